Background: an optimization exercise with open tools, aiming at small area and a short achievable clock period. Do not read the settings as production practice. At most, simulation tests tie the RTL to the original design; equivalence was not proved. Runs are listed by start time; runs that overlapped did not see each other's results, and the first one shown may already differ from the original design. Some runs may be left out. An edit can pass the tests and still lose a function that they never use. The RTL of runs 4, 5, 8, 12, 14, 33, 42 and 43 was laid out without a check of its function. Power and IR drop assume default switching activity.

### config.mk
export PLATFORM = sky130hd
export DESIGN_NAME = divTop
export DESIGN_NICKNAME = divTop
export VERILOG_FILES = /design/flow/design.v
export SDC_FILE = /design/flow/constraint.sdc
export NUM_CORES = 4
export LEC_CHECK = 0
export CAP_MARGIN = 20
export CORE_MARGIN = 2
export CORE_UTILIZATION = 40
export SLEW_MARGIN = 20
### constraint.sdc
create_clock -name core_clock -period 11.0 [get_ports {clk}]
set_input_delay 2.2000 -clock core_clock [delete_from_list [all_inputs] [get_ports {clk}]]
set_output_delay 2.2000 -clock core_clock [all_outputs]
set_load 0.01 [all_outputs]
### design.v
package divPkg;
    localparam int DataWidth = 16;
    localparam int RowsPerStage = 4;
    localparam int NumStages = DataWidth / RowsPerStage;
    localparam int Latency = NumStages + 2;
    typedef logic [DataWidth-1:0] data_t;
    localparam data_t MostNegative = {1'b1, {(DataWidth-1){1'b0}}};
    typedef struct packed {
        logic  valid;
        logic  negate;
        logic  err;
        data_t dividendBits;
        data_t divisorMag;
        data_t partialRem;
        data_t quotient;
    } divWork_t;
    localparam int WorkWidth = 3 + 4 * DataWidth;
endpackage
`timescale 1ns/1ps
module operandCondition (
    input  logic     clk,
    input  logic     arstN,
    input  logic     inValid,
    input  divPkg::data_t    dividend,
    input  divPkg::data_t    divisor,
    output divPkg::divWork_t work
);
    divPkg::data_t    dividendMag;
    divPkg::data_t    divisorMag;
    logic     errNext;
    divPkg::divWork_t workNext;
    assign dividendMag = dividend[divPkg::DataWidth-1] ? (~dividend + 1'b1) : dividend;
    assign divisorMag  = divisor[divPkg::DataWidth-1] ? (~divisor + 1'b1) : divisor;
    assign errNext = (dividendMag == divPkg::MostNegative) ||
                     (divisorMag == divPkg::MostNegative) ||
                     (divisorMag == '0);
    always_comb begin
        workNext              = '0;
        workNext.valid        = inValid;
        workNext.negate       = dividend[divPkg::DataWidth-1] ^ divisor[divPkg::DataWidth-1];
        workNext.err          = errNext;
        workNext.dividendBits = dividendMag;
        workNext.divisorMag   = divisorMag;
    end
    logic               validQ;
    divPkg::divWork_t   payloadQ;
    always_ff @(posedge clk or negedge arstN) begin
        if (!arstN) begin
            validQ <= 1'b0;
        end else begin
            validQ <= workNext.valid;
        end
    end
    always_ff @(posedge clk) begin
        payloadQ <= workNext;
    end
    always_comb begin
        work       = payloadQ;
        work.valid = validQ;
    end
endmodule
`timescale 1ns/1ps
module divRow (
    input  divPkg::data_t partialRemIn,
    input  logic  dividendBit,
    input  divPkg::data_t divisorMag,
    output divPkg::data_t partialRemOut,
    output logic  quotientBit
);
    divPkg::data_t              shiftedRem;
    logic               shiftedOut;
    logic [divPkg::DataWidth:0] trialDiff;
    logic               borrow;
    assign {shiftedOut, shiftedRem} = {partialRemIn, dividendBit};
    assign trialDiff = {1'b0, shiftedRem} - {1'b0, divisorMag};
    assign borrow    = trialDiff[divPkg::DataWidth];
    assign quotientBit = ~borrow | shiftedOut;
    assign partialRemOut = quotientBit ? trialDiff[divPkg::DataWidth-1:0] : shiftedRem;
endmodule
`timescale 1ns/1ps
module divStage #(
    parameter int stageIndex = 0
) (
    input  logic     clk,
    input  logic     arstN,
    input  divPkg::divWork_t workIn,
    output divPkg::divWork_t workOut
);
    localparam int TopBit = divPkg::DataWidth - 1 - stageIndex * divPkg::RowsPerStage;
    divPkg::data_t                   remChain [divPkg::RowsPerStage+1];
    logic [divPkg::RowsPerStage-1:0] stageQuot;
    divPkg::divWork_t                workNext;
    assign remChain[0] = workIn.partialRem;
    for (genvar row = 0; row < divPkg::RowsPerStage; row++) begin : gRow
        divRow rowInst (
            .partialRemIn  (remChain[row]),
            .dividendBit   (workIn.dividendBits[TopBit-row]),
            .divisorMag    (workIn.divisorMag),
            .partialRemOut (remChain[row+1]),
            .quotientBit   (stageQuot[divPkg::RowsPerStage-1-row])
        );
    end
    always_comb begin
        workNext            = workIn;
        workNext.partialRem = remChain[divPkg::RowsPerStage];
        workNext.quotient[TopBit -: divPkg::RowsPerStage] = stageQuot;
    end
    logic               validQ;
    divPkg::divWork_t   payloadQ;
    always_ff @(posedge clk or negedge arstN) begin
        if (!arstN) begin
            validQ <= 1'b0;
        end else begin
            validQ <= workNext.valid;
        end
    end
    always_ff @(posedge clk) begin
        payloadQ <= workNext;
    end
    always_comb begin
        workOut       = payloadQ;
        workOut.valid = validQ;
    end
endmodule
`timescale 1ns/1ps
module resultFormat (
    input  logic     clk,
    input  logic     arstN,
    input  divPkg::divWork_t work,
    output logic     outValid,
    output divPkg::data_t    quotient,
    output divPkg::data_t    remainder,
    output logic     err
);
    divPkg::data_t signedQuot;
    assign signedQuot = work.negate ? (~work.quotient + 1'b1) : work.quotient;
    always_ff @(posedge clk or negedge arstN) begin
        if (!arstN) begin
            outValid <= 1'b0;
        end else begin
            outValid <= work.valid;
        end
    end
    always_ff @(posedge clk) begin
        quotient <= signedQuot;
        remainder <= work.partialRem;
        err       <= work.err;
    end
endmodule
`timescale 1ns/1ps
module divTop (
    input  logic  clk,
    input  logic  arstN,
    input  logic  inValid,
    input  divPkg::data_t dividend,
    input  divPkg::data_t divisor,
    output logic  outValid,
    output divPkg::data_t quotient,
    output divPkg::data_t remainder,
    output logic  err
);
    logic [(divPkg::NumStages+1)*divPkg::WorkWidth-1:0] stageWork;
    operandCondition condInst (
        .clk      (clk),
        .arstN    (arstN),
        .inValid  (inValid),
        .dividend (dividend),
        .divisor  (divisor),
        .work     (stageWork[0 +: divPkg::WorkWidth])
    );
    for (genvar stage = 0; stage < divPkg::NumStages; stage++) begin : gStage
        divStage #(
            .stageIndex (stage)
        ) stageInst (
            .clk     (clk),
            .arstN   (arstN),
            .workIn  (stageWork[stage*divPkg::WorkWidth +: divPkg::WorkWidth]),
            .workOut (stageWork[(stage+1)*divPkg::WorkWidth +: divPkg::WorkWidth])
        );
    end
    resultFormat formatInst (
        .clk       (clk),
        .arstN     (arstN),
        .work      (stageWork[divPkg::NumStages*divPkg::WorkWidth +: divPkg::WorkWidth]),
        .outValid  (outValid),
        .quotient  (quotient),
        .remainder (remainder),
        .err       (err)
    );
endmodule
### run.sh
#!/bin/bash
# synth_recipe.tcl (not shown) runs the flow's synth.tcl, then flattens the netlist and writes it again
# the make line also repeats each setting of config.mk as NAME=value (left out here)
make -C /OpenROAD-flow-scripts/flow DESIGN_CONFIG=/design/flow/config.mk WORK_HOME=/design/flow/orfs CLKGATE_MAP_FILE= SYNTH_SCRIPT=/design/flow/synth_recipe.tcl finish
==> results of run 1 <==
## cell families after synthesis
| logic type | Yosys count |
|---|---|
| mux | 111 |
| xor+xnor | 203 |
| fa+ha+maj | 260 |
| simple gates | 733 |
| flops | 257 |
| buf+inv | 231 |
| other cells | 1 |
| compound gates | 642 |
## cell usage after synthesis, types with 6 or more instances
cell      count
or4_1        13
a211oi_1     31
a21boi_0     17
or2_2         8
and2_1       17
nand3b_1     16
nor4_1       11
nor3b_1       9
mux2i_1      25
o211ai_1     41
fa_1         15
buf_2        11
o21a_1       42
dfxtp_1     251
nand4_1       7
o221ai_1     17
nor2_1      155
o41ai_1      11
a21oi_1     146
nor3_1       73
mux2_4        8
dfrtp_1       6
o21ai_0     136
a21o_1       50
o31a_1        8
nand2_1     190
o31ai_1      25
xnor2_1     147
nand2b_1     42
a211o_1       9
clkbuf_1     29
ha_1        245
and3_1       18
mux2_2       77
o211a_1       9
xor2_1       56
or3_1        33
inv_1       177
nand3_1      86
a31oi_1      20
o21bai_1     15
nor2b_1      44
## per-layer routing
| layer | global-route usage | vias up |
|---|---|---|
| met5 | 0 | - |
| met2 | 0.3084 | 425 |
| met1 | 0.2939 | 8356 |
| met4 | 0.06089 | 0 |
| met3 | 0.03026 | 85 |
| li1 | - | 9075 |
## metrics by stage
stage                     worst slack (ps)  TNS [ps]  cells  area, µm²    util
after CTS                            67.83         0   3248      23290  0.4633
after global placement               377.3         0   3190      22170  0.4409
after detailed placement             1.078         0   3190      22170  0.4409
after floorplan                      639.4         0   2444      20430       -
after global routing                -32.12    -60.89   3260      23520  0.4679
final                                613.1         0   3260      23520  0.4679
## flip-flops by register name, indices dropped and copies added, names as in the netlist
name / flops
condInst.payloadQ: 34
gStage.stageInst.validQ: 4
gStage.stageInst.payloadQ: 184
condInst.validQ: 1
formatInst.quotient: 16
formatInst.err: 1
formatInst.outValid: 1
formatInst.remainder: 16
## cells in the final DEF (no fill, tap or decap), types with 30 or more instances in the layout
master,n
inv_1,177
buf_4,62
a211oi_1,30
nand2_1,190
a21oi_1,146
or3_1,33
o21a_1,42
nand2b_1,42
nor2_1,155
clkdlybuf4s50_1,68
a21o_1,49
nor2b_1,44
xnor2_1,147
nor3_1,71
ha_1,245
o21ai_0,130
o211ai_1,41
clkbuf_16,31
xor2_1,56
mux2_2,77
nand3_1,86
dfxtp_1,248
## critical path: cells and delay by family (launching register included)
family	cells	cell delay, ps
buffers and inverters	7	910
adder cells (fa/ha/maj)	5	1650
multiplexers	4	1250
AND/OR/NAND/NOR	8	1490
AO/OA/AOI/OAI	21	4550
flip-flops	1	400
## worst max-delay path by stage
stage / startpoint / to / slack (ps) / depth (start not counted)
after floorplan: gStage[0].stageInst.payloadQ[33] / gStage[1].stageInst.payloadQ[24] / 640 / 45
after global placement: gStage[2].stageInst.payloadQ[33] / gStage[3].stageInst.payloadQ[19] / 380 / 43
after detailed placement: gStage[2].stageInst.payloadQ[33] / gStage[3].stageInst.payloadQ[19] / 1 / 42
after CTS: gStage[2].stageInst.payloadQ[33] / gStage[3].stageInst.payloadQ[19] / 70 / 43
after global routing: gStage[1].stageInst.payloadQ[36] / gStage[2].stageInst.payloadQ[24] / -30 / 50
final: gStage[2].stageInst.payloadQ[32] / gStage[3].stageInst.payloadQ[30] / 610 / 45
## cell type report
type / count / area share
multi-input cells: 1956 / 0.6152
flip-flops and latches: 257 / 0.2201
repair buffers: 134 / 0.05175
clock buffers: 38 / 0.03580
well taps: 672 / 0.03574
inverters: 183 / 0.02936
clock inverters: 20 / 0.01197
## what timing repair did
item | CTS | global route
endpoints found under the hold margin | 0 | 0
setup buffers | 0 | 12
pin swaps | 0 | 4
gates cloned | 0 | 0
hold buffers | 0 | 0
gates resized for setup | 1 | 35
setup endpoints to repair | 2 | 64
==> impl_metrics.py, run 1 <==
metrics = {
    "synthesis": {
        "seq_area_frac_synth": 0.2536,
        "postSynthCellCount": 2438,
        "synthMuxAreaShare": 0.06130,
        "synth_xor_area_frac": 0.08711,
        "async_reset_ff_frac": 0.02335,
        "synth_top_area_cell": "dfxtp_1",
        "synth_cell_type_count": 86,
        "synth-compound-area-share": 0.2125,
        "synthTopCellsByArea": "dfxtp_1 25%, ha_1 15%, xnor2_1 6.3%, mux2_2 4.2%, a21oi_1 3.6%",
        "synth_edf_count": 0,
        "netlist.area_leader.share": 0.2462,
        "syn_area_um2": 20410,
        "yosys_warnings": 14,
        "synth_seq_cells": 257,
        "synth_comb_area_leader": "compound AO/OA/AOI/OAI gates",
        "synth-simple-area-share": 0.1761,
        "synth_fa_ha_area_frac": 0.1649,
        "syn_area_per_cell_um2": 8.371,
        "ys.flop_type": "dfxtp_1",
    },
    "floorplan": {
        "core_area_um2": 50270,
        "io_pins": 69,
        "die_h_um": 229.9,
        "initial_core_util": 0.4060,
        "die_x_um": 229.9,
        "rows": 82,
        "die_area_um2": 52850,
    },
    "route": {
        "highest_layer": "met4",
        "wirelength_mm": 55.12,
        "via_per_inst": 5.503,
        "wl_met3_mm": 2.901,
        "firstDrtPassIters": 5,
        "vias": 17940,
        "dr_wl_met2_mm": 22.92,
        "drt_iter0_drc": 1224,
        "wl_met1_mm": 27.66,
        "wl_per_cell_um": 16.91,
        "detail-route-antenna-nets": 0,
        "route.detailed.drc": 0,
    },
    "final_layout": {
        "drive_gt1_frac": 0.1012,
        "nNetsFinal": 2858,
        "multi_input_area_um2": 14470,
        "areaGrowthSynthToFinish_pct": 15.26,
        "layout.area.seq_um2": 5179,
        "num_antenna_cells": 0,
        "fillers": 4913,
    },
    "worst_hold_path": {
        "hold_path_class": "register to register",
        "holdPathStages": 0,
        "holdCritStartpoint": "gStage[2].stageInst.payloadQ[13]",
        "min_to": "gStage[3].stageInst.payloadQ[13]",
    },
    "sta": {
        "min_period_ps": 10390,
        "setup_viol": 0,
        "min_period_over_period": 0.9443,
        "whs_ps": 322.5,
        "worstMarginPinSlew_ps": 822.9,
        "hold_viol": 0,
        "slew_headroom": 0.4467,
        "max_freq_mhz": 96.28,
        "report.final.slew_viol_count": 0,
        "finClkSkew_ps": 15.80,
    },
    "worst_setup_path": {
        "critical-path-max-stage-delay_ps": 420,
        "reg2reg_from": "gStage[2].stageInst.payloadQ[32]",
        "slowest_stage": "fa_1",
        "reg2reg_depth": 45,
        "setup.worst_path.class": "register to register",
        "arrival_ps": 10890,
        "r2r_slack_ps": 610,
        "cp-end-kind": "register",
        "r2r-end": "gStage[3].stageInst.payloadQ[30]",
        "critical_path_required_ps": 11500,
        "critPathLaunchType": "register",
        "path_common_cell": "ha_1",
        "cp_max_fo": 12,
    },
    "global_route": {
        "overflow": 0,
        "grt_pass1_wl_mm": 88.73,
        "grt_pass1_vias": 17150,
        "grt_max_degree": 38,
        "antenna_found_initial": 2,
        "track_usage": 0.2027,
    },
    "placed_design": {
        "portBuffers": 68,
        "dp_hpwl_mm": 44.76,
        "gp_congestion": 0.9297,
    },
    "status": {
        "status": "complete, no violations",
    },
    "clock_tree": {
        "cts_tree": "done",
        "clock_latency_ps": 590,
        "numCtsBuffers": 31,
        "clk_pin_slew_ps": 60,
        "cts.sinks": 257,
        "clockBufferDepth": 3,
        "htreeDepth": 1,
        "root_buffer": "clkbuf_16",
    },
    "flow_run": {
        "maxCapViolCount": 0,
    },
}
Power of run 1 is left out: the tool's default activity adds up to more than one toggle a clock period on the data nets, which glitch-free logic cannot reach.
==> run 2: changes to the inputs <==
==> design.v (replaced) <==
`timescale 1ns/1ps
module divTop (
    input  logic        clk,
    input  logic        arstN,
    input  logic        inValid,
    input  logic [15:0] dividend,
    input  logic [15:0] divisor,
    output logic        outValid,
    output logic [15:0] quotient,
    output logic [15:0] remainder,
    output logic        err
);
    logic        v_in;
    logic [15:0] a_in, b_in;
    always_ff @(posedge clk or negedge arstN)
        if (!arstN) v_in <= 1'b0;
        else        v_in <= inValid;
    always_ff @(posedge clk) begin
        a_in <= dividend;
        b_in <= divisor;
    end
    logic [14:0] am_c, dm_c;
    logic        neg_c, err_c;
    assign am_c  = a_in[15] ? (~a_in[14:0] + 15'd1) : a_in[14:0];
    assign dm_c  = b_in[15] ? (~b_in[14:0] + 15'd1) : b_in[14:0];
    assign neg_c = a_in[15] ^ b_in[15];
    assign err_c = (a_in == 16'h8000) || (b_in[14:0] == 15'd0);
    logic [0:0] s0;
    assign s0 = am_c[14];
    logic [1:0] t0;
    assign t0 = {1'b0, s0} - {1'b0, dm_c[0:0]};
    logic qb0;
    assign qb0 = ~t0[1] & (dm_c[14:1] == 14'd0);
    logic [0:0] r0;
    assign r0 = qb0 ? t0[0:0] : s0;
    logic [0:0] qs0;
    assign qs0 = qb0;
    logic [1:0] s1;
    assign s1 = {r0, am_c[13]};
    logic [2:0] t1;
    assign t1 = {1'b0, s1} - {1'b0, dm_c[1:0]};
    logic qb1;
    assign qb1 = ~t1[2] & (dm_c[14:2] == 13'd0);
    logic [1:0] r1;
    assign r1 = qb1 ? t1[1:0] : s1;
    logic [1:0] qs1;
    assign qs1 = {qs0, qb1};
    logic [2:0] s2;
    assign s2 = {r1, am_c[12]};
    logic [3:0] t2;
    assign t2 = {1'b0, s2} - {1'b0, dm_c[2:0]};
    logic qb2;
    assign qb2 = ~t2[3] & (dm_c[14:3] == 12'd0);
    logic [2:0] r2;
    assign r2 = qb2 ? t2[2:0] : s2;
    logic [2:0] qs2;
    assign qs2 = {qs1, qb2};
    logic [11:0] ar2;
    assign ar2 = am_c[11:0];
    logic v_1;
    always_ff @(posedge clk or negedge arstN)
        if (!arstN) v_1 <= 1'b0;
        else        v_1 <= v_in;
    logic [14:0] d_1;
    logic [11:0] a_1;
    logic [2:0] q_1;
    logic [2:0] r_1;
    logic [0:0] neg_1;
    logic [0:0] err_1;
    always_ff @(posedge clk) begin
        d_1 <= dm_c;
        a_1 <= ar2;
        q_1 <= qs2;
        r_1 <= r2;
        neg_1 <= neg_c;
        err_1 <= err_c;
    end
    logic [3:0] s3;
    assign s3 = {r_1, a_1[11]};
    logic [4:0] t3;
    assign t3 = {1'b0, s3} - {1'b0, d_1[3:0]};
    logic qb3;
    assign qb3 = ~t3[4] & (d_1[14:4] == 11'd0);
    logic [3:0] r3;
    assign r3 = qb3 ? t3[3:0] : s3;
    logic [3:0] qs3;
    assign qs3 = {q_1, qb3};
    logic [4:0] s4;
    assign s4 = {r3, a_1[10]};
    logic [5:0] t4;
    assign t4 = {1'b0, s4} - {1'b0, d_1[4:0]};
    logic qb4;
    assign qb4 = ~t4[5] & (d_1[14:5] == 10'd0);
    logic [4:0] r4;
    assign r4 = qb4 ? t4[4:0] : s4;
    logic [4:0] qs4;
    assign qs4 = {qs3, qb4};
    logic [5:0] s5;
    assign s5 = {r4, a_1[9]};
    logic [6:0] t5;
    assign t5 = {1'b0, s5} - {1'b0, d_1[5:0]};
    logic qb5;
    assign qb5 = ~t5[6] & (d_1[14:6] == 9'd0);
    logic [5:0] r5;
    assign r5 = qb5 ? t5[5:0] : s5;
    logic [5:0] qs5;
    assign qs5 = {qs4, qb5};
    logic [8:0] ar5;
    assign ar5 = a_1[8:0];
    logic v_2;
    always_ff @(posedge clk or negedge arstN)
        if (!arstN) v_2 <= 1'b0;
        else        v_2 <= v_1;
    logic [14:0] d_2;
    logic [8:0] a_2;
    logic [5:0] q_2;
    logic [5:0] r_2;
    logic [0:0] neg_2;
    logic [0:0] err_2;
    always_ff @(posedge clk) begin
        d_2 <= d_1;
        a_2 <= ar5;
        q_2 <= qs5;
        r_2 <= r5;
        neg_2 <= neg_1;
        err_2 <= err_1;
    end
    logic [6:0] s6;
    assign s6 = {r_2, a_2[8]};
    logic [7:0] t6;
    assign t6 = {1'b0, s6} - {1'b0, d_2[6:0]};
    logic qb6;
    assign qb6 = ~t6[7] & (d_2[14:7] == 8'd0);
    logic [6:0] r6;
    assign r6 = qb6 ? t6[6:0] : s6;
    logic [6:0] qs6;
    assign qs6 = {q_2, qb6};
    logic [7:0] s7;
    assign s7 = {r6, a_2[7]};
    logic [8:0] t7;
    assign t7 = {1'b0, s7} - {1'b0, d_2[7:0]};
    logic qb7;
    assign qb7 = ~t7[8] & (d_2[14:8] == 7'd0);
    logic [7:0] r7;
    assign r7 = qb7 ? t7[7:0] : s7;
    logic [7:0] qs7;
    assign qs7 = {qs6, qb7};
    logic [8:0] s8;
    assign s8 = {r7, a_2[6]};
    logic [9:0] t8;
    assign t8 = {1'b0, s8} - {1'b0, d_2[8:0]};
    logic qb8;
    assign qb8 = ~t8[9] & (d_2[14:9] == 6'd0);
    logic [8:0] r8;
    assign r8 = qb8 ? t8[8:0] : s8;
    logic [8:0] qs8;
    assign qs8 = {qs7, qb8};
    logic [5:0] ar8;
    assign ar8 = a_2[5:0];
    logic v_3;
    always_ff @(posedge clk or negedge arstN)
        if (!arstN) v_3 <= 1'b0;
        else        v_3 <= v_2;
    logic [14:0] d_3;
    logic [5:0] a_3;
    logic [8:0] q_3;
    logic [8:0] r_3;
    logic [0:0] neg_3;
    logic [0:0] err_3;
    always_ff @(posedge clk) begin
        d_3 <= d_2;
        a_3 <= ar8;
        q_3 <= qs8;
        r_3 <= r8;
        neg_3 <= neg_2;
        err_3 <= err_2;
    end
    logic [9:0] s9;
    assign s9 = {r_3, a_3[5]};
    logic [10:0] t9;
    assign t9 = {1'b0, s9} - {1'b0, d_3[9:0]};
    logic qb9;
    assign qb9 = ~t9[10] & (d_3[14:10] == 5'd0);
    logic [9:0] r9;
    assign r9 = qb9 ? t9[9:0] : s9;
    logic [9:0] qs9;
    assign qs9 = {q_3, qb9};
    logic [10:0] s10;
    assign s10 = {r9, a_3[4]};
    logic [11:0] t10;
    assign t10 = {1'b0, s10} - {1'b0, d_3[10:0]};
    logic qb10;
    assign qb10 = ~t10[11] & (d_3[14:11] == 4'd0);
    logic [10:0] r10;
    assign r10 = qb10 ? t10[10:0] : s10;
    logic [10:0] qs10;
    assign qs10 = {qs9, qb10};
    logic [11:0] s11;
    assign s11 = {r10, a_3[3]};
    logic [12:0] t11;
    assign t11 = {1'b0, s11} - {1'b0, d_3[11:0]};
    logic qb11;
    assign qb11 = ~t11[12] & (d_3[14:12] == 3'd0);
    logic [11:0] r11;
    assign r11 = qb11 ? t11[11:0] : s11;
    logic [11:0] qs11;
    assign qs11 = {qs10, qb11};
    logic [2:0] ar11;
    assign ar11 = a_3[2:0];
    logic v_4;
    always_ff @(posedge clk or negedge arstN)
        if (!arstN) v_4 <= 1'b0;
        else        v_4 <= v_3;
    logic [14:0] d_4;
    logic [2:0] a_4;
    logic [11:0] q_4;
    logic [11:0] r_4;
    logic [0:0] neg_4;
    logic [0:0] err_4;
    always_ff @(posedge clk) begin
        d_4 <= d_3;
        a_4 <= ar11;
        q_4 <= qs11;
        r_4 <= r11;
        neg_4 <= neg_3;
        err_4 <= err_3;
    end
    logic [12:0] s12;
    assign s12 = {r_4, a_4[2]};
    logic [13:0] t12;
    assign t12 = {1'b0, s12} - {1'b0, d_4[12:0]};
    logic qb12;
    assign qb12 = ~t12[13] & (d_4[14:13] == 2'd0);
    logic [12:0] r12;
    assign r12 = qb12 ? t12[12:0] : s12;
    logic [12:0] qs12;
    assign qs12 = {q_4, qb12};
    logic [13:0] s13;
    assign s13 = {r12, a_4[1]};
    logic [14:0] t13;
    assign t13 = {1'b0, s13} - {1'b0, d_4[13:0]};
    logic qb13;
    assign qb13 = ~t13[14] & (d_4[14:14] == 1'd0);
    logic [13:0] r13;
    assign r13 = qb13 ? t13[13:0] : s13;
    logic [13:0] qs13;
    assign qs13 = {qs12, qb13};
    logic [14:0] s14;
    assign s14 = {r13, a_4[0]};
    logic [15:0] t14;
    assign t14 = {1'b0, s14} - {1'b0, d_4[14:0]};
    logic qb14;
    assign qb14 = ~t14[15];
    logic [14:0] r14;
    assign r14 = qb14 ? t14[14:0] : s14;
    logic [14:0] qs14;
    assign qs14 = {qs13, qb14};
    logic [15:0] qo;
    assign qo = neg_4 ? (16'd0 - {1'b0, qs14}) : {1'b0, qs14};
    always_ff @(posedge clk or negedge arstN)
        if (!arstN) outValid <= 1'b0;
        else        outValid <= v_4;
    logic [14:0] remQ;
    always_ff @(posedge clk) begin
        quotient <= qo;
        remQ     <= r14;
        err      <= err_4;
    end
    assign remainder = {1'b0, remQ};
endmodule
==> run 2 against run 1 <==
Effect of this change:
- maximum frequency up 31%
- clock skew down 8.7 ps
- non-clock buffer count down 63
- final cell count down 48%
- via count down 52%
- worst hold slack worse by 3.2 ps
- setup slack better by 2400 ps
- flip-flop and latch count down 29
- die area down 40%
- synthesized cell count down 50%
- count of clock-buffer cells in the layout down 4
- sequential share of layout area up 11 points
- critical path type unchanged
==> impl_metrics.py, run 2 <==
metrics = {
    "placed_design": {
        "dp_hpwl_mm": 19.47,
        "placed_area_um2": 13200,
        "gp_congestion": 0.8157,
        "portBuffers": 67,
        "place_inst": 1658,
    },
    "synthesis": {
        "synthTopCellsByCount": "222 x dfxtp_1, 122 x ha_1, 94 x inv_1, 88 x mux2_2, 83 x xnor2_1",
        "synth_edf_count": 0,
        "postSynthCellCount": 1221,
        "async_reset_ff_frac": 0.02632,
        "synth_seq_cells": 228,
        "ys.flop_type": "dfxtp_1",
        "synthMostInstantiatedCell": "dfxtp_1",
        "synthTopCellsByArea": "dfxtp_1 37%, ha_1 13%, mux2_2 8.2%, xnor2_1 6.0%, inv_1 2.9%",
        "seq_area_frac_synth": 0.3793,
        "synth_top_area_cell": "dfxtp_1",
        "synth_cell_type_count": 72,
        "syn_area_um2": 12110,
        "syn_area_per_cell_um2": 9.919,
        "netlist.area_leader.share": 0.3669,
        "yosys_warnings": 1,
    },
    "worst_setup_path": {
        "r2r_slack_ps": 3050,
        "critical-path-max-stage-delay_ps": 730,
        "arrival_ps": 8420,
        "reg2reg_from": "d_4[1]",
        "setup.worst_path.class": "register to register",
        "cp_max_fo": 21,
        "r2r-end": "quotient[10]",
        "path_common_cell": "ha_1",
        "reg2reg_depth": 29,
        "critical_path_required_ps": 11470,
        "slowest_stage": "o31a_1",
        "critPathLaunchType": "register",
        "cp-end-kind": "register",
    },
    "route": {
        "firstDrtPassIters": 6,
        "via_per_inst": 5.058,
        "detail-route-antenna-nets": 0,
        "route.detailed.drc": 0,
        "wl_per_cell_um": 14.42,
        "drt_iter0_drc": 332,
        "wirelength_mm": 24.58,
        "vias": 8619,
    },
    "power_and_ir_drop": {
        "p_comb_frac": 0.407,
        "leakagePower_uw": 0.006014,
        "clockPowerShare": 0.278,
        "power.density_nw_per_um2": 227.1,
        "seqPwrFrac": 0.315,
        "p_sw_frac": 0.3311,
        "power.switching_uw": 1060,
        "ir_drop_uv": 131.0,
        "internal_power_uw": 2143,
        "power.total_uw": 3203,
    },
    "sta": {
        "report.final.slew_viol_count": 0,
        "worstMarginPinSlew_ps": 1088,
        "setup_tns_ps": 0,
        "max_freq_mhz": 125.8,
        "hold_viol": 0,
        "min_period_ps": 7951,
        "min_period_over_period": 0.7229,
        "rsz0062_at_grt": "no",
        "setup_viol": 0,
        "slew_headroom": 0.2562,
        "finClkSkew_ps": 7.111,
    },
    "final_layout": {
        "num_antenna_cells": 0,
        "mostFrequentLayoutCells": "222 x dfxtp_1, 122 x ha_1, 94 x inv_1",
        "drive_gt1_frac": 0.1202,
        "layout_commonest_cell": "dfxtp_1",
        "layout.area.seq_um2": 4594,
        "top_regs": "a_in (16), b_in (16), quotient (16)",
        "final_cells": 1704,
        "areaGrowthSynthToFinish_pct": 16.44,
        "fillers": 2758,
        "nNetsFinal": 1466,
        "multi_input_area_um2": 7066,
        "stdcell_area_um2": 14100,
    },
    "status": {
        "status": "complete, no violations",
    },
    "clock_tree": {
        "cts_tree": "done",
        "clockBufferDepth": 3,
        "clk_pin_slew_ps": 60,
        "cts_resized": 0,
        "postCtsHoldBufs": 0,
        "root_buffer": "clkbuf_16",
        "cts_setup_buffers": 0,
        "clock_latency_ps": 540,
        "numCtsBuffers": 25,
        "cts.sinks": 228,
        "htreeDepth": 1,
    },
    "global_route": {
        "grt_max_degree": 25,
        "grt_pass1_vias": 8491,
        "antenna_found_initial": 0,
        "track_usage": 0.1589,
        "grt_pass1_wl_mm": 40.94,
        "overflow": 0,
    },
    "floorplan": {
        "die_x_um": 178.0,
        "rows": 63,
        "die_area_um2": 31690,
        "initial_core_util": 0.4076,
        "io_pins": 69,
        "core_area_um2": 29720,
        "die_h_um": 178.0,
    },
    "worst_hold_path": {
        "holdPathStages": 0,
        "min_to": "err_3",
        "hold_path_class": "register to register",
        "holdCritStartpoint": "err_2",
    },
    "flow_run": {
        "maxCapViolCount": 0,
    },
}
run 2: cell families after synthesis:
family / share of synthesized area
other: 0.0003096
multiplexers: 0.09421
XOR/XNOR: 0.08388
buffers and inverters: 0.03864
AND/OR/NAND/NOR: 0.1082
flip-flops: 0.3793
adder cells (fa/ha/maj): 0.1492
AO/OA/AOI/OAI: 0.1463
run 2: critical path, delay by kind of cell, from the launching register on:
kind / cells / cell delay [ps]
muxes: 1 / 420
xor gates and xnor gates: 1 / 160
adders and majority gates: 4 / 1120
and+or+nand+nor: 7 / 1090
DFF: 1 / 420
AOI/OAI and AO/OA: 12 / 3720
buffers and inverters: 4 / 950
run 2: metal layers:
metal	global-route usage	share of wire	routed length (µm)
met2	0.2899	0.49	12130
met4	0.05396	0.033	817
met5	0	0	0
met1	0.1894	0.44	10800
met3	0.02366	0.034	832
run 2: layout make-up:
type	count	area share
clock buffers	34	0.05031
flip-flops and latches	228	0.3258
repair buffers	71	0.04968
clock inverters	12	0.01304
multi-input cells	873	0.5010
inverters	96	0.02555
well taps	390	0.03460
run 2: per-stage QoR:
stage | setup WS [ps] | utilization | hold slack (ps)
after floorplan | 4147 | - | 309.6
after global placement | 3287 | 0.4441 | 310.7
after detailed placement | 3123 | 0.4441 | 312.1
after CTS | 3065 | 0.4742 | 319.8
after global routing | 2082 | 0.4745 | 330.2
final | 3049 | 0.4745 | 319.3
run 2: how the worst max path moves through the flow:
stage	startpoint	endpoint	slack, ps	depth (start not counted)
finish	d_4[1]	quotient[10]	3050	29
detailed placement	d_4[1]	quotient[14]	3120	27
global placement	d_4[1]	quotient[14]	3290	27
global route	d_4[1]	quotient[10]	2080	29
CTS	d_4[1]	quotient[14]	3070	27
floorplan	d_4[1]	quotient[14]	4150	33
run 2: power by group through the flow:
| stage | clock network (µW) | registers, µW | logic, µW |
|---|---|---|---|
| after floorplan | 0 | 1030 | 963 |
| after global placement | 0 | 1030 | 1280 |
| after detailed placement | 0 | 1030 | 1300 |
| after CTS | 918 | 1010 | 1310 |
| after global routing | 947 | 1020 | 1470 |
| final | 890 | 1010 | 1300 |
==> run 3: changes to the inputs <==
--- a/config.mk
+++ b/config.mk
@@ -10,2 +10,3 @@
 export CORE_UTILIZATION = 40
+export SETUP_SLACK_MARGIN = 5
 export SLEW_MARGIN = 20
==> run 3 against run 2 <==
Effect of this change:
- register-to-register slack improved by 1900 ps
- count of clock-buffer cells in the layout fell by 2
- setup slack improved by 1900 ps
- via count rose by 4.8%
- clock power rose by 1%
- core utilization rose by 4.3 points
- cell area rose by 9.1%
- clock skew rose by 9.6 ps
- sequential power barely moved
==> impl_metrics.py, run 3 <==
metrics = {
    "status": {
        "status": "complete, no violations",
    },
    "worst_setup_path": {
        "reg2reg_from": "d_4[5]",
        "startpoint": "d_4[5]",
        "cp_num_cells": 26,
        "cp_max_fo": 6,
        "path_delay_family": "compound AO/OA/AOI/OAI gates",
        "path_buf_inv": 4,
        "critical_path_required_ps": 11470,
        "slowest_stage": "o41a_4",
        "r2r_slack_ps": 4910,
        "cp-end-kind": "register",
        "critical-path-max-stage-delay_ps": 470,
        "arrival_ps": 6560,
        "reg2reg_depth": 26,
        "setup.worst_path.class": "register to register",
        "critPathLaunchType": "register",
    },
    "clock_tree": {
        "root_buffer": "clkbuf_16",
        "cts.sinks": 228,
        "cts_tree": "done",
        "clk_pin_slew_ps": 60,
        "clock_latency_ps": 540,
        "clockBufferDepth": 3,
        "numCtsBuffers": 25,
        "postCtsHoldBufs": 0,
        "htreeDepth": 1,
    },
    "route": {
        "route.detailed.drc": 0,
        "via_per_inst": 5.107,
        "wirelength_mm": 26.54,
        "firstDrtPassIters": 5,
        "drt_iter0_drc": 360,
        "vias": 9029,
        "detail-route-antenna-nets": 0,
        "wl_per_cell_um": 15.01,
    },
    "final_layout": {
        "layout_commonest_cell": "dfxtp_1",
        "areaGrowthSynthToFinish_pct": 27.04,
        "mostFrequentLayoutCells": "217 x dfxtp_1, 94 x ha_1, 85 x inv_1",
        "nNetsFinal": 1530,
        "top_regs": "a_in (16), b_in (16), quotient (16)",
        "drive_gt1_frac": 0.2337,
        "num_antenna_cells": 0,
    },
    "synthesis": {
        "netlist.area_leader.share": 0.3669,
        "synth_top_area_cell": "dfxtp_1",
        "syn_area_per_cell_um2": 9.919,
        "seq_area_frac_synth": 0.3793,
        "async_reset_ff_frac": 0.02632,
        "synthMostInstantiatedCell": "dfxtp_1",
        "ys.flop_type": "dfxtp_1",
        "synthTopCellsByCount": "222 x dfxtp_1, 122 x ha_1, 94 x inv_1, 88 x mux2_2, 83 x xnor2_1",
        "synthTopCellsByArea": "dfxtp_1 37%, ha_1 13%, mux2_2 8.2%, xnor2_1 6.0%, inv_1 2.9%",
        "synth_seq_cells": 228,
        "yosys_warnings": 1,
        "syn_area_um2": 12110,
        "postSynthCellCount": 1221,
        "synth_edf_count": 0,
        "synth_cell_type_count": 72,
    },
    "floorplan": {
        "rows": 63,
        "io_pins": 69,
        "die_area_um2": 31690,
        "initial_core_util": 0.4076,
        "core_area_um2": 29720,
        "die_h_um": 178.0,
        "die_x_um": 178.0,
    },
    "sta": {
        "slew_headroom": 0.3992,
        "worstMarginPinSlew_ps": 900.0,
        "max_freq_mhz": 164.2,
        "setup_viol": 0,
        "min_period_over_period": 0.5536,
        "rsz0062_at_grt": "yes",
        "finClkSkew_ps": 16.73,
        "setup_tns_ps": 0,
        "report.final.slew_viol_count": 0,
        "hold_viol": 0,
        "min_period_ps": 6090,
        "whs_ps": 321.3,
    },
    "worst_hold_path": {
        "holdPathStages": 0,
        "hold_path_class": "register to register",
        "holdCritStartpoint": "a_3[0]",
    },
    "placed_design": {
        "portBuffers": 67,
        "dp_hpwl_mm": 19.36,
        "gp_congestion": 0.8157,
    },
    "global_route": {
        "grt_pass1_wl_mm": 43.41,
        "antenna_found_initial": 0,
        "track_usage": 0.1673,
        "grt_max_degree": 25,
        "overflow": 0,
        "grt_pass1_vias": 8864,
    },
    "power_and_ir_drop": {
        "leakagePower_uw": 0.006456,
        "power.density_nw_per_um2": 225.7,
        "ir_drop_uv": 142.3,
        "power.total_uw": 3473,
    },
    "flow_run": {
        "maxCapViolCount": 0,
    },
}
run 3: cell families (layout without fill, tap and decap cells):
kind of cell | Yosys count | in the layout | synth area share
simple gates | 260 | 260 | 0.1082
buf+inv | 120 | 275 | 0.03864
mux | 103 | 103 | 0.09421
flops | 228 | 228 | 0.3793
other cells | 1 | 1 | 0.0003096
compound gates | 257 | 259 | 0.1463
fa+ha+maj | 136 | 136 | 0.1492
xor+xnor | 116 | 116 | 0.08388
run 3: final cells by class:
class                           instances  area [µm²]
Inverter                               96       379.1
Sequential cell                       228        4606
Tap cell                              390       488.0
Clock inverter                         14       207.7
Fill cell                            2623       14330
Timing Repair inverter                  1       7.507
Multi-Input combinational cell        875        7780
Timing Repair Buffer                  132        1216
Clock buffer                           32       701.9
run 3: worst paths after layout:
check / endpoint
max in group asynchronous: v_3
min in group asynchronous: outValid
max: quotient[4]
max reg2reg: quotient[4]
min: a_4[0]
min reg2reg: a_4[0]
run 3: stage by stage:
stage / cell area [µm²] / util / std cells / setup WS (ps)
2_1_floorplan: 12260 / - / 1221 / 4974
3_3_place_gp: 13310 / 0.4477 / 1658 / 3239
3_5_place_dp: 13310 / 0.4477 / 1658 / 3091
4_1_cts: 14930 / 0.5024 / 1747 / 4986
5_1_grt: 15390 / 0.5177 / 1768 / 4698
6_report: 15390 / 0.5177 / 1768 / 4910
run 3: metal layers:
metal / track usage / up-vias / routed length, µm
met4: 0.04918 / 0 / 714
met1: 0.2109 / 4191 / 11980
met5: 0 / - / 0
li1: - / 4623 / -
met3: 0.02515 / 54 / 1006
met2: 0.2947 / 161 / 12840
run 3: timing repair:
action / 4_1_cts / 5_1_grt
pin swaps: 29 / 38
resized for setup: 77 / 59
cloned: 3 / 1
setup buffers: 40 / 20
setup endpoints to repair: 54 / 57
run 3: power by group:
part	switching [µW]	leakage (µW)	internal, µW
logic	761	0.00408	796
registers	64.6	0.00193	949
clock network	351	0.000444	552
total	1180	0.00646	2300
==> run 4: changes to the inputs <==
==> design.v (replaced) <==
`timescale 1ns/1ps
module divTop (
    input  logic        clk,
    input  logic        arstN,
    input  logic        inValid,
    input  logic [15:0] dividend,
    input  logic [15:0] divisor,
    output logic        outValid,
    output logic [15:0] quotient,
    output logic [15:0] remainder,
    output logic        err
);
    logic        v_in;
    logic [15:0] a_in, b_in;
    always_ff @(posedge clk or negedge arstN)
        if (!arstN) v_in <= 1'b0;
        else        v_in <= inValid;
    always_ff @(posedge clk) begin
        a_in <= dividend;
        b_in <= divisor;
    end
    logic [14:0] am_c, dm_c;
    logic        neg_c, err_c;
    assign am_c  = a_in[15] ? (~a_in[14:0] + 15'd1) : a_in[14:0];
    assign dm_c  = b_in[15] ? (~b_in[14:0] + 15'd1) : b_in[14:0];
    assign neg_c = a_in[15] ^ b_in[15];
    assign err_c = (a_in == 16'h8000) || (b_in[14:0] == 15'd0);
    logic [0:0] s0;
    assign s0 = am_c[14];
    logic [1:0] t0;
    assign t0 = {1'b0, s0} - {1'b0, dm_c[0:0]};
    logic qb0;
    assign qb0 = ~t0[1] & (dm_c[14:1] == 14'd0);
    logic [0:0] r0;
    assign r0 = qb0 ? t0[0:0] : s0;
    logic [0:0] qs0;
    assign qs0 = qb0;
    logic [1:0] s1;
    assign s1 = {r0, am_c[13]};
    logic [2:0] t1;
    assign t1 = {1'b0, s1} - {1'b0, dm_c[1:0]};
    logic qb1;
    assign qb1 = ~t1[2] & (dm_c[14:2] == 13'd0);
    logic [1:0] r1;
    assign r1 = qb1 ? t1[1:0] : s1;
    logic [1:0] qs1;
    assign qs1 = {qs0, qb1};
    logic [12:0] ar1;
    assign ar1 = am_c[12:0];
    logic v_1;
    always_ff @(posedge clk or negedge arstN)
        if (!arstN) v_1 <= 1'b0;
        else        v_1 <= v_in;
    logic [14:0] d_1;
    logic [12:0] a_1;
    logic [1:0] q_1;
    logic [1:0] r_1;
    logic [0:0] neg_1;
    logic [0:0] err_1;
    always_ff @(posedge clk) begin
        d_1 <= dm_c;
        a_1 <= ar1;
        q_1 <= qs1;
        r_1 <= r1;
        neg_1 <= neg_c;
        err_1 <= err_c;
    end
    logic [2:0] s2;
    assign s2 = {r_1, a_1[12]};
    logic [3:0] t2;
    assign t2 = {1'b0, s2} - {1'b0, d_1[2:0]};
    logic qb2;
    assign qb2 = ~t2[3] & (d_1[14:3] == 12'd0);
    logic [2:0] r2;
    assign r2 = qb2 ? t2[2:0] : s2;
    logic [2:0] qs2;
    assign qs2 = {q_1, qb2};
    logic [3:0] s3;
    assign s3 = {r2, a_1[11]};
    logic [4:0] t3;
    assign t3 = {1'b0, s3} - {1'b0, d_1[3:0]};
    logic qb3;
    assign qb3 = ~t3[4] & (d_1[14:4] == 11'd0);
    logic [3:0] r3;
    assign r3 = qb3 ? t3[3:0] : s3;
    logic [3:0] qs3;
    assign qs3 = {qs2, qb3};
    logic [10:0] ar3;
    assign ar3 = a_1[10:0];
    logic v_2;
    always_ff @(posedge clk or negedge arstN)
        if (!arstN) v_2 <= 1'b0;
        else        v_2 <= v_1;
    logic [14:0] d_2;
    logic [10:0] a_2;
    logic [3:0] q_2;
    logic [3:0] r_2;
    logic [0:0] neg_2;
    logic [0:0] err_2;
    always_ff @(posedge clk) begin
        d_2 <= d_1;
        a_2 <= ar3;
        q_2 <= qs3;
        r_2 <= r3;
        neg_2 <= neg_1;
        err_2 <= err_1;
    end
    logic [4:0] s4;
    assign s4 = {r_2, a_2[10]};
    logic [5:0] t4;
    assign t4 = {1'b0, s4} - {1'b0, d_2[4:0]};
    logic qb4;
    assign qb4 = ~t4[5] & (d_2[14:5] == 10'd0);
    logic [4:0] r4;
    assign r4 = qb4 ? t4[4:0] : s4;
    logic [4:0] qs4;
    assign qs4 = {q_2, qb4};
    logic [5:0] s5;
    assign s5 = {r4, a_2[9]};
    logic [6:0] t5;
    assign t5 = {1'b0, s5} - {1'b0, d_2[5:0]};
    logic qb5;
    assign qb5 = ~t5[6] & (d_2[14:6] == 9'd0);
    logic [5:0] r5;
    assign r5 = qb5 ? t5[5:0] : s5;
    logic [5:0] qs5;
    assign qs5 = {qs4, qb5};
    logic [8:0] ar5;
    assign ar5 = a_2[8:0];
    logic v_3;
    always_ff @(posedge clk or negedge arstN)
        if (!arstN) v_3 <= 1'b0;
        else        v_3 <= v_2;
    logic [14:0] d_3;
    logic [8:0] a_3;
    logic [5:0] q_3;
    logic [5:0] r_3;
    logic [0:0] neg_3;
    logic [0:0] err_3;
    always_ff @(posedge clk) begin
        d_3 <= d_2;
        a_3 <= ar5;
        q_3 <= qs5;
        r_3 <= r5;
        neg_3 <= neg_2;
        err_3 <= err_2;
    end
    logic [6:0] s6;
    assign s6 = {r_3, a_3[8]};
    logic [7:0] t6;
    assign t6 = {1'b0, s6} - {1'b0, d_3[6:0]};
    logic qb6;
    assign qb6 = ~t6[7] & (d_3[14:7] == 8'd0);
    logic [6:0] r6;
    assign r6 = qb6 ? t6[6:0] : s6;
    logic [6:0] qs6;
    assign qs6 = {q_3, qb6};
    logic [7:0] s7;
    assign s7 = {r6, a_3[7]};
    logic [8:0] t7;
    assign t7 = {1'b0, s7} - {1'b0, d_3[7:0]};
    logic qb7;
    assign qb7 = ~t7[8] & (d_3[14:8] == 7'd0);
    logic [7:0] r7;
    assign r7 = qb7 ? t7[7:0] : s7;
    logic [7:0] qs7;
    assign qs7 = {qs6, qb7};
    logic [6:0] ar7;
    assign ar7 = a_3[6:0];
    logic v_4;
    always_ff @(posedge clk or negedge arstN)
        if (!arstN) v_4 <= 1'b0;
        else        v_4 <= v_3;
    logic [14:0] d_4;
    logic [6:0] a_4;
    logic [7:0] q_4;
    logic [7:0] r_4;
    logic [0:0] neg_4;
    logic [0:0] err_4;
    always_ff @(posedge clk) begin
        d_4 <= d_3;
        a_4 <= ar7;
        q_4 <= qs7;
        r_4 <= r7;
        neg_4 <= neg_3;
        err_4 <= err_3;
    end
    logic [8:0] s8;
    assign s8 = {r_4, a_4[6]};
    logic [9:0] t8;
    assign t8 = {1'b0, s8} - {1'b0, d_4[8:0]};
    logic qb8;
    assign qb8 = ~t8[9] & (d_4[14:9] == 6'd0);
    logic [8:0] r8;
    assign r8 = qb8 ? t8[8:0] : s8;
    logic [8:0] qs8;
    assign qs8 = {q_4, qb8};
    logic [9:0] s9;
    assign s9 = {r8, a_4[5]};
    logic [10:0] t9;
    assign t9 = {1'b0, s9} - {1'b0, d_4[9:0]};
    logic qb9;
    assign qb9 = ~t9[10] & (d_4[14:10] == 5'd0);
    logic [9:0] r9;
    assign r9 = qb9 ? t9[9:0] : s9;
    logic [9:0] qs9;
    assign qs9 = {qs8, qb9};
    logic [4:0] ar9;
    assign ar9 = a_4[4:0];
    logic v_5;
    always_ff @(posedge clk or negedge arstN)
        if (!arstN) v_5 <= 1'b0;
        else        v_5 <= v_4;
    logic [14:0] d_5;
    logic [4:0] a_5;
    logic [9:0] q_5;
    logic [9:0] r_5;
    logic [0:0] neg_5;
    logic [0:0] err_5;
    always_ff @(posedge clk) begin
        d_5 <= d_4;
        a_5 <= ar9;
        q_5 <= qs9;
        r_5 <= r9;
        neg_5 <= neg_4;
        err_5 <= err_4;
    end
    logic [10:0] s10;
    assign s10 = {r_5, a_5[4]};
    logic [11:0] t10;
    assign t10 = {1'b0, s10} - {1'b0, d_5[10:0]};
    logic qb10;
    assign qb10 = ~t10[11] & (d_5[14:11] == 4'd0);
    logic [10:0] r10;
    assign r10 = qb10 ? t10[10:0] : s10;
    logic [10:0] qs10;
    assign qs10 = {q_5, qb10};
    logic [11:0] s11;
    assign s11 = {r10, a_5[3]};
    logic [12:0] t11;
    assign t11 = {1'b0, s11} - {1'b0, d_5[11:0]};
    logic qb11;
    assign qb11 = ~t11[12] & (d_5[14:12] == 3'd0);
    logic [11:0] r11;
    assign r11 = qb11 ? t11[11:0] : s11;
    logic [11:0] qs11;
    assign qs11 = {qs10, qb11};
    logic [2:0] ar11;
    assign ar11 = a_5[2:0];
    logic v_6;
    always_ff @(posedge clk or negedge arstN)
        if (!arstN) v_6 <= 1'b0;
        else        v_6 <= v_5;
    logic [14:0] d_6;
    logic [2:0] a_6;
    logic [11:0] q_6;
    logic [11:0] r_6;
    logic [0:0] neg_6;
    logic [0:0] err_6;
    always_ff @(posedge clk) begin
        d_6 <= d_5;
        a_6 <= ar11;
        q_6 <= qs11;
        r_6 <= r11;
        neg_6 <= neg_5;
        err_6 <= err_5;
    end
    logic [12:0] s12;
    assign s12 = {r_6, a_6[2]};
    logic [13:0] t12;
    assign t12 = {1'b0, s12} - {1'b0, d_6[12:0]};
    logic qb12;
    assign qb12 = ~t12[13] & (d_6[14:13] == 2'd0);
    logic [12:0] r12;
    assign r12 = qb12 ? t12[12:0] : s12;
    logic [12:0] qs12;
    assign qs12 = {q_6, qb12};
    logic [13:0] s13;
    assign s13 = {r12, a_6[1]};
    logic [14:0] t13;
    assign t13 = {1'b0, s13} - {1'b0, d_6[13:0]};
    logic qb13;
    assign qb13 = ~t13[14] & (d_6[14:14] == 1'd0);
    logic [13:0] r13;
    assign r13 = qb13 ? t13[13:0] : s13;
    logic [13:0] qs13;
    assign qs13 = {qs12, qb13};
    logic [0:0] ar13;
    assign ar13 = a_6[0:0];
    logic v_7;
    always_ff @(posedge clk or negedge arstN)
        if (!arstN) v_7 <= 1'b0;
        else        v_7 <= v_6;
    logic [14:0] d_7;
    logic [0:0] a_7;
    logic [13:0] q_7;
    logic [13:0] r_7;
    logic [0:0] neg_7;
    logic [0:0] err_7;
    always_ff @(posedge clk) begin
        d_7 <= d_6;
        a_7 <= ar13;
        q_7 <= qs13;
        r_7 <= r13;
        neg_7 <= neg_6;
        err_7 <= err_6;
    end
    logic [14:0] s14;
    assign s14 = {r_7, a_7[0]};
    logic [15:0] t14;
    assign t14 = {1'b0, s14} - {1'b0, d_7[14:0]};
    logic qb14;
    assign qb14 = ~t14[15];
    logic [14:0] r14;
    assign r14 = qb14 ? t14[14:0] : s14;
    logic [14:0] qs14;
    assign qs14 = {q_7, qb14};
    logic [15:0] qo;
    assign qo = neg_7 ? (16'd0 - {1'b0, qs14}) : {1'b0, qs14};
    always_ff @(posedge clk or negedge arstN)
        if (!arstN) outValid <= 1'b0;
        else        outValid <= v_7;
    logic [14:0] remQ;
    always_ff @(posedge clk) begin
        quotient <= qo;
        remQ     <= r14;
        err      <= err_7;
    end
    assign remainder = {1'b0, remQ};
endmodule
==> run 4 against run 3 <==
Effect of this change:
- clock power is 43% higher
- power increased by 17%
- core utilization is 4.1 points lower
- setup slack improved by 1000 ps
- sequential power increased by 53%
- via count rose by 5.4%
- cell area up 9.9%
- flip-flop and latch count increased by 125
==> impl_metrics.py, run 4 <==
metrics = {
    "clock_tree": {
        "cts_setup_buffers": 0,
        "clk_pin_slew_ps": 60,
        "clockBufferDepth": 3,
        "cts.sinks": 353,
        "numCtsBuffers": 37,
        "cts_resized": 0,
        "cts_tree": "done",
        "postCtsHoldBufs": 0,
        "htreeDepth": 2,
        "clock_latency_ps": 530,
        "root_buffer": "clkbuf_16",
    },
    "sta": {
        "finClkSkew_ps": 5.865,
        "min_period_over_period": 0.4628,
        "slew_headroom": 0.3503,
        "worstMarginPinSlew_ps": 967.1,
        "max_freq_mhz": 196.4,
        "whs_ps": 324.2,
        "setup_tns_ps": 0,
        "rsz0062_at_grt": "no",
        "setup_viol": 0,
        "report.final.slew_viol_count": 0,
        "hold_viol": 0,
        "min_period_ps": 5091,
    },
    "synthesis": {
        "syn_area_um2": 14400,
        "synth_cell_type_count": 62,
        "synth_seq_cells": 353,
        "yosys_warnings": 1,
        "seq_area_frac_synth": 0.4940,
        "netlist.area_leader.share": 0.4784,
        "ys.flop_type": "dfxtp_1",
        "synthMostInstantiatedCell": "dfxtp_1",
        "synthTopCellsByCount": "344 x dfxtp_1, 127 x inv_1, 122 x ha_1, 104 x nand2_1, 93 x o21ai_0",
        "synth_top_area_cell": "dfxtp_1",
        "syn_area_per_cell_um2": 10.29,
        "synthTopCellsByArea": "dfxtp_1 48%, ha_1 11%, xnor2_1 4.6%, mux2_2 4.4%, inv_1 3.3%",
        "postSynthCellCount": 1399,
        "synth_edf_count": 0,
        "async_reset_ff_frac": 0.02550,
    },
    "floorplan": {
        "io_pins": 69,
        "rows": 69,
        "die_area_um2": 37520,
        "initial_core_util": 0.4057,
        "die_h_um": 193.7,
        "die_x_um": 193.7,
        "core_area_um2": 35480,
    },
    "power_and_ir_drop": {
        "leakagePower_uw": 0.007403,
        "power.switching_uw": 1227,
        "power.total_uw": 4049,
        "p_sw_frac": 0.3030,
        "power.density_nw_per_um2": 239.5,
        "clockPowerShare": 0.318,
        "seqPwrFrac": 0.384,
        "p_comb_frac": 0.298,
        "internal_power_uw": 2822,
        "ir_drop_uv": 142.2,
    },
    "worst_setup_path": {
        "r2r-end": "r_7[13]",
        "r2r_slack_ps": 5910,
        "crit_chain": "inv_1, ha_1, nor2b_1, o31a_1, o41ai_1, o21bai_1, a41oi_1, buf_4, mux2_2, ha_1, o21a_1, o31a_1, o311a_1, o311ai_0, a21oi_1, a31oi_1, buf_4, inv_2, mux2_2",
        "path_buf_inv": 4,
        "setup.worst_path.class": "register to register",
        "arrival_ps": 5510,
        "reg2reg_from": "d_6[1]",
        "path_delay_family": "compound AO/OA/AOI/OAI gates",
        "critical_path_required_ps": 11420,
        "slowest_stage": "dfxtp_1",
        "cp-end-kind": "register",
        "cp_max_fo": 23,
        "critPathLaunchType": "register",
        "critical-path-max-stage-delay_ps": 440,
        "reg2reg_depth": 19,
    },
    "flow_run": {
        "maxCapViolCount": 0,
    },
    "global_route": {
        "grt_max_degree": 29,
        "grt_pass1_vias": 9706,
        "track_usage": 0.1396,
        "grt_pass1_wl_mm": 44.13,
        "overflow": 0,
        "antenna_found_initial": 0,
    },
    "placed_design": {
        "dp_hpwl_mm": 20.21,
        "gp_congestion": 0.8229,
        "portBuffers": 67,
        "place_inst": 1916,
    },
    "final_layout": {
        "layout_commonest_cell": "dfxtp_1",
        "mostFrequentLayoutCells": "344 x dfxtp_1, 127 x inv_1, 122 x ha_1",
        "top_regs": "a_in (16), b_in (16), quotient (16)",
        "num_antenna_cells": 0,
        "final_cells": 1984,
        "areaGrowthSynthToFinish_pct": 17.45,
        "nNetsFinal": 1665,
        "fillers": 3275,
        "drive_gt1_frac": 0.09586,
    },
    "worst_hold_path": {
        "holdCritStartpoint": "a_2[6]",
        "min_to": "a_3[6]",
        "hold_path_class": "register to register",
        "holdPathStages": 0,
    },
    "route": {
        "route.detailed.drc": 0,
        "firstDrtPassIters": 4,
        "via_per_inst": 4.797,
        "wirelength_mm": 26.04,
        "detail-route-antenna-nets": 0,
        "drt_iter0_drc": 273,
        "vias": 9518,
        "wl_per_cell_um": 13.12,
    },
    "status": {
        "status": "complete, no violations",
    },
}
-- run 4: cell count changes after synthesis, sizes merged, moves of 5 or more --
cell | before | now
o21ai | 52 | 94
mux2i | 15 | 10
a21oi | 59 | 74
or4 | 3 | 8
o31ai | 15 | 21
o31a | 11 | 5
inv | 96 | 128
o2111ai | 7 | 0
and2 | 7 | 2
xnor2 | 83 | 76
nand2 | 56 | 104
dfxtp | 222 | 344
mux2 | 88 | 57
nor2 | 70 | 60
-- run 4: power groups by stage --
stage	clock [µW]	combinational [µW]	sequential [µW]
6_report	1290	1210	1550
5_1_grt	1380	1360	1580
4_1_cts	1330	1220	1560
3_5_place_dp	0	1210	1590
3_3_place_gp	0	1180	1590
2_1_floorplan	0	858	1580
-- run 4: routing by layer --
metal	part of all wire	global-route usage	vias up
li1	-	-	4986
met1	0.44	0.1590	4341
met2	0.50	0.2579	140
met3	0.032	0.02574	51
met4	0.026	0.05259	0
met5	0	0	-
-- run 4: how the worst max path moves through the flow --
stage	from	end	slack, ps	depth (start not counted)
after floorplan	d_6[1]	r_7[10]	6190	18
after CTS	d_6[1]	r_7[7]	5870	19
after detailed placement	d_6[1]	r_7[12]	5890	19
after global routing	d_6[1]	r_7[13]	5490	19
final	d_6[1]	r_7[13]	5910	19
after global placement	d_6[1]	r_7[10]	6030	19
-- run 4: logic make-up (layout without fill, tap and decap cells) --
group | count (synthesis) | in the layout | share of synthesized area
other | 1 | 1 | 0.0002605
AOI/OAI and AO/OA | 286 | 286 | 0.1216
DFF | 353 | 353 | 0.4940
buffers and inverters | 147 | 271 | 0.03868
muxes | 67 | 67 | 0.05180
adders and majority gates | 136 | 136 | 0.1255
and+or+nand+nor | 298 | 298 | 0.1006
xor gates and xnor gates | 111 | 111 | 0.06754
-- run 4: layout make-up --
| class | count | area [µm²] | area share |
|---|---|---|---|
| Tap cell | 461 | 576.8 | 0.03412 |
| Clock inverter | 22 | 257.7 | 0.01524 |
| Multi-Input combinational cell | 899 | 6726 | 0.3978 |
| Timing Repair Buffer | 73 | 715.7 | 0.04233 |
| Inverter | 130 | 488.0 | 0.02886 |
| Sequential cell | 353 | 7112 | 0.4206 |
| Clock buffer | 46 | 1031 | 0.06098 |
-- run 4: through the flow --
step	setup slack, ps	instance area [µm²]	util
detailed placement	5892	15620	0.4402
CTS	5867	16910	0.4765
global placement	6029	15620	0.4402
floorplan	6189	14400	-
finish	5909	16910	0.4765
global route	5495	16910	0.4765
==> run 5: changes to the inputs <==
==> design.v (replaced) <==
`timescale 1ns/1ps
module divTop (
    input  logic        clk,
    input  logic        arstN,
    input  logic        inValid,
    input  logic [15:0] dividend,
    input  logic [15:0] divisor,
    output logic        outValid,
    output logic [15:0] quotient,
    output logic [15:0] remainder,
    output logic        err
);
    logic [14:0] am_c, dm_c;
    logic        neg_c, err_c;
    assign am_c  = dividend[15] ? (~dividend[14:0] + 15'd1) : dividend[14:0];
    assign dm_c  = divisor[15] ? (~divisor[14:0] + 15'd1) : divisor[14:0];
    assign neg_c = dividend[15] ^ divisor[15];
    assign err_c = (dividend == 16'h8000) || (divisor[14:0] == 15'd0);
    logic [0:0] s0;
    assign s0 = am_c[14];
    logic [1:0] t0;
    assign t0 = {1'b0, s0} - {1'b0, dm_c[0:0]};
    logic qb0;
    assign qb0 = ~t0[1] & (dm_c[14:1] == 14'd0);
    logic [0:0] r0;
    assign r0 = qb0 ? t0[0:0] : s0;
    logic [0:0] qs0;
    assign qs0 = qb0;
    logic [1:0] s1;
    assign s1 = {r0, am_c[13]};
    logic [2:0] t1;
    assign t1 = {1'b0, s1} - {1'b0, dm_c[1:0]};
    logic qb1;
    assign qb1 = ~t1[2] & (dm_c[14:2] == 13'd0);
    logic [1:0] r1;
    assign r1 = qb1 ? t1[1:0] : s1;
    logic [1:0] qs1;
    assign qs1 = {qs0, qb1};
    logic [12:0] ar_1;
    assign ar_1 = am_c[12:0];
    logic v_1;
    always_ff @(posedge clk or negedge arstN)
        if (!arstN) v_1 <= 1'b0;
        else        v_1 <= inValid;
    logic [14:0] d_1;
    logic [12:0] a_1;
    logic [1:0] q_1;
    logic [1:0] r_1;
    logic [0:0] neg_1;
    logic [0:0] err_1;
    always_ff @(posedge clk) begin
        d_1 <= dm_c;
        a_1 <= ar_1;
        q_1 <= qs1;
        r_1 <= r1;
        neg_1 <= neg_c;
        err_1 <= err_c;
    end
    logic [2:0] s2;
    assign s2 = {r_1, a_1[12]};
    logic [3:0] t2;
    assign t2 = {1'b0, s2} - {1'b0, d_1[2:0]};
    logic qb2;
    assign qb2 = ~t2[3] & (d_1[14:3] == 12'd0);
    logic [2:0] r2;
    assign r2 = qb2 ? t2[2:0] : s2;
    logic [2:0] qs2;
    assign qs2 = {q_1, qb2};
    logic [3:0] s3;
    assign s3 = {r2, a_1[11]};
    logic [4:0] t3;
    assign t3 = {1'b0, s3} - {1'b0, d_1[3:0]};
    logic qb3;
    assign qb3 = ~t3[4] & (d_1[14:4] == 11'd0);
    logic [3:0] r3;
    assign r3 = qb3 ? t3[3:0] : s3;
    logic [3:0] qs3;
    assign qs3 = {qs2, qb3};
    logic [4:0] s4;
    assign s4 = {r3, a_1[10]};
    logic [5:0] t4;
    assign t4 = {1'b0, s4} - {1'b0, d_1[4:0]};
    logic qb4;
    assign qb4 = ~t4[5] & (d_1[14:5] == 10'd0);
    logic [4:0] r4;
    assign r4 = qb4 ? t4[4:0] : s4;
    logic [4:0] qs4;
    assign qs4 = {qs3, qb4};
    logic [9:0] ar_2;
    assign ar_2 = a_1[9:0];
    logic v_2;
    always_ff @(posedge clk or negedge arstN)
        if (!arstN) v_2 <= 1'b0;
        else        v_2 <= v_1;
    logic [14:0] d_2;
    logic [9:0] a_2;
    logic [4:0] q_2;
    logic [4:0] r_2;
    logic [0:0] neg_2;
    logic [0:0] err_2;
    always_ff @(posedge clk) begin
        d_2 <= d_1;
        a_2 <= ar_2;
        q_2 <= qs4;
        r_2 <= r4;
        neg_2 <= neg_1;
        err_2 <= err_1;
    end
    logic [5:0] s5;
    assign s5 = {r_2, a_2[9]};
    logic [6:0] t5;
    assign t5 = {1'b0, s5} - {1'b0, d_2[5:0]};
    logic qb5;
    assign qb5 = ~t5[6] & (d_2[14:6] == 9'd0);
    logic [5:0] r5;
    assign r5 = qb5 ? t5[5:0] : s5;
    logic [5:0] qs5;
    assign qs5 = {q_2, qb5};
    logic [6:0] s6;
    assign s6 = {r5, a_2[8]};
    logic [7:0] t6;
    assign t6 = {1'b0, s6} - {1'b0, d_2[6:0]};
    logic qb6;
    assign qb6 = ~t6[7] & (d_2[14:7] == 8'd0);
    logic [6:0] r6;
    assign r6 = qb6 ? t6[6:0] : s6;
    logic [6:0] qs6;
    assign qs6 = {qs5, qb6};
    logic [7:0] s7;
    assign s7 = {r6, a_2[7]};
    logic [8:0] t7;
    assign t7 = {1'b0, s7} - {1'b0, d_2[7:0]};
    logic qb7;
    assign qb7 = ~t7[8] & (d_2[14:8] == 7'd0);
    logic [7:0] r7;
    assign r7 = qb7 ? t7[7:0] : s7;
    logic [7:0] qs7;
    assign qs7 = {qs6, qb7};
    logic [6:0] ar_3;
    assign ar_3 = a_2[6:0];
    logic v_3;
    always_ff @(posedge clk or negedge arstN)
        if (!arstN) v_3 <= 1'b0;
        else        v_3 <= v_2;
    logic [14:0] d_3;
    logic [6:0] a_3;
    logic [7:0] q_3;
    logic [7:0] r_3;
    logic [0:0] neg_3;
    logic [0:0] err_3;
    always_ff @(posedge clk) begin
        d_3 <= d_2;
        a_3 <= ar_3;
        q_3 <= qs7;
        r_3 <= r7;
        neg_3 <= neg_2;
        err_3 <= err_2;
    end
    logic [8:0] s8;
    assign s8 = {r_3, a_3[6]};
    logic [9:0] t8;
    assign t8 = {1'b0, s8} - {1'b0, d_3[8:0]};
    logic qb8;
    assign qb8 = ~t8[9] & (d_3[14:9] == 6'd0);
    logic [8:0] r8;
    assign r8 = qb8 ? t8[8:0] : s8;
    logic [8:0] qs8;
    assign qs8 = {q_3, qb8};
    logic [9:0] s9;
    assign s9 = {r8, a_3[5]};
    logic [10:0] t9;
    assign t9 = {1'b0, s9} - {1'b0, d_3[9:0]};
    logic qb9;
    assign qb9 = ~t9[10] & (d_3[14:10] == 5'd0);
    logic [9:0] r9;
    assign r9 = qb9 ? t9[9:0] : s9;
    logic [9:0] qs9;
    assign qs9 = {qs8, qb9};
    logic [10:0] s10;
    assign s10 = {r9, a_3[4]};
    logic [11:0] t10;
    assign t10 = {1'b0, s10} - {1'b0, d_3[10:0]};
    logic qb10;
    assign qb10 = ~t10[11] & (d_3[14:11] == 4'd0);
    logic [10:0] r10;
    assign r10 = qb10 ? t10[10:0] : s10;
    logic [10:0] qs10;
    assign qs10 = {qs9, qb10};
    logic [3:0] ar_4;
    assign ar_4 = a_3[3:0];
    logic v_4;
    always_ff @(posedge clk or negedge arstN)
        if (!arstN) v_4 <= 1'b0;
        else        v_4 <= v_3;
    logic [14:0] d_4;
    logic [3:0] a_4;
    logic [10:0] q_4;
    logic [10:0] r_4;
    logic [0:0] neg_4;
    logic [0:0] err_4;
    always_ff @(posedge clk) begin
        d_4 <= d_3;
        a_4 <= ar_4;
        q_4 <= qs10;
        r_4 <= r10;
        neg_4 <= neg_3;
        err_4 <= err_3;
    end
    logic [11:0] s11;
    assign s11 = {r_4, a_4[3]};
    logic [12:0] t11;
    assign t11 = {1'b0, s11} - {1'b0, d_4[11:0]};
    logic qb11;
    assign qb11 = ~t11[12] & (d_4[14:12] == 3'd0);
    logic [11:0] r11;
    assign r11 = qb11 ? t11[11:0] : s11;
    logic [11:0] qs11;
    assign qs11 = {q_4, qb11};
    logic [12:0] s12;
    assign s12 = {r11, a_4[2]};
    logic [13:0] t12;
    assign t12 = {1'b0, s12} - {1'b0, d_4[12:0]};
    logic qb12;
    assign qb12 = ~t12[13] & (d_4[14:13] == 2'd0);
    logic [12:0] r12;
    assign r12 = qb12 ? t12[12:0] : s12;
    logic [12:0] qs12;
    assign qs12 = {qs11, qb12};
    logic [13:0] s13;
    assign s13 = {r12, a_4[1]};
    logic [14:0] t13;
    assign t13 = {1'b0, s13} - {1'b0, d_4[13:0]};
    logic qb13;
    assign qb13 = ~t13[14] & (d_4[14:14] == 1'd0);
    logic [13:0] r13;
    assign r13 = qb13 ? t13[13:0] : s13;
    logic [13:0] qs13;
    assign qs13 = {qs12, qb13};
    logic [0:0] ar_5;
    assign ar_5 = a_4[0:0];
    logic v_5;
    always_ff @(posedge clk or negedge arstN)
        if (!arstN) v_5 <= 1'b0;
        else        v_5 <= v_4;
    logic [14:0] d_5;
    logic [0:0] a_5;
    logic [13:0] q_5;
    logic [13:0] r_5;
    logic [0:0] neg_5;
    logic [0:0] err_5;
    always_ff @(posedge clk) begin
        d_5 <= d_4;
        a_5 <= ar_5;
        q_5 <= qs13;
        r_5 <= r13;
        neg_5 <= neg_4;
        err_5 <= err_4;
    end
    logic [14:0] s14;
    assign s14 = {r_5, a_5[0]};
    logic [15:0] t14;
    assign t14 = {1'b0, s14} - {1'b0, d_5[14:0]};
    logic qb14;
    assign qb14 = ~t14[15];
    logic [14:0] r14;
    assign r14 = qb14 ? t14[14:0] : s14;
    logic [14:0] qs14;
    assign qs14 = {q_5, qb14};
    logic [15:0] qo_c;
    assign qo_c = neg_5 ? (16'd0 - {1'b0, qs14}) : {1'b0, qs14};
    assign outValid  = v_5;
    assign quotient  = qo_c;
    assign remainder = {1'b0, r14};
    assign err       = err_5;
endmodule
==> run 5 against run 4 <==
Effect of this change:
- power down 18%
- register-to-register slack worse by 880 ps
- clock power down 35%
- highest routed layer unchanged
- non-clock buffer count up 62
- critical endpoint is now r_5[11]
- synthesized cell count down 13%
- still clean
- clock skew up 9.4 ps
- flip-flop and latch count down 148
==> impl_metrics.py, run 5 <==
metrics = {
    "status": {
        "status": "complete, no violations",
    },
    "synthesis": {
        "yosys_warnings": 1,
        "ys.flop_type": "dfxtp_1",
        "synth_seq_cells": 205,
        "netlist.area_leader.share": 0.3455,
        "synth_cell_type_count": 70,
        "synth_edf_count": 0,
        "async_reset_ff_frac": 0.02439,
        "seq_area_frac_synth": 0.3563,
        "synth_top_area_cell": "dfxtp_1",
        "syn_area_um2": 11590,
        "synthTopCellsByCount": "200 x dfxtp_1, 122 x ha_1, 110 x inv_1, 81 x xnor2_1, 78 x nor2_1",
        "synthMostInstantiatedCell": "dfxtp_1",
        "syn_area_per_cell_um2": 9.514,
        "synthTopCellsByArea": "dfxtp_1 35%, ha_1 13%, mux2_2 7.5%, xnor2_1 6.1%, inv_1 3.6%",
        "postSynthCellCount": 1218,
    },
    "final_layout": {
        "utilization": 0.5174,
        "mostFrequentLayoutCells": "193 x dfxtp_1, 103 x inv_1, 100 x ha_1",
        "multi_input_area_um2": 7650,
        "fillers": 2617,
        "areaGrowthSynthToFinish_pct": 27.81,
        "drive_gt1_frac": 0.2257,
        "layout.area.seq_um2": 4140,
        "nNetsFinal": 1533,
        "layout_commonest_cell": "dfxtp_1",
        "num_antenna_cells": 0,
    },
    "worst_setup_path": {
        "arrival_ps": 6360,
        "cp-end-kind": "register",
        "setup.worst_path.class": "register to register",
        "cp_max_fo": 8,
        "critPathLaunchType": "register",
        "critical_path_required_ps": 11390,
    },
    "route": {
        "detail-route-antenna-nets": 0,
        "wirelength_mm": 26.52,
        "firstDrtPassIters": 5,
        "drt_iter0_drc": 279,
        "vias": 8847,
        "route.detailed.drc": 0,
        "wl_per_cell_um": 15.05,
        "via_per_inst": 5.021,
    },
    "clock_tree": {
        "root_buffer": "clkbuf_16",
        "cts.sinks": 205,
        "numCtsBuffers": 22,
        "clockBufferDepth": 3,
        "htreeDepth": 1,
        "clk_pin_slew_ps": 70,
        "cts_tree": "done",
        "clock_latency_ps": 510,
    },
    "floorplan": {
        "die_h_um": 174.2,
        "die_area_um2": 30350,
        "io_pins": 69,
        "initial_core_util": 0.4048,
        "rows": 62,
        "core_area_um2": 28630,
        "die_x_um": 174.2,
    },
    "global_route": {
        "overflow": 0,
        "grt_pass1_wl_mm": 42.66,
        "track_usage": 0.1704,
        "antenna_found_initial": 0,
        "grt_pass1_vias": 8897,
        "grt_max_degree": 22,
    },
    "sta": {
        "min_period_ps": 5968,
        "finClkSkew_ps": 15.27,
        "setup_tns_ps": 0,
        "rsz0062_at_grt": "yes",
        "report.final.slew_viol_count": 0,
        "slew_headroom": 0.4461,
        "max_freq_mhz": 167.6,
        "min_period_over_period": 0.5425,
        "setup_viol": 0,
        "worstMarginPinSlew_ps": 823.3,
        "hold_viol": 0,
    },
    "flow_run": {
        "maxCapViolCount": 0,
    },
    "placed_design": {
        "portBuffers": 67,
        "gp_congestion": 0.8393,
        "dp_hpwl_mm": 19.59,
    },
    "power_and_ir_drop": {
        "ir_drop_uv": 95.08,
        "power.density_nw_per_um2": 222.9,
        "leakagePower_uw": 0.006415,
    },
    "worst_hold_path": {
        "hold_path_class": "register to register",
    },
}
-- run 5: changes by cell type in the layout (fill, tap and decap cells not counted), sizes merged, moves of 18 or more --
| cell | change |
|---|---|
| clkbuf | -19 |
| inv | -22 |
| nor2 | +18 |
| mux2 | +20 |
| nand2 | -36 |
| o21ai | -40 |
| buf | +62 |
| dfxtp | -144 |
-- run 5: stage by stage --
step                      std cells  total power (µW)  hold slack [ps]  worst slack [ps]  area [µm²]
after floorplan                1218              1841            309.6              5021       11650
after global placement         1654              2225            311.0              3348       12710
after detailed placement       1654              2238            312.1              3360       12710
after CTS                      1745              3236            321.3              4988       14390
after global routing           1762              3515            326.5              4870       14810
final                          1762              3301            312.8              5032       14810
-- run 5: layout make-up --
cell class	count	area share
repair inverters	1	0.0004224
inverters	111	0.02957
well taps	384	0.03244
clock inverters	13	0.01529
clock buffers	27	0.04190
multi-input cells	886	0.5165
flip-flops and latches	205	0.2795
repair buffers	135	0.08439
-- run 5: final timing paths --
check | depth (start not counted) | from | endpoint | slack, ps
worst max-delay path | 26 | d_4[4] | r_5[11] | 5030
worst min-delay path | 0 | q_4[7] | q_5[10] | 310
worst max register to register | 26 | d_4[4] | r_5[11] | 5030
worst min register to register | 0 | q_4[7] | q_5[10] | 310
max in group asynchronous | 1 | arstN | v_3 | 8900
min in group asynchronous | 1 | arstN | v_4 | 1920
-- run 5: routing by layer --
| metal | share of wire | global-route usage | vias to the layer above |
|---|---|---|---|
| met1 | 0.43 | 0.1947 | 4102 |
| met4 | 0.026 | 0.05602 | 0 |
| met3 | 0.029 | 0.02056 | 47 |
| met2 | 0.52 | 0.3257 | 143 |
| met5 | 0 | 0 | - |
| li1 | - | - | 4555 |
-- run 5: critical path, cell delays in order (launching register included) --
cell and delay (ps):
dfxtp_1 420, inv_1 180, ha_4 330, o21a_1 110, o31a_1 210, o21ai_2 120, a21oi_4 180, buf_12 160
mux2_4 330, ha_4 300, a21oi_2 60, nor2b_2 180, nor3_4 70, nor3_4 160, a21oi_2 100, a2111o_2 590
mux2_4 360, ha_4 220, nor2b_4 130, o31a_1 310, o211ai_1 260, a21o_1 250, a31oi_4 120, a31oi_4 210
buf_12 160, inv_12 50, mux2_2 280
-- run 5: cells by family (layout without fill, tap and decap cells) --
| group | Yosys count | after routing | synth area share |
|---|---|---|---|
| mux | 95 | 95 | 0.09037 |
| buf+inv | 128 | 287 | 0.04276 |
| xor+xnor | 113 | 113 | 0.08540 |
| compound gates | 247 | 248 | 0.1390 |
| flops | 205 | 205 | 0.3563 |
| simple gates | 293 | 293 | 0.1300 |
| fa+ha+maj | 136 | 136 | 0.1559 |
| other cells | 1 | 1 | 0.0003236 |
-- run 5: what timing repair did --
action                                  4_1_cts  5_1_grt
setup buffers                                47       17
endpoints found under the setup margin       47       39
pin swaps                                    34       40
resized for setup                            90       64
hold buffers                                  0        0
cloned                                        4        0
-- run 5: power by group --
part | internal [µW] | leakage [µW] | switching (µW)
Clock | 543 | 0.000404 | 296
Combinational | 805 | 0.00428 | 767
Sequential | 833 | 0.00173 | 57.8
==> run 6: changes to the inputs <==
==> design.v (replaced) <==
`timescale 1ns/1ps
module divTop (
    input  logic        clk,
    input  logic        arstN,
    input  logic        inValid,
    input  logic [15:0] dividend,
    input  logic [15:0] divisor,
    output logic        outValid,
    output logic [15:0] quotient,
    output logic [15:0] remainder,
    output logic        err
);
    logic [14:0] am_c, dm_c;
    logic        neg_c, err_c;
    assign am_c  = dividend[15] ? (~dividend[14:0] + 15'd1) : dividend[14:0];
    assign dm_c  = divisor[15] ? (~divisor[14:0] + 15'd1) : divisor[14:0];
    assign neg_c = dividend[15] ^ divisor[15];
    assign err_c = (dividend == 16'h8000) || (divisor[14:0] == 15'd0);
    logic [0:0] s0;
    assign s0 = am_c[14];
    logic [1:0] t0;
    assign t0 = {1'b0, s0} - {1'b0, dm_c[0:0]};
    logic qb0;
    assign qb0 = ~t0[1] & (dm_c[14:1] == 14'd0);
    logic [0:0] r0;
    assign r0 = qb0 ? t0[0:0] : s0;
    logic [0:0] qs0;
    assign qs0 = qb0;
    logic [13:0] ar_1;
    assign ar_1 = am_c[13:0];
    logic v_1;
    always_ff @(posedge clk or negedge arstN)
        if (!arstN) v_1 <= 1'b0;
        else        v_1 <= inValid;
    logic [14:0] d_1;
    logic [13:0] a_1;
    logic [0:0] q_1;
    logic [0:0] r_1;
    logic [0:0] neg_1;
    logic [0:0] err_1;
    always_ff @(posedge clk) begin
        d_1 <= dm_c;
        a_1 <= ar_1;
        q_1 <= qs0;
        r_1 <= r0;
        neg_1 <= neg_c;
        err_1 <= err_c;
    end
    logic [1:0] s1;
    assign s1 = {r_1, a_1[13]};
    logic [2:0] t1;
    assign t1 = {1'b0, s1} - {1'b0, d_1[1:0]};
    logic qb1;
    assign qb1 = ~t1[2] & (d_1[14:2] == 13'd0);
    logic [1:0] r1;
    assign r1 = qb1 ? t1[1:0] : s1;
    logic [1:0] qs1;
    assign qs1 = {q_1, qb1};
    logic [2:0] s2;
    assign s2 = {r1, a_1[12]};
    logic [3:0] t2;
    assign t2 = {1'b0, s2} - {1'b0, d_1[2:0]};
    logic qb2;
    assign qb2 = ~t2[3] & (d_1[14:3] == 12'd0);
    logic [2:0] r2;
    assign r2 = qb2 ? t2[2:0] : s2;
    logic [2:0] qs2;
    assign qs2 = {qs1, qb2};
    logic [3:0] s3;
    assign s3 = {r2, a_1[11]};
    logic [4:0] t3;
    assign t3 = {1'b0, s3} - {1'b0, d_1[3:0]};
    logic qb3;
    assign qb3 = ~t3[4] & (d_1[14:4] == 11'd0);
    logic [3:0] r3;
    assign r3 = qb3 ? t3[3:0] : s3;
    logic [3:0] qs3;
    assign qs3 = {qs2, qb3};
    logic [10:0] ar_2;
    assign ar_2 = a_1[10:0];
    logic v_2;
    always_ff @(posedge clk or negedge arstN)
        if (!arstN) v_2 <= 1'b0;
        else        v_2 <= v_1;
    logic [14:0] d_2;
    logic [10:0] a_2;
    logic [3:0] q_2;
    logic [3:0] r_2;
    logic [0:0] neg_2;
    logic [0:0] err_2;
    always_ff @(posedge clk) begin
        d_2 <= d_1;
        a_2 <= ar_2;
        q_2 <= qs3;
        r_2 <= r3;
        neg_2 <= neg_1;
        err_2 <= err_1;
    end
    logic [4:0] s4;
    assign s4 = {r_2, a_2[10]};
    logic [5:0] t4;
    assign t4 = {1'b0, s4} - {1'b0, d_2[4:0]};
    logic qb4;
    assign qb4 = ~t4[5] & (d_2[14:5] == 10'd0);
    logic [4:0] r4;
    assign r4 = qb4 ? t4[4:0] : s4;
    logic [4:0] qs4;
    assign qs4 = {q_2, qb4};
    logic [5:0] s5;
    assign s5 = {r4, a_2[9]};
    logic [6:0] t5;
    assign t5 = {1'b0, s5} - {1'b0, d_2[5:0]};
    logic qb5;
    assign qb5 = ~t5[6] & (d_2[14:6] == 9'd0);
    logic [5:0] r5;
    assign r5 = qb5 ? t5[5:0] : s5;
    logic [5:0] qs5;
    assign qs5 = {qs4, qb5};
    logic [8:0] ar_3;
    assign ar_3 = a_2[8:0];
    logic v_3;
    always_ff @(posedge clk or negedge arstN)
        if (!arstN) v_3 <= 1'b0;
        else        v_3 <= v_2;
    logic [14:0] d_3;
    logic [8:0] a_3;
    logic [5:0] q_3;
    logic [5:0] r_3;
    logic [0:0] neg_3;
    logic [0:0] err_3;
    always_ff @(posedge clk) begin
        d_3 <= d_2;
        a_3 <= ar_3;
        q_3 <= qs5;
        r_3 <= r5;
        neg_3 <= neg_2;
        err_3 <= err_2;
    end
    logic [6:0] s6;
    assign s6 = {r_3, a_3[8]};
    logic [7:0] t6;
    assign t6 = {1'b0, s6} - {1'b0, d_3[6:0]};
    logic qb6;
    assign qb6 = ~t6[7] & (d_3[14:7] == 8'd0);
    logic [6:0] r6;
    assign r6 = qb6 ? t6[6:0] : s6;
    logic [6:0] qs6;
    assign qs6 = {q_3, qb6};
    logic [7:0] s7;
    assign s7 = {r6, a_3[7]};
    logic [8:0] t7;
    assign t7 = {1'b0, s7} - {1'b0, d_3[7:0]};
    logic qb7;
    assign qb7 = ~t7[8] & (d_3[14:8] == 7'd0);
    logic [7:0] r7;
    assign r7 = qb7 ? t7[7:0] : s7;
    logic [7:0] qs7;
    assign qs7 = {qs6, qb7};
    logic [6:0] ar_4;
    assign ar_4 = a_3[6:0];
    logic v_4;
    always_ff @(posedge clk or negedge arstN)
        if (!arstN) v_4 <= 1'b0;
        else        v_4 <= v_3;
    logic [14:0] d_4;
    logic [6:0] a_4;
    logic [7:0] q_4;
    logic [7:0] r_4;
    logic [0:0] neg_4;
    logic [0:0] err_4;
    always_ff @(posedge clk) begin
        d_4 <= d_3;
        a_4 <= ar_4;
        q_4 <= qs7;
        r_4 <= r7;
        neg_4 <= neg_3;
        err_4 <= err_3;
    end
    logic [8:0] s8;
    assign s8 = {r_4, a_4[6]};
    logic [9:0] t8;
    assign t8 = {1'b0, s8} - {1'b0, d_4[8:0]};
    logic qb8;
    assign qb8 = ~t8[9] & (d_4[14:9] == 6'd0);
    logic [8:0] r8;
    assign r8 = qb8 ? t8[8:0] : s8;
    logic [8:0] qs8;
    assign qs8 = {q_4, qb8};
    logic [9:0] s9;
    assign s9 = {r8, a_4[5]};
    logic [10:0] t9;
    assign t9 = {1'b0, s9} - {1'b0, d_4[9:0]};
    logic qb9;
    assign qb9 = ~t9[10] & (d_4[14:10] == 5'd0);
    logic [9:0] r9;
    assign r9 = qb9 ? t9[9:0] : s9;
    logic [9:0] qs9;
    assign qs9 = {qs8, qb9};
    logic [4:0] ar_5;
    assign ar_5 = a_4[4:0];
    logic v_5;
    always_ff @(posedge clk or negedge arstN)
        if (!arstN) v_5 <= 1'b0;
        else        v_5 <= v_4;
    logic [14:0] d_5;
    logic [4:0] a_5;
    logic [9:0] q_5;
    logic [9:0] r_5;
    logic [0:0] neg_5;
    logic [0:0] err_5;
    always_ff @(posedge clk) begin
        d_5 <= d_4;
        a_5 <= ar_5;
        q_5 <= qs9;
        r_5 <= r9;
        neg_5 <= neg_4;
        err_5 <= err_4;
    end
    logic [10:0] s10;
    assign s10 = {r_5, a_5[4]};
    logic [11:0] t10;
    assign t10 = {1'b0, s10} - {1'b0, d_5[10:0]};
    logic qb10;
    assign qb10 = ~t10[11] & (d_5[14:11] == 4'd0);
    logic [10:0] r10;
    assign r10 = qb10 ? t10[10:0] : s10;
    logic [10:0] qs10;
    assign qs10 = {q_5, qb10};
    logic [11:0] s11;
    assign s11 = {r10, a_5[3]};
    logic [12:0] t11;
    assign t11 = {1'b0, s11} - {1'b0, d_5[11:0]};
    logic qb11;
    assign qb11 = ~t11[12] & (d_5[14:12] == 3'd0);
    logic [11:0] r11;
    assign r11 = qb11 ? t11[11:0] : s11;
    logic [11:0] qs11;
    assign qs11 = {qs10, qb11};
    logic [2:0] ar_6;
    assign ar_6 = a_5[2:0];
    logic v_6;
    always_ff @(posedge clk or negedge arstN)
        if (!arstN) v_6 <= 1'b0;
        else        v_6 <= v_5;
    logic [14:0] d_6;
    logic [2:0] a_6;
    logic [11:0] q_6;
    logic [11:0] r_6;
    logic [0:0] neg_6;
    logic [0:0] err_6;
    always_ff @(posedge clk) begin
        d_6 <= d_5;
        a_6 <= ar_6;
        q_6 <= qs11;
        r_6 <= r11;
        neg_6 <= neg_5;
        err_6 <= err_5;
    end
    logic [12:0] s12;
    assign s12 = {r_6, a_6[2]};
    logic [13:0] t12;
    assign t12 = {1'b0, s12} - {1'b0, d_6[12:0]};
    logic qb12;
    assign qb12 = ~t12[13] & (d_6[14:13] == 2'd0);
    logic [12:0] r12;
    assign r12 = qb12 ? t12[12:0] : s12;
    logic [12:0] qs12;
    assign qs12 = {q_6, qb12};
    logic [13:0] s13;
    assign s13 = {r12, a_6[1]};
    logic [14:0] t13;
    assign t13 = {1'b0, s13} - {1'b0, d_6[13:0]};
    logic qb13;
    assign qb13 = ~t13[14] & (d_6[14:14] == 1'd0);
    logic [13:0] r13;
    assign r13 = qb13 ? t13[13:0] : s13;
    logic [13:0] qs13;
    assign qs13 = {qs12, qb13};
    logic [0:0] ar_7;
    assign ar_7 = a_6[0:0];
    logic v_7;
    always_ff @(posedge clk or negedge arstN)
        if (!arstN) v_7 <= 1'b0;
        else        v_7 <= v_6;
    logic [14:0] d_7;
    logic [0:0] a_7;
    logic [13:0] q_7;
    logic [13:0] r_7;
    logic [0:0] neg_7;
    logic [0:0] err_7;
    always_ff @(posedge clk) begin
        d_7 <= d_6;
        a_7 <= ar_7;
        q_7 <= qs13;
        r_7 <= r13;
        neg_7 <= neg_6;
        err_7 <= err_6;
    end
    logic [14:0] s14;
    assign s14 = {r_7, a_7[0]};
    logic [15:0] t14;
    assign t14 = {1'b0, s14} - {1'b0, d_7[14:0]};
    logic qb14;
    assign qb14 = ~t14[15];
    logic [14:0] r14;
    assign r14 = qb14 ? t14[14:0] : s14;
    logic [14:0] qs14;
    assign qs14 = {q_7, qb14};
    logic v_8;
    always_ff @(posedge clk or negedge arstN)
        if (!arstN) v_8 <= 1'b0;
        else        v_8 <= v_7;
    logic [14:0] d_8;
    logic [14:0] q_8;
    logic [14:0] r_8;
    logic [0:0] neg_8;
    logic [0:0] err_8;
    always_ff @(posedge clk) begin
        d_8 <= d_7;
        q_8 <= qs14;
        r_8 <= r14;
        neg_8 <= neg_7;
        err_8 <= err_7;
    end
    logic [15:0] qo_c;
    assign qo_c = neg_8 ? (16'd0 - {1'b0, q_8}) : {1'b0, q_8};
    assign outValid  = v_8;
    assign quotient  = qo_c;
    assign remainder = {1'b0, r_8};
    assign err       = err_8;
endmodule
==> run 6 against run 5 <==
Effect of this change:
- largest power group is now sequential cells
- wire length is 8.8% lower
- critical path type unchanged
- die area is 18% higher
- sequential share of layout area is 12 points higher
- still clean
- global-route usage is 3.1 points lower
- power is 12% higher
- final cell count is 7.4% higher
==> impl_metrics.py, run 6 <==
metrics = {
    "worst_setup_path": {
        "critical-path-max-stage-delay_ps": 550,
        "critPathLaunchType": "register",
        "critical_path_required_ps": 11390,
        "setup.worst_path.class": "register to register",
        "cp-end-kind": "register",
        "arrival_ps": 5550,
        "cp_max_fo": 22,
        "slowest_stage": "o211ai_2",
        "crit_chain": "inv_1, ha_1, nor2b_1, o31a_1, o311a_1, o211ai_2, inv_1, mux2_2, ha_1, o21ai_0, a21oi_1, o21ai_1, o21ai_1, o31ai_1, a211oi_2, buf_4, mux2_2",
    },
    "synthesis": {
        "ys.flop_type": "dfxtp_1",
        "synthMostInstantiatedCell": "dfxtp_1",
        "syn_area_um2": 13750,
        "synth_edf_count": 0,
        "synth_seq_cells": 319,
        "async_reset_ff_frac": 0.02508,
        "netlist.area_leader.share": 0.4528,
        "synthTopCellsByCount": "311 x dfxtp_1, 127 x inv_1, 122 x ha_1, 83 x xnor2_1, 76 x o21ai_0",
        "synth_top_area_cell": "dfxtp_1",
        "yosys_warnings": 1,
        "seq_area_frac_synth": 0.4674,
        "synth_cell_type_count": 71,
        "syn_area_per_cell_um2": 10.31,
        "synthTopCellsByArea": "dfxtp_1 45%, ha_1 11%, xnor2_1 5.3%, mux2_2 5.2%, inv_1 3.5%",
        "postSynthCellCount": 1333,
    },
    "placed_design": {
        "dp_hpwl_mm": 19.04,
        "place_inst": 1834,
        "gp_congestion": 0.8292,
        "portBuffers": 67,
        "placed_area_um2": 14910,
    },
    "final_layout": {
        "stdcell_area_um2": 16070,
        "areaGrowthSynthToFinish_pct": 16.85,
        "nNetsFinal": 1593,
        "final_cells": 1892,
        "num_antenna_cells": 0,
        "fillers": 3119,
        "layout_commonest_cell": "dfxtp_1",
        "mostFrequentLayoutCells": "311 x dfxtp_1, 127 x inv_1, 122 x ha_1",
        "drive_gt1_frac": 0.09972,
    },
    "clock_tree": {
        "cts.sinks": 319,
        "clock_latency_ps": 510,
        "htreeDepth": 2,
        "cts_resized": 0,
        "cts_tree": "done",
        "postCtsHoldBufs": 0,
        "root_buffer": "clkbuf_16",
        "numCtsBuffers": 34,
        "clk_pin_slew_ps": 60,
        "clockBufferDepth": 3,
        "cts_setup_buffers": 0,
    },
    "sta": {
        "worstMarginPinSlew_ps": 1078,
        "slew_headroom": 0.2758,
        "finClkSkew_ps": 13.22,
        "report.final.slew_viol_count": 0,
        "max_freq_mhz": 194.0,
        "setup_viol": 0,
        "rsz0062_at_grt": "no",
        "setup_tns_ps": 0,
        "hold_viol": 0,
        "min_period_ps": 5154,
        "min_period_over_period": 0.4685,
    },
    "route": {
        "detail-route-antenna-nets": 0,
        "wl_per_cell_um": 12.78,
        "wirelength_mm": 24.18,
        "vias": 9128,
        "firstDrtPassIters": 4,
        "drt_iter0_drc": 223,
        "route.detailed.drc": 0,
        "via_per_inst": 4.825,
    },
    "flow_run": {
        "maxCapViolCount": 0,
    },
    "power_and_ir_drop": {
        "ir_drop_uv": 138.0,
        "internal_power_uw": 2581,
        "power.density_nw_per_um2": 230.9,
        "p_sw_frac": 0.3040,
        "p_comb_frac": 0.321,
        "clockPowerShare": 0.306,
        "leakagePower_uw": 0.007019,
        "power.switching_uw": 1128,
        "seqPwrFrac": 0.374,
    },
    "floorplan": {
        "io_pins": 69,
        "initial_core_util": 0.4080,
        "die_x_um": 189.4,
        "rows": 67,
        "die_h_um": 189.4,
        "core_area_um2": 33700,
        "die_area_um2": 35870,
    },
    "worst_hold_path": {
        "hold_path_class": "register to register",
    },
    "global_route": {
        "grt_pass1_vias": 9412,
        "antenna_found_initial": 0,
        "track_usage": 0.1397,
        "grt_pass1_wl_mm": 42.37,
        "grt_max_degree": 26,
        "overflow": 0,
    },
    "status": {
        "status": "complete, no violations",
    },
}
## run 6: cell types whose count changed in the layout (fill, tap and decap cells not counted), moves of 11 or more
| cell | previous run | this run |
|---|---|---|
| a21oi_1 | 53 | 73 |
| buf_4 | 59 | 1 |
| clkbuf_16 | 23 | 34 |
| dfxtp_1 | 193 | 311 |
| ha_1 | 100 | 122 |
| ha_4 | 18 | 0 |
| inv_1 | 103 | 127 |
| o21ai_0 | 39 | 76 |
## run 6: per-layer routing
layer,GRT usage,wire (µm)
met1,0.1590,10670
met2,0.2636,12270
met3,0.02317,674
met4,0.04592,560
met5,0,0
## run 6: layout make-up
cell class / instances / area, µm² / share of cell area
inverter: 130 / 488.0 / 0.03037
clock buffer: 43 / 944.7 / 0.05880
multi-input combinational: 869 / 6766 / 0.4211
timing repair buffer: 68 / 678.2 / 0.04221
clock inverter: 15 / 202.7 / 0.01262
sequential: 319 / 6426 / 0.4000
tap: 448 / 560.5 / 0.03489
## run 6: power by group through the flow
stage                     clock, µW  combinational, µW  sequential [µW]
final                          1130               1190             1390
after floorplan                   0                884             1400
after global routing           1220               1350             1400
after global placement            0               1150             1410
after detailed placement          0               1180             1410
after CTS                      1180               1190             1390
## run 6: logic make-up after synthesis
group                      count (synthesis)  synth area share
DFF                                      319            0.4674
AOI/OAI and AO/OA                        286            0.1342
and+or+nand+nor                          254           0.08854
buffers and inverters                    145           0.04104
adders and majority gates                136            0.1314
xor gates and xnor gates                 113           0.07198
muxes                                     79           0.06516
other                                      1         0.0002727
## run 6: worst paths after layout
kind                       startpoint  endpoint  slack (ps)  cells past startpoint
setup / recovery               d_6[1]    r_7[2]        5850                     17
hold / removal                 q_6[1]    q_7[3]         320                      0
setup reg to reg               d_6[1]    r_7[2]        5850                     17
hold reg to reg                q_6[1]    q_7[3]         320                      0
max in group asynchronous       arstN       v_7        8790                      1
min in group asynchronous       arstN       v_6        1960                      1
## run 6: stage by stage
| step | total power (µW) | worst slack [ps] | hold slack (ps) | utilization |
|---|---|---|---|---|
| global placement | 2567 | 5848 | 311.9 | 0.4425 |
| global route | 3974 | 5444 | 329.0 | 0.4768 |
| detailed placement | 2596 | 5760 | 312.1 | 0.4425 |
| floorplan | 2285 | 6517 | 309.6 | - |
| finish | 3709 | 5846 | 324.1 | 0.4768 |
| CTS | 3757 | 5859 | 325.3 | 0.4765 |
## run 6: critical path: cells and delay by family (launching register included)
family,cells,cell delay [ps]
AOI/OAI and AO/OA,9,2410
adders and majority gates,2,630
buffers and inverters,3,690
and+or+nand+nor,1,140
muxes,2,720
DFF,1,450
==> run 7: changes to the inputs <==
==> flow/run.sh (new file) <==
#!/bin/bash
# Standard layout, with timing repair aiming MARGIN ns below the clock period.
set -euo pipefail
cd "$(dirname "$0")/.."
MARGIN=$(cat flow/margin.txt)
bash standard.sh SETUP_SLACK_MARGIN=$MARGIN finish > standard_flow.log 2>&1
==> flow/margin.txt (new file) <==
7
==> standard.sh (new file) <==
#!/bin/bash
# synth_recipe.tcl (not shown) runs the flow's synth.tcl, then flattens the netlist and writes it again
# the make line also repeats each setting of config.mk as NAME=value (left out here)
make -C /OpenROAD-flow-scripts/flow DESIGN_CONFIG=/design/flow/config.mk WORK_HOME=/design/flow/orfs CLKGATE_MAP_FILE= SYNTH_SCRIPT=/design/flow/synth_recipe.tcl "${@:-finish}"
--- a/config.mk
+++ b/config.mk
@@ -10,3 +10,2 @@
 export CORE_UTILIZATION = 40
-export SETUP_SLACK_MARGIN = 5
 export SLEW_MARGIN = 20
removed: run.sh
==> run 7 against run 6 <==
Effect of this change:
- first-iteration DRC count rose by 12%
- synthesized cell count did not move
- final cell count rose by 5.1%
- cell area rose by 12%
- largest power group is now combinational cells
- clock power barely moved
- still clean on timing, DRC and antenna
- core utilization rose by 5.6 points
- critical endpoint is now quotient[13]
- largest cell class unchanged
- die area did not move
- critical path depth fell by 9
- maximum frequency rose by 21%
- highest routed layer unchanged
==> impl_metrics.py, run 7 <==
metrics = {
    "final_layout": {
        "drive_gt1_frac": 0.2740,
        "layout.area.seq_um2": 6462,
        "areaGrowthSynthToFinish_pct": 30.49,
        "mostFrequentLayoutCells": "296 x dfxtp_1, 110 x inv_1, 92 x ha_1",
        "nNetsFinal": 1686,
        "num_antenna_cells": 0,
        "multi_input_area_um2": 7856,
        "fillers": 2962,
        "layout_commonest_cell": "dfxtp_1",
    },
    "synthesis": {
        "synth_top_area_cell": "dfxtp_1",
        "synthMostInstantiatedCell": "dfxtp_1",
        "ys.flop_type": "dfxtp_1",
        "async_reset_ff_frac": 0.02508,
        "netlist.area_leader.share": 0.4528,
        "synth_seq_cells": 319,
        "syn_area_um2": 13750,
        "synth_cell_type_count": 71,
        "yosys_warnings": 1,
        "postSynthCellCount": 1333,
        "synthTopCellsByArea": "dfxtp_1 45%, ha_1 11%, xnor2_1 5.3%, mux2_2 5.2%, inv_1 3.5%",
        "seq_area_frac_synth": 0.4674,
        "syn_area_per_cell_um2": 10.31,
        "synth_edf_count": 0,
        "synthTopCellsByCount": "311 x dfxtp_1, 127 x inv_1, 122 x ha_1, 83 x xnor2_1, 76 x o21ai_0",
    },
    "global_route": {
        "track_usage": 0.1497,
        "overflow": 0,
        "antenna_found_initial": 0,
        "grt_pass1_vias": 9725,
        "grt_pass1_wl_mm": 44.39,
        "grt_max_degree": 26,
    },
    "clock_tree": {
        "root_buffer": "clkbuf_16",
        "cts_tree": "done",
        "htreeDepth": 2,
        "clk_pin_slew_ps": 60,
        "postCtsHoldBufs": 0,
        "numCtsBuffers": 35,
        "clock_latency_ps": 520,
        "clockBufferDepth": 3,
        "cts.sinks": 319,
    },
    "sta": {
        "max_freq_mhz": 234.0,
        "setup_tns_ps": 0,
        "setup_viol": 0,
        "report.final.slew_viol_count": 0,
        "hold_viol": 0,
        "worstMarginPinSlew_ps": 730.1,
        "rsz0062_at_grt": "yes",
        "min_period_over_period": 0.3885,
        "finClkSkew_ps": 25.46,
        "whs_ps": 321.2,
        "slew_headroom": 0.5069,
        "min_period_ps": 4273,
        "fin_ws_ps": 6727,
    },
    "worst_hold_path": {
        "hold_path_class": "register to register",
        "min_to": "a_4[6]",
        "holdCritStartpoint": "a_3[6]",
        "holdPathStages": 0,
    },
    "floorplan": {
        "die_x_um": 189.4,
        "die_h_um": 189.4,
        "rows": 67,
        "core_area_um2": 33700,
        "io_pins": 69,
        "initial_core_util": 0.4080,
        "die_area_um2": 35870,
    },
    "placed_design": {
        "gp_congestion": 0.8149,
        "dp_hpwl_mm": 19.10,
        "portBuffers": 67,
        "place_ws_ps": 5959,
    },
    "route": {
        "detail-route-antenna-nets": 0,
        "drt_iter0_drc": 249,
        "route.detailed.drc": 0,
        "vias": 9652,
        "firstDrtPassIters": 4,
        "wirelength_mm": 27.31,
        "wl_per_cell_um": 13.74,
        "via_per_inst": 4.855,
    },
    "worst_setup_path": {
        "reg2reg_from": "d_5[1]",
        "r2r-end": "r_6[5]",
        "critPathLaunchType": "register",
        "cp_max_fo": 4,
        "arrival_ps": 2070,
        "critical_path_required_ps": 8800,
        "setup.worst_path.class": "register to output pin",
        "reg2reg_depth": 17,
        "r2r_slack_ps": 6730,
        "cp-end-kind": "output pin",
    },
    "power_and_ir_drop": {
        "ir_drop_uv": 135.1,
        "leakagePower_uw": 0.007744,
        "power.total_uw": 4008,
        "power.density_nw_per_um2": 223.4,
    },
    "flow_run": {
        "maxCapViolCount": 0,
    },
    "status": {
        "status": "complete, no violations",
    },
}
## run 7: cell counts after synthesis
No cell type changed its count.
## run 7: how the worst max path moves through the flow
stage | startpoint | depth (start not counted) | end | slack [ps]
floorplan | dividend[5] | 10 | r_1 | 6710
global placement | dividend[3] | 11 | r_1 | 6030
detailed placement | dividend[3] | 11 | r_1 | 5960
CTS | d_5[4] | 18 | r_6[5] | 6670
global route | d_5[5] | 17 | r_6[5] | 6580
finish | q_8[3] | 8 | quotient[13] | 6730
## run 7: cell families after synthesis
| logic type | Yosys count | synth area share |
|---|---|---|
| AO/OA/AOI/OAI | 286 | 0.1342 |
| XOR/XNOR | 113 | 0.07198 |
| adder cells (fa/ha/maj) | 136 | 0.1314 |
| buffers and inverters | 145 | 0.04104 |
| flip-flops | 319 | 0.4674 |
| multiplexers | 79 | 0.06516 |
| other | 1 | 0.0002727 |
| AND/OR/NAND/NOR | 254 | 0.08854 |
## run 7: layout make-up
cell class              count  area share
well taps                 448     0.03124
multi-input cells         870      0.4379
inverters                 130     0.02776
flip-flops and latches    319      0.3602
clock buffers              49     0.05565
clock inverters            13    0.008229
repair inverters            1   0.0003487
repair buffers            158     0.07867
## run 7: power by group
part | switching (µW) | total, µW | internal [µW]
sequential | 82.6 | 1400 | 1310
clock | 456 | 1120 | 667
combinational | 734 | 1490 | 754
## run 7: worst max-delay path, cell delays in order, from the launching register on
cell      delay (ps)
dfxtp_4          360
nor3_4           190
nand2b_1         130
nor2_4           170
buf_6            130
nand3_4           90
o31ai_4          210
xnor2_1          130
buf_2            150
## run 7: stage by stage
step / cell area (µm²) / utilization / std cells
2_1_floorplan: 13990 / - / 1333
3_3_place_gp: 15140 / 0.4492 / 1835
3_5_place_dp: 15140 / 0.4492 / 1835
4_1_cts: 17210 / 0.5107 / 1961
5_1_grt: 17940 / 0.5324 / 1988
6_report: 17940 / 0.5324 / 1988
## run 7: repair_timing
item,in CTS,in global routing
gates resized for setup,205,107
pin swaps,59,71
endpoints found under the setup margin,77,70
gates cloned,3,1
setup buffers,61,26
## run 7: layer usage
| layer | vias up | GRT usage | wire length (µm) |
|---|---|---|---|
| li1 | 4954 | - | - |
| met3 | 52 | 0.02743 | 864 |
| met5 | - | 0 | 0 |
| met4 | 0 | 0.05426 | 820 |
| met2 | 147 | 0.2909 | 14370 |
| met1 | 4499 | 0.1598 | 11260 |
==> run 8: changes to the inputs <==
--- a/design.v
+++ b/design.v
@@ -118,4 +118,14 @@
     assign qs5 = {qs4, qb5};
-    logic [8:0] ar_3;
-    assign ar_3 = a_2[8:0];
+    logic [6:0] s6;
+    assign s6 = {r5, a_2[8]};
+    logic [7:0] t6;
+    assign t6 = {1'b0, s6} - {1'b0, d_2[6:0]};
+    logic qb6;
+    assign qb6 = ~t6[7] & (d_2[14:7] == 8'd0);
+    logic [6:0] r6;
+    assign r6 = qb6 ? t6[6:0] : s6;
+    logic [6:0] qs6;
+    assign qs6 = {qs5, qb6};
+    logic [7:0] ar_3;
+    assign ar_3 = a_2[7:0];
     logic v_3;
@@ -125,5 +135,5 @@
     logic [14:0] d_3;
-    logic [8:0] a_3;
-    logic [5:0] q_3;
-    logic [5:0] r_3;
+    logic [7:0] a_3;
+    logic [6:0] q_3;
+    logic [6:0] r_3;
     logic [0:0] neg_3;
@@ -133,4 +143,4 @@
         a_3 <= ar_3;
-        q_3 <= qs5;
-        r_3 <= r5;
+        q_3 <= qs6;
+        r_3 <= r6;
         neg_3 <= neg_2;
@@ -138,14 +148,4 @@
     end
-    logic [6:0] s6;
-    assign s6 = {r_3, a_3[8]};
-    logic [7:0] t6;
-    assign t6 = {1'b0, s6} - {1'b0, d_3[6:0]};
-    logic qb6;
-    assign qb6 = ~t6[7] & (d_3[14:7] == 8'd0);
-    logic [6:0] r6;
-    assign r6 = qb6 ? t6[6:0] : s6;
-    logic [6:0] qs6;
-    assign qs6 = {q_3, qb6};
     logic [7:0] s7;
-    assign s7 = {r6, a_3[7]};
+    assign s7 = {r_3, a_3[7]};
     logic [8:0] t7;
@@ -157,5 +157,15 @@
     logic [7:0] qs7;
-    assign qs7 = {qs6, qb7};
-    logic [6:0] ar_4;
-    assign ar_4 = a_3[6:0];
+    assign qs7 = {q_3, qb7};
+    logic [8:0] s8;
+    assign s8 = {r7, a_3[6]};
+    logic [9:0] t8;
+    assign t8 = {1'b0, s8} - {1'b0, d_3[8:0]};
+    logic qb8;
+    assign qb8 = ~t8[9] & (d_3[14:9] == 6'd0);
+    logic [8:0] r8;
+    assign r8 = qb8 ? t8[8:0] : s8;
+    logic [8:0] qs8;
+    assign qs8 = {qs7, qb8};
+    logic [5:0] ar_4;
+    assign ar_4 = a_3[5:0];
     logic v_4;
@@ -165,5 +175,5 @@
     logic [14:0] d_4;
-    logic [6:0] a_4;
-    logic [7:0] q_4;
-    logic [7:0] r_4;
+    logic [5:0] a_4;
+    logic [8:0] q_4;
+    logic [8:0] r_4;
     logic [0:0] neg_4;
@@ -173,4 +183,4 @@
         a_4 <= ar_4;
-        q_4 <= qs7;
-        r_4 <= r7;
+        q_4 <= qs8;
+        r_4 <= r8;
         neg_4 <= neg_3;
@@ -178,14 +188,4 @@
     end
-    logic [8:0] s8;
-    assign s8 = {r_4, a_4[6]};
-    logic [9:0] t8;
-    assign t8 = {1'b0, s8} - {1'b0, d_4[8:0]};
-    logic qb8;
-    assign qb8 = ~t8[9] & (d_4[14:9] == 6'd0);
-    logic [8:0] r8;
-    assign r8 = qb8 ? t8[8:0] : s8;
-    logic [8:0] qs8;
-    assign qs8 = {q_4, qb8};
     logic [9:0] s9;
-    assign s9 = {r8, a_4[5]};
+    assign s9 = {r_4, a_4[5]};
     logic [10:0] t9;
@@ -197,5 +197,15 @@
     logic [9:0] qs9;
-    assign qs9 = {qs8, qb9};
-    logic [4:0] ar_5;
-    assign ar_5 = a_4[4:0];
+    assign qs9 = {q_4, qb9};
+    logic [10:0] s10;
+    assign s10 = {r9, a_4[4]};
+    logic [11:0] t10;
+    assign t10 = {1'b0, s10} - {1'b0, d_4[10:0]};
+    logic qb10;
+    assign qb10 = ~t10[11] & (d_4[14:11] == 4'd0);
+    logic [10:0] r10;
+    assign r10 = qb10 ? t10[10:0] : s10;
+    logic [10:0] qs10;
+    assign qs10 = {qs9, qb10};
+    logic [3:0] ar_5;
+    assign ar_5 = a_4[3:0];
     logic v_5;
@@ -205,5 +215,5 @@
     logic [14:0] d_5;
-    logic [4:0] a_5;
-    logic [9:0] q_5;
-    logic [9:0] r_5;
+    logic [3:0] a_5;
+    logic [10:0] q_5;
+    logic [10:0] r_5;
     logic [0:0] neg_5;
@@ -213,4 +223,4 @@
         a_5 <= ar_5;
-        q_5 <= qs9;
-        r_5 <= r9;
+        q_5 <= qs10;
+        r_5 <= r10;
         neg_5 <= neg_4;
@@ -218,14 +228,4 @@
     end
-    logic [10:0] s10;
-    assign s10 = {r_5, a_5[4]};
-    logic [11:0] t10;
-    assign t10 = {1'b0, s10} - {1'b0, d_5[10:0]};
-    logic qb10;
-    assign qb10 = ~t10[11] & (d_5[14:11] == 4'd0);
-    logic [10:0] r10;
-    assign r10 = qb10 ? t10[10:0] : s10;
-    logic [10:0] qs10;
-    assign qs10 = {q_5, qb10};
     logic [11:0] s11;
-    assign s11 = {r10, a_5[3]};
+    assign s11 = {r_5, a_5[3]};
     logic [12:0] t11;
@@ -237,5 +237,15 @@
     logic [11:0] qs11;
-    assign qs11 = {qs10, qb11};
-    logic [2:0] ar_6;
-    assign ar_6 = a_5[2:0];
+    assign qs11 = {q_5, qb11};
+    logic [12:0] s12;
+    assign s12 = {r11, a_5[2]};
+    logic [13:0] t12;
+    assign t12 = {1'b0, s12} - {1'b0, d_5[12:0]};
+    logic qb12;
+    assign qb12 = ~t12[13] & (d_5[14:13] == 2'd0);
+    logic [12:0] r12;
+    assign r12 = qb12 ? t12[12:0] : s12;
+    logic [12:0] qs12;
+    assign qs12 = {qs11, qb12};
+    logic [1:0] ar_6;
+    assign ar_6 = a_5[1:0];
     logic v_6;
@@ -245,5 +255,5 @@
     logic [14:0] d_6;
-    logic [2:0] a_6;
-    logic [11:0] q_6;
-    logic [11:0] r_6;
+    logic [1:0] a_6;
+    logic [12:0] q_6;
+    logic [12:0] r_6;
     logic [0:0] neg_6;
@@ -253,4 +263,4 @@
         a_6 <= ar_6;
-        q_6 <= qs11;
-        r_6 <= r11;
+        q_6 <= qs12;
+        r_6 <= r12;
         neg_6 <= neg_5;
@@ -258,14 +268,4 @@
     end
-    logic [12:0] s12;
-    assign s12 = {r_6, a_6[2]};
-    logic [13:0] t12;
-    assign t12 = {1'b0, s12} - {1'b0, d_6[12:0]};
-    logic qb12;
-    assign qb12 = ~t12[13] & (d_6[14:13] == 2'd0);
-    logic [12:0] r12;
-    assign r12 = qb12 ? t12[12:0] : s12;
-    logic [12:0] qs12;
-    assign qs12 = {q_6, qb12};
     logic [13:0] s13;
-    assign s13 = {r12, a_6[1]};
+    assign s13 = {r_6, a_6[1]};
     logic [14:0] t13;
@@ -277,27 +277,7 @@
     logic [13:0] qs13;
-    assign qs13 = {qs12, qb13};
-    logic [0:0] ar_7;
-    assign ar_7 = a_6[0:0];
-    logic v_7;
-    always_ff @(posedge clk or negedge arstN)
-        if (!arstN) v_7 <= 1'b0;
-        else        v_7 <= v_6;
-    logic [14:0] d_7;
-    logic [0:0] a_7;
-    logic [13:0] q_7;
-    logic [13:0] r_7;
-    logic [0:0] neg_7;
-    logic [0:0] err_7;
-    always_ff @(posedge clk) begin
-        d_7 <= d_6;
-        a_7 <= ar_7;
-        q_7 <= qs13;
-        r_7 <= r13;
-        neg_7 <= neg_6;
-        err_7 <= err_6;
-    end
+    assign qs13 = {q_6, qb13};
     logic [14:0] s14;
-    assign s14 = {r_7, a_7[0]};
+    assign s14 = {r13, a_6[0]};
     logic [15:0] t14;
-    assign t14 = {1'b0, s14} - {1'b0, d_7[14:0]};
+    assign t14 = {1'b0, s14} - {1'b0, d_6[14:0]};
     logic qb14;
@@ -307,25 +287,21 @@
     logic [14:0] qs14;
-    assign qs14 = {q_7, qb14};
-    logic v_8;
+    assign qs14 = {qs13, qb14};
+    logic [15:0] qo_c;
+    assign qo_c = neg_6 ? (16'd0 - {1'b0, qs14}) : {1'b0, qs14};
+    logic v_7;
     always_ff @(posedge clk or negedge arstN)
-        if (!arstN) v_8 <= 1'b0;
-        else        v_8 <= v_7;
-    logic [14:0] d_8;
-    logic [14:0] q_8;
-    logic [14:0] r_8;
-    logic [0:0] neg_8;
-    logic [0:0] err_8;
+        if (!arstN) v_7 <= 1'b0;
+        else        v_7 <= v_6;
+    logic [15:0] qo_7;
+    logic [14:0] r_7;
+    logic [0:0] err_7;
     always_ff @(posedge clk) begin
-        d_8 <= d_7;
-        q_8 <= qs14;
-        r_8 <= r14;
-        neg_8 <= neg_7;
-        err_8 <= err_7;
+        qo_7 <= qo_c;
+        r_7 <= r14;
+        err_7 <= err_6;
     end
-    logic [15:0] qo_c;
-    assign qo_c = neg_8 ? (16'd0 - {1'b0, q_8}) : {1'b0, q_8};
-    assign outValid  = v_8;
-    assign quotient  = qo_c;
-    assign remainder = {1'b0, r_8};
-    assign err       = err_8;
+    assign outValid  = v_7;
+    assign quotient  = qo_7;
+    assign remainder = {1'b0, r_7};
+    assign err       = err_7;
 endmodule
==> run 8 against run 7 <==
Effect of this change:
- count of clock-buffer cells in the layout shrank 13
- setup slack worse by 610 ps
- clock skew shrank 10 ps
- critical path depth up 17
- flip-flop and latch count fell by 43
- worst hold slack improved by 2.5 ps
- synthesized area decreased by 3.6%
- first-iteration DRC count rose by 8.8%
==> impl_metrics.py, run 8 <==
metrics = {
    "status": {
        "status": "complete, no violations",
    },
    "sta": {
        "worstMarginPinSlew_ps": 1345,
        "report.final.slew_viol_count": 0,
        "rsz0062_at_grt": "yes",
        "slew_headroom": 0.1016,
        "min_period_ps": 4882,
        "finClkSkew_ps": 15.07,
        "hold_viol": 0,
        "min_period_over_period": 0.4438,
        "setup_tns_ps": 0,
        "max_freq_mhz": 204.8,
        "setup_viol": 0,
    },
    "synthesis": {
        "syn_area_per_cell_um2": 10.13,
        "synth_top_area_cell": "dfxtp_1",
        "netlist.area_leader.share": 0.4065,
        "synth_edf_count": 0,
        "synthMostInstantiatedCell": "dfxtp_1",
        "ys.flop_type": "dfxtp_1",
        "postSynthCellCount": 1308,
        "seq_area_frac_synth": 0.4197,
        "synthTopCellsByArea": "dfxtp_1 41%, ha_1 12%, mux2_2 7.3%, xnor2_1 5.4%, inv_1 3.4%",
        "yosys_warnings": 1,
        "synth_cell_type_count": 76,
        "synthTopCellsByCount": "269 x dfxtp_1, 122 x ha_1, 119 x inv_1, 86 x mux2_2, 82 x xnor2_1",
        "syn_area_um2": 13250,
        "async_reset_ff_frac": 0.02536,
        "synth_seq_cells": 276,
    },
    "route": {
        "wl_per_cell_um": 15.56,
        "route.detailed.drc": 0,
        "via_per_inst": 5.046,
        "drt_iter0_drc": 271,
        "detail-route-antenna-nets": 0,
        "firstDrtPassIters": 4,
        "wirelength_mm": 31.25,
        "vias": 10140,
    },
    "worst_setup_path": {
        "setup.worst_path.class": "register to register",
        "endpoint": "r_3[1]",
        "critical-path-max-stage-delay_ps": 370,
        "reg2reg_from": "d_2[1]",
        "cp-end-kind": "register",
        "startpoint": "d_2[1]",
        "reg2reg_depth": 25,
        "critPathLaunchType": "register",
        "critical_path_required_ps": 11450,
        "slowest_stage": "dfxtp_4",
        "r2r_slack_ps": 6120,
        "r2r-end": "r_3[1]",
        "arrival_ps": 5330,
        "path_common_cell": "o21a_1",
        "cp_max_fo": 6,
    },
    "power_and_ir_drop": {
        "leakagePower_uw": 0.007723,
        "power.density_nw_per_um2": 239.8,
        "ir_drop_uv": 131.3,
    },
    "global_route": {
        "grt_pass1_vias": 10600,
        "grt_max_degree": 26,
        "overflow": 0,
        "antenna_found_initial": 0,
        "grt_pass1_wl_mm": 50.58,
        "track_usage": 0.1803,
    },
    "final_layout": {
        "largest_reg_flops": 16,
        "multi_input_area_um2": 8668,
        "largest-register": "qo_7",
        "num_antenna_cells": 0,
        "drive_gt1_frac": 0.3459,
        "mostFrequentLayoutCells": "254 x dfxtp_1, 114 x buf_4, 100 x inv_1",
        "areaGrowthSynthToFinish_pct": 38.11,
        "layout.area.seq_um2": 5589,
        "fillers": 2822,
        "layout_commonest_cell": "dfxtp_1",
        "stdcell_area_um2": 18300,
        "nNetsFinal": 1716,
    },
    "floorplan": {
        "initial_core_util": 0.4072,
        "rows": 66,
        "io_pins": 69,
        "die_area_um2": 34590,
        "core_area_um2": 32540,
        "die_x_um": 186.0,
        "die_h_um": 186.0,
    },
    "placed_design": {
        "placed_area_um2": 14800,
        "dp_hpwl_mm": 21.49,
        "gp_congestion": 0.8554,
        "portBuffers": 67,
    },
    "clock_tree": {
        "cts_tree": "done",
        "htreeDepth": 1,
        "postCtsHoldBufs": 0,
        "root_buffer": "clkbuf_16",
        "clockBufferDepth": 3,
        "clock_latency_ps": 560,
        "clk_pin_slew_ps": 60,
        "cts.sinks": 276,
        "numCtsBuffers": 30,
    },
    "worst_hold_path": {
        "hold_path_class": "register to register",
    },
    "flow_run": {
        "maxCapViolCount": 0,
    },
}
-- run 8: cells by family (layout without fill, tap and decap cells) --
logic type	count (synthesis)	in the layout	synth area share
other	1	1	0.0002831
AND/OR/NAND/NOR	264	264	0.1015
buffers and inverters	139	397	0.04033
AO/OA/AOI/OAI	276	277	0.1413
flip-flops	276	276	0.4197
multiplexers	101	101	0.08443
adder cells (fa/ha/maj)	136	136	0.1364
XOR/XNOR	115	115	0.07603
-- run 8: layout make-up --
cell class	count	share of cell area
Multi-Input combinational cell	894	0.4738
Sequential cell	276	0.3055
Timing Repair Buffer	221	0.1071
Tap cell	442	0.03023
Clock buffer	36	0.04390
Inverter	121	0.02701
Timing Repair inverter	1	0.0006155
Clock inverter	18	0.01190
-- run 8: worst max-delay path: cells and delay by family, from the launching register on --
kind / cells / cell delay, ps
AOI/OAI and AO/OA: 13 / 2340
adders and majority gates: 3 / 820
muxes: 2 / 520
and+or+nand+nor: 3 / 380
DFF: 1 / 370
buffers and inverters: 4 / 360
-- run 8: how the worst min path moves through the flow --
stage                start      to  cells past startpoint
floorplan           a_5[1]  a_6[1]                      0
global placement     neg_4   neg_5                      0
detailed placement  a_5[1]  a_6[1]                      0
CTS                 a_5[1]  a_6[1]                      0
global route        a_5[1]  a_6[1]                      0
finish              a_5[1]  a_6[1]                      0
-- run 8: what timing repair did --
action                     CTS  global route
setup endpoints to repair   85            81
setup buffers              122            31
pin swaps                   92            67
resized for setup          249           121
cloned                       2             0
-- run 8: power by group --
group / switching, µW / internal (µW)
clock network: 403 / 614
logic: 983 / 1160
registers: 71.9 / 1160
total: 1460 / 2930
-- run 8: layer usage --
layer,track usage,wire length [µm]
met3,0.02270,831
met1,0.1904,12570
met2,0.3570,16740
met5,0,0
met4,0.07181,1109
-- run 8: stage by stage --
step | hold WS, ps | std cells | total power [µW] | worst slack (ps) | util
floorplan | 309.5 | 1308 | 2406 | 6200 | -
global placement | 311.6 | 1800 | 2752 | 5362 | 0.4548
detailed placement | 312.0 | 1800 | 2764 | 5298 | 0.4548
CTS | 324.2 | 1978 | 4223 | 6067 | 0.5420
global route | 327.5 | 2009 | 4658 | 5848 | 0.5623
finish | 323.7 | 2009 | 4388 | 6118 | 0.5623
==> run 9: changes to the inputs <==
==> design.v: back to that of run 6 <==
==> flow/margin.txt (replaced) <==
7.5
==> run 9 against run 8 <==
Effect of this change:
- critical path depth decreased by 17
- still clean on timing, DRC and antenna
- critical endpoint is now quotient[13]
- sequential power increased by 14%
- core utilization increased by 0.36 points
- die area increased by 3.7%
- flip-flop and latch count increased by 43
- wire length decreased by 11%
- setup slack improved by 680 ps
- register-to-register slack improved by 710 ps
- worst hold slack got worse by 0.68 ps
- clock power increased by 25%
- largest power group unchanged
==> impl_metrics.py, run 9 <==
metrics = {
    "synthesis": {
        "synth_top_area_cell": "dfxtp_1",
        "netlist.area_leader.share": 0.4528,
        "syn_area_per_cell_um2": 10.31,
        "synthMuxAreaShare": 0.06516,
        "synthTopCellsByCount": "311 x dfxtp_1, 127 x inv_1, 122 x ha_1, 83 x xnor2_1, 76 x o21ai_0",
        "synth_cell_type_count": 71,
        "async_reset_ff_frac": 0.02508,
        "synth_xor_area_frac": 0.07198,
        "yosys_warnings": 1,
        "synth-compound-area-share": 0.1342,
        "synthTopCellsByArea": "dfxtp_1 45%, ha_1 11%, xnor2_1 5.3%, mux2_2 5.2%, inv_1 3.5%",
        "synth_seq_cells": 319,
        "seq_area_frac_synth": 0.4674,
        "synth_comb_area_leader": "compound AO/OA/AOI/OAI gates",
        "synth_edf_count": 0,
        "ys.flop_type": "dfxtp_1",
        "synthMostInstantiatedCell": "dfxtp_1",
        "synth-simple-area-share": 0.08854,
        "synth_fa_ha_area_frac": 0.1314,
        "postSynthCellCount": 1333,
        "syn_area_um2": 13750,
    },
    "route": {
        "firstDrtPassIters": 7,
        "drt_iter0_drc": 236,
        "via_per_inst": 4.831,
        "vias": 9836,
        "route.detailed.drc": 0,
        "detail-route-antenna-nets": 0,
        "wl_per_cell_um": 13.60,
        "wirelength_mm": 27.69,
    },
    "final_layout": {
        "utilization": 0.5660,
        "mostFrequentLayoutCells": "287 x dfxtp_1, 100 x buf_4, 99 x inv_1",
        "nNetsFinal": 1733,
        "areaGrowthSynthToFinish_pct": 38.72,
        "num_antenna_cells": 0,
        "drive_gt1_frac": 0.3445,
        "layout_commonest_cell": "dfxtp_1",
    },
    "worst_setup_path": {
        "arrival_ps": 2000,
        "cp-end-kind": "output pin",
        "path_buf_inv": 2,
        "r2r-end": "r_6[4]",
        "critical-path-max-stage-delay_ps": 340,
        "critPathLaunchType": "register",
        "reg2reg_depth": 19,
        "critical_path_required_ps": 8800,
        "cp_num_cells": 8,
        "crit_chain": "nor3_4, nand2b_1, nor2_4, buf_6, nand3_4, o31ai_4, xnor2_1, buf_2",
        "cp_max_fo": 4,
        "setup.worst_path.class": "register to output pin",
        "path_delay_family": "simple AND/OR/NAND/NOR gates",
        "reg2reg_from": "d_5[5]",
        "r2r_slack_ps": 6830,
        "slowest_stage": "dfxtp_2",
    },
    "sta": {
        "hold_viol": 0,
        "max_freq_mhz": 238.0,
        "worstMarginPinSlew_ps": 730.4,
        "rsz0062_at_grt": "yes",
        "report.final.slew_viol_count": 0,
        "slew_headroom": 0.5067,
        "finClkSkew_ps": 14.73,
        "fin_ws_ps": 6799,
        "min_period_ps": 4201,
        "setup_viol": 0,
        "min_period_over_period": 0.3819,
        "setup_tns_ps": 0,
    },
    "floorplan": {
        "initial_core_util": 0.4080,
        "io_pins": 69,
        "rows": 67,
        "die_h_um": 189.4,
        "die_x_um": 189.4,
        "die_area_um2": 35870,
        "core_area_um2": 33700,
    },
    "flow_run": {
        "maxCapViolCount": 0,
    },
    "placed_design": {
        "place_ws_ps": 5912,
        "dp_hpwl_mm": 18.82,
        "gp_congestion": 0.7801,
        "portBuffers": 67,
    },
    "global_route": {
        "track_usage": 0.1534,
        "grt_pass1_wl_mm": 45.95,
        "grt_pass1_vias": 10300,
        "grt_max_degree": 26,
        "overflow": 0,
        "antenna_found_initial": 0,
    },
    "worst_hold_path": {
        "holdCritStartpoint": "q_6[3]",
        "min_to": "q_7[5]",
        "hold_path_class": "register to register",
        "holdPathStages": 0,
    },
    "clock_tree": {
        "htreeDepth": 2,
        "cts.sinks": 319,
        "numCtsBuffers": 36,
        "cts_tree": "done",
        "postCtsHoldBufs": 0,
        "root_buffer": "clkbuf_16",
        "clk_pin_slew_ps": 60,
        "clock_latency_ps": 530,
        "clockBufferDepth": 3,
    },
    "power_and_ir_drop": {
        "ir_drop_uv": 106.7,
        "power.density_nw_per_um2": 221.3,
        "power.total_uw": 4221,
        "leakagePower_uw": 0.008209,
    },
    "status": {
        "status": "complete, no violations",
    },
}
==> run 9: timing repair <==
action                     4_1_cts  5_1_grt
resized for setup              282      149
setup buffers                  104       31
setup endpoints to repair      102       84
gates cloned                     3        0
pin swaps                       90       66
==> run 9: power breakdown <==
group | switching [µW] | internal (µW)
Sequential | 84.1 | 1320
Combinational | 760 | 794
Clock | 475 | 792
==> run 9: worst max path at each step <==
stage,startpoint,slack [ps],endpoint
3_5_place_dp,dividend[3],5910,r_1
6_report,q_8[3],6800,quotient[13]
3_3_place_gp,dividend[3],5970,r_1
2_1_floorplan,dividend[5],6710,r_1
4_1_cts,q_8[4],6720,quotient[13]
5_1_grt,q_8[3],6640,quotient[13]
==> run 9: routing by layer <==
layer | global-route usage | vias to the layer above | share of wire
li1 | - | 5042 | -
met1 | 0.1628 | 4604 | 0.40
met2 | 0.3047 | 150 | 0.55
met3 | 0.02502 | 40 | 0.032
met4 | 0.04860 | 0 | 0.020
met5 | 0 | - | 0
==> run 9: final cells by class <==
class | count | area, µm²
repair inverters | 1 | 7.507
repair buffers | 204 | 1821
flip-flops and latches | 319 | 6476
inverters | 130 | 515.5
multi-input cells | 870 | 8413
clock inverters | 19 | 325.3
fillers | 2852 | 14630
well taps | 448 | 560.5
clock buffers | 45 | 954.7
==> run 9: worst reg2reg max path, cell delays in order (launching register included) <==
cell,delay [ps]
dfxtp_2,340
inv_2,50
ha_4,260
o21a_1,120
o21a_1,170
o32ai_4,110
o21ai_2,210
a211oi_2,100
or4b_4,580
mux2_4,360
fa_2,370
nor2b_4,120
o21ai_2,60
a21oi_2,220
o22ai_4,120
o21ai_2,190
o221ai_4,160
buf_6,170
inv_8,70
mux2_4,290
==> run 9: kinds of logic (layout without fill, tap and decap cells) <==
family	Yosys count	count (layout)
flip-flops	319	319
AO/OA/AOI/OAI	286	286
AND/OR/NAND/NOR	254	255
buffers and inverters	145	399
adder cells (fa/ha/maj)	136	136
XOR/XNOR	113	113
multiplexers	79	79
other	1	1
==> run 9: through the flow <==
stage          cell area, µm²  std cells  hold WS, ps
6_report                19070       2036        323.1
5_1_grt                 19070       2036        329.0
4_1_cts                 18180       2005        323.9
3_5_place_dp            15400       1834        312.1
3_3_place_gp            15400       1834        312.1
2_1_floorplan           14270       1333        309.6
==> run 10: changes to the inputs <==
==> flow/run.sh (replaced) <==
#!/bin/bash
# Standard layout (standard.sh), with timing repair aiming a few ns below the clock
# period (flow/margin.txt, passed as SETUP_SLACK_MARGIN) and any extra ORFS make variables
# listed one per line in flow/extra.txt. The whole output goes to standard_flow.log here.
set -euo pipefail
cd "$(dirname "$0")/.."
MARGIN=$(cat flow/margin.txt)
ARGS=()
if [[ -f flow/extra.txt ]]; then
  while IFS= read -r line; do
    [[ -n "$line" ]] && ARGS+=("$line")
  done < flow/extra.txt
fi
bash standard.sh "SETUP_SLACK_MARGIN=$MARGIN" "${ARGS[@]}" finish > standard_flow.log 2>&1
==> flow/extra.txt (new file) <==
BUFFER_PORTS_ARGS=-buffer_cell sky130_fd_sc_hd__buf_2
==> flow/margin.txt (replaced) <==
7
--- a/config.mk
+++ b/config.mk
@@ -9,3 +9,3 @@
 export CORE_MARGIN = 2
-export CORE_UTILIZATION = 40
+export CORE_UTILIZATION = 65
 export SLEW_MARGIN = 20
==> run 10 against run 9 <==
Effect of this change:
- sequential power hardly changed
- count of clock-buffer cells in the layout is 8 lower
- synthesized cell count stayed put
- cell area is 9.2% lower
- power is 6.0% lower
- sequential share of layout area is 3.3 points higher
- register-to-register slack worse by 130 ps
- largest cell class unchanged
==> impl_metrics.py, run 10 <==
metrics = {
    "status": {
        "status": "complete, no violations",
    },
    "power_and_ir_drop": {
        "p_comb_frac": 0.380,
        "ir_drop_uv": 126.6,
        "p_sw_frac": 0.3289,
        "power.density_nw_per_um2": 229.1,
        "internal_power_uw": 2661,
        "clockPowerShare": 0.269,
        "seqPwrFrac": 0.351,
        "power.switching_uw": 1304,
        "leakagePower_uw": 0.007627,
    },
    "synthesis": {
        "async_reset_ff_frac": 0.02508,
        "seq_area_frac_synth": 0.4674,
        "synthMostInstantiatedCell": "dfxtp_1",
        "synth_cell_type_count": 71,
        "synthTopCellsByArea": "dfxtp_1 45%, ha_1 11%, xnor2_1 5.3%, mux2_2 5.2%, inv_1 3.5%",
        "synth_seq_cells": 319,
        "netlist.area_leader.share": 0.4528,
        "synthTopCellsByCount": "311 x dfxtp_1, 127 x inv_1, 122 x ha_1, 83 x xnor2_1, 76 x o21ai_0",
        "syn_area_per_cell_um2": 10.31,
        "synth_top_area_cell": "dfxtp_1",
        "postSynthCellCount": 1333,
        "syn_area_um2": 13750,
        "ys.flop_type": "dfxtp_1",
        "synth_edf_count": 0,
        "yosys_warnings": 1,
    },
    "sta": {
        "rsz0062_at_grt": "yes",
        "min_period_ps": 4304,
        "worstMarginPinSlew_ps": 741.1,
        "whs_ps": 320.7,
        "min_period_over_period": 0.3913,
        "setup_tns_ps": 0,
        "fin_ws_ps": 6696,
        "report.final.slew_viol_count": 0,
        "hold_viol": 0,
        "finClkSkew_ps": 14.93,
        "max_freq_mhz": 232.4,
        "setup_viol": 0,
        "slew_headroom": 0.4994,
    },
    "clock_tree": {
        "numCtsBuffers": 31,
        "htreeDepth": 1,
        "clk_pin_slew_ps": 70,
        "clockBufferDepth": 3,
        "postCtsHoldBufs": 0,
        "clock_latency_ps": 560,
        "root_buffer": "clkbuf_16",
        "cts_tree": "done",
        "cts.sinks": 319,
    },
    "floorplan": {
        "die_area_um2": 22330,
        "rows": 53,
        "io_pins": 69,
        "core_area_um2": 20890,
        "die_h_um": 149.4,
        "die_x_um": 149.4,
        "initial_core_util": 0.6582,
    },
    "global_route": {
        "grt_max_degree": 26,
        "overflow": 0,
        "grt_pass1_wl_mm": 44.44,
        "track_usage": 0.2430,
        "antenna_found_initial": 0,
        "grt_pass1_vias": 9721,
    },
    "route": {
        "vias": 9864,
        "wirelength_mm": 29.16,
        "wl_per_cell_um": 16.22,
        "detail-route-antenna-nets": 0,
        "route.detailed.drc": 0,
        "via_per_inst": 5.486,
        "drt_iter0_drc": 369,
        "firstDrtPassIters": 4,
    },
    "placed_design": {
        "portBuffers": 67,
        "place_inst": 1662,
        "dp_hpwl_mm": 18.77,
        "place_ws_ps": 6284,
        "gp_congestion": 0.8493,
    },
    "worst_setup_path": {
        "setup.worst_path.class": "register to register",
        "cp_max_fo": 8,
        "arrival_ps": 4740,
        "cp-end-kind": "register",
        "critPathLaunchType": "register",
        "critical_path_required_ps": 11440,
    },
    "final_layout": {
        "areaGrowthSynthToFinish_pct": 25.92,
        "mostFrequentLayoutCells": "294 x dfxtp_1, 115 x inv_1, 91 x ha_1",
        "final_cells": 1798,
        "drive_gt1_frac": 0.3027,
        "num_antenna_cells": 0,
        "layout_commonest_cell": "dfxtp_1",
        "nNetsFinal": 1670,
    },
    "flow_run": {
        "maxCapViolCount": 0,
    },
    "worst_hold_path": {
        "hold_path_class": "register to register",
    },
}
-- run 10: cell types whose count changed in the layout (fill, tap and decap cells not counted), sizes merged --
cell / delta
dlygate4sd2: -19
clkdlybuf4s50: -18
buf: -9
clkbuf: -8
dlymetal6s2s: -7
clkinv: +5
bufinv: -4
clkdlybuf4s15: -2
inv: -2
bufbuf: -1
clkinvlp: +1
nor2: -1
-- run 10: final cells by class --
cell class,count,area (µm²)
Sequential cell,319,6455
Tap cell,275,344.1
Timing Repair Buffer,148,1074
Inverter,130,506.7
Clock inverter,20,211.5
Fill cell,1170,3576
Multi-Input combinational cell,869,7884
Clock buffer,37,838.3
-- run 10: what timing repair did --
action | in CTS | in global routing
setup buffers | 53 | 23
cloned | 3 | 0
endpoints found under the setup margin | 70 | 70
pin swaps | 40 | 61
resized for setup | 118 | 115
-- run 10: cell families (layout without fill, tap and decap cells) --
family,Yosys count,in the layout,synth area share
compound gates,286,286,0.1342
xor+xnor,113,113,0.07198
fa+ha+maj,136,136,0.1314
buf+inv,145,335,0.04104
flops,319,319,0.4674
mux,79,79,0.06516
other cells,1,1,0.0002727
simple gates,254,254,0.08854
-- run 10: worst paths after layout --
check,from,endpoint,slack (ps),depth (start not counted)
worst max-delay path,d_5[4],r_6[5],6700,18
worst min-delay path,a_2[7],a_3[7],320,0
worst max register to register,d_5[4],r_6[5],6700,18
worst min register to register,a_2[7],a_3[7],320,0
max in group asynchronous,arstN,v_5,9360,1
min in group asynchronous,arstN,v_8,1480,1
-- run 10: layer usage --
layer	global-route usage	part of all wire	vias to the layer above
li1	-	-	4925
met1	0.2557	0.38	4619
met2	0.4729	0.53	220
met3	0.03445	0.035	100
met4	0.1114	0.049	0
met5	0	0	-
-- run 10: power groups by stage --
stage / Combinational (µW) / Sequential, µW / Clock [µW]
floorplan: 917 / 1400 / 0
global placement: 1130 / 1410 / 0
detailed placement: 1160 / 1410 / 0
CTS: 1330 / 1390 / 1080
global route: 1650 / 1410 / 1130
finish: 1510 / 1390 / 1070
-- run 10: per-stage QoR --
stage                     utilization  total power, µW  area (µm²)
final                          0.8288             3966       17310
after CTS                      0.7933             3792       16570
after detailed placement       0.6984             2573       14590
after floorplan                     -             2320       13990
after global routing           0.8288             4186       17310
after global placement         0.6984             2540       14590
-- run 10: critical path, cell delays in order, from the launching register on --
cell      delay [ps]
dfxtp_2          340
inv_2             50
ha_4             270
o21a_1           130
o21a_1           170
o32ai_4           90
o21ai_2          190
a211oi_2          90
or4b_4           630
mux2_4           370
fa_2             370
nor2b_2          150
o21ai_2           80
a21oi_2          220
o22ai_4          110
o21ai_2          210
o221ai_4         200
clkinv_4         180
mux2_4           320
==> run 11: changes to the inputs <==
--- a/config.mk
+++ b/config.mk
@@ -9,3 +9,5 @@
 export CORE_MARGIN = 2
-export CORE_UTILIZATION = 65
+export CORE_UTILIZATION = 40
+export CTS_BUF_LIST = sky130_fd_sc_hd__clkbuf_16
+export CTS_CLUSTER_SIZE = 20
 export SLEW_MARGIN = 20
==> run 11 against run 10 <==
Effect of this change:
- sequential share of layout area down 0.29 points
- cell area up 0.80%
- wire length down 7.9%
==> impl_metrics.py, run 11 <==
metrics = {
    "status": {
        "status": "complete, no violations",
    },
    "route": {
        "route.detailed.drc": 0,
        "via_per_inst": 4.855,
        "wirelength_mm": 26.85,
        "firstDrtPassIters": 4,
        "drt_iter0_drc": 236,
        "detail-route-antenna-nets": 0,
        "vias": 9584,
        "wl_per_cell_um": 13.60,
    },
    "global_route": {
        "grt_pass1_vias": 9678,
        "antenna_found_initial": 1,
        "overflow": 0,
        "track_usage": 0.1484,
        "grt_max_degree": 26,
        "grt_pass1_wl_mm": 44.22,
    },
    "floorplan": {
        "rows": 67,
        "initial_core_util": 0.4080,
        "die_x_um": 189.4,
        "die_h_um": 189.4,
        "io_pins": 69,
        "core_area_um2": 33700,
        "die_area_um2": 35870,
    },
    "synthesis": {
        "yosys_warnings": 1,
        "syn_area_per_cell_um2": 10.31,
        "synth_seq_cells": 319,
        "synth_top_area_cell": "dfxtp_1",
        "netlist.area_leader.share": 0.4528,
        "synthTopCellsByArea": "dfxtp_1 45%, ha_1 11%, xnor2_1 5.3%, mux2_2 5.2%, inv_1 3.5%",
        "synthTopCellsByCount": "311 x dfxtp_1, 127 x inv_1, 122 x ha_1, 83 x xnor2_1, 76 x o21ai_0",
        "synth_cell_type_count": 71,
        "postSynthCellCount": 1333,
        "syn_area_um2": 13750,
        "seq_area_frac_synth": 0.4674,
        "synth_edf_count": 0,
        "synthMostInstantiatedCell": "dfxtp_1",
        "async_reset_ff_frac": 0.02508,
        "ys.flop_type": "dfxtp_1",
    },
    "clock_tree": {
        "cts_tree": "done",
        "clock_latency_ps": 530,
        "root_buffer": "clkbuf_16",
        "htreeDepth": 2,
        "cts.sinks": 319,
        "postCtsHoldBufs": 0,
        "numCtsBuffers": 35,
        "clk_pin_slew_ps": 60,
        "clockBufferDepth": 3,
    },
    "placed_design": {
        "gp_congestion": 0.8313,
        "place_inst": 1835,
        "placed_area_um2": 14800,
        "dp_hpwl_mm": 19.00,
        "portBuffers": 67,
        "place_ws_ps": 6301,
    },
    "sta": {
        "setup_viol": 0,
        "worstMarginPinSlew_ps": 696.8,
        "finClkSkew_ps": 17.90,
        "report.final.slew_viol_count": 0,
        "min_period_over_period": 0.3818,
        "fin_ws_ps": 6801,
        "slew_headroom": 0.5294,
        "rsz0062_at_grt": "yes",
        "hold_viol": 0,
        "min_period_ps": 4199,
        "setup_tns_ps": 0,
        "max_freq_mhz": 238.1,
    },
    "power_and_ir_drop": {
        "p_sw_frac": 0.3266,
        "clockPowerShare": 0.283,
        "power.density_nw_per_um2": 225.2,
        "p_comb_frac": 0.361,
        "ir_drop_uv": 141.0,
        "internal_power_uw": 2646,
        "leakagePower_uw": 0.007641,
        "power.total_uw": 3930,
        "seqPwrFrac": 0.356,
        "power.switching_uw": 1283,
    },
    "worst_setup_path": {
        "crit_chain": "inv_4, ha_4, o21a_1, o21a_1, o32ai_4, o21ai_2, a211oi_2, or4b_4, buf_6, mux2_4, ha_4, or3_1, o22ai_2, o21ai_2, o221ai_4, clkinv_4, mux2_4",
        "arrival_ps": 4610,
        "slowest_stage": "or4b_4",
        "critical-path-max-stage-delay_ps": 630,
        "setup.worst_path.class": "register to register",
        "critical_path_required_ps": 11410,
        "cp-end-kind": "register",
        "cp_max_fo": 8,
        "critPathLaunchType": "register",
    },
    "flow_run": {
        "maxCapViolCount": 0,
    },
    "final_layout": {
        "drive_gt1_frac": 0.2903,
        "stdcell_area_um2": 17450,
        "areaGrowthSynthToFinish_pct": 26.93,
        "final_cells": 1974,
        "mostFrequentLayoutCells": "295 x dfxtp_1, 116 x inv_1, 95 x ha_1",
        "layout_commonest_cell": "dfxtp_1",
        "num_antenna_cells": 0,
        "nNetsFinal": 1671,
    },
    "worst_hold_path": {
        "hold_path_class": "register to register",
    },
}
run 11: cell count changes in the layout (fill, tap and decap cells not counted), moves of 4 or more:
cell	delta
ha_1	+4
mux2_4	-4
buf_6	+6
buf_4	-4
clkinv_1	+7
mux2_2	+4
ha_4	-5
inv_2	+4
clkbuf_8	-4
clkbuf_16	+5
run 11: per-stage QoR:
step,hold WS (ps),util
global placement,310.2,0.4393
CTS,323.2,0.4979
global route,329.1,0.5179
floorplan,309.6,-
detailed placement,312.1,0.4393
finish,323.7,0.5179
run 11: cell type report:
type	count	area, µm²
timing repair buffer	145	1039
clock buffer	36	900.9
multi-input combinational	869	7767
clock inverter	27	229.0
sequential	319	6456
inverter	130	499.2
fill	3006	16250
tap	448	560.5
run 11: worst max-delay path: cells and delay by family (launching register included):
family | cells | cell delay (ps)
buffers and inverters | 3 | 400
and+or+nand+nor | 2 | 1010
DFF | 1 | 350
muxes | 2 | 640
adders and majority gates | 2 | 430
AOI/OAI and AO/OA | 8 | 1260
run 11: routing by layer:
metal / GRT usage / vias up / wire length (µm)
met5: 0 / - / 0
met4: 0.05963 / 0 / 961
met3: 0.02669 / 68 / 844
met2: 0.2773 / 143 / 13830
met1: 0.1655 / 4458 / 11220
li1: - / 4915 / -
run 11: what timing repair did:
action	in CTS	in global routing
setup buffers	52	22
resized for setup	104	115
pin swaps	41	53
endpoints found under the setup margin	72	69
gates cloned	2	0
run 11: cells by family after synthesis:
kind of cell | after synthesis | synth area share
muxes | 79 | 0.06516
xor gates and xnor gates | 113 | 0.07198
adders and majority gates | 136 | 0.1314
buffers and inverters | 145 | 0.04104
AOI/OAI and AO/OA | 286 | 0.1342
and+or+nand+nor | 254 | 0.08854
other | 1 | 0.0002727
DFF | 319 | 0.4674
run 11: path summary, 6_finish.rpt:
kind                       cells after the start     end  slack, ps  startpoint
setup / recovery                              17  r_6[7]       6800      d_5[5]
hold / removal                                 0  a_2[5]        320      a_1[5]
setup reg to reg                              17  r_6[7]       6800      d_5[5]
hold reg to reg                                0  a_2[5]        320      a_1[5]
max in group asynchronous                      1     v_5       9330       arstN
min in group asynchronous                      1     v_1       1510       arstN
run 11: power groups by stage:
stage	Clock, µW	Combinational, µW	Sequential (µW)
global placement	0	1140	1410
detailed placement	0	1160	1420
global route	1200	1570	1420
finish	1110	1420	1400
CTS	1140	1300	1390
floorplan	0	917	1400
==> run 12: changes to the inputs <==
==> design.v (replaced) <==
`timescale 1ns/1ps
module divTop (
    input  logic        clk,
    input  logic        arstN,
    input  logic        inValid,
    input  logic [15:0] dividend,
    input  logic [15:0] divisor,
    output logic        outValid,
    output logic [15:0] quotient,
    output logic [15:0] remainder,
    output logic        err
);
    logic [14:0] am_c, dm_c;
    logic        neg_c, err_c;
    assign am_c  = dividend[15] ? (~dividend[14:0] + 15'd1) : dividend[14:0];
    assign dm_c  = divisor[15] ? (~divisor[14:0] + 15'd1) : divisor[14:0];
    assign neg_c = dividend[15] ^ divisor[15];
    assign err_c = (dividend == 16'h8000) || (divisor[14:0] == 15'd0);
    logic [14:0] ar_1;
    assign ar_1 = am_c[14:0];
    logic v_1;
    always_ff @(posedge clk or negedge arstN)
        if (!arstN) v_1 <= 1'b0;
        else        v_1 <= inValid;
    logic [14:0] d_1;
    logic [14:0] a_1;
    logic [0:0] neg_1;
    logic [0:0] err_1;
    always_ff @(posedge clk) begin
        d_1 <= dm_c;
        a_1 <= ar_1;
        neg_1 <= neg_c;
        err_1 <= err_c;
    end
    logic [0:0] s0;
    assign s0 = a_1[14];
    logic [1:0] t0;
    assign t0 = {1'b0, s0} - {1'b0, d_1[0:0]};
    logic qb0;
    assign qb0 = ~t0[1] & (d_1[14:1] == 14'd0);
    logic [0:0] r0;
    assign r0 = qb0 ? t0[0:0] : s0;
    logic [0:0] qs0;
    assign qs0 = qb0;
    logic [1:0] s1;
    assign s1 = {r0, a_1[13]};
    logic [2:0] t1;
    assign t1 = {1'b0, s1} - {1'b0, d_1[1:0]};
    logic qb1;
    assign qb1 = ~t1[2] & (d_1[14:2] == 13'd0);
    logic [1:0] r1;
    assign r1 = qb1 ? t1[1:0] : s1;
    logic [1:0] qs1;
    assign qs1 = {qs0, qb1};
    logic [2:0] s2;
    assign s2 = {r1, a_1[12]};
    logic [3:0] t2;
    assign t2 = {1'b0, s2} - {1'b0, d_1[2:0]};
    logic qb2;
    assign qb2 = ~t2[3] & (d_1[14:3] == 12'd0);
    logic [2:0] r2;
    assign r2 = qb2 ? t2[2:0] : s2;
    logic [2:0] qs2;
    assign qs2 = {qs1, qb2};
    logic [11:0] ar_2;
    assign ar_2 = a_1[11:0];
    logic v_2;
    always_ff @(posedge clk or negedge arstN)
        if (!arstN) v_2 <= 1'b0;
        else        v_2 <= v_1;
    logic [14:0] d_2;
    logic [11:0] a_2;
    logic [2:0] q_2;
    logic [2:0] r_2;
    logic [0:0] neg_2;
    logic [0:0] err_2;
    always_ff @(posedge clk) begin
        d_2 <= d_1;
        a_2 <= ar_2;
        q_2 <= qs2;
        r_2 <= r2;
        neg_2 <= neg_1;
        err_2 <= err_1;
    end
    logic [3:0] s3;
    assign s3 = {r_2, a_2[11]};
    logic [4:0] t3;
    assign t3 = {1'b0, s3} - {1'b0, d_2[3:0]};
    logic qb3;
    assign qb3 = ~t3[4] & (d_2[14:4] == 11'd0);
    logic [3:0] r3;
    assign r3 = qb3 ? t3[3:0] : s3;
    logic [3:0] qs3;
    assign qs3 = {q_2, qb3};
    logic [4:0] s4;
    assign s4 = {r3, a_2[10]};
    logic [5:0] t4;
    assign t4 = {1'b0, s4} - {1'b0, d_2[4:0]};
    logic qb4;
    assign qb4 = ~t4[5] & (d_2[14:5] == 10'd0);
    logic [4:0] r4;
    assign r4 = qb4 ? t4[4:0] : s4;
    logic [4:0] qs4;
    assign qs4 = {qs3, qb4};
    logic [9:0] ar_3;
    assign ar_3 = a_2[9:0];
    logic v_3;
    always_ff @(posedge clk or negedge arstN)
        if (!arstN) v_3 <= 1'b0;
        else        v_3 <= v_2;
    logic [14:0] d_3;
    logic [9:0] a_3;
    logic [4:0] q_3;
    logic [4:0] r_3;
    logic [0:0] neg_3;
    logic [0:0] err_3;
    always_ff @(posedge clk) begin
        d_3 <= d_2;
        a_3 <= ar_3;
        q_3 <= qs4;
        r_3 <= r4;
        neg_3 <= neg_2;
        err_3 <= err_2;
    end
    logic [5:0] s5;
    assign s5 = {r_3, a_3[9]};
    logic [6:0] t5;
    assign t5 = {1'b0, s5} - {1'b0, d_3[5:0]};
    logic qb5;
    assign qb5 = ~t5[6] & (d_3[14:6] == 9'd0);
    logic [5:0] r5;
    assign r5 = qb5 ? t5[5:0] : s5;
    logic [5:0] qs5;
    assign qs5 = {q_3, qb5};
    logic [6:0] s6;
    assign s6 = {r5, a_3[8]};
    logic [7:0] t6;
    assign t6 = {1'b0, s6} - {1'b0, d_3[6:0]};
    logic qb6;
    assign qb6 = ~t6[7] & (d_3[14:7] == 8'd0);
    logic [6:0] r6;
    assign r6 = qb6 ? t6[6:0] : s6;
    logic [6:0] qs6;
    assign qs6 = {qs5, qb6};
    logic [7:0] ar_4;
    assign ar_4 = a_3[7:0];
    logic v_4;
    always_ff @(posedge clk or negedge arstN)
        if (!arstN) v_4 <= 1'b0;
        else        v_4 <= v_3;
    logic [14:0] d_4;
    logic [7:0] a_4;
    logic [6:0] q_4;
    logic [6:0] r_4;
    logic [0:0] neg_4;
    logic [0:0] err_4;
    always_ff @(posedge clk) begin
        d_4 <= d_3;
        a_4 <= ar_4;
        q_4 <= qs6;
        r_4 <= r6;
        neg_4 <= neg_3;
        err_4 <= err_3;
    end
    logic [7:0] s7;
    assign s7 = {r_4, a_4[7]};
    logic [8:0] t7;
    assign t7 = {1'b0, s7} - {1'b0, d_4[7:0]};
    logic qb7;
    assign qb7 = ~t7[8] & (d_4[14:8] == 7'd0);
    logic [7:0] r7;
    assign r7 = qb7 ? t7[7:0] : s7;
    logic [7:0] qs7;
    assign qs7 = {q_4, qb7};
    logic [8:0] s8;
    assign s8 = {r7, a_4[6]};
    logic [9:0] t8;
    assign t8 = {1'b0, s8} - {1'b0, d_4[8:0]};
    logic qb8;
    assign qb8 = ~t8[9] & (d_4[14:9] == 6'd0);
    logic [8:0] r8;
    assign r8 = qb8 ? t8[8:0] : s8;
    logic [8:0] qs8;
    assign qs8 = {qs7, qb8};
    logic [5:0] ar_5;
    assign ar_5 = a_4[5:0];
    logic v_5;
    always_ff @(posedge clk or negedge arstN)
        if (!arstN) v_5 <= 1'b0;
        else        v_5 <= v_4;
    logic [14:0] d_5;
    logic [5:0] a_5;
    logic [8:0] q_5;
    logic [8:0] r_5;
    logic [0:0] neg_5;
    logic [0:0] err_5;
    always_ff @(posedge clk) begin
        d_5 <= d_4;
        a_5 <= ar_5;
        q_5 <= qs8;
        r_5 <= r8;
        neg_5 <= neg_4;
        err_5 <= err_4;
    end
    logic [9:0] s9;
    assign s9 = {r_5, a_5[5]};
    logic [10:0] t9;
    assign t9 = {1'b0, s9} - {1'b0, d_5[9:0]};
    logic qb9;
    assign qb9 = ~t9[10] & (d_5[14:10] == 5'd0);
    logic [9:0] r9;
    assign r9 = qb9 ? t9[9:0] : s9;
    logic [9:0] qs9;
    assign qs9 = {q_5, qb9};
    logic [10:0] s10;
    assign s10 = {r9, a_5[4]};
    logic [11:0] t10;
    assign t10 = {1'b0, s10} - {1'b0, d_5[10:0]};
    logic qb10;
    assign qb10 = ~t10[11] & (d_5[14:11] == 4'd0);
    logic [10:0] r10;
    assign r10 = qb10 ? t10[10:0] : s10;
    logic [10:0] qs10;
    assign qs10 = {qs9, qb10};
    logic [3:0] ar_6;
    assign ar_6 = a_5[3:0];
    logic v_6;
    always_ff @(posedge clk or negedge arstN)
        if (!arstN) v_6 <= 1'b0;
        else        v_6 <= v_5;
    logic [14:0] d_6;
    logic [3:0] a_6;
    logic [10:0] q_6;
    logic [10:0] r_6;
    logic [0:0] neg_6;
    logic [0:0] err_6;
    always_ff @(posedge clk) begin
        d_6 <= d_5;
        a_6 <= ar_6;
        q_6 <= qs10;
        r_6 <= r10;
        neg_6 <= neg_5;
        err_6 <= err_5;
    end
    logic [11:0] s11;
    assign s11 = {r_6, a_6[3]};
    logic [12:0] t11;
    assign t11 = {1'b0, s11} - {1'b0, d_6[11:0]};
    logic qb11;
    assign qb11 = ~t11[12] & (d_6[14:12] == 3'd0);
    logic [11:0] r11;
    assign r11 = qb11 ? t11[11:0] : s11;
    logic [11:0] qs11;
    assign qs11 = {q_6, qb11};
    logic [12:0] s12;
    assign s12 = {r11, a_6[2]};
    logic [13:0] t12;
    assign t12 = {1'b0, s12} - {1'b0, d_6[12:0]};
    logic qb12;
    assign qb12 = ~t12[13] & (d_6[14:13] == 2'd0);
    logic [12:0] r12;
    assign r12 = qb12 ? t12[12:0] : s12;
    logic [12:0] qs12;
    assign qs12 = {qs11, qb12};
    logic [1:0] ar_7;
    assign ar_7 = a_6[1:0];
    logic v_7;
    always_ff @(posedge clk or negedge arstN)
        if (!arstN) v_7 <= 1'b0;
        else        v_7 <= v_6;
    logic [14:0] d_7;
    logic [1:0] a_7;
    logic [12:0] q_7;
    logic [12:0] r_7;
    logic [0:0] neg_7;
    logic [0:0] err_7;
    always_ff @(posedge clk) begin
        d_7 <= d_6;
        a_7 <= ar_7;
        q_7 <= qs12;
        r_7 <= r12;
        neg_7 <= neg_6;
        err_7 <= err_6;
    end
    logic [13:0] s13;
    assign s13 = {r_7, a_7[1]};
    logic [14:0] t13;
    assign t13 = {1'b0, s13} - {1'b0, d_7[13:0]};
    logic qb13;
    assign qb13 = ~t13[14] & (d_7[14:14] == 1'd0);
    logic [13:0] r13;
    assign r13 = qb13 ? t13[13:0] : s13;
    logic [13:0] qs13;
    assign qs13 = {q_7, qb13};
    logic [14:0] s14;
    assign s14 = {r13, a_7[0]};
    logic [15:0] t14;
    assign t14 = {1'b0, s14} - {1'b0, d_7[14:0]};
    logic qb14;
    assign qb14 = ~t14[15];
    logic [14:0] r14;
    assign r14 = qb14 ? t14[14:0] : s14;
    logic [14:0] qs14;
    assign qs14 = {qs13, qb14};
    logic v_8;
    always_ff @(posedge clk or negedge arstN)
        if (!arstN) v_8 <= 1'b0;
        else        v_8 <= v_7;
    logic [14:0] d_8;
    logic [14:0] q_8;
    logic [14:0] r_8;
    logic [0:0] neg_8;
    logic [0:0] err_8;
    always_ff @(posedge clk) begin
        d_8 <= d_7;
        q_8 <= qs14;
        r_8 <= r14;
        neg_8 <= neg_7;
        err_8 <= err_7;
    end
    logic [15:0] qo_c;
    assign qo_c = neg_8 ? (16'd0 - {1'b0, q_8}) : {1'b0, q_8};
    assign outValid  = v_8;
    assign quotient  = qo_c;
    assign remainder = {1'b0, r_8};
    assign err       = err_8;
endmodule
--- a/config.mk
+++ b/config.mk
@@ -11,3 +11,4 @@
 export CTS_BUF_LIST = sky130_fd_sc_hd__clkbuf_16
-export CTS_CLUSTER_SIZE = 20
+export CTS_CLUSTER_DIAMETER = 150
+export CTS_CLUSTER_SIZE = 30
 export SLEW_MARGIN = 20
==> run 12 against run 11 <==
Effect of this change:
- via count up 1.4%
- worst hold slack better by 2.2 ps
- register-to-register slack lost 80 ps
- final cell count fell by 0.41%
- flip-flop and latch count shrank 7
- largest power group unchanged
- still clean
- critical path type is now register to output pin
==> impl_metrics.py, run 12 <==
metrics = {
    "clock_tree": {
        "cts_tree": "done",
        "root_buffer": "clkbuf_16",
        "clockBufferDepth": 3,
        "numCtsBuffers": 14,
        "cts.sinks": 312,
        "clock_latency_ps": 510,
        "clk_pin_slew_ps": 120,
        "htreeDepth": 1,
    },
    "final_layout": {
        "layout.area.seq_um2": 6315,
        "nNetsFinal": 1681,
        "layout_commonest_cell": "dfxtp_1",
        "mostFrequentLayoutCells": "285 x dfxtp_1, 105 x inv_1, 93 x ha_1",
        "final_cells": 1966,
        "areaGrowthSynthToFinish_pct": 20.91,
        "stdcell_area_um2": 16690,
        "num_antenna_cells": 0,
        "multi_input_area_um2": 7913,
        "drive_gt1_frac": 0.2641,
        "fillers": 3093,
        "utilization": 0.4868,
    },
    "route": {
        "wl_per_cell_um": 13.93,
        "firstDrtPassIters": 5,
        "vias": 9716,
        "drt_iter0_drc": 379,
        "detail-route-antenna-nets": 0,
        "route.detailed.drc": 0,
        "wirelength_mm": 27.39,
        "via_per_inst": 4.942,
    },
    "synthesis": {
        "synth_cell_type_count": 69,
        "synthMostInstantiatedCell": "dfxtp_1",
        "synth_seq_cells": 312,
        "synth-simple-area-share": 0.1079,
        "synth-compound-area-share": 0.1344,
        "ys.flop_type": "dfxtp_1",
        "synth_comb_area_leader": "compound AO/OA/AOI/OAI gates",
        "synth_top_area_cell": "dfxtp_1",
        "synth_xor_area_frac": 0.06853,
        "synthTopCellsByArea": "dfxtp_1 44%, ha_1 11%, xnor2_1 5.3%, mux2_2 4.9%, inv_1 3.1%",
        "synth_edf_count": 0,
        "yosys_warnings": 1,
        "syn_area_per_cell_um2": 10.22,
        "synth_fa_ha_area_frac": 0.1309,
        "seq_area_frac_synth": 0.4554,
        "netlist.area_leader.share": 0.4409,
        "synthTopCellsByCount": "304 x dfxtp_1, 122 x ha_1, 113 x inv_1, 87 x nor2_1, 84 x xnor2_1",
        "async_reset_ff_frac": 0.02564,
        "syn_area_um2": 13800,
        "synthMuxAreaShare": 0.06454,
        "postSynthCellCount": 1350,
    },
    "sta": {
        "rsz0062_at_grt": "yes",
        "worstMarginPinSlew_ps": 713.2,
        "hold_viol": 0,
        "max_freq_mhz": 209.8,
        "slew_headroom": 0.5202,
        "setup_tns_ps": 0,
        "min_period_over_period": 0.4333,
        "min_period_ps": 4766,
        "finClkSkew_ps": 19.57,
        "report.final.slew_viol_count": 0,
        "setup_viol": 0,
    },
    "power_and_ir_drop": {
        "ir_drop_uv": 168.5,
        "leakagePower_uw": 0.007185,
        "power.density_nw_per_um2": 216.9,
        "internal_power_uw": 2377,
        "seqPwrFrac": 0.371,
        "p_comb_frac": 0.470,
        "power.switching_uw": 1243,
        "p_sw_frac": 0.3434,
        "clockPowerShare": 0.159,
    },
    "worst_setup_path": {
        "reg2reg_depth": 20,
        "arrival_ps": 2570,
        "cp_max_fo": 2,
        "critPathLaunchType": "register",
        "cp-end-kind": "output pin",
        "critical_path_required_ps": 8800,
        "setup.worst_path.class": "register to output pin",
    },
    "status": {
        "status": "complete, no violations",
    },
    "floorplan": {
        "initial_core_util": 0.4026,
        "die_x_um": 189.8,
        "io_pins": 69,
        "rows": 68,
        "die_h_um": 189.8,
        "die_area_um2": 36010,
        "core_area_um2": 34290,
    },
    "global_route": {
        "grt_max_degree": 32,
        "track_usage": 0.1505,
        "grt_pass1_vias": 9853,
        "grt_pass1_wl_mm": 45.60,
        "antenna_found_initial": 0,
        "overflow": 0,
    },
    "placed_design": {
        "placed_area_um2": 14710,
        "dp_hpwl_mm": 19.85,
        "portBuffers": 67,
        "place_inst": 1859,
        "gp_congestion": 0.8188,
    },
    "worst_hold_path": {
        "hold_path_class": "register to register",
        "holdPathStages": 0,
    },
    "flow_run": {
        "maxCapViolCount": 0,
    },
}
==> run 12: cell types whose count changed after synthesis, moves of 6 or more <==
cell      change
a21boi_0      -8
a21o_1       -12
and3_1        +6
dfxtp_1       -7
inv_1        -14
nand2_1      +10
nand4_1       +6
nor2_1       +12
o211ai_1      +6
o21ai_0      -11
xor2_1        -6
==> run 12: worst max-delay path, cell delays in order (launching register included) <==
cell and delay, ps:
dfxtp_2 330, or4_4 540, or4_4 440, or3_4 390
o31a_1 240, buf_2 130
==> run 12: cells by family (layout without fill, tap and decap cells) <==
logic type                 count (synthesis)  in the layout
AOI/OAI and AO/OA                        276            278
and+or+nand+nor                          309            309
xor gates and xnor gates                 108            108
buffers and inverters                    130            289
muxes                                     78             78
adders and majority gates                136            136
DFF                                      312            312
other                                      1              1
==> run 12: power by group through the flow <==
| stage | registers (µW) | clock network, µW | logic, µW |
|---|---|---|---|
| floorplan | 1360 | 0 | 1080 |
| global placement | 1370 | 0 | 1310 |
| detailed placement | 1370 | 0 | 1330 |
| CTS | 1350 | 605 | 1590 |
| global route | 1360 | 644 | 1870 |
| finish | 1340 | 576 | 1700 |
==> run 12: cell type report <==
class                           instances  share of cell area
Multi-Input combinational cell        910              0.4741
Sequential cell                       312              0.3784
Timing Repair Buffer                  157             0.06372
Tap cell                              455             0.03411
Inverter                              115             0.02631
Clock buffer                           14             0.02099
Clock inverter                          3            0.002399
==> run 12: final timing paths <==
path	startpoint	end	slack, ps
worst max-delay path	q_8[6]	quotient[15]	6230
worst min-delay path	a_6[0]	a_7[0]	330
worst max register to register	a_7[1]	r_8[2]	6720
worst min register to register	a_6[0]	a_7[0]	330
max in group asynchronous	arstN	v_5	9320
min in group asynchronous	arstN	v_2	1520
==> run 12: what timing repair did <==
action                                  CTS  global route
pin swaps                                52            54
resized for setup                       132            61
hold buffers                              0             0
setup buffers                            58            27
endpoints found under the setup margin   73            72
cloned                                    5             0
==> run 12: through the flow <==
step / hold WS, ps / power [µW] / setup WS (ps)
floorplan: 309.5 / 2436 / 6807
global placement: 310.0 / 2679 / 5915
detailed placement: 312.1 / 2701 / 5867
CTS: 325.4 / 3545 / 6212
global route: 322.0 / 3874 / 6160
finish: 325.9 / 3619 / 6234
==> run 12: layer usage <==
layer  up-vias  global-route usage  wire [µm]
li1       4995                   -          -
met1      4544              0.1687      11410
met2       136              0.3005      14740
met3        41             0.01513        713
met4         0             0.03787        527
met5         -                   0          0
==> run 13: changes to the inputs <==
==> design.v: back to that of run 6 <==
==> run 13 against run 12 <==
Effect of this change:
- still clean on timing, DRC and antenna
- count of clock-buffer cells in the layout unchanged
- clock skew hardly changed
- combinational power shrank 16%
- global-route usage fell by 0.64 points
- cell area grew 0.47%
- clock power up 1%
- final cell count is 1.5% lower
- power fell by 6.0%
- non-clock buffer count decreased by 5
- wire length decreased by 3.9%
- register-to-register slack gained 70 ps
- core utilization is 1.1 points higher
==> impl_metrics.py, run 13 <==
metrics = {
    "worst_setup_path": {
        "cp-end-kind": "register",
        "critical_path_required_ps": 11410,
        "cp_max_fo": 8,
        "slowest_stage": "or4b_4",
        "crit_chain": "inv_4, ha_4, nand2b_4, a21oi_4, o32ai_4, o21ai_2, a211oi_2, or4b_4, mux2_4, inv_2, ha_4, nor2b_4, o211ai_1, a31oi_2, and4_1, a2111oi_4, a21oi_2, xor2_1, mux2_4",
        "critical-path-max-stage-delay_ps": 620,
        "critPathLaunchType": "register",
        "setup.worst_path.class": "register to register",
        "arrival_ps": 4620,
    },
    "sta": {
        "slew_headroom": 0.5344,
        "min_period_ps": 4211,
        "whs_ps": 330.7,
        "rsz0062_at_grt": "yes",
        "min_period_over_period": 0.3828,
        "worstMarginPinSlew_ps": 689.4,
        "hold_viol": 0,
        "finClkSkew_ps": 19.51,
        "setup_viol": 0,
        "report.final.slew_viol_count": 0,
        "fin_ws_ps": 6789,
        "max_freq_mhz": 237.5,
        "setup_tns_ps": 0,
    },
    "placed_design": {
        "gp_congestion": 0.8313,
        "place_inst": 1835,
        "place_ws_ps": 6301,
        "portBuffers": 67,
        "dp_hpwl_mm": 19.00,
    },
    "route": {
        "detail-route-antenna-nets": 0,
        "vias": 9443,
        "firstDrtPassIters": 4,
        "drt_iter0_drc": 289,
        "route.detailed.drc": 0,
        "via_per_inst": 4.878,
        "wl_per_cell_um": 13.59,
        "wirelength_mm": 26.32,
    },
    "global_route": {
        "antenna_found_initial": 0,
        "track_usage": 0.1441,
        "grt_max_degree": 32,
        "overflow": 0,
        "grt_pass1_wl_mm": 43.25,
        "grt_pass1_vias": 9440,
    },
    "final_layout": {
        "drive_gt1_frac": 0.2863,
        "final_cells": 1936,
        "mostFrequentLayoutCells": "290 x dfxtp_1, 114 x inv_1, 95 x ha_1",
        "layout_commonest_cell": "dfxtp_1",
        "num_antenna_cells": 0,
        "nNetsFinal": 1657,
        "areaGrowthSynthToFinish_pct": 21.96,
        "fillers": 3103,
    },
    "synthesis": {
        "netlist.area_leader.share": 0.4528,
        "synth_seq_cells": 319,
        "synth_top_area_cell": "dfxtp_1",
        "synth_edf_count": 0,
        "synth_cell_type_count": 71,
        "synthTopCellsByArea": "dfxtp_1 45%, ha_1 11%, xnor2_1 5.3%, mux2_2 5.2%, inv_1 3.5%",
        "async_reset_ff_frac": 0.02508,
        "synthMostInstantiatedCell": "dfxtp_1",
        "seq_area_frac_synth": 0.4674,
        "syn_area_per_cell_um2": 10.31,
        "postSynthCellCount": 1333,
        "syn_area_um2": 13750,
        "ys.flop_type": "dfxtp_1",
        "yosys_warnings": 1,
        "synthTopCellsByCount": "311 x dfxtp_1, 127 x inv_1, 122 x ha_1, 83 x xnor2_1, 76 x o21ai_0",
    },
    "floorplan": {
        "core_area_um2": 33700,
        "rows": 67,
        "die_area_um2": 35870,
        "die_x_um": 189.4,
        "initial_core_util": 0.4080,
        "die_h_um": 189.4,
        "io_pins": 69,
    },
    "power_and_ir_drop": {
        "power.total_uw": 3401,
        "power.density_nw_per_um2": 202.8,
        "leakagePower_uw": 0.007308,
        "ir_drop_uv": 106.2,
    },
    "clock_tree": {
        "clock_latency_ps": 510,
        "cts_tree": "done",
        "htreeDepth": 1,
        "numCtsBuffers": 14,
        "clk_pin_slew_ps": 110,
        "cts.sinks": 319,
        "root_buffer": "clkbuf_16",
        "clockBufferDepth": 3,
    },
    "status": {
        "status": "complete, no violations",
    },
    "worst_hold_path": {
        "hold_path_class": "register to register",
    },
    "flow_run": {
        "maxCapViolCount": 0,
    },
}
[run 13: cell types whose count changed in the layout (fill, tap and decap cells not counted), sizes merged, moves of 6 or more]
| cell | previous run | this run |
|---|---|---|
| inv | 117 | 130 |
| a21o | 15 | 27 |
| and3 | 9 | 3 |
| a21boi | 3 | 11 |
| dfxtp | 304 | 311 |
| nand4 | 7 | 1 |
| o21ai | 69 | 80 |
| nor2 | 88 | 75 |
| nand2 | 81 | 71 |
| xor2 | 24 | 30 |
[run 13: power by group]
group          switching (µW)  internal (µW)  total, µW  leakage, µW
Clock                     344            238        582     0.000197
Combinational             723            701       1420      0.00442
Sequential               83.3           1310       1400      0.00269
[run 13: worst paths after layout]
path / from / end / slack [ps] / depth (start not counted)
worst max-delay path: d_5[1] / r_6[11] / 6790 / 19
worst max register to register: d_5[1] / r_6[11] / 6790 / 19
worst min register to register: a_4[2] / a_5[2] / 330 / 0
worst min-delay path: a_4[2] / a_5[2] / 330 / 0
max in group asynchronous: arstN / v_5 / 9330 / 1
min in group asynchronous: arstN / v_1 / 1510 / 1
[run 13: cell families after synthesis]
family,count (synthesis),share of synthesized area
xor gates and xnor gates,113,0.07198
and+or+nand+nor,254,0.08854
adders and majority gates,136,0.1314
muxes,79,0.06516
DFF,319,0.4674
AOI/OAI and AO/OA,286,0.1342
buffers and inverters,145,0.04104
other,1,0.0002727
[run 13: area by class of cell]
| class | count | area, µm² | area share |
|---|---|---|---|
| well taps | 448 | 560.5 | 0.03343 |
| multi-input cells | 869 | 7752 | 0.4623 |
| inverters | 130 | 501.7 | 0.02992 |
| repair buffers | 152 | 1094 | 0.06521 |
| clock inverters | 4 | 40.04 | 0.002388 |
| flip-flops and latches | 319 | 6470 | 0.3858 |
| clock buffers | 14 | 350.3 | 0.02089 |
[run 13: stage by stage]
stage               cell area (µm²)    util
finish                        16770  0.4976
global route                  16770  0.4976
CTS                           16170  0.4798
detailed placement            14800  0.4393
global placement              14800  0.4393
floorplan                     13990       -
[run 13: repair_timing]
action	CTS	global route
endpoints found under the setup margin	72	71
setup buffers	54	26
cloned	3	0
resized for setup	125	103
endpoints found under the hold margin	0	0
pin swaps	47	48
hold buffers	0	0
[run 13: critical path: cells and delay by family, from the launching register on]
family | cells | cell delay, ps
adders and majority gates | 2 | 450
xor gates and xnor gates | 1 | 150
and+or+nand+nor | 4 | 1010
muxes | 2 | 620
AOI/OAI and AO/OA | 8 | 1380
buffers and inverters | 2 | 110
DFF | 1 | 390
[run 13: layer usage]
| layer | wire length, µm | share of wire | GRT usage |
|---|---|---|---|
| met5 | 0 | 0 | 0 |
| met2 | 13750 | 0.52 | 0.2785 |
| met4 | 838 | 0.032 | 0.04085 |
| met1 | 11120 | 0.42 | 0.1654 |
| met3 | 605 | 0.023 | 0.01705 |
==> run 14: changes to the inputs <==
--- a/design.v
+++ b/design.v
@@ -308,2 +308,10 @@
     assign qs14 = {q_7, qb14};
+    logic [15:0] qo_c;
+    logic [15:0] z_c;
+    assign z_c[0] = 1'b0;
+    genvar gz;
+    for (gz = 1; gz < 16; gz++) begin : gZ
+        assign z_c[gz] = |qs14[gz-1:0];
+    end
+    assign qo_c = {1'b0, qs14} ^ ({16{neg_7}} & z_c);
     logic v_8;
@@ -312,18 +320,12 @@
         else        v_8 <= v_7;
-    logic [14:0] d_8;
-    logic [14:0] q_8;
+    logic [15:0] qo_8;
     logic [14:0] r_8;
-    logic [0:0] neg_8;
     logic [0:0] err_8;
     always_ff @(posedge clk) begin
-        d_8 <= d_7;
-        q_8 <= qs14;
+        qo_8 <= qo_c;
         r_8 <= r14;
-        neg_8 <= neg_7;
         err_8 <= err_7;
     end
-    logic [15:0] qo_c;
-    assign qo_c = neg_8 ? (16'd0 - {1'b0, q_8}) : {1'b0, q_8};
     assign outValid  = v_8;
-    assign quotient  = qo_c;
+    assign quotient  = qo_8;
     assign remainder = {1'b0, r_8};
==> run 14 against run 13 <==
Effect of this change:
- first-iteration DRC count down 6.6%
- setup slack better by 82 ps
- power up 2.7%
- global-route usage up 0.45 points
- sequential power about the same
- critical path depth down 8
- clock power up 2%
- sequential share of layout area down 0.49 points
- synthesized area up 2.4%
- critical endpoint is now r_1
- die area up 2.3%
- register-to-register slack better by 190 ps
- still clean
==> impl_metrics.py, run 14 <==
metrics = {
    "route": {
        "firstDrtPassIters": 4,
        "dr_wl_met2_mm": 14.29,
        "via_per_inst": 4.943,
        "drt_iter0_drc": 270,
        "wl_met3_um": 624,
        "detail-route-antenna-nets": 0,
        "vias": 9679,
        "highest_layer": "met5",
        "wl_met1_mm": 12.00,
        "wl_per_cell_um": 14.12,
        "route.detailed.drc": 0,
        "wirelength_mm": 27.65,
    },
    "final_layout": {
        "drive_gt1_frac": 0.2641,
        "mostFrequentLayoutCells": "295 x dfxtp_1, 124 x inv_1, 92 x ha_1",
        "num_antenna_cells": 0,
        "layout_commonest_cell": "dfxtp_1",
        "fillers": 3075,
        "nNetsFinal": 1671,
        "utilization": 0.4892,
        "largest_reg_flops": 16,
        "largest-register": "qo_8",
        "areaGrowthSynthToFinish_pct": 20.34,
    },
    "worst_setup_path": {
        "cp-end-kind": "register",
        "critical_path_required_ps": 11440,
        "setup.worst_path.class": "input pin to register",
        "path_buf_inv": 1,
        "critical-path-max-stage-delay_ps": 560,
        "critPathLaunchType": "input pin",
        "path_delay_family": "simple AND/OR/NAND/NOR gates",
        "arrival_ps": 4570,
        "slowest_stage": "or4_4",
        "crit_chain": "buf_8, or4_4, nor4_4, nand2_2, or3_4, nand2_4, xor2_4, ha_2, nor3_2, and3_4, mux2i_1",
        "cp_max_fo": 3,
    },
    "synthesis": {
        "seq_area_frac_synth": 0.4565,
        "synth-compound-area-share": 0.1331,
        "postSynthCellCount": 1358,
        "synth_cell_type_count": 67,
        "synth_fa_ha_area_frac": 0.1275,
        "ys.flop_type": "dfxtp_1",
        "synthMuxAreaShare": 0.08097,
        "yosys_warnings": 1,
        "synthTopCellsByArea": "dfxtp_1 44%, ha_1 11%, mux2_2 7.0%, xnor2_1 5.1%, inv_1 3.5%",
        "synth_comb_area_leader": "compound AO/OA/AOI/OAI gates",
        "syn_area_per_cell_um2": 10.37,
        "async_reset_ff_frac": 0.02508,
        "synth-simple-area-share": 0.09190,
        "netlist.area_leader.share": 0.4423,
        "synth_top_area_cell": "dfxtp_1",
        "synthMostInstantiatedCell": "dfxtp_1",
        "synth_edf_count": 0,
        "synth_seq_cells": 319,
        "synthTopCellsByCount": "311 x dfxtp_1, 130 x inv_1, 121 x ha_1, 87 x mux2_2, 82 x xnor2_1",
        "synth_xor_area_frac": 0.06906,
        "syn_area_um2": 14080,
    },
    "clock_tree": {
        "clk_pin_slew_ps": 120,
        "root_buffer": "clkbuf_16",
        "postCtsHoldBufs": 0,
        "cts.sinks": 319,
        "cts_tree": "done",
        "numCtsBuffers": 14,
        "clock_latency_ps": 520,
        "htreeDepth": 1,
        "clockBufferDepth": 3,
    },
    "flow_run": {
        "maxCapViolCount": 0,
    },
    "global_route": {
        "antenna_found_initial": 1,
        "grt_max_degree": 32,
        "grt_pass1_vias": 9637,
        "track_usage": 0.1486,
        "grt_pass1_wl_mm": 45.20,
        "overflow": 0,
    },
    "floorplan": {
        "rows": 68,
        "die_h_um": 191.6,
        "die_area_um2": 36710,
        "core_area_um2": 34630,
        "die_x_um": 191.6,
        "io_pins": 69,
        "initial_core_util": 0.4065,
    },
    "status": {
        "status": "complete, no violations",
    },
    "sta": {
        "report.final.slew_viol_count": 0,
        "finClkSkew_ps": 31.12,
        "max_freq_mhz": 242.2,
        "slew_headroom": 0.3942,
        "worstMarginPinSlew_ps": 908.7,
        "setup_tns_ps": 0,
        "rsz0062_at_grt": "yes",
        "hold_viol": 0,
        "whs_ps": 321.5,
        "fin_ws_ps": 6871,
        "setup_viol": 0,
        "min_period_ps": 4129,
        "min_period_over_period": 0.3754,
    },
    "placed_design": {
        "place_ws_ps": 6030,
        "gp_congestion": 0.8192,
        "portBuffers": 67,
        "dp_hpwl_mm": 20.43,
    },
    "power_and_ir_drop": {
        "p_comb_frac": 0.425,
        "p_sw_frac": 0.3381,
        "clockPowerShare": 0.169,
        "seqPwrFrac": 0.405,
        "power.density_nw_per_um2": 206.1,
        "leakagePower_uw": 0.007328,
        "power.total_uw": 3492,
        "internal_power_uw": 2311,
        "power.switching_uw": 1181,
        "ir_drop_uv": 149.1,
    },
    "worst_hold_path": {
        "hold_path_class": "register to register",
    },
}
[run 14: cell count changes after synthesis, moves of 5 or more]
cell | before | now
mux2_4 | 5 | 0
a31oi_1 | 4 | 17
mux2_2 | 64 | 87
a21oi_1 | 73 | 64
nor3_1 | 21 | 30
mux2i_1 | 10 | 16
o41ai_1 | 3 | 9
o31ai_1 | 20 | 15
a21boi_0 | 11 | 3
or4_1 | 3 | 9
clkbuf_1 | 7 | 13
o21ai_0 | 76 | 64
nand2_1 | 71 | 46
nand3_1 | 14 | 8
[run 14: cell type report]
cell class	count	area, µm²	area share
Timing Repair Buffer	142	969.7	0.05724
Timing Repair inverter	1	6.256	0.0003693
Inverter	131	511.7	0.03021
Clock inverter	4	40.04	0.002364
Multi-Input combinational cell	892	8039	0.4746
Tap cell	455	569.3	0.03361
Clock buffer	14	350.3	0.02068
Sequential cell	319	6454	0.3810
[run 14: cell families (layout without fill, tap and decap cells)]
group           Yosys count  in the layout
simple gates            257            257
fa+ha+maj               135            135
mux                     103            103
flops                   319            319
compound gates          283            285
buf+inv                 149            292
xor+xnor                111            111
other cells               1              1
[run 14: per-stage QoR]
step	area (µm²)	std cells
3_5_place_dp	15160	1863
5_1_grt	16940	1958
2_1_floorplan	14350	1358
3_3_place_gp	15160	1863
4_1_cts	16360	1930
6_report	16940	1958
[run 14: power by group through the flow]
stage	combinational [µW]	sequential [µW]	clock, µW
5_1_grt	1650	1440	650
3_5_place_dp	1290	1440	0
2_1_floorplan	994	1450	0
3_3_place_gp	1270	1440	0
6_report	1490	1420	592
4_1_cts	1410	1420	614
[run 14: what timing repair did]
| item | in CTS | in global routing |
|---|---|---|
| setup buffers | 47 | 27 |
| setup endpoints to repair | 61 | 58 |
| resized for setup | 94 | 86 |
| pin swaps | 37 | 41 |
| cloned | 2 | 1 |
[run 14: path summary, 6_finish.rpt]
check / start / end / slack (ps) / depth (start not counted)
min in group asynchronous: arstN / v_1 / 1520 / 1
max reg2reg: d_6[1] / r_7[11] / 6980 / 17
min reg2reg: a_1[8] / a_2[8] / 320 / 0
max in group asynchronous: arstN / v_5 / 9310 / 1
min: a_1[8] / a_2[8] / 320 / 0
max: dividend[4] / r_1 / 6870 / 11
[run 14: per-layer routing]
layer / up-vias / track usage
met5: - / 0
met4: 2 / 0.03905
met3: 47 / 0.01791
met2: 121 / 0.2805
met1: 4512 / 0.1767
li1: 4997 / -
==> run 15: changes to the inputs <==
--- a/design.v
+++ b/design.v
@@ -308,10 +308,2 @@
     assign qs14 = {q_7, qb14};
-    logic [15:0] qo_c;
-    logic [15:0] z_c;
-    assign z_c[0] = 1'b0;
-    genvar gz;
-    for (gz = 1; gz < 16; gz++) begin : gZ
-        assign z_c[gz] = |qs14[gz-1:0];
-    end
-    assign qo_c = {1'b0, qs14} ^ ({16{neg_7}} & z_c);
     logic v_8;
@@ -320,12 +312,18 @@
         else        v_8 <= v_7;
-    logic [15:0] qo_8;
+    logic [14:0] d_8;
+    logic [14:0] q_8;
     logic [14:0] r_8;
+    logic [0:0] neg_8;
     logic [0:0] err_8;
     always_ff @(posedge clk) begin
-        qo_8 <= qo_c;
+        d_8 <= d_7;
+        q_8 <= qs14;
         r_8 <= r14;
+        neg_8 <= neg_7;
         err_8 <= err_7;
     end
+    logic [15:0] qo_c;
+    assign qo_c = neg_8 ? (16'd0 - {1'b0, q_8}) : {1'b0, q_8};
     assign outValid  = v_8;
-    assign quotient  = qo_8;
+    assign quotient  = qo_c;
     assign remainder = {1'b0, r_8};
==> flow/margin.txt (replaced) <==
6.5
==> run 15 against run 14 <==
Effect of this change:
- still clean
- sequential power about the same
- final cell count is 3.8% lower
- maximum frequency down 4.8%
- non-clock buffer count down 44
- critical path type is now register to register
- largest cell class unchanged
- highest routed layer is now met4
==> impl_metrics.py, run 15 <==
metrics = {
    "route": {
        "via_per_inst": 4.863,
        "drt_iter0_drc": 273,
        "detail-route-antenna-nets": 0,
        "firstDrtPassIters": 4,
        "vias": 9162,
        "route.detailed.drc": 0,
        "wirelength_mm": 25.51,
        "wl_per_cell_um": 13.54,
    },
    "floorplan": {
        "die_x_um": 189.4,
        "core_area_um2": 33700,
        "die_h_um": 189.4,
        "io_pins": 69,
        "rows": 67,
        "die_area_um2": 35870,
        "initial_core_util": 0.4080,
    },
    "placed_design": {
        "portBuffers": 67,
        "gp_congestion": 0.8416,
        "placed_area_um2": 14580,
        "dp_hpwl_mm": 19.39,
    },
    "power_and_ir_drop": {
        "ir_drop_uv": 116.8,
        "leakagePower_uw": 0.006868,
        "power.density_nw_per_um2": 205.9,
    },
    "synthesis": {
        "syn_area_per_cell_um2": 10.31,
        "synthMostInstantiatedCell": "dfxtp_1",
        "synth_cell_type_count": 71,
        "netlist.area_leader.share": 0.4528,
        "synth_seq_cells": 319,
        "syn_area_um2": 13750,
        "ys.flop_type": "dfxtp_1",
        "seq_area_frac_synth": 0.4674,
        "synthTopCellsByArea": "dfxtp_1 45%, ha_1 11%, xnor2_1 5.3%, mux2_2 5.2%, inv_1 3.5%",
        "synth_top_area_cell": "dfxtp_1",
        "postSynthCellCount": 1333,
        "async_reset_ff_frac": 0.02508,
        "synth_edf_count": 0,
        "synthTopCellsByCount": "311 x dfxtp_1, 127 x inv_1, 122 x ha_1, 83 x xnor2_1, 76 x o21ai_0",
        "yosys_warnings": 1,
    },
    "final_layout": {
        "num_antenna_cells": 0,
        "layout_commonest_cell": "dfxtp_1",
        "nNetsFinal": 1606,
        "areaGrowthSynthToFinish_pct": 12.93,
        "mostFrequentLayoutCells": "306 x dfxtp_1, 127 x inv_1, 117 x ha_1",
        "fillers": 3183,
        "multi_input_area_um2": 7064,
        "stdcell_area_um2": 15530,
        "drive_gt1_frac": 0.1748,
        "layout.area.seq_um2": 6437,
    },
    "sta": {
        "min_period_ps": 4337,
        "min_period_over_period": 0.3943,
        "hold_viol": 0,
        "setup_viol": 0,
        "finClkSkew_ps": 23.48,
        "report.final.slew_viol_count": 0,
        "max_freq_mhz": 230.6,
        "worstMarginPinSlew_ps": 1065,
        "rsz0062_at_grt": "no",
        "setup_tns_ps": 0,
        "slew_headroom": 0.2902,
    },
    "worst_setup_path": {
        "setup.worst_path.class": "register to register",
        "arrival_ps": 4740,
        "critPathLaunchType": "register",
        "reg2reg_from": "d_6[1]",
        "r2r-end": "r_7[11]",
        "critical_path_required_ps": 11400,
        "reg2reg_depth": 18,
        "cp-end-kind": "register",
        "cp_max_fo": 6,
        "r2r_slack_ps": 6660,
    },
    "worst_hold_path": {
        "holdPathStages": 0,
        "min_to": "q_8[13]",
        "hold_path_class": "register to register",
        "holdCritStartpoint": "q_7[12]",
    },
    "global_route": {
        "grt_pass1_wl_mm": 42.06,
        "overflow": 0,
        "antenna_found_initial": 0,
        "track_usage": 0.1389,
        "grt_pass1_vias": 9293,
        "grt_max_degree": 32,
    },
    "clock_tree": {
        "cts.sinks": 319,
        "numCtsBuffers": 14,
        "clockBufferDepth": 3,
        "cts_tree": "done",
        "htreeDepth": 1,
        "clock_latency_ps": 520,
        "root_buffer": "clkbuf_16",
        "clk_pin_slew_ps": 110,
    },
    "flow_run": {
        "maxCapViolCount": 0,
    },
    "status": {
        "status": "complete, no violations",
    },
}
==> run 15: report_power, final <==
group	internal [µW]	switching [µW]	total, µW	leakage, µW
clock	238	346	584	0.000192
combinational	574	653	1230	0.00399
sequential	1310	77.1	1390	0.00269
==> run 15: how the worst max path moves through the flow <==
| stage | slack [ps] | startpoint | to |
|---|---|---|---|
| after floorplan | 6520 | d_6[1] | r_7[10] |
| after global placement | 5950 | dividend[5] | r_1 |
| after detailed placement | 5930 | dividend[5] | r_1 |
| after CTS | 6500 | d_5[1] | r_6[11] |
| after global routing | 6480 | d_5[1] | r_6[3] |
| final | 6660 | d_6[1] | r_7[11] |
==> run 15: worst max-delay path, stage by stage, from the launching register on <==
cell and delay [ps]:
dfxtp_4 400, inv_1 60, ha_1 280, nor2b_1 140
o31a_1 340, o311a_4 350, o211ai_4 310, buf_6 150
mux2_4 310, ha_4 290, o21ai_0 90, a21oi_1 230
o21ai_2 120, o21ai_2 250, o31ai_4 110, a211oi_2 180
buf_4 170, buf_6 130, mux2_2 340
==> run 15: layout make-up <==
cell class | count | share of cell area
multi-input combinational | 871 | 0.4550
sequential | 319 | 0.4146
timing repair buffer | 98 | 0.03731
clock inverter | 3 | 0.002337
inverter | 130 | 0.03167
clock buffer | 14 | 0.02256
tap | 448 | 0.03610
timing repair inverter | 1 | 0.0004835
==> run 15: cells by family after synthesis <==
family | count (synthesis) | share of synthesized area
other cells | 1 | 0.0002727
compound gates | 286 | 0.1342
fa+ha+maj | 136 | 0.1314
buf+inv | 145 | 0.04104
flops | 319 | 0.4674
mux | 79 | 0.06516
xor+xnor | 113 | 0.07198
simple gates | 254 | 0.08854
==> run 15: per-layer routing <==
layer	share of wire	global-route usage	routed length, µm	vias to the layer above
met2	0.51	0.2643	13040	105
met1	0.44	0.1615	11250	4273
met4	0.025	0.04174	635	0
met5	0	0	0	-
met3	0.022	0.01687	573	30
li1	-	-	-	4754
==> run 15: repair_timing <==
| action | in CTS | in global routing |
|---|---|---|
| cloned | 2 | 3 |
| hold buffers | 0 | 0 |
| pin swaps | 7 | 20 |
| setup buffers | 10 | 18 |
| endpoints found under the setup margin | 54 | 55 |
| resized for setup | 19 | 57 |
==> run 15: through the flow <==
step                      hold slack, ps  std cells  worst slack [ps]  utilization  power, µW
after floorplan                    309.6       1333              6517            -       2285
after global placement             311.7       1834              5955       0.4325       2520
after detailed placement           312.1       1834              5931       0.4325       2544
after CTS                          335.9       1863              6504       0.4487       3160
after global routing               342.3       1884              6484       0.4608       3426
final                              333.5       1884              6663       0.4608       3197
==> run 16: changes to the inputs <==
--- a/design.v
+++ b/design.v
@@ -18,12 +18,8 @@
     assign err_c = (dividend == 16'h8000) || (divisor[14:0] == 15'd0);
-    logic [0:0] s0;
-    assign s0 = am_c[14];
-    logic [1:0] t0;
-    assign t0 = {1'b0, s0} - {1'b0, dm_c[0:0]};
-    logic qb0;
-    assign qb0 = ~t0[1] & (dm_c[14:1] == 14'd0);
-    logic [0:0] r0;
-    assign r0 = qb0 ? t0[0:0] : s0;
-    logic [0:0] qs0;
-    assign qs0 = qb0;
+    logic am14_c, dOne_c;
+    assign am14_c = dividend[15] ? (~dividend[14] ^ (dividend[13:0] == 14'd0)) : dividend[14];
+    assign dOne_c = (divisor == 16'h0001) || (divisor == 16'hffff);
+    logic [0:0] qs0, r0;
+    assign qs0 = am14_c & dOne_c;
+    assign r0  = am14_c & ~dOne_c;
     logic [13:0] ar_1;
@@ -308,2 +304,10 @@
     assign qs14 = {q_7, qb14};
+    logic [15:0] qo_c;
+    logic [15:0] z_c;
+    assign z_c[0] = 1'b0;
+    genvar gz;
+    for (gz = 1; gz < 16; gz++) begin : gZ
+        assign z_c[gz] = |qs14[gz-1:0];
+    end
+    assign qo_c = {1'b0, qs14} ^ ({16{neg_7}} & z_c);
     logic v_8;
@@ -312,18 +316,12 @@
         else        v_8 <= v_7;
-    logic [14:0] d_8;
-    logic [14:0] q_8;
+    logic [15:0] qo_8;
     logic [14:0] r_8;
-    logic [0:0] neg_8;
     logic [0:0] err_8;
     always_ff @(posedge clk) begin
-        d_8 <= d_7;
-        q_8 <= qs14;
+        qo_8 <= qo_c;
         r_8 <= r14;
-        neg_8 <= neg_7;
         err_8 <= err_7;
     end
-    logic [15:0] qo_c;
-    assign qo_c = neg_8 ? (16'd0 - {1'b0, q_8}) : {1'b0, q_8};
     assign outValid  = v_8;
-    assign quotient  = qo_c;
+    assign quotient  = qo_8;
     assign remainder = {1'b0, r_8};
==> flow/margin.txt (replaced) <==
7
--- a/config.mk
+++ b/config.mk
@@ -12,3 +12,3 @@
 export CTS_CLUSTER_DIAMETER = 150
-export CTS_CLUSTER_SIZE = 30
+export CTS_CLUSTER_SIZE = 25
 export SLEW_MARGIN = 20
==> run 16 against run 15 <==
Effect of this change:
- non-clock buffer count up 28
- highest routed layer unchanged
- largest cell class unchanged
- global-route usage is 0.41 points higher
- sequential power about the same
- worst hold slack worse by 10 ps
- via count up 1.5%
- count of clock-buffer cells in the layout rose by 3
- critical path depth stayed put
- still clean
- first-iteration DRC count up 1.5%
- critical path type unchanged
- sequential share of layout area decreased by 1.7 points
- core utilization increased by 2.3 points
- clock power grew 7.7%
- maximum frequency is 3.5% lower
==> impl_metrics.py, run 16 <==
metrics = {
    "clock_tree": {
        "clock_latency_ps": 500,
        "htreeDepth": 1,
        "postCtsHoldBufs": 0,
        "cts_tree": "done",
        "cts.sinks": 319,
        "clockBufferDepth": 3,
        "root_buffer": "clkbuf_16",
        "numCtsBuffers": 16,
        "clk_pin_slew_ps": 100,
    },
    "final_layout": {
        "drive_gt1_frac": 0.2198,
        "num_antenna_cells": 0,
        "nNetsFinal": 1634,
        "layout_commonest_cell": "dfxtp_1",
        "largest_reg_flops": 16,
        "largest-register": "qo_8",
        "utilization": 0.4838,
        "mostFrequentLayoutCells": "304 x dfxtp_1, 112 x inv_1, 107 x ha_1",
        "areaGrowthSynthToFinish_pct": 18.91,
    },
    "floorplan": {
        "core_area_um2": 33530,
        "die_area_um2": 35600,
        "die_h_um": 188.7,
        "rows": 67,
        "initial_core_util": 0.4068,
        "io_pins": 69,
        "die_x_um": 188.7,
    },
    "worst_setup_path": {
        "arrival_ps": 4900,
        "crit_chain": "inv_4, ha_4, nor2b_4, o31a_1, or4_4, a221oi_4, a2111oi_4, buf_6, mux2_4, fa_2, nor2b_2, o31a_1, o211a_1, o21a_1, o21ai_2, a211oi_4, buf_6, mux2_4",
        "critical_path_required_ps": 11400,
        "cp_max_fo": 6,
        "critPathLaunchType": "register",
        "cp-end-kind": "register",
        "critical-path-max-stage-delay_ps": 460,
        "setup.worst_path.class": "register to register",
        "slowest_stage": "or4_4",
    },
    "sta": {
        "max_freq_mhz": 222.5,
        "min_period_over_period": 0.4086,
        "rsz0062_at_grt": "yes",
        "setup_viol": 0,
        "setup_tns_ps": 0,
        "finClkSkew_ps": 19.52,
        "whs_ps": 323.0,
        "report.final.slew_viol_count": 0,
        "slew_headroom": 0.4230,
        "hold_viol": 0,
        "min_period_ps": 4494,
        "worstMarginPinSlew_ps": 858.9,
    },
    "synthesis": {
        "syn_area_per_cell_um2": 10.22,
        "netlist.area_leader.share": 0.4564,
        "postSynthCellCount": 1335,
        "synth_cell_type_count": 66,
        "seq_area_frac_synth": 0.4711,
        "synth_top_area_cell": "dfxtp_1",
        "syn_area_um2": 13640,
        "yosys_warnings": 1,
        "async_reset_ff_frac": 0.02508,
        "synthTopCellsByCount": "311 x dfxtp_1, 122 x ha_1, 114 x inv_1, 85 x nor2_1, 85 x xnor2_1",
        "synth_edf_count": 0,
        "ys.flop_type": "dfxtp_1",
        "synthMostInstantiatedCell": "dfxtp_1",
        "synth_seq_cells": 319,
        "synthTopCellsByArea": "dfxtp_1 46%, ha_1 11%, xnor2_1 5.5%, mux2_2 4.8%, inv_1 3.1%",
    },
    "route": {
        "wirelength_mm": 25.71,
        "via_per_inst": 4.863,
        "detail-route-antenna-nets": 0,
        "vias": 9303,
        "drt_iter0_drc": 277,
        "route.detailed.drc": 0,
        "wl_per_cell_um": 13.44,
        "firstDrtPassIters": 4,
    },
    "flow_run": {
        "maxCapViolCount": 0,
    },
    "global_route": {
        "grt_pass1_vias": 9308,
        "overflow": 0,
        "grt_max_degree": 32,
        "track_usage": 0.1430,
        "grt_pass1_wl_mm": 42.90,
        "antenna_found_initial": 0,
    },
    "placed_design": {
        "gp_congestion": 0.7886,
        "dp_hpwl_mm": 18.57,
        "portBuffers": 67,
    },
    "status": {
        "status": "complete, no violations",
    },
    "power_and_ir_drop": {
        "ir_drop_uv": 134.2,
        "leakagePower_uw": 0.007113,
        "power.density_nw_per_um2": 213.0,
    },
    "worst_hold_path": {
        "hold_path_class": "register to register",
    },
}
run 16: changes by cell type after synthesis, moves of 5 or more:
| cell | delta |
|---|---|
| inv_1 | -13 |
| mux2_2 | -6 |
| a21o_1 | -7 |
| nor3_1 | +5 |
| o21bai_1 | -5 |
| nor2_1 | +10 |
| clkbuf_1 | +6 |
| or2_2 | +8 |
| mux2_4 | -5 |
| o41ai_1 | +7 |
| a21oi_1 | +9 |
| a21boi_0 | -8 |
run 16: worst max-delay path: cells and delay by family (launching register included):
family | cells | cell delay (ps)
AO/OA/AOI/OAI | 8 | 1680
AND/OR/NAND/NOR | 3 | 710
multiplexers | 2 | 620
adder cells (fa/ha/maj) | 2 | 580
buffers and inverters | 3 | 430
flip-flops | 1 | 370
run 16: worst paths after layout:
check / startpoint / endpoint / slack (ps) / cells past startpoint
setup / recovery: d_6[1] / r_7[3] / 6510 / 18
hold / removal: q_6[2] / q_7[4] / 320 / 0
setup reg to reg: d_6[1] / r_7[3] / 6510 / 18
hold reg to reg: q_6[2] / q_7[4] / 320 / 0
max in group asynchronous: arstN / v_2 / 9330 / 1
min in group asynchronous: arstN / v_6 / 1510 / 1
run 16: through the flow:
step / cell area, µm² / total power, µW / setup slack [ps] / std cells
after floorplan: 13900 / 2394 / 6615 / 1335
after global placement: 14700 / 2621 / 6160 / 1836
after detailed placement: 14700 / 2648 / 6054 / 1836
after CTS: 15830 / 3411 / 6597 / 1898
after global routing: 16220 / 3704 / 6362 / 1913
final: 16220 / 3455 / 6506 / 1913
run 16: area by class of cell:
| class | count | area [µm²] |
|---|---|---|
| Fill cell | 3073 | 17310 |
| Clock inverter | 3 | 16.27 |
| Tap cell | 448 | 560.5 |
| Sequential cell | 319 | 6442 |
| Clock buffer | 17 | 425.4 |
| Multi-Input combinational cell | 885 | 7453 |
| Inverter | 115 | 441.7 |
| Timing Repair Buffer | 126 | 882.1 |
run 16: cells by family (layout without fill, tap and decap cells):
| group | Yosys count | after routing | synth area share |
|---|---|---|---|
| AOI/OAI and AO/OA | 279 | 280 | 0.1299 |
| xor gates and xnor gates | 114 | 114 | 0.07319 |
| adders and majority gates | 136 | 136 | 0.1324 |
| and+or+nand+nor | 287 | 288 | 0.1018 |
| DFF | 319 | 319 | 0.4711 |
| muxes | 66 | 66 | 0.05375 |
| other | 1 | 1 | 0.0002749 |
| buffers and inverters | 133 | 261 | 0.03760 |
run 16: report_power, final:
part	switching, µW	total, µW	internal, µW
sequential	80.6	1410	1330
clock	350	629	280
combinational	721	1410	691
run 16: routing by layer:
metal	global-route usage	vias up	wire length [µm]
met3	0.01956	49	693
met1	0.1621	4302	10920
met2	0.2745	119	13320
li1	-	4833	-
met4	0.04447	0	772
met5	0	-	0
run 16: timing repair:
action,4_1_cts,5_1_grt
gates resized for setup,75,58
setup endpoints to repair,60,56
setup buffers,37,14
gates cloned,5,1
pin swaps,27,15
==> run 17: changes to the inputs <==
--- a/design.v
+++ b/design.v
@@ -46,8 +46,15 @@
     assign s1 = {r_1, a_1[13]};
-    logic [2:0] t1;
-    assign t1 = {1'b0, s1} - {1'b0, d_1[1:0]};
+    logic [1:0] p1, t1;
+    logic [2:0] c1;
+    assign p1 = ~(s1 ^ d_1[1:0]);
+    logic g1_0_1;
+    assign g1_0_1 = (s1[1] & ~d_1[1]) | (p1[1] & (s1[0] | ~d_1[0]));
+    assign c1[0] = 1'b1;
+    assign c1[1] = (s1[0] | ~d_1[0]);
+    assign c1[2] = g1_0_1;
+    assign t1 = p1 ^ c1[1:0];
     logic qb1;
-    assign qb1 = ~t1[2] & (d_1[14:2] == 13'd0);
+    assign qb1 = c1[2] & (d_1[14:2] == 13'd0);
     logic [1:0] r1;
-    assign r1 = qb1 ? t1[1:0] : s1;
+    assign r1 = qb1 ? t1 : s1;
     logic [1:0] qs1;
@@ -56,8 +63,18 @@
     assign s2 = {r1, a_1[12]};
-    logic [3:0] t2;
-    assign t2 = {1'b0, s2} - {1'b0, d_1[2:0]};
+    logic [2:0] p2, t2;
+    logic [3:0] c2;
+    assign p2 = ~(s2 ^ d_1[2:0]);
+    logic g2_0_1;
+    assign g2_0_1 = (s2[1] & ~d_1[1]) | (p2[1] & (s2[0] | ~d_1[0]));
+    logic g2_2_2;
+    assign g2_2_2 = (s2[2] & ~d_1[2]) | (p2[2] & g2_0_1);
+    assign c2[0] = 1'b1;
+    assign c2[1] = (s2[0] | ~d_1[0]);
+    assign c2[2] = g2_0_1;
+    assign c2[3] = g2_2_2;
+    assign t2 = p2 ^ c2[2:0];
     logic qb2;
-    assign qb2 = ~t2[3] & (d_1[14:3] == 12'd0);
+    assign qb2 = c2[3] & (d_1[14:3] == 12'd0);
     logic [2:0] r2;
-    assign r2 = qb2 ? t2[2:0] : s2;
+    assign r2 = qb2 ? t2 : s2;
     logic [2:0] qs2;
@@ -66,8 +83,25 @@
     assign s3 = {r2, a_1[11]};
-    logic [4:0] t3;
-    assign t3 = {1'b0, s3} - {1'b0, d_1[3:0]};
+    logic [3:0] p3, t3;
+    logic [4:0] c3;
+    assign p3 = ~(s3 ^ d_1[3:0]);
+    logic g3_0_1;
+    assign g3_0_1 = (s3[1] & ~d_1[1]) | (p3[1] & (s3[0] | ~d_1[0]));
+    logic g3_0_3;
+    assign g3_0_3 = (s3[3] & ~d_1[3]) | (p3[3] & (s3[2] & ~d_1[2]));
+    logic h3_0_3;
+    assign h3_0_3 = p3[3] & p3[2];
+    logic g3_1_3;
+    assign g3_1_3 = g3_0_3 | (h3_0_3 & g3_0_1);
+    logic g3_2_2;
+    assign g3_2_2 = (s3[2] & ~d_1[2]) | (p3[2] & g3_0_1);
+    assign c3[0] = 1'b1;
+    assign c3[1] = (s3[0] | ~d_1[0]);
+    assign c3[2] = g3_0_1;
+    assign c3[3] = g3_2_2;
+    assign c3[4] = g3_1_3;
+    assign t3 = p3 ^ c3[3:0];
     logic qb3;
-    assign qb3 = ~t3[4] & (d_1[14:4] == 11'd0);
+    assign qb3 = c3[4] & (d_1[14:4] == 11'd0);
     logic [3:0] r3;
-    assign r3 = qb3 ? t3[3:0] : s3;
+    assign r3 = qb3 ? t3 : s3;
     logic [3:0] qs3;
@@ -96,8 +130,28 @@
     assign s4 = {r_2, a_2[10]};
-    logic [5:0] t4;
-    assign t4 = {1'b0, s4} - {1'b0, d_2[4:0]};
+    logic [4:0] p4, t4;
+    logic [5:0] c4;
+    assign p4 = ~(s4 ^ d_2[4:0]);
+    logic g4_0_1;
+    assign g4_0_1 = (s4[1] & ~d_2[1]) | (p4[1] & (s4[0] | ~d_2[0]));
+    logic g4_0_3;
+    assign g4_0_3 = (s4[3] & ~d_2[3]) | (p4[3] & (s4[2] & ~d_2[2]));
+    logic h4_0_3;
+    assign h4_0_3 = p4[3] & p4[2];
+    logic g4_1_3;
+    assign g4_1_3 = g4_0_3 | (h4_0_3 & g4_0_1);
+    logic g4_3_2;
+    assign g4_3_2 = (s4[2] & ~d_2[2]) | (p4[2] & g4_0_1);
+    logic g4_3_4;
+    assign g4_3_4 = (s4[4] & ~d_2[4]) | (p4[4] & g4_1_3);
+    assign c4[0] = 1'b1;
+    assign c4[1] = (s4[0] | ~d_2[0]);
+    assign c4[2] = g4_0_1;
+    assign c4[3] = g4_3_2;
+    assign c4[4] = g4_1_3;
+    assign c4[5] = g4_3_4;
+    assign t4 = p4 ^ c4[4:0];
     logic qb4;
-    assign qb4 = ~t4[5] & (d_2[14:5] == 10'd0);
+    assign qb4 = c4[5] & (d_2[14:5] == 10'd0);
     logic [4:0] r4;
-    assign r4 = qb4 ? t4[4:0] : s4;
+    assign r4 = qb4 ? t4 : s4;
     logic [4:0] qs4;
@@ -106,8 +160,35 @@
     assign s5 = {r4, a_2[9]};
-    logic [6:0] t5;
-    assign t5 = {1'b0, s5} - {1'b0, d_2[5:0]};
+    logic [5:0] p5, t5;
+    logic [6:0] c5;
+    assign p5 = ~(s5 ^ d_2[5:0]);
+    logic g5_0_1;
+    assign g5_0_1 = (s5[1] & ~d_2[1]) | (p5[1] & (s5[0] | ~d_2[0]));
+    logic g5_0_3;
+    assign g5_0_3 = (s5[3] & ~d_2[3]) | (p5[3] & (s5[2] & ~d_2[2]));
+    logic h5_0_3;
+    assign h5_0_3 = p5[3] & p5[2];
+    logic g5_0_5;
+    assign g5_0_5 = (s5[5] & ~d_2[5]) | (p5[5] & (s5[4] & ~d_2[4]));
+    logic h5_0_5;
+    assign h5_0_5 = p5[5] & p5[4];
+    logic g5_1_3;
+    assign g5_1_3 = g5_0_3 | (h5_0_3 & g5_0_1);
+    logic g5_3_5;
+    assign g5_3_5 = g5_0_5 | (h5_0_5 & g5_1_3);
+    logic g5_4_2;
+    assign g5_4_2 = (s5[2] & ~d_2[2]) | (p5[2] & g5_0_1);
+    logic g5_4_4;
+    assign g5_4_4 = (s5[4] & ~d_2[4]) | (p5[4] & g5_1_3);
+    assign c5[0] = 1'b1;
+    assign c5[1] = (s5[0] | ~d_2[0]);
+    assign c5[2] = g5_0_1;
+    assign c5[3] = g5_4_2;
+    assign c5[4] = g5_1_3;
+    assign c5[5] = g5_4_4;
+    assign c5[6] = g5_3_5;
+    assign t5 = p5 ^ c5[5:0];
     logic qb5;
-    assign qb5 = ~t5[6] & (d_2[14:6] == 9'd0);
+    assign qb5 = c5[6] & (d_2[14:6] == 9'd0);
     logic [5:0] r5;
-    assign r5 = qb5 ? t5[5:0] : s5;
+    assign r5 = qb5 ? t5 : s5;
     logic [5:0] qs5;
@@ -136,8 +217,38 @@
     assign s6 = {r_3, a_3[8]};
-    logic [7:0] t6;
-    assign t6 = {1'b0, s6} - {1'b0, d_3[6:0]};
+    logic [6:0] p6, t6;
+    logic [7:0] c6;
+    assign p6 = ~(s6 ^ d_3[6:0]);
+    logic g6_0_1;
+    assign g6_0_1 = (s6[1] & ~d_3[1]) | (p6[1] & (s6[0] | ~d_3[0]));
+    logic g6_0_3;
+    assign g6_0_3 = (s6[3] & ~d_3[3]) | (p6[3] & (s6[2] & ~d_3[2]));
+    logic h6_0_3;
+    assign h6_0_3 = p6[3] & p6[2];
+    logic g6_0_5;
+    assign g6_0_5 = (s6[5] & ~d_3[5]) | (p6[5] & (s6[4] & ~d_3[4]));
+    logic h6_0_5;
+    assign h6_0_5 = p6[5] & p6[4];
+    logic g6_1_3;
+    assign g6_1_3 = g6_0_3 | (h6_0_3 & g6_0_1);
+    logic g6_3_5;
+    assign g6_3_5 = g6_0_5 | (h6_0_5 & g6_1_3);
+    logic g6_4_2;
+    assign g6_4_2 = (s6[2] & ~d_3[2]) | (p6[2] & g6_0_1);
+    logic g6_4_4;
+    assign g6_4_4 = (s6[4] & ~d_3[4]) | (p6[4] & g6_1_3);
+    logic g6_4_6;
+    assign g6_4_6 = (s6[6] & ~d_3[6]) | (p6[6] & g6_3_5);
+    assign c6[0] = 1'b1;
+    assign c6[1] = (s6[0] | ~d_3[0]);
+    assign c6[2] = g6_0_1;
+    assign c6[3] = g6_4_2;
+    assign c6[4] = g6_1_3;
+    assign c6[5] = g6_4_4;
+    assign c6[6] = g6_3_5;
+    assign c6[7] = g6_4_6;
+    assign t6 = p6 ^ c6[6:0];
     logic qb6;
-    assign qb6 = ~t6[7] & (d_3[14:7] == 8'd0);
+    assign qb6 = c6[7] & (d_3[14:7] == 8'd0);
     logic [6:0] r6;
-    assign r6 = qb6 ? t6[6:0] : s6;
+    assign r6 = qb6 ? t6 : s6;
     logic [6:0] qs6;
@@ -146,8 +257,49 @@
     assign s7 = {r6, a_3[7]};
-    logic [8:0] t7;
-    assign t7 = {1'b0, s7} - {1'b0, d_3[7:0]};
+    logic [7:0] p7, t7;
+    logic [8:0] c7;
+    assign p7 = ~(s7 ^ d_3[7:0]);
+    logic g7_0_1;
+    assign g7_0_1 = (s7[1] & ~d_3[1]) | (p7[1] & (s7[0] | ~d_3[0]));
+    logic g7_0_3;
+    assign g7_0_3 = (s7[3] & ~d_3[3]) | (p7[3] & (s7[2] & ~d_3[2]));
+    logic h7_0_3;
+    assign h7_0_3 = p7[3] & p7[2];
+    logic g7_0_5;
+    assign g7_0_5 = (s7[5] & ~d_3[5]) | (p7[5] & (s7[4] & ~d_3[4]));
+    logic h7_0_5;
+    assign h7_0_5 = p7[5] & p7[4];
+    logic g7_0_7;
+    assign g7_0_7 = (s7[7] & ~d_3[7]) | (p7[7] & (s7[6] & ~d_3[6]));
+    logic h7_0_7;
+    assign h7_0_7 = p7[7] & p7[6];
+    logic g7_1_3;
+    assign g7_1_3 = g7_0_3 | (h7_0_3 & g7_0_1);
+    logic g7_1_7;
+    assign g7_1_7 = g7_0_7 | (h7_0_7 & g7_0_5);
+    logic h7_1_7;
+    assign h7_1_7 = h7_0_7 & h7_0_5;
+    logic g7_2_7;
+    assign g7_2_7 = g7_1_7 | (h7_1_7 & g7_1_3);
+    logic g7_3_5;
+    assign g7_3_5 = g7_0_5 | (h7_0_5 & g7_1_3);
+    logic g7_4_2;
+    assign g7_4_2 = (s7[2] & ~d_3[2]) | (p7[2] & g7_0_1);
+    logic g7_4_4;
+    assign g7_4_4 = (s7[4] & ~d_3[4]) | (p7[4] & g7_1_3);
+    logic g7_4_6;
+    assign g7_4_6 = (s7[6] & ~d_3[6]) | (p7[6] & g7_3_5);
+    assign c7[0] = 1'b1;
+    assign c7[1] = (s7[0] | ~d_3[0]);
+    assign c7[2] = g7_0_1;
+    assign c7[3] = g7_4_2;
+    assign c7[4] = g7_1_3;
+    assign c7[5] = g7_4_4;
+    assign c7[6] = g7_3_5;
+    assign c7[7] = g7_4_6;
+    assign c7[8] = g7_2_7;
+    assign t7 = p7 ^ c7[7:0];
     logic qb7;
-    assign qb7 = ~t7[8] & (d_3[14:8] == 7'd0);
+    assign qb7 = c7[8] & (d_3[14:8] == 7'd0);
     logic [7:0] r7;
-    assign r7 = qb7 ? t7[7:0] : s7;
+    assign r7 = qb7 ? t7 : s7;
     logic [7:0] qs7;
==> flow/margin.txt (replaced) <==
6
==> run 17 against run 16 <==
Effect of this change:
- clock skew increased by 9.2 ps
- via count decreased by 4.6%
- critical path depth increased by 3
- global-route usage decreased by 0.80 points
- sequential power about the same
- highest routed layer unchanged
==> impl_metrics.py, run 17 <==
metrics = {
    "status": {
        "status": "complete, no violations",
    },
    "placed_design": {
        "dp_hpwl_mm": 19.17,
        "gp_congestion": 0.8509,
        "placed_area_um2": 14700,
        "portBuffers": 67,
    },
    "worst_setup_path": {
        "critical_path_required_ps": 11420,
        "arrival_ps": 5070,
        "cp_max_fo": 7,
        "critPathLaunchType": "register",
        "reg2reg_depth": 21,
        "cp-end-kind": "register",
        "setup.worst_path.class": "register to register",
    },
    "clock_tree": {
        "numCtsBuffers": 16,
        "cts_tree": "done",
        "clockBufferDepth": 3,
        "clk_pin_slew_ps": 100,
        "cts.sinks": 319,
        "clock_latency_ps": 520,
        "htreeDepth": 1,
        "root_buffer": "clkbuf_16",
    },
    "floorplan": {
        "core_area_um2": 34370,
        "initial_core_util": 0.4040,
        "die_area_um2": 36230,
        "die_h_um": 190.3,
        "io_pins": 69,
        "die_x_um": 190.3,
        "rows": 68,
    },
    "route": {
        "via_per_inst": 4.824,
        "detail-route-antenna-nets": 0,
        "wirelength_mm": 23.88,
        "wl_per_cell_um": 12.98,
        "drt_iter0_drc": 222,
        "firstDrtPassIters": 4,
        "route.detailed.drc": 0,
        "vias": 8877,
    },
    "synthesis": {
        "yosys_warnings": 1,
        "ys.flop_type": "dfxtp_1",
        "synth_xor_area_frac": 0.06937,
        "synthMostInstantiatedCell": "dfxtp_1",
        "async_reset_ff_frac": 0.02508,
        "postSynthCellCount": 1302,
        "synthTopCellsByArea": "dfxtp_1 45%, ha_1 10%, xnor2_1 5.2%, mux2_2 3.9%, fa_1 3.7%",
        "synth_seq_cells": 319,
        "synthMuxAreaShare": 0.06486,
        "synth-compound-area-share": 0.1298,
        "synth_comb_area_leader": "adder cells",
        "synth_cell_type_count": 78,
        "synthTopCellsByCount": "311 x dfxtp_1, 125 x inv_1, 113 x ha_1, 82 x xnor2_1, 72 x nand2_1",
        "syn_area_um2": 13890,
        "synth_edf_count": 0,
        "synth-simple-area-share": 0.09081,
        "seq_area_frac_synth": 0.4627,
        "synth_fa_ha_area_frac": 0.1393,
        "netlist.area_leader.share": 0.4483,
        "syn_area_per_cell_um2": 10.67,
        "synth_top_area_cell": "dfxtp_1",
    },
    "power_and_ir_drop": {
        "ir_drop_uv": 117.4,
        "leakagePower_uw": 0.006744,
        "power.density_nw_per_um2": 213.2,
    },
    "sta": {
        "setup_tns_ps": 0,
        "finClkSkew_ps": 28.76,
        "report.final.slew_viol_count": 0,
        "max_freq_mhz": 214.9,
        "min_period_over_period": 0.4231,
        "rsz0062_at_grt": "no",
        "min_period_ps": 4654,
        "slew_headroom": 0.3666,
        "worstMarginPinSlew_ps": 926.2,
        "hold_viol": 0,
        "setup_viol": 0,
    },
    "global_route": {
        "grt_max_degree": 27,
        "grt_pass1_vias": 8914,
        "overflow": 0,
        "antenna_found_initial": 0,
        "grt_pass1_wl_mm": 41.11,
        "track_usage": 0.1350,
    },
    "worst_hold_path": {
        "holdPathStages": 0,
        "hold_path_class": "register to register",
    },
    "final_layout": {
        "largest_reg_flops": 16,
        "mostFrequentLayoutCells": "311 x dfxtp_1, 127 x inv_1, 113 x ha_1",
        "stdcell_area_um2": 15240,
        "fillers": 3310,
        "nNetsFinal": 1557,
        "areaGrowthSynthToFinish_pct": 9.721,
        "num_antenna_cells": 0,
        "drive_gt1_frac": 0.1473,
        "layout_commonest_cell": "dfxtp_1",
        "largest-register": "qo_8",
        "utilization": 0.4433,
    },
    "flow_run": {
        "maxCapViolCount": 0,
    },
}
-- run 17: changes by cell type after synthesis, moves of 8 or more --
cell / change
o21ai_0: -20
mux2_4: +14
nor2_1: -16
inv_1: +11
mux2_2: -10
fa_1: +12
a21oi_1: -17
clkbuf_1: -8
ha_1: -9
-- run 17: power breakdown --
part | leakage (µW) | switching [µW] | internal [µW] | total (µW)
clock network | 0.000219 | 347 | 267 | 614
logic | 0.00383 | 654 | 570 | 1220
registers | 0.00269 | 77.9 | 1330 | 1410
total | 0.00674 | 1080 | 2170 | 3250
-- run 17: worst max-delay path, stage by stage (launching register included) --
cell,delay (ps)
dfxtp_1,370
ha_1,170
inv_1,50
fa_1,400
a21o_1,170
a21o_1,200
a21o_1,180
a21o_1,180
fa_1,380
nand4_1,90
buf_4,160
mux2i_2,290
inv_1,70
ha_1,280
a21o_1,190
a21oi_2,170
o21bai_1,80
a21oi_1,230
nor2b_1,120
o31ai_4,250
buf_4,200
mux2_2,340
-- run 17: repair_timing --
item | CTS | global route
endpoints found under the hold margin | 0 | 0
setup endpoints to repair | 0 | 18
setup buffers | 0 | 11
hold buffers | 0 | 0
resized for setup | 0 | 3
-- run 17: cells by family (layout without fill, tap and decap cells) --
group	count (synthesis)	after routing
adder cells (fa/ha/maj)	139	139
buffers and inverters	145	228
other	1	1
multiplexers	77	77
AO/OA/AOI/OAI	255	255
flip-flops	319	319
AND/OR/NAND/NOR	256	256
XOR/XNOR	110	110
-- run 17: through the flow --
| step | power (µW) | hold WS, ps | setup WS, ps | cells |
|---|---|---|---|---|
| after floorplan | 2404 | 309.6 | 6424 | 1302 |
| after global placement | 2637 | 310.3 | 6159 | 1809 |
| final | 3248 | 320.9 | 6346 | 1840 |
| after CTS | 3283 | 326.2 | 6015 | 1829 |
| after detailed placement | 2658 | 312.1 | 6048 | 1809 |
| after global routing | 3496 | 332.0 | 6056 | 1840 |
-- run 17: final timing paths --
path                        start      to  slack [ps]
setup / recovery           d_3[0]  r_4[3]        6350
hold / removal             a_4[1]  a_5[1]         320
setup reg to reg           d_3[0]  r_4[3]        6350
hold reg to reg            a_4[1]  a_5[1]         320
max in group asynchronous   arstN     v_3        9330
min in group asynchronous   arstN     v_8        1510
-- run 17: area by class of cell --
cell class                 instances  area [µm²]  area share
inverter                         128       485.5     0.03186
tap                              455       569.3     0.03736
multi-input combinational        838        6879      0.4514
clock buffer                      16       400.4     0.02627
sequential                       319        6426      0.4217
clock inverter                     4       32.53    0.002135
timing repair buffer              80       445.4     0.02923
-- run 17: routing by layer --
metal  GRT usage  vias up  wire (µm)
met2      0.2568      106      12240
li1            -     4627          -
met4     0.03429        0        577
met3     0.01601       37        542
met1      0.1594     4107      10520
met5           0        -          0
==> run 18: changes to the inputs <==
==> flow/margin.txt (replaced) <==
6.5
==> run 18 against run 17 <==
Effect of this change:
- combinational power about the same
- synthesized cell count unchanged
- cell area up 0.99%
- register-to-register slack better by 310 ps
- worst hold slack better by 5.8 ps
- count of clock-buffer cells in the layout unchanged
- core utilization up 0.44 points
- sequential share of layout area down 0.40 points
- critical endpoint is now r_4[1]
- largest power group unchanged
- highest routed layer unchanged
==> impl_metrics.py, run 18 <==
metrics = {
    "sta": {
        "worstMarginPinSlew_ps": 696.4,
        "max_freq_mhz": 230.3,
        "report.final.slew_viol_count": 0,
        "min_period_ps": 4343,
        "finClkSkew_ps": 20.25,
        "min_period_over_period": 0.3948,
        "hold_viol": 0,
        "rsz0062_at_grt": "no",
        "setup_tns_ps": 0,
        "slew_headroom": 0.5351,
        "setup_viol": 0,
    },
    "placed_design": {
        "gp_congestion": 0.8628,
        "dp_hpwl_mm": 19.33,
        "portBuffers": 67,
        "place_inst": 1809,
    },
    "worst_hold_path": {
        "holdCritStartpoint": "a_2[7]",
        "hold_path_class": "register to register",
        "min_to": "a_3[7]",
        "holdPathStages": 0,
    },
    "synthesis": {
        "async_reset_ff_frac": 0.02508,
        "synth_edf_count": 0,
        "yosys_warnings": 1,
        "synthMostInstantiatedCell": "dfxtp_1",
        "seq_area_frac_synth": 0.4627,
        "postSynthCellCount": 1302,
        "synthTopCellsByCount": "311 x dfxtp_1, 125 x inv_1, 113 x ha_1, 82 x xnor2_1, 72 x nand2_1",
        "synth_top_area_cell": "dfxtp_1",
        "synthTopCellsByArea": "dfxtp_1 45%, ha_1 10%, xnor2_1 5.2%, mux2_2 3.9%, fa_1 3.7%",
        "ys.flop_type": "dfxtp_1",
        "netlist.area_leader.share": 0.4483,
        "syn_area_per_cell_um2": 10.67,
        "synth_cell_type_count": 78,
        "syn_area_um2": 13890,
        "synth_seq_cells": 319,
    },
    "final_layout": {
        "fillers": 3277,
        "final_cells": 1844,
        "num_antenna_cells": 0,
        "nNetsFinal": 1562,
        "largest_reg_flops": 16,
        "multi_input_area_um2": 6992,
        "areaGrowthSynthToFinish_pct": 10.80,
        "utilization": 0.4477,
        "layout_commonest_cell": "dfxtp_1",
        "mostFrequentLayoutCells": "309 x dfxtp_1, 126 x inv_1, 113 x ha_1",
        "drive_gt1_frac": 0.1634,
        "layout.area.seq_um2": 6429,
        "largest-register": "qo_8",
    },
    "global_route": {
        "grt_pass1_vias": 9009,
        "grt_pass1_wl_mm": 41.50,
        "grt_max_degree": 27,
        "track_usage": 0.1372,
        "overflow": 0,
        "antenna_found_initial": 1,
    },
    "power_and_ir_drop": {
        "ir_drop_uv": 142.3,
        "power.total_uw": 3279,
        "power.density_nw_per_um2": 213.1,
        "leakagePower_uw": 0.006777,
    },
    "clock_tree": {
        "cts_tree": "done",
        "clockBufferDepth": 3,
        "clk_pin_slew_ps": 90,
        "cts.sinks": 319,
        "clock_latency_ps": 510,
        "htreeDepth": 1,
        "postCtsHoldBufs": 0,
        "root_buffer": "clkbuf_16",
        "numCtsBuffers": 16,
    },
    "route": {
        "wl_per_cell_um": 13.32,
        "via_per_inst": 4.849,
        "route.detailed.drc": 0,
        "detail-route-antenna-nets": 0,
        "firstDrtPassIters": 4,
        "drt_iter0_drc": 230,
        "wirelength_mm": 24.56,
        "vias": 8941,
    },
    "worst_setup_path": {
        "setup.worst_path.class": "register to register",
        "r2r_slack_ps": 6660,
        "critical_path_required_ps": 11400,
        "reg2reg_depth": 21,
        "r2r-end": "r_4[1]",
        "critPathLaunchType": "register",
        "arrival_ps": 4740,
        "cp-end-kind": "register",
        "cp_max_fo": 4,
        "reg2reg_from": "a_3[8]",
    },
    "floorplan": {
        "initial_core_util": 0.4040,
        "die_area_um2": 36230,
        "die_h_um": 190.3,
        "die_x_um": 190.3,
        "io_pins": 69,
        "rows": 68,
        "core_area_um2": 34370,
    },
    "flow_run": {
        "maxCapViolCount": 0,
    },
    "status": {
        "status": "complete, no violations",
    },
}
## run 18: cell counts after synthesis
No cell type changed its count.
## run 18: how the worst max path moves through the flow
stage / startpoint / endpoint / cells after the start
2_1_floorplan: d_3[0] / r_4[1] / 20
3_3_place_gp: d_3[0] / r_4[1] / 19
3_5_place_dp: d_3[0] / r_4[3] / 19
4_1_cts: d_3[0] / r_4[1] / 20
5_1_grt: a_3[8] / r_4[1] / 21
6_report: a_3[8] / r_4[1] / 21
## run 18: kinds of logic (layout without fill, tap and decap cells)
logic type | count (synthesis) | in the layout | share of synthesized area
buffers and inverters | 145 | 232 | 0.04288
AO/OA/AOI/OAI | 255 | 255 | 0.1298
AND/OR/NAND/NOR | 256 | 256 | 0.09081
XOR/XNOR | 110 | 110 | 0.06937
other | 1 | 1 | 0.0002700
flip-flops | 319 | 319 | 0.4627
adder cells (fa/ha/maj) | 139 | 139 | 0.1393
multiplexers | 77 | 77 | 0.06486
## run 18: report_power, final
group	switching, µW	internal [µW]
Clock	352	267
Combinational	670	579
Sequential	78.9	1330
## run 18: cell type report
class	count	area share
Timing Repair Buffer	85	0.03130
Inverter	128	0.03171
Clock inverter	3	0.001870
Sequential cell	319	0.4178
Clock buffer	16	0.02602
Multi-Input combinational cell	838	0.4543
Tap cell	455	0.03699
## run 18: metrics by stage
stage	cell area [µm²]	setup WS [ps]	hold WS, ps
global route	15390	6435	333.9
CTS	15210	6513	332.1
global placement	14700	6158	310.2
floorplan	13890	6519	309.6
finish	15390	6657	326.7
detailed placement	14700	6031	312.1
## run 18: critical path, stage by stage, from the launching register on
cell,delay (ps)
dfxtp_1,320
inv_1,50
ha_1,140
inv_1,50
fa_2,360
a21o_1,170
a21o_1,200
a21o_1,180
a21o_1,180
fa_1,370
nand4_1,230
mux2i_2,260
inv_1,60
ha_1,270
a21o_1,200
a21oi_2,150
o21bai_1,90
a21oi_2,160
nor2b_1,100
o31ai_4,210
buf_6,150
mux2_2,320
## run 18: metal layers
layer	vias up	GRT usage	share of wire	wire [µm]
met5	-	0	0	0
met2	109	0.2627	0.51	12640
met4	0	0.03280	0.023	554
li1	4628	-	-	-
met1	4166	0.1612	0.44	10810
met3	38	0.01656	0.022	552
## run 18: what timing repair did
item | CTS | global route
setup endpoints to repair | 39 | 40
pin swaps | 2 | 6
setup buffers | 8 | 8
gates resized for setup | 9 | 27
==> run 19: changes to the inputs <==
==> flow/margin.txt (replaced) <==
6.75
==> run 19 against run 18 <==
Effect of this change:
- first-iteration DRC count grew 8.3%
- flip-flop and latch count did not move
- register-to-register slack better by 110 ps
- non-clock buffer count is 24 higher
- core utilization rose by 1.3 points
- highest routed layer unchanged
- largest cell class unchanged
- sequential power hardly changed
- clock skew up 7.9 ps
- power is 2.1% higher
- critical path type unchanged
- synthesized cell count unchanged
- clock power about the same
==> impl_metrics.py, run 19 <==
metrics = {
    "status": {
        "status": "complete, no violations",
    },
    "floorplan": {
        "rows": 68,
        "io_pins": 69,
        "core_area_um2": 34370,
        "initial_core_util": 0.4040,
        "die_h_um": 190.3,
        "die_area_um2": 36230,
        "die_x_um": 190.3,
    },
    "placed_design": {
        "gp_congestion": 0.8395,
        "placed_area_um2": 14750,
        "portBuffers": 67,
        "dp_hpwl_mm": 19.75,
    },
    "sta": {
        "finClkSkew_ps": 28.11,
        "hold_viol": 0,
        "setup_tns_ps": 0,
        "report.final.slew_viol_count": 0,
        "min_period_over_period": 0.3851,
        "worstMarginPinSlew_ps": 679.9,
        "slew_headroom": 0.5461,
        "rsz0062_at_grt": "yes",
        "max_freq_mhz": 236.1,
        "min_period_ps": 4236,
        "setup_viol": 0,
    },
    "worst_setup_path": {
        "critical-path-max-stage-delay_ps": 390,
        "cp_max_fo": 7,
        "arrival_ps": 4650,
        "crit_chain": "inv_1, fa_2, a21o_1, a21o_1, a21o_1, a21o_1, fa_2, nand4_1, buf_6, mux2i_4, inv_1, ha_1, a21o_1, a21oi_2, o21bai_1, a21oi_2, nor2b_2, o31ai_4, buf_6, mux2_4",
        "path_common_cell": "a21o_1",
        "reg2reg_from": "d_3[1]",
        "setup.worst_path.class": "register to register",
        "critPathLaunchType": "register",
        "cp-end-kind": "register",
        "r2r_slack_ps": 6760,
        "critical_path_required_ps": 11420,
        "slowest_stage": "fa_2",
        "reg2reg_depth": 20,
        "r2r-end": "r_4[1]",
    },
    "clock_tree": {
        "clk_pin_slew_ps": 90,
        "cts.sinks": 319,
        "htreeDepth": 1,
        "numCtsBuffers": 16,
        "root_buffer": "clkbuf_16",
        "clockBufferDepth": 3,
        "postCtsHoldBufs": 0,
        "cts_tree": "done",
        "clock_latency_ps": 510,
    },
    "final_layout": {
        "areaGrowthSynthToFinish_pct": 13.95,
        "num_antenna_cells": 0,
        "drive_gt1_frac": 0.2031,
        "largest-register": "qo_8",
        "nNetsFinal": 1586,
        "mostFrequentLayoutCells": "306 x dfxtp_1, 122 x inv_1, 101 x ha_1",
        "layout_commonest_cell": "dfxtp_1",
        "fillers": 3229,
        "stdcell_area_um2": 15830,
        "largest_reg_flops": 16,
        "utilization": 0.4604,
    },
    "global_route": {
        "antenna_found_initial": 1,
        "overflow": 0,
        "grt_pass1_wl_mm": 42.69,
        "grt_max_degree": 27,
        "grt_pass1_vias": 9210,
        "track_usage": 0.1412,
    },
    "worst_hold_path": {
        "min_to": "q_5[7]",
        "hold_path_class": "register to register",
        "holdCritStartpoint": "q_4[5]",
        "holdPathStages": 0,
    },
    "synthesis": {
        "syn_area_per_cell_um2": 10.67,
        "yosys_warnings": 1,
        "synth_top_area_cell": "dfxtp_1",
        "ys.flop_type": "dfxtp_1",
        "postSynthCellCount": 1302,
        "netlist.area_leader.share": 0.4483,
        "synth_seq_cells": 319,
        "synthMostInstantiatedCell": "dfxtp_1",
        "syn_area_um2": 13890,
        "async_reset_ff_frac": 0.02508,
        "synthTopCellsByArea": "dfxtp_1 45%, ha_1 10%, xnor2_1 5.2%, mux2_2 3.9%, fa_1 3.7%",
        "synth_edf_count": 0,
        "synth_cell_type_count": 78,
        "seq_area_frac_synth": 0.4627,
        "synthTopCellsByCount": "311 x dfxtp_1, 125 x inv_1, 113 x ha_1, 82 x xnor2_1, 72 x nand2_1",
    },
    "power_and_ir_drop": {
        "ir_drop_uv": 106.8,
        "power.density_nw_per_um2": 211.6,
        "leakagePower_uw": 0.006919,
        "power.total_uw": 3349,
    },
    "route": {
        "wl_per_cell_um": 13.74,
        "route.detailed.drc": 0,
        "detail-route-antenna-nets": 0,
        "drt_iter0_drc": 249,
        "via_per_inst": 4.866,
        "wirelength_mm": 25.67,
        "firstDrtPassIters": 4,
        "vias": 9090,
    },
    "flow_run": {
        "maxCapViolCount": 0,
    },
}
==> run 19: cell types whose count changed in the layout (fill, tap and decap cells not counted), moves of 3 or more <==
cell,previous run,this run
a21oi_1,61,54
a21oi_2,8,15
buf_4,15,34
buf_6,3,8
dfxtp_1,309,306
fa_1,25,20
fa_2,1,6
ha_1,113,101
ha_2,0,3
ha_4,0,9
inv_1,126,122
inv_2,0,4
mux2_2,48,41
mux2_4,14,21
==> run 19: per-stage QoR <==
stage	setup slack (ps)	hold WS, ps	instances
after global placement	6291	310.4	1809
after detailed placement	6239	312.1	1809
after floorplan	6740	309.5	1302
after CTS	6747	327.8	1849
after global routing	6613	329.2	1868
final	6764	330.1	1868
==> run 19: logic make-up after synthesis <==
family / count (synthesis) / share of synthesized area
AOI/OAI and AO/OA: 255 / 0.1298
xor gates and xnor gates: 110 / 0.06937
adders and majority gates: 139 / 0.1393
buffers and inverters: 145 / 0.04288
DFF: 319 / 0.4627
muxes: 77 / 0.06486
other: 1 / 0.0002700
and+or+nand+nor: 256 / 0.09081
==> run 19: report_power, final <==
group / internal (µW) / total, µW / switching [µW] / leakage, µW
clock network: 267 / 617 / 350 / 0.000214
logic: 619 / 1320 / 698 / 0.00401
registers: 1330 / 1420 / 82.1 / 0.00269
total: 2220 / 3350 / 1130 / 0.00692
==> run 19: routing by layer <==
| metal | wire length, µm | part of all wire | track usage |
|---|---|---|---|
| met3 | 611 | 0.024 | 0.01546 |
| met5 | 0 | 0 | 0 |
| met1 | 11220 | 0.44 | 0.1676 |
| met4 | 554 | 0.022 | 0.03518 |
| met2 | 13290 | 0.52 | 0.2690 |
==> run 19: worst max-delay path by stage <==
stage,startpoint,to,slack (ps),depth (start not counted)
3_5_place_dp,d_1[5],r_2[3],6240,15
3_3_place_gp,d_1[6],r_2[3],6290,15
6_report,d_3[1],r_4[1],6760,20
2_1_floorplan,d_3[0],r_4[1],6740,20
5_1_grt,a_3[8],r_4[0],6610,23
4_1_cts,d_1[5],r_2[3],6750,15
==> run 19: worst max-delay path, delay by kind of cell, from the launching register on <==
| family | cells | cell delay (ps) |
|---|---|---|
| compound gates | 9 | 1610 |
| buf+inv | 4 | 480 |
| flops | 1 | 360 |
| mux | 2 | 520 |
| simple gates | 2 | 170 |
| fa+ha+maj | 3 | 980 |
==> run 19: repair_timing <==
action / CTS / global route
setup endpoints to repair: 53 / 48
gates resized for setup: 32 / 48
pin swaps: 15 / 28
setup buffers: 21 / 19
endpoints found under the hold margin: 0 / 0
cloned: 0 / 0
==> run 19: cell type report <==
class	count	area [µm²]	area share
Inverter	128	488.0	0.03083
Sequential cell	319	6437	0.4068
Clock inverter	3	28.78	0.001818
Clock buffer	16	400.4	0.02530
Timing Repair Buffer	109	680.7	0.04301
Multi-Input combinational cell	838	7221	0.4563
Tap cell	455	569.3	0.03597
==> run 20: changes to the inputs <==
==> flow/margin.txt (replaced) <==
6.5
--- a/config.mk
+++ b/config.mk
@@ -7,2 +7,3 @@
 export LEC_CHECK = 0
+export ABC_AREA = 1
 export CAP_MARGIN = 20
==> run 20 against run 19 <==
Effect of this change:
- final cell count grew 34%
- still clean
- wire length increased by 30%
- combinational power about the same
- highest routed layer unchanged
==> impl_metrics.py, run 20 <==
metrics = {
    "synthesis": {
        "syn_area_per_cell_um2": 7.855,
        "async_reset_ff_frac": 0.02508,
        "synth_seq_cells": 319,
        "netlist.area_leader.share": 0.4120,
        "seq_area_frac_synth": 0.4252,
        "synth_edf_count": 0,
        "synthTopCellsByArea": "dfxtp_1 41%, nand2_1 12%, ha_1 9.4%, inv_1 7.3%, nand3_1 5.3%",
        "postSynthCellCount": 1924,
        "syn_area_um2": 15110,
        "synthMostInstantiatedCell": "nand2_1",
        "synth_top_area_cell": "dfxtp_1",
        "ys.flop_type": "dfxtp_1",
        "yosys_warnings": 1,
        "synthTopCellsByCount": "498 x nand2_1, 311 x dfxtp_1, 295 x inv_1, 159 x nand3_1, 122 x nor2_1",
        "synth_cell_type_count": 42,
    },
    "final_layout": {
        "fillers": 3801,
        "mostFrequentLayoutCells": "498 x nand2_1, 311 x dfxtp_1, 296 x inv_1",
        "largest-register": "qo_8",
        "areaGrowthSynthToFinish_pct": 8.759,
        "multi_input_area_um2": 7442,
        "layout_commonest_cell": "nand2_1",
        "final_cells": 2505,
        "utilization": 0.4395,
        "num_antenna_cells": 0,
        "layout.area.seq_um2": 6426,
        "nNetsFinal": 2167,
        "largest_reg_flops": 16,
        "drive_gt1_frac": 0.06620,
    },
    "route": {
        "wirelength_mm": 33.45,
        "detail-route-antenna-nets": 0,
        "firstDrtPassIters": 5,
        "route.detailed.drc": 0,
        "vias": 11590,
        "drt_iter0_drc": 484,
        "wl_per_cell_um": 13.35,
        "via_per_inst": 4.626,
    },
    "global_route": {
        "overflow": 0,
        "track_usage": 0.1756,
        "grt_pass1_vias": 11670,
        "antenna_found_initial": 1,
        "grt_pass1_wl_mm": 55.59,
        "grt_max_degree": 27,
    },
    "floorplan": {
        "die_h_um": 198.4,
        "initial_core_util": 0.4041,
        "rows": 71,
        "die_area_um2": 39350,
        "io_pins": 69,
        "die_x_um": 198.4,
        "core_area_um2": 37400,
    },
    "power_and_ir_drop": {
        "ir_drop_uv": 95.68,
        "power.total_uw": 3349,
        "power.density_nw_per_um2": 203.7,
        "leakagePower_uw": 0.008473,
    },
    "worst_setup_path": {
        "setup.worst_path.class": "register to register",
        "arrival_ps": 4520,
        "critPathLaunchType": "register",
        "critical_path_required_ps": 11450,
        "cp_max_fo": 5,
        "cp-end-kind": "register",
        "r2r_slack_ps": 6930,
    },
    "status": {
        "status": "complete, no violations",
    },
    "sta": {
        "setup_viol": 0,
        "max_freq_mhz": 245.5,
        "report.final.slew_viol_count": 0,
        "worstMarginPinSlew_ps": 777.0,
        "setup_tns_ps": 0,
        "fin_ws_ps": 6927,
        "rsz0062_at_grt": "no",
        "slew_headroom": 0.4777,
        "hold_viol": 0,
        "min_period_over_period": 0.3703,
        "min_period_ps": 4073,
        "finClkSkew_ps": 36.44,
    },
    "clock_tree": {
        "htreeDepth": 1,
        "cts_tree": "done",
        "clk_pin_slew_ps": 100,
        "postCtsHoldBufs": 0,
        "clockBufferDepth": 3,
        "cts_setup_buffers": 0,
        "root_buffer": "clkbuf_16",
        "cts.sinks": 319,
        "numCtsBuffers": 16,
        "cts_resized": 0,
        "clock_latency_ps": 530,
    },
    "flow_run": {
        "maxCapViolCount": 0,
    },
    "placed_design": {
        "portBuffers": 67,
        "dp_hpwl_mm": 28.06,
        "place_inst": 2486,
        "place_ws_ps": 6948,
        "gp_congestion": 0.9001,
    },
    "worst_hold_path": {
        "hold_path_class": "register to register",
    },
}
[run 20: final timing paths]
path	startpoint	endpoint	cells past startpoint
worst max-delay path	d_1[0]	r_2[2]	18
worst min-delay path	d_6[9]	d_7[9]	0
worst max register to register	d_1[0]	r_2[2]	18
worst min register to register	d_6[9]	d_7[9]	0
max in group asynchronous	arstN	v_3	1
min in group asynchronous	arstN	v_7	1
[run 20: final cells by class]
| type | count | area share |
|---|---|---|
| Clock buffer | 17 | 0.02588 |
| Clock inverter | 2 | 0.0007612 |
| Inverter | 306 | 0.06988 |
| Tap cell | 511 | 0.03890 |
| Multi-Input combinational cell | 1282 | 0.4528 |
| Timing Repair Buffer | 68 | 0.02086 |
| Sequential cell | 319 | 0.3910 |
[run 20: critical path, cell delays in order, from the launching register on]
cell	delay [ps]
dfxtp_1	350
ha_1	200
inv_1	70
fa_1	160
inv_1	50
nor3_1	250
nand4_1	160
and2_1	220
fa_1	420
fa_1	380
nor2_1	90
nand4_1	210
nand2_1	100
o21ai_0	140
fa_1	450
inv_1	90
fa_1	400
or2_0	220
nand2_1	60
[run 20: per-stage QoR]
| step | area [µm²] | hold slack (ps) |
|---|---|---|
| after floorplan | 15110 | 309.6 |
| after CTS | 16440 | 323.9 |
| after global routing | 16440 | 331.6 |
| after global placement | 16000 | 310.0 |
| final | 16440 | 321.3 |
| after detailed placement | 16000 | 312.1 |
[run 20: per-layer routing]
metal | global-route usage | part of all wire | wire length, µm
met1 | 0.2113 | 0.44 | 14870
met2 | 0.3227 | 0.49 | 16540
met3 | 0.02085 | 0.028 | 951
met4 | 0.05987 | 0.033 | 1088
met5 | 0 | 0 | 0
[run 20: logic make-up after synthesis]
group,count (synthesis),share of synthesized area
other,1,0.0002481
AO/OA/AOI/OAI,149,0.05423
adder cells (fa/ha/maj),139,0.1280
AND/OR/NAND/NOR,910,0.2619
flip-flops,319,0.4252
XOR/XNOR,83,0.04810
buffers and inverters,323,0.08237
[run 20: report_power, final]
part	internal [µW]	switching [µW]	total, µW
combinational	486	812	1300
clock	279	356	635
sequential	1330	84.5	1420
==> run 21: changes to the inputs <==
--- a/config.mk
+++ b/config.mk
@@ -7,6 +7,5 @@
 export LEC_CHECK = 0
-export ABC_AREA = 1
 export CAP_MARGIN = 20
 export CORE_MARGIN = 2
-export CORE_UTILIZATION = 40
+export CORE_UTILIZATION = 55
 export CTS_BUF_LIST = sky130_fd_sc_hd__clkbuf_16
@@ -14,2 +13,3 @@
 export CTS_CLUSTER_SIZE = 25
+export PLACE_DENSITY = 0.75
 export SLEW_MARGIN = 20
==> run 21 against run 20 <==
Effect of this change:
- still clean on timing, DRC and antenna
- register-to-register slack got worse by 350 ps
- core utilization increased by 17 points
- sequential power about the same
- worst hold slack improved by 0.63 ps
- synthesized cell count decreased by 32%
- sequential share of layout area increased by 3.0 points
- highest routed layer unchanged
==> impl_metrics.py, run 21 <==
metrics = {
    "placed_design": {
        "placed_area_um2": 14540,
        "dp_hpwl_mm": 18.62,
        "place_ws_ps": 6075,
        "portBuffers": 67,
        "gp_congestion": 0.9202,
    },
    "synthesis": {
        "postSynthCellCount": 1302,
        "syn_area_per_cell_um2": 10.67,
        "yosys_warnings": 1,
        "synth_seq_cells": 319,
        "seq_area_frac_synth": 0.4627,
        "async_reset_ff_frac": 0.02508,
        "netlist.area_leader.share": 0.4483,
        "ys.flop_type": "dfxtp_1",
        "synthTopCellsByArea": "dfxtp_1 45%, ha_1 10%, xnor2_1 5.2%, mux2_2 3.9%, fa_1 3.7%",
        "synth_top_area_cell": "dfxtp_1",
        "syn_area_um2": 13890,
        "synth_edf_count": 0,
        "synthMostInstantiatedCell": "dfxtp_1",
        "synth_cell_type_count": 78,
        "synthTopCellsByCount": "311 x dfxtp_1, 125 x inv_1, 113 x ha_1, 82 x xnor2_1, 72 x nand2_1",
    },
    "global_route": {
        "antenna_found_initial": 0,
        "grt_pass1_wl_mm": 40.33,
        "grt_pass1_vias": 9032,
        "track_usage": 0.1814,
        "grt_max_degree": 27,
        "overflow": 0,
    },
    "worst_setup_path": {
        "path_delay_family": "compound AO/OA/AOI/OAI gates",
        "path_common_cell": "a21o_1",
        "arrival_ps": 4840,
        "crit_chain": "inv_1, ha_1, inv_1, fa_2, a21o_1, a21o_1, a21o_1, a21o_1, fa_2, nand4_1, mux2i_2, inv_1, ha_1, a21o_1, a21oi_2, o21bai_1, a21oi_2, nor2b_2, o31ai_4, buf_6, mux2_4",
        "critical_path_required_ps": 11410,
        "setup.worst_path.class": "register to register",
        "slowest_stage": "fa_2",
        "critPathLaunchType": "register",
        "cp_max_fo": 4,
        "critical-path-max-stage-delay_ps": 400,
        "path_buf_inv": 4,
        "cp-end-kind": "register",
    },
    "sta": {
        "min_period_ps": 4428,
        "slew_headroom": 0.5210,
        "min_period_over_period": 0.4025,
        "fin_ws_ps": 6572,
        "rsz0062_at_grt": "yes",
        "report.final.slew_viol_count": 0,
        "finClkSkew_ps": 22.03,
        "setup_tns_ps": 0,
        "max_freq_mhz": 225.8,
        "hold_viol": 0,
        "worstMarginPinSlew_ps": 717.5,
        "setup_viol": 0,
    },
    "final_layout": {
        "areaGrowthSynthToFinish_pct": 10.04,
        "fillers": 1981,
        "nNetsFinal": 1567,
        "multi_input_area_um2": 7004,
        "mostFrequentLayoutCells": "310 x dfxtp_1, 127 x inv_1, 112 x ha_1",
        "utilization": 0.6122,
        "largest-register": "qo_8",
        "layout.area.seq_um2": 6427,
        "drive_gt1_frac": 0.1663,
        "largest_reg_flops": 16,
        "layout_commonest_cell": "dfxtp_1",
        "stdcell_area_um2": 15280,
        "num_antenna_cells": 0,
    },
    "route": {
        "vias": 9056,
        "drt_iter0_drc": 407,
        "wirelength_mm": 24.27,
        "route.detailed.drc": 0,
        "detail-route-antenna-nets": 0,
        "wl_per_cell_um": 14.07,
        "firstDrtPassIters": 5,
        "via_per_inst": 5.250,
    },
    "floorplan": {
        "initial_core_util": 0.5563,
        "die_x_um": 162.9,
        "io_pins": 69,
        "rows": 58,
        "die_area_um2": 26540,
        "core_area_um2": 24960,
        "die_h_um": 162.9,
    },
    "power_and_ir_drop": {
        "ir_drop_uv": 163.9,
        "power.total_uw": 3296,
        "power.density_nw_per_um2": 215.7,
        "leakagePower_uw": 0.006820,
    },
    "clock_tree": {
        "clockBufferDepth": 3,
        "root_buffer": "clkbuf_16",
        "postCtsHoldBufs": 0,
        "clock_latency_ps": 510,
        "cts_tree": "done",
        "cts.sinks": 319,
        "htreeDepth": 1,
        "numCtsBuffers": 16,
        "clk_pin_slew_ps": 100,
    },
    "flow_run": {
        "maxCapViolCount": 0,
    },
    "worst_hold_path": {
        "hold_path_class": "register to register",
    },
    "status": {
        "status": "complete, no violations",
    },
}
[run 21: changes by cell type in the layout (fill, tap and decap cells not counted), sizes merged, moves of 34 or more]
cell   delta
nand2   -446
inv     -175
nand3   -150
mux2     +62
nor2     -55
xnor2    +55
and2     -34
[run 21: cell families after synthesis]
logic type	Yosys count	share of synthesized area
other	1	0.0002700
AO/OA/AOI/OAI	255	0.1298
multiplexers	77	0.06486
flip-flops	319	0.4627
AND/OR/NAND/NOR	256	0.09081
buffers and inverters	145	0.04288
XOR/XNOR	110	0.06937
adder cells (fa/ha/maj)	139	0.1393
[run 21: where the power goes]
part	internal, µW	leakage [µW]	switching (µW)
combinational	589	0.00391	682
sequential	1330	0.00269	77.6
clock	267	0.000219	347
total	2190	0.00682	1110
[run 21: path summary, 6_finish.rpt]
kind                       startpoint     end  slack (ps)  depth (start not counted)
max                            a_3[8]  r_4[5]        6570                         21
min                            a_2[7]  a_3[7]         320                          0
max reg2reg                    a_3[8]  r_4[5]        6570                         21
min reg2reg                    a_2[7]  a_3[7]         320                          0
max in group asynchronous       arstN     v_3        9310                          1
min in group asynchronous       arstN     v_4        1510                          1
[run 21: per-stage QoR]
step           hold WS [ps]  instances
2_1_floorplan         309.6       1302
3_3_place_gp          310.0       1683
3_5_place_dp          312.1       1683
4_1_cts               323.4       1713
5_1_grt               334.3       1725
6_report              322.0       1725
[run 21: cell type report]
cell class	count	area share
Inverter	128	0.03177
Sequential cell	319	0.4206
Clock inverter	4	0.002129
Clock buffer	16	0.02620
Multi-Input combinational cell	838	0.4583
Timing Repair Buffer	90	0.03398
Tap cell	330	0.02702
[run 21: what timing repair did]
item / CTS / global route
resized for setup: 7 / 29
pin swaps: 2 / 11
setup buffers: 10 / 12
setup endpoints to repair: 38 / 44
[run 21: metal layers]
layer,up-vias,track usage,part of all wire
met5,-,0,0
met4,0,0.04948,0.026
met3,42,0.01961,0.022
met2,133,0.3554,0.53
met1,4242,0.2068,0.42
li1,4639,-,-
==> run 22: changes to the inputs <==
==> flow/margin.txt (replaced) <==
6
--- a/config.mk
+++ b/config.mk
@@ -7,5 +7,6 @@
 export LEC_CHECK = 0
+export ABC_AREA = 1
 export CAP_MARGIN = 20
 export CORE_MARGIN = 2
-export CORE_UTILIZATION = 55
+export CORE_UTILIZATION = 40
 export CTS_BUF_LIST = sky130_fd_sc_hd__clkbuf_16
@@ -13,3 +14,2 @@
 export CTS_CLUSTER_SIZE = 25
-export PLACE_DENSITY = 0.75
 export SLEW_MARGIN = 20
==> run 22 against run 21 <==
Effect of this change:
- sequential power hardly changed
- critical path depth is 3 lower
- still clean on timing, DRC and antenna
- synthesized cell count is 48% higher
- highest routed layer unchanged
- non-clock buffer count is 22 lower
- largest power group unchanged
==> impl_metrics.py, run 22 <==
metrics = {
    "route": {
        "wl_per_cell_um": 13.35,
        "route.detailed.drc": 0,
        "detail-route-antenna-nets": 0,
        "firstDrtPassIters": 5,
        "drt_iter0_drc": 484,
        "via_per_inst": 4.626,
        "vias": 11590,
        "wirelength_mm": 33.45,
    },
    "worst_setup_path": {
        "critPathLaunchType": "register",
        "reg2reg_from": "d_1[0]",
        "slowest_stage": "fa_1",
        "r2r-end": "r_2[2]",
        "cp_max_fo": 5,
        "arrival_ps": 4520,
        "critical_path_required_ps": 11450,
        "cp-end-kind": "register",
        "r2r_slack_ps": 6930,
        "crit_chain": "ha_1, inv_1, fa_1, inv_1, nor3_1, nand4_1, and2_1, fa_1, fa_1, nor2_1, nand4_1, nand2_1, o21ai_0, fa_1, inv_1, fa_1, or2_0, nand2_1",
        "path_common_cell": "fa_1",
        "critical-path-max-stage-delay_ps": 450,
        "path_buf_inv": 3,
        "setup.worst_path.class": "register to register",
        "reg2reg_depth": 18,
        "path_delay_family": "adder cells",
    },
    "synthesis": {
        "synth_seq_cells": 319,
        "synth_edf_count": 0,
        "synthMostInstantiatedCell": "nand2_1",
        "ys.flop_type": "dfxtp_1",
        "yosys_warnings": 1,
        "synthTopCellsByCount": "498 x nand2_1, 311 x dfxtp_1, 295 x inv_1, 159 x nand3_1, 122 x nor2_1",
        "syn_area_um2": 15110,
        "synthTopCellsByArea": "dfxtp_1 41%, nand2_1 12%, ha_1 9.4%, inv_1 7.3%, nand3_1 5.3%",
        "synth_cell_type_count": 42,
        "async_reset_ff_frac": 0.02508,
        "synth_top_area_cell": "dfxtp_1",
        "syn_area_per_cell_um2": 7.855,
        "postSynthCellCount": 1924,
        "netlist.area_leader.share": 0.4120,
        "seq_area_frac_synth": 0.4252,
    },
    "clock_tree": {
        "cts_resized": 0,
        "clockBufferDepth": 3,
        "root_buffer": "clkbuf_16",
        "numCtsBuffers": 16,
        "htreeDepth": 1,
        "clock_latency_ps": 530,
        "cts_tree": "done",
        "cts_setup_buffers": 0,
        "postCtsHoldBufs": 0,
        "clk_pin_slew_ps": 100,
        "cts.sinks": 319,
    },
    "flow_run": {
        "maxCapViolCount": 0,
    },
    "global_route": {
        "overflow": 0,
        "grt_pass1_wl_mm": 55.59,
        "grt_pass1_vias": 11670,
        "antenna_found_initial": 1,
        "track_usage": 0.1756,
        "grt_max_degree": 27,
    },
    "sta": {
        "min_period_ps": 4073,
        "worstMarginPinSlew_ps": 777.0,
        "setup_tns_ps": 0,
        "slew_headroom": 0.4777,
        "min_period_over_period": 0.3703,
        "setup_viol": 0,
        "rsz0062_at_grt": "no",
        "hold_viol": 0,
        "report.final.slew_viol_count": 0,
        "finClkSkew_ps": 36.44,
        "max_freq_mhz": 245.5,
    },
    "worst_hold_path": {
        "hold_path_class": "register to register",
        "min_to": "d_7[9]",
        "holdPathStages": 0,
        "holdCritStartpoint": "d_6[9]",
    },
    "final_layout": {
        "mostFrequentLayoutCells": "498 x nand2_1, 311 x dfxtp_1, 296 x inv_1",
        "largest-register": "qo_8",
        "utilization": 0.4395,
        "drive_gt1_frac": 0.06620,
        "nNetsFinal": 2167,
        "layout_commonest_cell": "nand2_1",
        "layout.area.seq_um2": 6426,
        "multi_input_area_um2": 7442,
        "num_antenna_cells": 0,
        "areaGrowthSynthToFinish_pct": 8.759,
        "largest_reg_flops": 16,
        "fillers": 3801,
    },
    "status": {
        "status": "complete, no violations",
    },
    "placed_design": {
        "gp_congestion": 0.9001,
        "dp_hpwl_mm": 28.06,
        "portBuffers": 67,
    },
    "floorplan": {
        "die_x_um": 198.4,
        "rows": 71,
        "io_pins": 69,
        "initial_core_util": 0.4041,
        "die_h_um": 198.4,
        "die_area_um2": 39350,
        "core_area_um2": 37400,
    },
    "power_and_ir_drop": {
        "leakagePower_uw": 0.008473,
        "ir_drop_uv": 95.68,
        "power.density_nw_per_um2": 203.7,
    },
}
run 22: power by group:
group,switching [µW],internal (µW),leakage (µW)
sequential,84.5,1330,0.00269
combinational,812,486,0.00556
clock,356,279,0.000219
total,1250,2100,0.00847
run 22: layout make-up:
cell class | count | share of cell area
multi-input cells | 1282 | 0.4528
flip-flops and latches | 319 | 0.3910
inverters | 306 | 0.06988
well taps | 511 | 0.03890
clock buffers | 17 | 0.02588
repair buffers | 68 | 0.02086
clock inverters | 2 | 0.0007612
run 22: metrics by stage:
stage	instances	power [µW]	cell area, µm²	setup WS, ps	hold WS (ps)
after CTS	2505	3397	16440	6912	323.9
after global placement	2486	2741	16000	7031	310.0
final	2505	3349	16440	6927	321.3
after floorplan	1924	2409	15110	7280	309.6
after detailed placement	2486	2752	16000	6948	312.1
after global routing	2505	3640	16440	6510	331.6
run 22: cell families after synthesis:
family | Yosys count | share of synthesized area
adder cells (fa/ha/maj) | 139 | 0.1280
AND/OR/NAND/NOR | 910 | 0.2619
flip-flops | 319 | 0.4252
buffers and inverters | 323 | 0.08237
XOR/XNOR | 83 | 0.04810
other | 1 | 0.0002481
AO/OA/AOI/OAI | 149 | 0.05423
run 22: worst max-delay path by stage:
stage	from	to	slack (ps)	cells after the start
2_1_floorplan	d_1[0]	r_2[2]	7280	19
3_5_place_dp	d_1[1]	r_2[2]	6950	18
5_1_grt	a_1[13]	r_2[2]	6510	21
6_report	d_1[0]	r_2[2]	6930	18
4_1_cts	d_1[1]	r_2[2]	6910	18
3_3_place_gp	d_1[1]	r_2[2]	7030	18
run 22: per-layer routing:
| metal | track usage | up-vias | wire length, µm |
|---|---|---|---|
| met2 | 0.3227 | 153 | 16540 |
| met5 | 0 | - | 0 |
| met4 | 0.05987 | 0 | 1088 |
| li1 | - | 6163 | - |
| met1 | 0.2113 | 5206 | 14870 |
| met3 | 0.02085 | 65 | 951 |
==> run 23: changes to the inputs <==
==> flow/margin.txt (replaced) <==
7
==> run 23 against run 22 <==
Effect of this change:
- sequential power about the same
- maximum frequency increased by 5.9%
- flip-flop and latch count did not move
- register-to-register slack better by 230 ps
- synthesized area is the same
- core utilization rose by 0.34 points
- synthesized cell count is the same
- wire length grew 0.65%
- worst hold slack got worse by 0.86 ps
- die area unchanged
- clock power about the same
==> impl_metrics.py, run 23 <==
metrics = {
    "worst_setup_path": {
        "r2r_slack_ps": 7150,
        "setup.worst_path.class": "register to register",
        "cp-end-kind": "register",
        "cp_max_fo": 4,
        "arrival_ps": 4290,
        "critPathLaunchType": "register",
        "critical_path_required_ps": 11450,
        "reg2reg_depth": 19,
    },
    "clock_tree": {
        "clock_latency_ps": 520,
        "postCtsHoldBufs": 0,
        "root_buffer": "clkbuf_16",
        "cts.sinks": 319,
        "htreeDepth": 1,
        "clockBufferDepth": 3,
        "cts_tree": "done",
        "clk_pin_slew_ps": 110,
        "numCtsBuffers": 16,
    },
    "final_layout": {
        "largest_reg_flops": 16,
        "areaGrowthSynthToFinish_pct": 9.612,
        "drive_gt1_frac": 0.07708,
        "layout_commonest_cell": "nand2_1",
        "mostFrequentLayoutCells": "495 x nand2_1, 309 x dfxtp_1, 293 x inv_1",
        "stdcell_area_um2": 16570,
        "num_antenna_cells": 0,
        "largest-register": "qo_8",
        "nNetsFinal": 2171,
        "final_cells": 2509,
    },
    "route": {
        "vias": 11630,
        "via_per_inst": 4.633,
        "detail-route-antenna-nets": 0,
        "wl_per_cell_um": 13.42,
        "firstDrtPassIters": 5,
        "wirelength_mm": 33.66,
        "route.detailed.drc": 0,
        "drt_iter0_drc": 517,
    },
    "sta": {
        "setup_tns_ps": 0,
        "finClkSkew_ps": 34.80,
        "setup_viol": 0,
        "fin_ws_ps": 7154,
        "rsz0062_at_grt": "yes",
        "worstMarginPinSlew_ps": 772.7,
        "max_freq_mhz": 260.0,
        "min_period_ps": 3846,
        "slew_headroom": 0.4806,
        "report.final.slew_viol_count": 0,
        "min_period_over_period": 0.3496,
        "hold_viol": 0,
    },
    "status": {
        "status": "complete, no violations",
    },
    "synthesis": {
        "seq_area_frac_synth": 0.4252,
        "synth_edf_count": 0,
        "ys.flop_type": "dfxtp_1",
        "synth_cell_type_count": 42,
        "syn_area_um2": 15110,
        "syn_area_per_cell_um2": 7.855,
        "netlist.area_leader.share": 0.4120,
        "synthMostInstantiatedCell": "nand2_1",
        "async_reset_ff_frac": 0.02508,
        "synthTopCellsByCount": "498 x nand2_1, 311 x dfxtp_1, 295 x inv_1, 159 x nand3_1, 122 x nor2_1",
        "synth_top_area_cell": "dfxtp_1",
        "synthTopCellsByArea": "dfxtp_1 41%, nand2_1 12%, ha_1 9.4%, inv_1 7.3%, nand3_1 5.3%",
        "yosys_warnings": 1,
        "synth_seq_cells": 319,
        "postSynthCellCount": 1924,
    },
    "floorplan": {
        "die_h_um": 198.4,
        "rows": 71,
        "io_pins": 69,
        "core_area_um2": 37400,
        "die_x_um": 198.4,
        "die_area_um2": 39350,
        "initial_core_util": 0.4041,
    },
    "global_route": {
        "antenna_found_initial": 1,
        "track_usage": 0.1757,
        "overflow": 0,
        "grt_pass1_vias": 11670,
        "grt_pass1_wl_mm": 55.64,
        "grt_max_degree": 27,
    },
    "power_and_ir_drop": {
        "p_sw_frac": 0.3749,
        "internal_power_uw": 2101,
        "clockPowerShare": 0.189,
        "ir_drop_uv": 95.34,
        "p_comb_frac": 0.390,
        "leakagePower_uw": 0.008514,
        "power.density_nw_per_um2": 202.9,
        "power.total_uw": 3361,
        "seqPwrFrac": 0.421,
        "power.switching_uw": 1260,
    },
    "placed_design": {
        "dp_hpwl_mm": 28.06,
        "place_inst": 2486,
        "placed_area_um2": 16000,
        "portBuffers": 67,
        "place_ws_ps": 6948,
        "gp_congestion": 0.9001,
    },
    "worst_hold_path": {
        "hold_path_class": "register to register",
        "holdPathStages": 0,
    },
    "flow_run": {
        "maxCapViolCount": 0,
    },
}
==> run 23: cell counts after synthesis <==
Identical to the previous run, type by type.
==> run 23: cell families (layout without fill, tap and decap cells) <==
logic type               after synthesis  after routing  synth area share
AND/OR/NAND/NOR                      910            910            0.2619
buffers and inverters                323            397           0.08237
flip-flops                           319            319            0.4252
AO/OA/AOI/OAI                        149            149           0.05423
adder cells (fa/ha/maj)              139            139            0.1280
XOR/XNOR                              83             83           0.04810
other                                  1              1         0.0002481
==> run 23: worst paths after layout <==
check / startpoint / to
max in group asynchronous: arstN / v_3
max: d_1[0] / r_2[2]
max reg2reg: d_1[0] / r_2[2]
min in group asynchronous: arstN / v_7
min reg2reg: d_6[9] / d_7[9]
min: d_6[9] / d_7[9]
==> run 23: layer usage <==
| layer | wire, µm | GRT usage | vias up |
|---|---|---|---|
| met1 | 14870 | 0.2113 | 5230 |
| met3 | 1029 | 0.02085 | 63 |
| met5 | 0 | 0 | - |
| met2 | 16670 | 0.3231 | 166 |
| li1 | - | - | 6166 |
| met4 | 1088 | 0.05987 | 0 |
==> run 23: timing repair <==
| action | in CTS | in global routing |
|---|---|---|
| setup buffers | 1 | 3 |
| cloned | 0 | 0 |
| pin swaps | 1 | 6 |
| gates resized for setup | 3 | 23 |
| endpoints found under the setup margin | 3 | 45 |
==> run 23: critical path, stage by stage (launching register included) <==
cell     delay [ps]
dfxtp_2         370
ha_1            160
inv_1            50
fa_1            370
inv_2            80
nor3_2           50
nand3_1         110
nand2_1          80
and2_1          160
fa_2            370
fa_2            350
nor2_2          110
nand4_1         190
nand2_1         120
o21ai_1         110
fa_2            390
inv_1            80
fa_1            390
or2_0           200
nand2_1          60
==> run 23: per-stage QoR <==
step	utilization	hold WS (ps)
3_3_place_gp	0.4278	310.0
2_1_floorplan	-	309.6
5_1_grt	0.4429	331.6
3_5_place_dp	0.4278	312.1
4_1_cts	0.4399	323.9
6_report	0.4429	320.5
==> run 23: power groups by stage <==
stage	registers (µW)	clock network (µW)	logic [µW]
final	1420	635	1310
after global routing	1440	707	1510
after floorplan	1440	0	965
after global placement	1450	0	1300
after detailed placement	1450	0	1310
after CTS	1420	667	1310
==> run 23: layout make-up <==
cell class | instances | area (µm²)
fillers | 3794 | 20830
multi-input cells | 1282 | 7535
flip-flops and latches | 319 | 6429
inverters | 306 | 1152
well taps | 511 | 639.4
clock buffers | 17 | 425.4
repair buffers | 72 | 372.9
clock inverters | 2 | 12.51
==> run 24: changes to the inputs <==
==> design.v: back to that of run 16 <==
==> flow/margin.txt (replaced) <==
6.5
==> run 24 against run 23 <==
Effect of this change:
- clock skew down 12 ps
- still clean
- core utilization down 0.19 points
- combinational power increased by 5%
- die area grew 1.7%
- count of clock-buffer cells in the layout stayed put
- setup slack improved by 220 ps
- cell area is 0.51% higher
- wire length up 0.15%
==> impl_metrics.py, run 24 <==
metrics = {
    "clock_tree": {
        "cts_tree": "done",
        "clk_pin_slew_ps": 110,
        "cts_resized": 0,
        "cts.sinks": 319,
        "clockBufferDepth": 3,
        "htreeDepth": 1,
        "postCtsHoldBufs": 0,
        "root_buffer": "clkbuf_16",
        "clock_latency_ps": 500,
        "cts_setup_buffers": 0,
        "numCtsBuffers": 16,
    },
    "synthesis": {
        "yosys_warnings": 1,
        "synthTopCellsByArea": "dfxtp_1 40%, nand2_1 12%, ha_1 9.9%, inv_1 7.2%, nand3_1 4.9%",
        "ys.flop_type": "dfxtp_1",
        "postSynthCellCount": 1959,
        "synth_seq_cells": 319,
        "synth_cell_type_count": 49,
        "async_reset_ff_frac": 0.02508,
        "synth_top_area_cell": "dfxtp_1",
        "synthTopCellsByCount": "503 x nand2_1, 311 x dfxtp_1, 295 x inv_1, 151 x nand3_1, 122 x ha_1",
        "syn_area_per_cell_um2": 7.848,
        "syn_area_um2": 15370,
        "synth_edf_count": 0,
        "seq_area_frac_synth": 0.4180,
        "netlist.area_leader.share": 0.4049,
        "synthMostInstantiatedCell": "nand2_1",
    },
    "sta": {
        "finClkSkew_ps": 22.34,
        "report.final.slew_viol_count": 0,
        "slew_headroom": 0.3343,
        "worstMarginPinSlew_ps": 998.6,
        "hold_viol": 0,
        "min_period_ps": 3629,
        "setup_tns_ps": 0,
        "max_freq_mhz": 275.5,
        "setup_viol": 0,
        "rsz0062_at_grt": "no",
        "min_period_over_period": 0.3299,
    },
    "final_layout": {
        "num_antenna_cells": 0,
        "layout_commonest_cell": "nand2_1",
        "largest-register": "qo_8",
        "stdcell_area_um2": 16650,
        "drive_gt1_frac": 0.06953,
        "largest_reg_flops": 16,
        "mostFrequentLayoutCells": "503 x nand2_1, 311 x dfxtp_1, 296 x inv_1",
        "areaGrowthSynthToFinish_pct": 8.293,
        "nNetsFinal": 2198,
    },
    "worst_setup_path": {
        "setup.worst_path.class": "register to register",
        "path_delay_family": "simple AND/OR/NAND/NOR gates",
        "path_common_cell": "nand2_1",
        "crit_chain": "ha_1, fa_1, o21ai_0, nand3_1, nand2_1, nand2_1, nand2_1, nand2_1, and2_1, ha_1, inv_1, nor3_1, nand3_1, nand4_1, nand2_2, inv_1, nand2_1, nand2_1",
        "arrival_ps": 4060,
        "critPathLaunchType": "register",
        "cp-end-kind": "register",
        "cp_max_fo": 16,
        "critical-path-max-stage-delay_ps": 430,
        "path_buf_inv": 2,
        "slowest_stage": "o21ai_0",
        "critical_path_required_ps": 11430,
    },
    "floorplan": {
        "io_pins": 69,
        "rows": 71,
        "die_area_um2": 40020,
        "initial_core_util": 0.4072,
        "die_h_um": 200.1,
        "core_area_um2": 37760,
        "die_x_um": 200.1,
    },
    "global_route": {
        "antenna_found_initial": 0,
        "overflow": 0,
        "grt_pass1_vias": 11570,
        "grt_pass1_wl_mm": 56.01,
        "grt_max_degree": 27,
        "track_usage": 0.1733,
    },
    "route": {
        "vias": 11920,
        "firstDrtPassIters": 5,
        "detail-route-antenna-nets": 0,
        "drt_iter0_drc": 559,
        "wirelength_mm": 33.72,
        "wl_per_cell_um": 13.28,
        "route.detailed.drc": 0,
        "via_per_inst": 4.695,
    },
    "placed_design": {
        "portBuffers": 67,
        "dp_hpwl_mm": 28.19,
        "placed_area_um2": 16210,
        "gp_congestion": 0.9089,
    },
    "power_and_ir_drop": {
        "power.density_nw_per_um2": 205.1,
        "ir_drop_uv": 89.74,
        "leakagePower_uw": 0.008601,
    },
    "status": {
        "status": "complete, no violations",
    },
    "worst_hold_path": {
        "hold_path_class": "register to register",
    },
    "flow_run": {
        "maxCapViolCount": 0,
    },
}
[run 24: final timing paths]
kind / slack [ps] / cells after the start / start / to
worst max-delay path: 7370 / 18 / d_4[0] / r_5[1]
worst min-delay path: 330 / 0 / a_5[0] / a_6[0]
worst max register to register: 7370 / 18 / d_4[0] / r_5[1]
worst min register to register: 330 / 0 / a_5[0] / a_6[0]
max in group asynchronous: 9310 / 1 / arstN / v_1
min in group asynchronous: 1530 / 1 / arstN / v_8
[run 24: kinds of logic after synthesis]
| group | synth area share |
|---|---|
| xor gates and xnor gates | 0.05355 |
| other | 0.0002439 |
| buffers and inverters | 0.08350 |
| AOI/OAI and AO/OA | 0.06283 |
| adders and majority gates | 0.1175 |
| and+or+nand+nor | 0.2644 |
| DFF | 0.4180 |
[run 24: layer usage]
layer,track usage,share of wire,up-vias
met3,0.01697,0.029,65
li1,-,-,6322
met5,0,0,-
met1,0.2177,0.46,5317
met4,0.05816,0.035,0
met2,0.3106,0.47,216
[run 24: report_power, final]
group,internal (µW),leakage [µW],switching [µW]
Combinational,515,0.00569,852
Sequential,1330,0.00269,90.8
Clock,279,0.000219,344
[run 24: stage by stage]
| stage | setup slack, ps | cells | total power, µW | util | hold WS, ps |
|---|---|---|---|---|---|
| final | 7371 | 2539 | 3415 | 0.4410 | 326.0 |
| after global routing | 7009 | 2539 | 3714 | 0.4410 | 335.2 |
| after CTS | 7331 | 2539 | 3451 | 0.4410 | 328.5 |
| after detailed placement | 7297 | 2520 | 2819 | 0.4294 | 312.1 |
| after global placement | 7281 | 2520 | 2808 | 0.4294 | 309.5 |
| after floorplan | 7645 | 1959 | 2476 | - | 309.6 |
[run 24: layout make-up]
class	instances	area (µm²)
Clock inverter	2	12.51
Timing Repair Buffer	67	335.3
Multi-Input combinational cell	1319	7665
Clock buffer	17	425.4
Fill cell	3775	21110
Inverter	304	1146
Sequential cell	319	6426
Tap cell	511	639.4
==> run 25: changes to the inputs <==
==> flow/margin.txt (replaced) <==
7.2
==> run 25 against run 24 <==
Effect of this change:
- largest cell class unchanged
- still clean
- worst hold slack about the same
- clock power barely moved
- synthesized area is the same
- final cell count stayed put
- non-clock buffer count stayed put
- cell area up 0.22%
- synthesized cell count unchanged
- sequential share of layout area decreased by 0.076 points
- clock skew about the same
- via count rose by 0.20%
- maximum frequency is 3.9% higher
- first-iteration DRC count down 7.5%
==> impl_metrics.py, run 25 <==
metrics = {
    "worst_setup_path": {
        "critical_path_required_ps": 11440,
        "setup.worst_path.class": "register to register",
        "startpoint": "d_6[0]",
        "cp_max_fo": 15,
        "reg2reg_from": "d_6[0]",
        "cp-end-kind": "register",
        "critPathLaunchType": "register",
        "arrival_ps": 3930,
    },
    "sta": {
        "min_period_ps": 3491,
        "rsz0062_at_grt": "no",
        "min_period_over_period": 0.3174,
        "slew_headroom": 0.3339,
        "setup_viol": 0,
        "max_freq_mhz": 286.4,
        "hold_viol": 0,
        "report.final.slew_viol_count": 0,
        "finClkSkew_ps": 22.09,
        "worstMarginPinSlew_ps": 999.2,
        "setup_tns_ps": 0,
    },
    "placed_design": {
        "portBuffers": 67,
        "gp_congestion": 0.9089,
        "dp_hpwl_mm": 28.19,
    },
    "clock_tree": {
        "clockBufferDepth": 3,
        "postCtsHoldBufs": 0,
        "htreeDepth": 1,
        "cts_tree": "done",
        "cts_setup_buffers": 0,
        "clock_latency_ps": 500,
        "numCtsBuffers": 16,
        "cts.sinks": 319,
        "root_buffer": "clkbuf_16",
        "clk_pin_slew_ps": 110,
    },
    "final_layout": {
        "drive_gt1_frac": 0.07150,
        "utilization": 0.4420,
        "areaGrowthSynthToFinish_pct": 8.529,
        "largest_reg_flops": 16,
        "mostFrequentLayoutCells": "502 x nand2_1, 310 x dfxtp_1, 295 x inv_1",
        "multi_input_area_um2": 7700,
        "fillers": 3773,
        "layout_commonest_cell": "nand2_1",
        "nNetsFinal": 2198,
        "num_antenna_cells": 0,
        "layout.area.seq_um2": 6427,
        "largest-register": "qo_8",
    },
    "global_route": {
        "grt_pass1_wl_mm": 56.01,
        "grt_pass1_vias": 11570,
        "overflow": 0,
        "antenna_found_initial": 0,
        "grt_max_degree": 27,
        "track_usage": 0.1733,
    },
    "synthesis": {
        "async_reset_ff_frac": 0.02508,
        "synthTopCellsByCount": "503 x nand2_1, 311 x dfxtp_1, 295 x inv_1, 151 x nand3_1, 122 x ha_1",
        "seq_area_frac_synth": 0.4180,
        "netlist.area_leader.share": 0.4049,
        "synth_cell_type_count": 49,
        "yosys_warnings": 1,
        "synth_seq_cells": 319,
        "synthTopCellsByArea": "dfxtp_1 40%, nand2_1 12%, ha_1 9.9%, inv_1 7.2%, nand3_1 4.9%",
        "postSynthCellCount": 1959,
        "synth_edf_count": 0,
        "synthMostInstantiatedCell": "nand2_1",
        "ys.flop_type": "dfxtp_1",
        "syn_area_um2": 15370,
        "synth_top_area_cell": "dfxtp_1",
        "syn_area_per_cell_um2": 7.848,
    },
    "power_and_ir_drop": {
        "p_sw_frac": 0.3774,
        "ir_drop_uv": 89.69,
        "p_comb_frac": 0.401,
        "leakagePower_uw": 0.008636,
        "seqPwrFrac": 0.416,
        "power.density_nw_per_um2": 205.0,
        "clockPowerShare": 0.182,
        "power.switching_uw": 1291,
        "internal_power_uw": 2130,
    },
    "route": {
        "via_per_inst": 4.704,
        "route.detailed.drc": 0,
        "wirelength_mm": 33.72,
        "firstDrtPassIters": 5,
        "detail-route-antenna-nets": 0,
        "wl_per_cell_um": 13.28,
        "vias": 11940,
        "drt_iter0_drc": 517,
    },
    "floorplan": {
        "die_h_um": 200.1,
        "die_area_um2": 40020,
        "core_area_um2": 37760,
        "io_pins": 69,
        "initial_core_util": 0.4072,
        "rows": 71,
        "die_x_um": 200.1,
    },
    "worst_hold_path": {
        "holdCritStartpoint": "a_5[0]",
        "hold_path_class": "register to register",
    },
    "flow_run": {
        "maxCapViolCount": 0,
    },
    "status": {
        "status": "complete, no violations",
    },
}
-- run 25: cell count changes in the layout (fill, tap and decap cells not counted), moves of 2 or more --
cell | before | now
nand2_4 | 1 | 5
nand2_2 | 27 | 24
o21ai_0 | 49 | 47
o21ai_1 | 11 | 13
-- run 25: worst paths after layout --
kind | end | slack (ps) | depth (start not counted)
max | r_7[12] | 7510 | 18
min | a_6[0] | 330 | 0
max reg2reg | r_7[12] | 7510 | 18
min reg2reg | a_6[0] | 330 | 0
max in group asynchronous | v_1 | 9310 | 1
min in group asynchronous | v_8 | 1530 | 1
-- run 25: power by group through the flow --
stage / combinational (µW) / sequential [µW] / clock (µW)
3_3_place_gp: 1350 / 1450 / 0
5_1_grt: 1580 / 1450 / 698
2_1_floorplan: 1030 / 1440 / 0
3_5_place_dp: 1360 / 1460 / 0
6_report: 1370 / 1420 / 623
4_1_cts: 1370 / 1430 / 652
-- run 25: logic make-up after synthesis --
logic type               count (synthesis)  share of synthesized area
adder cells (fa/ha/maj)                136                     0.1175
other                                    1                  0.0002439
AO/OA/AOI/OAI                          173                    0.06283
AND/OR/NAND/NOR                        915                     0.2644
XOR/XNOR                                94                    0.05355
buffers and inverters                  321                    0.08350
flip-flops                             319                     0.4180
-- run 25: cell type report --
cell class / instances / share of cell area
clock inverters: 2 / 0.0007499
multi-input cells: 1319 / 0.4615
repair buffers: 67 / 0.02010
well taps: 511 / 0.03832
inverters: 304 / 0.06869
clock buffers: 17 / 0.02549
flip-flops and latches: 319 / 0.3852
-- run 25: layer usage --
layer	part of all wire	global-route usage	up-vias
li1	-	-	6321
met1	0.46	0.2177	5331
met2	0.48	0.3106	229
met3	0.033	0.01697	63
met4	0.034	0.05816	0
met5	0	0	-
-- run 25: metrics by stage --
| step | total power [µW] | instance area, µm² | std cells | worst slack [ps] | hold WS, ps |
|---|---|---|---|---|---|
| finish | 3420 | 16690 | 2539 | 7509 | 326.4 |
| global route | 3720 | 16690 | 2539 | 7205 | 335.2 |
| CTS | 3451 | 16650 | 2539 | 7331 | 328.5 |
| detailed placement | 2819 | 16210 | 2520 | 7297 | 312.1 |
| global placement | 2808 | 16210 | 2520 | 7281 | 309.5 |
| floorplan | 2476 | 15370 | 1959 | 7645 | 309.6 |
-- run 25: timing repair --
action	in CTS	in global routing
hold endpoints to repair	0	0
gates resized for setup	0	11
setup endpoints to repair	0	34
-- run 25: critical path, cell delays in order, from the launching register on --
cell and delay [ps]:
dfxtp_1 360, ha_1 230, fa_1 440, o21bai_1 360, nand2_1 130, nand2_1 80, nand2_1 40, nand2_1 80
nand2_1 70, and2_1 150, ha_1 350, a21o_1 200, nand2_1 60, nand2_1 60, nor2_1 220, nand2_1 150
nand2_4 190, nand3_1 160, nand2_1 90
==> run 26: changes to the inputs <==
==> flow/margin.txt (replaced) <==
8.1
==> run 26 against run 25 <==
Effect of this change:
- worst hold slack better by 0.98 ps
- register-to-register slack improved by 280 ps
- clock skew rose by 5.2 ps
- sequential share of layout area decreased by 6.9 points
==> impl_metrics.py, run 26 <==
metrics = {
    "sta": {
        "slew_headroom": 0.09886,
        "hold_viol": 0,
        "whs_ps": 327.4,
        "setup_tns_ps": 0,
        "min_period_ps": 3207,
        "fin_ws_ps": 7793,
        "report.final.slew_viol_count": 0,
        "worstMarginPinSlew_ps": 1344,
        "min_period_over_period": 0.2916,
        "max_freq_mhz": 311.8,
        "rsz0062_at_grt": "yes",
        "finClkSkew_ps": 27.24,
        "setup_viol": 0,
    },
    "floorplan": {
        "die_h_um": 200.1,
        "initial_core_util": 0.4072,
        "rows": 71,
        "die_area_um2": 40020,
        "core_area_um2": 37760,
        "die_x_um": 200.1,
        "io_pins": 69,
    },
    "worst_hold_path": {
        "hold_path_class": "register to register",
        "holdPathStages": 0,
    },
    "route": {
        "detail-route-antenna-nets": 0,
        "drt_iter0_drc": 624,
        "via_per_inst": 4.865,
        "wl_per_cell_um": 15.38,
        "route.detailed.drc": 0,
        "firstDrtPassIters": 5,
        "wirelength_mm": 41.23,
        "vias": 13040,
    },
    "worst_setup_path": {
        "arrival_ps": 3610,
        "reg2reg_depth": 24,
        "setup.worst_path.class": "register to register",
        "reg2reg_from": "d_6[9]",
        "startpoint": "d_6[9]",
        "critPathLaunchType": "register",
        "r2r_slack_ps": 7790,
        "endpoint": "r_7[11]",
        "cp_max_fo": 7,
        "r2r-end": "r_7[11]",
        "cp-end-kind": "register",
        "critical_path_required_ps": 11400,
    },
    "synthesis": {
        "async_reset_ff_frac": 0.02508,
        "syn_area_per_cell_um2": 7.848,
        "synthTopCellsByCount": "503 x nand2_1, 311 x dfxtp_1, 295 x inv_1, 151 x nand3_1, 122 x ha_1",
        "synth_seq_cells": 319,
        "yosys_warnings": 1,
        "ys.flop_type": "dfxtp_1",
        "netlist.area_leader.share": 0.4049,
        "synth_cell_type_count": 49,
        "syn_area_um2": 15370,
        "synthMostInstantiatedCell": "nand2_1",
        "synth_top_area_cell": "dfxtp_1",
        "synth_edf_count": 0,
        "synthTopCellsByArea": "dfxtp_1 40%, nand2_1 12%, ha_1 9.9%, inv_1 7.2%, nand3_1 4.9%",
        "postSynthCellCount": 1959,
        "seq_area_frac_synth": 0.4180,
    },
    "final_layout": {
        "num_antenna_cells": 0,
        "largest-register": "qo_8",
        "utilization": 0.5490,
        "layout_commonest_cell": "nand2_1",
        "largest_reg_flops": 16,
        "nNetsFinal": 2340,
        "drive_gt1_frac": 0.3525,
        "mostFrequentLayoutCells": "399 x nand2_1, 239 x dfxtp_1, 237 x inv_1",
        "areaGrowthSynthToFinish_pct": 34.82,
    },
    "global_route": {
        "antenna_found_initial": 0,
        "overflow": 0,
        "grt_max_degree": 27,
        "grt_pass1_wl_mm": 62.89,
        "grt_pass1_vias": 12590,
        "track_usage": 0.1978,
    },
    "power_and_ir_drop": {
        "power.total_uw": 4096,
        "leakagePower_uw": 0.009896,
        "ir_drop_uv": 91.91,
        "power.density_nw_per_um2": 197.6,
    },
    "placed_design": {
        "dp_hpwl_mm": 29.21,
        "place_ws_ps": 7312,
        "portBuffers": 67,
        "gp_congestion": 0.9404,
    },
    "clock_tree": {
        "cts_tree": "done",
        "cts.sinks": 319,
        "clock_latency_ps": 520,
        "postCtsHoldBufs": 0,
        "clockBufferDepth": 3,
        "clk_pin_slew_ps": 90,
        "root_buffer": "clkbuf_16",
        "htreeDepth": 1,
        "numCtsBuffers": 16,
    },
    "flow_run": {
        "maxCapViolCount": 0,
    },
    "status": {
        "status": "complete, no violations",
    },
}
## run 26: final cells by class
cell class	count	area [µm²]
Clock buffer	17	425.4
Clock inverter	2	12.51
Fill cell	3300	17030
Inverter	304	1262
Multi-Input combinational cell	1329	10190
Sequential cell	319	6551
Tap cell	511	639.4
Timing Repair Buffer	198	1630
Timing Repair inverter	1	16.27
## run 26: what timing repair did
| item | in CTS | in global routing |
|---|---|---|
| setup buffers | 91 | 39 |
| gates resized for setup | 392 | 278 |
| setup endpoints to repair | 97 | 97 |
| pin swaps | 117 | 128 |
| gates cloned | 10 | 2 |
## run 26: stage by stage
step / instance area (µm²) / cells
6_report: 20730 / 2681
5_1_grt: 20730 / 2681
4_1_cts: 19320 / 2640
3_5_place_dp: 16420 / 2520
3_3_place_gp: 16420 / 2520
2_1_floorplan: 15580 / 1959
## run 26: logic make-up after synthesis
family,after synthesis,share of synthesized area
xor+xnor,94,0.05355
flops,319,0.4180
simple gates,915,0.2644
buf+inv,321,0.08350
fa+ha+maj,136,0.1175
other cells,1,0.0002439
compound gates,173,0.06283
## run 26: critical path, stage by stage, from the launching register on
cell and delay, ps:
dfxtp_2 370, inv_4 50, ha_4 290, nand2_4 60, nor3_4 210, and2_4 180, nand2_4 50, nand2_4 100
nand2_8 100, clkinv_8 120, buf_4 120, nand2_4 50, buf_6 110, buf_4 110, buf_4 120, buf_4 120
buf_4 120, buf_4 130, buf_4 130, buf_6 110, buf_6 100, buf_6 100, buf_6 100, nand3_2 80
nand2_2 60
## run 26: worst min-delay path by stage
stage | from | to | slack [ps]
detailed placement | a_2[1] | a_3[1] | 310
CTS | a_4[4] | a_5[4] | 330
global placement | a_2[7] | a_3[7] | 310
finish | a_3[6] | a_4[6] | 330
global route | q_3[3] | q_4[5] | 340
floorplan | a_1[0] | a_2[0] | 310
## run 26: layer usage
metal | track usage | up-vias | wire length, µm
li1 | - | 6627 | -
met1 | 0.2482 | 6035 | 17770
met2 | 0.3490 | 280 | 20280
met3 | 0.01999 | 102 | 1377
met4 | 0.07791 | 0 | 1798
met5 | 0 | - | 0
## run 26: power breakdown
group	switching [µW]	internal (µW)	total [µW]
clock network	347	279	627
logic	1130	878	2010
registers	113	1350	1460
total	1590	2500	4100
==> run 27: changes to the inputs <==
==> flow/margin.txt (replaced) <==
7.8
==> run 27 against run 26 <==
Effect of this change:
- still clean
- count of clock-buffer cells in the layout is the same
- core utilization shrank 5.7 points
- clock power rose by 4.8%
- maximum frequency hardly changed
- register-to-register slack better by 20 ps
- wire length decreased by 8.8%
- flip-flop and latch count is the same
- sequential share of layout area rose by 3.4 points
- synthesized cell count unchanged
- via count is 3.6% lower
- critical path type is now register to output pin
- highest routed layer unchanged
==> impl_metrics.py, run 27 <==
metrics = {
    "synthesis": {
        "ys.flop_type": "dfxtp_1",
        "synthTopCellsByArea": "dfxtp_1 40%, nand2_1 12%, ha_1 9.9%, inv_1 7.2%, nand3_1 4.9%",
        "synthMostInstantiatedCell": "nand2_1",
        "async_reset_ff_frac": 0.02508,
        "synth_seq_cells": 319,
        "postSynthCellCount": 1959,
        "synth_top_area_cell": "dfxtp_1",
        "syn_area_um2": 15370,
        "syn_area_per_cell_um2": 7.848,
        "netlist.area_leader.share": 0.4049,
        "synth_cell_type_count": 49,
        "synth_edf_count": 0,
        "synthTopCellsByCount": "503 x nand2_1, 311 x dfxtp_1, 295 x inv_1, 151 x nand3_1, 122 x ha_1",
        "seq_area_frac_synth": 0.4180,
        "yosys_warnings": 1,
    },
    "final_layout": {
        "layout_commonest_cell": "nand2_1",
        "drive_gt1_frac": 0.2101,
        "num_antenna_cells": 0,
        "largest_reg_flops": 16,
        "largest-register": "qo_8",
        "mostFrequentLayoutCells": "470 x nand2_1, 272 x dfxtp_1, 260 x inv_1",
        "areaGrowthSynthToFinish_pct": 20.74,
        "nNetsFinal": 2249,
    },
    "clock_tree": {
        "root_buffer": "clkbuf_16",
        "cts.sinks": 319,
        "clk_pin_slew_ps": 90,
        "clock_latency_ps": 520,
        "cts_tree": "done",
        "htreeDepth": 1,
        "clockBufferDepth": 3,
        "numCtsBuffers": 16,
        "postCtsHoldBufs": 0,
    },
    "worst_setup_path": {
        "crit_chain": "buf_6",
        "path_buf_inv": 1,
        "setup.worst_path.class": "register to output pin",
        "path_delay_family": "flip-flops",
        "slowest_stage": "dfrtp_1",
        "r2r-end": "r_6[8]",
        "endpoint": "outValid",
        "arrival_ps": 1000,
        "cp_num_cells": 1,
        "reg2reg_from": "d_5[3]",
        "critical-path-max-stage-delay_ps": 380,
        "reg2reg_depth": 19,
        "startpoint": "v_8",
        "critical_path_required_ps": 8800,
        "r2r_slack_ps": 7810,
        "cp_max_fo": 1,
        "cp-end-kind": "output pin",
        "critPathLaunchType": "register",
    },
    "route": {
        "wirelength_mm": 37.62,
        "route.detailed.drc": 0,
        "firstDrtPassIters": 5,
        "vias": 12580,
        "via_per_inst": 4.853,
        "wl_per_cell_um": 14.52,
        "drt_iter0_drc": 671,
        "detail-route-antenna-nets": 0,
    },
    "power_and_ir_drop": {
        "p_sw_frac": 0.3817,
        "p_comb_frac": 0.442,
        "seqPwrFrac": 0.383,
        "internal_power_uw": 2328,
        "power.total_uw": 3765,
        "clockPowerShare": 0.174,
        "ir_drop_uv": 98.18,
        "leakagePower_uw": 0.009081,
        "power.switching_uw": 1437,
        "power.density_nw_per_um2": 202.8,
    },
    "global_route": {
        "grt_pass1_vias": 11800,
        "track_usage": 0.1778,
        "overflow": 0,
        "grt_max_degree": 27,
        "grt_pass1_wl_mm": 56.95,
        "antenna_found_initial": 0,
    },
    "placed_design": {
        "dp_hpwl_mm": 28.57,
        "portBuffers": 67,
        "gp_congestion": 0.9423,
    },
    "floorplan": {
        "initial_core_util": 0.4072,
        "rows": 71,
        "io_pins": 69,
        "die_area_um2": 40020,
        "die_h_um": 200.1,
        "die_x_um": 200.1,
        "core_area_um2": 37760,
    },
    "sta": {
        "max_freq_mhz": 312.0,
        "rsz0062_at_grt": "yes",
        "slew_headroom": 0.2509,
        "worstMarginPinSlew_ps": 1115,
        "setup_viol": 0,
        "report.final.slew_viol_count": 0,
        "min_period_over_period": 0.2914,
        "setup_tns_ps": 0,
        "min_period_ps": 3205,
        "finClkSkew_ps": 30.37,
        "hold_viol": 0,
    },
    "flow_run": {
        "maxCapViolCount": 0,
    },
    "status": {
        "status": "complete, no violations",
    },
    "worst_hold_path": {
        "hold_path_class": "register to register",
    },
}
==> run 27: cell counts after synthesis <==
No cell type changed its count.
==> run 27: cells by family after synthesis <==
logic type,share of synthesized area
AO/OA/AOI/OAI,0.06283
XOR/XNOR,0.05355
adder cells (fa/ha/maj),0.1175
buffers and inverters,0.08350
flip-flops,0.4180
other,0.0002439
AND/OR/NAND/NOR,0.2644
==> run 27: layout make-up <==
class / instances / area, µm²
fill: 3602 / 19190
multi-input combinational: 1326 / 9051
sequential: 319 / 6495
inverter: 304 / 1186
timing repair buffer: 110 / 719.4
tap: 511 / 639.4
clock buffer: 17 / 425.4
clock inverter: 3 / 37.54
timing repair inverter: 1 / 8.758
==> run 27: worst min-delay path by stage <==
stage / from / to / slack, ps / cells past startpoint
after floorplan: a_1[0] / a_2[0] / 310 / 0
after global placement: a_1[1] / a_2[1] / 310 / 0
after detailed placement: a_2[1] / a_3[1] / 310 / 0
after CTS: a_6[0] / a_7 / 330 / 0
after global routing: a_4[4] / a_5[4] / 340 / 0
final: neg_4 / neg_5 / 320 / 0
==> run 27: per-stage QoR <==
stage | hold slack (ps) | utilization | setup slack (ps) | instance area [µm²] | instances
finish | 319.7 | 0.4917 | 7795 | 18560 | 2591
global route | 335.7 | 0.4917 | 7660 | 18560 | 2591
CTS | 326.7 | 0.4573 | 7781 | 17260 | 2552
detailed placement | 312.1 | 0.4296 | 7314 | 16220 | 2520
global placement | 310.5 | 0.4296 | 7379 | 16220 | 2520
floorplan | 309.6 | - | 7819 | 15380 | 1959
==> run 27: what timing repair did <==
action,CTS,global route
setup buffers,8,34
resized for setup,89,237
endpoints found under the setup margin,56,60
pin swaps,13,73
gates cloned,4,5
==> run 27: routing by layer <==
| layer | GRT usage | routed length [µm] | vias up |
|---|---|---|---|
| met4 | 0.07106 | 1650 | 0 |
| met2 | 0.3241 | 18360 | 287 |
| met1 | 0.2125 | 16290 | 5782 |
| met3 | 0.02067 | 1320 | 82 |
| met5 | 0 | 0 | - |
| li1 | - | - | 6424 |
==> run 27: power by group through the flow <==
stage / clock [µW] / combinational, µW / sequential [µW]
5_1_grt: 721 / 1870 / 1460
3_3_place_gp: 0 / 1360 / 1450
6_report: 657 / 1670 / 1440
4_1_cts: 681 / 1460 / 1440
3_5_place_dp: 0 / 1360 / 1460
2_1_floorplan: 0 / 1030 / 1440
==> run 28: changes to the inputs <==
==> flow/margin.txt (replaced) <==
7.5
==> run 28 against run 27 <==
Effect of this change:
- still clean
- cell area is 7.9% lower
- worst hold slack better by 3.4 ps
- clock power shrank 5.0%
- count of clock-buffer cells in the layout did not move
- synthesized cell count unchanged
- flip-flop and latch count stayed put
- die area unchanged
- maximum frequency is 2.3% lower
- wire length decreased by 9.0%
==> impl_metrics.py, run 28 <==
metrics = {
    "placed_design": {
        "portBuffers": 67,
        "gp_congestion": 0.9089,
        "dp_hpwl_mm": 28.19,
        "place_inst": 2520,
        "placed_area_um2": 16210,
    },
    "global_route": {
        "overflow": 0,
        "grt_max_degree": 27,
        "top_usage_layer": "met2",
        "use_met2": 0.3112,
        "use_met1": 0.2179,
        "grt_pass1_wl_mm": 56.08,
        "grtUsageMet3": 0.01697,
        "track_usage": 0.1734,
        "antenna_found_initial": 0,
        "grt_pass1_vias": 11580,
    },
    "sta": {
        "setup_tns_ps": 0,
        "report.final.slew_viol_count": 0,
        "max_freq_mhz": 304.8,
        "setup_viol": 0,
        "worstMarginPinSlew_ps": 999.1,
        "rsz0062_at_grt": "no",
        "slew_headroom": 0.3284,
        "hold_viol": 0,
        "min_period_over_period": 0.2982,
        "finClkSkew_ps": 24.74,
        "min_period_ps": 3280,
    },
    "route": {
        "wl_per_cell_um": 13.43,
        "route.detailed.drc": 0,
        "detail-route-antenna-nets": 0,
        "wirelength_mm": 34.24,
        "vias": 12030,
        "firstDrtPassIters": 5,
        "via_per_inst": 4.720,
        "drt_iter0_drc": 567,
    },
    "clock_tree": {
        "root_buffer": "clkbuf_16",
        "cts.sinks": 319,
        "clock_latency_ps": 510,
        "htreeDepth": 1,
        "clk_pin_slew_ps": 120,
        "cts_tree": "done",
        "postCtsHoldBufs": 0,
        "clockBufferDepth": 3,
        "numCtsBuffers": 16,
    },
    "worst_setup_path": {
        "path_common_cell": "nand2_1",
        "cp-end-kind": "register",
        "setup.worst_path.class": "register to register",
        "path_delay_family": "simple AND/OR/NAND/NOR gates",
        "arrival_ps": 3660,
        "cp_max_fo": 15,
        "crit_chain": "ha_1, fa_1, nand3b_1, nand3_1, nand2_1, nand2_1, nand2_2, and2_1, ha_1, inv_1, o21bai_1, nand3_1, nand4_1, nand2_1, inv_2, nand2_4, nand3_1, nand2_1",
        "critPathLaunchType": "register",
        "path_buf_inv": 2,
        "reg2reg_from": "d_6[0]",
        "critical-path-max-stage-delay_ps": 470,
        "r2r-end": "r_7[12]",
        "critical_path_required_ps": 11380,
        "slowest_stage": "fa_1",
        "reg2reg_depth": 18,
        "r2r_slack_ps": 7720,
    },
    "power_and_ir_drop": {
        "leakagePower_uw": 0.008690,
        "ir_drop_uv": 89.41,
        "p_comb_frac": 0.409,
        "p_sw_frac": 0.3781,
        "power.switching_uw": 1315,
        "clockPowerShare": 0.180,
        "power.density_nw_per_um2": 203.5,
        "internal_power_uw": 2163,
        "seqPwrFrac": 0.411,
    },
    "final_layout": {
        "layout.area.seq_um2": 6447,
        "largest-register": "qo_8",
        "drive_gt1_frac": 0.1006,
        "mostFrequentLayoutCells": "498 x nand2_1, 296 x dfxtp_1, 291 x inv_1",
        "multi_input_area_um2": 7985,
        "largest_reg_flops": 16,
        "stdcell_area_um2": 17090,
        "nNetsFinal": 2208,
        "final_cells": 2549,
        "fillers": 3717,
        "layout_commonest_cell": "nand2_1",
        "num_antenna_cells": 0,
        "areaGrowthSynthToFinish_pct": 11.14,
        "utilization": 0.4526,
    },
    "synthesis": {
        "synth_top_area_cell": "dfxtp_1",
        "netlist.area_leader.share": 0.4049,
        "syn_area_um2": 15370,
        "synthMostInstantiatedCell": "nand2_1",
        "synthTopCellsByCount": "503 x nand2_1, 311 x dfxtp_1, 295 x inv_1, 151 x nand3_1, 122 x ha_1",
        "synth_seq_cells": 319,
        "yosys_warnings": 1,
        "async_reset_ff_frac": 0.02508,
        "ys.flop_type": "dfxtp_1",
        "seq_area_frac_synth": 0.4180,
        "synthTopCellsByArea": "dfxtp_1 40%, nand2_1 12%, ha_1 9.9%, inv_1 7.2%, nand3_1 4.9%",
        "synth_edf_count": 0,
        "postSynthCellCount": 1959,
        "synth_cell_type_count": 49,
        "syn_area_per_cell_um2": 7.848,
    },
    "worst_hold_path": {
        "holdPathStages": 0,
        "holdCritStartpoint": "a_5[0]",
        "hold_path_class": "register to register",
        "min_to": "a_6[0]",
    },
    "floorplan": {
        "initial_core_util": 0.4072,
        "die_x_um": 200.1,
        "die_area_um2": 40020,
        "io_pins": 69,
        "die_h_um": 200.1,
        "rows": 71,
        "core_area_um2": 37760,
    },
    "flow_run": {
        "maxCapViolCount": 0,
    },
    "status": {
        "status": "complete, no violations",
    },
}
==> run 28: power by group through the flow <==
| stage | clock (µW) | sequential (µW) | combinational [µW] |
|---|---|---|---|
| detailed placement | 0 | 1460 | 1360 |
| global route | 698 | 1450 | 1630 |
| finish | 624 | 1430 | 1420 |
| global placement | 0 | 1450 | 1350 |
| floorplan | 0 | 1440 | 1030 |
| CTS | 652 | 1430 | 1380 |
==> run 28: per-layer routing <==
layer  routed length [µm]  vias to the layer above
met5                    0                        -
met4                 1199                        0
met3                 1128                       66
met2                16180                      224
met1                15730                     5388
li1                     -                     6354
==> run 28: worst max path at each step <==
stage / startpoint / endpoint / slack [ps] / cells after the start
after floorplan: divisor[1] / d_1[12] / 7650 / 8
after global placement: divisor[1] / d_1[12] / 7280 / 9
after detailed placement: divisor[1] / d_1[12] / 7300 / 9
after CTS: d_6[11] / r_7[12] / 7500 / 20
after global routing: d_1[0] / r_2[2] / 7490 / 22
final: d_6[0] / r_7[12] / 7720 / 18
==> run 28: cell type report <==
| cell class | instances | share of cell area |
|---|---|---|
| repair buffers | 74 | 0.02416 |
| clock buffers | 17 | 0.02490 |
| clock inverters | 2 | 0.0007322 |
| multi-input cells | 1322 | 0.4673 |
| well taps | 511 | 0.03742 |
| flip-flops and latches | 319 | 0.3773 |
| inverters | 304 | 0.06817 |
==> run 28: logic make-up after synthesis <==
kind of cell / count (synthesis) / synth area share
xor gates and xnor gates: 94 / 0.05355
and+or+nand+nor: 915 / 0.2644
buffers and inverters: 321 / 0.08350
DFF: 319 / 0.4180
other: 1 / 0.0002439
adders and majority gates: 136 / 0.1175
AOI/OAI and AO/OA: 173 / 0.06283
==> run 28: repair_timing <==
item / 4_1_cts / 5_1_grt
gates cloned: 0 / 3
pin swaps: 1 / 4
setup buffers: 3 / 4
endpoints found under the setup margin: 26 / 53
resized for setup: 12 / 66
==> run 28: through the flow <==
| stage | setup slack, ps | hold WS (ps) | total power, µW |
|---|---|---|---|
| 3_3_place_gp | 7281 | 309.5 | 2808 |
| 5_1_grt | 7491 | 335.2 | 3777 |
| 6_report | 7720 | 323.2 | 3478 |
| 2_1_floorplan | 7645 | 309.6 | 2476 |
| 4_1_cts | 7501 | 328.5 | 3459 |
| 3_5_place_dp | 7297 | 312.1 | 2819 |
==> run 29: changes to the inputs <==
==> flow/extra.txt (replaced) <==
BUFFER_PORTS_ARGS=-buffer_cell sky130_fd_sc_hd__buf_2
ADDER_MAP_FILE=
==> run 29 against run 28 <==
Effect of this change:
- maximum frequency down 11%
- non-clock buffer count up 20
- sequential power about the same
- flip-flop and latch count unchanged
- setup slack worse by 400 ps
==> impl_metrics.py, run 29 <==
metrics = {
    "status": {
        "status": "complete, no violations",
    },
    "synthesis": {
        "postSynthCellCount": 2329,
        "netlist.area_leader.share": 0.3983,
        "yosys_warnings": 1,
        "synthMostInstantiatedCell": "nand2_1",
        "ys.flop_type": "dfxtp_1",
        "synth-simple-area-share": 0.3808,
        "synth_seq_cells": 319,
        "synth_comb_area_leader": "simple AND/OR/NAND/NOR gates",
        "seq_area_frac_synth": 0.4111,
        "synthTopCellsByArea": "dfxtp_1 40%, nand2_1 20%, inv_1 7.1%, nand3_1 6.1%, nor2_1 4.5%",
        "synth-compound-area-share": 0.05980,
        "async_reset_ff_frac": 0.02508,
        "syn_area_per_cell_um2": 6.711,
        "synthTopCellsByCount": "848 x nand2_1, 311 x dfxtp_1, 295 x inv_1, 190 x nand3_1, 188 x nor2_1",
        "synthMuxAreaShare": 0.0006404,
        "synth_cell_type_count": 50,
        "synth_edf_count": 0,
        "synth_fa_ha_area_frac": 0,
        "syn_area_um2": 15630,
        "synth_top_area_cell": "dfxtp_1",
        "synth_xor_area_frac": 0.05772,
    },
    "route": {
        "wl_per_cell_um": 12.57,
        "via_per_inst": 4.661,
        "detail-route-antenna-nets": 0,
        "vias": 13700,
        "drt_iter0_drc": 725,
        "route.detailed.drc": 0,
        "wirelength_mm": 36.94,
        "firstDrtPassIters": 5,
    },
    "sta": {
        "min_period_over_period": 0.3344,
        "report.final.slew_viol_count": 0,
        "finClkSkew_ps": 19.95,
        "slew_headroom": 0.4938,
        "setup_tns_ps": 0,
        "max_freq_mhz": 271.9,
        "setup_viol": 0,
        "min_period_ps": 3678,
        "fin_ws_ps": 7322,
        "whs_ps": 321.7,
        "rsz0062_at_grt": "yes",
        "hold_viol": 0,
        "worstMarginPinSlew_ps": 753.0,
    },
    "power_and_ir_drop": {
        "p_comb_frac": 0.391,
        "clockPowerShare": 0.184,
        "power.switching_uw": 1321,
        "p_sw_frac": 0.3915,
        "internal_power_uw": 2053,
        "power.density_nw_per_um2": 195.4,
        "seqPwrFrac": 0.425,
        "power.total_uw": 3373,
        "leakagePower_uw": 0.009267,
        "ir_drop_uv": 84.81,
    },
    "final_layout": {
        "fillers": 3984,
        "drive_gt1_frac": 0.1284,
        "mostFrequentLayoutCells": "843 x nand2_1, 309 x dfxtp_1, 290 x inv_1",
        "largest-register": "qo_8",
        "multi_input_area_um2": 7936,
        "areaGrowthSynthToFinish_pct": 10.47,
        "num_antenna_cells": 0,
        "nNetsFinal": 2456,
        "layout.area.seq_um2": 6429,
        "final_cells": 2940,
        "largest_reg_flops": 16,
        "layout_commonest_cell": "nand2_1",
    },
    "global_route": {
        "antenna_found_initial": 0,
        "grt_pass1_vias": 13050,
        "grt_max_degree": 30,
        "track_usage": 0.1812,
        "overflow": 0,
        "grt_pass1_wl_mm": 61.09,
    },
    "floorplan": {
        "die_x_um": 201.7,
        "core_area_um2": 38650,
        "io_pins": 69,
        "die_area_um2": 40670,
        "initial_core_util": 0.4044,
        "rows": 72,
        "die_h_um": 201.7,
    },
    "clock_tree": {
        "clockBufferDepth": 3,
        "clk_pin_slew_ps": 90,
        "cts.sinks": 319,
        "postCtsHoldBufs": 0,
        "numCtsBuffers": 16,
        "clock_latency_ps": 510,
        "cts_tree": "done",
        "htreeDepth": 1,
        "root_buffer": "clkbuf_16",
    },
    "placed_design": {
        "place_inst": 2896,
        "dp_hpwl_mm": 30.15,
        "place_ws_ps": 6509,
        "portBuffers": 67,
        "gp_congestion": 0.8978,
    },
    "worst_setup_path": {
        "r2r-end": "r_7[0]",
        "cp-end-kind": "register",
        "reg2reg_depth": 21,
        "critical_path_required_ps": 11440,
        "setup.worst_path.class": "input pin to register",
        "cp_max_fo": 2,
        "critPathLaunchType": "input pin",
        "arrival_ps": 4120,
        "r2r_slack_ps": 7850,
        "reg2reg_from": "d_6[5]",
    },
    "worst_hold_path": {
        "holdCritStartpoint": "q_5[4]",
        "min_to": "q_6[6]",
        "holdPathStages": 0,
        "hold_path_class": "register to register",
    },
    "flow_run": {
        "maxCapViolCount": 0,
    },
}
run 29: how the worst max path moves through the flow:
stage | start | endpoint | slack [ps]
floorplan | dividend[1] | q_1 | 7300
global placement | dividend[1] | q_1 | 6500
detailed placement | dividend[1] | q_1 | 6510
CTS | dividend[1] | q_1 | 7380
global route | dividend[1] | r_1 | 7210
finish | dividend[1] | a_1[5] | 7320
run 29: timing repair:
item | CTS | global route
endpoints found under the setup margin | 6 | 43
hold endpoints to repair | 0 | 0
pin swaps | 4 | 16
setup buffers | 18 | 7
resized for setup | 10 | 40
run 29: per-layer routing:
| layer | routed length, µm | vias up | track usage |
|---|---|---|---|
| met5 | 0 | - | 0 |
| met4 | 1168 | 0 | 0.06092 |
| met3 | 727 | 57 | 0.01506 |
| met2 | 17950 | 167 | 0.3312 |
| met1 | 17100 | 6144 | 0.2237 |
| li1 | - | 7334 | - |
run 29: cell type report:
cell class	count	share of cell area
multi-input cells	1657	0.4596
flip-flops and latches	319	0.3723
inverters	333	0.07239
well taps	518	0.03754
repair buffers	94	0.03326
clock buffers	16	0.02319
clock inverters	3	0.001667
run 29: cell families after synthesis:
logic type,count (synthesis)
and+or+nand+nor,1392
xor gates and xnor gates,103
muxes,1
AOI/OAI and AO/OA,160
DFF,319
buffers and inverters,353
other,1
run 29: critical path: stages:
cell     delay (ps)
buf_8           100
nor2_4           90
inv_2            50
nor2_4          150
inv_2            80
nor2_4           90
inv_2            60
buf_4           120
buf_4           120
buf_4           120
buf_4           120
buf_4           120
buf_4           120
buf_4           130
o21ai_0         270
xor2_1          180
run 29: stage by stage:
step,instance area (µm²),utilization
6_report,17270,0.4468
5_1_grt,17270,0.4468
4_1_cts,17080,0.4419
3_3_place_gp,16480,0.4265
2_1_floorplan,15640,-
3_5_place_dp,16480,0.4265
run 29: power by group through the flow:
stage	clock network, µW	registers, µW	logic, µW
2_1_floorplan	0	1450	997
3_3_place_gp	0	1470	1290
3_5_place_dp	0	1470	1300
4_1_cts	646	1440	1310
5_1_grt	687	1450	1510
6_report	622	1430	1320
==> run 30: changes to the inputs <==
--- a/config.mk
+++ b/config.mk
@@ -7,3 +7,2 @@
 export LEC_CHECK = 0
-export ABC_AREA = 1
 export CAP_MARGIN = 20
==> run 30 against run 29 <==
Effect of this change:
- still clean on timing, DRC and antenna
- sequential power grew 3%
- critical path depth up 3
- first-iteration DRC count down 44%
- clock skew is 2.5 ps lower
- register-to-register slack got worse by 1900 ps
- clock power about the same
- count of clock-buffer cells in the layout rose by 1
- synthesized cell count shrank 42%
- critical endpoint is now r_4[1]
- largest power group unchanged
==> impl_metrics.py, run 30 <==
metrics = {
    "placed_design": {
        "gp_congestion": 0.8165,
        "dp_hpwl_mm": 19.37,
        "place_ws_ps": 5538,
        "portBuffers": 67,
    },
    "final_layout": {
        "drive_gt1_frac": 0.3307,
        "num_antenna_cells": 0,
        "mostFrequentLayoutCells": "278 x dfxtp_1, 157 x xnor2_1, 110 x buf_4",
        "fillers": 2870,
        "largest_reg_flops": 16,
        "layout_commonest_cell": "dfxtp_1",
        "layout.area.seq_um2": 6502,
        "nNetsFinal": 1568,
        "areaGrowthSynthToFinish_pct": 30.50,
        "multi_input_area_um2": 7564,
        "largest-register": "qo_8",
    },
    "power_and_ir_drop": {
        "p_sw_frac": 0.3252,
        "internal_power_uw": 2260,
        "power.total_uw": 3350,
        "leakagePower_uw": 0.006744,
        "seqPwrFrac": 0.441,
        "p_comb_frac": 0.373,
        "clockPowerShare": 0.186,
        "power.density_nw_per_um2": 197.0,
        "ir_drop_uv": 110.0,
        "power.switching_uw": 1089,
    },
    "flow_run": {
        "maxCapViolCount": 0,
    },
    "worst_setup_path": {
        "critical-path-max-stage-delay_ps": 380,
        "path_delay_family": "adder cells",
        "r2r_slack_ps": 5910,
        "critical_path_required_ps": 11430,
        "crit_chain": "nor2b_4, maj3_2, maj3_2, maj3_2, maj3_2, a221o_1, a211oi_2, o2111ai_2, maj3_2, maj3_2, maj3_2, maj3_2, maj3_2, o22ai_4, nand3_4, inv_4, and3_4, nor4_2, a211oi_2",
        "cp-end-kind": "register",
        "slowest_stage": "a221o_1",
        "critPathLaunchType": "register",
        "arrival_ps": 5530,
        "r2r-end": "r_4[1]",
        "path_buf_inv": 1,
        "path_common_cell": "maj3_2",
        "reg2reg_depth": 19,
        "reg2reg_from": "d_3[0]",
        "setup.worst_path.class": "register to register",
        "cp_max_fo": 4,
    },
    "route": {
        "vias": 9839,
        "route.detailed.drc": 0,
        "via_per_inst": 4.974,
        "firstDrtPassIters": 6,
        "drt_iter0_drc": 404,
        "wirelength_mm": 28.08,
        "detail-route-antenna-nets": 0,
        "wl_per_cell_um": 14.20,
    },
    "worst_hold_path": {
        "holdPathStages": 0,
        "holdCritStartpoint": "a_3[6]",
        "hold_path_class": "register to register",
        "min_to": "a_4[6]",
    },
    "synthesis": {
        "seq_area_frac_synth": 0.4931,
        "synth_cell_type_count": 74,
        "synth_seq_cells": 319,
        "synth-compound-area-share": 0.1209,
        "synth_comb_area_leader": "XOR/XNOR gates",
        "async_reset_ff_frac": 0.02508,
        "syn_area_per_cell_um2": 9.725,
        "synth_xor_area_frac": 0.1600,
        "ys.flop_type": "dfxtp_1",
        "netlist.area_leader.share": 0.4778,
        "synth_edf_count": 0,
        "synth-simple-area-share": 0.1408,
        "synthTopCellsByCount": "311 x dfxtp_1, 178 x xnor2_1, 133 x nand2_1, 77 x inv_1, 72 x nor2_1",
        "synthMuxAreaShare": 0.006145,
        "synthTopCellsByArea": "dfxtp_1 48%, xnor2_1 12%, xor2_1 4.0%, nand2_1 3.8%, maj3_1 3.6%",
        "synthMostInstantiatedCell": "dfxtp_1",
        "postSynthCellCount": 1340,
        "synth_fa_ha_area_frac": 0.04388,
        "yosys_warnings": 1,
        "syn_area_um2": 13030,
        "synth_top_area_cell": "dfxtp_1",
    },
    "clock_tree": {
        "cts.sinks": 319,
        "clockBufferDepth": 3,
        "htreeDepth": 1,
        "clock_latency_ps": 510,
        "numCtsBuffers": 16,
        "cts_tree": "done",
        "root_buffer": "clkbuf_16",
        "clk_pin_slew_ps": 100,
    },
    "sta": {
        "max_freq_mhz": 196.3,
        "setup_tns_ps": 0,
        "report.final.slew_viol_count": 0,
        "hold_viol": 0,
        "rsz0062_at_grt": "yes",
        "worstMarginPinSlew_ps": 1005,
        "min_period_over_period": 0.4630,
        "slew_headroom": 0.3289,
        "min_period_ps": 5093,
        "finClkSkew_ps": 17.42,
        "setup_viol": 0,
        "fin_ws_ps": 5907,
    },
    "floorplan": {
        "die_h_um": 184.5,
        "rows": 66,
        "io_pins": 69,
        "die_x_um": 184.5,
        "core_area_um2": 32290,
        "die_area_um2": 34040,
        "initial_core_util": 0.4036,
    },
    "global_route": {
        "track_usage": 0.1647,
        "antenna_found_initial": 0,
        "grt_pass1_wl_mm": 46.11,
        "grt_pass1_vias": 9665,
        "overflow": 0,
        "grt_max_degree": 27,
    },
    "status": {
        "status": "complete, no violations",
    },
}
## run 30: cell count changes after synthesis, moves of 20 or more
cell	delta
nand3_1	-169
inv_2	-35
inv_1	-218
nor2_2	-20
nand2b_1	+23
o21ai_0	-23
o31ai_1	+22
nor2b_1	+22
nand2_1	-715
nor2_1	-116
nand2_2	-67
maj3_1	+47
xnor2_1	+137
clkbuf_1	+27
## run 30: layout make-up
| class | instances | area share |
|---|---|---|
| Multi-Input combinational cell | 901 | 0.4447 |
| Timing Repair Buffer | 214 | 0.09528 |
| Sequential cell | 319 | 0.3824 |
| Clock inverter | 4 | 0.001177 |
| Clock buffer | 17 | 0.02501 |
| Tap cell | 442 | 0.03252 |
| Inverter | 81 | 0.01891 |
## run 30: kinds of logic after synthesis
| logic type | Yosys count |
|---|---|
| simple gates | 372 |
| mux | 8 |
| other cells | 1 |
| buf+inv | 120 |
| compound gates | 226 |
| flops | 319 |
| xor+xnor | 238 |
| fa+ha+maj | 56 |
## run 30: routing by layer
metal / vias up / global-route usage / wire length, µm
met1: 4684 / 0.1829 / 11330
li1: 4936 / - / -
met3: 59 / 0.01778 / 721
met2: 160 / 0.3238 / 15180
met5: - / 0 / 0
met4: 0 / 0.05280 / 846
## run 30: how the worst max path moves through the flow
stage | startpoint | endpoint | slack [ps] | depth (start not counted)
floorplan | d_3[0] | r_4[1] | 5890 | 20
global placement | a_3[8] | r_4[1] | 5660 | 19
detailed placement | d_3[0] | r_4[1] | 5540 | 19
CTS | d_3[0] | r_4[1] | 5830 | 19
global route | d_3[0] | r_4[1] | 5720 | 19
finish | d_3[0] | r_4[1] | 5910 | 19
## run 30: timing repair
action	4_1_cts	5_1_grt
pin swaps	84	46
hold buffers	0	0
setup buffers	107	38
resized for setup	159	76
endpoints found under the setup margin	94	95
## run 30: through the flow
stage / instance area (µm²) / util / instances / hold WS [ps]
2_1_floorplan: 13750 / - / 1340 / 309.5
3_3_place_gp: 14410 / 0.4463 / 1812 / 310.3
3_5_place_dp: 14410 / 0.4463 / 1812 / 312.1
4_1_cts: 16350 / 0.5065 / 1940 / 331.9
5_1_grt: 17010 / 0.5267 / 1978 / 336.1
6_report: 17010 / 0.5267 / 1978 / 325.3
## run 30: power groups by stage
stage	Sequential [µW]	Clock (µW)	Combinational, µW
after floorplan	1470	0	725
after global placement	1500	0	889
after detailed placement	1500	0	897
after CTS	1480	652	1150
after global routing	1500	683	1360
final	1480	622	1250
==> run 31: changes to the inputs <==
==> flow/extra.txt (replaced) <==
BUFFER_PORTS_ARGS=-buffer_cell sky130_fd_sc_hd__buf_2
--- a/config.mk
+++ b/config.mk
@@ -7,5 +7,6 @@
 export LEC_CHECK = 0
+export ABC_AREA = 1
 export CAP_MARGIN = 20
 export CORE_MARGIN = 2
-export CORE_UTILIZATION = 40
+export CORE_UTILIZATION = 50
 export CTS_BUF_LIST = sky130_fd_sc_hd__clkbuf_16
==> run 31 against run 30 <==
Effect of this change:
- highest routed layer unchanged
- wire length rose by 26%
- synthesized area rose by 18%
- still clean on timing, DRC and antenna
- flip-flop and latch count did not move
==> impl_metrics.py, run 31 <==
metrics = {
    "final_layout": {
        "fillers": 2923,
        "layout.area.seq_um2": 6437,
        "largest_reg_flops": 16,
        "areaGrowthSynthToFinish_pct": 9.945,
        "drive_gt1_frac": 0.09543,
        "nNetsFinal": 2203,
        "mostFrequentLayoutCells": "498 x nand2_1, 302 x dfxtp_1, 291 x inv_1",
        "num_antenna_cells": 0,
        "final_cells": 2429,
        "layout_commonest_cell": "nand2_1",
        "largest-register": "qo_8",
        "multi_input_area_um2": 8006,
    },
    "synthesis": {
        "synth_top_area_cell": "dfxtp_1",
        "async_reset_ff_frac": 0.02508,
        "seq_area_frac_synth": 0.4180,
        "synth_cell_type_count": 49,
        "ys.flop_type": "dfxtp_1",
        "yosys_warnings": 1,
        "netlist.area_leader.share": 0.4049,
        "synth_seq_cells": 319,
        "postSynthCellCount": 1959,
        "syn_area_um2": 15370,
        "synthTopCellsByArea": "dfxtp_1 40%, nand2_1 12%, ha_1 9.9%, inv_1 7.2%, nand3_1 4.9%",
        "synthTopCellsByCount": "503 x nand2_1, 311 x dfxtp_1, 295 x inv_1, 151 x nand3_1, 122 x ha_1",
        "synth_edf_count": 0,
        "synthMostInstantiatedCell": "nand2_1",
        "syn_area_per_cell_um2": 7.848,
    },
    "clock_tree": {
        "htreeDepth": 1,
        "numCtsBuffers": 16,
        "clockBufferDepth": 3,
        "postCtsHoldBufs": 0,
        "clock_latency_ps": 510,
        "root_buffer": "clkbuf_16",
        "cts_tree": "done",
        "cts.sinks": 319,
        "clk_pin_slew_ps": 110,
    },
    "sta": {
        "min_period_over_period": 0.3019,
        "slew_headroom": 0.2968,
        "min_period_ps": 3321,
        "finClkSkew_ps": 22.80,
        "report.final.slew_viol_count": 0,
        "rsz0062_at_grt": "yes",
        "setup_tns_ps": 0,
        "worstMarginPinSlew_ps": 1046,
        "max_freq_mhz": 301.1,
        "hold_viol": 0,
        "setup_viol": 0,
    },
    "floorplan": {
        "initial_core_util": 0.5053,
        "core_area_um2": 30430,
        "die_h_um": 179.4,
        "die_x_um": 179.4,
        "rows": 64,
        "io_pins": 69,
        "die_area_um2": 32170,
    },
    "power_and_ir_drop": {
        "ir_drop_uv": 92.82,
        "power.density_nw_per_um2": 207.3,
        "leakagePower_uw": 0.008678,
        "power.total_uw": 3503,
    },
    "global_route": {
        "grt_pass1_wl_mm": 55.53,
        "overflow": 0,
        "track_usage": 0.2176,
        "grt_max_degree": 27,
        "grt_pass1_vias": 11340,
        "antenna_found_initial": 0,
    },
    "route": {
        "drt_iter0_drc": 618,
        "via_per_inst": 4.959,
        "wl_per_cell_um": 14.56,
        "route.detailed.drc": 0,
        "detail-route-antenna-nets": 0,
        "vias": 12050,
        "firstDrtPassIters": 6,
        "wirelength_mm": 35.36,
    },
    "worst_setup_path": {
        "setup.worst_path.class": "register to register",
        "path_common_cell": "nand2_1",
        "crit_chain": "inv_1, ha_1, nand2_1, nor2_1, and2_1, nand2_1, nand2_2, nand2_8, clkinv_8, nand2_1, and2_1, ha_1, nand2_1, o21ai_2, nand2_1, nand2_2, nand2_2, nand2_4, nand2_4, nand3_1, nand2_1",
        "critPathLaunchType": "register",
        "cp-end-kind": "register",
        "slowest_stage": "dfxtp_2",
        "r2r_slack_ps": 7680,
        "critical-path-max-stage-delay_ps": 370,
        "critical_path_required_ps": 11390,
        "cp_max_fo": 14,
        "arrival_ps": 3720,
    },
    "placed_design": {
        "gp_congestion": 0.9532,
        "portBuffers": 67,
        "dp_hpwl_mm": 28.62,
        "place_inst": 2405,
    },
    "status": {
        "status": "complete, no violations",
    },
    "worst_hold_path": {
        "hold_path_class": "register to register",
    },
    "flow_run": {
        "maxCapViolCount": 0,
    },
}
run 31: cell types whose count changed after synthesis, sizes merged, moves of 43 or more:
cell   delta
nand2   +398
inv     +224
xnor2   -133
nand3   +132
ha      +122
maj3     -56
a21oi    +45
and2     +43
run 31: worst max-delay path: cells and delay by family, from the launching register on:
kind	cells	cell delay, ps
and+or+nand+nor	16	1760
adders and majority gates	2	710
DFF	1	370
buffers and inverters	2	200
AOI/OAI and AO/OA	1	180
run 31: path summary, 6_finish.rpt:
check	startpoint	cells past startpoint	to
worst max-delay path	d_6[8]	21	r_7[12]
worst min-delay path	q_6[7]	0	q_7[9]
worst max register to register	d_6[8]	21	r_7[12]
worst min register to register	q_6[7]	0	q_7[9]
max in group asynchronous	arstN	1	v_4
min in group asynchronous	arstN	1	v_2
run 31: kinds of logic after synthesis:
logic type,Yosys count,synth area share
flip-flops,319,0.4180
AO/OA/AOI/OAI,173,0.06283
XOR/XNOR,94,0.05355
other,1,0.0002439
AND/OR/NAND/NOR,915,0.2644
adder cells (fa/ha/maj),136,0.1175
buffers and inverters,321,0.08350
run 31: area by class of cell:
| type | instances | area share |
|---|---|---|
| multi-input combinational | 1322 | 0.4736 |
| sequential | 319 | 0.3808 |
| inverter | 304 | 0.06884 |
| tap | 396 | 0.02931 |
| clock buffer | 17 | 0.02517 |
| timing repair buffer | 69 | 0.02147 |
| clock inverter | 2 | 0.0007402 |
run 31: per-stage QoR:
step           area [µm²]    util  hold WS (ps)  worst slack, ps
3_3_place_gp        16070  0.5280         309.8             7414
2_1_floorplan       15370       -         309.6             7645
5_1_grt             16900  0.5555         331.3             7469
6_report            16900  0.5555         326.3             7679
3_5_place_dp        16070  0.5280         312.1             7360
4_1_cts             16520  0.5429         328.5             7511
run 31: repair_timing:
item                       CTS  global route
hold endpoints to repair     0             0
cloned                       0             3
setup endpoints to repair   17            52
pin swaps                    0             6
setup buffers                0             2
gates resized for setup      6            68
run 31: per-layer routing:
| layer | global-route usage | vias up | share of wire |
|---|---|---|---|
| met5 | 0 | - | 0 |
| met3 | 0.02532 | 46 | 0.039 |
| met4 | 0.05645 | 0 | 0.024 |
| met2 | 0.3776 | 258 | 0.47 |
| li1 | - | 6337 | - |
| met1 | 0.2880 | 5404 | 0.47 |
run 31: report_power, final:
group	total, µW	switching (µW)	leakage, µW	internal, µW
clock network	629	350	0.000219	279
registers	1430	99.8	0.00269	1330
logic	1440	889	0.00577	552
==> run 32: changes to the inputs <==
--- a/config.mk
+++ b/config.mk
@@ -10,3 +10,3 @@
 export CORE_MARGIN = 2
-export CORE_UTILIZATION = 50
+export CORE_UTILIZATION = 60
 export CTS_BUF_LIST = sky130_fd_sc_hd__clkbuf_16
==> run 32 against run 31 <==
Effect of this change:
- non-clock buffer count grew 8
- combinational power about the same
- power shrank 0.28%
- flip-flop and latch count is the same
- final cell count is 2.4% lower
- maximum frequency decreased by 1.1%
- critical endpoint is now r_4[3]
- largest power group unchanged
- first-iteration DRC count is 17% higher
- worst hold slack better by 1.2 ps
- count of clock-buffer cells in the layout unchanged
==> impl_metrics.py, run 32 <==
metrics = {
    "final_layout": {
        "drive_gt1_frac": 0.09946,
        "nNetsFinal": 2211,
        "mostFrequentLayoutCells": "498 x nand2_1, 303 x dfxtp_1, 292 x inv_1",
        "largest_reg_flops": 16,
        "layout_commonest_cell": "nand2_1",
        "areaGrowthSynthToFinish_pct": 9.741,
        "largest-register": "qo_8",
        "num_antenna_cells": 0,
        "fillers": 2124,
    },
    "flow_run": {
        "maxCapViolCount": 0,
    },
    "route": {
        "route.detailed.drc": 0,
        "wl_per_cell_um": 14.52,
        "via_per_inst": 5.126,
        "vias": 12150,
        "drt_iter0_drc": 725,
        "firstDrtPassIters": 6,
        "detail-route-antenna-nets": 0,
        "wirelength_mm": 34.43,
    },
    "synthesis": {
        "synth-compound-area-share": 0.06283,
        "synthTopCellsByArea": "dfxtp_1 40%, nand2_1 12%, ha_1 9.9%, inv_1 7.2%, nand3_1 4.9%",
        "synthTopCellsByCount": "503 x nand2_1, 311 x dfxtp_1, 295 x inv_1, 151 x nand3_1, 122 x ha_1",
        "synth_edf_count": 0,
        "synth_seq_cells": 319,
        "synthMostInstantiatedCell": "nand2_1",
        "ys.flop_type": "dfxtp_1",
        "syn_area_um2": 15370,
        "synth_cell_type_count": 49,
        "synth_fa_ha_area_frac": 0.1175,
        "synth_top_area_cell": "dfxtp_1",
        "synth_xor_area_frac": 0.05355,
        "async_reset_ff_frac": 0.02508,
        "postSynthCellCount": 1959,
        "netlist.area_leader.share": 0.4049,
        "synth-simple-area-share": 0.2644,
        "yosys_warnings": 1,
        "seq_area_frac_synth": 0.4180,
        "synth_comb_area_leader": "simple AND/OR/NAND/NOR gates",
        "synthMuxAreaShare": 0,
        "syn_area_per_cell_um2": 7.848,
    },
    "floorplan": {
        "rows": 58,
        "die_h_um": 164.1,
        "core_area_um2": 25180,
        "io_pins": 69,
        "die_area_um2": 26920,
        "die_x_um": 164.1,
        "initial_core_util": 0.6106,
    },
    "placed_design": {
        "dp_hpwl_mm": 27.79,
        "gp_congestion": 0.9516,
        "portBuffers": 67,
    },
    "sta": {
        "rsz0062_at_grt": "no",
        "slew_headroom": 0.3088,
        "setup_tns_ps": 0,
        "max_freq_mhz": 297.7,
        "min_period_ps": 3359,
        "report.final.slew_viol_count": 0,
        "finClkSkew_ps": 17.44,
        "setup_viol": 0,
        "min_period_over_period": 0.3054,
        "whs_ps": 327.6,
        "worstMarginPinSlew_ps": 1037,
        "hold_viol": 0,
    },
    "power_and_ir_drop": {
        "leakagePower_uw": 0.008703,
        "clockPowerShare": 0.177,
        "seqPwrFrac": 0.411,
        "ir_drop_uv": 176.8,
        "p_comb_frac": 0.412,
        "p_sw_frac": 0.3803,
        "internal_power_uw": 2165,
        "power.density_nw_per_um2": 207.1,
        "power.switching_uw": 1329,
    },
    "clock_tree": {
        "clk_pin_slew_ps": 90,
        "cts.sinks": 319,
        "clockBufferDepth": 3,
        "htreeDepth": 1,
        "cts_tree": "done",
        "root_buffer": "clkbuf_16",
        "numCtsBuffers": 16,
        "clock_latency_ps": 500,
        "postCtsHoldBufs": 0,
    },
    "worst_setup_path": {
        "critical_path_required_ps": 11390,
        "reg2reg_from": "d_3[2]",
        "critPathLaunchType": "register",
        "arrival_ps": 3750,
        "setup.worst_path.class": "register to register",
        "cp-end-kind": "register",
        "cp_max_fo": 13,
        "reg2reg_depth": 17,
        "r2r_slack_ps": 7640,
        "r2r-end": "r_4[3]",
    },
    "worst_hold_path": {
        "hold_path_class": "register to register",
        "holdCritStartpoint": "a_5[2]",
        "min_to": "a_6[2]",
        "holdPathStages": 0,
    },
    "global_route": {
        "track_usage": 0.2538,
        "antenna_found_initial": 0,
        "overflow": 0,
        "grt_pass1_vias": 11480,
        "grt_max_degree": 27,
        "grt_pass1_wl_mm": 54.90,
    },
    "status": {
        "status": "complete, no violations",
    },
}
[run 32: power groups by stage]
| stage | registers [µW] | clock network [µW] | logic (µW) |
|---|---|---|---|
| after floorplan | 1440 | 0 | 1030 |
| after global placement | 1460 | 0 | 1340 |
| after detailed placement | 1460 | 0 | 1360 |
| after CTS | 1430 | 633 | 1370 |
| after global routing | 1450 | 671 | 1630 |
| final | 1430 | 619 | 1440 |
[run 32: logic make-up after synthesis]
family | count (synthesis)
flops | 319
xor+xnor | 94
simple gates | 915
fa+ha+maj | 136
compound gates | 173
buf+inv | 321
other cells | 1
[run 32: layout make-up]
class                           count  area (µm²)  share of cell area
Timing Repair Buffer               77       422.9             0.02506
Clock inverter                      2       12.51           0.0007416
Clock buffer                       17       425.4             0.02521
Multi-Input combinational cell   1322        7993              0.4737
Tap cell                          330       412.9             0.02447
Inverter                          304        1165             0.06904
Sequential cell                   319        6441              0.3818
[run 32: repair_timing]
item                       CTS  global route
setup endpoints to repair   34            53
setup buffers                0            10
resized for setup            8            67
pin swaps                    0             8
cloned                       0             3
[run 32: worst max path at each step]
stage | startpoint | end
after CTS | d_6[6] | r_7[7]
after global placement | d_6[0] | r_7[9]
after global routing | d_6[11] | r_7[6]
after floorplan | divisor[1] | d_1[12]
after detailed placement | d_4[0] | r_5[9]
final | d_3[2] | r_4[3]
[run 32: critical path, stage by stage (launching register included)]
cell and delay, ps:
dfxtp_1 400, inv_1 100, ha_2 390, nand2_1 80
o21ai_2 210, nand4_1 140, nand2_2 150, nand2_2 140
inv_2 130, nand2_1 80, and2_1 140, ha_1 340
inv_1 80, o21bai_1 200, a31oi_1 110, nand2_1 130
nand2_4 130, o21ai_0 300
[run 32: stage by stage]
stage / std cells / utilization / setup WS [ps] / power (µW) / area (µm²)
finish: 2371 / 0.6700 / 7641 / 3494 / 16870
global route: 2371 / 0.6700 / 7471 / 3751 / 16870
CTS: 2358 / 0.6534 / 7511 / 3437 / 16450
detailed placement: 2339 / 0.6348 / 7361 / 2815 / 15990
global placement: 2339 / 0.6348 / 7377 / 2798 / 15990
floorplan: 1959 / - / 7645 / 2476 / 15370
[run 32: per-layer routing]
| metal | track usage | routed length, µm | up-vias |
|---|---|---|---|
| met1 | 0.3306 | 15680 | 5429 |
| met3 | 0.02146 | 1318 | 71 |
| met2 | 0.4521 | 16350 | 315 |
| met5 | 0 | 0 | - |
| met4 | 0.06738 | 1085 | 0 |
| li1 | - | - | 6339 |
==> run 33: changes to the inputs <==
--- a/design.v
+++ b/design.v
@@ -15,3 +15,5 @@
     assign am_c  = dividend[15] ? (~dividend[14:0] + 15'd1) : dividend[14:0];
-    assign dm_c  = divisor[15] ? (~divisor[14:0] + 15'd1) : divisor[14:0];
+    assign dm_c  = divisor[15] ? divisor[14:0] : ~divisor[14:0];
+    logic ci_c;
+    assign ci_c  = ~divisor[15];
     assign neg_c = dividend[15] ^ divisor[15];
@@ -36,2 +38,3 @@
     logic [0:0] err_1;
+    logic [0:0] ci_1;
     always_ff @(posedge clk) begin
@@ -43,2 +46,3 @@
         err_1 <= err_c;
+        ci_1 <= ci_c;
     end
@@ -47,5 +51,5 @@
     logic [2:0] t1;
-    assign t1 = {1'b0, s1} - {1'b0, d_1[1:0]};
+    assign t1 = {1'b0, s1} + {1'b0, d_1[1:0]} + 3'(ci_1);
     logic qb1;
-    assign qb1 = ~t1[2] & (d_1[14:2] == 13'd0);
+    assign qb1 = t1[2] & (&d_1[14:2]);
     logic [1:0] r1;
@@ -57,5 +61,5 @@
     logic [3:0] t2;
-    assign t2 = {1'b0, s2} - {1'b0, d_1[2:0]};
+    assign t2 = {1'b0, s2} + {1'b0, d_1[2:0]} + 4'(ci_1);
     logic qb2;
-    assign qb2 = ~t2[3] & (d_1[14:3] == 12'd0);
+    assign qb2 = t2[3] & (&d_1[14:3]);
     logic [2:0] r2;
@@ -67,5 +71,5 @@
     logic [4:0] t3;
-    assign t3 = {1'b0, s3} - {1'b0, d_1[3:0]};
+    assign t3 = {1'b0, s3} + {1'b0, d_1[3:0]} + 5'(ci_1);
     logic qb3;
-    assign qb3 = ~t3[4] & (d_1[14:4] == 11'd0);
+    assign qb3 = t3[4] & (&d_1[14:4]);
     logic [3:0] r3;
@@ -86,2 +90,3 @@
     logic [0:0] err_2;
+    logic [0:0] ci_2;
     always_ff @(posedge clk) begin
@@ -93,2 +98,3 @@
         err_2 <= err_1;
+        ci_2 <= ci_1;
     end
@@ -97,5 +103,5 @@
     logic [5:0] t4;
-    assign t4 = {1'b0, s4} - {1'b0, d_2[4:0]};
+    assign t4 = {1'b0, s4} + {1'b0, d_2[4:0]} + 6'(ci_2);
     logic qb4;
-    assign qb4 = ~t4[5] & (d_2[14:5] == 10'd0);
+    assign qb4 = t4[5] & (&d_2[14:5]);
     logic [4:0] r4;
@@ -107,5 +113,5 @@
     logic [6:0] t5;
-    assign t5 = {1'b0, s5} - {1'b0, d_2[5:0]};
+    assign t5 = {1'b0, s5} + {1'b0, d_2[5:0]} + 7'(ci_2);
     logic qb5;
-    assign qb5 = ~t5[6] & (d_2[14:6] == 9'd0);
+    assign qb5 = t5[6] & (&d_2[14:6]);
     logic [5:0] r5;
@@ -126,2 +132,3 @@
     logic [0:0] err_3;
+    logic [0:0] ci_3;
     always_ff @(posedge clk) begin
@@ -133,2 +140,3 @@
         err_3 <= err_2;
+        ci_3 <= ci_2;
     end
@@ -137,5 +145,5 @@
     logic [7:0] t6;
-    assign t6 = {1'b0, s6} - {1'b0, d_3[6:0]};
+    assign t6 = {1'b0, s6} + {1'b0, d_3[6:0]} + 8'(ci_3);
     logic qb6;
-    assign qb6 = ~t6[7] & (d_3[14:7] == 8'd0);
+    assign qb6 = t6[7] & (&d_3[14:7]);
     logic [6:0] r6;
@@ -147,5 +155,5 @@
     logic [8:0] t7;
-    assign t7 = {1'b0, s7} - {1'b0, d_3[7:0]};
+    assign t7 = {1'b0, s7} + {1'b0, d_3[7:0]} + 9'(ci_3);
     logic qb7;
-    assign qb7 = ~t7[8] & (d_3[14:8] == 7'd0);
+    assign qb7 = t7[8] & (&d_3[14:8]);
     logic [7:0] r7;
@@ -166,2 +174,3 @@
     logic [0:0] err_4;
+    logic [0:0] ci_4;
     always_ff @(posedge clk) begin
@@ -173,2 +182,3 @@
         err_4 <= err_3;
+        ci_4 <= ci_3;
     end
@@ -177,5 +187,5 @@
     logic [9:0] t8;
-    assign t8 = {1'b0, s8} - {1'b0, d_4[8:0]};
+    assign t8 = {1'b0, s8} + {1'b0, d_4[8:0]} + 10'(ci_4);
     logic qb8;
-    assign qb8 = ~t8[9] & (d_4[14:9] == 6'd0);
+    assign qb8 = t8[9] & (&d_4[14:9]);
     logic [8:0] r8;
@@ -187,5 +197,5 @@
     logic [10:0] t9;
-    assign t9 = {1'b0, s9} - {1'b0, d_4[9:0]};
+    assign t9 = {1'b0, s9} + {1'b0, d_4[9:0]} + 11'(ci_4);
     logic qb9;
-    assign qb9 = ~t9[10] & (d_4[14:10] == 5'd0);
+    assign qb9 = t9[10] & (&d_4[14:10]);
     logic [9:0] r9;
@@ -206,2 +216,3 @@
     logic [0:0] err_5;
+    logic [0:0] ci_5;
     always_ff @(posedge clk) begin
@@ -213,2 +224,3 @@
         err_5 <= err_4;
+        ci_5 <= ci_4;
     end
@@ -217,5 +229,5 @@
     logic [11:0] t10;
-    assign t10 = {1'b0, s10} - {1'b0, d_5[10:0]};
+    assign t10 = {1'b0, s10} + {1'b0, d_5[10:0]} + 12'(ci_5);
     logic qb10;
-    assign qb10 = ~t10[11] & (d_5[14:11] == 4'd0);
+    assign qb10 = t10[11] & (&d_5[14:11]);
     logic [10:0] r10;
@@ -227,5 +239,5 @@
     logic [12:0] t11;
-    assign t11 = {1'b0, s11} - {1'b0, d_5[11:0]};
+    assign t11 = {1'b0, s11} + {1'b0, d_5[11:0]} + 13'(ci_5);
     logic qb11;
-    assign qb11 = ~t11[12] & (d_5[14:12] == 3'd0);
+    assign qb11 = t11[12] & (&d_5[14:12]);
     logic [11:0] r11;
@@ -246,2 +258,3 @@
     logic [0:0] err_6;
+    logic [0:0] ci_6;
     always_ff @(posedge clk) begin
@@ -253,2 +266,3 @@
         err_6 <= err_5;
+        ci_6 <= ci_5;
     end
@@ -257,5 +271,5 @@
     logic [13:0] t12;
-    assign t12 = {1'b0, s12} - {1'b0, d_6[12:0]};
+    assign t12 = {1'b0, s12} + {1'b0, d_6[12:0]} + 14'(ci_6);
     logic qb12;
-    assign qb12 = ~t12[13] & (d_6[14:13] == 2'd0);
+    assign qb12 = t12[13] & (&d_6[14:13]);
     logic [12:0] r12;
@@ -267,5 +281,5 @@
     logic [14:0] t13;
-    assign t13 = {1'b0, s13} - {1'b0, d_6[13:0]};
+    assign t13 = {1'b0, s13} + {1'b0, d_6[13:0]} + 15'(ci_6);
     logic qb13;
-    assign qb13 = ~t13[14] & (d_6[14:14] == 1'd0);
+    assign qb13 = t13[14] & (&d_6[14:14]);
     logic [13:0] r13;
@@ -286,2 +300,3 @@
     logic [0:0] err_7;
+    logic [0:0] ci_7;
     always_ff @(posedge clk) begin
@@ -293,2 +308,3 @@
         err_7 <= err_6;
+        ci_7 <= ci_6;
     end
@@ -297,5 +313,5 @@
     logic [15:0] t14;
-    assign t14 = {1'b0, s14} - {1'b0, d_7[14:0]};
+    assign t14 = {1'b0, s14} + {1'b0, d_7[14:0]} + 16'(ci_7);
     logic qb14;
-    assign qb14 = ~t14[15];
+    assign qb14 = t14[15];
     logic [14:0] r14;
--- a/config.mk
+++ b/config.mk
@@ -10,3 +10,3 @@
 export CORE_MARGIN = 2
-export CORE_UTILIZATION = 60
+export CORE_UTILIZATION = 40
 export CTS_BUF_LIST = sky130_fd_sc_hd__clkbuf_16
==> run 33 against run 32 <==
Effect of this change:
- synthesized area about the same
- first-iteration DRC count down 46%
- critical path depth up 5
==> impl_metrics.py, run 33 <==
metrics = {
    "placed_design": {
        "dp_hpwl_mm": 27.19,
        "gp_congestion": 0.8866,
        "portBuffers": 67,
    },
    "clock_tree": {
        "clock_latency_ps": 530,
        "clockBufferDepth": 3,
        "root_buffer": "clkbuf_16",
        "htreeDepth": 1,
        "clk_pin_slew_ps": 100,
        "cts_tree": "done",
        "cts.sinks": 326,
        "numCtsBuffers": 17,
    },
    "synthesis": {
        "synth_cell_type_count": 49,
        "syn_area_per_cell_um2": 8.033,
        "synth_edf_count": 0,
        "synth_top_area_cell": "dfxtp_1",
        "synthTopCellsByCount": "536 x nand2_1, 318 x dfxtp_1, 257 x inv_1, 144 x nand3_1, 111 x ha_1",
        "yosys_warnings": 1,
        "netlist.area_leader.share": 0.4143,
        "postSynthCellCount": 1913,
        "async_reset_ff_frac": 0.02454,
        "seq_area_frac_synth": 0.4273,
        "syn_area_um2": 15370,
        "synthTopCellsByArea": "dfxtp_1 41%, nand2_1 13%, ha_1 9.0%, inv_1 6.3%, nand3_1 4.7%",
        "ys.flop_type": "dfxtp_1",
        "synthMostInstantiatedCell": "nand2_1",
        "synth_seq_cells": 326,
    },
    "worst_setup_path": {
        "setup.worst_path.class": "register to register",
        "r2r-end": "r_2[1]",
        "cp-end-kind": "register",
        "arrival_ps": 3900,
        "reg2reg_from": "ci_1",
        "r2r_slack_ps": 7560,
        "critPathLaunchType": "register",
        "reg2reg_depth": 22,
        "critical_path_required_ps": 11460,
        "cp_max_fo": 3,
    },
    "floorplan": {
        "die_h_um": 200.0,
        "io_pins": 69,
        "initial_core_util": 0.4070,
        "rows": 71,
        "core_area_um2": 37760,
        "die_area_um2": 40000,
        "die_x_um": 200.0,
    },
    "sta": {
        "hold_viol": 0,
        "setup_viol": 0,
        "slew_headroom": 0.5479,
        "min_period_over_period": 0.3124,
        "report.final.slew_viol_count": 0,
        "setup_tns_ps": 0,
        "finClkSkew_ps": 30.00,
        "whs_ps": 316.8,
        "min_period_ps": 3437,
        "max_freq_mhz": 291.0,
        "worstMarginPinSlew_ps": 673.0,
        "rsz0062_at_grt": "yes",
    },
    "final_layout": {
        "layout_commonest_cell": "nand2_1",
        "utilization": 0.4591,
        "largest_reg_flops": 16,
        "largest-register": "qo_8",
        "nNetsFinal": 2176,
        "areaGrowthSynthToFinish_pct": 12.79,
        "num_antenna_cells": 0,
        "drive_gt1_frac": 0.1142,
        "fillers": 3694,
        "mostFrequentLayoutCells": "520 x nand2_1, 307 x dfxtp_1, 248 x inv_1",
    },
    "route": {
        "wirelength_mm": 34.00,
        "wl_per_cell_um": 13.51,
        "vias": 11800,
        "firstDrtPassIters": 5,
        "detail-route-antenna-nets": 0,
        "via_per_inst": 4.690,
        "drt_iter0_drc": 391,
        "route.detailed.drc": 0,
    },
    "global_route": {
        "track_usage": 0.1708,
        "overflow": 0,
        "grt_pass1_wl_mm": 55.26,
        "antenna_found_initial": 1,
        "grt_pass1_vias": 11580,
        "grt_max_degree": 27,
    },
    "worst_hold_path": {
        "hold_path_class": "register to register",
        "holdPathStages": 0,
        "min_to": "q_7[10]",
        "holdCritStartpoint": "q_6[8]",
    },
    "flow_run": {
        "maxCapViolCount": 0,
    },
    "power_and_ir_drop": {
        "power.density_nw_per_um2": 201.9,
        "leakagePower_uw": 0.008678,
        "ir_drop_uv": 91.64,
    },
    "status": {
        "status": "complete, no violations",
    },
}
==> run 33: cell count changes in the layout (fill, tap and decap cells not counted), sizes merged, moves of 5 or more <==
| cell | before | now |
|---|---|---|
| buf | 77 | 87 |
| ha | 122 | 111 |
| nand2 | 534 | 557 |
| fa | 14 | 28 |
| inv | 302 | 268 |
| o21ai | 65 | 51 |
| dfxtp | 311 | 318 |
| o21a | 0 | 6 |
| xnor2 | 45 | 50 |
| nor3 | 21 | 15 |
| and2 | 49 | 37 |
| a21oi | 77 | 71 |
| nand3 | 154 | 149 |
| nor2 | 105 | 91 |
==> run 33: cell families (layout without fill, tap and decap cells) <==
group	after synthesis	count (layout)	share of synthesized area
simple gates	903	906	0.2566
compound gates	157	157	0.05691
xor+xnor	100	100	0.05699
mux	1	1	0.0006514
flops	326	326	0.4273
buf+inv	286	375	0.07450
other cells	1	1	0.0002440
fa+ha+maj	139	139	0.1269
==> run 33: critical path: stages, from the launching register on <==
cell      delay [ps]
dfxtp_4          360
fa_2             200
inv_2             40
fa_2             360
nor2_4           140
nand3_2          110
nand2_1          110
nand2_2           80
ha_4             270
inv_2             20
o21bai_1         160
a21o_1           170
nand3_2          100
nand2_1          110
nand2_2           80
fa_2             340
inv_2             90
nand2_4           60
nand2_4           50
a21oi_2           50
nor2_2           160
buf_4            140
mux2i_1          160
==> run 33: power by group <==
group | internal [µW] | switching (µW) | leakage [µW]
Combinational | 541 | 840 | 0.00568
Clock | 287 | 370 | 0.000241
Sequential | 1360 | 103 | 0.00275
Total | 2190 | 1310 | 0.00868
==> run 33: layout make-up <==
class                           instances  area [µm²]  area share
Clock buffer                           17       425.4     0.02454
Inverter                              265        1028     0.05934
Tap cell                              511       639.4     0.03689
Timing Repair Buffer                   87       523.0     0.03017
Clock inverter                          5       50.05    0.002887
Sequential cell                       326        6585      0.3799
Timing Repair inverter                  1       8.758   0.0005053
Multi-Input combinational cell       1304        8073      0.4657
==> run 33: repair_timing <==
action / CTS / global route
endpoints found under the setup margin: 49 / 60
resized for setup: 35 / 86
pin swaps: 9 / 28
hold buffers: 0 / 0
gates cloned: 1 / 3
setup buffers: 11 / 9
==> run 33: worst max-delay path by stage <==
| stage | startpoint | end | slack [ps] |
|---|---|---|---|
| floorplan | divisor[15] | r_1 | 7580 |
| global placement | d_5[0] | r_6[8] | 6740 |
| detailed placement | d_5[0] | r_6[8] | 6710 |
| CTS | d_1[0] | r_2[1] | 7510 |
| global route | a_1[13] | r_2[1] | 7360 |
| finish | ci_1 | r_2[1] | 7560 |
==> run 33: through the flow <==
step	cells	worst slack [ps]	power, µW	instance area (µm²)
floorplan	1913	7582	2466	15370
global placement	2470	6742	2772	16200
detailed placement	2470	6714	2788	16200
CTS	2504	7506	3462	16860
global route	2516	7362	3786	17330
finish	2516	7563	3499	17330
==> run 33: metal layers <==
| metal | GRT usage | part of all wire |
|---|---|---|
| met2 | 0.3119 | 0.49 |
| met3 | 0.02218 | 0.028 |
| met4 | 0.06008 | 0.035 |
| met1 | 0.2055 | 0.45 |
| met5 | 0 | 0 |
==> run 34: changes to the inputs <==
==> design.v: back to that of run 16 <==
==> run.sh (new file) <==
#!/bin/bash
# synth_recipe.tcl (not shown) runs the flow's synth.tcl, then flattens the netlist and writes it again
# the make line also repeats each setting of config.mk as NAME=value (left out here)
make -C /OpenROAD-flow-scripts/flow DESIGN_CONFIG=/design/flow/config.mk WORK_HOME=/design/flow/orfs CLKGATE_MAP_FILE= SYNTH_SCRIPT=/design/flow/synth_recipe.tcl finish
--- a/config.mk
+++ b/config.mk
@@ -14,2 +14,3 @@
 export CTS_CLUSTER_SIZE = 25
+export SETUP_SLACK_MARGIN = 5
 export SLEW_MARGIN = 20
removed: flow/run.sh
removed: flow/extra.txt
removed: flow/margin.txt
removed: standard.sh
==> run 34 against run 33 <==
Effect of this change:
- power is 0.27% higher
- first-iteration DRC count is 29% higher
- die area hardly changed
- maximum frequency is 11% lower
- via count is 1.0% higher
- global-route usage is 0.62 points higher
- count of clock-buffer cells in the layout stayed put
- largest cell class unchanged
==> impl_metrics.py, run 34 <==
metrics = {
    "status": {
        "status": "complete, no violations",
    },
    "synthesis": {
        "synthTopCellsByCount": "503 x nand2_1, 311 x dfxtp_1, 295 x inv_1, 151 x nand3_1, 122 x ha_1",
        "async_reset_ff_frac": 0.02508,
        "ys.flop_type": "dfxtp_1",
        "synth_edf_count": 0,
        "yosys_warnings": 1,
        "postSynthCellCount": 1959,
        "synthTopCellsByArea": "dfxtp_1 40%, nand2_1 12%, ha_1 9.9%, inv_1 7.2%, nand3_1 4.9%",
        "synth_seq_cells": 319,
        "seq_area_frac_synth": 0.4180,
        "synth_top_area_cell": "dfxtp_1",
        "synthMostInstantiatedCell": "nand2_1",
        "netlist.area_leader.share": 0.4049,
        "syn_area_um2": 15370,
        "synth_cell_type_count": 49,
        "syn_area_per_cell_um2": 7.848,
    },
    "final_layout": {
        "num_antenna_cells": 0,
        "mostFrequentLayoutCells": "503 x nand2_1, 311 x dfxtp_1, 297 x inv_1",
        "nNetsFinal": 2198,
        "largest_reg_flops": 16,
        "stdcell_area_um2": 17010,
        "drive_gt1_frac": 0.03645,
        "areaGrowthSynthToFinish_pct": 10.66,
        "largest-register": "qo_8",
        "layout_commonest_cell": "nand2_1",
        "fillers": 3769,
        "final_cells": 2541,
    },
    "clock_tree": {
        "postCtsHoldBufs": 0,
        "cts_tree": "done",
        "cts.sinks": 319,
        "numCtsBuffers": 16,
        "htreeDepth": 1,
        "clk_pin_slew_ps": 100,
        "cts_setup_buffers": 0,
        "root_buffer": "clkbuf_16",
        "clock_latency_ps": 500,
        "clockBufferDepth": 3,
        "cts_resized": 0,
    },
    "global_route": {
        "overflow": 0,
        "grt_pass1_wl_mm": 56.66,
        "grt_max_degree": 27,
        "grt_pass1_vias": 11580,
        "antenna_found_initial": 0,
        "track_usage": 0.1770,
    },
    "sta": {
        "setup_tns_ps": 0,
        "worstMarginPinSlew_ps": 1009,
        "min_period_ps": 3862,
        "min_period_over_period": 0.3511,
        "slew_headroom": 0.3274,
        "setup_viol": 0,
        "hold_viol": 0,
        "rsz0062_at_grt": "no",
        "max_freq_mhz": 259.0,
        "finClkSkew_ps": 16.14,
        "report.final.slew_viol_count": 0,
    },
    "placed_design": {
        "portBuffers": 67,
        "place_inst": 2520,
        "placed_area_um2": 16550,
        "gp_congestion": 0.9224,
        "dp_hpwl_mm": 28.94,
    },
    "route": {
        "via_per_inst": 4.691,
        "vias": 11920,
        "route.detailed.drc": 0,
        "drt_iter0_drc": 505,
        "detail-route-antenna-nets": 0,
        "firstDrtPassIters": 6,
        "wirelength_mm": 34.63,
        "wl_per_cell_um": 13.63,
    },
    "worst_hold_path": {
        "hold_path_class": "register to register",
    },
    "flow_run": {
        "maxCapViolCount": 0,
    },
    "worst_setup_path": {
        "cp-end-kind": "register",
        "critical_path_required_ps": 11430,
        "arrival_ps": 4290,
        "critPathLaunchType": "register",
        "crit_chain": "inv_1, ha_1, nand2_1, nor2_1, nand2_1, nand3_2, nand2_1, nand2_2, nand2_4, inv_6, nand2_2, and2_1, ha_1, inv_1, o21bai_1, nand3_1, nand3_1, nor2_1, a21oi_2, nand2_1, nand2_1",
        "path_buf_inv": 3,
        "setup.worst_path.class": "register to register",
        "critical-path-max-stage-delay_ps": 560,
        "cp_max_fo": 14,
        "slowest_stage": "dfxtp_1",
        "path_common_cell": "nand2_1",
        "path_delay_family": "simple AND/OR/NAND/NOR gates",
    },
    "power_and_ir_drop": {
        "power.density_nw_per_um2": 206.2,
        "power.total_uw": 3509,
        "leakagePower_uw": 0.008596,
        "ir_drop_uv": 108.6,
    },
    "floorplan": {
        "die_area_um2": 40020,
        "io_pins": 69,
        "die_h_um": 200.1,
        "initial_core_util": 0.4072,
        "rows": 71,
        "die_x_um": 200.1,
        "core_area_um2": 37760,
    },
}
run 34: cell types whose count changed after synthesis, sizes merged, moves of 4 or more:
cell / before / now
o21a: 6 / 0
dfxtp: 318 / 311
nor2: 91 / 105
buf: 18 / 14
inv: 262 / 303
a21oi: 71 / 77
and2: 37 / 49
xnor2: 50 / 45
nand3: 149 / 154
nand2: 554 / 531
fa: 28 / 14
o21ai: 51 / 65
nor3: 15 / 21
ha: 111 / 122
run 34: path summary, 6_finish.rpt:
| path | cells past startpoint | from | slack [ps] | to |
|---|---|---|---|---|
| min reg2reg | 0 | q_4[0] | 320 | q_5[2] |
| max in group asynchronous | 1 | arstN | 8790 | v_3 |
| min | 0 | q_4[0] | 320 | q_5[2] |
| min in group asynchronous | 1 | arstN | 1960 | v_6 |
| max reg2reg | 21 | d_6[1] | 7140 | r_7[11] |
| max | 21 | d_6[1] | 7140 | r_7[11] |
run 34: layer usage:
metal / vias to the layer above / global-route usage / routed length, µm
met1: 5328 / 0.2204 / 15790
met5: - / 0 / 0
met2: 217 / 0.3192 / 16590
met4: 0 / 0.06036 / 1202
li1: 6310 / - / -
met3: 64 / 0.01731 / 1045
run 34: area by class of cell:
| cell class | instances | area, µm² | share of cell area |
|---|---|---|---|
| Sequential cell | 319 | 6426 | 0.3777 |
| Multi-Input combinational cell | 1319 | 7665 | 0.4505 |
| Clock inverter | 4 | 41.29 | 0.002427 |
| Inverter | 304 | 1146 | 0.06736 |
| Tap cell | 511 | 639.4 | 0.03758 |
| Clock buffer | 17 | 425.4 | 0.02500 |
| Timing Repair Buffer | 67 | 670.6 | 0.03942 |
run 34: logic make-up after synthesis:
| family | Yosys count | share of synthesized area |
|---|---|---|
| other | 1 | 0.0002439 |
| AOI/OAI and AO/OA | 173 | 0.06283 |
| buffers and inverters | 321 | 0.08350 |
| xor gates and xnor gates | 94 | 0.05355 |
| DFF | 319 | 0.4180 |
| adders and majority gates | 136 | 0.1175 |
| and+or+nand+nor | 915 | 0.2644 |
run 34: power breakdown:
group	internal, µW	switching [µW]	leakage, µW
combinational	576	857	0.00567
clock	303	348	0.000236
sequential	1330	91.3	0.00269
total	2210	1300	0.00860
run 34: through the flow:
step	worst slack, ps	util	hold slack [ps]
2_1_floorplan	7645	-	309.6
6_report	7138	0.4506	319.8
3_5_place_dp	6968	0.4383	312.1
4_1_cts	7181	0.4506	321.5
5_1_grt	6770	0.4506	331.4
3_3_place_gp	7019	0.4383	309.5
run 34: worst reg2reg max path, delay by kind of cell, from the launching register on:
family	cells	cell delay, ps
buf+inv	3	420
simple gates	14	1360
compound gates	2	770
flops	1	560
fa+ha+maj	2	670
==> run 35: changes to the inputs <==
==> flow/run.sh (new file) <==
#!/bin/bash
# Standard layout (standard.sh), with timing repair aiming a few ns below the clock
# period (flow/margin.txt, passed as SETUP_SLACK_MARGIN) and any extra ORFS make variables
# listed one per line in flow/extra.txt. The whole output goes to standard_flow.log here.
set -euo pipefail
cd "$(dirname "$0")/.."
MARGIN=$(cat flow/margin.txt)
ARGS=()
if [[ -f flow/extra.txt ]]; then
  while IFS= read -r line; do
    [[ -n "$line" ]] && ARGS+=("$line")
  done < flow/extra.txt
fi
bash standard.sh "SETUP_SLACK_MARGIN=$MARGIN" "${ARGS[@]}" finish > standard_flow.log 2>&1
==> flow/extra.txt (new file) <==
BUFFER_PORTS_ARGS=-buffer_cell sky130_fd_sc_hd__buf_2
==> flow/margin.txt (new file) <==
7.35
==> standard.sh (new file) <==
#!/bin/bash
# synth_recipe.tcl (not shown) runs the flow's synth.tcl, then flattens the netlist and writes it again
# the make line also repeats each setting of config.mk as NAME=value (left out here)
make -C /OpenROAD-flow-scripts/flow DESIGN_CONFIG=/design/flow/config.mk WORK_HOME=/design/flow/orfs CLKGATE_MAP_FILE= SYNTH_SCRIPT=/design/flow/synth_recipe.tcl "${@:-finish}"
--- a/config.mk
+++ b/config.mk
@@ -14,3 +14,2 @@
 export CTS_CLUSTER_SIZE = 25
-export SETUP_SLACK_MARGIN = 5
 export SLEW_MARGIN = 20
removed: run.sh
==> run 35 against run 34 <==
Effect of this change:
- core utilization decreased by 0.61 points
- sequential power about the same
- highest routed layer unchanged
- non-clock buffer count increased by 3
==> impl_metrics.py, run 35 <==
metrics = {
    "final_layout": {
        "largest-register": "qo_8",
        "areaGrowthSynthToFinish_pct": 9.163,
        "num_antenna_cells": 0,
        "fillers": 3761,
        "largest_reg_flops": 16,
        "drive_gt1_frac": 0.07730,
        "final_cells": 2542,
        "layout_commonest_cell": "nand2_1",
        "nNetsFinal": 2201,
        "mostFrequentLayoutCells": "501 x nand2_1, 309 x dfxtp_1, 294 x inv_1",
    },
    "power_and_ir_drop": {
        "leakagePower_uw": 0.008666,
        "power.density_nw_per_um2": 204.8,
        "ir_drop_uv": 90.32,
        "power.total_uw": 3438,
    },
    "status": {
        "status": "complete, no violations",
    },
    "global_route": {
        "overflow": 0,
        "grt_pass1_wl_mm": 56.02,
        "grt_pass1_vias": 11580,
        "grt_max_degree": 27,
        "track_usage": 0.1733,
        "antenna_found_initial": 0,
    },
    "synthesis": {
        "syn_area_per_cell_um2": 7.848,
        "synthMostInstantiatedCell": "nand2_1",
        "syn_area_um2": 15370,
        "synth_top_area_cell": "dfxtp_1",
        "ys.flop_type": "dfxtp_1",
        "yosys_warnings": 1,
        "synth_seq_cells": 319,
        "async_reset_ff_frac": 0.02508,
        "synth_edf_count": 0,
        "synthTopCellsByArea": "dfxtp_1 40%, nand2_1 12%, ha_1 9.9%, inv_1 7.2%, nand3_1 4.9%",
        "synth_cell_type_count": 49,
        "postSynthCellCount": 1959,
        "netlist.area_leader.share": 0.4049,
        "seq_area_frac_synth": 0.4180,
        "synthTopCellsByCount": "503 x nand2_1, 311 x dfxtp_1, 295 x inv_1, 151 x nand3_1, 122 x ha_1",
    },
    "placed_design": {
        "portBuffers": 67,
        "place_inst": 2520,
        "gp_congestion": 0.9089,
        "dp_hpwl_mm": 28.19,
    },
    "worst_setup_path": {
        "critical-path-max-stage-delay_ps": 450,
        "path_common_cell": "nand2_1",
        "reg2reg_depth": 21,
        "crit_chain": "inv_1, ha_1, nand2_1, nand2_1, nand2_1, nand2_1, a21oi_1, nand2_2, nand2_8, clkinv_8, nand2_2, nand2_2, fa_1, o21ai_2, nand2_1, nand2_2, nand2_2, nand2_1, nand2_4, nand3_1, nand2_1",
        "slowest_stage": "fa_1",
        "critical_path_required_ps": 11380,
        "critPathLaunchType": "register",
        "reg2reg_from": "d_6[6]",
        "r2r_slack_ps": 7610,
        "cp_max_fo": 15,
        "r2r-end": "r_7[12]",
        "arrival_ps": 3770,
        "setup.worst_path.class": "register to register",
        "cp-end-kind": "register",
    },
    "route": {
        "firstDrtPassIters": 5,
        "detail-route-antenna-nets": 0,
        "route.detailed.drc": 0,
        "via_per_inst": 4.706,
        "wl_per_cell_um": 13.33,
        "drt_iter0_drc": 555,
        "wirelength_mm": 33.88,
        "vias": 11960,
    },
    "floorplan": {
        "io_pins": 69,
        "die_area_um2": 40020,
        "initial_core_util": 0.4072,
        "die_h_um": 200.1,
        "rows": 71,
        "die_x_um": 200.1,
        "core_area_um2": 37760,
    },
    "clock_tree": {
        "numCtsBuffers": 16,
        "cts.sinks": 319,
        "cts_tree": "done",
        "clock_latency_ps": 500,
        "htreeDepth": 1,
        "postCtsHoldBufs": 0,
        "clk_pin_slew_ps": 110,
        "clockBufferDepth": 3,
        "root_buffer": "clkbuf_16",
    },
    "flow_run": {
        "maxCapViolCount": 0,
    },
    "sta": {
        "worstMarginPinSlew_ps": 994.5,
        "setup_tns_ps": 0,
        "min_period_ps": 3391,
        "hold_viol": 0,
        "finClkSkew_ps": 22.29,
        "slew_headroom": 0.3370,
        "report.final.slew_viol_count": 0,
        "setup_viol": 0,
        "rsz0062_at_grt": "yes",
        "min_period_over_period": 0.3083,
        "max_freq_mhz": 294.9,
    },
    "worst_hold_path": {
        "holdPathStages": 0,
        "holdCritStartpoint": "a_5[0]",
        "min_to": "a_6[0]",
        "hold_path_class": "register to register",
    },
}
==> run 35: how the worst max path moves through the flow <==
stage / start / end / depth (start not counted)
6_report: d_6[6] / r_7[12] / 21
3_5_place_dp: divisor[1] / d_1[12] / 9
3_3_place_gp: divisor[1] / d_1[12] / 9
5_1_grt: a_1[13] / r_2[2] / 21
4_1_cts: d_4[0] / r_5[2] / 16
2_1_floorplan: divisor[1] / d_1[12] / 8
==> run 35: cell families (layout without fill, tap and decap cells) <==
logic type / Yosys count / count (layout) / synth area share
AND/OR/NAND/NOR: 915 / 915 / 0.2644
flip-flops: 319 / 319 / 0.4180
AO/OA/AOI/OAI: 173 / 173 / 0.06283
buffers and inverters: 321 / 393 / 0.08350
XOR/XNOR: 94 / 94 / 0.05355
adder cells (fa/ha/maj): 136 / 136 / 0.1175
other: 1 / 1 / 0.0002439
==> run 35: what timing repair did <==
item	CTS	global route
setup buffers	0	3
gates resized for setup	1	26
gates cloned	0	0
endpoints found under the setup margin	3	50
==> run 35: report_power, final <==
| part | total, µW | internal (µW) | switching, µW |
|---|---|---|---|
| combinational | 1390 | 527 | 861 |
| sequential | 1430 | 1330 | 91.7 |
| clock | 624 | 279 | 345 |
| total | 3440 | 2140 | 1300 |
==> run 35: stage by stage <==
stage / area [µm²] / setup WS, ps / hold WS, ps / util
global route: 16780 / 7320 / 335.2 / 0.4445
global placement: 16210 / 7281 / 309.5 / 0.4294
finish: 16780 / 7609 / 326.6 / 0.4445
floorplan: 15370 / 7645 / 309.6 / -
detailed placement: 16210 / 7297 / 312.1 / 0.4294
CTS: 16660 / 7350 / 328.5 / 0.4412
==> run 35: layer usage <==
metal | part of all wire | vias to the layer above | global-route usage
met5 | 0 | - | 0
met4 | 0.033 | 0 | 0.05816
met3 | 0.031 | 63 | 0.01697
met2 | 0.48 | 242 | 0.3107
met1 | 0.46 | 5335 | 0.2177
li1 | - | 6322 | -
==> run 35: worst max-delay path, delay by kind of cell, from the launching register on <==
family,cells,cell delay (ps)
AO/OA/AOI/OAI,2,370
adder cells (fa/ha/maj),2,810
buffers and inverters,2,210
flip-flops,1,420
AND/OR/NAND/NOR,15,1460
==> run 35: final cells by class <==
class | instances | area, µm² | area share
inverter | 304 | 1156 | 0.06888
clock buffer | 17 | 425.4 | 0.02535
multi-input combinational | 1319 | 7751 | 0.4618
sequential | 319 | 6429 | 0.3830
timing repair buffer | 70 | 370.4 | 0.02207
clock inverter | 2 | 12.51 | 0.0007455
tap | 511 | 639.4 | 0.03809
==> run 36: changes to the inputs <==
==> flow/margin.txt (replaced) <==
7.65
==> run 36 against run 35 <==
Effect of this change:
- final cell count grew 0.79%
- combinational power up 9%
- synthesized area unchanged
- synthesized cell count did not move
- still clean on timing, DRC and antenna
==> impl_metrics.py, run 36 <==
metrics = {
    "status": {
        "status": "complete, no violations",
    },
    "route": {
        "detail-route-antenna-nets": 0,
        "firstDrtPassIters": 5,
        "wl_per_cell_um": 14.03,
        "vias": 12170,
        "route.detailed.drc": 0,
        "wirelength_mm": 35.94,
        "drt_iter0_drc": 615,
        "via_per_inst": 4.751,
    },
    "floorplan": {
        "initial_core_util": 0.4072,
        "rows": 71,
        "die_h_um": 200.1,
        "io_pins": 69,
        "die_area_um2": 40020,
        "die_x_um": 200.1,
        "core_area_um2": 37760,
    },
    "synthesis": {
        "yosys_warnings": 1,
        "synthMostInstantiatedCell": "nand2_1",
        "synthTopCellsByArea": "dfxtp_1 40%, nand2_1 12%, ha_1 9.9%, inv_1 7.2%, nand3_1 4.9%",
        "synth_seq_cells": 319,
        "syn_area_um2": 15370,
        "syn_area_per_cell_um2": 7.848,
        "synthTopCellsByCount": "503 x nand2_1, 311 x dfxtp_1, 295 x inv_1, 151 x nand3_1, 122 x ha_1",
        "postSynthCellCount": 1959,
        "netlist.area_leader.share": 0.4049,
        "synth_top_area_cell": "dfxtp_1",
        "synth_cell_type_count": 49,
        "async_reset_ff_frac": 0.02508,
        "ys.flop_type": "dfxtp_1",
        "synth_edf_count": 0,
        "seq_area_frac_synth": 0.4180,
    },
    "power_and_ir_drop": {
        "ir_drop_uv": 89.24,
        "seqPwrFrac": 0.400,
        "power.switching_uw": 1366,
        "leakagePower_uw": 0.008816,
        "internal_power_uw": 2219,
        "power.density_nw_per_um2": 202.4,
        "p_sw_frac": 0.3811,
        "p_comb_frac": 0.425,
        "clockPowerShare": 0.175,
    },
    "sta": {
        "worstMarginPinSlew_ps": 978.9,
        "rsz0062_at_grt": "no",
        "report.final.slew_viol_count": 0,
        "min_period_over_period": 0.2991,
        "fin_ws_ps": 7710,
        "hold_viol": 0,
        "setup_viol": 0,
        "min_period_ps": 3290,
        "max_freq_mhz": 303.9,
        "slew_headroom": 0.3424,
        "finClkSkew_ps": 20.04,
        "setup_tns_ps": 0,
    },
    "worst_hold_path": {
        "min_to": "a_2[6]",
        "holdCritStartpoint": "a_1[6]",
        "hold_path_class": "register to register",
        "holdPathStages": 0,
    },
    "final_layout": {
        "num_antenna_cells": 0,
        "nNetsFinal": 2221,
        "layout_commonest_cell": "nand2_1",
        "mostFrequentLayoutCells": "489 x nand2_1, 292 x dfxtp_1, 284 x inv_1",
        "drive_gt1_frac": 0.1419,
        "utilization": 0.4693,
        "largest-register": "qo_8",
        "fillers": 3757,
        "largest_reg_flops": 16,
        "areaGrowthSynthToFinish_pct": 15.24,
    },
    "placed_design": {
        "gp_congestion": 0.9192,
        "portBuffers": 67,
        "place_ws_ps": 7314,
        "dp_hpwl_mm": 28.50,
    },
    "clock_tree": {
        "htreeDepth": 1,
        "cts_tree": "done",
        "clockBufferDepth": 3,
        "numCtsBuffers": 16,
        "postCtsHoldBufs": 0,
        "cts.sinks": 319,
        "clk_pin_slew_ps": 100,
        "clock_latency_ps": 510,
        "root_buffer": "clkbuf_16",
    },
    "global_route": {
        "grt_pass1_wl_mm": 55.80,
        "overflow": 0,
        "track_usage": 0.1748,
        "grt_pass1_vias": 11320,
        "antenna_found_initial": 0,
        "grt_max_degree": 27,
    },
    "worst_setup_path": {
        "critPathLaunchType": "register",
        "setup.worst_path.class": "register to register",
        "arrival_ps": 3680,
        "reg2reg_depth": 22,
        "cp_max_fo": 8,
        "critical_path_required_ps": 11390,
        "r2r-end": "r_7[13]",
        "cp-end-kind": "register",
        "reg2reg_from": "d_6[4]",
        "r2r_slack_ps": 7710,
    },
    "flow_run": {
        "maxCapViolCount": 0,
    },
}
-- run 36: cell counts after synthesis --
Identical to the previous run, type by type.
-- run 36: cell families (layout without fill, tap and decap cells) --
family	count (synthesis)	in the layout	synth area share
other	1	1	0.0002439
flip-flops	319	319	0.4180
AO/OA/AOI/OAI	173	173	0.06283
adder cells (fa/ha/maj)	136	136	0.1175
AND/OR/NAND/NOR	915	920	0.2644
buffers and inverters	321	408	0.08350
XOR/XNOR	94	94	0.05355
-- run 36: power groups by stage --
stage,clock (µW),sequential [µW],combinational [µW]
finish,629,1430,1520
floorplan,0,1440,1030
global route,699,1450,1720
detailed placement,0,1460,1360
global placement,0,1450,1350
CTS,656,1430,1390
-- run 36: worst max-delay path, cell delays in order, from the launching register on --
cell      delay, ps
dfxtp_4         380
inv_1           100
ha_4            300
nand2_1          70
nor2_1          110
nand2_1          70
nand3_2         110
nand2_1         110
nand2_4         120
nand2_8         110
inv_12          120
nand2_2          60
and2_1          170
ha_4            290
inv_1            60
o21bai_1        200
nand3_1         150
nand4_1         120
nand2_2         100
inv_4           100
nand2_4         100
nand3_1         140
nand2_1          70
-- run 36: timing repair --
action | in CTS | in global routing
resized for setup | 39 | 127
cloned | 1 | 5
pin swaps | 3 | 25
setup buffers | 5 | 12
setup endpoints to repair | 52 | 53
-- run 36: cell type report --
cell class / count / area, µm² / area share
flip-flops and latches: 319 / 6460 / 0.3646
clock buffers: 17 / 425.4 / 0.02401
well taps: 511 / 639.4 / 0.03609
inverters: 304 / 1165 / 0.06574
multi-input cells: 1324 / 8519 / 0.4808
repair inverters: 1 / 8.758 / 0.0004943
repair buffers: 84 / 488.0 / 0.02754
clock inverters: 2 / 12.51 / 0.0007062
-- run 36: metal layers --
| layer | up-vias | global-route usage | routed length, µm |
|---|---|---|---|
| li1 | 6372 | - | - |
| met1 | 5494 | 0.2202 | 16070 |
| met2 | 260 | 0.3165 | 17570 |
| met3 | 47 | 0.01798 | 1375 |
| met4 | 0 | 0.04911 | 919 |
| met5 | - | 0 | 0 |
-- run 36: worst max-delay path by stage --
stage               depth (start not counted)      end  slack [ps]       start
floorplan                                   8  d_1[12]        7720  divisor[1]
global placement                           21   r_7[7]        7340      d_6[1]
detailed placement                         21   r_7[7]        7310      d_6[1]
CTS                                        21  r_7[12]        7660      d_6[4]
global route                               21  r_7[13]        7600     d_6[10]
finish                                     22  r_7[13]        7710      d_6[4]
-- run 36: through the flow --
step	cells	total power (µW)	area, µm²	hold WS, ps
floorplan	1959	2476	15370	309.6
global placement	2520	2807	16210	310.5
detailed placement	2520	2820	16210	312.1
CTS	2545	3481	16850	327.2
global route	2562	3874	17720	340.3
finish	2562	3586	17720	327.0
==> run 37: changes to the inputs <==
==> flow/extra.txt (replaced) <==
BUFFER_PORTS_ARGS=-buffer_cell sky130_fd_sc_hd__buf_2
SYNTH_OPERATIONS_ARGS=-booth
==> flow/margin.txt (replaced) <==
7.5
==> run 37 against run 36 <==
Effect of this change:
- still clean
- via count is 22% lower
- sequential power barely moved
- cell area fell by 3.4%
- setup slack worse by 610 ps
- first-iteration DRC count is 25% lower
- core utilization grew 4.2 points
- count of clock-buffer cells in the layout unchanged
- flip-flop and latch count is the same
- wire length down 23%
- global-route usage down 2.2 points
- largest cell class unchanged
==> impl_metrics.py, run 37 <==
metrics = {
    "status": {
        "status": "complete, no violations",
    },
    "worst_setup_path": {
        "startpoint": "d_6[0]",
        "critical_path_required_ps": 11400,
        "setup.worst_path.class": "register to register",
        "reg2reg_from": "d_6[0]",
        "cp-end-kind": "register",
        "cp_max_fo": 6,
        "arrival_ps": 4300,
        "critPathLaunchType": "register",
    },
    "worst_hold_path": {
        "holdCritStartpoint": "a_3[3]",
        "hold_path_class": "register to register",
    },
    "synthesis": {
        "synthMuxAreaShare": 0.0007369,
        "synth-compound-area-share": 0.05351,
        "synthMostInstantiatedCell": "nand2_1",
        "synth_seq_cells": 319,
        "synthTopCellsByArea": "dfxtp_1 46%, ha_1 11%, fa_1 9.3%, nand2_1 8.9%, inv_1 6.2%",
        "netlist.area_leader.share": 0.4583,
        "seq_area_frac_synth": 0.4731,
        "synth_comb_area_leader": "adder cells",
        "yosys_warnings": 1,
        "synth_fa_ha_area_frac": 0.1978,
        "ys.flop_type": "dfxtp_1",
        "postSynthCellCount": 1454,
        "synth-simple-area-share": 0.1578,
        "synth_edf_count": 0,
        "syn_area_um2": 13580,
        "synthTopCellsByCount": "322 x nand2_1, 311 x dfxtp_1, 223 x inv_1, 114 x ha_1, 72 x nand3_1",
        "async_reset_ff_frac": 0.02508,
        "synth_xor_area_frac": 0.04513,
        "synth_top_area_cell": "dfxtp_1",
        "synth_cell_type_count": 51,
        "syn_area_per_cell_um2": 9.343,
    },
    "final_layout": {
        "num_antenna_cells": 0,
        "areaGrowthSynthToFinish_pct": 25.98,
        "layout.area.seq_um2": 6465,
        "fillers": 2989,
        "mostFrequentLayoutCells": "292 x dfxtp_1, 248 x nand2_1, 186 x inv_1",
        "largest-register": "qo_8",
        "nNetsFinal": 1837,
        "largest_reg_flops": 16,
        "layout_commonest_cell": "dfxtp_1",
        "multi_input_area_um2": 7559,
        "drive_gt1_frac": 0.2991,
    },
    "global_route": {
        "grt_pass1_wl_mm": 44.87,
        "track_usage": 0.1529,
        "antenna_found_initial": 2,
        "overflow": 0,
        "grt_max_degree": 35,
        "grt_pass1_vias": 9486,
    },
    "floorplan": {
        "die_area_um2": 35450,
        "initial_core_util": 0.4061,
        "rows": 67,
        "die_x_um": 188.3,
        "core_area_um2": 33450,
        "io_pins": 69,
        "die_h_um": 188.3,
    },
    "route": {
        "detail-route-antenna-nets": 0,
        "route.detailed.drc": 0,
        "via_per_inst": 4.577,
        "firstDrtPassIters": 4,
        "wirelength_mm": 27.66,
        "vias": 9488,
        "drt_iter0_drc": 459,
        "wl_per_cell_um": 13.34,
    },
    "power_and_ir_drop": {
        "p_sw_frac": 0.3407,
        "seqPwrFrac": 0.427,
        "power.density_nw_per_um2": 192.8,
        "ir_drop_uv": 92.31,
        "power.total_uw": 3299,
        "p_comb_frac": 0.383,
        "power.switching_uw": 1124,
        "clockPowerShare": 0.190,
        "leakagePower_uw": 0.008074,
        "internal_power_uw": 2175,
    },
    "sta": {
        "setup_tns_ps": 0,
        "worstMarginPinSlew_ps": 873.8,
        "max_freq_mhz": 256.3,
        "setup_viol": 0,
        "hold_viol": 0,
        "rsz0062_at_grt": "yes",
        "min_period_over_period": 0.3547,
        "fin_ws_ps": 7099,
        "slew_headroom": 0.4126,
        "report.final.slew_viol_count": 0,
        "finClkSkew_ps": 15.15,
        "min_period_ps": 3901,
    },
    "clock_tree": {
        "cts.sinks": 319,
        "cts_tree": "done",
        "htreeDepth": 1,
        "clockBufferDepth": 3,
        "clock_latency_ps": 510,
        "postCtsHoldBufs": 0,
        "numCtsBuffers": 16,
        "root_buffer": "clkbuf_16",
        "clk_pin_slew_ps": 100,
    },
    "placed_design": {
        "dp_hpwl_mm": 19.88,
        "place_ws_ps": 6593,
        "portBuffers": 67,
        "gp_congestion": 0.8130,
    },
    "flow_run": {
        "maxCapViolCount": 0,
    },
}
## run 37: cell types whose count changed in the layout (fill, tap and decap cells not counted), moves of 45 or more
cell     delta
and2_1     -46
nor2_1     -45
buf_4      +70
nand3_1   -100
inv_1      -98
nand2_1   -241
## run 37: repair_timing
action | 4_1_cts | 5_1_grt
setup buffers | 54 | 45
endpoints found under the setup margin | 61 | 63
endpoints found under the hold margin | 0 | 0
gates resized for setup | 166 | 147
pin swaps | 66 | 90
gates cloned | 5 | 4
## run 37: cell families after synthesis
| kind of cell | Yosys count |
|---|---|
| AOI/OAI and AO/OA | 131 |
| xor gates and xnor gates | 70 |
| muxes | 1 |
| and+or+nand+nor | 505 |
| adders and majority gates | 177 |
| DFF | 319 |
| buffers and inverters | 250 |
| other | 1 |
## run 37: final timing paths
check	to	slack, ps	cells past startpoint
min in group asynchronous	v_1	1520	1
worst max register to register	r_7[10]	7100	26
worst min-delay path	a_4[3]	320	0
max in group asynchronous	v_6	9320	1
worst min register to register	a_4[3]	320	0
worst max-delay path	r_7[10]	7100	26
## run 37: power groups by stage
stage | Clock [µW] | Sequential, µW | Combinational, µW
finish | 626 | 1410 | 1260
global route | 692 | 1430 | 1430
floorplan | 0 | 1440 | 689
global placement | 0 | 1430 | 911
CTS | 648 | 1410 | 1110
detailed placement | 0 | 1430 | 938
## run 37: routing by layer
metal | global-route usage | share of wire | vias up
met2 | 0.2860 | 0.52 | 138
met5 | 0 | 0 | -
met1 | 0.1831 | 0.42 | 4440
met4 | 0.03695 | 0.023 | 0
met3 | 0.02291 | 0.034 | 45
li1 | - | - | 4865
## run 37: stage by stage
stage / cell area [µm²] / hold WS, ps / util / std cells
floorplan: 13860 / 309.5 / - / 1454
global placement: 14610 / 309.7 / 0.4369 / 1947
detailed placement: 14610 / 312.1 / 0.4369 / 1947
CTS: 16150 / 316.5 / 0.4828 / 2024
global route: 17110 / 332.8 / 0.5117 / 2073
finish: 17110 / 317.7 / 0.5117 / 2073
## run 37: worst max-delay path, stage by stage, from the launching register on
cell and delay, ps:
dfxtp_4 390, ha_4 130, inv_2 40, fa_2 360
nand3_2 80, nand2_2 70, nand3_2 70, nand2_2 60
nand3_2 60, nand2_2 60, inv_2 80, o21ai_4 70
fa_2 400, nand3_4 190, inv_6 80, o21ai_4 150
inv_2 70, ha_4 280, nand2_4 60, nor2_4 130
nand3_4 90, nand2_4 100, a31oi_4 90, fa_2 520
inv_1 40, nand3_1 60, nand2_1 70
## run 37: layout make-up
class                           count  share of cell area
Timing Repair Buffer              168             0.06960
Tap cell                          448             0.03275
Sequential cell                   319              0.3778
Inverter                          227             0.05198
Multi-Input combinational cell    891              0.4417
Timing Repair inverter              2           0.0008773
Clock inverter                      1           0.0005118
Clock buffer                       17             0.02486
==> run 38: changes to the inputs <==
==> flow/run.sh (replaced) <==
#!/bin/bash
# Standard layout (standard.sh) with three changes:
#  - timing repair aims flow/margin.txt ns below the clock period (SETUP_SLACK_MARGIN),
#  - yosys maps carry lookahead ($lcu) with flow/lcu.v instead of Kogge-Stone,
#  - any extra ORFS make variables listed one per line in flow/extra.txt.
# The whole output goes to standard_flow.log here; ORFS's own logs are under orfs/logs.
set -euo pipefail
cd "$(dirname "$0")/.."
MARGIN=$(cat flow/margin.txt)
ARGS=()
if [[ -f flow/lcu.v ]]; then
  ARGS+=("SYNTH_OPERATIONS_ARGS=-extra-map $PWD/flow/lcu.v")
fi
if [[ -f flow/extra.txt ]]; then
  while IFS= read -r line; do
    [[ -n "$line" ]] && ARGS+=("$line")
  done < flow/extra.txt
fi
bash standard.sh "SETUP_SLACK_MARGIN=$MARGIN" "${ARGS[@]}" finish > standard_flow.log 2>&1
==> flow/extra.txt (replaced) <==
BUFFER_PORTS_ARGS=-buffer_cell sky130_fd_sc_hd__buf_2
==> flow/lcu.v (new file) <==
// Carry lookahead for yosys's $lcu: Brent-Kung for every carry, except the top two,
// which come from a balanced (Sklansky) tree so the carry out stays at log2 depth.
(* techmap_celltype = "$lcu" *)
module _80_lcu_hybrid (P, G, CI, CO);
	parameter WIDTH = 2;

	(* force_downto *)
	input [WIDTH-1:0] P, G;
	input CI;

	(* force_downto *)
	output reg [WIDTH-1:0] CO;

	integer i, j, k;
	(* force_downto *)
	reg [WIDTH-1:0] p, g, ps, gs;

	wire [1023:0] _TECHMAP_DO_ = "proc; opt -fast";

	always @* begin
		p = P;
		g = G;
		g[0] = g[0] | (p[0] & CI);
		ps = p;
		gs = g;

		// Sklansky: at level i every position with bit i set takes in the group
		// that ends just below its aligned block of 2**i
		for (i = 0; i < $clog2(WIDTH); i = i + 1) begin
			for (j = 0; j < WIDTH; j = j + 1) begin
				if ((j >> i) & 1) begin
					k = ((j >> (i + 1)) << (i + 1)) + (1 << i) - 1;
					gs[j] = gs[j] | ps[j] & gs[k];
					ps[j] = ps[j] & ps[k];
				end
			end
		end

		// Brent-Kung
		for (i = 1; i <= $clog2(WIDTH); i = i+1) begin
			for (j = 2**i - 1; j < WIDTH; j = j + 2**i) begin
				g[j] = g[j] | p[j] & g[j - 2**(i-1)];
				p[j] = p[j] & p[j - 2**(i-1)];
			end
		end
		for (i = $clog2(WIDTH); i > 0; i = i-1) begin
			for (j = 2**i + 2**(i-1) - 1; j < WIDTH; j = j + 2**i) begin
				g[j] = g[j] | p[j] & g[j - 2**(i-1)];
				p[j] = p[j] & p[j - 2**(i-1)];
			end
		end

		CO = g;
		CO[WIDTH-1] = gs[WIDTH-1];
		if (WIDTH > 1)
			CO[WIDTH-2] = gs[WIDTH-2];
	end
endmodule
==> run 38 against run 37 <==
Effect of this change:
- core utilization decreased by 2.5 points
- clock power about the same
- still clean
- count of clock-buffer cells in the layout decreased by 1
- largest power group unchanged
- worst hold slack improved by 5.6 ps
- largest cell class unchanged
- sequential share of layout area increased by 0.70 points
- critical path type unchanged
- highest routed layer unchanged
- flip-flop and latch count unchanged
==> impl_metrics.py, run 38 <==
metrics = {
    "status": {
        "status": "complete, no violations",
    },
    "worst_setup_path": {
        "r2r-end": "r_5[5]",
        "critPathLaunchType": "register",
        "path_common_cell": "fa_2",
        "crit_chain": "inv_2, ha_4, inv_2, fa_2, a21o_1, a21oi_2, o21bai_2, a21oi_1, o21bai_1, fa_2, nand2_2, nor2_4, clkinv_4, o21ai_2, fa_2, nand3_2, nand2_2, buf_4, fa_2, xor2_1, nand3_1, nand2_1",
        "setup.worst_path.class": "register to register",
        "cp-end-kind": "register",
        "reg2reg_from": "a_4[6]",
        "cp_max_fo": 8,
        "path_buf_inv": 4,
        "arrival_ps": 4140,
        "r2r_slack_ps": 7320,
        "reg2reg_depth": 22,
        "critical_path_required_ps": 11460,
        "slowest_stage": "fa_2",
        "critical-path-max-stage-delay_ps": 360,
        "path_delay_family": "adder cells",
    },
    "synthesis": {
        "synthMuxAreaShare": 0,
        "syn_area_per_cell_um2": 9.075,
        "synth-compound-area-share": 0.05074,
        "synth-simple-area-share": 0.1794,
        "netlist.area_leader.share": 0.4438,
        "synth_edf_count": 0,
        "synth_xor_area_frac": 0.04183,
        "synth_fa_ha_area_frac": 0.1885,
        "synth_comb_area_leader": "adder cells",
        "synthTopCellsByArea": "dfxtp_1 44%, ha_1 10%, nand2_1 9.2%, fa_1 8.4%, inv_1 6.8%",
        "yosys_warnings": 1,
        "synth_cell_type_count": 47,
        "synthMostInstantiatedCell": "nand2_1",
        "synthTopCellsByCount": "343 x nand2_1, 311 x dfxtp_1, 254 x inv_1, 117 x ha_1, 71 x nand3_1",
        "seq_area_frac_synth": 0.4580,
        "ys.flop_type": "dfxtp_1",
        "syn_area_um2": 14030,
        "postSynthCellCount": 1546,
        "async_reset_ff_frac": 0.02508,
        "synth_seq_cells": 319,
        "synth_top_area_cell": "dfxtp_1",
    },
    "clock_tree": {
        "htreeDepth": 1,
        "cts.sinks": 319,
        "postCtsHoldBufs": 0,
        "clk_pin_slew_ps": 90,
        "clockBufferDepth": 3,
        "cts_tree": "done",
        "root_buffer": "clkbuf_16",
        "clock_latency_ps": 510,
        "numCtsBuffers": 16,
    },
    "final_layout": {
        "num_antenna_cells": 0,
        "final_cells": 2139,
        "areaGrowthSynthToFinish_pct": 19.84,
        "multi_input_area_um2": 7436,
        "largest_reg_flops": 16,
        "layout_commonest_cell": "nand2_1",
        "drive_gt1_frac": 0.2399,
        "fillers": 3191,
        "mostFrequentLayoutCells": "299 x nand2_1, 287 x dfxtp_1, 234 x inv_1",
        "largest-register": "qo_8",
        "nNetsFinal": 1892,
        "layout.area.seq_um2": 6469,
    },
    "route": {
        "wl_per_cell_um": 12.47,
        "drt_iter0_drc": 277,
        "firstDrtPassIters": 5,
        "wirelength_mm": 26.67,
        "vias": 9797,
        "detail-route-antenna-nets": 0,
        "route.detailed.drc": 0,
        "via_per_inst": 4.580,
    },
    "sta": {
        "worstMarginPinSlew_ps": 624.7,
        "finClkSkew_ps": 11.87,
        "setup_viol": 0,
        "rsz0062_at_grt": "yes",
        "hold_viol": 0,
        "min_period_over_period": 0.3346,
        "setup_tns_ps": 0,
        "report.final.slew_viol_count": 0,
        "max_freq_mhz": 271.7,
        "slew_headroom": 0.5813,
        "min_period_ps": 3681,
    },
    "placed_design": {
        "portBuffers": 67,
        "dp_hpwl_mm": 19.15,
        "gp_congestion": 0.8073,
        "place_inst": 2045,
    },
    "power_and_ir_drop": {
        "power.switching_uw": 1116,
        "p_comb_frac": 0.370,
        "ir_drop_uv": 113.3,
        "seqPwrFrac": 0.437,
        "leakagePower_uw": 0.008260,
        "p_sw_frac": 0.3458,
        "power.density_nw_per_um2": 191.9,
        "clockPowerShare": 0.193,
        "internal_power_uw": 2111,
    },
    "worst_hold_path": {
        "hold_path_class": "register to register",
        "holdCritStartpoint": "a_1[5]",
        "min_to": "a_2[5]",
        "holdPathStages": 0,
    },
    "floorplan": {
        "io_pins": 69,
        "die_h_um": 191.3,
        "die_area_um2": 36590,
        "rows": 68,
        "die_x_um": 191.3,
        "initial_core_util": 0.4062,
        "core_area_um2": 34540,
    },
    "global_route": {
        "grt_pass1_wl_mm": 43.00,
        "antenna_found_initial": 0,
        "grt_max_degree": 37,
        "grt_pass1_vias": 9828,
        "overflow": 0,
        "track_usage": 0.1415,
    },
    "flow_run": {
        "maxCapViolCount": 0,
    },
}
## run 38: how the worst max path moves through the flow
| stage | slack, ps | from | cells past startpoint | end |
|---|---|---|---|---|
| floorplan | 7470 | d_4[0] | 22 | r_5[9] |
| global placement | 6940 | a_4[6] | 25 | r_5[2] |
| detailed placement | 6840 | a_4[6] | 25 | r_5[3] |
| CTS | 7230 | a_4[6] | 23 | r_5[9] |
| global route | 7110 | a_4[6] | 27 | r_5[5] |
| finish | 7320 | a_4[6] | 22 | r_5[5] |
## run 38: cells by family (layout without fill, tap and decap cells)
group,Yosys count,after routing
AND/OR/NAND/NOR,574,579
flip-flops,319,319
buffers and inverters,285,418
adder cells (fa/ha/maj),176,176
AO/OA/AOI/OAI,124,124
XOR/XNOR,67,67
other,1,1
## run 38: area by class of cell
cell class,count,share of cell area
repair buffers,135,0.05261
clock buffers,16,0.02381
inverters,262,0.06057
clock inverters,5,0.002158
multi-input cells,947,0.4423
flip-flops and latches,319,0.3847
well taps,455,0.03386
## run 38: stage by stage
stage	hold slack (ps)	setup WS (ps)	area, µm²	util	total power [µW]
floorplan	309.5	7473	14120	-	2188
global placement	312.0	6944	14870	0.4304	2382
finish	323.3	7319	16810	0.4867	3227
detailed placement	312.1	6844	14870	0.4304	2422
CTS	325.7	7232	15800	0.4575	3095
global route	332.6	7107	16810	0.4867	3491
## run 38: worst register-to-register path, stage by stage (launching register included)
cell and delay (ps):
dfxtp_2 340, inv_2 60, ha_4 110, inv_2 30
fa_2 340, a21o_1 170, a21oi_2 180, o21bai_2 100
a21oi_1 130, o21bai_1 90, fa_2 350, nand2_2 100
nor2_4 70, clkinv_4 100, o21ai_2 80, fa_2 360
nand3_2 90, nand2_2 80, buf_4 140, fa_2 330
xor2_1 190, nand3_1 90, nand2_1 80
## run 38: metal layers
layer / track usage / wire [µm]
met4: 0.04556 / 851
met5: 0 / 0
met1: 0.1566 / 10890
met2: 0.2758 / 14190
met3: 0.01836 / 741
## run 38: power groups by stage
stage / clock network, µW / registers, µW / logic [µW]
final: 623 / 1410 / 1190
after CTS: 656 / 1410 / 1030
after detailed placement: 0 / 1440 / 984
after global placement: 0 / 1440 / 946
after global routing: 694 / 1430 / 1360
after floorplan: 0 / 1440 / 744
## run 38: repair_timing
| item | in CTS | in global routing |
|---|---|---|
| pin swaps | 36 | 87 |
| cloned | 1 | 4 |
| endpoints found under the setup margin | 49 | 57 |
| setup buffers | 35 | 33 |
| resized for setup | 63 | 174 |
==> run 39: changes to the inputs <==
==> flow/lcu.v (replaced) <==
// Carry lookahead for yosys's $lcu: Sklansky for every carry.
(* techmap_celltype = "$lcu" *)
module _80_lcu_sklansky (P, G, CI, CO);
	parameter WIDTH = 2;

	(* force_downto *)
	input [WIDTH-1:0] P, G;
	input CI;

	(* force_downto *)
	output reg [WIDTH-1:0] CO;

	integer i, j, k;
	(* force_downto *)
	reg [WIDTH-1:0] p, g, ps, gs;

	wire [1023:0] _TECHMAP_DO_ = "proc; opt -fast";

	always @* begin
		p = P;
		g = G;
		g[0] = g[0] | (p[0] & CI);
		ps = p;
		gs = g;

		// Sklansky: at level i every position with bit i set takes in the group
		// that ends just below its aligned block of 2**i
		for (i = 0; i < $clog2(WIDTH); i = i + 1) begin
			for (j = 0; j < WIDTH; j = j + 1) begin
				if ((j >> i) & 1) begin
					k = ((j >> (i + 1)) << (i + 1)) + (1 << i) - 1;
					gs[j] = gs[j] | ps[j] & gs[k];
					ps[j] = ps[j] & ps[k];
				end
			end
		end

		CO = gs;
	end
endmodule
==> run 39 against run 38 <==
Effect of this change:
- final cell count up 4.4%
- power grew 0.87%
- first-iteration DRC count is 48% higher
- highest routed layer unchanged
- critical path depth up 3
- via count is 4.3% higher
- synthesized cell count is 6.5% higher
- wire length up 3.7%
- cell area down 0.76%
- sequential share of layout area is 0.18 points higher
- synthesized area up 1.2%
==> impl_metrics.py, run 39 <==
metrics = {
    "synthesis": {
        "synthMostInstantiatedCell": "nand2_1",
        "yosys_warnings": 1,
        "ys.flop_type": "dfxtp_1",
        "synthTopCellsByArea": "dfxtp_1 44%, nand2_1 11%, ha_1 9.9%, inv_1 7.1%, fa_1 6.3%",
        "seq_area_frac_synth": 0.4524,
        "async_reset_ff_frac": 0.02508,
        "postSynthCellCount": 1647,
        "syn_area_um2": 14200,
        "synth_cell_type_count": 48,
        "synth_edf_count": 0,
        "synth_top_area_cell": "dfxtp_1",
        "syn_area_per_cell_um2": 8.625,
        "synthTopCellsByCount": "415 x nand2_1, 311 x dfxtp_1, 268 x inv_1, 112 x ha_1, 103 x nand3_1",
        "synth_seq_cells": 319,
        "netlist.area_leader.share": 0.4383,
    },
    "global_route": {
        "grt_pass1_vias": 9769,
        "grt_pass1_wl_mm": 44.62,
        "antenna_found_initial": 0,
        "overflow": 0,
        "grt_max_degree": 27,
        "track_usage": 0.1470,
    },
    "sta": {
        "hold_viol": 0,
        "fin_ws_ps": 7370,
        "min_period_ps": 3630,
        "setup_viol": 0,
        "setup_tns_ps": 0,
        "whs_ps": 327.8,
        "worstMarginPinSlew_ps": 655.3,
        "min_period_over_period": 0.3300,
        "rsz0062_at_grt": "yes",
        "slew_headroom": 0.5627,
        "max_freq_mhz": 275.5,
        "report.final.slew_viol_count": 0,
        "finClkSkew_ps": 14.68,
    },
    "clock_tree": {
        "root_buffer": "clkbuf_16",
        "cts_tree": "done",
        "clockBufferDepth": 3,
        "htreeDepth": 1,
        "clk_pin_slew_ps": 100,
        "clock_latency_ps": 500,
        "cts.sinks": 319,
        "numCtsBuffers": 16,
    },
    "final_layout": {
        "drive_gt1_frac": 0.1951,
        "nNetsFinal": 1963,
        "num_antenna_cells": 0,
        "mostFrequentLayoutCells": "381 x nand2_1, 294 x dfxtp_1, 256 x inv_1",
        "layout_commonest_cell": "nand2_1",
        "utilization": 0.4726,
        "areaGrowthSynthToFinish_pct": 17.47,
        "largest_reg_flops": 16,
        "largest-register": "qo_8",
    },
    "power_and_ir_drop": {
        "ir_drop_uv": 149.2,
        "power.total_uw": 3255,
        "power.density_nw_per_um2": 195.1,
        "leakagePower_uw": 0.008362,
    },
    "worst_setup_path": {
        "slowest_stage": "fa_2",
        "r2r-end": "r_5[9]",
        "startpoint": "a_4[6]",
        "reg2reg_depth": 25,
        "cp_num_cells": 25,
        "cp_max_fo": 6,
        "path_buf_inv": 3,
        "endpoint": "r_5[9]",
        "critical-path-max-stage-delay_ps": 380,
        "setup.worst_path.class": "register to register",
        "path_delay_family": "adder cells",
        "r2r_slack_ps": 7370,
        "critical_path_required_ps": 11400,
        "critPathLaunchType": "register",
        "arrival_ps": 4030,
        "cp-end-kind": "register",
        "reg2reg_from": "a_4[6]",
    },
    "floorplan": {
        "rows": 69,
        "io_pins": 69,
        "core_area_um2": 35310,
        "die_h_um": 192.4,
        "die_area_um2": 37040,
        "die_x_um": 192.4,
        "initial_core_util": 0.4023,
    },
    "placed_design": {
        "portBuffers": 67,
        "place_ws_ps": 6637,
        "gp_congestion": 0.8239,
        "dp_hpwl_mm": 21.15,
    },
    "route": {
        "firstDrtPassIters": 5,
        "wl_per_cell_um": 12.38,
        "detail-route-antenna-nets": 0,
        "vias": 10220,
        "via_per_inst": 4.574,
        "drt_iter0_drc": 409,
        "route.detailed.drc": 0,
        "wirelength_mm": 27.66,
    },
    "status": {
        "status": "complete, no violations",
    },
    "worst_hold_path": {
        "hold_path_class": "register to register",
        "holdCritStartpoint": "q_5[5]",
    },
    "flow_run": {
        "maxCapViolCount": 0,
    },
}
-- run 39: changes by cell type in the layout (fill, tap and decap cells not counted), sizes merged, moves of 4 or more --
cell and change:
nand2 +64, nand3 +33, inv +18, fa -14, and2 +7, buf -7
ha -5, nand4 +5, xor2 -5, clkinv -4
-- run 39: worst min path at each step --
| stage | to | slack [ps] | cells past startpoint |
|---|---|---|---|
| floorplan | a_2[0] | 310 | 0 |
| global placement | a_4[3] | 310 | 0 |
| detailed placement | a_2[9] | 310 | 0 |
| CTS | q_7[5] | 330 | 0 |
| global route | q_6[7] | 330 | 0 |
| finish | q_6[7] | 330 | 0 |
-- run 39: cells by family (layout without fill, tap and decap cells) --
| family | Yosys count | count (layout) | share of synthesized area |
|---|---|---|---|
| and+or+nand+nor | 688 | 690 | 0.2137 |
| DFF | 319 | 319 | 0.4524 |
| adders and majority gates | 157 | 157 | 0.1621 |
| other | 1 | 1 | 0.0002640 |
| buffers and inverters | 302 | 426 | 0.08650 |
| AOI/OAI and AO/OA | 117 | 117 | 0.04624 |
| xor gates and xnor gates | 63 | 63 | 0.03884 |
-- run 39: per-stage QoR --
step	std cells	cell area (µm²)
after floorplan	1647	14250
after global placement	2150	14980
after detailed placement	2150	14980
after CTS	2209	16010
after global routing	2234	16690
final	2234	16690
-- run 39: power by group --
part / internal (µW) / switching [µW] / leakage (µW)
Clock: 280 / 345 / 0.000224
Combinational: 517 / 694 / 0.00544
Sequential: 1330 / 89.2 / 0.00269
Total: 2130 / 1130 / 0.00836
-- run 39: repair_timing --
item / CTS / global route
setup endpoints to repair: 55 / 60
gates cloned: 2 / 1
gates resized for setup: 81 / 112
setup buffers: 37 / 24
hold buffers: 0 / 0
pin swaps: 25 / 56
-- run 39: layer usage --
| layer | up-vias | GRT usage | share of wire |
|---|---|---|---|
| li1 | 5324 | - | - |
| met1 | 4711 | 0.1681 | 0.42 |
| met2 | 134 | 0.2810 | 0.52 |
| met3 | 49 | 0.01837 | 0.025 |
| met4 | 0 | 0.04786 | 0.030 |
| met5 | - | 0 | 0 |
-- run 39: area by class of cell --
| cell class | count | area, µm² |
|---|---|---|
| clock buffer | 17 | 425.4 |
| clock inverter | 3 | 16.27 |
| fill | 3308 | 18620 |
| inverter | 277 | 1067 |
| multi-input combinational | 1028 | 7284 |
| sequential | 319 | 6450 |
| tap | 461 | 576.8 |
| timing repair buffer | 128 | 859.6 |
| timing repair inverter | 1 | 6.256 |
==> run 40: changes to the inputs <==
==> flow/run.sh (replaced) <==
#!/bin/bash
# Standard layout (standard.sh), with timing repair aiming a few ns below the clock
# period (flow/margin.txt, passed as SETUP_SLACK_MARGIN) and any extra ORFS make variables
# listed one per line in flow/extra.txt. The whole output goes to standard_flow.log here.
set -euo pipefail
cd "$(dirname "$0")/.."
MARGIN=$(cat flow/margin.txt)
ARGS=()
if [[ -f flow/extra.txt ]]; then
  while IFS= read -r line; do
    [[ -n "$line" ]] && ARGS+=("$line")
  done < flow/extra.txt
fi
bash standard.sh "SETUP_SLACK_MARGIN=$MARGIN" "${ARGS[@]}" finish > standard_flow.log 2>&1
--- a/config.mk
+++ b/config.mk
@@ -15 +15,2 @@
 export SLEW_MARGIN = 20
+export TNS_END_PERCENT = 10
removed: flow/lcu.v
==> run 40 against run 39 <==
Effect of this change:
- register-to-register slack better by 340 ps
- largest cell class unchanged
- first-iteration DRC count up 31%
- highest routed layer unchanged
- global-route usage up 2.6 points
==> impl_metrics.py, run 40 <==
metrics = {
    "status": {
        "status": "complete, no violations",
    },
    "floorplan": {
        "rows": 71,
        "die_x_um": 200.1,
        "die_area_um2": 40020,
        "die_h_um": 200.1,
        "io_pins": 69,
        "initial_core_util": 0.4072,
        "core_area_um2": 37760,
    },
    "power_and_ir_drop": {
        "ir_drop_uv": 89.54,
        "power.density_nw_per_um2": 203.8,
        "leakagePower_uw": 0.008696,
    },
    "sta": {
        "worstMarginPinSlew_ps": 987.3,
        "hold_viol": 0,
        "rsz0062_at_grt": "yes",
        "setup_tns_ps": 0,
        "report.final.slew_viol_count": 0,
        "setup_viol": 0,
        "max_freq_mhz": 303.7,
        "slew_headroom": 0.3363,
        "min_period_over_period": 0.2994,
        "finClkSkew_ps": 24.09,
        "min_period_ps": 3293,
    },
    "placed_design": {
        "portBuffers": 67,
        "gp_congestion": 0.9089,
        "dp_hpwl_mm": 28.19,
    },
    "global_route": {
        "antenna_found_initial": 0,
        "grt_max_degree": 27,
        "grt_pass1_wl_mm": 56.02,
        "grt_pass1_vias": 11580,
        "track_usage": 0.1733,
        "overflow": 0,
    },
    "clock_tree": {
        "postCtsHoldBufs": 0,
        "htreeDepth": 1,
        "clk_pin_slew_ps": 110,
        "clockBufferDepth": 3,
        "clock_latency_ps": 500,
        "cts_tree": "done",
        "cts.sinks": 319,
        "root_buffer": "clkbuf_16",
        "numCtsBuffers": 16,
    },
    "final_layout": {
        "nNetsFinal": 2208,
        "drive_gt1_frac": 0.09814,
        "utilization": 0.4506,
        "largest-register": "qo_8",
        "largest_reg_flops": 16,
        "mostFrequentLayoutCells": "498 x nand2_1, 297 x dfxtp_1, 291 x inv_1",
        "num_antenna_cells": 0,
        "layout_commonest_cell": "nand2_1",
        "fillers": 3730,
        "areaGrowthSynthToFinish_pct": 10.66,
    },
    "synthesis": {
        "async_reset_ff_frac": 0.02508,
        "synthMostInstantiatedCell": "nand2_1",
        "synth_top_area_cell": "dfxtp_1",
        "postSynthCellCount": 1959,
        "netlist.area_leader.share": 0.4049,
        "synth_seq_cells": 319,
        "synthTopCellsByCount": "503 x nand2_1, 311 x dfxtp_1, 295 x inv_1, 151 x nand3_1, 122 x ha_1",
        "synth_cell_type_count": 49,
        "yosys_warnings": 1,
        "ys.flop_type": "dfxtp_1",
        "syn_area_um2": 15370,
        "synthTopCellsByArea": "dfxtp_1 40%, nand2_1 12%, ha_1 9.9%, inv_1 7.2%, nand3_1 4.9%",
        "synth_edf_count": 0,
        "seq_area_frac_synth": 0.4180,
        "syn_area_per_cell_um2": 7.848,
    },
    "worst_setup_path": {
        "reg2reg_from": "d_6[5]",
        "setup.worst_path.class": "register to register",
        "critical-path-max-stage-delay_ps": 380,
        "cp-end-kind": "register",
        "arrival_ps": 3670,
        "critical_path_required_ps": 11380,
        "slowest_stage": "dfxtp_2",
        "r2r-end": "r_7[12]",
        "path_common_cell": "nand2_1",
        "reg2reg_depth": 21,
        "r2r_slack_ps": 7710,
        "crit_chain": "inv_1, ha_1, nand2_1, nor2_1, and2_1, nand2_1, nand2_2, nand2_8, clkinv_8, nand2_1, and2_1, ha_1, nand2_1, o21ai_2, nand2_1, nand2_2, nand2_2, nand2_2, nand2_4, nand3_1, nand2_1",
        "critPathLaunchType": "register",
        "cp_max_fo": 15,
    },
    "route": {
        "drt_iter0_drc": 537,
        "wirelength_mm": 34.26,
        "firstDrtPassIters": 5,
        "via_per_inst": 4.715,
        "wl_per_cell_um": 13.44,
        "vias": 12020,
        "route.detailed.drc": 0,
        "detail-route-antenna-nets": 0,
    },
    "worst_hold_path": {
        "holdPathStages": 0,
        "holdCritStartpoint": "a_5[0]",
        "hold_path_class": "register to register",
        "min_to": "a_6[0]",
    },
    "flow_run": {
        "maxCapViolCount": 0,
    },
}
[run 40: cell families after synthesis]
group / count (synthesis) / synth area share
DFF: 319 / 0.4180
and+or+nand+nor: 915 / 0.2644
buffers and inverters: 321 / 0.08350
xor gates and xnor gates: 94 / 0.05355
AOI/OAI and AO/OA: 173 / 0.06283
adders and majority gates: 136 / 0.1175
other: 1 / 0.0002439
[run 40: critical path: cells and delay by family, from the launching register on]
family	cells	cell delay, ps
simple gates	16	1710
fa+ha+maj	2	710
compound gates	1	190
buf+inv	2	210
flops	1	380
[run 40: worst max-delay path by stage]
stage,startpoint,to,slack (ps),cells after the start
finish,d_6[5],r_7[12],7710,21
global route,d_6[5],r_7[7],7460,21
CTS,d_4[1],r_5[1],7410,19
detailed placement,divisor[1],d_1[12],7300,9
global placement,divisor[1],d_1[12],7280,9
floorplan,divisor[1],d_1[12],7650,8
[run 40: area by class of cell]
cell class	count	area (µm²)	area share
Tap cell	511	639.4	0.03758
Sequential cell	319	6449	0.3790
Timing Repair Buffer	73	392.9	0.02309
Inverter	304	1161	0.06825
Clock buffer	17	425.4	0.02500
Clock inverter	2	12.51	0.0007354
Multi-Input combinational cell	1323	7934	0.4663
[run 40: what timing repair did]
item / CTS / global route
setup endpoints to repair: 26 / 53
cloned: 0 / 4
setup buffers: 0 / 6
pin swaps: 0 / 6
resized for setup: 5 / 67
[run 40: routing by layer]
metal / GRT usage / part of all wire
met4: 0.05816 / 0.036
met3: 0.01697 / 0.032
met5: 0 / 0
met1: 0.2177 / 0.46
met2: 0.3107 / 0.47
[run 40: per-stage QoR]
stage,setup WS [ps],std cells,cell area [µm²],power [µW],hold slack (ps)
after global routing,7463,2549,17010,3767,335.2
final,7707,2549,17010,3467,325.1
after detailed placement,7297,2520,16210,2819,312.1
after floorplan,7645,1959,15370,2476,309.6
after global placement,7281,2520,16210,2808,309.5
after CTS,7409,2539,16660,3455,328.5
[run 40: power breakdown]
group / total (µW) / internal (µW) / switching, µW / leakage (µW)
combinational: 1410 / 542 / 872 / 0.00578
clock: 624 / 279 / 345 / 0.000219
sequential: 1430 / 1330 / 94.1 / 0.00269
==> run 41: changes to the inputs <==
==> flow/margin.txt (replaced) <==
7.8
==> run 41 against run 40 <==
Effect of this change:
- wire length up 6.7%
- first-iteration DRC count up 26%
- setup slack better by 73 ps
- count of clock-buffer cells in the layout unchanged
- clock skew up 4.9 ps
- synthesized area unchanged
- largest cell class unchanged
==> impl_metrics.py, run 41 <==
metrics = {
    "status": {
        "status": "complete, no violations",
    },
    "synthesis": {
        "synth_edf_count": 0,
        "synth_seq_cells": 319,
        "syn_area_um2": 15370,
        "synth-compound-area-share": 0.06283,
        "synth_xor_area_frac": 0.05355,
        "synthTopCellsByCount": "503 x nand2_1, 311 x dfxtp_1, 295 x inv_1, 151 x nand3_1, 122 x ha_1",
        "synth_comb_area_leader": "simple AND/OR/NAND/NOR gates",
        "synth_fa_ha_area_frac": 0.1175,
        "synthMuxAreaShare": 0,
        "yosys_warnings": 1,
        "synth-simple-area-share": 0.2644,
        "seq_area_frac_synth": 0.4180,
        "synth_cell_type_count": 49,
        "synthMostInstantiatedCell": "nand2_1",
        "synth_top_area_cell": "dfxtp_1",
        "syn_area_per_cell_um2": 7.848,
        "netlist.area_leader.share": 0.4049,
        "async_reset_ff_frac": 0.02508,
        "postSynthCellCount": 1959,
        "ys.flop_type": "dfxtp_1",
        "synthTopCellsByArea": "dfxtp_1 40%, nand2_1 12%, ha_1 9.9%, inv_1 7.2%, nand3_1 4.9%",
    },
    "sta": {
        "setup_tns_ps": 0,
        "rsz0062_at_grt": "yes",
        "slew_headroom": 0.2505,
        "report.final.slew_viol_count": 0,
        "min_period_ps": 3220,
        "min_period_over_period": 0.2927,
        "setup_viol": 0,
        "hold_viol": 0,
        "finClkSkew_ps": 29.01,
        "fin_ws_ps": 7780,
        "max_freq_mhz": 310.6,
        "worstMarginPinSlew_ps": 1116,
    },
    "clock_tree": {
        "clock_latency_ps": 520,
        "cts.sinks": 319,
        "numCtsBuffers": 16,
        "clk_pin_slew_ps": 110,
        "htreeDepth": 1,
        "postCtsHoldBufs": 0,
        "cts_tree": "done",
        "clockBufferDepth": 3,
        "root_buffer": "clkbuf_16",
    },
    "route": {
        "vias": 12390,
        "firstDrtPassIters": 6,
        "wl_per_cell_um": 14.18,
        "drt_iter0_drc": 675,
        "via_per_inst": 4.807,
        "route.detailed.drc": 0,
        "wirelength_mm": 36.55,
        "detail-route-antenna-nets": 0,
    },
    "worst_setup_path": {
        "cp-end-kind": "register",
        "critical-path-max-stage-delay_ps": 460,
        "path_common_cell": "nand2_1",
        "slowest_stage": "fa_2",
        "cp_max_fo": 5,
        "critPathLaunchType": "register",
        "critical_path_required_ps": 11470,
        "setup.worst_path.class": "register to register",
        "crit_chain": "inv_1, ha_2, fa_2, buf_4, xor2_1, nand3_1, and2_1, ha_4, nand2_1, o21ai_2, nand2_1, nand2_2, nand2_1, nand2_4, nand2_4, or2_1, nand2_1",
        "arrival_ps": 3690,
    },
    "worst_hold_path": {
        "hold_path_class": "register to register",
    },
    "power_and_ir_drop": {
        "power.density_nw_per_um2": 203.4,
        "leakagePower_uw": 0.008939,
        "ir_drop_uv": 94.10,
    },
    "placed_design": {
        "gp_congestion": 0.9423,
        "place_inst": 2520,
        "dp_hpwl_mm": 28.57,
        "place_ws_ps": 7314,
        "portBuffers": 67,
    },
    "flow_run": {
        "maxCapViolCount": 0,
    },
    "final_layout": {
        "largest-register": "qo_8",
        "utilization": 0.4777,
        "mostFrequentLayoutCells": "482 x nand2_1, 285 x dfxtp_1, 266 x inv_1",
        "areaGrowthSynthToFinish_pct": 17.31,
        "num_antenna_cells": 0,
        "layout_commonest_cell": "nand2_1",
        "largest_reg_flops": 16,
        "nNetsFinal": 2236,
        "drive_gt1_frac": 0.1703,
        "final_cells": 2578,
    },
    "floorplan": {
        "initial_core_util": 0.4072,
        "core_area_um2": 37760,
        "die_x_um": 200.1,
        "rows": 71,
        "die_area_um2": 40020,
        "io_pins": 69,
        "die_h_um": 200.1,
    },
    "global_route": {
        "overflow": 0,
        "track_usage": 0.1765,
        "antenna_found_initial": 0,
        "grt_max_degree": 27,
        "grt_pass1_wl_mm": 56.59,
        "grt_pass1_vias": 11730,
    },
}
==> run 41: final timing paths <==
kind                         from      to  slack, ps  cells past startpoint
max reg2reg                a_5[4]  r_6[1]       7780                     17
max                        a_5[4]  r_6[1]       7780                     17
min in group asynchronous   arstN     v_8       1520                      1
min reg2reg                a_6[0]     a_7        320                      0
min                        a_6[0]     a_7        320                      0
max in group asynchronous   arstN     v_2       9320                      1
==> run 41: final cells by class <==
type                            instances  area [µm²]
Timing Repair inverter                  1       6.256
Clock buffer                           17       425.4
Sequential cell                       319        6474
Fill cell                            3670       19720
Timing Repair Buffer                   98       610.6
Clock inverter                          3       37.54
Multi-Input combinational cell       1325        8677
Tap cell                              511       639.4
Inverter                              304        1166
==> run 41: what timing repair did <==
item | 4_1_cts | 5_1_grt
resized for setup | 77 | 146
setup buffers | 7 | 23
endpoints found under the setup margin | 56 | 60
cloned | 3 | 5
pin swaps | 9 | 43
==> run 41: cells by family (layout without fill, tap and decap cells) <==
family                   count (synthesis)  in the layout
other                                    1              1
flip-flops                             319            319
AND/OR/NAND/NOR                        915            921
adder cells (fa/ha/maj)                136            136
AO/OA/AOI/OAI                          173            173
XOR/XNOR                                94             94
buffers and inverters                  321            423
==> run 41: power breakdown <==
part           switching [µW]  internal (µW)  total (µW)
Sequential                101           1340        1440
Combinational             943            635        1580
Clock                     351            302         653
Total                    1400           2270        3670
==> run 41: worst max-delay path: cells and delay by family (launching register included) <==
| family | cells | cell delay [ps] |
|---|---|---|
| and+or+nand+nor | 10 | 1340 |
| adders and majority gates | 3 | 970 |
| DFF | 1 | 330 |
| buffers and inverters | 2 | 240 |
| AOI/OAI and AO/OA | 1 | 180 |
| xor gates and xnor gates | 1 | 140 |
==> run 41: layer usage <==
layer	track usage	part of all wire	routed length, µm
met1	0.2118	0.44	16050
met2	0.3215	0.49	17810
met5	0	0	0
met3	0.02067	0.033	1207
met4	0.06886	0.041	1485
==> run 41: stage by stage <==
step	power, µW	hold WS [ps]	area [µm²]
2_1_floorplan	2476	309.6	15380
3_3_place_gp	2812	310.5	16220
3_5_place_dp	2822	312.1	16220
4_1_cts	3560	326.7	17160
5_1_grt	3956	336.4	18040
6_report	3669	320.0	18040
==> run 42: changes to the inputs <==
--- a/design.v
+++ b/design.v
@@ -18,8 +18,12 @@
     assign err_c = (dividend == 16'h8000) || (divisor[14:0] == 15'd0);
-    logic am14_c, dOne_c;
-    assign am14_c = dividend[15] ? (~dividend[14] ^ (dividend[13:0] == 14'd0)) : dividend[14];
-    assign dOne_c = (divisor == 16'h0001) || (divisor == 16'hffff);
-    logic [0:0] qs0, r0;
-    assign qs0 = am14_c & dOne_c;
-    assign r0  = am14_c & ~dOne_c;
+    logic [0:0] s0;
+    assign s0 = am_c[14];
+    logic [1:0] t0;
+    assign t0 = {1'b0, s0} - {1'b0, dm_c[0:0]};
+    logic qb0;
+    assign qb0 = ~t0[1] & (dm_c[14:1] == 14'd0);
+    logic [0:0] r0;
+    assign r0 = qb0 ? t0[0:0] : s0;
+    logic [0:0] qs0;
+    assign qs0 = qb0;
     logic [13:0] ar_1;
@@ -305,9 +309,3 @@
     logic [15:0] qo_c;
-    logic [15:0] z_c;
-    assign z_c[0] = 1'b0;
-    genvar gz;
-    for (gz = 1; gz < 16; gz++) begin : gZ
-        assign z_c[gz] = |qs14[gz-1:0];
-    end
-    assign qo_c = {1'b0, qs14} ^ ({16{neg_7}} & z_c);
+    assign qo_c = neg_7 ? (16'd0 - {1'b0, qs14}) : {1'b0, qs14};
     logic v_8;
==> flow/margin.txt (replaced) <==
7.5
--- a/config.mk
+++ b/config.mk
@@ -15,2 +15 @@
 export SLEW_MARGIN = 20
-export TNS_END_PERCENT = 10
==> run 42 against run 41 <==
Effect of this change:
- still clean on timing, DRC and antenna
- die area down 3.0%
- clock power shrank 5.2%
- count of clock-buffer cells in the layout is 1 lower
==> impl_metrics.py, run 42 <==
metrics = {
    "sta": {
        "rsz0062_at_grt": "yes",
        "min_period_over_period": 0.3515,
        "min_period_ps": 3867,
        "max_freq_mhz": 258.6,
        "slew_headroom": 0.4417,
        "report.final.slew_viol_count": 0,
        "finClkSkew_ps": 21.36,
        "hold_viol": 0,
        "worstMarginPinSlew_ps": 830.5,
        "setup_tns_ps": 0,
        "setup_viol": 0,
    },
    "synthesis": {
        "syn_area_per_cell_um2": 8.069,
        "synthTopCellsByCount": "456 x nand2_1, 311 x dfxtp_1, 258 x inv_1, 123 x nand3_1, 122 x ha_1",
        "async_reset_ff_frac": 0.02508,
        "synthTopCellsByArea": "dfxtp_1 42%, nand2_1 11%, ha_1 10%, inv_1 6.5%, nand3_1 4.1%",
        "synth_edf_count": 0,
        "netlist.area_leader.share": 0.4178,
        "synth_seq_cells": 319,
        "seq_area_frac_synth": 0.4312,
        "postSynthCellCount": 1847,
        "ys.flop_type": "dfxtp_1",
        "yosys_warnings": 1,
        "synthMostInstantiatedCell": "nand2_1",
        "synth_top_area_cell": "dfxtp_1",
        "syn_area_um2": 14900,
        "synth_cell_type_count": 51,
    },
    "worst_setup_path": {
        "startpoint": "dividend[0]",
        "arrival_ps": 4280,
        "critical_path_required_ps": 11410,
        "cp_max_fo": 2,
        "setup.worst_path.class": "input pin to register",
        "critPathLaunchType": "input pin",
        "cp-end-kind": "register",
        "reg2reg_from": "d_6[2]",
    },
    "clock_tree": {
        "postCtsHoldBufs": 0,
        "clock_latency_ps": 520,
        "cts.sinks": 319,
        "htreeDepth": 1,
        "clockBufferDepth": 3,
        "cts_tree": "done",
        "clk_pin_slew_ps": 100,
        "numCtsBuffers": 16,
        "root_buffer": "clkbuf_16",
    },
    "global_route": {
        "track_usage": 0.1715,
        "grt_pass1_vias": 11540,
        "grt_max_degree": 30,
        "overflow": 0,
        "grt_pass1_wl_mm": 54.55,
        "antenna_found_initial": 0,
    },
    "placed_design": {
        "gp_congestion": 0.8627,
        "portBuffers": 67,
        "placed_area_um2": 15720,
        "dp_hpwl_mm": 25.98,
    },
    "final_layout": {
        "drive_gt1_frac": 0.1587,
        "areaGrowthSynthToFinish_pct": 16.67,
        "stdcell_area_um2": 17390,
        "mostFrequentLayoutCells": "439 x nand2_1, 299 x dfxtp_1, 245 x inv_1",
        "layout_commonest_cell": "nand2_1",
        "num_antenna_cells": 0,
        "largest_reg_flops": 16,
        "nNetsFinal": 2136,
        "largest-register": "qo_8",
    },
    "route": {
        "wl_per_cell_um": 13.96,
        "detail-route-antenna-nets": 0,
        "wirelength_mm": 33.99,
        "drt_iter0_drc": 544,
        "vias": 11620,
        "firstDrtPassIters": 5,
        "via_per_inst": 4.774,
        "route.detailed.drc": 0,
    },
    "power_and_ir_drop": {
        "leakagePower_uw": 0.008525,
        "power.density_nw_per_um2": 196.7,
        "ir_drop_uv": 96.39,
    },
    "status": {
        "status": "complete, no violations",
    },
    "floorplan": {
        "initial_core_util": 0.4071,
        "io_pins": 69,
        "die_x_um": 197.0,
        "die_area_um2": 38820,
        "die_h_um": 197.0,
        "core_area_um2": 36610,
        "rows": 70,
    },
    "worst_hold_path": {
        "hold_path_class": "register to register",
        "holdCritStartpoint": "q_6[1]",
    },
    "flow_run": {
        "maxCapViolCount": 0,
    },
}
==> run 42: per-layer routing <==
layer | wire [µm] | share of wire | track usage
met1 | 15000 | 0.44 | 0.2045
met2 | 17160 | 0.50 | 0.3243
met3 | 768 | 0.023 | 0.01605
met4 | 1054 | 0.031 | 0.05180
met5 | 0 | 0 | 0
==> run 42: area by class of cell <==
type / instances / area, µm²
repair buffers: 114 / 744.5
flip-flops and latches: 319 / 6454
repair inverters: 2 / 20.02
multi-input cells: 1243 / 8092
clock inverters: 3 / 28.78
inverters: 269 / 1064
fillers: 3540 / 19220
well taps: 468 / 585.6
clock buffers: 16 / 400.4
==> run 42: report_power, final <==
group,internal [µW],switching [µW],total (µW)
logic,580,813,1390
clock network,267,352,619
registers,1320,86.4,1410
total,2170,1250,3420
==> run 42: stage by stage <==
| stage | hold WS (ps) | setup slack (ps) | power, µW | utilization | cells |
|---|---|---|---|---|---|
| floorplan | 309.6 | 6941 | 2362 | - | 1847 |
| global placement | 309.6 | 6546 | 2643 | 0.4294 | 2363 |
| detailed placement | 312.1 | 6491 | 2656 | 0.4294 | 2363 |
| CTS | 322.5 | 7353 | 3343 | 0.4549 | 2415 |
| global route | 328.7 | 6919 | 3677 | 0.4749 | 2434 |
| finish | 323.0 | 7133 | 3421 | 0.4749 | 2434 |
==> run 42: worst paths after layout <==
check / endpoint / slack (ps) / cells after the start
min: q_7[3] / 320 / 0
max in group asynchronous: v_8 / 9340 / 1
max: r_1 / 7130 / 21
min reg2reg: q_7[3] / 320 / 0
min in group asynchronous: v_1 / 1500 / 1
max reg2reg: r_7[1] / 7650 / 21
==> run 42: critical path: stages <==
cell and delay, ps:
buf_8 100, inv_6 50, ha_4 140, nand3_4 80, nor2_4 90, nand4_1 150
nor2_2 190, nand3b_1 120, nand2_1 80, nand2_1 60, nand2_2 80, inv_2 50
ha_4 150, a21oi_2 110, nand3_1 80, nor2_1 120, nand3_1 100, nor2_1 90
nand3_1 90, nand2_1 70, nand2_1 40
==> run 42: cell families (layout without fill, tap and decap cells) <==
| family | Yosys count | after routing | synth area share |
|---|---|---|---|
| simple gates | 790 | 793 | 0.2284 |
| flops | 319 | 319 | 0.4312 |
| buf+inv | 288 | 404 | 0.07791 |
| compound gates | 209 | 209 | 0.07993 |
| fa+ha+maj | 136 | 136 | 0.1212 |
| xor+xnor | 104 | 104 | 0.06112 |
| other cells | 1 | 1 | 0.0002516 |
==> run 42: what timing repair did <==
item / 4_1_cts / 5_1_grt
cloned: 3 / 2
setup endpoints to repair: 48 / 62
resized for setup: 59 / 118
setup buffers: 30 / 17
pin swaps: 18 / 32
==> run 43: changes to the inputs <==
--- a/design.v
+++ b/design.v
@@ -14,16 +14,20 @@
     logic        neg_c, err_c;
-    assign am_c  = dividend[15] ? (~dividend[14:0] + 15'd1) : dividend[14:0];
-    assign dm_c  = divisor[15] ? (~divisor[14:0] + 15'd1) : divisor[14:0];
+    logic [14:0] az_c, bz_c;
+    assign az_c[0] = 1'b0;
+    assign bz_c[0] = 1'b0;
+    genvar ga;
+    for (ga = 1; ga < 15; ga++) begin : gA
+        assign az_c[ga] = |dividend[ga-1:0];
+        assign bz_c[ga] = |divisor[ga-1:0];
+    end
+    assign am_c  = dividend[14:0] ^ ({15{dividend[15]}} & az_c);
+    assign dm_c  = divisor[14:0] ^ ({15{divisor[15]}} & bz_c);
     assign neg_c = dividend[15] ^ divisor[15];
     assign err_c = (dividend == 16'h8000) || (divisor[14:0] == 15'd0);
-    logic [0:0] s0;
-    assign s0 = am_c[14];
-    logic [1:0] t0;
-    assign t0 = {1'b0, s0} - {1'b0, dm_c[0:0]};
-    logic qb0;
-    assign qb0 = ~t0[1] & (dm_c[14:1] == 14'd0);
-    logic [0:0] r0;
-    assign r0 = qb0 ? t0[0:0] : s0;
-    logic [0:0] qs0;
-    assign qs0 = qb0;
+    logic am14_c, dOne_c;
+    assign am14_c = dividend[15] ? (~dividend[14] ^ (dividend[13:0] == 14'd0)) : dividend[14];
+    assign dOne_c = (divisor == 16'h0001) || (divisor == 16'hffff);
+    logic [0:0] qs0, r0;
+    assign qs0 = am14_c & dOne_c;
+    assign r0  = am14_c & ~dOne_c;
     logic [13:0] ar_1;
@@ -309,3 +313,9 @@
     logic [15:0] qo_c;
-    assign qo_c = neg_7 ? (16'd0 - {1'b0, qs14}) : {1'b0, qs14};
+    logic [15:0] z_c;
+    assign z_c[0] = 1'b0;
+    genvar gz;
+    for (gz = 1; gz < 16; gz++) begin : gZ
+        assign z_c[gz] = |qs14[gz-1:0];
+    end
+    assign qo_c = {1'b0, qs14} ^ ({16{neg_7}} & z_c);
     logic v_8;
==> run 43 against run 42 <==
Effect of this change:
- setup slack better by 440 ps
- final cell count is 4.4% higher
- worst hold slack better by 4.3 ps
- count of clock-buffer cells in the layout is 1 higher
- first-iteration DRC count is 3.3% higher
- sequential share of layout area is 0.35 points higher
- synthesized area is 2.3% higher
- via count is 3.5% higher
- flip-flop and latch count stayed put
- largest power group unchanged
- core utilization is 1.7 points lower
==> impl_metrics.py, run 43 <==
metrics = {
    "sta": {
        "fin_ws_ps": 7577,
        "rsz0062_at_grt": "no",
        "finClkSkew_ps": 26.61,
        "setup_tns_ps": 0,
        "report.final.slew_viol_count": 0,
        "hold_viol": 0,
        "setup_viol": 0,
        "min_period_ps": 3423,
        "slew_headroom": 0.1711,
        "worstMarginPinSlew_ps": 1234,
        "min_period_over_period": 0.3112,
        "max_freq_mhz": 292.1,
    },
    "final_layout": {
        "mostFrequentLayoutCells": "494 x nand2_1, 301 x dfxtp_1, 280 x inv_1",
        "largest-register": "qo_8",
        "largest_reg_flops": 16,
        "num_antenna_cells": 0,
        "drive_gt1_frac": 0.1147,
        "nNetsFinal": 2197,
        "layout_commonest_cell": "nand2_1",
        "areaGrowthSynthToFinish_pct": 12.72,
    },
    "worst_hold_path": {
        "hold_path_class": "register to register",
        "holdCritStartpoint": "d_6[9]",
        "min_to": "d_7[9]",
        "holdPathStages": 0,
    },
    "clock_tree": {
        "clk_pin_slew_ps": 110,
        "root_buffer": "clkbuf_16",
        "clock_latency_ps": 520,
        "cts_tree": "done",
        "cts.sinks": 319,
        "numCtsBuffers": 16,
        "postCtsHoldBufs": 0,
        "clockBufferDepth": 3,
        "htreeDepth": 1,
    },
    "synthesis": {
        "synth_seq_cells": 319,
        "synth_edf_count": 0,
        "synth-compound-area-share": 0.06423,
        "syn_area_per_cell_um2": 7.870,
        "syn_area_um2": 15250,
        "synthMuxAreaShare": 0,
        "synth-simple-area-share": 0.2655,
        "ys.flop_type": "dfxtp_1",
        "yosys_warnings": 1,
        "synthMostInstantiatedCell": "nand2_1",
        "synthTopCellsByCount": "506 x nand2_1, 311 x dfxtp_1, 284 x inv_1, 170 x nand3_1, 118 x ha_1",
        "netlist.area_leader.share": 0.4082,
        "async_reset_ff_frac": 0.02508,
        "postSynthCellCount": 1938,
        "synth_xor_area_frac": 0.05398,
        "synth_top_area_cell": "dfxtp_1",
        "synth_cell_type_count": 50,
        "synthTopCellsByArea": "dfxtp_1 41%, nand2_1 12%, ha_1 9.7%, inv_1 7.0%, nand3_1 5.6%",
        "seq_area_frac_synth": 0.4213,
        "synth_fa_ha_area_frac": 0.1152,
        "synth_comb_area_leader": "simple AND/OR/NAND/NOR gates",
    },
    "global_route": {
        "grt_pass1_vias": 11530,
        "use_met2": 0.3110,
        "grt_pass1_wl_mm": 55.95,
        "grtUsageMet3": 0.01738,
        "antenna_found_initial": 1,
        "top_usage_layer": "met2",
        "use_met1": 0.2209,
        "track_usage": 0.1735,
        "overflow": 0,
        "grt_max_degree": 27,
    },
    "route": {
        "vias": 12030,
        "route.detailed.drc": 0,
        "wirelength_mm": 34.62,
        "wl_per_cell_um": 13.62,
        "detail-route-antenna-nets": 0,
        "firstDrtPassIters": 5,
        "via_per_inst": 4.731,
        "drt_iter0_drc": 562,
    },
    "status": {
        "status": "complete, no violations",
    },
    "worst_setup_path": {
        "r2r-end": "q_2[0]",
        "critPathLaunchType": "register",
        "setup.worst_path.class": "register to register",
        "r2r_slack_ps": 7580,
        "reg2reg_depth": 16,
        "cp-end-kind": "register",
        "critical_path_required_ps": 11400,
        "reg2reg_from": "d_1[13]",
        "arrival_ps": 3830,
        "cp_max_fo": 5,
    },
    "floorplan": {
        "die_area_um2": 39710,
        "io_pins": 69,
        "core_area_um2": 37580,
        "initial_core_util": 0.4059,
        "die_x_um": 199.3,
        "rows": 71,
        "die_h_um": 199.3,
    },
    "placed_design": {
        "place_ws_ps": 7086,
        "portBuffers": 67,
        "gp_congestion": 0.9002,
        "dp_hpwl_mm": 27.93,
    },
    "power_and_ir_drop": {
        "power.density_nw_per_um2": 202.2,
        "ir_drop_uv": 108.3,
        "leakagePower_uw": 0.008612,
    },
    "flow_run": {
        "maxCapViolCount": 0,
    },
}
==> run 43: changes by cell type after synthesis, moves of 5 or more <==
cell     delta
xor2_1     -11
o21ai_0    -21
nand4_1    +19
a21oi_1     -6
buf_2       -5
nand3_1    +47
inv_1      +26
and2_1      +7
o21ai_2     -7
nand2_1    +50
==> run 43: cells by family (layout without fill, tap and decap cells) <==
group                      count (synthesis)  after routing
AOI/OAI and AO/OA                        172            172
xor gates and xnor gates                  94             94
adders and majority gates                132            132
buffers and inverters                    306            394
DFF                                      319            319
other                                      1              1
and+or+nand+nor                          914            919
==> run 43: metal layers <==
layer,wire length [µm],vias up
met5,0,-
met4,1054,0
met3,1175,67
met2,16690,244
met1,15700,5382
li1,-,6332
==> run 43: layout make-up <==
class,instances,area (µm²)
fill,3722,20380
multi-input combinational,1318,8105
sequential,319,6441
inverter,292,1114
tap,511,639.4
timing repair buffer,83,455.4
clock buffer,17,425.4
clock inverter,2,12.51
==> run 43: worst max-delay path by stage <==
stage | slack (ps) | from | cells past startpoint | endpoint
after floorplan | 7780 | d_1[0] | 20 | r_2[1]
after detailed placement | 7090 | a_1[13] | 21 | r_2[1]
after global routing | 7360 | d_1[13] | 17 | r_2[1]
after CTS | 7500 | a_1[13] | 21 | r_2[1]
after global placement | 7180 | a_1[13] | 21 | r_2[1]
final | 7580 | d_1[13] | 16 | q_2[0]
==> run 43: power by group <==
part           switching, µW  internal [µW]
registers               90.5           1330
logic                    879            542
clock network            352            279
==> run 43: timing repair <==
action | 4_1_cts | 5_1_grt
resized for setup | 13 | 99
hold endpoints to repair | 0 | 0
cloned | 0 | 5
setup endpoints to repair | 43 | 59
setup buffers | 1 | 15
pin swaps | 1 | 15
==> run 43: critical path, cell delays in order, from the launching register on <==
cell,delay (ps)
dfxtp_1,360
nor3_1,660
nand3_2,250
nand2_2,150
nand2_2,80
ha_4,280
nand3_1,90
nand2_2,120
nand3_4,120
a21oi_2,220
a31oi_2,60
ha_1,360
a21oi_2,160
nand2_2,90
nand3_4,130
inv_4,50
buf_4,130
==> run 43: metrics by stage <==
step | total power [µW] | hold WS, ps | util | std cells | instance area, µm²
5_1_grt | 3770 | 331.3 | 0.4575 | 2542 | 17190
6_report | 3476 | 327.3 | 0.4575 | 2542 | 17190
4_1_cts | 3437 | 323.9 | 0.4415 | 2522 | 16590
2_1_floorplan | 2458 | 309.6 | - | 1938 | 15250
3_3_place_gp | 2790 | 310.6 | 0.4287 | 2502 | 16110
3_5_place_dp | 2796 | 312.1 | 0.4287 | 2502 | 16110

-- port drivers added, routing unchanged --
Ports are ideal in the flow. The routed layouts listed here were re-timed in OpenROAD.
Step 1: set_driving_cell puts a clkbuf_16 on clk and a buf_2 on each other input, an assumption about the parent block.
Step 2 times the ports against the registers' clock, not the clock port: input delays grow and output delays shrink by t, the midpoint of the rising clock arrivals with the driver on.
Slacks: ideal / step 1 / step 2; pairs: ideal / step 1.
run | t, ns | setup WS [ns] | clock arrival spread, ns | cell pins on the clock port's net
run 1 | 0.638 | 0.613 / 0.613 / 0.613 | 0.018 / 0.018 | 1
run 2 | 0.590 | 3.049 / 3.049 / 3.049 | 0.009 / 0.010 | 1
run 3 | 0.580 | 4.910 / 4.910 / 4.910 | 0.019 / 0.018 | 1
run 4 | 0.579 | 5.909 / 5.909 / 5.909 | 0.008 / 0.007 | 1
run 5 | 0.543 | 5.032 / 5.032 / 4.989 | 0.018 / 0.018 | 1
run 6 | 0.554 | 5.846 / 5.846 / 5.811 | 0.014 / 0.013 | 1
run 7 | 0.559 | 6.727 / 6.678 / 6.401 | 0.028 / 0.028 | 1
run 8 | 0.599 | 6.118 / 6.118 / 6.118 | 0.021 / 0.021 | 1
run 9 | 0.567 | 6.799 / 6.750 / 6.338 | 0.016 / 0.016 | 1
run 10 | 0.599 | 6.696 / 6.696 / 6.347 | 0.016 / 0.016 | 1
run 11 | 0.575 | 6.801 / 6.789 / 6.405 | 0.018 / 0.018 | 1
run 12 | 0.546 | 6.234 / 6.183 / 6.720 | 0.024 / 0.025 | 1
run 13 | 0.550 | 6.789 / 6.782 / 6.418 | 0.025 / 0.025 | 1
run 14 | 0.555 | 6.871 / 6.882 / 6.326 | 0.035 / 0.035 | 1
run 15 | 0.554 | 6.663 / 6.645 / 6.139 | 0.024 / 0.024 | 1
run 16 | 0.542 | 6.506 / 6.506 / 6.506 | 0.023 / 0.023 | 1
run 17 | 0.547 | 6.346 / 6.346 / 6.346 | 0.030 / 0.031 | 1
run 18 | 0.548 | 6.657 / 6.657 / 6.657 | 0.024 / 0.025 | 1
run 19 | 0.546 | 6.764 / 6.764 / 6.764 | 0.031 / 0.031 | 1
run 20 | 0.560 | 6.927 / 6.927 / 6.927 | 0.040 / 0.040 | 1
run 21 | 0.542 | 6.572 / 6.572 / 6.572 | 0.023 / 0.023 | 1
run 22 | 0.560 | 6.927 / 6.927 / 6.927 | 0.040 / 0.040 | 1
run 23 | 0.560 | 7.154 / 7.154 / 7.115 | 0.037 / 0.036 | 1
run 24 | 0.544 | 7.371 / 7.371 / 7.323 | 0.022 / 0.023 | 1
run 25 | 0.544 | 7.509 / 7.509 / 7.322 | 0.022 / 0.023 | 1
run 26 | 0.554 | 7.793 / 7.751 / 7.560 | 0.031 / 0.030 | 1
run 27 | 0.562 | 7.795 / 7.741 / 7.473 | 0.035 / 0.035 | 1
run 28 | 0.544 | 7.720 / 7.720 / 7.322 | 0.026 / 0.027 | 1
run 29 | 0.555 | 7.322 / 7.334 / 6.778 | 0.027 / 0.027 | 1
run 30 | 0.550 | 5.907 / 5.907 / 5.907 | 0.021 / 0.021 | 1
run 31 | 0.548 | 7.679 / 7.679 / 7.365 | 0.023 / 0.023 | 1
run 32 | 0.541 | 7.641 / 7.641 / 7.387 | 0.018 / 0.018 | 1
run 33 | 0.565 | 7.563 / 7.563 / 7.389 | 0.035 / 0.036 | 1
run 34 | 0.546 | 7.138 / 7.138 / 6.971 | 0.017 / 0.016 | 1
run 35 | 0.544 | 7.609 / 7.609 / 7.325 | 0.024 / 0.023 | 1
run 36 | 0.550 | 7.710 / 7.710 / 7.356 | 0.021 / 0.021 | 1
run 37 | 0.551 | 7.099 / 7.099 / 7.099 | 0.019 / 0.018 | 1
run 38 | 0.554 | 7.319 / 7.319 / 7.259 | 0.012 / 0.012 | 1
run 39 | 0.546 | 7.370 / 7.370 / 7.254 | 0.020 / 0.020 | 1
run 40 | 0.543 | 7.707 / 7.707 / 7.325 | 0.025 / 0.026 | 1
run 41 | 0.558 | 7.780 / 7.753 / 7.458 | 0.033 / 0.033 | 1
run 42 | 0.556 | 7.133 / 7.142 / 6.585 | 0.022 / 0.021 | 1
run 43 | 0.552 | 7.577 / 7.577 / 7.427 | 0.033 / 0.033 | 1
After both steps setup and hold are still met in every run listed. For run 42, which loses most, drivers alone change the setup slack by +0.009 ns; drivers and shift together by -0.548 ns.
